What follows belongs to an exercise in optimizing a design on an open flow for small area, a short achievable clock period and few clock cycles per item; a production flow would make more cautious choices. RTL that was checked went through simulation tests only; none was proved equivalent to the original. Order is by start time. A run may have started before the one above it ended, and the first run may already hold edits. Not every run is shown, and edits may drop behaviour that the tests do not exercise. No functional check of the RTL was part of runs 2 to 11, 14 to 16, 20 to 23, 25 to 27, 29, 31, 34, 35, 38 to 40, 44, 46 to 48 and 51.

===== config.mk =====
export PLATFORM = sky130hd
export DESIGN_NAME = comp_mult_top
export DESIGN_NICKNAME = comp_mult_top
export VERILOG_FILES = /design/flow/design.v
export SDC_FILE = /design/flow/constraint.sdc
export NUM_CORES = 4
export LEC_CHECK = 0
export CAP_MARGIN = 20
export CORE_MARGIN = 2
export CORE_UTILIZATION = 40
export SLEW_MARGIN = 20

===== constraint.sdc =====
create_clock -name core_clock -period 6.5 [get_ports {clk}]
set_input_delay 1.3000 -clock core_clock [delete_from_list [all_inputs] [get_ports {clk}]]
set_output_delay 1.3000 -clock core_clock [all_outputs]
set_load 0.01 [all_outputs]

===== design.v =====
`timescale 1ns/1ps
package cmul_types_pkg;
    localparam int ELEM_W    = 8;    
    localparam int RES_W     = 18;   
    localparam int RES_BYTES = 3;    
    localparam int ADDR_W    = 16;   
    localparam int REG_W     = 16;   
    typedef logic signed [ELEM_W-1:0] elem_t;       
    typedef logic signed [RES_W-1:0]  res_t;        
    typedef logic [ADDR_W-1:0]        addr_t;       
    typedef logic [REG_W-1:0]         reg_t;        
    typedef logic [2:0]               byte_cnt_t;   
endpackage
`timescale 1ns/1ps
package cmul_regmap_pkg;
    typedef enum logic [2:0] {
        OFS_OP1    = 3'd0,   
        OFS_OP2    = 3'd1,   
        OFS_RES    = 3'd2,   
        OFS_NUM_OP = 3'd3,   
        OFS_START  = 3'd4,   
        OFS_STATUS = 3'd5,   
        OFS_STATE  = 3'd6    
    } reg_offset_e;
    localparam int STS_DONE_BIT = 0;
    typedef enum logic [1:0] {
        ST_IDLE   = 2'd0,
        ST_RD_OPS = 2'd1,   
        ST_WORK   = 2'd2,   
        ST_WR_RES = 2'd3    
    } ctrl_state_e;
    localparam int OP_RD_BYTES  = 4;   
    localparam int RES_WR_BYTES = 6;   
    localparam int OP_STRIDE    = 2;   
    localparam int RES_STRIDE   = 6;   
endpackage
`timescale 1ns/1ps
module cmul_apb_regs
#(
    parameter logic [15:0] APB_BASE = '0   
) (
    input  logic        clk,
    input  logic        rst_n,
    input  cmul_types_pkg::addr_t       paddr,
    input  logic        pwrite,
    input  cmul_types_pkg::reg_t        pwdata,
    input  logic        psel,
    input  logic        finish,     
    input  cmul_regmap_pkg::ctrl_state_e state,      
    output logic        pready,
    output cmul_types_pkg::reg_t        prdata,
    output logic        pslverr,
    output cmul_types_pkg::addr_t       op1_base,
    output cmul_types_pkg::addr_t       op2_base,
    output cmul_types_pkg::addr_t       res_base,
    output cmul_types_pkg::reg_t        num_op,
    output logic        start       
);
    cmul_types_pkg::addr_t       ofs_full;   
    cmul_regmap_pkg::reg_offset_e ofs;
    logic        in_range;   
    logic        acc_ok;     
    logic        wr_en;
    logic        rd_en;
    logic        done;
    assign pready   = 1'b1;
    assign ofs_full = paddr - APB_BASE;              
    assign in_range = (ofs_full[cmul_types_pkg::ADDR_W-1:3] == '0);
    assign ofs      = cmul_regmap_pkg::reg_offset_e'(ofs_full[2:0]);
    always_comb begin
        case (ofs)
            cmul_regmap_pkg::OFS_OP1, cmul_regmap_pkg::OFS_OP2, cmul_regmap_pkg::OFS_RES, cmul_regmap_pkg::OFS_NUM_OP, cmul_regmap_pkg::OFS_START: acc_ok = pwrite;
            cmul_regmap_pkg::OFS_STATUS: acc_ok = 1'b1;      
            cmul_regmap_pkg::OFS_STATE:  acc_ok = ~pwrite;   
            default:    acc_ok = 1'b0;      
        endcase
    end
    assign wr_en = psel & pwrite & in_range & acc_ok;
    assign rd_en = psel & ~pwrite & in_range & acc_ok;
    always_ff @(posedge clk or negedge rst_n) begin
        if (!rst_n) begin
            op1_base <= '0;
            op2_base <= '0;
            res_base <= '0;
            num_op   <= '0;
            start    <= 1'b0;
            done     <= 1'b0;
            pslverr  <= 1'b0;
            prdata   <= '0;
        end else begin
            start   <= wr_en & (ofs == cmul_regmap_pkg::OFS_START) & pwdata[0];   
            pslverr <= psel & ~(in_range & acc_ok);              
            if (wr_en) begin
                case (ofs)
                    cmul_regmap_pkg::OFS_OP1:    op1_base <= pwdata;
                    cmul_regmap_pkg::OFS_OP2:    op2_base <= pwdata;
                    cmul_regmap_pkg::OFS_RES:    res_base <= pwdata;
                    cmul_regmap_pkg::OFS_NUM_OP: num_op   <= pwdata;
                    default: ;
                endcase
            end
            if (finish) begin
                done <= 1'b1;   
            end else if (wr_en && ofs == cmul_regmap_pkg::OFS_STATUS && !pwdata[cmul_regmap_pkg::STS_DONE_BIT]) begin
                done <= 1'b0;
            end
            if (rd_en) begin
                prdata <= (ofs == cmul_regmap_pkg::OFS_STATE) ? cmul_types_pkg::reg_t'(state) : cmul_types_pkg::reg_t'(done) << cmul_regmap_pkg::STS_DONE_BIT;
            end
        end
    end
endmodule
`timescale 1ns/1ps
module cmul_ctrl
(
    input  logic        clk,
    input  logic        rst_n,
    input  logic        start,
    input  cmul_types_pkg::reg_t        num_op,
    output logic        seq_cmd_rd,      
    output logic        seq_cmd_first,   
    output logic        seq_cmd_wr,      
    input  logic        seq_rd_done,     
    input  logic        seq_wr_done,     
    input  logic        seq_res_avail,   
    output logic        finish,   
    output cmul_regmap_pkg::ctrl_state_e state
);
    cmul_regmap_pkg::ctrl_state_e state_nxt;
    cmul_types_pkg::reg_t        op_done_cnt;   
    logic        go;            
    logic        last_op;
    assign go      = (state == cmul_regmap_pkg::ST_IDLE) & start & (num_op != '0);
    assign last_op = (op_done_cnt == num_op - 1'b1);
    assign seq_cmd_first = go;
    assign seq_cmd_rd    = go | ((state == cmul_regmap_pkg::ST_WR_RES) & seq_wr_done & ~last_op);
    assign seq_cmd_wr    = (state == cmul_regmap_pkg::ST_WORK) & seq_res_avail;
    assign finish        = (state == cmul_regmap_pkg::ST_WR_RES) & seq_wr_done & last_op;
    always_comb begin
        state_nxt = state;
        case (state)
            cmul_regmap_pkg::ST_IDLE: begin
                if (go) state_nxt = cmul_regmap_pkg::ST_RD_OPS;
            end
            cmul_regmap_pkg::ST_RD_OPS: begin
                if (seq_rd_done) state_nxt = cmul_regmap_pkg::ST_WORK;   
            end
            cmul_regmap_pkg::ST_WORK: begin
                if (seq_res_avail) state_nxt = cmul_regmap_pkg::ST_WR_RES;
            end
            cmul_regmap_pkg::ST_WR_RES: begin
                if (seq_wr_done) state_nxt = last_op ? cmul_regmap_pkg::ST_IDLE : cmul_regmap_pkg::ST_RD_OPS;
            end
            default: state_nxt = cmul_regmap_pkg::ST_IDLE;
        endcase
    end
    always_ff @(posedge clk or negedge rst_n) begin
        if (!rst_n) begin
            state       <= cmul_regmap_pkg::ST_IDLE;
            op_done_cnt <= '0;
        end else begin
            state <= state_nxt;
            if (go) begin
                op_done_cnt <= '0;   
            end else if (state == cmul_regmap_pkg::ST_WR_RES && seq_wr_done) begin
                op_done_cnt <= op_done_cnt + 1'b1;
            end
        end
    end
endmodule
`timescale 1ns/1ps
module cmul_mem_seq
(
    input  logic     clk,
    input  logic     rst_n,
    input  cmul_types_pkg::addr_t    op1_base,
    input  cmul_types_pkg::addr_t    op2_base,
    input  cmul_types_pkg::addr_t    res_base,
    input  cmul_types_pkg::elem_t    mem_rd_data,
    output logic     mem_ce,
    output logic     mem_we,
    output cmul_types_pkg::addr_t    mem_addr,
    output cmul_types_pkg::elem_t    mem_wr_data,
    input  logic     seq_cmd_rd,
    input  logic     seq_cmd_first,
    input  logic     seq_cmd_wr,
    output logic     seq_rd_done,
    output logic     seq_wr_done,
    output logic     seq_res_avail,
    output logic     mult_op_val,
    input  logic     mult_op_rdy,
    output logic [4*cmul_types_pkg::ELEM_W-1:0] mult_op_data,
    input  logic     mult_res_val,
    output logic     mult_res_rdy,
    input  logic [2*cmul_types_pkg::RES_W-1:0]  mult_res_data
);
    cmul_types_pkg::addr_t     op1_ptr;    
    cmul_types_pkg::addr_t     op2_ptr;    
    cmul_types_pkg::addr_t     res_ptr;    
    cmul_types_pkg::byte_cnt_t byte_cnt;   
    logic      rd_act;     
    logic      wr_act;     
    logic      rd_end;     
    logic      rd_vld;     
    cmul_types_pkg::byte_cnt_t rd_idx;     
    logic      op_hold;    
    logic      res_take;   
    logic      res_full_nxt;
    logic      res_full;
    cmul_types_pkg::res_t      res_comp;   
    cmul_types_pkg::byte_cnt_t res_idx;    
    logic [4*cmul_types_pkg::ELEM_W-1:0]         op_q;      
    logic [2*cmul_types_pkg::RES_W-1:0]          res_q;     
    logic [cmul_types_pkg::RES_BYTES*cmul_types_pkg::ELEM_W-1:0] res_ext;   
    assign mem_ce      = rd_act | wr_act;
    assign mem_we      = wr_act;
    assign rd_end      = rd_act & (byte_cnt == cmul_types_pkg::byte_cnt_t'(cmul_regmap_pkg::OP_RD_BYTES - 1));
    assign seq_wr_done = wr_act & (byte_cnt == cmul_types_pkg::byte_cnt_t'(cmul_regmap_pkg::RES_WR_BYTES - 1));
    assign seq_rd_done = rd_vld & (rd_idx == cmul_types_pkg::byte_cnt_t'(cmul_regmap_pkg::OP_RD_BYTES - 1));
    always_comb begin
        if (wr_act)
            mem_addr = res_ptr + cmul_types_pkg::addr_t'(byte_cnt);
        else if (byte_cnt < cmul_regmap_pkg::OP_STRIDE)
            mem_addr = op1_ptr + cmul_types_pkg::addr_t'(byte_cnt);
        else
            mem_addr = op2_ptr + cmul_types_pkg::addr_t'(byte_cnt) - cmul_types_pkg::addr_t'(cmul_regmap_pkg::OP_STRIDE);
    end
    assign mult_op_val  = seq_rd_done | op_hold;
    assign mult_op_data = op_hold ? op_q : {op_q[4*cmul_types_pkg::ELEM_W-1:cmul_types_pkg::ELEM_W], mem_rd_data};
    assign res_take     = mult_res_val & mult_res_rdy;
    assign res_full_nxt = (res_full | res_take) & ~seq_wr_done;   
    assign res_comp    = (byte_cnt < cmul_types_pkg::RES_BYTES) ? res_q[cmul_types_pkg::RES_W-1:0] : res_q[2*cmul_types_pkg::RES_W-1:cmul_types_pkg::RES_W];
    assign res_idx     = (byte_cnt < cmul_types_pkg::RES_BYTES) ? byte_cnt : cmul_types_pkg::byte_cnt_t'(byte_cnt - cmul_types_pkg::RES_BYTES);
    assign res_ext     = {{(cmul_types_pkg::RES_BYTES*cmul_types_pkg::ELEM_W-cmul_types_pkg::RES_W){1'b0}}, res_comp};
    assign mem_wr_data = res_ext[res_idx*cmul_types_pkg::ELEM_W +: cmul_types_pkg::ELEM_W];
    always_ff @(posedge clk) begin
        if (rd_vld)
            op_q[(cmul_regmap_pkg::OP_RD_BYTES-1-rd_idx)*cmul_types_pkg::ELEM_W +: cmul_types_pkg::ELEM_W] <= mem_rd_data;
        if (res_take)
            res_q <= mult_res_data;
    end
    always_ff @(posedge clk or negedge rst_n) begin
        if (!rst_n) begin
            op1_ptr       <= '0;
            op2_ptr       <= '0;
            res_ptr       <= '0;
            byte_cnt      <= '0;
            rd_act        <= 1'b0;
            wr_act        <= 1'b0;
            rd_vld        <= 1'b0;
            rd_idx        <= '0;
            op_hold       <= 1'b0;
            res_full      <= 1'b0;
            mult_res_rdy  <= 1'b0;
            seq_res_avail <= 1'b0;
        end else begin
            rd_vld        <= rd_act;                     
            rd_idx        <= byte_cnt;
            op_hold       <= mult_op_val & ~mult_op_rdy;
            res_full      <= res_full_nxt;
            mult_res_rdy  <= ~res_full_nxt;              
            seq_res_avail <= res_take;
            if (rd_end) begin
                rd_act  <= 1'b0;
                op1_ptr <= op1_ptr + cmul_types_pkg::addr_t'(cmul_regmap_pkg::OP_STRIDE);
                op2_ptr <= op2_ptr + cmul_types_pkg::addr_t'(cmul_regmap_pkg::OP_STRIDE);
            end
            if (seq_wr_done) begin
                wr_act  <= 1'b0;
                res_ptr <= res_ptr + cmul_types_pkg::addr_t'(cmul_regmap_pkg::RES_STRIDE);
            end
            if (seq_cmd_rd) begin
                rd_act   <= 1'b1;   
                byte_cnt <= '0;
            end else if (seq_cmd_wr) begin
                wr_act   <= 1'b1;
                byte_cnt <= '0;
            end else if (mem_ce) begin
                byte_cnt <= byte_cnt + 1'b1;
            end
            if (seq_cmd_first) begin
                op1_ptr <= op1_base;   
                op2_ptr <= op2_base;
                res_ptr <= res_base;
            end
        end
    end
endmodule
`timescale 1ns/1ps
module cmul_core
(
    input  logic                clk,
    input  logic                rst_n,
    input  logic                op_val,
    output logic                op_rdy,
    input  logic [4*cmul_types_pkg::ELEM_W-1:0] op_data,
    output logic                res_val,
    input  logic                res_rdy,
    output logic [2*cmul_types_pkg::RES_W-1:0]  res_data   
);
    cmul_types_pkg::elem_t x1;
    cmul_types_pkg::elem_t y1;
    cmul_types_pkg::elem_t x2;
    cmul_types_pkg::elem_t y2;
    cmul_types_pkg::res_t  p_xx;     
    cmul_types_pkg::res_t  p_yy;     
    cmul_types_pkg::res_t  p_xy;     
    cmul_types_pkg::res_t  p_yx;     
    cmul_types_pkg::res_t  xr;
    cmul_types_pkg::res_t  yr;
    logic  s1_val;   
    logic  stall;    
    assign {x1, y1, x2, y2} = op_data;
    assign stall         = res_val & ~res_rdy;
    assign op_rdy   = ~s1_val | ~stall;   
    assign res_data = {xr, yr};
    always_ff @(posedge clk or negedge rst_n) begin
        if (!rst_n) begin
            s1_val       <= 1'b0;
            res_val <= 1'b0;
        end else begin
            if (op_rdy)
                s1_val <= op_val;
            if (!stall)
                res_val <= s1_val;
        end
    end
    always_ff @(posedge clk) begin
        if (op_val && op_rdy) begin
            p_xx <= x1 * x2;
            p_yy <= y1 * y2;
            p_xy <= x1 * y2;
            p_yx <= y1 * x2;
        end
        if (s1_val && !stall) begin
            xr <= p_xx - p_yy;   
            yr <= p_xy + p_yx;   
        end
    end
endmodule
`timescale 1ns/1ps
module comp_mult_top
#(
    parameter logic [15:0] APB_BASE = '0   
) (
    input  logic  clk,
    input  logic  rst_n,
    input  cmul_types_pkg::addr_t paddr,
    input  logic  pwrite,
    input  cmul_types_pkg::reg_t  pwdata,
    input  logic  psel,
    output logic  pready,
    output cmul_types_pkg::reg_t  prdata,
    output logic  pslverr,
    output logic  mem_ce,
    output logic  mem_we,
    output cmul_types_pkg::addr_t mem_addr,
    output cmul_types_pkg::elem_t mem_wr_data,
    input  cmul_types_pkg::elem_t mem_rd_data
);
    cmul_types_pkg::addr_t       op1_base;
    cmul_types_pkg::addr_t       op2_base;
    cmul_types_pkg::addr_t       res_base;
    cmul_types_pkg::reg_t        num_op;
    logic        start;
    logic        finish;
    cmul_regmap_pkg::ctrl_state_e state;
    logic                seq_cmd_rd;
    logic                seq_cmd_first;
    logic                seq_cmd_wr;
    logic                seq_rd_done;
    logic                seq_wr_done;
    logic                seq_res_avail;
    logic                mult_op_val;
    logic                mult_op_rdy;
    logic [4*cmul_types_pkg::ELEM_W-1:0] mult_op_data;
    logic                mult_res_val;
    logic                mult_res_rdy;
    logic [2*cmul_types_pkg::RES_W-1:0]  mult_res_data;
    cmul_apb_regs #(
        .APB_BASE (APB_BASE)
    ) i_apb_regs (
        .clk      (clk),
        .rst_n    (rst_n),
        .paddr    (paddr),
        .pwrite   (pwrite),
        .pwdata   (pwdata),
        .psel     (psel),
        .finish   (finish),
        .state    (state),
        .pready   (pready),
        .prdata   (prdata),
        .pslverr  (pslverr),
        .op1_base (op1_base),
        .op2_base (op2_base),
        .res_base (res_base),
        .num_op   (num_op),
        .start    (start)
    );
    cmul_ctrl i_ctrl (
        .clk    (clk),
        .rst_n  (rst_n),
        .start  (start),
        .num_op (num_op),
        .seq_cmd_rd    (seq_cmd_rd),
        .seq_cmd_first (seq_cmd_first),
        .seq_cmd_wr    (seq_cmd_wr),
        .seq_rd_done   (seq_rd_done),
        .seq_wr_done   (seq_wr_done),
        .seq_res_avail (seq_res_avail),
        .finish (finish),
        .state  (state)
    );
    cmul_mem_seq i_mem_seq (
        .clk         (clk),
        .rst_n       (rst_n),
        .op1_base    (op1_base),
        .op2_base    (op2_base),
        .res_base    (res_base),
        .mem_rd_data (mem_rd_data),
        .mem_ce      (mem_ce),
        .mem_we      (mem_we),
        .mem_addr    (mem_addr),
        .mem_wr_data (mem_wr_data),
        .seq_cmd_rd    (seq_cmd_rd),
        .seq_cmd_first (seq_cmd_first),
        .seq_cmd_wr    (seq_cmd_wr),
        .seq_rd_done   (seq_rd_done),
        .seq_wr_done   (seq_wr_done),
        .seq_res_avail (seq_res_avail),
        .mult_op_val   (mult_op_val),
        .mult_op_rdy   (mult_op_rdy),
        .mult_op_data  (mult_op_data),
        .mult_res_val  (mult_res_val),
        .mult_res_rdy  (mult_res_rdy),
        .mult_res_data (mult_res_data)
    );
    cmul_core i_core (
        .clk   (clk),
        .rst_n (rst_n),
        .op_val   (mult_op_val),
        .op_rdy   (mult_op_rdy),
        .op_data  (mult_op_data),
        .res_val  (mult_res_val),
        .res_rdy  (mult_res_rdy),
        .res_data (mult_res_data)
    );
endmodule

===== run.sh =====
#!/bin/bash
# synth_recipe.tcl (not shown) runs the flow's synth.tcl, then flattens the netlist and writes it again
# the make line also repeats each setting of config.mk as NAME=value (left out here)
make -C /OpenROAD-flow-scripts/flow DESIGN_CONFIG=/design/flow/config.mk WORK_HOME=/design/flow/orfs CLKGATE_MAP_FILE= SYNTH_SCRIPT=/design/flow/synth_recipe.tcl finish

==> results_tabular.tex, run 1 <==
\begin{tabular}{lr}
\hline
Metric & Value \\
\hline
\multicolumn{2}{l}{\textbf{Final layout}} \\
\quad Most common library cell in the layout ignoring fill and taps & sky130\_fd\_sc\_hd\_\_inv\_1 \\
\quad Area added between synthesis and finish & 11.9\% \\
\quad Layout cell share with drive strength beyond 1 & 8.04\% \\
\quad Net count, final & 3062 \\
\quad Top library cells by usage in the layout, fill and taps aside & 304 x sky130\_fd\_sc\_hd\_\_inv\_1, 225 x sky130\_fd\_sc\_hd\_\_nand2\_1, 225 x sky130\_fd\_sc\_hd\_\_fa\_1, 202 x sky130\_fd\_sc\_hd\_\_ha\_1, 168 x sky130\_fd\_sc\_hd\_\_edfxtp\_1 \\
\quad Diodes inserted & 0 \\
\multicolumn{2}{l}{\textbf{Clock tree}} \\
\quad Clock latency on the worst-skew pair & 0.58 ns \\
\quad Number of clock sinks & 318 \\
\quad Hold buffer count at cts & 0 \\
\quad Clock tree from TritonCTS & built \\
\quad Clock-pin slew on the worst setup and hold paths & 0.06 ns \\
\quad Number of buffers on the longest clock path & 3 \\
\quad Post-CTS setup repair buffer count & 0 \\
\quad Total CTS buffers & 40 \\
\quad Htree depth & 2 \\
\quad CTS root buf & sky130\_fd\_sc\_hd\_\_clkbuf\_16 \\
\quad Number of gates resized after CTS & 0 \\
\multicolumn{2}{l}{\textbf{Worst setup path}} \\
\quad Critical path's slowest cell & sky130\_fd\_sc\_hd\_\_mux2i\_1 \\
\quad Required time at the worst-slack endpoint & 6.82 ns \\
\quad Max stage delay on crit path & 0.57 ns \\
\quad Critical path start-end classification & input port to flop \\
\quad Cell mode on critical path & sky130\_fd\_sc\_hd\_\_fa\_1 \\
\quad Maximum fanout along the worst path & 8 \\
\quad Crit path cell chain & clkdlybuf4s50\_1, mux2i\_1, inv\_1, fa\_1, inv\_1, fa\_1, inv\_1, fa\_1, fa\_1, ha\_1, nand2\_1, o211ai\_1, a31oi\_1, nor2b\_1, o21a\_1, o41ai\_1, xnor2\_1 \\
\quad Capturing element type of the critical path & flop \\
\quad Startpoint Class & input port \\
\quad Worst r2r path cells & 16 \\
\quad Crit path DAT & 6.23 ns \\
\multicolumn{2}{l}{\textbf{Global routing}} \\
\quad Vias in the first global route & 18500 \\
\quad Maximum number of pins on one net before global-route repair & 112 \\
\quad First-pass GRT wire length & 97500 um \\
\quad Antenna violations before repair & 0 \\
\quad Grt ovf & 0 \\
\quad Overall Global Routing Usage & 18.2\% \\
\multicolumn{2}{l}{\textbf{Timing}} \\
\quad Skew final & 0.0499 ns \\
\quad Final Critical Period & 5.91 ns \\
\quad Count of final setup violators & 0 \\
\quad Unrepaired setup endpoints after global routing & false \\
\quad Slew at the pin with the worst max-slew slack & 1.05 ns \\
\quad Pins over their slew limit & 0 \\
\quad Hold Vio Cnt, Final & 0 \\
\quad Worst max-slew margin expressed relative to the limit & 30.2\% \\
\quad Accumulated negative setup slack & 0 ns \\
\quad Post-route clock period utilization & 90.9\% \\
\quad Highest attainable clock frequency & 169 MHz \\
\multicolumn{2}{l}{\textbf{Floorplanning}} \\
\quad Area of the core & 0.0645 mm2 \\
\quad Number of primary I/O pins & 88 \\
\quad Number of placement rows & 93 \\
\quad Initial Utilization & 40.5\% \\
\quad Chip Height & 259 um \\
\quad Die Wd & 259 um \\
\quad Die ar. & 0.0673 mm2 \\
\multicolumn{2}{l}{\textbf{Synthesis}} \\
\quad Post-synthesis simple-gate area fraction & 15.0\% \\
\quad Cell count after synthesis & 2526 \\
\quad Fraction of the mapped netlist area in compound gates & 7.18\% \\
\quad Average cell area after synthesis & 10.3 um2 \\
\quad Cell variety after synth & 72 \\
\quad Multiplexer area fraction after synthesis & 4.97\% \\
\quad Count of yosys warnings during synthesis & 4 \\
\quad Dominant register cell in the synthesized netlist & sky130\_fd\_sc\_hd\_\_edfxtp\_1 \\
\quad Post-synth EDFFs & 168 \\
\quad Most area-hungry cell type in the Yosys netlist & sky130\_fd\_sc\_hd\_\_edfxtp\_1 \\
\quad Post-synthesis async set-or-reset flop share & 47.2\% \\
\quad Combinational family with the most area after synthesis & adder cells \\
\quad Proportion of synthesized chip area in sequential cells & 33.7\% \\
\quad Xor/xnor cell area share of the yosys netlist & 6.27\% \\
\quad Adder-cell share of the synthesized area & 26.9\% \\
\quad Number of storage elements in the synthesis netlist & 318 \\
\quad Area share of the largest cell type after synthesis & 19.3\% \\
\quad Area of the mapped netlist & 0.0261 mm2 \\
\quad Ranking of synthesized cells by area & sky130\_fd\_sc\_hd\_\_edfxtp\_1 19\%, sky130\_fd\_sc\_hd\_\_fa\_1 17\%, sky130\_fd\_sc\_hd\_\_dfrtp\_1 14\% \\
\multicolumn{2}{l}{\textbf{Run}} \\
\quad Maximum capacitance violations & 0 \\
\multicolumn{2}{l}{\textbf{Detailed routing}} \\
\quad Detailed-routing iteration count for the pre-antenna-repair pass & 5 \\
\quad Via Count & 17900 \\
\quad Iteration-0 DRC count of the detailed router & 1173 \\
\quad Detailed-route wire length & 59800 um \\
\quad Post-detailed-route DRC marker count & 0 \\
\quad Routed Antenna Nets & 0 \\
\quad Per-cell routed wire length & 17.2 um \\
\quad Post-detailed-route via-to-cell ratio & 5.16 \\
\multicolumn{2}{l}{\textbf{Placement}} \\
\quad IO buf count & 72 \\
\quad Final weighted congestion in routability-driven placement & 0.851 \\
\quad Final HPWL from detailed placement & 45800 um \\
\multicolumn{2}{l}{\textbf{Status}} \\
\quad Result of the run & timing/DRC/antenna clean \\
\multicolumn{2}{l}{\textbf{Hold path}} \\
\quad Kind of path behind the tightest hold check & flop to flop \\
\quad Number of stages on the worst hold path & 0 \\
\hline
\end{tabular}
## stage by stage
stage	hold WS [ns]	cells	util [%]	worst slack, ns	cell area, um2
5_1_grt	0.407	3478	45.3	0.340	29200
6_report	0.389	3478	45.3	0.589	29200
3_5_place_dp	0.405	3404	43.1	0.0130	27800
3_3_place_gp	0.405	3404	43.1	0.0429	27800
2_1_floorplan	0.389	2539	-	0.804	26100
4_1_cts	0.381	3478	45.3	0.626	29200
## metal layers
layer | track usage [%] | share of wire [%]
met2 | 32.2 | 50
met1 | 23.3 | 43
met5 | 0 | 0
met3 | 2.19 | 3.9
met4 | 4.96 | 2.5
## registers in the layout, summed over array words and instances (netlist names), 18 cells and up
name,flops
i_core.xr,18
i_core.yr,18
i_mem_seq.op_q,32
i_mem_seq.res_q,36
## final timing paths
| kind | slack (ns) | endpoint | from |
|---|---|---|---|
| setup reg to reg | 1.00 | i_core.p_xy[16] | i_mem_seq.op_hold |
| hold reg to reg | 0.39 | i_mem_seq.res_q[8] | i_core.yr[8] |
| setup / recovery | 0.59 | i_core.p_xy[16] | mem_rd_data[7] |
| hold / removal | 0.39 | i_mem_seq.res_q[8] | i_core.yr[8] |
| max in group asynchronous | 4.35 | i_mem_seq.op1_ptr[2] | rst_n |
| min in group asynchronous | 0.82 | i_mem_seq.op2_ptr[15] | rst_n |
## cell usage after synthesis, types with 13 or more instances
library cell               instances
sky130_fd_sc_hd__inv_1           304
sky130_fd_sc_hd__fa_1            225
sky130_fd_sc_hd__nand2_1         225
sky130_fd_sc_hd__ha_1            202
sky130_fd_sc_hd__edfxtp_1        168
sky130_fd_sc_hd__dfrtp_1         150
sky130_fd_sc_hd__nor2_1          145
sky130_fd_sc_hd__xnor2_1         128
sky130_fd_sc_hd__and2_1          124
sky130_fd_sc_hd__o21ai_0         104
sky130_fd_sc_hd__mux2_2           87
sky130_fd_sc_hd__a21oi_1          77
sky130_fd_sc_hd__clkbuf_1         67
sky130_fd_sc_hd__nor2b_1          60
sky130_fd_sc_hd__xor2_1           57
sky130_fd_sc_hd__nor3_1           44
sky130_fd_sc_hd__nand3_1          38
sky130_fd_sc_hd__nand2b_1         28
sky130_fd_sc_hd__nand4_1          21
sky130_fd_sc_hd__or2_2            18
sky130_fd_sc_hd__mux2i_1          16
sky130_fd_sc_hd__o211ai_1         16
sky130_fd_sc_hd__buf_4            15
sky130_fd_sc_hd__and3_1           14
sky130_fd_sc_hd__mux2_1           14
sky130_fd_sc_hd__a31oi_1          13
sky130_fd_sc_hd__or3_1            13
## cell type report
cell class / instances / area (um2)
fillers: 6070 / 35300
multi-input cells: 1828 / 15800
flip-flops and latches: 318 / 8800
clock buffers: 56 / 1150
inverters: 305 / 1140
well taps: 855 / 1070
repair buffers: 98 / 921
clock inverters: 18 / 263
## critical path, delay by kind of cell
family / cells / cell delay [ns]
XOR/XNOR: 1 / 0.11
multiplexers: 1 / 0.57
AND/OR/NAND/NOR: 2 / 0.18
adder cells (fa/ha/maj): 5 / 2.37
AO/OA/AOI/OAI: 4 / 0.88
buffers and inverters: 4 / 0.80
## cells by family (layout without fill, tap and decap cells)
family	Yosys count	count (layout)
AO/OA/AOI/OAI	306	306
AND/OR/NAND/NOR	777	777
XOR/XNOR	186	186
buffers and inverters	393	477
adder cells (fa/ha/maj)	427	427
flip-flops	318	318
other	2	15
multiplexers	117	117
Testbench counts, summed over its fixed seeds: cycles 30,132, items 2,070.
Power of run 1 is not shown: the default activity estimate is doubtful for this run.
==> run 2: changes to the inputs <==
==> design.v (replaced) <==
`timescale 1ns/1ps
package cmul_types_pkg;
    localparam int ELEM_W    = 8;    
    localparam int RES_W     = 18;   
    localparam int RES_BYTES = 3;    
    localparam int ADDR_W    = 16;   
    localparam int REG_W     = 16;   
    typedef logic signed [ELEM_W-1:0] elem_t;       
    typedef logic signed [RES_W-1:0]  res_t;        
    typedef logic [ADDR_W-1:0]        addr_t;       
    typedef logic [REG_W-1:0]         reg_t;        
    typedef logic [2:0]               byte_cnt_t;   
endpackage
`timescale 1ns/1ps
package cmul_regmap_pkg;
    typedef enum logic [2:0] {
        OFS_OP1    = 3'd0,   
        OFS_OP2    = 3'd1,   
        OFS_RES    = 3'd2,   
        OFS_NUM_OP = 3'd3,   
        OFS_START  = 3'd4,   
        OFS_STATUS = 3'd5,   
        OFS_STATE  = 3'd6    
    } reg_offset_e;
    localparam int STS_DONE_BIT = 0;
    typedef enum logic [1:0] {
        ST_IDLE   = 2'd0,
        ST_RD_OPS = 2'd1,   
        ST_WORK   = 2'd2,   
        ST_WR_RES = 2'd3    
    } ctrl_state_e;
    localparam int OP_RD_BYTES  = 4;   
    localparam int RES_WR_BYTES = 6;   
    localparam int OP_STRIDE    = 2;   
    localparam int RES_STRIDE   = 6;   
endpackage
`timescale 1ns/1ps
module comp_mult_top
#(
    parameter logic [15:0] APB_BASE = '0   
) (
    input  logic        clk,
    input  logic        rst_n,
    input  logic [15:0] paddr,
    input  logic        pwrite,
    input  logic [15:0] pwdata,
    input  logic        psel,
    output logic        pready,
    output logic [15:0] prdata,
    output logic        pslverr,
    output logic        mem_ce,
    output logic        mem_we,
    output logic [15:0] mem_addr,
    output logic [7:0]  mem_wr_data,
    input  logic [7:0]  mem_rd_data
);
    logic [15:0] ofs_full;
    logic [2:0]  ofs;
    logic        in_range;
    logic        acc_ok;
    logic        wr_en;
    logic [15:0] op1_ptr;    
    logic [15:0] op2_ptr;    
    logic [15:0] res_ptr;    
    logic [15:0] num;        
    logic        busy;       
    logic        done;
    logic        rd_q;       
    assign ofs_full = paddr - APB_BASE;
    assign in_range = (ofs_full[15:3] == 13'd0);
    assign ofs      = ofs_full[2:0];
    always_comb begin
        case (ofs)
            3'd0, 3'd1, 3'd2, 3'd3, 3'd4: acc_ok = pwrite;
            3'd5:                         acc_ok = 1'b1;
            3'd6:                         acc_ok = ~pwrite;
            default:                      acc_ok = 1'b0;
        endcase
    end
    assign wr_en = psel & pwrite & in_range & acc_ok;
    logic go;
    logic clr;
    assign go  = wr_en & (ofs == 3'd4) & pwdata[0] & ~busy & (num != 16'd0);
    assign clr = wr_en & (ofs == 3'd5) & ~pwdata[0];
    assign pready = 1'b1;
    assign prdata = {15'd0, rd_q};
    always_ff @(posedge clk) begin
        rd_q <= ofs[1] ? busy : done;
    end
    logic [3:0]  slot;       
    logic        f0;         
    logic        f1;         
    logic        lastf;      
    logic        lastmode;   
    logic        rd_slot;
    logic        wr_slot;
    logic        fend;
    logic        fin;
    logic [2:0]  widx;       
    assign lastmode = lastf & ~f1;
    assign rd_slot  = ~lastf & (slot < 4'd4);
    assign wr_slot  = ~f0 & (lastmode ? (slot < 4'd6) : (slot >= 4'd4));
    assign fend     = f0 ? (slot == 4'd4) : (lastmode ? (slot == 4'd5) : (slot == 4'd9));
    assign fin      = busy & lastf & fend;
    assign widx     = lastmode ? slot[2:0] : 3'(slot - 4'd4);
    assign mem_ce   = busy & (rd_slot | wr_slot);
    assign mem_we   = busy & wr_slot;
    assign mem_addr = rd_slot ? (slot[1] ? op2_ptr : op1_ptr) : res_ptr;
    logic [15:0] addr_inc;
    logic [15:0] ptr_d;
    assign addr_inc = mem_addr + 16'd1;
    assign ptr_d    = busy ? addr_inc : pwdata;
    always_ff @(posedge clk) begin
        if ((wr_en & (ofs == 3'd0)) | (mem_ce & rd_slot & ~slot[1])) op1_ptr <= ptr_d;
        if ((wr_en & (ofs == 3'd1)) | (mem_ce & rd_slot &  slot[1])) op2_ptr <= ptr_d;
        if ((wr_en & (ofs == 3'd2)) | (mem_ce & wr_slot))            res_ptr <= ptr_d;
    end
    always_ff @(posedge clk) begin
        if (go) begin
            slot  <= 4'd0;
            f0    <= 1'b1;
            f1    <= 1'b0;
            lastf <= 1'b0;
        end else if (fend) begin
            slot  <= 4'd0;
            f0    <= 1'b0;
            f1    <= f0;
            lastf <= (num == 16'd0);
        end else begin
            slot  <= slot + 4'd1;
        end
    end
    always_ff @(posedge clk or negedge rst_n) begin
        if (!rst_n) begin
            num     <= '0;
            busy    <= 1'b0;
            done    <= 1'b0;
            pslverr <= 1'b0;
        end else begin
            pslverr <= psel & ~(in_range & acc_ok);
            if (wr_en & (ofs == 3'd3))
                num <= pwdata;
            else if (busy & ~lastf & (slot == 4'd3))
                num <= num - 16'd1;
            if (go)
                busy <= 1'b1;
            else if (fin)
                busy <= 1'b0;
            if (fin)
                done <= 1'b1;
            else if (clr)
                done <= 1'b0;
        end
    end
    logic signed [7:0]  opa;    
    logic signed [7:0]  opb;    
    logic signed [7:0]  opc;    
    logic signed [7:0]  opd;    
    logic signed [15:0] prod;
    logic signed [16:0] xr;     
    logic signed [16:0] yr;
    always_ff @(posedge clk) begin
        if (slot == 4'd1) opa <= mem_rd_data;
        if (slot == 4'd2) opb <= mem_rd_data;
        if (slot == 4'd3) opc <= mem_rd_data;
        if (slot == 4'd4) opd <= mem_rd_data;
    end
    logic sel_b, sel_d;
    logic acc_en, acc_y, acc_first, acc_sub;
    always_comb begin
        if (f1 && (slot < 4'd4)) begin
            sel_b     = (slot == 4'd2);
            sel_d     = (slot == 4'd1) | (slot == 4'd2);
            acc_en    = 1'b1;
            acc_y     = (slot == 4'd0) | (slot == 4'd2);
            acc_first = (slot == 4'd0) | (slot == 4'd1);
            acc_sub   = (slot == 4'd3);
        end else begin
            sel_b     = (slot == 4'd0) | (slot == 4'd4) | (slot == 4'd7);
            sel_d     = (slot == 4'd0) | (slot == 4'd6);
            acc_en    = (slot == 4'd0) | (slot == 4'd1) | (slot == 4'd7) | (slot == 4'd8);
            acc_y     = (slot == 4'd7) | (slot == 4'd8);
            acc_first = (slot == 4'd0) | (slot == 4'd7);
            acc_sub   = (slot == 4'd1);
        end
    end
    logic signed [16:0] acc_in;
    logic signed [16:0] p_ext;
    logic signed [16:0] sum;
    assign acc_in = acc_first ? 17'sd0 : (acc_y ? yr : xr);
    assign p_ext  = {prod[15], prod};
    assign sum    = acc_sub ? (acc_in - p_ext) : (acc_in + p_ext);
    logic signed [7:0] mul_a, mul_b;
    assign mul_a = sel_b ? opb : opa;
    assign mul_b = sel_d ? opd : opc;
    always_ff @(posedge clk) begin
        prod <= mul_a * mul_b;
        if (acc_en &  acc_y) yr <= sum;
        if (acc_en & ~acc_y) xr <= sum;
    end
    always_comb begin
        case (widx)
            3'd0:    mem_wr_data = yr[7:0];
            3'd1:    mem_wr_data = yr[15:8];
            3'd2:    mem_wr_data = {6'd0, yr[16], yr[16]};
            3'd3:    mem_wr_data = xr[7:0];
            3'd4:    mem_wr_data = xr[15:8];
            default: mem_wr_data = {6'd0, xr[16], xr[16]};
        endcase
    end
endmodule
==> run 2 against run 1 <==
Compared with the run above:
- still clean
- cell area down 57%
- maximum frequency down 2.2%
- core utilization up 2.3 points
- area after synthesis down 59%
- global-route usage down 0.82 points
- highest routed layer unchanged
==> results_tabular.tex, run 2 <==
\begin{tabular}{lr}
\hline
Metric & Value \\
\hline
\multicolumn{2}{l}{\textbf{Final layout}} \\
\quad Net count, final & 1262 \\
\quad Top Registers & xr (17), yr (17) \\
\quad Area added between synthesis and finish & 16.5\% \\
\quad Most common library cell in the layout ignoring fill and taps & sky130\_fd\_sc\_hd\_\_nor2\_1 \\
\quad Diodes inserted & 0 \\
\multicolumn{2}{l}{\textbf{Worst setup path}} \\
\quad Max stage delay on crit path & 0.63 ns \\
\quad Critical path start-end classification & flop to flop \\
\quad Critical Path Stages & 22 \\
\quad Capturing element type of the critical path & flop \\
\quad Critical path's top delay family & adder cells \\
\quad Maximum fanout along the worst path & 8 \\
\quad Critical R2R Launch & slot[0] \\
\quad Critical path's slowest cell & sky130\_fd\_sc\_hd\_\_fa\_1 \\
\quad Critical path buffers and inverters & 7 \\
\quad Startpoint Class & flop \\
\quad Worst r2r path cells & 22 \\
\multicolumn{2}{l}{\textbf{Synthesis}} \\
\quad Dominant register cell in the synthesized netlist & sky130\_fd\_sc\_hd\_\_edfxtp\_1 \\
\quad Post-synthesis simple-gate area fraction & 13.2\% \\
\quad Leading post-synthesis cells by instance count & 129 x sky130\_fd\_sc\_hd\_\_nor2\_1, 114 x sky130\_fd\_sc\_hd\_\_edfxtp\_1, 98 x sky130\_fd\_sc\_hd\_\_inv\_1 \\
\quad Adder-cell share of the synthesized area & 16.6\% \\
\quad Top-count cell post-synth & sky130\_fd\_sc\_hd\_\_nor2\_1 \\
\quad Ranking of synthesized cells by area & sky130\_fd\_sc\_hd\_\_edfxtp\_1 32\%, sky130\_fd\_sc\_hd\_\_fa\_1 11\%, sky130\_fd\_sc\_hd\_\_ha\_1 6.1\% \\
\quad Post-synth EDFFs & 114 \\
\quad Area of the mapped netlist & 0.0107 mm2 \\
\quad Fraction of the mapped netlist area in compound gates & 10.1\% \\
\quad Number of storage elements in the synthesis netlist & 157 \\
\quad Average cell area after synthesis & 10.5 um2 \\
\quad Cell count after synthesis & 1019 \\
\quad Cell variety after synth & 72 \\
\quad Multiplexer area fraction after synthesis & 6.75\% \\
\quad Post-synthesis async set-or-reset flop share & 12.1\% \\
\quad Combinational family with the most area after synthesis & adder cells \\
\multicolumn{2}{l}{\textbf{Timing}} \\
\quad Post-route clock period utilization & 92.9\% \\
\quad Worst max-slew margin expressed relative to the limit & 42.8\% \\
\quad Highest attainable clock frequency & 166 MHz \\
\quad Skew final & 0.0138 ns \\
\quad Worst Slack Setup Final & 0.459 ns \\
\multicolumn{2}{l}{\textbf{Placement}} \\
\quad Final HPWL from detailed placement & 18000 um \\
\quad IO buf count & 71 \\
\quad Worst slack, placed & 0.312 ns \\
\multicolumn{2}{l}{\textbf{Floorplanning}} \\
\quad Initial Utilization & 40.8\% \\
\quad Die ar. & 0.0280 mm2 \\
\quad Chip Height & 167 um \\
\quad Number of primary I/O pins & 88 \\
\quad Die Wd & 167 um \\
\quad Area of the core & 0.0261 mm2 \\
\multicolumn{2}{l}{\textbf{Status}} \\
\quad Result of the run & timing/DRC/antenna clean \\
\multicolumn{2}{l}{\textbf{Clock tree}} \\
\quad CTS root buf & sky130\_fd\_sc\_hd\_\_clkbuf\_16 \\
\quad Clock-pin slew on the worst setup and hold paths & 0.07 ns \\
\quad Htree depth & 4 \\
\quad Number of gates resized after CTS & 0 \\
\quad Number of clock sinks & 157 \\
\quad Post-CTS setup repair buffer count & 0 \\
\quad Clock tree from TritonCTS & built \\
\quad Hold buffer count at cts & 0 \\
\quad Clock latency on the worst-skew pair & 0.43 ns \\
\quad Number of buffers on the longest clock path & 2 \\
\quad Total CTS buffers & 17 \\
\multicolumn{2}{l}{\textbf{Global routing}} \\
\quad Vias in the first global route & 7496 \\
\quad Grt ovf & 0 \\
\quad Overall Global Routing Usage & 17.3\% \\
\multicolumn{2}{l}{\textbf{Detailed routing}} \\
\quad Detailed-route wire length & 23400 um \\
\quad Detailed-routing iteration count for the pre-antenna-repair pass & 16 \\
\quad Post-detailed-route via-to-cell ratio & 5.08 \\
\quad Per-cell routed wire length & 16.1 um \\
\quad Routed Antenna Nets & 0 \\
\quad Post-detailed-route DRC marker count & 0 \\
\multicolumn{2}{l}{\textbf{Run}} \\
\quad Maximum capacitance violations & 0 \\
\multicolumn{2}{l}{\textbf{Hold path}} \\
\quad Number of stages on the worst hold path & 2 \\
\quad Launch point of the worst hold path & f0 \\
\quad Kind of path behind the tightest hold check & flop to flop \\
\hline
\end{tabular}
run 2: per-layer routing:
layer / vias to the layer above / global-route usage, % / wire [um] / part of all wire (%)
li1: 3659 / - / - / -
met1: 3584 / 24.6 / 11500 / 49
met2: 134 / 27.8 / 10800 / 46
met3: 23 / 2.84 / 835 / 3.6
met4: 0 / 4.35 / 278 / 1.2
met5: - / 0 / 0 / 0
run 2: final cells by class:
type	count	area, um2
Fill cell	2442	13700
Multi-Input combinational cell	732	5730
Sequential cell	157	4380
Timing Repair Buffer	104	958
Clock buffer	20	447
Tap cell	335	419
Inverter	98	368
Clock inverter	12	128
run 2: worst register-to-register path, cell delays in order, from the launching register on:
cell                       delay, ns
sky130_fd_sc_hd__dfxtp_1        0.39
sky130_fd_sc_hd__inv_1          0.10
sky130_fd_sc_hd__ha_1           0.23
sky130_fd_sc_hd__nor3_1         0.20
sky130_fd_sc_hd__nor2_1         0.07
sky130_fd_sc_hd__o21ai_1        0.12
sky130_fd_sc_hd__buf_4          0.23
sky130_fd_sc_hd__mux2i_1        0.54
sky130_fd_sc_hd__buf_4          0.23
sky130_fd_sc_hd__nor2_1         0.06
sky130_fd_sc_hd__fa_1           0.63
sky130_fd_sc_hd__inv_1          0.15
sky130_fd_sc_hd__fa_1           0.55
sky130_fd_sc_hd__inv_1          0.06
sky130_fd_sc_hd__fa_1           0.53
sky130_fd_sc_hd__inv_1          0.05
sky130_fd_sc_hd__fa_1           0.52
sky130_fd_sc_hd__inv_1          0.04
sky130_fd_sc_hd__ha_1           0.32
sky130_fd_sc_hd__and3_1         0.18
sky130_fd_sc_hd__a221oi_1       0.39
sky130_fd_sc_hd__o21ai_0        0.19
sky130_fd_sc_hd__xnor2_1        0.16
run 2: stage by stage:
stage,utilization (%),cells
after global placement,45.3,1426
final,47.6,1458
after floorplan,-,1033
after detailed placement,45.3,1426
after CTS,47.5,1458
after global routing,47.6,1458
run 2: cells by family (layout without fill, tap and decap cells):
family / count (synthesis) / after routing
other cells: 2 / 16
mux: 69 / 69
compound gates: 169 / 169
fa+ha+maj: 108 / 108
buf+inv: 144 / 234
xor+xnor: 75 / 75
simple gates: 295 / 295
flops: 157 / 157
run 2: path summary, 6_finish.rpt:
check / end / slack [ns]
max in group asynchronous: busy / 4.61
worst max-delay path: prod[15] / 0.46
worst min register to register: f1 / 0.50
min in group asynchronous: num[9] / 1.36
worst min-delay path: f1 / 0.50
worst max register to register: prod[15] / 0.46
Power of run 2 is left out: the tool's default activity adds up to more than one toggle a clock period on the data nets, which glitch-free logic cannot reach.
==> run 3: changes to the inputs <==
--- a/config.mk
+++ b/config.mk
@@ -5,7 +5,9 @@
 export SDC_FILE = /design/flow/constraint.sdc
 export NUM_CORES = 4
 export LEC_CHECK = 0
+export ABC_CLOCK_PERIOD_IN_PS = 3000
 export CAP_MARGIN = 20
 export CORE_MARGIN = 2
 export CORE_UTILIZATION = 40
+export SETUP_SLACK_MARGIN = 3.4
 export SLEW_MARGIN = 20
==> run 3 against run 2 <==
Compared with the run above:
- final cell count is 4.0% higher
- global-route usage is 2.0 points higher
- critical path type unchanged
- core utilization is 5.3 points higher
- flip-flop and latch count stayed put
- cell area is 11% higher
- maximum frequency is 17% higher
- sequential share of layout area is 3.4 points lower
- wire length is 12% higher
- count of clock-buffer cells in the layout is 2 lower
- worst hold slack better by 0.0044 ns
- synthesized cell count stayed put
==> results_tabular.tex, run 3 <==
\begin{tabular}{lr}
\hline
Metric & Value \\
\hline
\multicolumn{2}{l}{\textbf{Status}} \\
\quad Result of the run & timing/DRC/antenna clean \\
\multicolumn{2}{l}{\textbf{Worst setup path}} \\
\quad Critical path's slowest cell & sky130\_fd\_sc\_hd\_\_fa\_1 \\
\quad Critical path start-end classification & flop to flop \\
\quad Worst setup startpoint & slot[0] \\
\quad R2R Setup Slk & 1.33 ns \\
\quad Required time at the worst-slack endpoint & 6.81 ns \\
\quad Startpoint Class & flop \\
\quad Critical Path Stages & 24 \\
\quad Crit path cell chain & inv\_6, ha\_4, nor3\_4, nor3\_4, o21ai\_4, buf\_12, mux2i\_4, buf\_6, nor2\_4, fa\_1, inv\_1, fa\_1, inv\_2, fa\_1, inv\_1, fa\_1, inv\_2, ha\_4, o21ai\_2, o21bai\_1, a2111o\_1, a221oi\_4, o21ai\_2, xnor2\_1 \\
\quad Critical path's top delay family & adder cells \\
\multicolumn{2}{l}{\textbf{Global routing}} \\
\quad Grt ovf & 0 \\
\quad First-pass GRT wire length & 42800 um \\
\quad Maximum number of pins on one net before global-route repair & 36 \\
\multicolumn{2}{l}{\textbf{Synthesis}} \\
\quad Most area-hungry cell type in the Yosys netlist & sky130\_fd\_sc\_hd\_\_edfxtp\_1 \\
\quad Area of the mapped netlist & 0.0107 mm2 \\
\quad Proportion of synthesized chip area in sequential cells & 41.1\% \\
\quad Cell count after synthesis & 1019 \\
\quad Cell variety after synth & 72 \\
\quad Post-synthesis async set-or-reset flop share & 12.1\% \\
\quad Ranking of synthesized cells by area & sky130\_fd\_sc\_hd\_\_edfxtp\_1 32\%, sky130\_fd\_sc\_hd\_\_fa\_1 11\%, sky130\_fd\_sc\_hd\_\_ha\_1 6.1\% \\
\quad Area share of the largest cell type after synthesis & 32.1\% \\
\quad Average cell area after synthesis & 10.5 um2 \\
\quad Leading post-synthesis cells by instance count & 129 x sky130\_fd\_sc\_hd\_\_nor2\_1, 114 x sky130\_fd\_sc\_hd\_\_edfxtp\_1, 98 x sky130\_fd\_sc\_hd\_\_inv\_1 \\
\multicolumn{2}{l}{\textbf{Timing}} \\
\quad Worst max-slew margin expressed relative to the limit & 43.2\% \\
\quad Post-route clock period utilization & 79.6\% \\
\quad Accumulated negative setup slack & 0 ns \\
\quad Highest attainable clock frequency & 193 MHz \\
\quad Pins over their slew limit & 0 \\
\multicolumn{2}{l}{\textbf{Placement}} \\
\quad Final HPWL from detailed placement & 18400 um \\
\multicolumn{2}{l}{\textbf{Clock tree}} \\
\quad Total CTS buffers & 17 \\
\quad CTS root buf & sky130\_fd\_sc\_hd\_\_clkbuf\_16 \\
\quad Htree depth & 4 \\
\quad Clock tree from TritonCTS & built \\
\quad Number of buffers on the longest clock path & 2 \\
\multicolumn{2}{l}{\textbf{Floorplanning}} \\
\quad Die Wd & 167 um \\
\quad Die ar. & 0.0280 mm2 \\
\quad Area of the core & 0.0261 mm2 \\
\multicolumn{2}{l}{\textbf{Detailed routing}} \\
\quad WL met3 & 873 um \\
\quad Routed metal-1 wirelength & 12400 um \\
\quad Detailed-route wire length & 26200 um \\
\quad Detail Route met2 WL & 12600 um \\
\quad Post-detailed-route via-to-cell ratio & 5.15 \\
\quad Highest signal layer in the routed design & met4 \\
\multicolumn{2}{l}{\textbf{Final layout}} \\
\quad Area added between synthesis and finish & 29.5\% \\
\quad Layout cell share with drive strength beyond 1 & 25.0\% \\
\quad Most common library cell in the layout ignoring fill and taps & sky130\_fd\_sc\_hd\_\_nor2\_1 \\
\quad Final non-filler cell area & 0.0138 mm2 \\
\quad Net count, final & 1321 \\
\multicolumn{2}{l}{\textbf{Run}} \\
\quad Maximum capacitance violations & 0 \\
\hline
\end{tabular}
[run 3: cell types whose count changed in the layout (fill, tap and decap cells not counted), moves of 10 or more]
cell                              before  now
sky130_fd_sc_hd__buf_4                33   63
sky130_fd_sc_hd__buf_6                 0   18
sky130_fd_sc_hd__clkdlybuf4s50_1      71   59
sky130_fd_sc_hd__ha_1                 52   34
sky130_fd_sc_hd__ha_4                  0   14
sky130_fd_sc_hd__inv_1                98   85
sky130_fd_sc_hd__inv_2                 0   11
sky130_fd_sc_hd__mux2i_1              48   37
sky130_fd_sc_hd__mux2i_4               0   11
sky130_fd_sc_hd__o21ai_0              39   17
sky130_fd_sc_hd__o21ai_1               5   15
sky130_fd_sc_hd__o21ai_2               0   10
[run 3: cell families after synthesis]
logic type,count (synthesis),share of synthesized area [%]
fa+ha+maj,108,16.6
buf+inv,144,5.97
simple gates,295,13.2
compound gates,169,10.1
xor+xnor,75,6.16
flops,157,41.1
other cells,2,0.0704
mux,69,6.75
[run 3: final cells by class]
| cell class | instances | area, um2 |
|---|---|---|
| Fill cell | 2312 | 12300 |
| Inverter | 98 | 375 |
| Sequential cell | 157 | 4400 |
| Clock inverter | 14 | 170 |
| Multi-Input combinational cell | 734 | 6480 |
| Clock buffer | 18 | 439 |
| Timing Repair Buffer | 161 | 1530 |
| Tap cell | 335 | 419 |
[run 3: through the flow]
step / utilization (%) / cells / worst slack [ns]
6_report: 52.9 / 1517 / 1.33
3_3_place_gp: 46.1 / 1411 / 0.727
3_5_place_dp: 46.1 / 1411 / 0.637
4_1_cts: 51.8 / 1499 / 1.33
2_1_floorplan: - / 1033 / 1.11
5_1_grt: 52.9 / 1517 / 1.09
[run 3: how the worst min path moves through the flow]
stage               endpoint  slack, ns  cells past startpoint  start
detailed placement        f1       0.50                      2     f0
finish                  done       0.51                      1   done
global route            done       0.54                      1   done
global placement        done       0.49                      1   done
floorplan               done       0.46                      1   done
CTS                       f1       0.51                      2     f0
[run 3: metal layers]
metal | up-vias | GRT usage [%]
met5 | - | 0
met4 | 0 | 4.84
met3 | 22 | 2.51
met2 | 165 | 32.1
met1 | 3799 | 27.1
li1 | 3819 | -
[run 3: what timing repair did]
item,CTS,global route
cloned,5,0
resized for setup,121,74
pin swaps,23,28
setup buffers,51,18
setup endpoints to repair,160,142
endpoints found under the hold margin,0,0
Power of run 3 is left out for the same reason.
==> run 4: changes to the inputs <==
--- a/config.mk
+++ b/config.mk
@@ -9,5 +9,4 @@
 export CAP_MARGIN = 20
 export CORE_MARGIN = 2
 export CORE_UTILIZATION = 40
-export SETUP_SLACK_MARGIN = 3.4
 export SLEW_MARGIN = 20
==> run 4 against run 3 <==
Compared with the run above:
- worst hold slack worse by 0.0044 ns
- final cell count shrank 3.9%
- worst setup slack got worse by 0.87 ns
- maximum frequency fell by 14%
- global-route usage decreased by 2.0 points
- sequential share of layout area up 3.4 points
- first-iteration DRC count is 14% lower
- critical path depth decreased by 2
- wire length down 11%
- synthesized cell count unchanged
- area after synthesis stayed put
- cell area decreased by 10%
==> results_tabular.tex, run 4 <==
\begin{tabular}{lr}
\hline
Metric & Value \\
\hline
\multicolumn{2}{l}{\textbf{Clock tree}} \\
\quad Clock latency on the worst-skew pair & 0.43 ns \\
\quad Clock tree from TritonCTS & built \\
\quad Hold buffer count at cts & 0 \\
\quad Total CTS buffers & 17 \\
\quad Htree depth & 4 \\
\quad Clock-pin slew on the worst setup and hold paths & 0.07 ns \\
\quad CTS root buf & sky130\_fd\_sc\_hd\_\_clkbuf\_16 \\
\multicolumn{2}{l}{\textbf{Synthesis}} \\
\quad Cell variety after synth & 72 \\
\quad Cell count after synthesis & 1019 \\
\quad Dominant register cell in the synthesized netlist & sky130\_fd\_sc\_hd\_\_edfxtp\_1 \\
\quad Number of storage elements in the synthesis netlist & 157 \\
\quad Top-count cell post-synth & sky130\_fd\_sc\_hd\_\_nor2\_1 \\
\quad Post-synthesis async set-or-reset flop share & 12.1\% \\
\quad Area of the mapped netlist & 0.0107 mm2 \\
\quad Proportion of synthesized chip area in sequential cells & 41.1\% \\
\quad Most area-hungry cell type in the Yosys netlist & sky130\_fd\_sc\_hd\_\_edfxtp\_1 \\
\quad Post-synth EDFFs & 114 \\
\quad Area share of the largest cell type after synthesis & 32.1\% \\
\quad Leading post-synthesis cells by instance count & 129 x sky130\_fd\_sc\_hd\_\_nor2\_1, 114 x sky130\_fd\_sc\_hd\_\_edfxtp\_1, 98 x sky130\_fd\_sc\_hd\_\_inv\_1 \\
\multicolumn{2}{l}{\textbf{Worst setup path}} \\
\quad Max stage delay on crit path & 0.63 ns \\
\quad Crit path cell chain & inv\_1, ha\_1, nor3\_1, nor2\_1, o21ai\_1, buf\_4, mux2i\_1, buf\_4, nor2\_1, fa\_1, inv\_1, fa\_1, inv\_1, fa\_1, inv\_1, fa\_1, inv\_1, ha\_1, and3\_1, a221oi\_1, o21ai\_0, xnor2\_1 \\
\quad Critical path's slowest cell & sky130\_fd\_sc\_hd\_\_fa\_1 \\
\quad Maximum fanout along the worst path & 8 \\
\quad Critical path start-end classification & flop to flop \\
\quad Capturing element type of the critical path & flop \\
\quad Startpoint Class & flop \\
\quad Critical path buffers and inverters & 7 \\
\quad Cell mode on critical path & sky130\_fd\_sc\_hd\_\_inv\_1 \\
\quad Critical path's top delay family & adder cells \\
\quad Crit path DAT & 6.35 ns \\
\multicolumn{2}{l}{\textbf{Detailed routing}} \\
\quad Routed Antenna Nets & 0 \\
\quad Detailed-routing iteration count for the pre-antenna-repair pass & 16 \\
\quad Via Count & 7400 \\
\quad Iteration-0 DRC count of the detailed router & 401 \\
\quad Detailed-route wire length & 23400 um \\
\quad Post-detailed-route DRC marker count & 0 \\
\quad Per-cell routed wire length & 16.1 um \\
\quad Post-detailed-route via-to-cell ratio & 5.08 \\
\multicolumn{2}{l}{\textbf{Timing}} \\
\quad Accumulated negative setup slack & 0 ns \\
\quad Post-route clock period utilization & 92.9\% \\
\quad Slew at the pin with the worst max-slew slack & 0.855 ns \\
\quad Pins over their slew limit & 0 \\
\quad Final Critical Period & 6.04 ns \\
\quad Count of final setup violators & 0 \\
\quad Hold Vio Cnt, Final & 0 \\
\quad Worst max-slew margin expressed relative to the limit & 42.8\% \\
\quad Unrepaired setup endpoints after global routing & false \\
\multicolumn{2}{l}{\textbf{Final layout}} \\
\quad Diodes inserted & 0 \\
\quad Most common library cell in the layout ignoring fill and taps & sky130\_fd\_sc\_hd\_\_nor2\_1 \\
\quad Area added between synthesis and finish & 16.5\% \\
\quad Layout fillers & 2442 \\
\quad Storage element area & 0.00438 mm2 \\
\quad Layout cell share with drive strength beyond 1 & 10.5\% \\
\quad Top library cells by usage in the layout, fill and taps aside & 129 x sky130\_fd\_sc\_hd\_\_nor2\_1, 114 x sky130\_fd\_sc\_hd\_\_edfxtp\_1, 98 x sky130\_fd\_sc\_hd\_\_inv\_1, 71 x sky130\_fd\_sc\_hd\_\_clkdlybuf4s50\_1, 63 x sky130\_fd\_sc\_hd\_\_a21oi\_1 \\
\quad Top Registers & xr (17), yr (17) \\
\quad Net count, final & 1262 \\
\multicolumn{2}{l}{\textbf{Global routing}} \\
\quad Grt ovf & 0 \\
\quad Maximum number of pins on one net before global-route repair & 35 \\
\quad First-pass GRT wire length & 38600 um \\
\quad Vias in the first global route & 7496 \\
\quad Antenna violations before repair & 0 \\
\quad Overall Global Routing Usage & 17.3\% \\
\multicolumn{2}{l}{\textbf{Placement}} \\
\quad Final HPWL from detailed placement & 18000 um \\
\quad IO buf count & 71 \\
\quad Final weighted congestion in routability-driven placement & 0.848 \\
\multicolumn{2}{l}{\textbf{Status}} \\
\quad Result of the run & timing/DRC/antenna clean \\
\multicolumn{2}{l}{\textbf{Floorplanning}} \\
\quad Die Wd & 167 um \\
\quad Chip Height & 167 um \\
\quad Area of the core & 0.0261 mm2 \\
\quad Die ar. & 0.0280 mm2 \\
\multicolumn{2}{l}{\textbf{Hold path}} \\
\quad Kind of path behind the tightest hold check & flop to flop \\
\hline
\end{tabular}
-- run 4: final cells by class --
| type | count | area share (%) |
|---|---|---|
| timing repair buffer | 104 | 7.71 |
| inverter | 98 | 2.96 |
| clock buffer | 20 | 3.59 |
| tap | 335 | 3.37 |
| clock inverter | 12 | 1.03 |
| multi-input combinational | 732 | 46.1 |
| sequential | 157 | 35.2 |
-- run 4: tightest hold or removal path, stage by stage (launching register included) --
cell and delay (ns):
sky130_fd_sc_hd__dfxtp_1 0.32, sky130_fd_sc_hd__nand2_1 0.07, sky130_fd_sc_hd__a21boi_0 0.07
-- run 4: routing by layer --
layer  wire length (um)  up-vias  track usage, %
li1                   -     3659               -
met1              11500     3584            24.6
met3                835       23            2.84
met2              10800      134            27.8
met5                  0        -               0
met4                278        0            4.35
-- run 4: logic make-up (layout without fill, tap and decap cells) --
group           after synthesis  after routing  share of synthesized area (%)
other cells                   2             16                         0.0704
simple gates                295            295                           13.2
fa+ha+maj                   108            108                           16.6
xor+xnor                     75             75                           6.16
compound gates              169            169                           10.1
buf+inv                     144            234                           5.97
mux                          69             69                           6.75
flops                       157            157                           41.1
-- run 4: repair_timing --
| item | in CTS | in global routing |
|---|---|---|
| setup buffers | 0 | 0 |
| hold endpoints to repair | 0 | 0 |
| setup endpoints to repair | 0 | 1 |
| gates resized for setup | 0 | 2 |
-- run 4: worst paths after layout --
kind	start	to	slack, ns	cells after the start
max in group asynchronous	rst_n	busy	4.61	1
setup / recovery	slot[0]	prod[15]	0.46	22
hold / removal	f0	f1	0.50	2
setup reg to reg	slot[0]	prod[15]	0.46	22
hold reg to reg	f0	f1	0.50	2
min in group asynchronous	rst_n	num[9]	1.36	1
-- run 4: stage by stage --
step	std cells	instance area [um2]
floorplan	1033	10700
global placement	1426	11800
detailed placement	1426	11800
CTS	1458	12400
global route	1458	12400
finish	1458	12400
Power of run 4 is left out for the same reason.
==> run 5: too many edits to list; what changed since run 4 <==
design.v: 211 -> 219 lines; modules unchanged: 0
  comp_mult_top: edited, 174 -> 182 lines, shown in part
==> module comp_mult_top, changes in run 5, first 44 of 202 lines <==
@@ -26,6 +26,7 @@
     logic [15:0] op2_ptr;    
     logic [15:0] res_ptr;    
     logic [15:0] num;        
+    logic        num_ok;     
     logic        busy;       
     logic        done;
     logic        rd_q;       
@@ -43,68 +44,75 @@
     assign wr_en = psel & pwrite & in_range & acc_ok;
     logic go;
     logic clr;
-    assign go  = wr_en & (ofs == 3'd4) & pwdata[0] & ~busy & (num != 16'd0);
+    assign go  = wr_en & (ofs == 3'd4) & pwdata[0] & ~busy & num_ok & (num != 16'd0);
     assign clr = wr_en & (ofs == 3'd5) & ~pwdata[0];
     assign pready = 1'b1;
     assign prdata = {15'd0, rd_q};
     always_ff @(posedge clk) begin
         rd_q <= ofs[1] ? busy : done;
     end
-    logic [3:0]  slot;       
+    logic [4:0]  jc;
+    logic [9:0]  s;          
+    logic        lastf;      
     logic        f0;         
-    logic        f1;         
-    logic        lastf;      
-    logic        lastmode;   
     logic        rd_slot;
     logic        wr_slot;
     logic        fend;
     logic        fin;
-    logic [2:0]  widx;       
-    assign lastmode = lastf & ~f1;
-    assign rd_slot  = ~lastf & (slot < 4'd4);
-    assign wr_slot  = ~f0 & (lastmode ? (slot < 4'd6) : (slot >= 4'd4));
-    assign fend     = f0 ? (slot == 4'd4) : (lastmode ? (slot == 4'd5) : (slot == 4'd9));
-    assign fin      = busy & lastf & fend;
-    assign widx     = lastmode ? slot[2:0] : 3'(slot - 4'd4);
+    assign s[0] = ~jc[4] & ~jc[0];
+    assign s[1] =  jc[0] & ~jc[1];
+    assign s[2] =  jc[1] & ~jc[2];
+    assign s[3] =  jc[2] & ~jc[3];
+    assign s[4] =  jc[3] & ~jc[4];
removed: run.sh
==> flow/run.sh (new file) <==
#!/bin/bash
# standard layout, with plain buffers on the ports
set -euo pipefail
bash standard.sh BUFFER_PORTS_ARGS="-buffer_cell sky130_fd_sc_hd__buf_2" finish > standard.log 2>&1
==> standard.sh (new file) <==
#!/bin/bash
# synth_recipe.tcl (not shown) runs the flow's synth.tcl, then flattens the netlist and writes it again
# the make line also repeats each setting of config.mk as NAME=value (left out here)
make -C /OpenROAD-flow-scripts/flow DESIGN_CONFIG=/design/flow/config.mk WORK_HOME=/design/flow/orfs CLKGATE_MAP_FILE= SYNTH_SCRIPT=/design/flow/synth_recipe.tcl "${@:-finish}"
--- a/config.mk
+++ b/config.mk
@@ -5,7 +5,6 @@
 export SDC_FILE = /design/flow/constraint.sdc
 export NUM_CORES = 4
 export LEC_CHECK = 0
-export ABC_CLOCK_PERIOD_IN_PS = 3000
 export CAP_MARGIN = 20
 export CORE_MARGIN = 2
 export CORE_UTILIZATION = 40
==> run 5 against run 4 <==
Compared with the run above:
- die area down 10%
- global-route usage down 0.31 points
- critical path type unchanged
- register-to-register slack better by 0.83 ns
- highest routed layer unchanged
- cell area down 13%
- wire length down 12%
- synthesized cell count down 8.5%
==> results_tabular.tex, run 5 <==
\begin{tabular}{lr}
\hline
Metric & Value \\
\hline
\multicolumn{2}{l}{\textbf{Timing}} \\
\quad Hold Vio Cnt, Final & 0 \\
\quad Unrepaired setup endpoints after global routing & false \\
\quad Post-route clock period utilization & 80.1\% \\
\quad Count of final setup violators & 0 \\
\quad Worst Slack Setup Final & 1.29 ns \\
\quad Hold WS & 0.466 ns \\
\quad Slew at the pin with the worst max-slew slack & 1.04 ns \\
\quad Final Critical Period & 5.21 ns \\
\quad Accumulated negative setup slack & 0 ns \\
\quad Worst max-slew margin expressed relative to the limit & 30.9\% \\
\quad Skew final & 0.0102 ns \\
\multicolumn{2}{l}{\textbf{Worst setup path}} \\
\quad Capturing element type of the critical path & flop \\
\quad Critical path endpoint & prod[10] \\
\quad Critical path start-end classification & flop to flop \\
\quad R2R Setup Slk & 1.29 ns \\
\quad Critical R2R Launch & jc[4] \\
\quad End of the worst register-to-register path & prod[10] \\
\quad Required time at the worst-slack endpoint & 6.81 ns \\
\quad Maximum fanout along the worst path & 13 \\
\quad Worst r2r path cells & 17 \\
\quad Startpoint Class & flop \\
\quad Crit path DAT & 5.52 ns \\
\multicolumn{2}{l}{\textbf{Global routing}} \\
\quad Met2 layer usage reported by global route & 26.7\% \\
\quad Overall Global Routing Usage & 17.0\% \\
\quad Global routing usage on met3 & 3.18\% \\
\quad First-pass GRT wire length & 33300 um \\
\quad Vias in the first global route & 6480 \\
\quad Maximum number of pins on one net before global-route repair & 35 \\
\quad Fraction of met1 tracks used by global routing & 24.4\% \\
\quad Grt ovf & 0 \\
\quad Global routing's busiest layer & met2 \\
\quad Antenna violations before repair & 0 \\
\multicolumn{2}{l}{\textbf{Floorplanning}} \\
\quad Initial Utilization & 40.8\% \\
\quad Die ar. & 0.0252 mm2 \\
\quad Number of placement rows & 56 \\
\quad Area of the core & 0.0235 mm2 \\
\multicolumn{2}{l}{\textbf{Final layout}} \\
\quad Net count, final & 1107 \\
\quad Area added between synthesis and finish & 12.7\% \\
\quad Top Registers & xr (17), yr (17) \\
\quad Most common library cell in the layout ignoring fill and taps & sky130\_fd\_sc\_hd\_\_edfxtp\_1 \\
\quad Diodes inserted & 0 \\
\quad Final non-filler cell area & 0.0108 mm2 \\
\quad Finished Layout Cells & 1332 \\
\multicolumn{2}{l}{\textbf{Clock tree}} \\
\quad Total CTS buffers & 17 \\
\quad Hold buffer count at cts & 0 \\
\quad CTS root buf & sky130\_fd\_sc\_hd\_\_clkbuf\_16 \\
\quad Number of clock sinks & 155 \\
\quad Clock tree from TritonCTS & built \\
\quad Clock-pin slew on the worst setup and hold paths & 0.07 ns \\
\multicolumn{2}{l}{\textbf{Detailed routing}} \\
\quad Detail Route met2 WL & 9340 um \\
\quad Via Count & 6895 \\
\quad Detailed-route wire length & 20700 um \\
\quad Routed metal-1 wirelength & 10200 um \\
\quad Post-detailed-route DRC marker count & 0 \\
\quad WL met3 & 932 um \\
\quad Iteration-0 DRC count of the detailed router & 546 \\
\multicolumn{2}{l}{\textbf{Hold path}} \\
\quad Kind of path behind the tightest hold check & flop to flop \\
\quad Launch point of the worst hold path & num\_ok \\
\multicolumn{2}{l}{\textbf{Synthesis}} \\
\quad Number of storage elements in the synthesis netlist & 155 \\
\quad Leading post-synthesis cells by instance count & 130 x sky130\_fd\_sc\_hd\_\_edfxtp\_1, 99 x sky130\_fd\_sc\_hd\_\_nor2\_1, 86 x sky130\_fd\_sc\_hd\_\_nand2\_1 \\
\quad Area share of the largest cell type after synthesis & 40.8\% \\
\quad Most area-hungry cell type in the Yosys netlist & sky130\_fd\_sc\_hd\_\_edfxtp\_1 \\
\quad Dominant register cell in the synthesized netlist & sky130\_fd\_sc\_hd\_\_edfxtp\_1 \\
\quad Top-count cell post-synth & sky130\_fd\_sc\_hd\_\_edfxtp\_1 \\
\quad Cell variety after synth & 72 \\
\quad Proportion of synthesized chip area in sequential cells & 46.2\% \\
\quad Count of yosys warnings during synthesis & 1 \\
\quad Average cell area after synthesis & 10.3 um2 \\
\multicolumn{2}{l}{\textbf{Placement}} \\
\quad Final HPWL from detailed placement & 15400 um \\
\quad Worst slack, placed & 1.34 ns \\
\multicolumn{2}{l}{\textbf{Status}} \\
\quad Result of the run & timing/DRC/antenna clean \\
\hline
\end{tabular}
==> run 5: cell types whose count changed in the layout (fill, tap and decap cells not counted), moves of 16 or more <==
cell,change
sky130_fd_sc_hd__inv_1,-33
sky130_fd_sc_hd__nor2_1,-30
sky130_fd_sc_hd__buf_4,-21
sky130_fd_sc_hd__buf_2,+71
sky130_fd_sc_hd__fa_1,-31
sky130_fd_sc_hd__nand2_1,+38
sky130_fd_sc_hd__clkdlybuf4s50_1,-71
sky130_fd_sc_hd__edfxtp_1,+16
sky130_fd_sc_hd__mux2i_1,-23
==> run 5: cell type report <==
cell class | count | area (um2) | area share [%]
clock buffers | 18 | 429 | 3.98
flip-flops and latches | 155 | 4420 | 41.0
multi-input cells | 677 | 4680 | 43.4
well taps | 319 | 399 | 3.70
repair buffers | 83 | 445 | 4.13
inverters | 66 | 248 | 2.30
clock inverters | 14 | 156 | 1.45
==> run 5: worst max-delay path, stage by stage, from the launching register on <==
cell and delay [ns]:
sky130_fd_sc_hd__dfxtp_1 0.58, sky130_fd_sc_hd__and4b_1 0.30, sky130_fd_sc_hd__nor2_2 0.27, sky130_fd_sc_hd__mux2_2 0.37, sky130_fd_sc_hd__o21ai_1 0.47, sky130_fd_sc_hd__nor2_1 0.14, sky130_fd_sc_hd__fa_1 0.54, sky130_fd_sc_hd__inv_1 0.06
sky130_fd_sc_hd__fa_1 0.46, sky130_fd_sc_hd__fa_1 0.60, sky130_fd_sc_hd__inv_1 0.06, sky130_fd_sc_hd__ha_1 0.28, sky130_fd_sc_hd__a21o_1 0.17, sky130_fd_sc_hd__a21oi_1 0.21, sky130_fd_sc_hd__o21bai_1 0.08, sky130_fd_sc_hd__a21oi_1 0.21
sky130_fd_sc_hd__o21ai_0 0.14, sky130_fd_sc_hd__xor2_1 0.15
==> run 5: logic make-up after synthesis <==
kind of cell | Yosys count | share of synthesized area [%]
other cells | 2 | 0.0785
fa+ha+maj | 63 | 10.2
flops | 155 | 46.2
compound gates | 202 | 13.1
mux | 43 | 4.85
simple gates | 292 | 14.4
xor+xnor | 61 | 5.58
buf+inv | 114 | 5.47
==> run 5: how the worst min path moves through the flow <==
stage / to / cells after the start
2_1_floorplan: num_ok / 1
3_3_place_gp: num_ok / 1
3_5_place_dp: num_ok / 1
4_1_cts: num_ok / 1
5_1_grt: num_ok / 1
6_report: num_ok / 1
Power of run 5 is not shown: the default activity estimate is doubtful for this run.
==> run 6: changes to the inputs <==
==> run.sh (new file) <==
#!/bin/bash
# synth_recipe.tcl (not shown) runs the flow's synth.tcl, then flattens the netlist and writes it again
# the make line also repeats each setting of config.mk as NAME=value (left out here)
make -C /OpenROAD-flow-scripts/flow DESIGN_CONFIG=/design/flow/config.mk WORK_HOME=/design/flow/orfs CLKGATE_MAP_FILE= SYNTH_SCRIPT=/design/flow/synth_recipe.tcl finish
removed: flow/run.sh
removed: standard.sh
==> run 6 against run 5 <==
Compared with the run above:
- area after synthesis stayed put
- die area unchanged
- global-route usage up 0.82 points
- sequential share of layout area decreased by 1.3 points
- final cell count about the same
- first-iteration DRC count fell by 8.8%
- flip-flop and latch count unchanged
- critical path depth is the same
- count of clock-buffer cells in the layout fell by 1
- via count down 0.12%
- maximum frequency down 0.55%
- synthesized cell count stayed put
- critical endpoint unchanged
==> results_tabular.tex, run 6 <==
\begin{tabular}{lr}
\hline
Metric & Value \\
\hline
\multicolumn{2}{l}{\textbf{Global routing}} \\
\quad Maximum number of pins on one net before global-route repair & 35 \\
\quad Grt ovf & 0 \\
\quad Overall Global Routing Usage & 17.8\% \\
\quad Vias in the first global route & 6665 \\
\multicolumn{2}{l}{\textbf{Detailed routing}} \\
\quad Per-cell routed wire length & 15.9 um \\
\quad Routed Antenna Nets & 0 \\
\quad Via Count & 6887 \\
\quad Detailed-route wire length & 21200 um \\
\quad Post-detailed-route DRC marker count & 0 \\
\quad Iteration-0 DRC count of the detailed router & 498 \\
\quad Post-detailed-route via-to-cell ratio & 5.17 \\
\multicolumn{2}{l}{\textbf{Timing}} \\
\quad Hold Vio Cnt, Final & 0 \\
\quad Worst max-slew margin expressed relative to the limit & 26.8\% \\
\quad Accumulated negative setup slack & 0 ns \\
\quad Final Critical Period & 5.24 ns \\
\quad Highest attainable clock frequency & 191 MHz \\
\quad Post-route clock period utilization & 80.6\% \\
\quad Slew at the pin with the worst max-slew slack & 1.10 ns \\
\quad Count of final setup violators & 0 \\
\quad Pins over their slew limit & 0 \\
\quad Unrepaired setup endpoints after global routing & false \\
\multicolumn{2}{l}{\textbf{Hold path}} \\
\quad Kind of path behind the tightest hold check & flop to flop \\
\multicolumn{2}{l}{\textbf{Status}} \\
\quad Result of the run & timing/DRC/antenna clean \\
\multicolumn{2}{l}{\textbf{Run}} \\
\quad Maximum capacitance violations & 0 \\
\multicolumn{2}{l}{\textbf{Clock tree}} \\
\quad CTS root buf & sky130\_fd\_sc\_hd\_\_clkbuf\_16 \\
\quad Clock-pin slew on the worst setup and hold paths & 0.07 ns \\
\quad Post-CTS setup repair buffer count & 0 \\
\quad Clock tree from TritonCTS & built \\
\quad Total CTS buffers & 17 \\
\quad Htree depth & 4 \\
\quad Number of gates resized after CTS & 0 \\
\quad Number of clock sinks & 155 \\
\multicolumn{2}{l}{\textbf{Final layout}} \\
\quad Area added between synthesis and finish & 16.5\% \\
\quad Most common library cell in the layout ignoring fill and taps & sky130\_fd\_sc\_hd\_\_edfxtp\_1 \\
\quad Top Registers & xr (17), yr (17) \\
\quad Diodes inserted & 0 \\
\quad Layout cell share with drive strength beyond 1 & 7.59\% \\
\quad Net count, final & 1108 \\
\quad Top library cells by usage in the layout, fill and taps aside & 130 x sky130\_fd\_sc\_hd\_\_edfxtp\_1, 99 x sky130\_fd\_sc\_hd\_\_nor2\_1, 86 x sky130\_fd\_sc\_hd\_\_nand2\_1, 76 x sky130\_fd\_sc\_hd\_\_a21oi\_1, 71 x sky130\_fd\_sc\_hd\_\_clkdlybuf4s50\_1 \\
\multicolumn{2}{l}{\textbf{Worst setup path}} \\
\quad Critical path's top delay family & adder cells \\
\quad Startpoint Class & flop \\
\quad Crit path DAT & 5.53 ns \\
\quad Critical path's slowest cell & sky130\_fd\_sc\_hd\_\_fa\_1 \\
\quad Crit path cell chain & and4b\_1, nor2\_2, mux2\_2, o21ai\_1, nor2\_1, fa\_1, inv\_1, fa\_1, fa\_1, inv\_1, ha\_1, a21o\_1, a21oi\_1, o21bai\_1, a21oi\_1, o21ai\_0, xor2\_1 \\
\quad Capturing element type of the critical path & flop \\
\quad Critical path start-end classification & flop to flop \\
\quad Required time at the worst-slack endpoint & 6.79 ns \\
\quad Maximum fanout along the worst path & 13 \\
\multicolumn{2}{l}{\textbf{Synthesis}} \\
\quad Dominant register cell in the synthesized netlist & sky130\_fd\_sc\_hd\_\_edfxtp\_1 \\
\quad Combinational family with the most area after synthesis & simple AND/OR/NAND/NOR gates \\
\quad Leading post-synthesis cells by instance count & 130 x sky130\_fd\_sc\_hd\_\_edfxtp\_1, 99 x sky130\_fd\_sc\_hd\_\_nor2\_1, 86 x sky130\_fd\_sc\_hd\_\_nand2\_1 \\
\quad Multiplexer area fraction after synthesis & 4.85\% \\
\quad Top-count cell post-synth & sky130\_fd\_sc\_hd\_\_edfxtp\_1 \\
\quad Cell variety after synth & 72 \\
\quad Proportion of synthesized chip area in sequential cells & 46.2\% \\
\quad Count of yosys warnings during synthesis & 1 \\
\quad Average cell area after synthesis & 10.3 um2 \\
\quad Cell count after synthesis & 932 \\
\quad Area of the mapped netlist & 0.00957 mm2 \\
\quad Adder-cell share of the synthesized area & 10.2\% \\
\quad Ranking of synthesized cells by area & sky130\_fd\_sc\_hd\_\_edfxtp\_1 41\%, sky130\_fd\_sc\_hd\_\_fa\_1 5.2\%, sky130\_fd\_sc\_hd\_\_ha\_1 5.0\% \\
\quad Number of storage elements in the synthesis netlist & 155 \\
\quad Xor/xnor cell area share of the yosys netlist & 5.58\% \\
\quad Post-synthesis async set-or-reset flop share & 2.58\% \\
\multicolumn{2}{l}{\textbf{Floorplanning}} \\
\quad Number of placement rows & 56 \\
\quad Area of the core & 0.0235 mm2 \\
\quad Number of primary I/O pins & 88 \\
\quad Initial Utilization & 40.8\% \\
\multicolumn{2}{l}{\textbf{Placement}} \\
\quad Final weighted congestion in routability-driven placement & 0.806 \\
\quad IO buf count & 71 \\
\quad Final HPWL from detailed placement & 15600 um \\
\hline
\end{tabular}
[run 6: cell counts after synthesis]
Identical to the previous run, type by type.
[run 6: final cells by class]
type                            instances  area, um2
Timing Repair Buffer                   84        808
Sequential cell                       155       4420
Clock buffer                           17        425
Clock inverter                         15        164
Inverter                               66        248
Multi-Input combinational cell        677       4680
Tap cell                              319        399
Fill cell                            2210      12300
[run 6: metrics by stage]
stage                     setup slack (ns)  instance area (um2)  cells  hold slack [ns]  util, %
final                                 1.26                11100   1333            0.473     47.5
after global routing                 0.860                11100   1333            0.491     47.5
after CTS                             1.27                11100   1333            0.469     47.5
after detailed placement              1.30                10600   1301            0.450     45.0
after global placement                1.43                10600   1301            0.445     45.0
after floorplan                       1.80                 9620    946            0.426        -
[run 6: kinds of logic after synthesis]
| family | after synthesis |
|---|---|
| buffers and inverters | 114 |
| other | 2 |
| xor gates and xnor gates | 61 |
| adders and majority gates | 63 |
| DFF | 155 |
| AOI/OAI and AO/OA | 202 |
| and+or+nand+nor | 292 |
| muxes | 43 |
[run 6: worst paths after layout]
kind | startpoint | end | slack (ns) | cells after the start
worst max-delay path | jc[4] | prod[10] | 1.26 | 17
worst min-delay path | num_ok | num_ok | 0.47 | 1
worst max register to register | jc[4] | prod[10] | 1.26 | 17
worst min register to register | num_ok | num_ok | 0.47 | 1
max in group asynchronous | rst_n | busy | 5.22 | 1
min in group asynchronous | rst_n | num_ok | 1.08 | 1
[run 6: metal layers]
layer | share of wire, % | GRT usage, % | up-vias
met5 | 0 | 0 | -
met4 | 1.1 | 5.11 | 0
met3 | 3.9 | 3.10 | 17
met2 | 45 | 27.4 | 157
met1 | 50 | 26.0 | 3298
li1 | - | - | 3415
Power of run 6 is not shown: the default activity estimate is doubtful for this run.
==> run 7: changes to the inputs <==
--- a/design.v
+++ b/design.v
@@ -92,8 +92,6 @@
     logic [9:0]  s;          
     logic        lastf;      
     logic        f0;         
-    logic        rd_slot;
-    logic        wr_slot;
     logic        fend;
     logic        fin;
     assign s[0] = ~jc[4] & ~jc[0];
@@ -106,22 +104,40 @@
     assign s[7] = ~jc[1] &  jc[2];
     assign s[8] = ~jc[2] &  jc[3];
     assign s[9] = ~jc[3] &  jc[4];
-    assign rd_slot = ~lastf & ~jc[3] & ~jc[4];                        
-    assign wr_slot = lastf ? (s[1] | s[2] | s[3] | s[4] | s[5] | s[6])
-                           : (~f0 & (jc[3] | jc[4]));                 
     assign fend    = lastf ? s[6] : s[9];
     assign fin     = busy & lastf & fend;
-    assign mem_ce   = busy & (rd_slot | wr_slot);
-    assign mem_we   = busy & wr_slot;
-    assign mem_addr = rd_slot ? (jc[1] ? op2_ptr : op1_ptr) : res_ptr;
+    logic o_rd1, o_rd2, o_ce, o_we;
+    logic num_nz;
+    logic rd1_n, rd2_n, wr_n;
+    assign num_nz = (num != 16'd0);
+    assign rd1_n  = go | (busy & ~lastf & (s[0] | (s[9] & num_nz)));
+    assign rd2_n  = busy & ~lastf & (s[1] | s[2]);
+    assign wr_n   = busy & (lastf ? (s[0] | s[1] | s[2] | s[3] | s[4] | s[5])
+                                  : (~f0 & (s[3] | s[4] | s[5] | s[6] | s[7] | s[8])));
+    always_ff @(posedge clk or negedge rst_n) begin
+        if (!rst_n) begin
+            o_ce <= 1'b0;
+            o_we <= 1'b0;
+        end else begin
+            o_ce <= rd1_n | rd2_n | wr_n;
+            o_we <= wr_n;
+        end
+    end
+    always_ff @(posedge clk) begin
+        o_rd1 <= rd1_n;
+        o_rd2 <= rd2_n;
+    end
+    assign mem_ce   = o_ce;
+    assign mem_we   = o_we;
+    assign mem_addr = o_rd1 ? op1_ptr : (o_rd2 ? op2_ptr : res_ptr);
     logic [15:0] addr_inc;
     logic [15:0] ptr_d;
     assign addr_inc = mem_addr + 16'd1;
     assign ptr_d    = busy ? addr_inc : pwdata;
     always_ff @(posedge clk) begin
-        if ((wr_en & (ofs == 3'd0)) | (busy & rd_slot & ~jc[1])) op1_ptr <= ptr_d;
-        if ((wr_en & (ofs == 3'd1)) | (busy & rd_slot &  jc[1])) op2_ptr <= ptr_d;
-        if ((wr_en & (ofs == 3'd2)) | (busy & wr_slot))          res_ptr <= ptr_d;
+        if ((wr_en & (ofs == 3'd0)) | o_rd1)       op1_ptr <= ptr_d;
+        if ((wr_en & (ofs == 3'd1)) | o_rd2)       op2_ptr <= ptr_d;
+        if ((wr_en & (ofs == 3'd2)) | o_we)           res_ptr <= ptr_d;
         if (wr_en & (ofs == 3'd3))
             num <= pwdata;
         else if (busy & ~lastf & s[3])
@@ -174,32 +190,56 @@
         if (s[3]) opc <= mem_rd_data;
         if (s[4]) opd <= mem_rd_data;
     end
-    logic sel_b, sel_d, hi;
-    logic acc_en, acc_y, acc_first, acc_sub;
-    assign sel_b     = s[7] | s[8] | s[1] | s[2];
-    assign sel_d     = s[5] | s[6] | s[1] | s[2];
-    assign hi        = s[6] | s[8] | s[0] | s[2];
-    assign acc_en    = ~(s[4] | s[5]);
-    assign acc_y     = jc[4] & ~jc[0];                                
-    assign acc_first = s[6] | s[0];
-    assign acc_sub   = s[2] | s[3];
+    logic sel_b;                  
+    logic [1:0] bneg, bone, btwo;   
+    logic acc_x, acc_y, acc_first;   
+    logic       nx_d, nx_hi, nx_neg;
+    logic [7:0] nx_src;
+    logic [3:0] nx_nib;
+    logic       nx_m1;
+    logic [2:0] trip0, trip1;
+    assign nx_d   = s[6] | s[7] | s[0] | s[1];
+    assign nx_hi  = s[5] | s[7] | s[9] | s[1];
+    assign nx_neg = s[0] | s[1];
+    assign nx_src = nx_d ? opd : opc;
+    assign nx_nib = nx_hi ? nx_src[7:4] : nx_src[3:0];
+    assign nx_m1  = nx_hi & nx_src[3];
+    assign trip0  = {nx_nib[1:0], nx_m1};
+    assign trip1  = nx_nib[3:1];
+    always_ff @(posedge clk) begin
+        sel_b   <= s[4] | s[5] | s[0] | s[1];
+        bone[0] <= trip0[1] ^ trip0[0];
+        btwo[0] <= (trip0[2] & ~trip0[1] & ~trip0[0]) | (~trip0[2] & trip0[1] & trip0[0]);
+        bneg[0] <= (trip0[2] & ~(trip0[1] & trip0[0])) ^ nx_neg;
+        bone[1] <= trip1[1] ^ trip1[0];
+        btwo[1] <= (trip1[2] & ~trip1[1] & ~trip1[0]) | (~trip1[2] & trip1[1] & trip1[0]);
+        bneg[1] <= (trip1[2] & ~(trip1[1] & trip1[0])) ^ nx_neg;
+        p_hi    <= s[6] | s[8] | s[0] | s[2];
+        acc_y     <= s[5] | s[6] | s[7] | s[8];                     
+        acc_x     <= s[9] | s[0] | s[1] | s[2];                     
+        acc_first <= s[5] | s[9];                                   
+    end
     logic signed [7:0] mul_a;
-    logic signed [7:0] mul_bb;
-    logic signed [4:0] mul_n;
-    assign mul_a  = sel_b ? opb : opa;
-    assign mul_bb = sel_d ? opd : opc;
-    assign mul_n  = hi ? {mul_bb[7], mul_bb[7:4]} : {1'b0, mul_bb[3:0]};
+    logic [8:0]  pm0, pm1, px0, px1;
+    logic [11:0] row0, row1, row2;
+    assign mul_a = sel_b ? opb : opa;
+    assign pm0   = bone[0] ? {mul_a[7], mul_a} : (btwo[0] ? {mul_a, 1'b0} : 9'd0);
+    assign pm1   = bone[1] ? {mul_a[7], mul_a} : (btwo[1] ? {mul_a, 1'b0} : 9'd0);
+    assign px0   = pm0 ^ {9{bneg[0]}};
+    assign px1   = pm1 ^ {9{bneg[1]}};
+    assign row0  = {{3{px0[8]}}, px0};
+    assign row1  = {px1[8], px1, 1'b0, bneg[0]};
+    assign row2  = {9'd0, bneg[1], 2'b00};
     logic signed [16:0] acc_in;
     logic signed [16:0] p_ext;
     logic signed [16:0] sum;
     assign acc_in = acc_first ? 17'sd0 : (acc_y ? yr : xr);
     assign p_ext  = p_hi ? {prod[11], prod, 4'd0} : {{5{prod[11]}}, prod};
-    assign sum    = acc_sub ? (acc_in - p_ext) : (acc_in + p_ext);
-    always_ff @(posedge clk) begin
-        prod <= 12'(mul_a * mul_n);
-        p_hi <= hi;
-        if (acc_en &  acc_y) yr <= sum;
-        if (acc_en & ~acc_y) xr <= sum;
+    assign sum    = acc_in + p_ext;
+    always_ff @(posedge clk) begin
+        prod <= row0 + row1 + row2;
+        if (acc_y) yr <= sum;
+        if (acc_x) xr <= sum;
     end
     logic [5:0] wb;   
     assign wb[0] = lastf ? s[1] : s[4];
==> flow/run.sh (new file) <==
#!/bin/bash
# standard layout, with plain buffers on the ports
set -euo pipefail
bash standard.sh BUFFER_PORTS_ARGS="-buffer_cell sky130_fd_sc_hd__buf_2" finish > standard.log 2>&1
==> standard.sh (new file) <==
#!/bin/bash
# synth_recipe.tcl (not shown) runs the flow's synth.tcl, then flattens the netlist and writes it again
# the make line also repeats each setting of config.mk as NAME=value (left out here)
make -C /OpenROAD-flow-scripts/flow DESIGN_CONFIG=/design/flow/config.mk WORK_HOME=/design/flow/orfs CLKGATE_MAP_FILE= SYNTH_SCRIPT=/design/flow/synth_recipe.tcl "${@:-finish}"
--- a/config.mk
+++ b/config.mk
@@ -8,4 +8,5 @@
 export CAP_MARGIN = 20
 export CORE_MARGIN = 2
 export CORE_UTILIZATION = 40
+export SETUP_SLACK_MARGIN = 3.6
 export SLEW_MARGIN = 20
removed: run.sh
==> run 7 against run 6 <==
Compared with the run above:
- global-route usage fell by 0.94 points
- first-iteration DRC count fell by 32%
- critical path type is now flop to output port
- wire length fell by 5.4%
- final cell count fell by 8.5%
==> results_tabular.tex, run 7 <==
\begin{tabular}{lr}
\hline
Metric & Value \\
\hline
\multicolumn{2}{l}{\textbf{Status}} \\
\quad Result of the run & timing/DRC/antenna clean \\
\multicolumn{2}{l}{\textbf{Timing}} \\
\quad Unrepaired setup endpoints after global routing & true \\
\quad Slew at the pin with the worst max-slew slack & 0.845 ns \\
\quad Worst max-slew margin expressed relative to the limit & 43.6\% \\
\quad Pins over their slew limit & 0 \\
\quad Final Critical Period & 3.02 ns \\
\quad Highest attainable clock frequency & 331 MHz \\
\quad Accumulated negative setup slack & 0 ns \\
\quad Hold WS & 0.466 ns \\
\quad Count of final setup violators & 0 \\
\quad Worst Slack Setup Final & 3.48 ns \\
\quad Post-route clock period utilization & 46.5\% \\
\quad Hold Vio Cnt, Final & 0 \\
\multicolumn{2}{l}{\textbf{Global routing}} \\
\quad Vias in the first global route & 6068 \\
\quad Maximum number of pins on one net before global-route repair & 38 \\
\quad Grt ovf & 0 \\
\quad Antenna violations before repair & 0 \\
\quad Overall Global Routing Usage & 16.9\% \\
\multicolumn{2}{l}{\textbf{Synthesis}} \\
\quad Proportion of synthesized chip area in sequential cells & 51.8\% \\
\quad Number of storage elements in the synthesis netlist & 169 \\
\quad Post-synth EDFFs & 130 \\
\quad Most area-hungry cell type in the Yosys netlist & sky130\_fd\_sc\_hd\_\_edfxtp\_1 \\
\quad Area share of the largest cell type after synthesis & 42.9\% \\
\quad Area of the mapped netlist & 0.00910 mm2 \\
\quad Cell variety after synth & 70 \\
\quad Count of yosys warnings during synthesis & 1 \\
\quad Post-synthesis async set-or-reset flop share & 3.55\% \\
\quad Top-count cell post-synth & sky130\_fd\_sc\_hd\_\_edfxtp\_1 \\
\quad Cell count after synthesis & 809 \\
\quad Ranking of synthesized cells by area & sky130\_fd\_sc\_hd\_\_edfxtp\_1 43\%, sky130\_fd\_sc\_hd\_\_dfxtp\_1 7.3\%, sky130\_fd\_sc\_hd\_\_ha\_1 5.4\% \\
\quad Average cell area after synthesis & 11.3 um2 \\
\quad Leading post-synthesis cells by instance count & 130 x sky130\_fd\_sc\_hd\_\_edfxtp\_1, 81 x sky130\_fd\_sc\_hd\_\_nor2\_1, 62 x sky130\_fd\_sc\_hd\_\_nand2\_1 \\
\multicolumn{2}{l}{\textbf{Placement}} \\
\quad Final HPWL from detailed placement & 13400 um \\
\quad Worst slack, placed & 2.69 ns \\
\quad Final weighted congestion in routability-driven placement & 0.816 \\
\quad Cell count after placement & 1131 \\
\quad IO buf count & 71 \\
\quad Placed inst area & 0.00966 mm2 \\
\multicolumn{2}{l}{\textbf{Floorplanning}} \\
\quad Initial Utilization & 40.5\% \\
\quad Die ar. & 0.0240 mm2 \\
\quad Area of the core & 0.0225 mm2 \\
\quad Chip Height & 155 um \\
\quad Number of primary I/O pins & 88 \\
\multicolumn{2}{l}{\textbf{Final layout}} \\
\quad Area added between synthesis and finish & 23.9\% \\
\quad Storage element area & 0.00476 mm2 \\
\quad Layout fillers & 1954 \\
\quad Top library cells by usage in the layout, fill and taps aside & 130 x sky130\_fd\_sc\_hd\_\_edfxtp\_1, 79 x sky130\_fd\_sc\_hd\_\_nor2\_1, 72 x sky130\_fd\_sc\_hd\_\_buf\_2, 60 x sky130\_fd\_sc\_hd\_\_nand2\_1, 46 x sky130\_fd\_sc\_hd\_\_xnor2\_1 \\
\quad Finished Layout Cells & 1220 \\
\quad Layout cell share with drive strength beyond 1 & 30.7\% \\
\quad Most common library cell in the layout ignoring fill and taps & sky130\_fd\_sc\_hd\_\_edfxtp\_1 \\
\quad Final non-filler cell area & 0.0113 mm2 \\
\multicolumn{2}{l}{\textbf{Worst setup path}} \\
\quad Startpoint Class & flop \\
\quad Capturing element type of the critical path & output port \\
\quad Maximum fanout along the worst path & 9 \\
\quad Critical path start-end classification & flop to output port \\
\quad Worst r2r path cells & 10 \\
\quad R2R Setup Slk & 3.64 ns \\
\quad Required time at the worst-slack endpoint & 5.20 ns \\
\multicolumn{2}{l}{\textbf{Clock tree}} \\
\quad Total CTS buffers & 17 \\
\quad Number of buffers on the longest clock path & 2 \\
\quad Htree depth & 4 \\
\quad Clock tree from TritonCTS & built \\
\quad CTS root buf & sky130\_fd\_sc\_hd\_\_clkbuf\_16 \\
\multicolumn{2}{l}{\textbf{Detailed routing}} \\
\quad Post-detailed-route via-to-cell ratio & 5.21 \\
\quad Routed Antenna Nets & 0 \\
\quad Per-cell routed wire length & 16.5 um \\
\quad Post-detailed-route DRC marker count & 0 \\
\quad Detailed-route wire length & 20100 um \\
\multicolumn{2}{l}{\textbf{Run}} \\
\quad Maximum capacitance violations & 0 \\
\multicolumn{2}{l}{\textbf{Hold path}} \\
\quad Number of stages on the worst hold path & 2 \\
\quad Launch point of the worst hold path & f0 \\
\hline
\end{tabular}
-- run 7: cell types whose count changed in the layout (fill, tap and decap cells not counted), sizes merged, moves of 12 or more --
cell and change:
buf +116, clkdlybuf4s50 -71, inv -45, a21oi -31
a22oi +26, o21ai -26, fa -24, nand2 -22
nor2 -19, dfxtp +12
-- run 7: what timing repair did --
action	4_1_cts	5_1_grt
pin swaps	20	26
setup buffers	24	30
hold buffers	0	0
cloned	3	0
hold endpoints to repair	0	0
endpoints found under the setup margin	90	104
gates resized for setup	68	51
-- run 7: logic make-up after synthesis --
kind of cell,share of synthesized area [%]
AND/OR/NAND/NOR,13.0
XOR/XNOR,6.69
buffers and inverters,4.21
adder cells (fa/ha/maj),5.58
flip-flops,51.8
AO/OA/AOI/OAI,11.4
multiplexers,7.22
other,0.0825
-- run 7: critical path, stage by stage, from the launching register on --
cell and delay [ns]:
sky130_fd_sc_hd__dfxtp_4 0.39, sky130_fd_sc_hd__nand3_1 0.13, sky130_fd_sc_hd__o31ai_4 0.10, sky130_fd_sc_hd__buf_12 0.15
sky130_fd_sc_hd__a22oi_1 0.24, sky130_fd_sc_hd__nand3_1 0.12, sky130_fd_sc_hd__buf_2 0.16
-- run 7: layout make-up --
cell class	count	share of cell area [%]
repair buffers	131	8.38
well taps	285	3.16
clock inverters	15	1.56
clock buffers	17	3.77
inverters	19	0.699
multi-input cells	584	40.2
flip-flops and latches	169	42.2
-- run 7: worst max-delay path by stage --
stage / start / to / cells past startpoint / slack [ns]
finish: lastf / mem_wr_data[0] / 6 / 3.48
floorplan: paddr[4] / op1_ptr[0] / 4 / 3.56
global placement: paddr[4] / num[2] / 6 / 2.74
detailed placement: paddr[3] / num[5] / 6 / 2.69
global route: jc[3] / mem_wr_data[0] / 6 / 3.42
CTS: jc[0] / mem_wr_data[1] / 6 / 3.42
-- run 7: routing by layer --
metal | vias to the layer above | share of wire, % | wire length, um | track usage [%]
met5 | - | 0 | 0 | 0
met4 | 0 | 1.5 | 309 | 5.86
li1 | 3168 | - | - | -
met2 | 115 | 50 | 10000 | 28.3
met3 | 23 | 3.4 | 675 | 2.84
met1 | 3048 | 45 | 9110 | 22.4
Power of run 7 is not shown: the default activity estimate is doubtful for this run.
==> run 8: changes to the inputs <==
--- a/config.mk
+++ b/config.mk
@@ -8,5 +8,4 @@
 export CAP_MARGIN = 20
 export CORE_MARGIN = 2
 export CORE_UTILIZATION = 40
-export SETUP_SLACK_MARGIN = 3.6
 export SLEW_MARGIN = 20
==> run 8 against run 7 <==
Compared with the run above:
- still clean
- clock skew rose by 0.0020 ns
- via count down 4.3%
- synthesized cell count unchanged
- non-clock buffer count shrank 56
- wire length is 3.3% lower
- global-route usage shrank 0.48 points
- count of clock-buffer cells in the layout did not move
- first-iteration DRC count is 5.3% lower
- die area did not move
- critical path depth unchanged
- maximum frequency is 27% lower
- critical endpoint is now mem_wr_data[1]
- largest cell class unchanged
==> results_tabular.tex, run 8 <==
\begin{tabular}{lr}
\hline
Metric & Value \\
\hline
\multicolumn{2}{l}{\textbf{Status}} \\
\quad Result of the run & timing/DRC/antenna clean \\
\multicolumn{2}{l}{\textbf{Synthesis}} \\
\quad Dominant register cell in the synthesized netlist & sky130\_fd\_sc\_hd\_\_edfxtp\_1 \\
\quad Cell count after synthesis & 809 \\
\quad Most area-hungry cell type in the Yosys netlist & sky130\_fd\_sc\_hd\_\_edfxtp\_1 \\
\quad Ranking of synthesized cells by area & sky130\_fd\_sc\_hd\_\_edfxtp\_1 43\%, sky130\_fd\_sc\_hd\_\_dfxtp\_1 7.3\%, sky130\_fd\_sc\_hd\_\_ha\_1 5.4\% \\
\quad Post-synthesis async set-or-reset flop share & 3.55\% \\
\quad Number of storage elements in the synthesis netlist & 169 \\
\quad Area of the mapped netlist & 0.00910 mm2 \\
\quad Proportion of synthesized chip area in sequential cells & 51.8\% \\
\quad Average cell area after synthesis & 11.3 um2 \\
\quad Cell variety after synth & 70 \\
\quad Leading post-synthesis cells by instance count & 130 x sky130\_fd\_sc\_hd\_\_edfxtp\_1, 81 x sky130\_fd\_sc\_hd\_\_nor2\_1, 62 x sky130\_fd\_sc\_hd\_\_nand2\_1 \\
\quad Area share of the largest cell type after synthesis & 42.9\% \\
\multicolumn{2}{l}{\textbf{Timing}} \\
\quad Unrepaired setup endpoints after global routing & false \\
\quad Highest attainable clock frequency & 242 MHz \\
\quad Skew final & 0.0159 ns \\
\quad Count of final setup violators & 0 \\
\quad Hold Vio Cnt, Final & 0 \\
\quad Slew at the pin with the worst max-slew slack & 1.08 ns \\
\quad Post-route clock period utilization & 63.5\% \\
\quad Accumulated negative setup slack & 0 ns \\
\quad Worst max-slew margin expressed relative to the limit & 28.0\% \\
\multicolumn{2}{l}{\textbf{Final layout}} \\
\quad Net count, final & 949 \\
\quad Layout cell share with drive strength beyond 1 & 17.3\% \\
\quad Finished Layout Cells & 1163 \\
\quad Top library cells by usage in the layout, fill and taps aside & 130 x sky130\_fd\_sc\_hd\_\_edfxtp\_1, 81 x sky130\_fd\_sc\_hd\_\_nor2\_1, 71 x sky130\_fd\_sc\_hd\_\_buf\_2, 62 x sky130\_fd\_sc\_hd\_\_nand2\_1, 47 x sky130\_fd\_sc\_hd\_\_xnor2\_1 \\
\quad Area added between synthesis and finish & 12.3\% \\
\quad Layout fillers & 2062 \\
\multicolumn{2}{l}{\textbf{Global routing}} \\
\quad First-pass GRT wire length & 30600 um \\
\quad Vias in the first global route & 5801 \\
\quad Maximum number of pins on one net before global-route repair & 37 \\
\quad Overall Global Routing Usage & 16.4\% \\
\quad Grt ovf & 0 \\
\multicolumn{2}{l}{\textbf{Placement}} \\
\quad IO buf count & 71 \\
\quad Final weighted congestion in routability-driven placement & 0.821 \\
\quad Cell count after placement & 1131 \\
\quad Placed inst area & 0.00959 mm2 \\
\multicolumn{2}{l}{\textbf{Detailed routing}} \\
\quad Via Count & 6081 \\
\quad Iteration-0 DRC count of the detailed router & 321 \\
\quad Per-cell routed wire length & 16.7 um \\
\quad Post-detailed-route DRC marker count & 0 \\
\quad Detailed-routing iteration count for the pre-antenna-repair pass & 4 \\
\quad Post-detailed-route via-to-cell ratio & 5.23 \\
\multicolumn{2}{l}{\textbf{Clock tree}} \\
\quad Number of buffers on the longest clock path & 2 \\
\quad Hold buffer count at cts & 0 \\
\quad Total CTS buffers & 17 \\
\quad Clock tree from TritonCTS & built \\
\quad Clock-pin slew on the worst setup and hold paths & 0.07 ns \\
\quad Clock latency on the worst-skew pair & 0.44 ns \\
\quad Htree depth & 4 \\
\quad Number of gates resized after CTS & 0 \\
\quad CTS root buf & sky130\_fd\_sc\_hd\_\_clkbuf\_16 \\
\quad Post-CTS setup repair buffer count & 0 \\
\quad Number of clock sinks & 169 \\
\multicolumn{2}{l}{\textbf{Floorplanning}} \\
\quad Area of the core & 0.0225 mm2 \\
\quad Die Wd & 155 um \\
\quad Chip Height & 155 um \\
\quad Initial Utilization & 40.5\% \\
\multicolumn{2}{l}{\textbf{Hold path}} \\
\quad Kind of path behind the tightest hold check & flop to flop \\
\quad Launch point of the worst hold path & f0 \\
\quad Endpoint, Worst Hold & f0 \\
\quad Number of stages on the worst hold path & 2 \\
\multicolumn{2}{l}{\textbf{Worst setup path}} \\
\quad Critical R2R Launch & acc\_y \\
\quad Startpoint Class & flop \\
\quad R2R Setup Slk & 2.94 ns \\
\quad Required time at the worst-slack endpoint & 5.20 ns \\
\quad Crit path DAT & 2.83 ns \\
\quad Worst r2r path cells & 10 \\
\quad Critical path start-end classification & flop to output port \\
\quad Maximum fanout along the worst path & 12 \\
\multicolumn{2}{l}{\textbf{Run}} \\
\quad Maximum capacitance violations & 0 \\
\hline
\end{tabular}
-- run 8: worst max-delay path: stages (launching register included) --
cell and delay, ns:
sky130_fd_sc_hd__dfxtp_1 0.54, sky130_fd_sc_hd__nor2b_1 0.79, sky130_fd_sc_hd__nand2_1 0.12, sky130_fd_sc_hd__o21ai_1 0.48
sky130_fd_sc_hd__a22oi_1 0.20, sky130_fd_sc_hd__nand3_1 0.13, sky130_fd_sc_hd__buf_2 0.13
-- run 8: per-layer routing --
layer | track usage [%] | vias to the layer above | share of wire [%]
li1 | - | 3041 | -
met1 | 21.9 | 2910 | 46
met2 | 27.8 | 115 | 49
met3 | 2.87 | 15 | 3.7
met4 | 4.50 | 0 | 1.1
met5 | 0 | - | 0
-- run 8: logic make-up (layout without fill, tap and decap cells) --
logic type	Yosys count	count (layout)	share of synthesized area, %
multiplexers	59	59	7.22
other	2	16	0.0825
AND/OR/NAND/NOR	244	244	13.0
buffers and inverters	71	126	4.21
XOR/XNOR	68	68	6.69
adder cells (fa/ha/maj)	40	40	5.58
AO/OA/AOI/OAI	156	156	11.4
flip-flops	169	169	51.8
-- run 8: worst max-delay path by stage --
stage | from | end | cells after the start
2_1_floorplan | acc_y | xr[16] | 12
3_3_place_gp | paddr[4] | num[4] | 7
3_5_place_dp | paddr[4] | num[5] | 7
4_1_cts | jc[1] | mem_wr_data[1] | 6
5_1_grt | jc[1] | mem_wr_data[6] | 6
6_report | jc[1] | mem_wr_data[1] | 6
-- run 8: final cells by class --
class / instances / area, um2 / area share [%]
multi-input cells: 583 / 4060 / 39.7
repair buffers: 75 / 385 / 3.77
inverters: 19 / 71.3 / 0.698
clock inverters: 15 / 206 / 2.02
well taps: 285 / 357 / 3.49
flip-flops and latches: 169 / 4720 / 46.1
clock buffers: 17 / 425 / 4.16
-- run 8: metrics by stage --
step / utilization, % / worst slack (ns)
2_1_floorplan: - / 2.72
3_3_place_gp: 42.6 / 2.81
3_5_place_dp: 42.6 / 2.81
4_1_cts: 45.4 / 2.34
5_1_grt: 45.4 / 2.13
6_report: 45.4 / 2.37
Power of run 8 is not shown: the default activity estimate is doubtful for this run.
==> run 9: changes to the inputs <==
--- a/config.mk
+++ b/config.mk
@@ -8,4 +8,8 @@
 export CAP_MARGIN = 20
 export CORE_MARGIN = 2
 export CORE_UTILIZATION = 40
+export CTS_BUF_LIST = sky130_fd_sc_hd__clkbuf_4 sky130_fd_sc_hd__clkbuf_8
+export CTS_CLUSTER_DIAMETER = 60
+export CTS_CLUSTER_SIZE = 30
+export SETUP_SLACK_MARGIN = 3.6
 export SLEW_MARGIN = 20
==> run 9 against run 8 <==
Compared with the run above:
- worst hold slack better by 0.020 ns
- still clean on timing, DRC and antenna
- critical endpoint is now mem_wr_data[0]
- area after synthesis did not move
- global-route usage up 0.52 points
- maximum frequency up 36%
- sequential share of layout area is 3.1 points lower
==> results_tabular.tex, run 9 <==
\begin{tabular}{lr}
\hline
Metric & Value \\
\hline
\multicolumn{2}{l}{\textbf{Status}} \\
\quad Result of the run & timing/DRC/antenna clean \\
\multicolumn{2}{l}{\textbf{Timing}} \\
\quad Unrepaired setup endpoints after global routing & true \\
\quad Worst max-slew margin expressed relative to the limit & 43.9\% \\
\quad Count of final setup violators & 0 \\
\quad Accumulated negative setup slack & 0 ns \\
\quad Post-route clock period utilization & 46.8\% \\
\multicolumn{2}{l}{\textbf{Clock tree}} \\
\quad Clock-pin slew on the worst setup and hold paths & 0.10 ns \\
\quad Number of clock sinks & 169 \\
\quad Number of buffers on the longest clock path & 2 \\
\quad Total CTS buffers & 17 \\
\quad Hold buffer count at cts & 0 \\
\quad Clock latency on the worst-skew pair & 0.48 ns \\
\multicolumn{2}{l}{\textbf{Worst setup path}} \\
\quad Crit path DAT & 1.74 ns \\
\quad Worst setup startpoint & lastf \\
\quad Critical path start-end classification & flop to output port \\
\quad Critical path's slowest cell & sky130\_fd\_sc\_hd\_\_dfxtp\_4 \\
\quad Required time at the worst-slack endpoint & 5.20 ns \\
\quad Critical path's top delay family & flip-flops \\
\quad Crit path cell chain & nand3\_1, o31ai\_4, buf\_12, a22oi\_1, nand3\_1, buf\_2 \\
\multicolumn{2}{l}{\textbf{Floorplanning}} \\
\quad Chip Height & 155 um \\
\quad Number of primary I/O pins & 88 \\
\quad Die Wd & 155 um \\
\quad Number of placement rows & 55 \\
\multicolumn{2}{l}{\textbf{Detailed routing}} \\
\quad Detailed-route wire length & 20100 um \\
\quad Post-detailed-route DRC marker count & 0 \\
\quad Routed Antenna Nets & 0 \\
\quad Post-detailed-route via-to-cell ratio & 5.23 \\
\multicolumn{2}{l}{\textbf{Hold path}} \\
\quad Launch point of the worst hold path & f0 \\
\quad Kind of path behind the tightest hold check & flop to flop \\
\multicolumn{2}{l}{\textbf{Final layout}} \\
\quad Storage element area & 0.00476 mm2 \\
\quad Most common library cell in the layout ignoring fill and taps & sky130\_fd\_sc\_hd\_\_edfxtp\_1 \\
\quad Area added between synthesis and finish & 21.5\% \\
\quad Diodes inserted & 0 \\
\quad Top library cells by usage in the layout, fill and taps aside & 130 x sky130\_fd\_sc\_hd\_\_edfxtp\_1, 79 x sky130\_fd\_sc\_hd\_\_nor2\_1, 70 x sky130\_fd\_sc\_hd\_\_buf\_2, 60 x sky130\_fd\_sc\_hd\_\_nand2\_1, 46 x sky130\_fd\_sc\_hd\_\_xnor2\_1 \\
\multicolumn{2}{l}{\textbf{Synthesis}} \\
\quad Area of the mapped netlist & 0.00910 mm2 \\
\quad Dominant register cell in the synthesized netlist & sky130\_fd\_sc\_hd\_\_edfxtp\_1 \\
\quad Cell variety after synth & 70 \\
\quad Top-count cell post-synth & sky130\_fd\_sc\_hd\_\_edfxtp\_1 \\
\quad Proportion of synthesized chip area in sequential cells & 51.8\% \\
\quad Count of yosys warnings during synthesis & 1 \\
\quad Post-synth EDFFs & 130 \\
\quad Cell count after synthesis & 809 \\
\multicolumn{2}{l}{\textbf{Placement}} \\
\quad Final HPWL from detailed placement & 13400 um \\
\quad IO buf count & 71 \\
\quad Final weighted congestion in routability-driven placement & 0.816 \\
\multicolumn{2}{l}{\textbf{Global routing}} \\
\quad First-pass GRT wire length & 31700 um \\
\quad Maximum number of pins on one net before global-route repair & 38 \\
\quad Vias in the first global route & 6150 \\
\quad Overall Global Routing Usage & 16.9\% \\
\hline
\end{tabular}
==> run 9: cell counts after synthesis <==
Identical to the previous run, type by type.
==> run 9: logic make-up (layout without fill, tap and decap cells) <==
logic type,after synthesis,after routing,synth area share [%]
flops,169,169,51.8
mux,59,59,7.22
other cells,2,16,0.0825
fa+ha+maj,40,40,5.58
simple gates,244,245,13.0
buf+inv,71,177,4.21
xor+xnor,68,68,6.69
compound gates,156,156,11.4
==> run 9: what timing repair did <==
item                                    CTS  global route
gates resized for setup                  87            36
endpoints found under the setup margin   90            67
gates cloned                              2             0
setup buffers                            32            18
pin swaps                                25            22
==> run 9: area by class of cell <==
class | instances | area share, %
well taps | 285 | 3.22
clock inverters | 15 | 1.60
multi-input cells | 584 | 41.1
inverters | 19 | 0.713
clock buffers | 17 | 2.12
repair buffers | 126 | 8.21
flip-flops and latches | 169 | 43.0
==> run 9: worst reg2reg max path: cells and delay by family (launching register included) <==
kind	cells	cell delay, ns
buffers and inverters	2	0.21
and+or+nand+nor	2	0.57
muxes	1	0.36
DFF	1	0.43
AOI/OAI and AO/OA	2	0.25
adders and majority gates	2	0.67
xor gates and xnor gates	1	0.27
==> run 9: worst paths after layout <==
path / to / slack (ns) / depth (start not counted)
hold / removal: f0 / 0.48 / 2
min in group asynchronous: done / 0.64 / 1
setup / recovery: mem_wr_data[0] / 3.46 / 6
setup reg to reg: prod[11] / 3.64 / 10
hold reg to reg: f0 / 0.48 / 2
max in group asynchronous: o_ce / 5.69 / 1
==> run 9: layer usage <==
layer,GRT usage [%],share of wire [%],up-vias
met4,5.03,1.0,0
met1,22.1,46,3061
met2,28.6,49,130
met5,0,0,-
met3,3.45,4.0,15
li1,-,-,3143
==> run 9: metrics by stage <==
step | utilization (%) | instances | hold slack [ns] | setup slack [ns] | instance area [um2]
floorplan | - | 823 | 0.434 | 3.56 | 9270
global placement | 42.9 | 1131 | 0.446 | 2.74 | 9660
detailed placement | 42.9 | 1131 | 0.456 | 2.69 | 9660
CTS | 47.7 | 1197 | 0.472 | 3.45 | 10700
global route | 49.2 | 1215 | 0.489 | 3.38 | 11100
finish | 49.2 | 1215 | 0.478 | 3.46 | 11100
Power of run 9 is not shown: the default activity estimate is doubtful for this run.
--- run 10: outline of the changes from run 9 ---
design.v: 259 -> 268 lines; modules unchanged: 0
  comp_mult_top: edited, 222 -> 231 lines, shown in part
==> module comp_mult_top, changes in run 10, first 48 of 192 lines <==
@@ -42,14 +42,30 @@
         endcase
     end
     assign wr_en = psel & pwrite & in_range & acc_ok;
+    logic [15:0] wdat;
+    logic        w_op1, w_op2, w_res, w_num, w_start, w_clr;
+    always_ff @(posedge clk) begin
+        wdat    <= pwdata;
+        w_op1   <= wr_en & (ofs == 3'd0);
+        w_op2   <= wr_en & (ofs == 3'd1);
+        w_res   <= wr_en & (ofs == 3'd2);
+        w_start <= wr_en & (ofs == 3'd4) & pwdata[0];
+        w_clr   <= wr_en & (ofs == 3'd5) & ~pwdata[0];
+    end
+    always_ff @(posedge clk or negedge rst_n) begin
+        if (!rst_n)
+            w_num <= 1'b0;
+        else
+            w_num <= wr_en & (ofs == 3'd3);
+    end
+    logic num_nz;
     logic go;
-    logic clr;
-    assign go  = wr_en & (ofs == 3'd4) & pwdata[0] & ~busy & num_ok & (num != 16'd0);
-    assign clr = wr_en & (ofs == 3'd5) & ~pwdata[0];
+    assign num_nz = (num != 16'd0);
+    assign go     = w_start & ~busy & num_ok & num_nz;
     assign pready = 1'b1;
     assign prdata = {15'd0, rd_q};
     always_ff @(posedge clk) begin
-        rd_q <= ofs[1] ? busy : done;
+        rd_q <= ofs[1] ? busy : (done & ~w_clr);
     end
     logic [4:0]  jc;
     logic [9:0]  s;          
@@ -67,16 +83,16 @@
     assign s[7] = ~jc[1] &  jc[2];
     assign s[8] = ~jc[2] &  jc[3];
     assign s[9] = ~jc[3] &  jc[4];
-    assign fend    = lastf ? s[6] : s[9];
-    assign fin     = busy & lastf & fend;
-    logic o_rd1, o_rd2, o_ce, o_we;
-    logic num_nz;
-    logic rd1_n, rd2_n, wr_n;
-    assign num_nz = (num != 16'd0);
-    assign rd1_n  = go | (busy & ~lastf & (s[0] | (s[9] & num_nz)));
-    assign rd2_n  = busy & ~lastf & (s[1] | s[2]);
-    assign wr_n   = busy & (lastf ? (s[0] | s[1] | s[2] | s[3] | s[4] | s[5])
--- a/config.mk
+++ b/config.mk
@@ -8,8 +8,6 @@
 export CAP_MARGIN = 20
 export CORE_MARGIN = 2
 export CORE_UTILIZATION = 40
-export CTS_BUF_LIST = sky130_fd_sc_hd__clkbuf_4 sky130_fd_sc_hd__clkbuf_8
-export CTS_CLUSTER_DIAMETER = 60
-export CTS_CLUSTER_SIZE = 30
-export SETUP_SLACK_MARGIN = 3.6
+export CTS_BUF_LIST = sky130_fd_sc_hd__clkbuf_8
+export SETUP_SLACK_MARGIN = 4.0
 export SLEW_MARGIN = 20
==> run 10 against run 9 <==
Compared with the run above:
- still clean on timing, DRC and antenna
- worst setup slack got worse by 0.14 ns
- first-iteration DRC count increased by 37%
- core utilization increased by 3.6 points
- maximum frequency decreased by 4.4%
- clock skew increased by 0.0095 ns
- flip-flop and latch count increased by 36
- worst hold slack got worse by 0.013 ns
- critical path depth decreased by 2
- register-to-register slack got worse by 0.29 ns
- cell area increased by 16%
- final cell count increased by 15%
==> results_tabular.tex, run 10 <==
\begin{tabular}{lr}
\hline
Metric & Value \\
\hline
\multicolumn{2}{l}{\textbf{Final layout}} \\
\quad Diodes inserted & 0 \\
\quad Most common library cell in the layout ignoring fill and taps & sky130\_fd\_sc\_hd\_\_edfxtp\_1 \\
\quad Layout cell share with drive strength beyond 1 & 36.3\% \\
\quad Area added between synthesis and finish & 29.7\% \\
\quad Net count, final & 1133 \\
\quad Top Registers & xr (17), yr (17) \\
\multicolumn{2}{l}{\textbf{Synthesis}} \\
\quad Dominant register cell in the synthesized netlist & sky130\_fd\_sc\_hd\_\_edfxtp\_1 \\
\quad Area of the mapped netlist & 0.00987 mm2 \\
\quad Number of storage elements in the synthesis netlist & 205 \\
\quad Average cell area after synthesis & 11.6 um2 \\
\quad Count of yosys warnings during synthesis & 1 \\
\quad Cell variety after synth & 68 \\
\quad Top-count cell post-synth & sky130\_fd\_sc\_hd\_\_edfxtp\_1 \\
\quad Most area-hungry cell type in the Yosys netlist & sky130\_fd\_sc\_hd\_\_edfxtp\_1 \\
\quad Proportion of synthesized chip area in sequential cells & 55.1\% \\
\quad Area share of the largest cell type after synthesis & 39.6\% \\
\quad Ranking of synthesized cells by area & sky130\_fd\_sc\_hd\_\_edfxtp\_1 40\%, sky130\_fd\_sc\_hd\_\_dfxtp\_1 14\%, sky130\_fd\_sc\_hd\_\_ha\_1 5.1\% \\
\quad Cell count after synthesis & 851 \\
\quad Post-synth EDFFs & 130 \\
\multicolumn{2}{l}{\textbf{Clock tree}} \\
\quad Clock tree from TritonCTS & built \\
\quad Clock latency on the worst-skew pair & 0.53 ns \\
\quad Number of clock sinks & 205 \\
\quad Clock-pin slew on the worst setup and hold paths & 0.06 ns \\
\quad Hold buffer count at cts & 0 \\
\quad Number of buffers on the longest clock path & 3 \\
\quad Total CTS buffers & 35 \\
\quad Htree depth & 2 \\
\multicolumn{2}{l}{\textbf{Timing}} \\
\quad Unrepaired setup endpoints after global routing & true \\
\quad Hold WS & 0.465 ns \\
\quad Post-route clock period utilization & 49.0\% \\
\quad Slew at the pin with the worst max-slew slack & 0.916 ns \\
\quad Hold Vio Cnt, Final & 0 \\
\quad Highest attainable clock frequency & 314 MHz \\
\quad Final Critical Period & 3.19 ns \\
\quad Skew final & 0.0300 ns \\
\quad Accumulated negative setup slack & 0 ns \\
\multicolumn{2}{l}{\textbf{Global routing}} \\
\quad Overall Global Routing Usage & 17.4\% \\
\quad Global routing usage on met3 & 3.54\% \\
\quad First-pass GRT wire length & 36500 um \\
\quad Maximum number of pins on one net before global-route repair & 35 \\
\quad Vias in the first global route & 7131 \\
\quad Global routing's busiest layer & met2 \\
\quad Fraction of met1 tracks used by global routing & 23.1\% \\
\quad Met2 layer usage reported by global route & 28.9\% \\
\multicolumn{2}{l}{\textbf{Worst setup path}} \\
\quad Crit path cell chain & buf\_6, a222oi\_1, inv\_1, buf\_2 \\
\quad Maximum fanout along the worst path & 6 \\
\quad Required time at the worst-slack endpoint & 5.20 ns \\
\quad Capturing element type of the critical path & output port \\
\quad R2R Setup Slk & 3.35 ns \\
\quad Critical R2R Launch & o\_rd1 \\
\quad Critical path's top delay family & compound AO/OA/AOI/OAI gates \\
\quad Crit path DAT & 1.89 ns \\
\quad End of the worst register-to-register path & res\_ptr[9] \\
\quad Critical path's slowest cell & sky130\_fd\_sc\_hd\_\_a222oi\_1 \\
\quad Startpoint Class & flop \\
\multicolumn{2}{l}{\textbf{Floorplanning}} \\
\quad Die ar. & 0.0259 mm2 \\
\quad Initial Utilization & 40.7\% \\
\quad Number of placement rows & 57 \\
\quad Area of the core & 0.0242 mm2 \\
\multicolumn{2}{l}{\textbf{Detailed routing}} \\
\quad Detailed-routing iteration count for the pre-antenna-repair pass & 5 \\
\quad Via Count & 7261 \\
\quad Post-detailed-route DRC marker count & 0 \\
\quad Iteration-0 DRC count of the detailed router & 523 \\
\quad Detailed-route wire length & 23300 um \\
\quad Routed Antenna Nets & 0 \\
\quad Per-cell routed wire length & 16.6 um \\
\multicolumn{2}{l}{\textbf{Placement}} \\
\quad Final weighted congestion in routability-driven placement & 0.850 \\
\quad IO buf count & 71 \\
\multicolumn{2}{l}{\textbf{Hold path}} \\
\quad Launch point of the worst hold path & num\_ok \\
\quad Number of stages on the worst hold path & 1 \\
\multicolumn{2}{l}{\textbf{Status}} \\
\quad Result of the run & timing/DRC/antenna clean \\
\hline
\end{tabular}
[run 10: changes by cell type in the layout (fill, tap and decap cells not counted), sizes merged, moves of 15 or more]
cell,before,now
buf,126,197
dfxtp,33,68
nor2,81,50
clkbuf,17,42
inv,25,49
a21oi,45,23
a222oi,0,15
nor3,11,26
[run 10: worst max path at each step]
stage / end / startpoint / cells past startpoint / slack (ns)
floorplan: xr[14] / acc_y / 12 / 3.51
global placement: xr[14] / acc_y / 10 / 3.38
detailed placement: xr[14] / acc_y / 10 / 3.31
CTS: mem_addr[7] / o_rd1 / 3 / 3.38
global route: mem_addr[10] / o_rd1 / 4 / 3.20
finish: mem_addr[10] / o_rd1 / 4 / 3.31
[run 10: repair_timing]
action | CTS | global route
setup endpoints to repair | 81 | 79
setup buffers | 97 | 28
pin swaps | 50 | 49
gates resized for setup | 86 | 76
[run 10: logic make-up after synthesis]
family | Yosys count | synth area share (%)
fa+ha+maj | 41 | 5.28
buf+inv | 83 | 4.22
xor+xnor | 66 | 5.86
mux | 54 | 5.86
flops | 205 | 55.1
compound gates | 163 | 11.8
other cells | 2 | 0.0761
simple gates | 237 | 11.8
[run 10: through the flow]
stage               utilization, %  instances  setup slack [ns]
finish                        52.8       1399              3.31
global placement              43.3       1210              3.38
floorplan                        -        865              3.51
CTS                           50.7       1371              3.38
detailed placement            43.3       1210              3.31
global route                  52.8       1399              3.20
[run 10: routing by layer]
metal / up-vias / share of wire [%]
met5: - / 0
met4: 0 / 3.0
met3: 61 / 5.3
met2: 212 / 47
met1: 3487 / 44
li1: 3501 / -
[run 10: final cells by class]
cell class                 instances  area [um2]
clock buffer                      42         578
clock inverter                    22         183
fill                            2085       11500
inverter                          32         125
multi-input combinational        577        4550
sequential                       205        5490
tap                              324         405
timing repair buffer             197        1460
Power of run 10 is not shown: the default activity estimate is doubtful for this run.
==> run 11: changes to the inputs <==
--- a/config.mk
+++ b/config.mk
@@ -9,5 +9,5 @@
 export CORE_MARGIN = 2
 export CORE_UTILIZATION = 40
 export CTS_BUF_LIST = sky130_fd_sc_hd__clkbuf_8
-export SETUP_SLACK_MARGIN = 4.0
+export SETUP_SLACK_MARGIN = 4.3
 export SLEW_MARGIN = 20
==> run 11 against run 10 <==
Compared with the run above:
- still clean
- cell area increased by 4.4%
- synthesized cell count unchanged
- first-iteration DRC count increased by 1.7%
- area after synthesis unchanged
- final cell count increased by 1.6%
- worst setup slack got worse by 0.019 ns
- global-route usage decreased by 0.28 points
- non-clock buffer count increased by 21
- wire length increased by 5.8%
- count of clock-buffer cells in the layout decreased by 4
- critical path type unchanged
- largest cell class unchanged
- highest routed layer unchanged
==> results_tabular.tex, run 11 <==
\begin{tabular}{lr}
\hline
Metric & Value \\
\hline
\multicolumn{2}{l}{\textbf{Run}} \\
\quad Maximum capacitance violations & 0 \\
\multicolumn{2}{l}{\textbf{Synthesis}} \\
\quad Average cell area after synthesis & 11.6 um2 \\
\quad Cell count after synthesis & 851 \\
\quad Top-count cell post-synth & sky130\_fd\_sc\_hd\_\_edfxtp\_1 \\
\quad Proportion of synthesized chip area in sequential cells & 55.1\% \\
\quad Most area-hungry cell type in the Yosys netlist & sky130\_fd\_sc\_hd\_\_edfxtp\_1 \\
\quad Ranking of synthesized cells by area & sky130\_fd\_sc\_hd\_\_edfxtp\_1 40\%, sky130\_fd\_sc\_hd\_\_dfxtp\_1 14\%, sky130\_fd\_sc\_hd\_\_ha\_1 5.1\% \\
\quad Area share of the largest cell type after synthesis & 39.6\% \\
\quad Post-synth EDFFs & 130 \\
\quad Number of storage elements in the synthesis netlist & 205 \\
\quad Area of the mapped netlist & 0.00987 mm2 \\
\quad Leading post-synthesis cells by instance count & 130 x sky130\_fd\_sc\_hd\_\_edfxtp\_1, 76 x sky130\_fd\_sc\_hd\_\_nand2\_1, 68 x sky130\_fd\_sc\_hd\_\_dfxtp\_1 \\
\quad Count of yosys warnings during synthesis & 1 \\
\multicolumn{2}{l}{\textbf{Timing}} \\
\quad Final Critical Period & 3.20 ns \\
\quad Skew final & 0.0325 ns \\
\quad Highest attainable clock frequency & 312 MHz \\
\quad Pins over their slew limit & 0 \\
\quad Worst max-slew margin expressed relative to the limit & 39.0\% \\
\quad Hold Vio Cnt, Final & 0 \\
\quad Slew at the pin with the worst max-slew slack & 0.915 ns \\
\multicolumn{2}{l}{\textbf{Clock tree}} \\
\quad Total CTS buffers & 36 \\
\quad Htree depth & 2 \\
\quad CTS root buf & sky130\_fd\_sc\_hd\_\_clkbuf\_8 \\
\quad Clock-pin slew on the worst setup and hold paths & 0.06 ns \\
\quad Number of clock sinks & 205 \\
\quad Clock latency on the worst-skew pair & 0.53 ns \\
\quad Clock tree from TritonCTS & built \\
\multicolumn{2}{l}{\textbf{Final layout}} \\
\quad Area added between synthesis and finish & 35.4\% \\
\quad Top Registers & xr (17), yr (17) \\
\quad Diodes inserted & 0 \\
\quad Net count, final & 1155 \\
\quad Most common library cell in the layout ignoring fill and taps & sky130\_fd\_sc\_hd\_\_edfxtp\_1 \\
\quad Layout cell share with drive strength beyond 1 & 42.4\% \\
\multicolumn{2}{l}{\textbf{Global routing}} \\
\quad Maximum number of pins on one net before global-route repair & 35 \\
\quad Overall Global Routing Usage & 17.2\% \\
\multicolumn{2}{l}{\textbf{Status}} \\
\quad Result of the run & timing/DRC/antenna clean \\
\multicolumn{2}{l}{\textbf{Worst setup path}} \\
\quad Max stage delay on crit path & 0.41 ns \\
\quad Cell mode on critical path & sky130\_fd\_sc\_hd\_\_buf\_6 \\
\quad Capturing element type of the critical path & output port \\
\quad Maximum fanout along the worst path & 6 \\
\quad Crit path DAT & 1.90 ns \\
\multicolumn{2}{l}{\textbf{Floorplanning}} \\
\quad Chip Height & 161 um \\
\quad Die ar. & 0.0259 mm2 \\
\quad Area of the core & 0.0242 mm2 \\
\multicolumn{2}{l}{\textbf{Detailed routing}} \\
\quad Via Count & 7445 \\
\quad Detailed-routing iteration count for the pre-antenna-repair pass & 5 \\
\quad Iteration-0 DRC count of the detailed router & 532 \\
\multicolumn{2}{l}{\textbf{Hold path}} \\
\quad Kind of path behind the tightest hold check & flop to flop \\
\quad Number of stages on the worst hold path & 2 \\
\hline
\end{tabular}
-- run 11: cell count changes in the layout (fill, tap and decap cells not counted), sizes merged --
cell,change
buf,+21
clkbuf,-4
clkinv,+8
bufinv,-3
clkinvlp,+2
inv,-1
-- run 11: worst max-delay path: cells and delay by family, from the launching register on --
kind | cells | cell delay (ns)
DFF | 1 | 0.38
buffers and inverters | 4 | 0.58
AOI/OAI and AO/OA | 1 | 0.41
-- run 11: cell families after synthesis --
| logic type | after synthesis | share of synthesized area, % |
|---|---|---|
| other cells | 2 | 0.0761 |
| mux | 54 | 5.86 |
| fa+ha+maj | 41 | 5.28 |
| xor+xnor | 66 | 5.86 |
| compound gates | 163 | 11.8 |
| simple gates | 237 | 11.8 |
| flops | 205 | 55.1 |
| buf+inv | 83 | 4.22 |
-- run 11: timing repair --
action                                  CTS  global route
gates cloned                              1             0
pin swaps                                62            78
setup buffers                            92            53
resized for setup                       128           116
endpoints found under the setup margin  118           109
-- run 11: layout make-up --
class                           count  area (um2)
Fill cell                        2013       10900
Sequential cell                   205        5500
Multi-Input combinational cell    577        4990
Timing Repair Buffer              218        1670
Clock buffer                       38         523
Tap cell                          324         405
Clock inverter                     28         135
Inverter                           32         128
-- run 11: through the flow --
step                setup slack, ns  cells  cell area, um2  hold WS, ns  utilization (%)
finish                         3.30   1422           13400        0.453             55.1
global route                   3.21   1422           13400        0.470             55.1
CTS                            3.32   1369           12400        0.456             51.3
detailed placement             3.37   1210           10600        0.448             43.5
global placement               3.37   1210           10600        0.449             43.5
floorplan                      3.51    865           10100        0.431                -
-- run 11: path summary, 6_finish.rpt --
kind | start | end | slack (ns)
max | o_rd1 | mem_addr[2] | 3.30
min | f0 | f0 | 0.45
max reg2reg | o_rd1 | op1_ptr[10] | 3.44
min reg2reg | f0 | f0 | 0.45
max in group asynchronous | rst_n | busy | 5.72
min in group asynchronous | rst_n | busy | 0.60
-- run 11: layer usage --
metal	share of wire (%)	global-route usage, %	up-vias
li1	-	-	3548
met1	43	23.7	3581
met2	48	27.6	259
met3	5.6	2.98	57
met4	2.9	5.72	0
met5	0	0	-
Power of run 11 is not shown: the default activity estimate is doubtful for this run.
==> run 12: changes to the inputs <==
--- a/design.v
+++ b/design.v
@@ -59,9 +59,6 @@
     logic        in_range;
     logic        acc_ok;
     logic        wr_en;
-    logic [15:0] op1_ptr;    
-    logic [15:0] op2_ptr;    
-    logic [15:0] res_ptr;    
     logic [15:0] num;        
     logic        num_ok;     
     logic        busy;       
@@ -122,40 +119,43 @@
     assign s[9] = ~jc[3] &  jc[4];
     assign fend = lastf ? s[6] : s[9];
     assign fin  = busy & lastf & fend;
-    logic       o_rd1, o_rd2, o_wr, o_ce, o_we;
-    logic [5:0] wb;
-    logic       rd1_n, rd2_n, wr_n;
+    logic       o_ce, o_we;
+    logic       rd_n;
     logic [5:0] wb_n;
-    assign rd1_n = go | (busy & ~lastf & (s[0] | (s[9] & num_nz)));
-    assign rd2_n = busy & ~lastf & (s[1] | s[2]);
-    assign wb_n  = {6{busy}} & (lastf ? s[5:0] : ({6{~f0}} & s[8:3]));
-    assign wr_n  = |wb_n;
+    logic       wr_n;
+    assign rd_n = go | (busy & ~lastf & (s[0] | s[1] | s[2] | (s[9] & num_nz)));
+    assign wb_n = {6{busy}} & (lastf ? s[5:0] : ({6{~f0}} & s[8:3]));
+    assign wr_n = |wb_n;
     always_ff @(posedge clk or negedge rst_n) begin
         if (!rst_n) begin
             o_ce <= 1'b0;
             o_we <= 1'b0;
         end else begin
-            o_ce <= rd1_n | rd2_n | wr_n;
+            o_ce <= rd_n | wr_n;
             o_we <= wr_n;
         end
     end
-    always_ff @(posedge clk) begin
-        o_rd1 <= rd1_n;
-        o_rd2 <= rd2_n;
-        o_wr  <= wr_n;
-        wb    <= wb_n;
-    end
-    assign mem_ce   = o_ce;
-    assign mem_we   = o_we;
-    assign mem_addr = ({16{o_rd1}} & op1_ptr) | ({16{o_rd2}} & op2_ptr) | ({16{o_wr}} & res_ptr);
-    logic [15:0] addr_inc;
-    logic [15:0] ptr_d;
-    assign addr_inc = mem_addr + 16'd1;
-    assign ptr_d    = busy ? addr_inc : wdat;
-    always_ff @(posedge clk) begin
-        if (w_op1 | o_rd1) op1_ptr <= ptr_d;
-        if (w_op2 | o_rd2) op2_ptr <= ptr_d;
-        if (w_res | o_wr)  res_ptr <= ptr_d;
+    assign mem_ce = o_ce;
+    assign mem_we = o_we;
+    logic [15:0] cur_ptr, nx1_ptr, nx2_ptr;
+    logic [15:0] nxt;
+    logic        rot;
+    assign nxt = cur_ptr + {15'd0, o_ce};
+    assign rot = busy & ~lastf & (s[1] | s[3] | (s[9] & num_nz));
+    assign mem_addr = cur_ptr;
+    always_ff @(posedge clk) begin
+        if (w_op1)
+            cur_ptr <= wdat;
+        else if (busy)
+            cur_ptr <= rot ? nx1_ptr : nxt;
+        if (w_op2)
+            nx1_ptr <= wdat;
+        else if (rot)
+            nx1_ptr <= nx2_ptr;
+        if (w_res)
+            nx2_ptr <= wdat;
+        else if (rot)
+            nx2_ptr <= nxt;
         if (w_num)
             num <= wdat;
         else if (busy & ~lastf & s[3])
@@ -257,12 +257,14 @@
         if (acc_y) yr <= sum;
         if (acc_x) xr <= sum;
     end
-    always_comb begin
-        mem_wr_data = ({8{wb[0]}} & yr[7:0])
-                    | ({8{wb[1]}} & yr[15:8])
-                    | ({8{wb[2]}} & {6'd0, yr[16], yr[16]})
-                    | ({8{wb[3]}} & xr[7:0])
-                    | ({8{wb[4]}} & xr[15:8])
-                    | ({8{wb[5]}} & {6'd0, xr[16], xr[16]});
-    end
+    logic [7:0] wd_q;
+    always_ff @(posedge clk) begin
+        wd_q <= ({8{wb_n[0]}} & yr[7:0])
+              | ({8{wb_n[1]}} & yr[15:8])
+              | ({8{wb_n[2]}} & {6'd0, yr[16], yr[16]})
+              | ({8{wb_n[3]}} & (lastf ? sum[7:0] : xr[7:0]))
+              | ({8{wb_n[4]}} & xr[15:8])
+              | ({8{wb_n[5]}} & {6'd0, xr[16], xr[16]});
+    end
+    assign mem_wr_data = wd_q;
 endmodule
==> run 12 against run 11 <==
Compared with the run above:
- synthesized cell count is 4.0% higher
- global-route usage is 0.48 points higher
- maximum frequency rose by 25%
- die area is 3.3% higher
- area after synthesis rose by 3.4%
- flip-flop and latch count is 1 lower
- worst setup slack better by 0.64 ns
- clock skew down 0.014 ns
- critical path depth is 5 higher
- sequential share of layout area increased by 1.1 points
- core utilization decreased by 3.6 points
- largest cell class unchanged
==> results_tabular.tex, run 12 <==
\begin{tabular}{lr}
\hline
Metric & Value \\
\hline
\multicolumn{2}{l}{\textbf{Worst setup path}} \\
\quad Critical R2R Launch & acc\_y \\
\quad Worst r2r path cells & 10 \\
\quad Required time at the worst-slack endpoint & 6.83 ns \\
\quad End of the worst register-to-register path & yr[14] \\
\quad R2R Setup Slk & 3.93 ns \\
\quad Startpoint Class & flop \\
\quad Capturing element type of the critical path & flop \\
\quad Crit path DAT & 2.90 ns \\
\multicolumn{2}{l}{\textbf{Global routing}} \\
\quad First-pass GRT wire length & 37100 um \\
\quad Global routing usage on met3 & 3.68\% \\
\quad Grt ovf & 0 \\
\quad Met2 layer usage reported by global route & 28.9\% \\
\quad Antenna violations before repair & 0 \\
\quad Global routing's busiest layer & met2 \\
\quad Vias in the first global route & 7220 \\
\quad Fraction of met1 tracks used by global routing & 23.1\% \\
\quad Maximum number of pins on one net before global-route repair & 35 \\
\multicolumn{2}{l}{\textbf{Floorplanning}} \\
\quad Die Wd & 164 um \\
\quad Chip Height & 164 um \\
\quad Number of primary I/O pins & 88 \\
\quad Number of placement rows & 58 \\
\quad Die ar. & 0.0268 mm2 \\
\quad Initial Utilization & 40.6\% \\
\multicolumn{2}{l}{\textbf{Final layout}} \\
\quad Storage element area & 0.00546 mm2 \\
\quad Area of combinational cells with multiple inputs & 0.00501 mm2 \\
\quad Finished Layout Cells & 1403 \\
\quad Layout cell share with drive strength beyond 1 & 34.2\% \\
\quad Layout fillers & 2260 \\
\quad Most common library cell in the layout ignoring fill and taps & sky130\_fd\_sc\_hd\_\_edfxtp\_1 \\
\quad Area added between synthesis and finish & 26.7\% \\
\quad Net count, final & 1132 \\
\quad Final non-filler cell area & 0.0129 mm2 \\
\quad Diodes inserted & 0 \\
\multicolumn{2}{l}{\textbf{Synthesis}} \\
\quad Adder-cell share of the synthesized area & 5.23\% \\
\quad Average cell area after synthesis & 11.5 um2 \\
\quad Count of yosys warnings during synthesis & 1 \\
\quad Post-synthesis async set-or-reset flop share & 3.43\% \\
\quad Area share of the largest cell type after synthesis & 38.3\% \\
\quad Leading post-synthesis cells by instance count & 130 x sky130\_fd\_sc\_hd\_\_edfxtp\_1, 85 x sky130\_fd\_sc\_hd\_\_nand2\_1, 67 x sky130\_fd\_sc\_hd\_\_dfxtp\_1 \\
\quad Cell count after synthesis & 885 \\
\quad Top-count cell post-synth & sky130\_fd\_sc\_hd\_\_edfxtp\_1 \\
\quad Most area-hungry cell type in the Yosys netlist & sky130\_fd\_sc\_hd\_\_edfxtp\_1 \\
\quad Xor/xnor cell area share of the yosys netlist & 5.50\% \\
\quad Dominant register cell in the synthesized netlist & sky130\_fd\_sc\_hd\_\_edfxtp\_1 \\
\quad Number of storage elements in the synthesis netlist & 204 \\
\quad Ranking of synthesized cells by area & sky130\_fd\_sc\_hd\_\_edfxtp\_1 38\%, sky130\_fd\_sc\_hd\_\_dfxtp\_1 13\%, sky130\_fd\_sc\_hd\_\_mux2\_2 5.3\% \\
\multicolumn{2}{l}{\textbf{Detailed routing}} \\
\quad Routed Antenna Nets & 0 \\
\quad Post-detailed-route via-to-cell ratio & 5.15 \\
\quad Detailed-route wire length & 23500 um \\
\quad Iteration-0 DRC count of the detailed router & 414 \\
\multicolumn{2}{l}{\textbf{Clock tree}} \\
\quad Hold buffer count at cts & 0 \\
\quad Total CTS buffers & 36 \\
\quad Htree depth & 2 \\
\quad CTS root buf & sky130\_fd\_sc\_hd\_\_clkbuf\_8 \\
\quad Clock latency on the worst-skew pair & 0.53 ns \\
\quad Number of clock sinks & 204 \\
\quad Number of buffers on the longest clock path & 3 \\
\multicolumn{2}{l}{\textbf{Placement}} \\
\quad Final HPWL from detailed placement & 15200 um \\
\quad Placed inst area & 0.0110 mm2 \\
\quad Final weighted congestion in routability-driven placement & 0.832 \\
\quad IO buf count & 71 \\
\quad Cell count after placement & 1256 \\
\quad Worst slack, placed & 3.53 ns \\
\multicolumn{2}{l}{\textbf{Timing}} \\
\quad Highest attainable clock frequency & 389 MHz \\
\quad Slew at the pin with the worst max-slew slack & 1.01 ns \\
\quad Unrepaired setup endpoints after global routing & true \\
\quad Pins over their slew limit & 0 \\
\quad Worst Slack Setup Final & 3.93 ns \\
\multicolumn{2}{l}{\textbf{Run}} \\
\quad Maximum capacitance violations & 0 \\
\multicolumn{2}{l}{\textbf{Status}} \\
\quad Result of the run & timing/DRC/antenna clean \\
\multicolumn{2}{l}{\textbf{Hold path}} \\
\quad Kind of path behind the tightest hold check & flop to flop \\
\hline
\end{tabular}
run 12: logic make-up (layout without fill, tap and decap cells):
kind of cell / after synthesis / in the layout
simple gates: 241 / 243
flops: 204 / 204
compound gates: 159 / 159
mux: 98 / 98
buf+inv: 75 / 247
xor+xnor: 64 / 64
fa+ha+maj: 42 / 42
other cells: 2 / 16
run 12: worst min-delay path by stage:
stage,from,endpoint,slack (ns),depth (start not counted)
final,num_ok,num_ok,0.46,1
after global routing,num_ok,num_ok,0.48,1
after CTS,num_ok,num_ok,0.47,1
after detailed placement,num_ok,num_ok,0.45,1
after global placement,num_ok,num_ok,0.45,1
after floorplan,num_ok,num_ok,0.44,1
run 12: worst max-delay path, cell delays in order, from the launching register on:
cell	delay (ns)
sky130_fd_sc_hd__dfxtp_4	0.37
sky130_fd_sc_hd__buf_4	0.14
sky130_fd_sc_hd__mux2i_1	0.11
sky130_fd_sc_hd__or2_4	0.26
sky130_fd_sc_hd__fa_2	0.37
sky130_fd_sc_hd__nor2b_1	0.12
sky130_fd_sc_hd__o21a_1	0.17
sky130_fd_sc_hd__o211a_4	0.20
sky130_fd_sc_hd__nor4_4	0.06
sky130_fd_sc_hd__o311a_1	0.35
sky130_fd_sc_hd__a311oi_2	0.24
run 12: repair_timing:
item                                    in CTS  in global routing
endpoints found under the setup margin     118                122
resized for setup                           70                 50
pin swaps                                   29                 31
gates cloned                                 5                  0
setup buffers                               57                 20
run 12: layer usage:
layer	wire, um	share of wire, %
met1	10500	45
met2	11300	48
met3	1190	5.1
met4	533	2.3
met5	0	0
run 12: stage by stage:
stage | hold slack (ns) | utilization, %
finish | 0.465 | 51.5
global route | 0.475 | 51.5
global placement | 0.451 | 43.6
CTS | 0.469 | 49.8
detailed placement | 0.452 | 43.6
floorplan | 0.437 | -
run 12: final cells by class:
type / instances / share of cell area (%)
Clock buffer: 40 / 4.26
Clock inverter: 25 / 1.37
Inverter: 27 / 0.813
Multi-Input combinational cell: 622 / 38.8
Sequential cell: 204 / 42.3
Tap cell: 330 / 3.20
Timing Repair Buffer: 155 / 9.28
Testbench counts for the RTL of run 12, summed over its fixed seeds: cycles 22,748, items 2,070.
Power of run 12 is not shown: the default activity estimate is doubtful for this run.
==> run 13: changes to the inputs <==
--- a/config.mk
+++ b/config.mk
@@ -9,5 +9,5 @@
 export CORE_MARGIN = 2
 export CORE_UTILIZATION = 40
 export CTS_BUF_LIST = sky130_fd_sc_hd__clkbuf_8
-export SETUP_SLACK_MARGIN = 4.3
+export SETUP_SLACK_MARGIN = 4.0
 export SLEW_MARGIN = 20
==> run 13 against run 12 <==
Compared with the run above:
- still clean
- global-route usage is 0.87 points lower
- non-clock buffer count shrank 35
- critical path depth unchanged
- synthesized cell count unchanged
- wire length shrank 2.9%
- flip-flop and latch count is the same
- clock skew increased by 0.021 ns
- via count down 2.9%
- largest cell class unchanged
==> results_tabular.tex, run 13 <==
\begin{tabular}{lr}
\hline
Metric & Value \\
\hline
\multicolumn{2}{l}{\textbf{Status}} \\
\quad Result of the run & timing/DRC/antenna clean \\
\multicolumn{2}{l}{\textbf{Synthesis}} \\
\quad Area of the mapped netlist & 0.0102 mm2 \\
\quad Top-count cell post-synth & sky130\_fd\_sc\_hd\_\_edfxtp\_1 \\
\quad Average cell area after synthesis & 11.5 um2 \\
\quad Cell count after synthesis & 885 \\
\quad Most area-hungry cell type in the Yosys netlist & sky130\_fd\_sc\_hd\_\_edfxtp\_1 \\
\quad Cell variety after synth & 72 \\
\quad Dominant register cell in the synthesized netlist & sky130\_fd\_sc\_hd\_\_edfxtp\_1 \\
\quad Count of yosys warnings during synthesis & 1 \\
\quad Post-synth EDFFs & 130 \\
\quad Post-synthesis async set-or-reset flop share & 3.43\% \\
\quad Leading post-synthesis cells by instance count & 130 x sky130\_fd\_sc\_hd\_\_edfxtp\_1, 85 x sky130\_fd\_sc\_hd\_\_nand2\_1, 67 x sky130\_fd\_sc\_hd\_\_dfxtp\_1 \\
\quad Proportion of synthesized chip area in sequential cells & 53.1\% \\
\multicolumn{2}{l}{\textbf{Global routing}} \\
\quad Vias in the first global route & 6877 \\
\quad Global routing's busiest layer & met2 \\
\quad Maximum number of pins on one net before global-route repair & 35 \\
\quad Antenna violations before repair & 0 \\
\quad First-pass GRT wire length & 35400 um \\
\quad Global routing usage on met3 & 3.53\% \\
\quad Fraction of met1 tracks used by global routing & 21.1\% \\
\quad Met2 layer usage reported by global route & 28.8\% \\
\multicolumn{2}{l}{\textbf{Detailed routing}} \\
\quad Post-detailed-route via-to-cell ratio & 5.12 \\
\quad Iteration-0 DRC count of the detailed router & 370 \\
\quad Routed Antenna Nets & 0 \\
\quad Post-detailed-route DRC marker count & 0 \\
\quad Via Count & 7016 \\
\quad Detailed-route wire length & 22800 um \\
\quad Per-cell routed wire length & 16.7 um \\
\multicolumn{2}{l}{\textbf{Timing}} \\
\quad Accumulated negative setup slack & 0 ns \\
\quad Unrepaired setup endpoints after global routing & true \\
\quad Skew final & 0.0391 ns \\
\quad Slew at the pin with the worst max-slew slack & 0.941 ns \\
\quad Pins over their slew limit & 0 \\
\quad Post-route clock period utilization & 39.4\% \\
\quad Worst max-slew margin expressed relative to the limit & 37.2\% \\
\quad Count of final setup violators & 0 \\
\quad Hold WS & 0.471 ns \\
\quad Final Critical Period & 2.56 ns \\
\multicolumn{2}{l}{\textbf{Worst setup path}} \\
\quad Critical path buffers and inverters & 1 \\
\quad Crit path cell chain & buf\_6, mux2i\_1, or2\_4, fa\_2, nor2b\_1, o21a\_1, o211a\_4, nor4\_4, o311a\_1, a311oi\_2 \\
\quad Critical path start-end classification & flop to flop \\
\quad Startpoint Class & flop \\
\quad Crit path DAT & 2.87 ns \\
\quad Max stage delay on crit path & 0.38 ns \\
\quad Critical path's top delay family & compound AO/OA/AOI/OAI gates \\
\quad Critical path's slowest cell & sky130\_fd\_sc\_hd\_\_dfxtp\_4 \\
\multicolumn{2}{l}{\textbf{Clock tree}} \\
\quad Total CTS buffers & 37 \\
\quad CTS root buf & sky130\_fd\_sc\_hd\_\_clkbuf\_8 \\
\quad Clock latency on the worst-skew pair & 0.55 ns \\
\quad Clock tree from TritonCTS & built \\
\quad Clock-pin slew on the worst setup and hold paths & 0.06 ns \\
\quad Htree depth & 2 \\
\quad Number of clock sinks & 204 \\
\quad Number of buffers on the longest clock path & 3 \\
\multicolumn{2}{l}{\textbf{Floorplanning}} \\
\quad Number of placement rows & 58 \\
\quad Die Wd & 164 um \\
\quad Chip Height & 164 um \\
\quad Initial Utilization & 40.6\% \\
\quad Area of the core & 0.0251 mm2 \\
\multicolumn{2}{l}{\textbf{Final layout}} \\
\quad Area added between synthesis and finish & 20.1\% \\
\quad Top library cells by usage in the layout, fill and taps aside & 130 x sky130\_fd\_sc\_hd\_\_edfxtp\_1, 83 x sky130\_fd\_sc\_hd\_\_nand2\_1, 71 x sky130\_fd\_sc\_hd\_\_buf\_2, 57 x sky130\_fd\_sc\_hd\_\_dfxtp\_1, 49 x sky130\_fd\_sc\_hd\_\_nor2\_1 \\
\quad Diodes inserted & 0 \\
\quad Top Registers & xr (17), yr (17) \\
\quad Layout cell share with drive strength beyond 1 & 28.7\% \\
\quad Layout fillers & 2327 \\
\quad Net count, final & 1096 \\
\multicolumn{2}{l}{\textbf{Placement}} \\
\quad Final HPWL from detailed placement & 15400 um \\
\quad Final weighted congestion in routability-driven placement & 0.812 \\
\quad IO buf count & 71 \\
\multicolumn{2}{l}{\textbf{Run}} \\
\quad Maximum capacitance violations & 0 \\
\multicolumn{2}{l}{\textbf{Hold path}} \\
\quad Kind of path behind the tightest hold check & flop to flop \\
\hline
\end{tabular}
-- run 13: per-stage QoR --
step                setup slack, ns  area, um2  util, %  instances
floorplan                      3.77      10400        -        899
global placement               3.62      10800     43.2       1256
detailed placement             3.50      10800     43.2       1256
CTS                            3.93      12000     47.6       1350
global route                   3.82      12300     48.8       1369
finish                         3.94      12300     48.8       1369
-- run 13: logic make-up after synthesis --
logic type / Yosys count / share of synthesized area (%)
AND/OR/NAND/NOR: 241 / 11.6
multiplexers: 98 / 10.2
adder cells (fa/ha/maj): 42 / 5.23
other: 2 / 0.0736
buffers and inverters: 75 / 3.67
XOR/XNOR: 64 / 5.50
flip-flops: 204 / 53.1
AO/OA/AOI/OAI: 159 / 10.6
-- run 13: repair_timing --
item                       CTS  global route
gates cloned                 0             2
pin swaps                   18            36
resized for setup           45            32
setup buffers               26            17
setup endpoints to repair   85            74
hold buffers                 0             0
-- run 13: per-layer routing --
layer | vias to the layer above | part of all wire (%) | routed length, um
li1 | 3487 | - | -
met1 | 3340 | 43 | 9890
met2 | 154 | 50 | 11300
met3 | 35 | 4.9 | 1120
met4 | 0 | 2.1 | 478
met5 | - | 0 | 0
-- run 13: final timing paths --
kind | from | end | slack (ns) | cells after the start
setup / recovery | acc_y | xr[14] | 3.94 | 10
hold / removal | opa[5] | mcand[5] | 0.47 | 1
setup reg to reg | acc_y | xr[14] | 3.94 | 10
hold reg to reg | opa[5] | mcand[5] | 0.47 | 1
max in group asynchronous | rst_n | busy | 5.73 | 1
min in group asynchronous | rst_n | o_ce | 0.60 | 1
-- run 13: final cells by class --
cell class | count | area, um2 | share of cell area [%]
flip-flops and latches | 204 | 5450 | 44.5
multi-input cells | 620 | 4770 | 38.9
repair buffers | 120 | 783 | 6.39
clock buffers | 43 | 592 | 4.83
well taps | 330 | 413 | 3.37
clock inverters | 25 | 143 | 1.16
inverters | 27 | 101 | 0.827
Power of run 13 is not shown: the default activity estimate is doubtful for this run.
==> run 14: changes to the inputs <==
--- a/design.v
+++ b/design.v
@@ -78,20 +78,13 @@
     assign wr_en = psel & pwrite & in_range & acc_ok;
     logic [15:0] wdat;
     logic        w_op1, w_op2, w_res, w_num, w_start, w_clr;
-    always_ff @(posedge clk) begin
-        wdat    <= pwdata;
-        w_op1   <= wr_en & (ofs == 3'd0);
-        w_op2   <= wr_en & (ofs == 3'd1);
-        w_res   <= wr_en & (ofs == 3'd2);
-        w_start <= wr_en & (ofs == 3'd4) & pwdata[0];
-        w_clr   <= wr_en & (ofs == 3'd5) & ~pwdata[0];
-    end
-    always_ff @(posedge clk or negedge rst_n) begin
-        if (!rst_n)
-            w_num <= 1'b0;
-        else
-            w_num <= wr_en & (ofs == 3'd3);
-    end
+    assign wdat    = pwdata;
+    assign w_op1   = wr_en & (ofs == 3'd0);
+    assign w_op2   = wr_en & (ofs == 3'd1);
+    assign w_res   = wr_en & (ofs == 3'd2);
+    assign w_num   = wr_en & (ofs == 3'd3);
+    assign w_start = wr_en & (ofs == 3'd4) & pwdata[0];
+    assign w_clr   = wr_en & (ofs == 3'd5) & ~pwdata[0];
     logic num_nz;
     logic go;
     assign num_nz = (num != 16'd0);
@@ -99,7 +92,7 @@
     assign pready = 1'b1;
     assign prdata = {15'd0, rd_q};
     always_ff @(posedge clk) begin
-        rd_q <= ofs[1] ? busy : (done & ~w_clr);
+        rd_q <= ofs[1] ? busy : done;
     end
     logic [4:0]  jc;
     logic [9:0]  s;          
==> run 14 against run 13 <==
Compared with the run above:
- still clean
- synthesized cell count is 4.4% lower
- clock skew decreased by 0.020 ns
- non-clock buffer count grew 40
- count of clock-buffer cells in the layout fell by 26
- worst setup slack lost 0.15 ns
- area after synthesis is 5.3% lower
- global-route usage is 1.2 points higher
- via count up 0.50%
- sequential share of layout area shrank 4.1 points
- highest routed layer unchanged
==> results_tabular.tex, run 14 <==
\begin{tabular}{lr}
\hline
Metric & Value \\
\hline
\multicolumn{2}{l}{\textbf{Clock tree}} \\
\quad Total CTS buffers & 17 \\
\quad CTS root buf & sky130\_fd\_sc\_hd\_\_clkbuf\_8 \\
\quad Clock-pin slew on the worst setup and hold paths & 0.11 ns \\
\quad Post-CTS setup repair buffer count & 51 \\
\quad Number of clock sinks & 182 \\
\multicolumn{2}{l}{\textbf{Timing}} \\
\quad Slew at the pin with the worst max-slew slack & 1.02 ns \\
\quad Pins over their slew limit & 0 \\
\quad Hold Vio Cnt, Final & 0 \\
\quad Worst max-slew margin expressed relative to the limit & 31.9\% \\
\quad Unrepaired setup endpoints after global routing & true \\
\quad Accumulated negative setup slack & 0 ns \\
\quad Final Critical Period & 2.71 ns \\
\quad Skew final & 0.0193 ns \\
\multicolumn{2}{l}{\textbf{Global routing}} \\
\quad Antenna violations before repair & 0 \\
\quad Global routing usage on met3 & 3.67\% \\
\quad Maximum number of pins on one net before global-route repair & 35 \\
\quad Grt ovf & 0 \\
\quad Met2 layer usage reported by global route & 28.3\% \\
\quad First-pass GRT wire length & 36100 um \\
\multicolumn{2}{l}{\textbf{Run}} \\
\quad Maximum capacitance violations & 0 \\
\multicolumn{2}{l}{\textbf{Synthesis}} \\
\quad Ranking of synthesized cells by area & sky130\_fd\_sc\_hd\_\_edfxtp\_1 40\%, sky130\_fd\_sc\_hd\_\_dfxtp\_1 9.5\%, sky130\_fd\_sc\_hd\_\_mux2\_2 5.7\% \\
\quad Count of yosys warnings during synthesis & 1 \\
\quad Adder-cell share of the synthesized area & 5.39\% \\
\quad Combinational family with the most area after synthesis & simple AND/OR/NAND/NOR gates \\
\quad Cell variety after synth & 71 \\
\quad Multiplexer area fraction after synthesis & 10.4\% \\
\quad Area share of the largest cell type after synthesis & 40.4\% \\
\quad Dominant register cell in the synthesized netlist & sky130\_fd\_sc\_hd\_\_edfxtp\_1 \\
\multicolumn{2}{l}{\textbf{Worst setup path}} \\
\quad End of the worst register-to-register path & cur\_ptr[11] \\
\quad Crit path DAT & 2.94 ns \\
\quad Required time at the worst-slack endpoint & 6.73 ns \\
\multicolumn{2}{l}{\textbf{Detailed routing}} \\
\quad Iteration-0 DRC count of the detailed router & 447 \\
\quad Post-detailed-route via-to-cell ratio & 5.32 \\
\quad Post-detailed-route DRC marker count & 0 \\
\quad Routed Antenna Nets & 0 \\
\quad Via Count & 7051 \\
\quad Detailed-routing iteration count for the pre-antenna-repair pass & 5 \\
\multicolumn{2}{l}{\textbf{Placement}} \\
\quad IO buf count & 71 \\
\multicolumn{2}{l}{\textbf{Floorplanning}} \\
\quad Area of the core & 0.0236 mm2 \\
\quad Initial Utilization & 40.9\% \\
\quad Chip Height & 159 um \\
\quad Number of placement rows & 56 \\
\multicolumn{2}{l}{\textbf{Hold path}} \\
\quad Launch point of the worst hold path & opa[6] \\
\quad Kind of path behind the tightest hold check & flop to flop \\
\multicolumn{2}{l}{\textbf{Final layout}} \\
\quad Area added between synthesis and finish & 28.3\% \\
\quad Net count, final & 1079 \\
\quad Finished Layout Cells & 1326 \\
\quad Layout cell share with drive strength beyond 1 & 37.1\% \\
\multicolumn{2}{l}{\textbf{Status}} \\
\quad Result of the run & timing/DRC/antenna clean \\
\hline
\end{tabular}
## run 14: changes by cell type after synthesis, sizes merged, moves of 5 or more
cell   previous run  this run
dfxtp            67        46
nand2            85        56
a21o             14         7
inv              27        14
a21oi            18        47
xnor2            44        51
and2              9         3
o21ai            59        20
nor2b            11        22
mux2i            50        45
a22oi             9        16
nor2             50        83
xor2             20        15
nand4            10         4
## run 14: cells by family after synthesis
group                    after synthesis
flip-flops                           182
adder cells (fa/ha/maj)               41
AND/OR/NAND/NOR                      243
XOR/XNOR                              66
AO/OA/AOI/OAI                        153
other                                  2
buffers and inverters                 65
multiplexers                          94
## run 14: cell type report
type | count | area, um2 | share of cell area, %
Clock buffer | 17 | 234 | 1.89
Clock inverter | 15 | 136 | 1.10
Inverter | 14 | 52.6 | 0.424
Multi-Input combinational cell | 619 | 5270 | 42.5
Sequential cell | 182 | 5000 | 40.4
Tap cell | 319 | 399 | 3.22
Timing Repair Buffer | 160 | 1310 | 10.5
## run 14: per-stage QoR
step	instance area [um2]	setup slack (ns)	hold slack, ns	utilization [%]
after floorplan	10000	3.31	0.435	-
after global placement	10400	2.65	0.455	44.0
after CTS	11700	3.82	0.489	49.6
after detailed placement	10400	2.65	0.463	44.0
after global routing	12400	3.69	0.525	52.5
final	12400	3.79	0.484	52.5
## run 14: worst max path at each step
| stage | depth (start not counted) | to | start |
|---|---|---|---|
| floorplan | 6 | nx2_ptr[10] | paddr[3] |
| global placement | 6 | nx1_ptr[13] | paddr[3] |
| detailed placement | 6 | nx1_ptr[15] | paddr[3] |
| CTS | 10 | cur_ptr[4] | num[6] |
| global route | 10 | cur_ptr[4] | num[6] |
| finish | 10 | cur_ptr[11] | num[6] |
## run 14: critical path: stages (launching register included)
cell and delay (ns):
sky130_fd_sc_hd__edfxtp_1 0.43, sky130_fd_sc_hd__or3_4 0.41, sky130_fd_sc_hd__or4_4 0.45, sky130_fd_sc_hd__nor4_4 0.14
sky130_fd_sc_hd__buf_4 0.19, sky130_fd_sc_hd__nor2_4 0.05, sky130_fd_sc_hd__o31ai_4 0.20, sky130_fd_sc_hd__buf_4 0.16
sky130_fd_sc_hd__buf_12 0.14, sky130_fd_sc_hd__mux2i_4 0.23, sky130_fd_sc_hd__a21oi_2 0.08
## run 14: routing by layer
layer | vias up | wire [um]
li1 | 3407 | -
met1 | 3426 | 11200
met2 | 195 | 11100
met3 | 23 | 1110
met4 | 0 | 293
met5 | - | 0
Power of run 14 is not shown: the default activity estimate is doubtful for this run.
==> run 15: changes to the inputs <==
--- a/design.v
+++ b/design.v
@@ -78,13 +78,20 @@
     assign wr_en = psel & pwrite & in_range & acc_ok;
     logic [15:0] wdat;
     logic        w_op1, w_op2, w_res, w_num, w_start, w_clr;
-    assign wdat    = pwdata;
-    assign w_op1   = wr_en & (ofs == 3'd0);
-    assign w_op2   = wr_en & (ofs == 3'd1);
-    assign w_res   = wr_en & (ofs == 3'd2);
-    assign w_num   = wr_en & (ofs == 3'd3);
-    assign w_start = wr_en & (ofs == 3'd4) & pwdata[0];
-    assign w_clr   = wr_en & (ofs == 3'd5) & ~pwdata[0];
+    always_ff @(posedge clk) begin
+        wdat    <= pwdata;
+        w_op1   <= wr_en & (ofs == 3'd0);
+        w_op2   <= wr_en & (ofs == 3'd1);
+        w_res   <= wr_en & (ofs == 3'd2);
+        w_start <= wr_en & (ofs == 3'd4) & pwdata[0];
+        w_clr   <= wr_en & (ofs == 3'd5) & ~pwdata[0];
+    end
+    always_ff @(posedge clk or negedge rst_n) begin
+        if (!rst_n)
+            w_num <= 1'b0;
+        else
+            w_num <= wr_en & (ofs == 3'd3);
+    end
     logic num_nz;
     logic go;
     assign num_nz = (num != 16'd0);
@@ -92,7 +99,7 @@
     assign pready = 1'b1;
     assign prdata = {15'd0, rd_q};
     always_ff @(posedge clk) begin
-        rd_q <= ofs[1] ? busy : done;
+        rd_q <= ofs[1] ? busy : (done & ~w_clr);
     end
     logic [4:0]  jc;
     logic [9:0]  s;          
@@ -133,22 +140,13 @@
     logic [15:0] cur_ptr, nx1_ptr, nx2_ptr;
     logic [15:0] nxt;
     logic        rot;
-    assign nxt = cur_ptr + {15'd0, o_ce};
+    assign nxt = (busy ? cur_ptr : wdat) + {15'd0, o_ce};
     assign rot = busy & ~lastf & (s[1] | s[3] | (s[9] & num_nz));
     assign mem_addr = cur_ptr;
     always_ff @(posedge clk) begin
-        if (w_op1)
-            cur_ptr <= wdat;
-        else if (busy)
-            cur_ptr <= rot ? nx1_ptr : nxt;
-        if (w_op2)
-            nx1_ptr <= wdat;
-        else if (rot)
-            nx1_ptr <= nx2_ptr;
-        if (w_res)
-            nx2_ptr <= wdat;
-        else if (rot)
-            nx2_ptr <= nxt;
+        if (busy | w_op1) cur_ptr <= rot ? nx1_ptr : nxt;
+        if (rot | w_op2)  nx1_ptr <= rot ? nx2_ptr : nxt;
+        if (rot | w_res)  nx2_ptr <= nxt;
         if (w_num)
             num <= wdat;
         else if (busy & ~lastf & s[3])
==> run 15 against run 14 <==
Compared with the run above:
- synthesized cell count grew 8.2%
- global-route usage shrank 1.2 points
- non-clock buffer count fell by 51
- core utilization fell by 3.3 points
- area after synthesis increased by 7.4%
- register-to-register slack improved by 0.17 ns
- maximum frequency up 6.6%
- sequential share of layout area rose by 3.5 points
- wire length fell by 4.4%
- highest routed layer unchanged
==> results_tabular.tex, run 15 <==
\begin{tabular}{lr}
\hline
Metric & Value \\
\hline
\multicolumn{2}{l}{\textbf{Status}} \\
\quad Result of the run & timing/DRC/antenna clean \\
\multicolumn{2}{l}{\textbf{Synthesis}} \\
\quad Top-count cell post-synth & sky130\_fd\_sc\_hd\_\_edfxtp\_1 \\
\quad Post-synth EDFFs & 130 \\
\quad Area share of the largest cell type after synthesis & 37.6\% \\
\quad Number of storage elements in the synthesis netlist & 204 \\
\quad Count of yosys warnings during synthesis & 1 \\
\quad Dominant register cell in the synthesized netlist & sky130\_fd\_sc\_hd\_\_edfxtp\_1 \\
\quad Leading post-synthesis cells by instance count & 130 x sky130\_fd\_sc\_hd\_\_edfxtp\_1, 77 x sky130\_fd\_sc\_hd\_\_nand2\_1, 67 x sky130\_fd\_sc\_hd\_\_dfxtp\_1 \\
\quad Average cell area after synthesis & 11.3 um2 \\
\quad Cell count after synthesis & 915 \\
\quad Post-synthesis async set-or-reset flop share & 3.43\% \\
\quad Ranking of synthesized cells by area & sky130\_fd\_sc\_hd\_\_edfxtp\_1 38\%, sky130\_fd\_sc\_hd\_\_dfxtp\_1 13\%, sky130\_fd\_sc\_hd\_\_ha\_1 4.9\% \\
\quad Cell variety after synth & 82 \\
\quad Proportion of synthesized chip area in sequential cells & 52.3\% \\
\multicolumn{2}{l}{\textbf{Floorplanning}} \\
\quad Number of primary I/O pins & 88 \\
\quad Die ar. & 0.0272 mm2 \\
\quad Initial Utilization & 40.9\% \\
\quad Area of the core & 0.0253 mm2 \\
\quad Die Wd & 165 um \\
\quad Number of placement rows & 58 \\
\quad Chip Height & 165 um \\
\multicolumn{2}{l}{\textbf{Final layout}} \\
\quad Top Registers & xr (17), yr (17) \\
\quad Net count, final & 1117 \\
\quad Layout cell share with drive strength beyond 1 & 26.6\% \\
\quad Area added between synthesis and finish & 20.1\% \\
\quad Diodes inserted & 0 \\
\multicolumn{2}{l}{\textbf{Worst setup path}} \\
\quad Critical path's top delay family & compound AO/OA/AOI/OAI gates \\
\quad Critical path start-end classification & flop to flop \\
\quad Maximum fanout along the worst path & 8 \\
\quad End of the worst register-to-register path & yr[9] \\
\quad R2R Setup Slk & 3.96 ns \\
\quad Critical Path Stages & 8 \\
\quad Startpoint Class & flop \\
\quad Critical path buffers and inverters & 2 \\
\quad Crit path DAT & 2.77 ns \\
\quad Capturing element type of the critical path & flop \\
\quad Worst r2r path cells & 8 \\
\quad Required time at the worst-slack endpoint & 6.73 ns \\
\quad Critical R2R Launch & acc\_y \\
\quad Crit path cell chain & buf\_12, buf\_4, mux2i\_1, nor2\_1, ha\_2, nor3\_1, a2111oi\_2, o311ai\_2 \\
\multicolumn{2}{l}{\textbf{Timing}} \\
\quad Final Critical Period & 2.54 ns \\
\quad Count of final setup violators & 0 \\
\quad Unrepaired setup endpoints after global routing & true \\
\quad Worst max-slew margin expressed relative to the limit & 35.5\% \\
\quad Hold Vio Cnt, Final & 0 \\
\quad Accumulated negative setup slack & 0 ns \\
\quad Slew at the pin with the worst max-slew slack & 0.966 ns \\
\multicolumn{2}{l}{\textbf{Clock tree}} \\
\quad Total CTS buffers & 37 \\
\quad Clock-pin slew on the worst setup and hold paths & 0.06 ns \\
\quad Number of buffers on the longest clock path & 3 \\
\quad Clock tree from TritonCTS & built \\
\quad Htree depth & 2 \\
\quad Clock latency on the worst-skew pair & 0.52 ns \\
\multicolumn{2}{l}{\textbf{Hold path}} \\
\quad Endpoint, Worst Hold & num\_ok \\
\quad Number of stages on the worst hold path & 1 \\
\quad Launch point of the worst hold path & num\_ok \\
\multicolumn{2}{l}{\textbf{Detailed routing}} \\
\quad Per-cell routed wire length & 16.3 um \\
\quad Detailed-routing iteration count for the pre-antenna-repair pass & 5 \\
\quad Iteration-0 DRC count of the detailed router & 497 \\
\quad Detailed-route wire length & 22700 um \\
\quad Routed Antenna Nets & 0 \\
\quad Post-detailed-route DRC marker count & 0 \\
\multicolumn{2}{l}{\textbf{Global routing}} \\
\quad Vias in the first global route & 7068 \\
\quad Overall Global Routing Usage & 16.8\% \\
\quad Maximum number of pins on one net before global-route repair & 50 \\
\quad Grt ovf & 0 \\
\quad Antenna violations before repair & 1 \\
\multicolumn{2}{l}{\textbf{Placement}} \\
\quad Final HPWL from detailed placement & 15100 um \\
\quad IO buf count & 71 \\
\quad Final weighted congestion in routability-driven placement & 0.830 \\
\multicolumn{2}{l}{\textbf{Run}} \\
\quad Maximum capacitance violations & 0 \\
\hline
\end{tabular}
## run 15: cell types whose count changed after synthesis, sizes merged, moves of 13 or more
cell,before,now
a21o,7,33
a21oi,47,27
clkbuf,27,14
dfxtp,46,67
inv,14,29
mux2,49,30
nand2,56,78
nor2,83,63
o21ai,20,45
## run 15: area by class of cell
class / count / area [um2]
well taps: 330 / 413
flip-flops and latches: 204 / 5450
repair buffers: 109 / 763
fillers: 2283 / 12900
clock inverters: 22 / 96.3
inverters: 30 / 113
clock buffers: 45 / 619
multi-input cells: 649 / 4990
## run 15: kinds of logic after synthesis
family                     Yosys count  share of synthesized area, %
and+or+nand+nor                    274                          13.3
DFF                                204                          52.3
AOI/OAI and AO/OA                  178                          12.5
buffers and inverters               78                          3.85
muxes                               75                          7.64
xor gates and xnor gates            62                          5.24
adders and majority gates           42                          5.14
other                                2                        0.0724
## run 15: how the worst max path moves through the flow
stage	start	endpoint	slack (ns)
floorplan	busy	nx1_ptr[12]	3.89
global placement	acc_y	xr[16]	3.59
detailed placement	acc_y	xr[16]	3.50
CTS	acc_y	xr[13]	3.94
global route	acc_y	yr[16]	3.85
finish	acc_y	yr[9]	3.96
## run 15: metrics by stage
step                cells  utilization, %  setup WS, ns  hold WS [ns]  instance area (um2)
floorplan             929               -          3.89         0.429                10600
global placement     1285            43.6          3.59         0.443                11000
detailed placement   1285            43.6          3.50         0.449                11000
CTS                  1376            48.0          3.94         0.463                12100
global route         1389            49.2          3.85         0.470                12500
finish               1389            49.2          3.96         0.458                12500
## run 15: what timing repair did
| item | in CTS | in global routing |
|---|---|---|
| setup buffers | 21 | 13 |
| gates resized for setup | 45 | 43 |
| endpoints found under the setup margin | 94 | 47 |
| cloned | 3 | 0 |
| pin swaps | 12 | 11 |
## run 15: layer usage
layer	up-vias	track usage, %	share of wire [%]
li1	3562	-	-
met1	3485	22.3	45
met2	199	27.5	47
met3	38	3.16	5.5
met4	0	5.61	2.3
met5	-	0	0
Power of run 15 is not shown: the default activity estimate is doubtful for this run.
==> run 16: changes to the inputs <==
==> flow/run.sh (replaced) <==
#!/bin/bash
# standard layout, with plain buffers on the ports
set -euo pipefail
bash standard.sh BUFFER_PORTS_ARGS="-buffer_cell sky130_fd_sc_hd__buf_1" finish > standard.log 2>&1
==> run 16 against run 15 <==
Compared with the run above:
- core utilization rose by 0.62 points
- flip-flop and latch count stayed put
- worst hold slack better by 0.010 ns
- largest cell class unchanged
- wire length grew 3.7%
==> results_tabular.tex, run 16 <==
\begin{tabular}{lr}
\hline
Metric & Value \\
\hline
\multicolumn{2}{l}{\textbf{Status}} \\
\quad Result of the run & timing/DRC/antenna clean \\
\multicolumn{2}{l}{\textbf{Detailed routing}} \\
\quad Post-detailed-route DRC marker count & 0 \\
\quad Detailed-route wire length & 23500 um \\
\quad Via Count & 7360 \\
\quad Detailed-routing iteration count for the pre-antenna-repair pass & 9 \\
\quad Per-cell routed wire length & 16.6 um \\
\quad Iteration-0 DRC count of the detailed router & 552 \\
\multicolumn{2}{l}{\textbf{Clock tree}} \\
\quad Number of clock sinks & 204 \\
\quad Hold buffer count at cts & 0 \\
\quad CTS root buf & sky130\_fd\_sc\_hd\_\_clkbuf\_8 \\
\quad Total CTS buffers & 36 \\
\quad Clock latency on the worst-skew pair & 0.55 ns \\
\quad Htree depth & 2 \\
\quad Number of buffers on the longest clock path & 3 \\
\quad Clock tree from TritonCTS & built \\
\multicolumn{2}{l}{\textbf{Synthesis}} \\
\quad Average cell area after synthesis & 11.3 um2 \\
\quad Fraction of the mapped netlist area in compound gates & 12.5\% \\
\quad Post-synth EDFFs & 130 \\
\quad Cell count after synthesis & 915 \\
\quad Dominant register cell in the synthesized netlist & sky130\_fd\_sc\_hd\_\_edfxtp\_1 \\
\quad Multiplexer area fraction after synthesis & 7.64\% \\
\quad Count of yosys warnings during synthesis & 1 \\
\quad Number of storage elements in the synthesis netlist & 204 \\
\quad Top-count cell post-synth & sky130\_fd\_sc\_hd\_\_edfxtp\_1 \\
\quad Area share of the largest cell type after synthesis & 37.6\% \\
\multicolumn{2}{l}{\textbf{Final layout}} \\
\quad Count of clock buffers in the final design & 43 \\
\quad Number of combinational gates with multiple inputs & 649 \\
\quad Storage element area & 0.00545 mm2 \\
\quad Top library cells by usage in the layout, fill and taps aside & 130 x sky130\_fd\_sc\_hd\_\_edfxtp\_1, 75 x sky130\_fd\_sc\_hd\_\_nand2\_1, 71 x sky130\_fd\_sc\_hd\_\_buf\_1, 57 x sky130\_fd\_sc\_hd\_\_nor2\_1, 56 x sky130\_fd\_sc\_hd\_\_dfxtp\_1 \\
\quad Clock tree cell share of total cell area & 5.86\% \\
\quad Area added between synthesis and finish & 21.6\% \\
\quad Flip-flop and latch share of the layout cell area & 43.3\% \\
\quad Layout fillers & 2278 \\
\quad Number of sequential storage elements & 204 \\
\quad Layout cell share with drive strength beyond 1 & 22.4\% \\
\quad Multi-input logic portion of the cell area & 39.8\% \\
\quad Number of non-clock buffers & 136 \\
\quad Non-Clock Buffer Area Fraction & 6.95\% \\
\quad Top Registers & xr (17), yr (17) \\
\quad Most common library cell in the layout ignoring fill and taps & sky130\_fd\_sc\_hd\_\_edfxtp\_1 \\
\quad Diodes inserted & 0 \\
\multicolumn{2}{l}{\textbf{Global routing}} \\
\quad Grt ovf & 0 \\
\quad Antenna violations before repair & 0 \\
\quad Overall Global Routing Usage & 17.2\% \\
\multicolumn{2}{l}{\textbf{Worst setup path}} \\
\quad Critical path start-end classification & flop to flop \\
\quad Required time at the worst-slack endpoint & 6.75 ns \\
\quad Max stage delay on crit path & 0.39 ns \\
\quad Crit path cell chain & buf\_6, mux2i\_1, nor2\_1, ha\_2, inv\_2, fa\_2, nand2b\_4, a211oi\_2, o31ai\_2, a21oi\_2, nor2\_2, xnor2\_2 \\
\quad Critical path buffers and inverters & 2 \\
\quad Capturing element type of the critical path & flop \\
\quad Critical path's top delay family & compound AO/OA/AOI/OAI gates \\
\quad Crit path DAT & 2.83 ns \\
\multicolumn{2}{l}{\textbf{Floorplanning}} \\
\quad Chip Height & 165 um \\
\quad Area of the core & 0.0253 mm2 \\
\quad Tap Count & 330 \\
\quad Initial Utilization & 40.9\% \\
\quad Number of placement rows & 58 \\
\quad Die Wd & 165 um \\
\quad Number of primary I/O pins & 88 \\
\multicolumn{2}{l}{\textbf{Timing}} \\
\quad Post-route clock period utilization & 39.5\% \\
\quad Slew at the pin with the worst max-slew slack & 0.941 ns \\
\quad Final Critical Period & 2.57 ns \\
\quad Skew final & 0.0334 ns \\
\quad Pins over their slew limit & 0 \\
\quad Hold Vio Cnt, Final & 0 \\
\quad Accumulated negative setup slack & 0 ns \\
\multicolumn{2}{l}{\textbf{Placement}} \\
\quad IO buf count & 71 \\
\quad Final weighted congestion in routability-driven placement & 0.838 \\
\quad Final HPWL from detailed placement & 15300 um \\
\multicolumn{2}{l}{\textbf{Run}} \\
\quad Maximum capacitance violations & 0 \\
\multicolumn{2}{l}{\textbf{Hold path}} \\
\quad Kind of path behind the tightest hold check & flop to flop \\
\hline
\end{tabular}
==> run 16: changes by cell type in the layout (fill, tap and decap cells not counted), moves of 4 or more <==
cell	previous run	this run
sky130_fd_sc_hd__inv_1	38	42
sky130_fd_sc_hd__a21oi_2	5	9
sky130_fd_sc_hd__buf_4	27	52
sky130_fd_sc_hd__buf_2	71	0
sky130_fd_sc_hd__buf_1	0	71
==> run 16: routing by layer <==
layer	up-vias	wire [um]	global-route usage, %	part of all wire, %
li1	3626	-	-	-
met1	3476	10700	22.7	45
met2	221	11100	28.2	47
met3	37	1340	3.92	5.7
met4	0	418	5.30	1.8
met5	-	0	0	0
==> run 16: through the flow <==
stage               cells  hold slack (ns)  area (um2)  setup slack, ns  util (%)
finish               1415            0.469       12600             3.93      49.8
global route         1415            0.490       12600             3.76      49.8
CTS                  1392            0.468       12200             3.94      48.3
detailed placement   1285            0.448       10900             3.50      43.2
global placement     1285            0.443       10900             3.62      43.2
floorplan             929            0.429       10600             3.89         -
==> run 16: worst register-to-register path, stage by stage, from the launching register on <==
cell and delay [ns]:
sky130_fd_sc_hd__dfxtp_4 0.39, sky130_fd_sc_hd__buf_6 0.14, sky130_fd_sc_hd__mux2i_1 0.11, sky130_fd_sc_hd__nor2_1 0.10, sky130_fd_sc_hd__ha_2 0.20, sky130_fd_sc_hd__inv_2 0.04
sky130_fd_sc_hd__fa_2 0.34, sky130_fd_sc_hd__nand2b_4 0.16, sky130_fd_sc_hd__a211oi_2 0.23, sky130_fd_sc_hd__o31ai_2 0.09, sky130_fd_sc_hd__a21oi_2 0.24, sky130_fd_sc_hd__nor2_2 0.10
sky130_fd_sc_hd__xnor2_2 0.16
==> run 16: cells by family after synthesis <==
family	after synthesis
xor+xnor	62
compound gates	178
simple gates	274
mux	75
other cells	2
buf+inv	78
fa+ha+maj	42
flops	204
==> run 16: what timing repair did <==
action | CTS | global route
endpoints found under the setup margin | 96 | 92
gates cloned | 2 | 2
setup buffers | 39 | 21
pin swaps | 15 | 22
gates resized for setup | 59 | 44
==> run 16: worst paths after layout <==
kind | startpoint | endpoint | slack, ns | cells past startpoint
max | acc_y | yr[12] | 3.93 | 12
min | num_ok | num_ok | 0.47 | 1
max reg2reg | acc_y | yr[12] | 3.93 | 12
min reg2reg | num_ok | num_ok | 0.47 | 1
max in group asynchronous | rst_n | busy | 5.52 | 1
min in group asynchronous | rst_n | num_ok | 0.67 | 1
Power of run 16 is not shown: the default activity estimate is doubtful for this run.
==> run 17: changes to the inputs <==
--- a/design.v
+++ b/design.v
@@ -140,13 +140,22 @@
     logic [15:0] cur_ptr, nx1_ptr, nx2_ptr;
     logic [15:0] nxt;
     logic        rot;
-    assign nxt = (busy ? cur_ptr : wdat) + {15'd0, o_ce};
+    assign nxt = cur_ptr + {15'd0, o_ce};
     assign rot = busy & ~lastf & (s[1] | s[3] | (s[9] & num_nz));
     assign mem_addr = cur_ptr;
     always_ff @(posedge clk) begin
-        if (busy | w_op1) cur_ptr <= rot ? nx1_ptr : nxt;
-        if (rot | w_op2)  nx1_ptr <= rot ? nx2_ptr : nxt;
-        if (rot | w_res)  nx2_ptr <= nxt;
+        if (w_op1)
+            cur_ptr <= wdat;
+        else if (busy)
+            cur_ptr <= rot ? nx1_ptr : nxt;
+        if (w_op2)
+            nx1_ptr <= wdat;
+        else if (rot)
+            nx1_ptr <= nx2_ptr;
+        if (w_res)
+            nx2_ptr <= wdat;
+        else if (rot)
+            nx2_ptr <= nxt;
         if (w_num)
             num <= wdat;
         else if (busy & ~lastf & s[3])
==> flow/run.sh (replaced) <==
#!/bin/bash
# standard layout, with plain buffers on the ports
set -euo pipefail
bash standard.sh BUFFER_PORTS_ARGS="-buffer_cell sky130_fd_sc_hd__buf_2" finish > standard.log 2>&1
--- a/config.mk
+++ b/config.mk
@@ -9,5 +9,7 @@
 export CORE_MARGIN = 2
 export CORE_UTILIZATION = 40
 export CTS_BUF_LIST = sky130_fd_sc_hd__clkbuf_8
+export CTS_CLUSTER_DIAMETER = 100
+export CTS_CLUSTER_SIZE = 14
 export SETUP_SLACK_MARGIN = 4.0
 export SLEW_MARGIN = 20
==> run 17 against run 16 <==
Compared with the run above:
- sequential share of layout area rose by 2.8 points
- core utilization shrank 2.6 points
- wire length is 2.7% lower
- register-to-register slack worse by 0.02 ns
- synthesized cell count down 3.3%
- cell area is 6.0% lower
- critical endpoint is now xr[14]
==> results_tabular.tex, run 17 <==
\begin{tabular}{lr}
\hline
Metric & Value \\
\hline
\multicolumn{2}{l}{\textbf{Status}} \\
\quad Result of the run & timing/DRC/antenna clean \\
\multicolumn{2}{l}{\textbf{Synthesis}} \\
\quad Combinational family with the most area after synthesis & simple AND/OR/NAND/NOR gates \\
\quad Multiplexer area fraction after synthesis & 10.2\% \\
\quad Area of the mapped netlist & 0.0102 mm2 \\
\quad Area share of the largest cell type after synthesis & 38.3\% \\
\quad Fraction of the mapped netlist area in compound gates & 10.6\% \\
\quad Proportion of synthesized chip area in sequential cells & 53.1\% \\
\quad Most area-hungry cell type in the Yosys netlist & sky130\_fd\_sc\_hd\_\_edfxtp\_1 \\
\quad Xor/xnor cell area share of the yosys netlist & 5.50\% \\
\multicolumn{2}{l}{\textbf{Timing}} \\
\quad Worst max-slew margin expressed relative to the limit & 37.6\% \\
\quad Accumulated negative setup slack & 0 ns \\
\quad Post-route clock period utilization & 39.8\% \\
\quad Hold Vio Cnt, Final & 0 \\
\quad Pins over their slew limit & 0 \\
\quad Count of final setup violators & 0 \\
\quad Unrepaired setup endpoints after global routing & true \\
\quad Highest attainable clock frequency & 386 MHz \\
\multicolumn{2}{l}{\textbf{Worst setup path}} \\
\quad Critical path's top delay family & compound AO/OA/AOI/OAI gates \\
\quad Max stage delay on crit path & 0.39 ns \\
\quad Crit path cell chain & mux2i\_1, or2\_2, fa\_2, nor2b\_1, o21a\_1, o211a\_4, nor4\_4, o311a\_1, a311oi\_2 \\
\quad Critical path's slowest cell & sky130\_fd\_sc\_hd\_\_dfxtp\_4 \\
\quad Startpoint Class & flop \\
\quad Crit path DAT & 2.90 ns \\
\quad Capturing element type of the critical path & flop \\
\quad R2R Setup Slk & 3.91 ns \\
\quad Critical Path Stages & 9 \\
\multicolumn{2}{l}{\textbf{Clock tree}} \\
\quad CTS root buf & sky130\_fd\_sc\_hd\_\_clkbuf\_8 \\
\quad Clock-pin slew on the worst setup and hold paths & 0.11 ns \\
\quad Clock tree from TritonCTS & built \\
\quad Total CTS buffers & 18 \\
\multicolumn{2}{l}{\textbf{Final layout}} \\
\quad Top Registers & xr (17), yr (17) \\
\quad Net count, final & 1079 \\
\quad Most common library cell in the layout ignoring fill and taps & sky130\_fd\_sc\_hd\_\_edfxtp\_1 \\
\quad Area added between synthesis and finish & 16.2\% \\
\quad Layout cell share with drive strength beyond 1 & 26.6\% \\
\multicolumn{2}{l}{\textbf{Global routing}} \\
\quad Antenna violations before repair & 0 \\
\quad Vias in the first global route & 6807 \\
\quad Global routing's busiest layer & met2 \\
\quad Maximum number of pins on one net before global-route repair & 35 \\
\quad Fraction of met1 tracks used by global routing & 21.8\% \\
\multicolumn{2}{l}{\textbf{Placement}} \\
\quad Final weighted congestion in routability-driven placement & 0.812 \\
\quad IO buf count & 71 \\
\multicolumn{2}{l}{\textbf{Floorplanning}} \\
\quad Area of the core & 0.0251 mm2 \\
\quad Number of primary I/O pins & 88 \\
\quad Chip Height & 164 um \\
\quad Initial Utilization & 40.6\% \\
\multicolumn{2}{l}{\textbf{Detailed routing}} \\
\quad Via Count & 6914 \\
\quad Iteration-0 DRC count of the detailed router & 377 \\
\quad Routed Antenna Nets & 0 \\
\hline
\end{tabular}
[run 17: cell types whose count changed after synthesis, moves of 7 or more]
cell | before | now
sky130_fd_sc_hd__a21oi_1 | 26 | 18
sky130_fd_sc_hd__nor2b_1 | 19 | 11
sky130_fd_sc_hd__nor2_1 | 61 | 50
sky130_fd_sc_hd__nand2_1 | 77 | 85
sky130_fd_sc_hd__a21o_1 | 33 | 14
sky130_fd_sc_hd__nand3b_1 | 7 | 0
sky130_fd_sc_hd__mux2_2 | 25 | 48
sky130_fd_sc_hd__o21ai_1 | 2 | 21
sky130_fd_sc_hd__nand3_1 | 23 | 13
sky130_fd_sc_hd__clkbuf_1 | 14 | 24
[run 17: what timing repair did]
item,in CTS,in global routing
setup buffers,26,19
setup endpoints to repair,89,72
hold buffers,0,0
hold endpoints to repair,0,0
gates resized for setup,47,24
pin swaps,14,22
gates cloned,0,2
[run 17: cells by family after synthesis]
| kind of cell | after synthesis |
|---|---|
| and+or+nand+nor | 241 |
| DFF | 204 |
| AOI/OAI and AO/OA | 159 |
| muxes | 98 |
| buffers and inverters | 75 |
| xor gates and xnor gates | 64 |
| adders and majority gates | 42 |
| other | 2 |
[run 17: how the worst min path moves through the flow]
stage               startpoint  endpoint  slack [ns]  cells after the start
finish                  opb[7]  mcand[7]        0.47                      1
CTS                     opb[7]  mcand[7]        0.47                      1
global route            opb[7]  mcand[7]        0.48                      1
global placement        opa[2]  mcand[2]        0.45                      1
detailed placement      num_ok    num_ok        0.45                      1
floorplan               num_ok    num_ok        0.44                      1
[run 17: final cells by class]
cell class,instances,area (um2),share of cell area [%]
sequential,204,5450,46.0
multi-input combinational,620,4780,40.3
timing repair buffer,122,796,6.72
tap,330,413,3.49
clock buffer,18,248,2.09
inverter,27,101,0.855
clock inverter,14,61.3,0.517
[run 17: stage by stage]
stage | area [um2] | worst slack, ns | util [%] | std cells | hold WS, ns
detailed placement | 10800 | 3.50 | 43.2 | 1256 | 0.450
finish | 11800 | 3.91 | 47.2 | 1335 | 0.466
global route | 11800 | 3.81 | 47.2 | 1335 | 0.483
floorplan | 10400 | 3.77 | - | 899 | 0.437
global placement | 10800 | 3.62 | 43.2 | 1256 | 0.452
CTS | 11600 | 3.94 | 46.0 | 1314 | 0.467
[run 17: per-layer routing]
layer | routed length, um | vias to the layer above
met1 | 9910 | 3317
met3 | 1050 | 26
met5 | 0 | -
met4 | 357 | 0
li1 | - | 3427
met2 | 11600 | 144
Testbench counts for the RTL of run 17, summed over its fixed seeds: cycles 22,748, items 2,070.
Power of run 17 is not shown: the default activity estimate is doubtful for this run.
==> run 18: changes to the inputs <==
--- a/config.mk
+++ b/config.mk
@@ -8,8 +8,8 @@
 export CAP_MARGIN = 20
 export CORE_MARGIN = 2
 export CORE_UTILIZATION = 40
-export CTS_BUF_LIST = sky130_fd_sc_hd__clkbuf_8
-export CTS_CLUSTER_DIAMETER = 100
-export CTS_CLUSTER_SIZE = 14
-export SETUP_SLACK_MARGIN = 4.0
+export CTS_BUF_LIST = sky130_fd_sc_hd__clkbuf_16
+export CTS_CLUSTER_DIAMETER = 150
+export CTS_CLUSTER_SIZE = 24
+export SETUP_SLACK_MARGIN = 3.85
 export SLEW_MARGIN = 20
==> run 18 against run 17 <==
Compared with the run above:
- first-iteration DRC count is 34% higher
- still clean
- count of clock-buffer cells in the layout is 5 lower
- clock skew is 0.034 ns lower
==> results_tabular.tex, run 18 <==
\begin{tabular}{lr}
\hline
Metric & Value \\
\hline
\multicolumn{2}{l}{\textbf{Status}} \\
\quad Result of the run & timing/DRC/antenna clean \\
\multicolumn{2}{l}{\textbf{Floorplanning}} \\
\quad Number of primary I/O pins & 88 \\
\quad Die Wd & 164 um \\
\quad Number of placement rows & 58 \\
\quad Initial Utilization & 40.6\% \\
\quad Area of the core & 0.0251 mm2 \\
\quad Chip Height & 164 um \\
\multicolumn{2}{l}{\textbf{Clock tree}} \\
\quad Clock latency on the worst-skew pair & 0.47 ns \\
\quad Hold buffer count at cts & 0 \\
\quad Clock tree from TritonCTS & built \\
\quad Number of clock sinks & 204 \\
\quad Total CTS buffers & 12 \\
\quad Number of buffers on the longest clock path & 3 \\
\quad Htree depth & 1 \\
\multicolumn{2}{l}{\textbf{Timing}} \\
\quad Count of final setup violators & 0 \\
\quad Hold Vio Cnt, Final & 0 \\
\quad Accumulated negative setup slack & 0 ns \\
\quad Worst max-slew margin expressed relative to the limit & 33.9\% \\
\quad Unrepaired setup endpoints after global routing & true \\
\quad Highest attainable clock frequency & 374 MHz \\
\quad Skew final & 0.0262 ns \\
\quad Slew at the pin with the worst max-slew slack & 0.990 ns \\
\quad Post-route clock period utilization & 41.1\% \\
\multicolumn{2}{l}{\textbf{Synthesis}} \\
\quad Area of the mapped netlist & 0.0102 mm2 \\
\quad Average cell area after synthesis & 11.5 um2 \\
\quad Count of yosys warnings during synthesis & 1 \\
\quad Post-synthesis async set-or-reset flop share & 3.43\% \\
\quad Post-synth EDFFs & 130 \\
\quad Cell variety after synth & 72 \\
\quad Most area-hungry cell type in the Yosys netlist & sky130\_fd\_sc\_hd\_\_edfxtp\_1 \\
\quad Area share of the largest cell type after synthesis & 38.3\% \\
\quad Top-count cell post-synth & sky130\_fd\_sc\_hd\_\_edfxtp\_1 \\
\quad Dominant register cell in the synthesized netlist & sky130\_fd\_sc\_hd\_\_edfxtp\_1 \\
\quad Proportion of synthesized chip area in sequential cells & 53.1\% \\
\quad Ranking of synthesized cells by area & sky130\_fd\_sc\_hd\_\_edfxtp\_1 38\%, sky130\_fd\_sc\_hd\_\_dfxtp\_1 13\%, sky130\_fd\_sc\_hd\_\_mux2\_2 5.3\% \\
\multicolumn{2}{l}{\textbf{Final layout}} \\
\quad Most common library cell in the layout ignoring fill and taps & sky130\_fd\_sc\_hd\_\_edfxtp\_1 \\
\quad Finished Layout Cells & 1290 \\
\quad Area added between synthesis and finish & 12.7\% \\
\quad Top library cells by usage in the layout, fill and taps aside & 130 x sky130\_fd\_sc\_hd\_\_edfxtp\_1, 85 x sky130\_fd\_sc\_hd\_\_nand2\_1, 72 x sky130\_fd\_sc\_hd\_\_buf\_2, 57 x sky130\_fd\_sc\_hd\_\_dfxtp\_1, 50 x sky130\_fd\_sc\_hd\_\_mux2i\_1 \\
\quad Diodes inserted & 0 \\
\quad Layout cell share with drive strength beyond 1 & 21.4\% \\
\quad Final Core Density & 45.8\% \\
\multicolumn{2}{l}{\textbf{Detailed routing}} \\
\quad Via Count & 6707 \\
\quad Detail Route met2 WL & 10900 um \\
\quad Post-detailed-route via-to-cell ratio & 5.20 \\
\quad Highest signal layer in the routed design & met4 \\
\quad Detailed-route wire length & 22000 um \\
\quad Detailed-routing iteration count for the pre-antenna-repair pass & 5 \\
\quad WL met3 & 874 um \\
\quad Routed Antenna Nets & 0 \\
\quad Routed metal-1 wirelength & 9900 um \\
\multicolumn{2}{l}{\textbf{Global routing}} \\
\quad First-pass GRT wire length & 34500 um \\
\quad Overall Global Routing Usage & 16.2\% \\
\quad Antenna violations before repair & 1 \\
\quad Vias in the first global route & 6538 \\
\quad Grt ovf & 0 \\
\multicolumn{2}{l}{\textbf{Worst setup path}} \\
\quad Startpoint Class & flop \\
\quad Critical path's slowest cell & sky130\_fd\_sc\_hd\_\_dfxtp\_4 \\
\quad Worst setup startpoint & acc\_y \\
\quad Capturing element type of the critical path & flop \\
\quad Required time at the worst-slack endpoint & 6.77 ns \\
\quad Critical path start-end classification & flop to flop \\
\quad Crit path cell chain & mux2i\_1, or2\_2, fa\_2, nor2b\_1, o21a\_1, o211a\_4, nor4\_4, buf\_4, o311a\_1, a311oi\_2 \\
\quad Max stage delay on crit path & 0.39 ns \\
\quad Crit path DAT & 2.95 ns \\
\multicolumn{2}{l}{\textbf{Hold path}} \\
\quad Launch point of the worst hold path & opb[7] \\
\quad Kind of path behind the tightest hold check & flop to flop \\
\multicolumn{2}{l}{\textbf{Run}} \\
\quad Maximum capacitance violations & 0 \\
\multicolumn{2}{l}{\textbf{Placement}} \\
\quad IO buf count & 71 \\
\quad Final weighted congestion in routability-driven placement & 0.819 \\
\quad Cell count after placement & 1256 \\
\hline
\end{tabular}
## run 18: cell counts after synthesis
No cell type changed its count.
## run 18: metrics by stage
step | hold slack [ns] | area (um2) | setup slack (ns)
after CTS | 0.473 | 11300 | 3.85
after detailed placement | 0.450 | 10800 | 3.47
after global routing | 0.490 | 11500 | 3.73
after global placement | 0.456 | 10800 | 3.52
final | 0.468 | 11500 | 3.83
after floorplan | 0.437 | 10300 | 3.77
## run 18: cells by family (layout without fill, tap and decap cells)
group                      Yosys count  in the layout  share of synthesized area [%]
buffers and inverters               75            136                           3.67
muxes                               98             98                           10.2
other                                2             16                         0.0736
xor gates and xnor gates            64             64                           5.50
AOI/OAI and AO/OA                  159            159                           10.6
and+or+nand+nor                    241            241                           11.6
adders and majority gates           42             42                           5.23
DFF                                204            204                           53.1
## run 18: path summary, 6_finish.rpt
path | slack, ns | cells past startpoint | to
setup / recovery | 3.83 | 10 | xr[14]
hold / removal | 0.47 | 1 | mcand[7]
setup reg to reg | 3.83 | 10 | xr[14]
hold reg to reg | 0.47 | 1 | mcand[7]
max in group asynchronous | 5.68 | 1 | busy
min in group asynchronous | 0.65 | 1 | pslverr
## run 18: metal layers
layer / global-route usage (%) / up-vias
met1: 21.1 / 3233
li1: - / 3346
met4: 3.91 / 0
met5: 0 / -
met2: 28.4 / 104
met3: 2.39 / 24
## run 18: layout make-up
class,count,area [um2]
clock buffers,13,325
clock inverters,7,38.8
fillers,2325,13600
inverters,27,101
multi-input cells,620,4660
flip-flops and latches,204,5450
well taps,330,413
repair buffers,89,503
## run 18: timing repair
| item | CTS | global route |
|---|---|---|
| setup endpoints to repair | 65 | 56 |
| setup buffers | 9 | 5 |
| resized for setup | 25 | 27 |
| pin swaps | 2 | 15 |
| hold endpoints to repair | 0 | 0 |
## run 18: worst max-delay path, delay by kind of cell (launching register included)
| kind | cells | cell delay [ns] |
|---|---|---|
| compound gates | 4 | 0.97 |
| simple gates | 3 | 0.47 |
| flops | 1 | 0.39 |
| fa+ha+maj | 1 | 0.38 |
| buf+inv | 1 | 0.16 |
| mux | 1 | 0.12 |
Power of run 18 is not shown: the default activity estimate is doubtful for this run.
==> run 19: changes to the inputs <==
--- a/config.mk
+++ b/config.mk
@@ -7,9 +7,9 @@
 export LEC_CHECK = 0
 export CAP_MARGIN = 20
 export CORE_MARGIN = 2
-export CORE_UTILIZATION = 40
+export CORE_UTILIZATION = 55
 export CTS_BUF_LIST = sky130_fd_sc_hd__clkbuf_16
 export CTS_CLUSTER_DIAMETER = 150
 export CTS_CLUSTER_SIZE = 24
-export SETUP_SLACK_MARGIN = 3.85
+export SETUP_SLACK_MARGIN = 4.0
 export SLEW_MARGIN = 20
==> run 19 against run 18 <==
Compared with the run above:
- register-to-register slack gained 0.08 ns
- critical endpoint is now xr[10]
- maximum frequency rose by 3.2%
- critical path type unchanged
- count of clock-buffer cells in the layout did not move
==> results_tabular.tex, run 19 <==
\begin{tabular}{lr}
\hline
Metric & Value \\
\hline
\multicolumn{2}{l}{\textbf{Detailed routing}} \\
\quad Per-cell routed wire length & 19.1 um \\
\quad Routed Antenna Nets & 0 \\
\quad Detailed-routing iteration count for the pre-antenna-repair pass & 22 \\
\quad Detailed-route wire length & 23100 um \\
\quad Post-detailed-route DRC marker count & 0 \\
\quad Via Count & 7038 \\
\quad Post-detailed-route via-to-cell ratio & 5.82 \\
\multicolumn{2}{l}{\textbf{Run}} \\
\quad Maximum capacitance violations & 0 \\
\multicolumn{2}{l}{\textbf{Final layout}} \\
\quad Net count, final & 1060 \\
\quad Area added between synthesis and finish & 14.2\% \\
\quad Top library cells by usage in the layout, fill and taps aside & 130 x sky130\_fd\_sc\_hd\_\_edfxtp\_1, 84 x sky130\_fd\_sc\_hd\_\_nand2\_1, 71 x sky130\_fd\_sc\_hd\_\_buf\_2, 57 x sky130\_fd\_sc\_hd\_\_dfxtp\_1, 50 x sky130\_fd\_sc\_hd\_\_mux2i\_1 \\
\quad Most common library cell in the layout ignoring fill and taps & sky130\_fd\_sc\_hd\_\_edfxtp\_1 \\
\quad Top Registers & xr (17), yr (17) \\
\multicolumn{2}{l}{\textbf{Floorplanning}} \\
\quad Chip Height & 140 um \\
\quad Number of primary I/O pins & 88 \\
\quad Initial Utilization & 56.4\% \\
\quad Number of placement rows & 49 \\
\quad Die ar. & 0.0197 mm2 \\
\quad Area of the core & 0.0181 mm2 \\
\multicolumn{2}{l}{\textbf{Clock tree}} \\
\quad Number of clock sinks & 204 \\
\quad Hold buffer count at cts & 0 \\
\quad Clock-pin slew on the worst setup and hold paths & 0.10 ns \\
\quad Clock latency on the worst-skew pair & 0.47 ns \\
\quad Total CTS buffers & 12 \\
\quad CTS root buf & sky130\_fd\_sc\_hd\_\_clkbuf\_16 \\
\multicolumn{2}{l}{\textbf{Worst setup path}} \\
\quad Critical path start-end classification & flop to flop \\
\quad Critical path's top delay family & compound AO/OA/AOI/OAI gates \\
\quad Max stage delay on crit path & 0.42 ns \\
\quad Crit path cell chain & mux2i\_1, nor2\_1, ha\_2, inv\_2, fa\_2, nor2b\_1, o21a\_1, o211a\_1, buf\_6, o21ba\_4, o21a\_1, o211ai\_1 \\
\quad Critical path buffers and inverters & 2 \\
\quad Critical path's slowest cell & sky130\_fd\_sc\_hd\_\_dfxtp\_4 \\
\quad Required time at the worst-slack endpoint & 6.77 ns \\
\quad Crit path DAT & 2.86 ns \\
\quad Cell mode on critical path & sky130\_fd\_sc\_hd\_\_o21a\_1 \\
\quad Maximum fanout along the worst path & 7 \\
\quad Critical R2R Launch & acc\_y \\
\quad R2R Setup Slk & 3.91 ns \\
\multicolumn{2}{l}{\textbf{Timing}} \\
\quad Unrepaired setup endpoints after global routing & true \\
\quad Slew at the pin with the worst max-slew slack & 0.950 ns \\
\quad Highest attainable clock frequency & 386 MHz \\
\quad Worst Slack Setup Final & 3.91 ns \\
\quad Hold Vio Cnt, Final & 0 \\
\quad Pins over their slew limit & 0 \\
\quad Accumulated negative setup slack & 0 ns \\
\quad Post-route clock period utilization & 39.9\% \\
\multicolumn{2}{l}{\textbf{Status}} \\
\quad Result of the run & timing/DRC/antenna clean \\
\multicolumn{2}{l}{\textbf{Synthesis}} \\
\quad Most area-hungry cell type in the Yosys netlist & sky130\_fd\_sc\_hd\_\_edfxtp\_1 \\
\quad Cell count after synthesis & 885 \\
\quad Ranking of synthesized cells by area & sky130\_fd\_sc\_hd\_\_edfxtp\_1 38\%, sky130\_fd\_sc\_hd\_\_dfxtp\_1 13\%, sky130\_fd\_sc\_hd\_\_mux2\_2 5.3\% \\
\quad Leading post-synthesis cells by instance count & 130 x sky130\_fd\_sc\_hd\_\_edfxtp\_1, 85 x sky130\_fd\_sc\_hd\_\_nand2\_1, 67 x sky130\_fd\_sc\_hd\_\_dfxtp\_1 \\
\quad Average cell area after synthesis & 11.5 um2 \\
\quad Top-count cell post-synth & sky130\_fd\_sc\_hd\_\_edfxtp\_1 \\
\quad Post-synth EDFFs & 130 \\
\quad Area of the mapped netlist & 0.0102 mm2 \\
\quad Proportion of synthesized chip area in sequential cells & 53.1\% \\
\quad Dominant register cell in the synthesized netlist & sky130\_fd\_sc\_hd\_\_edfxtp\_1 \\
\quad Post-synthesis async set-or-reset flop share & 3.43\% \\
\multicolumn{2}{l}{\textbf{Global routing}} \\
\quad Grt ovf & 0 \\
\quad Antenna violations before repair & 2 \\
\quad First-pass GRT wire length & 36300 um \\
\quad Vias in the first global route & 7044 \\
\quad Maximum number of pins on one net before global-route repair & 35 \\
\quad Overall Global Routing Usage & 23.2\% \\
\multicolumn{2}{l}{\textbf{Placement}} \\
\quad Final HPWL from detailed placement & 16300 um \\
\quad Worst slack, placed & 3.50 ns \\
\quad Placed inst area & 0.0107 mm2 \\
\quad Final weighted congestion in routability-driven placement & 0.865 \\
\quad IO buf count & 71 \\
\multicolumn{2}{l}{\textbf{Hold path}} \\
\quad Number of stages on the worst hold path & 1 \\
\quad Endpoint, Worst Hold & num\_ok \\
\quad Kind of path behind the tightest hold check & flop to flop \\
\hline
\end{tabular}
[run 19: area by class of cell]
cell class | count | area (um2)
fillers | 1421 | 6440
flip-flops and latches | 204 | 5450
multi-input cells | 620 | 4750
repair buffers | 109 | 698
clock buffers | 13 | 325
well taps | 229 | 287
inverters | 27 | 101
clock inverters | 7 | 38.8
diodes | 1 | 2.50
[run 19: kinds of logic after synthesis]
logic type / share of synthesized area [%]
AND/OR/NAND/NOR: 11.6
flip-flops: 53.1
AO/OA/AOI/OAI: 10.6
multiplexers: 10.2
buffers and inverters: 3.67
XOR/XNOR: 5.50
adder cells (fa/ha/maj): 5.23
other: 0.0736
[run 19: timing repair]
action / 4_1_cts / 5_1_grt
gates cloned: 0 / 2
setup buffers: 22 / 12
endpoints found under the hold margin: 0 / 0
setup endpoints to repair: 83 / 73
gates resized for setup: 29 / 31
pin swaps: 13 / 11
[run 19: per-layer routing]
layer  track usage [%]  vias up  routed length [um]
li1                  -     3401                   -
met1              30.6     3406               10200
met2              40.3      185               11600
met3              2.84       44                 885
met4              6.96        2                 514
met5                 0        -                  13
[run 19: how the worst max path moves through the flow]
stage | start | end | slack [ns] | cells past startpoint
4_1_cts | acc_y | xr[14] | 3.90 | 10
3_5_place_dp | num[8] | nx1_ptr[15] | 3.50 | 6
2_1_floorplan | acc_y | xr[14] | 3.77 | 13
5_1_grt | acc_y | xr[10] | 3.80 | 12
6_report | acc_y | xr[10] | 3.91 | 12
3_3_place_gp | num[8] | nx1_ptr[13] | 3.57 | 6
[run 19: metrics by stage]
| step | instances | utilization [%] |
|---|---|---|
| finish | 1210 | 64.4 |
| global route | 1209 | 64.4 |
| CTS | 1195 | 62.8 |
| detailed placement | 1153 | 59.2 |
| global placement | 1153 | 59.2 |
| floorplan | 899 | - |
Power of run 19 is not shown: the default activity estimate is doubtful for this run.
==> run 20: changes to the inputs <==
--- a/design.v
+++ b/design.v
@@ -77,13 +77,12 @@
     end
     assign wr_en = psel & pwrite & in_range & acc_ok;
     logic [15:0] wdat;
-    logic        w_op1, w_op2, w_res, w_num, w_start, w_clr;
+    logic        w_op1, w_op2, w_res, w_num, w_clr;
     always_ff @(posedge clk) begin
         wdat    <= pwdata;
         w_op1   <= wr_en & (ofs == 3'd0);
         w_op2   <= wr_en & (ofs == 3'd1);
         w_res   <= wr_en & (ofs == 3'd2);
-        w_start <= wr_en & (ofs == 3'd4) & pwdata[0];
         w_clr   <= wr_en & (ofs == 3'd5) & ~pwdata[0];
     end
     always_ff @(posedge clk or negedge rst_n) begin
@@ -95,7 +94,8 @@
     logic num_nz;
     logic go;
     assign num_nz = (num != 16'd0);
-    assign go     = w_start & ~busy & num_ok & num_nz;
+    assign go     = wr_en & (ofs == 3'd4) & pwdata[0] & ~busy
+                  & (w_num ? (wdat != 16'd0) : (num_ok & num_nz));
     assign pready = 1'b1;
     assign prdata = {15'd0, rd_q};
     always_ff @(posedge clk) begin
@@ -166,6 +166,8 @@
             jc    <= 5'd0;
             f0    <= 1'b1;
             lastf <= 1'b0;
+        end else if (f0 & s[3]) begin
+            jc    <= 5'b11111;                                      
         end else if (fend) begin
             jc    <= 5'd0;
             f0    <= 1'b0;
@@ -206,7 +208,7 @@
         if (s[1]) opa <= mem_rd_data;
         if (s[2]) opb <= mem_rd_data;
         if (s[3]) opc <= mem_rd_data;
-        if (s[4]) opd <= mem_rd_data;
+        if (s[4] | (f0 & s[5])) opd <= mem_rd_data;
     end
     logic [7:0] mcand;
     logic [1:0] bneg, bone, btwo;
@@ -219,13 +221,13 @@
     assign nx_d   = s[6] | s[7] | s[0] | s[1];
     assign nx_hi  = s[5] | s[7] | s[9] | s[1];
     assign nx_neg = s[0] | s[1];
-    assign nx_src = nx_d ? opd : opc;
+    assign nx_src = (f0 & s[3]) ? mem_rd_data : (nx_d ? opd : opc);   
     assign nx_nib = nx_hi ? nx_src[7:4] : nx_src[3:0];
     assign nx_m1  = nx_hi & nx_src[3];
     assign trip0  = {nx_nib[1:0], nx_m1};
     assign trip1  = nx_nib[3:1];
     always_ff @(posedge clk) begin
-        mcand     <= (s[4] | s[5] | s[0] | s[1]) ? opb : opa;
+        mcand     <= (s[4] | s[5] | s[0] | s[1] | (f0 & s[3])) ? opb : opa;
         bone[0]   <= trip0[1] ^ trip0[0];
         btwo[0]   <= (trip0[2] & ~trip0[1] & ~trip0[0]) | (~trip0[2] & trip0[1] & trip0[0]);
         bneg[0]   <= (trip0[2] & ~(trip0[1] & trip0[0])) ^ nx_neg;
--- a/config.mk
+++ b/config.mk
@@ -7,7 +7,7 @@
 export LEC_CHECK = 0
 export CAP_MARGIN = 20
 export CORE_MARGIN = 2
-export CORE_UTILIZATION = 55
+export CORE_UTILIZATION = 40
 export CTS_BUF_LIST = sky130_fd_sc_hd__clkbuf_16
 export CTS_CLUSTER_DIAMETER = 150
 export CTS_CLUSTER_SIZE = 24
==> run 20 against run 19 <==
Compared with the run above:
- still clean on timing, DRC and antenna
- cell area grew 6.6%
- synthesized cell count up 5.4%
- clock skew rose by 0.0076 ns
- non-clock buffer count grew 22
- worst setup slack worse by 0.36 ns
- flip-flop and latch count decreased by 1
- first-iteration DRC count grew 8.3%
- critical path type unchanged
- largest cell class unchanged
- highest routed layer is now met4
==> results_tabular.tex, run 20 <==
\begin{tabular}{lr}
\hline
Metric & Value \\
\hline
\multicolumn{2}{l}{\textbf{Status}} \\
\quad Result of the run & timing/DRC/antenna clean \\
\multicolumn{2}{l}{\textbf{Placement}} \\
\quad IO buf count & 71 \\
\quad Final HPWL from detailed placement & 16100 um \\
\quad Final weighted congestion in routability-driven placement & 0.824 \\
\multicolumn{2}{l}{\textbf{Timing}} \\
\quad Accumulated negative setup slack & 0 ns \\
\quad Post-route clock period utilization & 45.4\% \\
\quad Unrepaired setup endpoints after global routing & true \\
\quad Highest attainable clock frequency & 339 MHz \\
\quad Skew final & 0.0268 ns \\
\quad Hold Vio Cnt, Final & 0 \\
\quad Count of final setup violators & 0 \\
\quad Slew at the pin with the worst max-slew slack & 1.02 ns \\
\quad Worst max-slew margin expressed relative to the limit & 32.3\% \\
\quad Pins over their slew limit & 0 \\
\multicolumn{2}{l}{\textbf{Global routing}} \\
\quad Overall Global Routing Usage & 17.6\% \\
\quad Antenna violations before repair & 1 \\
\quad Vias in the first global route & 7280 \\
\quad First-pass GRT wire length & 38000 um \\
\multicolumn{2}{l}{\textbf{Clock tree}} \\
\quad Total CTS buffers & 12 \\
\quad Number of buffers on the longest clock path & 3 \\
\quad Hold buffer count at cts & 0 \\
\quad Clock tree from TritonCTS & built \\
\quad Htree depth & 1 \\
\quad Clock-pin slew on the worst setup and hold paths & 0.10 ns \\
\quad CTS root buf & sky130\_fd\_sc\_hd\_\_clkbuf\_16 \\
\multicolumn{2}{l}{\textbf{Worst setup path}} \\
\quad Capturing element type of the critical path & flop \\
\quad Critical path buffers and inverters & 4 \\
\quad Max stage delay on crit path & 0.43 ns \\
\quad Critical path's top delay family & simple AND/OR/NAND/NOR gates \\
\quad Required time at the worst-slack endpoint & 6.73 ns \\
\quad Critical path's slowest cell & sky130\_fd\_sc\_hd\_\_edfxtp\_1 \\
\quad Crit path DAT & 3.18 ns \\
\quad Startpoint Class & flop \\
\quad Crit path cell chain & inv\_1, ha\_2, or3b\_4, or4\_4, o41a\_1, o31ai\_4, buf\_6, buf\_12, buf\_16, mux2i\_1, o21ai\_1 \\
\quad Critical path start-end classification & flop to flop \\
\quad Worst r2r path cells & 11 \\
\quad Maximum fanout along the worst path & 5 \\
\quad Critical Path Stages & 11 \\
\multicolumn{2}{l}{\textbf{Floorplanning}} \\
\quad Number of primary I/O pins & 88 \\
\quad Initial Utilization & 41.0\% \\
\quad Die Wd & 165 um \\
\quad Die ar. & 0.0273 mm2 \\
\quad Area of the core & 0.0253 mm2 \\
\multicolumn{2}{l}{\textbf{Detailed routing}} \\
\quad Detailed-routing iteration count for the pre-antenna-repair pass & 6 \\
\quad Per-cell routed wire length & 17.6 um \\
\quad Iteration-0 DRC count of the detailed router & 495 \\
\quad Routed Antenna Nets & 0 \\
\quad Post-detailed-route via-to-cell ratio & 5.34 \\
\quad Post-detailed-route DRC marker count & 0 \\
\quad Detailed-route wire length & 24100 um \\
\quad Via Count & 7324 \\
\multicolumn{2}{l}{\textbf{Synthesis}} \\
\quad Count of yosys warnings during synthesis & 1 \\
\quad Top-count cell post-synth & sky130\_fd\_sc\_hd\_\_edfxtp\_1 \\
\quad Area of the mapped netlist & 0.0104 mm2 \\
\quad Post-synth EDFFs & 130 \\
\quad Most area-hungry cell type in the Yosys netlist & sky130\_fd\_sc\_hd\_\_edfxtp\_1 \\
\quad Average cell area after synthesis & 11.1 um2 \\
\quad Leading post-synthesis cells by instance count & 130 x sky130\_fd\_sc\_hd\_\_edfxtp\_1, 90 x sky130\_fd\_sc\_hd\_\_nand2\_1, 66 x sky130\_fd\_sc\_hd\_\_dfxtp\_1 \\
\quad Cell variety after synth & 66 \\
\quad Dominant register cell in the synthesized netlist & sky130\_fd\_sc\_hd\_\_edfxtp\_1 \\
\quad Ranking of synthesized cells by area & sky130\_fd\_sc\_hd\_\_edfxtp\_1 38\%, sky130\_fd\_sc\_hd\_\_dfxtp\_1 13\%, sky130\_fd\_sc\_hd\_\_mux2\_2 5.3\% \\
\quad Cell count after synthesis & 933 \\
\quad Proportion of synthesized chip area in sequential cells & 52.0\% \\
\multicolumn{2}{l}{\textbf{Final layout}} \\
\quad Top library cells by usage in the layout, fill and taps aside & 130 x sky130\_fd\_sc\_hd\_\_edfxtp\_1, 88 x sky130\_fd\_sc\_hd\_\_nand2\_1, 71 x sky130\_fd\_sc\_hd\_\_buf\_2, 52 x sky130\_fd\_sc\_hd\_\_nor2\_1, 49 x sky130\_fd\_sc\_hd\_\_dfxtp\_1 \\
\quad Area added between synthesis and finish & 19.5\% \\
\quad Net count, final & 1121 \\
\quad Layout fillers & 2272 \\
\quad Top Registers & xr (17), yr (17) \\
\multicolumn{2}{l}{\textbf{Hold path}} \\
\quad Kind of path behind the tightest hold check & flop to flop \\
\quad Number of stages on the worst hold path & 1 \\
\multicolumn{2}{l}{\textbf{Run}} \\
\quad Maximum capacitance violations & 0 \\
\hline
\end{tabular}
## run 20: per-stage QoR
stage | util [%] | cell area [um2] | hold slack [ns] | instances | setup WS (ns)
finish | 49.0 | 12400 | 0.478 | 1372 | 3.55
global route | 49.0 | 12400 | 0.496 | 1372 | 3.44
CTS | 47.5 | 12000 | 0.481 | 1353 | 3.57
detailed placement | 43.7 | 11100 | 0.454 | 1294 | 3.40
global placement | 43.7 | 11100 | 0.454 | 1294 | 3.47
floorplan | - | 10700 | 0.438 | 947 | 3.56
## run 20: per-layer routing
layer	vias to the layer above	part of all wire [%]	track usage, %
li1	3609	-	-
met1	3543	44	23.3
met2	141	50	30.7
met3	31	3.5	1.82
met4	0	2.6	5.14
met5	-	0	0
## run 20: repair_timing
item / 4_1_cts / 5_1_grt
pin swaps: 16 / 27
endpoints found under the setup margin: 99 / 91
setup buffers: 35 / 19
gates resized for setup: 54 / 65
endpoints found under the hold margin: 0 / 0
gates cloned: 4 / 0
## run 20: logic make-up (layout without fill, tap and decap cells)
kind of cell,count (synthesis),count (layout),synth area share (%)
adder cells (fa/ha/maj),41,41,5.01
multiplexers,96,96,9.96
XOR/XNOR,65,65,5.48
other,2,16,0.0723
flip-flops,203,203,52.0
buffers and inverters,79,172,3.72
AND/OR/NAND/NOR,270,272,12.5
AO/OA/AOI/OAI,177,177,11.2
## run 20: final cells by class
cell class	count	area [um2]	area share [%]
Sequential cell	203	5450	43.9
Tap cell	330	413	3.33
Clock inverter	7	38.8	0.312
Clock buffer	13	325	2.62
Inverter	21	78.8	0.635
Multi-Input combinational cell	667	5160	41.6
Timing Repair Buffer	131	950	7.65
## run 20: final timing paths
kind | start | endpoint | slack (ns)
max reg2reg | num[0] | cur_ptr[13] | 3.55
max | num[0] | cur_ptr[13] | 3.55
min in group asynchronous | rst_n | pslverr | 0.66
min | num_ok | num_ok | 0.48
max in group asynchronous | rst_n | busy | 5.68
min reg2reg | num_ok | num_ok | 0.48
Power of run 20 is not shown: the default activity estimate is doubtful for this run.
==> run 21: changes to the inputs <==
--- a/config.mk
+++ b/config.mk
@@ -11,5 +11,5 @@
 export CTS_BUF_LIST = sky130_fd_sc_hd__clkbuf_16
 export CTS_CLUSTER_DIAMETER = 150
 export CTS_CLUSTER_SIZE = 24
-export SETUP_SLACK_MARGIN = 4.0
+export SETUP_SLACK_MARGIN = 4.15
 export SLEW_MARGIN = 20
==> run 21 against run 20 <==
Compared with the run above:
- cell area is 3.9% higher
- register-to-register slack better by 0.02 ns
- worst hold slack got worse by 0.012 ns
- synthesized cell count unchanged
- die area did not move
- highest routed layer unchanged
==> results_tabular.tex, run 21 <==
\begin{tabular}{lr}
\hline
Metric & Value \\
\hline
\multicolumn{2}{l}{\textbf{Final layout}} \\
\quad Area added between synthesis and finish & 24.2\% \\
\quad Most common library cell in the layout ignoring fill and taps & sky130\_fd\_sc\_hd\_\_edfxtp\_1 \\
\quad Top library cells by usage in the layout, fill and taps aside & 130 x sky130\_fd\_sc\_hd\_\_edfxtp\_1, 88 x sky130\_fd\_sc\_hd\_\_nand2\_1, 72 x sky130\_fd\_sc\_hd\_\_buf\_4, 71 x sky130\_fd\_sc\_hd\_\_buf\_2 \\
\multicolumn{2}{l}{\textbf{Worst setup path}} \\
\quad Capturing element type of the critical path & flop \\
\quad Required time at the worst-slack endpoint & 6.72 ns \\
\quad Critical R2R Launch & num[1] \\
\quad Maximum fanout along the worst path & 9 \\
\quad Crit path DAT & 3.15 ns \\
\quad Worst r2r path cells & 10 \\
\multicolumn{2}{l}{\textbf{Floorplanning}} \\
\quad Area of the core & 0.0253 mm2 \\
\quad Number of primary I/O pins & 88 \\
\quad Die Wd & 165 um \\
\quad Chip Height & 165 um \\
\multicolumn{2}{l}{\textbf{Hold path}} \\
\quad Launch point of the worst hold path & opa[3] \\
\quad Number of stages on the worst hold path & 1 \\
\quad Kind of path behind the tightest hold check & flop to flop \\
\multicolumn{2}{l}{\textbf{Global routing}} \\
\quad First-pass GRT wire length & 37900 um \\
\quad Vias in the first global route & 7241 \\
\quad Overall Global Routing Usage & 17.5\% \\
\multicolumn{2}{l}{\textbf{Synthesis}} \\
\quad Top-count cell post-synth & sky130\_fd\_sc\_hd\_\_edfxtp\_1 \\
\quad Cell count after synthesis & 933 \\
\quad Area share of the largest cell type after synthesis & 37.6\% \\
\quad Number of storage elements in the synthesis netlist & 203 \\
\quad Ranking of synthesized cells by area & sky130\_fd\_sc\_hd\_\_edfxtp\_1 38\%, sky130\_fd\_sc\_hd\_\_dfxtp\_1 13\%, sky130\_fd\_sc\_hd\_\_mux2\_2 5.3\% \\
\quad Dominant register cell in the synthesized netlist & sky130\_fd\_sc\_hd\_\_edfxtp\_1 \\
\quad Post-synthesis async set-or-reset flop share & 3.45\% \\
\quad Count of yosys warnings during synthesis & 1 \\
\quad Proportion of synthesized chip area in sequential cells & 52.0\% \\
\multicolumn{2}{l}{\textbf{Clock tree}} \\
\quad Hold buffer count at cts & 0 \\
\quad Clock latency on the worst-skew pair & 0.48 ns \\
\quad Number of clock sinks & 203 \\
\quad Clock-pin slew on the worst setup and hold paths & 0.10 ns \\
\quad Clock tree from TritonCTS & built \\
\quad CTS root buf & sky130\_fd\_sc\_hd\_\_clkbuf\_16 \\
\quad Htree depth & 1 \\
\multicolumn{2}{l}{\textbf{Detailed routing}} \\
\quad Detailed-routing iteration count for the pre-antenna-repair pass & 5 \\
\quad Routed Antenna Nets & 0 \\
\quad Post-detailed-route via-to-cell ratio & 5.35 \\
\quad Via Count & 7504 \\
\quad Post-detailed-route DRC marker count & 0 \\
\multicolumn{2}{l}{\textbf{Timing}} \\
\quad Accumulated negative setup slack & 0 ns \\
\quad Worst max-slew margin expressed relative to the limit & 28.7\% \\
\quad Post-route clock period utilization & 45.0\% \\
\quad Slew at the pin with the worst max-slew slack & 1.07 ns \\
\quad Highest attainable clock frequency & 342 MHz \\
\quad Pins over their slew limit & 0 \\
\multicolumn{2}{l}{\textbf{Placement}} \\
\quad Final weighted congestion in routability-driven placement & 0.824 \\
\quad Final HPWL from detailed placement & 16100 um \\
\multicolumn{2}{l}{\textbf{Status}} \\
\quad Result of the run & timing/DRC/antenna clean \\
\hline
\end{tabular}
-- run 21: repair_timing --
action | CTS | global route
cloned | 1 | 1
resized for setup | 69 | 89
setup endpoints to repair | 127 | 120
pin swaps | 24 | 57
setup buffers | 57 | 30
-- run 21: through the flow --
step	std cells	cell area (um2)	hold WS [ns]	utilization [%]	worst slack, ns
5_1_grt	1402	12900	0.491	50.9	3.46
4_1_cts	1371	12200	0.472	48.3	3.59
6_report	1402	12900	0.466	50.9	3.57
2_1_floorplan	947	10700	0.438	-	3.56
3_5_place_dp	1293	11100	0.453	43.9	3.34
3_3_place_gp	1293	11100	0.452	43.9	3.44
-- run 21: final cells by class --
class                   instances  area [um2]
fillers                      2228       12400
flip-flops and latches        203        5450
multi-input cells             665        5380
repair buffers                163        1200
well taps                     330         413
clock buffers                  13         325
inverters                      21        78.8
clock inverters                 7        38.8
-- run 21: worst max-delay path by stage --
stage / end / cells after the start / slack, ns
after floorplan: cur_ptr[11] / 11 / 3.56
after global placement: cur_ptr[9] / 9 / 3.44
after detailed placement: cur_ptr[13] / 9 / 3.34
after CTS: cur_ptr[10] / 10 / 3.59
after global routing: cur_ptr[5] / 10 / 3.46
final: cur_ptr[8] / 10 / 3.57
-- run 21: cell families (layout without fill, tap and decap cells) --
family / count (synthesis) / after routing / synth area share [%]
other: 2 / 16 / 0.0723
adders and majority gates: 41 / 41 / 5.01
buffers and inverters: 79 / 204 / 3.72
AOI/OAI and AO/OA: 177 / 177 / 11.2
muxes: 96 / 96 / 9.96
DFF: 203 / 203 / 52.0
xor gates and xnor gates: 65 / 65 / 5.48
and+or+nand+nor: 270 / 270 / 12.5
-- run 21: routing by layer --
metal,track usage (%),vias to the layer above,wire (um)
li1,-,3670,-
met1,22.5,3614,10700
met3,2.30,42,1020
met4,5.45,0,700
met5,0,-,0
met2,30.8,178,12300
-- run 21: worst max-delay path, cell delays in order, from the launching register on --
cell and delay, ns:
sky130_fd_sc_hd__edfxtp_1 0.42, sky130_fd_sc_hd__inv_1 0.08, sky130_fd_sc_hd__ha_2 0.19, sky130_fd_sc_hd__or3b_4 0.39, sky130_fd_sc_hd__or4_4 0.43, sky130_fd_sc_hd__o41a_1 0.37, sky130_fd_sc_hd__o31ai_4 0.20, sky130_fd_sc_hd__buf_4 0.17
sky130_fd_sc_hd__buf_16 0.15, sky130_fd_sc_hd__mux2i_1 0.20, sky130_fd_sc_hd__o21ai_1 0.07
Power of run 21 is not shown: the default activity estimate is doubtful for this run.
==> run 22: changes to the inputs <==
--- a/design.v
+++ b/design.v
@@ -60,7 +60,7 @@
     logic        acc_ok;
     logic        wr_en;
     logic [15:0] num;        
-    logic        num_ok;     
+    logic        num_nz;     
     logic        busy;       
     logic        done;
     logic        rd_q;       
@@ -91,11 +91,9 @@
         else
             w_num <= wr_en & (ofs == 3'd3);
     end
-    logic num_nz;
     logic go;
-    assign num_nz = (num != 16'd0);
     assign go     = wr_en & (ofs == 3'd4) & pwdata[0] & ~busy
-                  & (w_num ? (wdat != 16'd0) : (num_ok & num_nz));
+                  & (w_num ? (wdat != 16'd0) : num_nz);
     assign pready = 1'b1;
     assign prdata = {15'd0, rd_q};
     always_ff @(posedge clk) begin
@@ -178,14 +176,16 @@
     end
     always_ff @(posedge clk or negedge rst_n) begin
         if (!rst_n) begin
-            num_ok  <= 1'b0;
+            num_nz  <= 1'b0;
             busy    <= 1'b0;
             done    <= 1'b0;
             pslverr <= 1'b0;
         end else begin
             pslverr <= psel & ~(in_range & acc_ok);
             if (w_num)
-                num_ok <= 1'b1;
+                num_nz <= (wdat != 16'd0);
+            else if (busy & ~lastf & s[3])
+                num_nz <= (num != 16'd1);                           
             if (go)
                 busy <= 1'b1;
             else if (fin)
@@ -202,8 +202,8 @@
     logic signed [7:0]  opd;    
     logic signed [11:0] prod;   
     logic               p_hi;   
-    logic signed [16:0] xr;     
-    logic signed [16:0] yr;
+    logic signed [16:0] acc;    
+    logic signed [16:0] res;    
     always_ff @(posedge clk) begin
         if (s[1]) opa <= mem_rd_data;
         if (s[2]) opb <= mem_rd_data;
@@ -212,7 +212,7 @@
     end
     logic [7:0] mcand;
     logic [1:0] bneg, bone, btwo;
-    logic       acc_x, acc_y, acc_first;   
+    logic       acc_en, acc_first;   
     logic       nx_d, nx_hi, nx_neg;
     logic [7:0] nx_src;
     logic [3:0] nx_nib;
@@ -235,8 +235,7 @@
         btwo[1]   <= (trip1[2] & ~trip1[1] & ~trip1[0]) | (~trip1[2] & trip1[1] & trip1[0]);
         bneg[1]   <= (trip1[2] & ~(trip1[1] & trip1[0])) ^ nx_neg;
         p_hi      <= s[6] | s[8] | s[0] | s[2];
-        acc_y     <= s[5] | s[6] | s[7] | s[8];                     
-        acc_x     <= s[9] | s[0] | s[1] | s[2];                     
+        acc_en    <= ~(s[3] | s[4]);                                
         acc_first <= s[5] | s[9];                                   
     end
     logic [8:0]  pm0, pm1, px0, px1;
@@ -251,22 +250,31 @@
     logic signed [16:0] acc_in;
     logic signed [16:0] p_ext;
     logic signed [16:0] sum;
-    assign acc_in = acc_first ? 17'sd0 : (acc_y ? yr : xr);
+    assign acc_in = acc_first ? 17'sd0 : acc;
     assign p_ext  = p_hi ? {prod[11], prod, 4'd0} : {{5{prod[11]}}, prod};
     assign sum    = acc_in + p_ext;
     always_ff @(posedge clk) begin
         prod <= row0 + row1 + row2;
-        if (acc_y) yr <= sum;
-        if (acc_x) xr <= sum;
+        if (acc_en)      acc <= sum;
+        if (s[0] | s[6]) res <= acc;
     end
     logic [7:0] wd_q;
-    always_ff @(posedge clk) begin
-        wd_q <= ({8{wb_n[0]}} & yr[7:0])
-              | ({8{wb_n[1]}} & yr[15:8])
-              | ({8{wb_n[2]}} & {6'd0, yr[16], yr[16]})
-              | ({8{wb_n[3]}} & (lastf ? sum[7:0] : xr[7:0]))
-              | ({8{wb_n[4]}} & xr[15:8])
-              | ({8{wb_n[5]}} & {6'd0, xr[16], xr[16]});
+    logic [7:0] res_top, acc_top;
+    assign res_top = {6'd0, res[16], res[16]};
+    assign acc_top = {6'd0, acc[16], acc[16]};
+    always_ff @(posedge clk) begin
+        if (lastf)
+            wd_q <= ({8{s[0]}} & acc[7:0])
+                  | ({8{s[1]}} & res[15:8])
+                  | ({8{s[2]}} & res_top)
+                  | ({8{s[3]}} & sum[7:0])
+                  | ({8{s[4]}} & acc[15:8])
+                  | ({8{s[5]}} & acc_top);
+        else
+            wd_q <= ({8{s[3]}} & res[7:0])
+                  | ({8{s[4] | s[7]}} & res[15:8])
+                  | ({8{s[5] | s[8]}} & res_top)
+                  | ({8{s[6]}} & acc[7:0]);
     end
     assign mem_wr_data = wd_q;
 endmodule
==> run 22 against run 21 <==
Compared with the run above:
- first-iteration DRC count is 7.4% higher
- count of clock-buffer cells in the layout stayed put
- critical path depth stayed put
- clock skew is 0.0046 ns lower
- final cell count is 2.6% lower
- area after synthesis is 1.2% lower
- sequential share of layout area is 2.7 points higher
- maximum frequency is 14% higher
==> results_tabular.tex, run 22 <==
\begin{tabular}{lr}
\hline
Metric & Value \\
\hline
\multicolumn{2}{l}{\textbf{Synthesis}} \\
\quad Ranking of synthesized cells by area & sky130\_fd\_sc\_hd\_\_edfxtp\_1 38\%, sky130\_fd\_sc\_hd\_\_dfxtp\_1 13\%, sky130\_fd\_sc\_hd\_\_ha\_1 5.0\% \\
\quad Most area-hungry cell type in the Yosys netlist & sky130\_fd\_sc\_hd\_\_edfxtp\_1 \\
\quad Average cell area after synthesis & 11.0 um2 \\
\quad Cell variety after synth & 81 \\
\quad Post-synth EDFFs & 130 \\
\quad Post-synthesis async set-or-reset flop share & 3.47\% \\
\quad Top-count cell post-synth & sky130\_fd\_sc\_hd\_\_edfxtp\_1 \\
\quad Number of storage elements in the synthesis netlist & 202 \\
\quad Proportion of synthesized chip area in sequential cells & 52.4\% \\
\multicolumn{2}{l}{\textbf{Timing}} \\
\quad Unrepaired setup endpoints after global routing & true \\
\quad Slew at the pin with the worst max-slew slack & 1.08 ns \\
\quad Accumulated negative setup slack & 0 ns \\
\quad Hold WS & 0.459 ns \\
\quad Pins over their slew limit & 0 \\
\quad Hold Vio Cnt, Final & 0 \\
\quad Post-route clock period utilization & 39.5\% \\
\quad Highest attainable clock frequency & 390 MHz \\
\quad Worst max-slew margin expressed relative to the limit & 27.6\% \\
\quad Worst Slack Setup Final & 3.94 ns \\
\quad Final Critical Period & 2.56 ns \\
\multicolumn{2}{l}{\textbf{Floorplanning}} \\
\quad Number of primary I/O pins & 88 \\
\quad Area of the core & 0.0252 mm2 \\
\quad Number of placement rows & 58 \\
\quad Chip Height & 164 um \\
\quad Die ar. & 0.0270 mm2 \\
\multicolumn{2}{l}{\textbf{Final layout}} \\
\quad Top library cells by usage in the layout, fill and taps aside & 130 x sky130\_fd\_sc\_hd\_\_edfxtp\_1, 106 x sky130\_fd\_sc\_hd\_\_nand2\_1, 70 x sky130\_fd\_sc\_hd\_\_buf\_2, 50 x sky130\_fd\_sc\_hd\_\_dfxtp\_1, 49 x sky130\_fd\_sc\_hd\_\_buf\_4 \\
\quad Most common library cell in the layout ignoring fill and taps & sky130\_fd\_sc\_hd\_\_edfxtp\_1 \\
\quad Finished Layout Cells & 1365 \\
\quad Top Registers & acc (17), res (17) \\
\quad Net count, final & 1115 \\
\quad Layout cell share with drive strength beyond 1 & 25.5\% \\
\quad Final Core Density & 47.9\% \\
\quad Diodes inserted & 0 \\
\quad Area added between synthesis and finish & 17.5\% \\
\multicolumn{2}{l}{\textbf{Global routing}} \\
\quad Overall Global Routing Usage & 17.2\% \\
\quad Vias in the first global route & 6843 \\
\quad First-pass GRT wire length & 36800 um \\
\quad Antenna violations before repair & 0 \\
\quad Maximum number of pins on one net before global-route repair & 36 \\
\quad Grt ovf & 0 \\
\multicolumn{2}{l}{\textbf{Clock tree}} \\
\quad Number of gates resized after CTS & 47 \\
\quad CTS root buf & sky130\_fd\_sc\_hd\_\_clkbuf\_16 \\
\quad Clock tree from TritonCTS & built \\
\quad Hold buffer count at cts & 0 \\
\quad Htree depth & 1 \\
\quad Total CTS buffers & 12 \\
\quad Number of buffers on the longest clock path & 3 \\
\quad Number of clock sinks & 202 \\
\quad Clock-pin slew on the worst setup and hold paths & 0.09 ns \\
\quad Post-CTS setup repair buffer count & 36 \\
\multicolumn{2}{l}{\textbf{Worst setup path}} \\
\quad Critical path start-end classification & flop to flop \\
\quad Capturing element type of the critical path & flop \\
\quad Required time at the worst-slack endpoint & 6.72 ns \\
\quad Maximum fanout along the worst path & 3 \\
\quad Startpoint Class & flop \\
\quad Crit path DAT & 2.78 ns \\
\multicolumn{2}{l}{\textbf{Run}} \\
\quad Maximum capacitance violations & 0 \\
\multicolumn{2}{l}{\textbf{Status}} \\
\quad Result of the run & timing/DRC/antenna clean \\
\multicolumn{2}{l}{\textbf{Placement}} \\
\quad Final HPWL from detailed placement & 16000 um \\
\quad Final weighted congestion in routability-driven placement & 0.790 \\
\quad Worst slack, placed & 3.13 ns \\
\quad Placed inst area & 0.0110 mm2 \\
\multicolumn{2}{l}{\textbf{Detailed routing}} \\
\quad Post-detailed-route via-to-cell ratio & 5.28 \\
\quad Via Count & 7208 \\
\quad Post-detailed-route DRC marker count & 0 \\
\quad Detailed-routing iteration count for the pre-antenna-repair pass & 5 \\
\quad Iteration-0 DRC count of the detailed router & 553 \\
\quad Per-cell routed wire length & 17.2 um \\
\quad Routed Antenna Nets & 0 \\
\quad Detailed-route wire length & 23500 um \\
\multicolumn{2}{l}{\textbf{Hold path}} \\
\quad Kind of path behind the tightest hold check & flop to flop \\
\hline
\end{tabular}
run 22: cell count changes after synthesis, sizes merged, moves of 6 or more:
| cell | previous run | this run |
|---|---|---|
| mux2i | 46 | 18 |
| a21oi | 30 | 50 |
| nor2 | 58 | 38 |
| nand2 | 91 | 108 |
| nor2b | 14 | 28 |
| clkbuf | 37 | 26 |
| buf | 21 | 28 |
| a22oi | 12 | 18 |
run 22: worst max-delay path, stage by stage, from the launching register on:
cell and delay (ns):
sky130_fd_sc_hd__edfxtp_1 0.43, sky130_fd_sc_hd__nor2b_4 0.16, sky130_fd_sc_hd__ha_4 0.16, sky130_fd_sc_hd__fa_2 0.34, sky130_fd_sc_hd__a21o_1 0.19, sky130_fd_sc_hd__a21oi_2 0.16
sky130_fd_sc_hd__o21ai_2 0.08, sky130_fd_sc_hd__a31o_2 0.26, sky130_fd_sc_hd__a21oi_4 0.15, sky130_fd_sc_hd__nor4b_1 0.07, sky130_fd_sc_hd__or3_1 0.33
run 22: kinds of logic (layout without fill, tap and decap cells):
logic type | Yosys count | after routing | synth area share, %
AO/OA/AOI/OAI | 202 | 202 | 12.7
XOR/XNOR | 67 | 67 | 5.72
adder cells (fa/ha/maj) | 42 | 42 | 5.19
buffers and inverters | 79 | 170 | 3.72
flip-flops | 202 | 202 | 52.4
multiplexers | 63 | 63 | 6.80
other | 2 | 16 | 0.0732
AND/OR/NAND/NOR | 273 | 273 | 13.4
run 22: per-layer routing:
layer	GRT usage, %	vias up	share of wire (%)	wire [um]
li1	-	3578	-	-
met2	29.3	141	50	11800
met3	2.17	28	3.2	748
met1	23.3	3461	45	10600
met4	3.75	0	1.6	374
met5	0	-	0	0
run 22: path summary, 6_finish.rpt:
check                        from  endpoint  slack (ns)  depth (start not counted)
max reg2reg                acc[0]   acc[14]        3.94                         10
min reg2reg                opa[0]  mcand[0]        0.46                          1
max in group asynchronous   rst_n     w_num        5.65                          1
min                        opa[0]  mcand[0]        0.46                          1
min in group asynchronous   rst_n      o_we        0.66                          1
max                        acc[0]   acc[14]        3.94                         10
run 22: area by class of cell:
class / instances / area, um2
Inverter: 25 / 95.1
Timing Repair Buffer: 125 / 790
Tap cell: 330 / 413
Clock inverter: 7 / 38.8
Clock buffer: 13 / 325
Multi-Input combinational cell: 663 / 4970
Sequential cell: 202 / 5420
Fill cell: 2253 / 13100
Power of run 22 is not shown: the default activity estimate is doubtful for this run.
==> run 23: changes to the inputs <==
--- a/config.mk
+++ b/config.mk
@@ -11,5 +11,5 @@
 export CTS_BUF_LIST = sky130_fd_sc_hd__clkbuf_16
 export CTS_CLUSTER_DIAMETER = 150
 export CTS_CLUSTER_SIZE = 24
-export SETUP_SLACK_MARGIN = 4.15
+export SETUP_SLACK_MARGIN = 4.0
 export SLEW_MARGIN = 20
==> run 23 against run 22 <==
Compared with the run above:
- area after synthesis unchanged
- cell area fell by 1.5%
- sequential share of layout area up 0.63 points
- flip-flop and latch count unchanged
- maximum frequency decreased by 2.0%
- final cell count shrank 1.2%
- register-to-register slack got worse by 0.05 ns
- critical path type unchanged
==> results_tabular.tex, run 23 <==
\begin{tabular}{lr}
\hline
Metric & Value \\
\hline
\multicolumn{2}{l}{\textbf{Synthesis}} \\
\quad Leading post-synthesis cells by instance count & 130 x sky130\_fd\_sc\_hd\_\_edfxtp\_1, 108 x sky130\_fd\_sc\_hd\_\_nand2\_1, 65 x sky130\_fd\_sc\_hd\_\_dfxtp\_1 \\
\quad Average cell area after synthesis & 11.0 um2 \\
\quad Cell variety after synth & 81 \\
\quad Dominant register cell in the synthesized netlist & sky130\_fd\_sc\_hd\_\_edfxtp\_1 \\
\quad Area share of the largest cell type after synthesis & 38.0\% \\
\quad Top-count cell post-synth & sky130\_fd\_sc\_hd\_\_edfxtp\_1 \\
\quad Area of the mapped netlist & 0.0103 mm2 \\
\quad Ranking of synthesized cells by area & sky130\_fd\_sc\_hd\_\_edfxtp\_1 38\%, sky130\_fd\_sc\_hd\_\_dfxtp\_1 13\%, sky130\_fd\_sc\_hd\_\_ha\_1 5.0\% \\
\quad Post-synth EDFFs & 130 \\
\quad Number of storage elements in the synthesis netlist & 202 \\
\quad Cell count after synthesis & 930 \\
\multicolumn{2}{l}{\textbf{Clock tree}} \\
\quad Htree depth & 1 \\
\quad Clock tree from TritonCTS & built \\
\quad Hold buffer count at cts & 0 \\
\quad CTS root buf & sky130\_fd\_sc\_hd\_\_clkbuf\_16 \\
\quad Clock-pin slew on the worst setup and hold paths & 0.10 ns \\
\quad Number of clock sinks & 202 \\
\quad Number of buffers on the longest clock path & 3 \\
\multicolumn{2}{l}{\textbf{Global routing}} \\
\quad Overall Global Routing Usage & 17.4\% \\
\quad Antenna violations before repair & 0 \\
\quad Fraction of met1 tracks used by global routing & 23.5\% \\
\quad Grt ovf & 0 \\
\quad Vias in the first global route & 7032 \\
\quad Global routing usage on met3 & 1.89\% \\
\quad Met2 layer usage reported by global route & 30.2\% \\
\quad Maximum number of pins on one net before global-route repair & 36 \\
\multicolumn{2}{l}{\textbf{Floorplanning}} \\
\quad Initial Utilization & 40.8\% \\
\quad Chip Height & 164 um \\
\quad Die ar. & 0.0270 mm2 \\
\quad Number of placement rows & 58 \\
\quad Area of the core & 0.0252 mm2 \\
\quad Die Wd & 164 um \\
\quad Number of primary I/O pins & 88 \\
\multicolumn{2}{l}{\textbf{Placement}} \\
\quad Final weighted congestion in routability-driven placement & 0.790 \\
\quad Final HPWL from detailed placement & 16100 um \\
\multicolumn{2}{l}{\textbf{Worst setup path}} \\
\quad Capturing element type of the critical path & flop \\
\quad Critical path's top delay family & compound AO/OA/AOI/OAI gates \\
\quad Critical path's slowest cell & sky130\_fd\_sc\_hd\_\_dfxtp\_4 \\
\quad Crit path DAT & 2.84 ns \\
\quad Max stage delay on crit path & 0.39 ns \\
\quad Maximum fanout along the worst path & 5 \\
\quad Worst setup startpoint & p\_hi \\
\quad Required time at the worst-slack endpoint & 6.72 ns \\
\quad Cell mode on critical path & sky130\_fd\_sc\_hd\_\_a21o\_1 \\
\quad Critical R2R Launch & p\_hi \\
\quad Startpoint Class & flop \\
\multicolumn{2}{l}{\textbf{Timing}} \\
\quad Worst max-slew margin expressed relative to the limit & 25.9\% \\
\quad Slew at the pin with the worst max-slew slack & 1.11 ns \\
\quad Highest attainable clock frequency & 382 MHz \\
\quad Final Critical Period & 2.62 ns \\
\quad Unrepaired setup endpoints after global routing & true \\
\quad Pins over their slew limit & 0 \\
\quad Post-route clock period utilization & 40.3\% \\
\quad Accumulated negative setup slack & 0 ns \\
\quad Count of final setup violators & 0 \\
\multicolumn{2}{l}{\textbf{Detailed routing}} \\
\quad Detailed-routing iteration count for the pre-antenna-repair pass & 4 \\
\quad Highest signal layer in the routed design & met4 \\
\quad Routed Antenna Nets & 0 \\
\quad WL met3 & 773 um \\
\quad Via Count & 7184 \\
\quad Iteration-0 DRC count of the detailed router & 509 \\
\quad Post-detailed-route via-to-cell ratio & 5.33 \\
\quad Detail Route met2 WL & 11700 um \\
\quad Routed metal-1 wirelength & 10800 um \\
\multicolumn{2}{l}{\textbf{Final layout}} \\
\quad Most common library cell in the layout ignoring fill and taps & sky130\_fd\_sc\_hd\_\_edfxtp\_1 \\
\quad Diodes inserted & 0 \\
\quad Net count, final & 1099 \\
\quad Area added between synthesis and finish & 15.8\% \\
\multicolumn{2}{l}{\textbf{Hold path}} \\
\quad Kind of path behind the tightest hold check & flop to flop \\
\quad Launch point of the worst hold path & opa[1] \\
\multicolumn{2}{l}{\textbf{Status}} \\
\quad Result of the run & timing/DRC/antenna clean \\
\hline
\end{tabular}
## run 23: cell counts after synthesis
Identical to the previous run, type by type.
## run 23: worst reg2reg max path: stages, from the launching register on
cell and delay, ns:
sky130_fd_sc_hd__dfxtp_4 0.39, sky130_fd_sc_hd__mux2_2 0.37, sky130_fd_sc_hd__ha_4 0.27, sky130_fd_sc_hd__a21o_1 0.17, sky130_fd_sc_hd__a21o_1 0.17, sky130_fd_sc_hd__a21o_1 0.21, sky130_fd_sc_hd__a31o_2 0.24, sky130_fd_sc_hd__a21oi_4 0.13
sky130_fd_sc_hd__nor4b_1 0.07, sky130_fd_sc_hd__or3_1 0.34
## run 23: through the flow
step | util (%) | cell area, um2 | cells | hold WS (ns) | worst slack (ns)
6_report | 47.2 | 11900 | 1349 | 0.458 | 3.88
2_1_floorplan | - | 10400 | 944 | 0.425 | 3.61
3_3_place_gp | 43.3 | 10900 | 1295 | 0.427 | 3.21
4_1_cts | 46.2 | 11600 | 1339 | 0.458 | 3.84
5_1_grt | 47.2 | 11900 | 1349 | 0.467 | 3.83
3_5_place_dp | 43.3 | 10900 | 1295 | 0.434 | 3.14
## run 23: final timing paths
path / endpoint / slack, ns / cells past startpoint
max: acc[14] / 3.88 / 9
min: mcand[1] / 0.46 / 1
max reg2reg: acc[14] / 3.88 / 9
min reg2reg: mcand[1] / 0.46 / 1
max in group asynchronous: w_num / 5.64 / 1
min in group asynchronous: o_we / 0.65 / 1
## run 23: cell type report
type / instances / area (um2)
Inverter: 25 / 97.6
Clock buffer: 13 / 325
Tap cell: 330 / 413
Fill cell: 2308 / 13300
Timing Repair Buffer: 109 / 673
Clock inverter: 7 / 38.8
Multi-Input combinational cell: 663 / 4910
Sequential cell: 202 / 5420
## run 23: timing repair
action,in CTS,in global routing
setup buffers,24,10
gates resized for setup,50,39
endpoints found under the hold margin,0,0
pin swaps,24,27
endpoints found under the setup margin,88,68
## run 23: logic make-up after synthesis
| logic type | count (synthesis) | share of synthesized area (%) |
|---|---|---|
| compound gates | 202 | 12.7 |
| xor+xnor | 67 | 5.72 |
| fa+ha+maj | 42 | 5.19 |
| buf+inv | 79 | 3.72 |
| flops | 202 | 52.4 |
| mux | 63 | 6.80 |
| other cells | 2 | 0.0732 |
| simple gates | 273 | 13.4 |
Power of run 23 is not shown: the default activity estimate is doubtful for this run.
==> run 24: changes to the inputs <==
==> design.v: back to that of run 12 <==
==> run 24 against run 23 <==
Compared with the run above:
- worst setup slack better by 0.084 ns
- synthesized cell count down 4.8%
- non-clock buffer count is 7 higher
- first-iteration DRC count is 25% lower
- via count decreased by 5.2%
- cell area is essentially flat
- global-route usage decreased by 0.92 points
- die area decreased by 0.60%
- core utilization rose by 0.16 points
- sequential share of layout area is 0.27 points higher
- clock skew down 0.0099 ns
- largest cell class unchanged
- highest routed layer unchanged
==> results_tabular.tex, run 24 <==
\begin{tabular}{lr}
\hline
Metric & Value \\
\hline
\multicolumn{2}{l}{\textbf{Status}} \\
\quad Result of the run & timing/DRC/antenna clean \\
\multicolumn{2}{l}{\textbf{Synthesis}} \\
\quad Top-count cell post-synth & sky130\_fd\_sc\_hd\_\_edfxtp\_1 \\
\quad Adder-cell share of the synthesized area & 5.23\% \\
\quad Multiplexer area fraction after synthesis & 10.2\% \\
\quad Number of storage elements in the synthesis netlist & 204 \\
\quad Combinational family with the most area after synthesis & simple AND/OR/NAND/NOR gates \\
\quad Post-synthesis simple-gate area fraction & 11.6\% \\
\quad Area share of the largest cell type after synthesis & 38.3\% \\
\quad Count of yosys warnings during synthesis & 1 \\
\quad Most area-hungry cell type in the Yosys netlist & sky130\_fd\_sc\_hd\_\_edfxtp\_1 \\
\quad Fraction of the mapped netlist area in compound gates & 10.6\% \\
\quad Post-synth EDFFs & 130 \\
\quad Dominant register cell in the synthesized netlist & sky130\_fd\_sc\_hd\_\_edfxtp\_1 \\
\quad Average cell area after synthesis & 11.5 um2 \\
\quad Proportion of synthesized chip area in sequential cells & 53.1\% \\
\multicolumn{2}{l}{\textbf{Worst setup path}} \\
\quad Worst setup startpoint & acc\_y \\
\quad Crit path cell chain & mux2i\_1, nor2\_1, ha\_2, inv\_2, fa\_2, nor2b\_1, o21a\_1, o211a\_4, nor4\_4, o311a\_1, a311oi\_2 \\
\quad Critical path buffers and inverters & 1 \\
\quad Worst r2r path cells & 11 \\
\quad R2R Setup Slk & 3.97 ns \\
\quad Critical R2R Launch & acc\_y \\
\quad End of the worst register-to-register path & xr[14] \\
\quad Crit path DAT & 2.82 ns \\
\quad Capturing element type of the critical path & flop \\
\quad Startpoint Class & flop \\
\quad Max stage delay on crit path & 0.39 ns \\
\quad Critical path endpoint & xr[14] \\
\quad Required time at the worst-slack endpoint & 6.78 ns \\
\multicolumn{2}{l}{\textbf{Global routing}} \\
\quad Vias in the first global route & 6652 \\
\quad First-pass GRT wire length & 35000 um \\
\quad Grt ovf & 0 \\
\quad Antenna violations before repair & 0 \\
\quad Overall Global Routing Usage & 16.4\% \\
\quad Maximum number of pins on one net before global-route repair & 35 \\
\multicolumn{2}{l}{\textbf{Final layout}} \\
\quad Top Registers & xr (17), yr (17) \\
\quad Most common library cell in the layout ignoring fill and taps & sky130\_fd\_sc\_hd\_\_edfxtp\_1 \\
\quad Storage element area & 0.00545 mm2 \\
\quad Net count, final & 1067 \\
\quad Top library cells by usage in the layout, fill and taps aside & 130 x sky130\_fd\_sc\_hd\_\_edfxtp\_1, 85 x sky130\_fd\_sc\_hd\_\_nand2\_1, 71 x sky130\_fd\_sc\_hd\_\_buf\_2, 56 x sky130\_fd\_sc\_hd\_\_dfxtp\_1, 49 x sky130\_fd\_sc\_hd\_\_nor2\_1 \\
\quad Final Core Density & 47.3\% \\
\quad Finished Layout Cells & 1317 \\
\quad Diodes inserted & 0 \\
\multicolumn{2}{l}{\textbf{Timing}} \\
\quad Slew at the pin with the worst max-slew slack & 0.963 ns \\
\quad Highest attainable clock frequency & 395 MHz \\
\quad Unrepaired setup endpoints after global routing & true \\
\quad Count of final setup violators & 0 \\
\quad Post-route clock period utilization & 39.0\% \\
\quad Accumulated negative setup slack & 0 ns \\
\quad Final Critical Period & 2.53 ns \\
\multicolumn{2}{l}{\textbf{Clock tree}} \\
\quad Clock-pin slew on the worst setup and hold paths & 0.09 ns \\
\quad Htree depth & 1 \\
\quad Clock tree from TritonCTS & built \\
\quad Total CTS buffers & 12 \\
\quad Clock latency on the worst-skew pair & 0.48 ns \\
\quad Number of buffers on the longest clock path & 3 \\
\quad Number of clock sinks & 204 \\
\multicolumn{2}{l}{\textbf{Detailed routing}} \\
\quad Detailed-routing iteration count for the pre-antenna-repair pass & 8 \\
\quad Post-detailed-route DRC marker count & 0 \\
\quad Detailed-route wire length & 22600 um \\
\quad Via Count & 6811 \\
\quad Post-detailed-route via-to-cell ratio & 5.17 \\
\quad Per-cell routed wire length & 17.1 um \\
\multicolumn{2}{l}{\textbf{Placement}} \\
\quad Final HPWL from detailed placement & 15400 um \\
\quad Cell count after placement & 1256 \\
\quad IO buf count & 71 \\
\quad Final weighted congestion in routability-driven placement & 0.812 \\
\multicolumn{2}{l}{\textbf{Floorplanning}} \\
\quad Number of primary I/O pins & 88 \\
\quad Number of placement rows & 58 \\
\quad Initial Utilization & 40.6\% \\
\quad Area of the core & 0.0251 mm2 \\
\multicolumn{2}{l}{\textbf{Run}} \\
\quad Maximum capacitance violations & 0 \\
\hline
\end{tabular}
run 24: cell types whose count changed after synthesis, moves of 12 or more:
cell                      delta
sky130_fd_sc_hd__mux2_2     +14
sky130_fd_sc_hd__nand2_1    -23
sky130_fd_sc_hd__nor2_1     +12
sky130_fd_sc_hd__mux2i_1    +32
sky130_fd_sc_hd__a21oi_1    -29
sky130_fd_sc_hd__nor2b_1    -17
run 24: kinds of logic (layout without fill, tap and decap cells):
group	count (synthesis)	after routing
compound gates	159	159
xor+xnor	64	64
fa+ha+maj	42	42
buf+inv	75	163
flops	204	204
mux	98	98
other cells	2	16
simple gates	241	241
run 24: per-layer routing:
metal / share of wire [%] / track usage [%]
met2: 51 / 29.1
met1: 44 / 21.6
met5: 0 / 0
met3: 3.2 / 2.08
met4: 1.5 / 3.27
run 24: timing repair:
| item | CTS | global route |
|---|---|---|
| hold endpoints to repair | 0 | 0 |
| gates resized for setup | 50 | 29 |
| endpoints found under the setup margin | 77 | 70 |
| setup buffers | 23 | 16 |
| pin swaps | 13 | 30 |
| cloned | 0 | 2 |
| hold buffers | 0 | 0 |
run 24: worst min path at each step:
stage                           to  cells after the start  slack, ns   start
after CTS                 mcand[3]                      1       0.48  opa[3]
after global routing      mcand[3]                      1       0.49  opa[3]
after floorplan             num_ok                      1       0.44  num_ok
final                     mcand[3]                      1       0.48  opa[3]
after global placement    mcand[2]                      1       0.45  opa[2]
after detailed placement    num_ok                      1       0.45  num_ok
run 24: final cells by class:
cell class	count	area share, %
well taps	330	3.47
inverters	27	0.853
flip-flops and latches	204	45.9
repair buffers	116	6.32
clock buffers	12	2.53
clock inverters	8	0.463
multi-input cells	620	40.5
run 24: through the flow:
stage / hold WS, ns / setup slack [ns] / instance area [um2]
5_1_grt: 0.489 / 3.86 / 11900
3_3_place_gp: 0.452 / 3.62 / 10800
3_5_place_dp: 0.450 / 3.50 / 10800
6_report: 0.477 / 3.97 / 11900
2_1_floorplan: 0.437 / 3.77 / 10400
4_1_cts: 0.478 / 3.93 / 11600
Testbench counts for the RTL of run 24, summed over its fixed seeds: cycles 22,748, items 2,070.
Power of run 24 is not shown: the default activity estimate is doubtful for this run.
==> run 25: changes to the inputs <==
--- a/design.v
+++ b/design.v
@@ -60,7 +60,7 @@
     logic        acc_ok;
     logic        wr_en;
     logic [15:0] num;        
-    logic        num_ok;     
+    logic        num_nz;     
     logic        busy;       
     logic        done;
     logic        rd_q;       
@@ -77,13 +77,12 @@
     end
     assign wr_en = psel & pwrite & in_range & acc_ok;
     logic [15:0] wdat;
-    logic        w_op1, w_op2, w_res, w_num, w_start, w_clr;
+    logic        w_op1, w_op2, w_res, w_num, w_clr;
     always_ff @(posedge clk) begin
         wdat    <= pwdata;
         w_op1   <= wr_en & (ofs == 3'd0);
         w_op2   <= wr_en & (ofs == 3'd1);
         w_res   <= wr_en & (ofs == 3'd2);
-        w_start <= wr_en & (ofs == 3'd4) & pwdata[0];
         w_clr   <= wr_en & (ofs == 3'd5) & ~pwdata[0];
     end
     always_ff @(posedge clk or negedge rst_n) begin
@@ -92,10 +91,9 @@
         else
             w_num <= wr_en & (ofs == 3'd3);
     end
-    logic num_nz;
     logic go;
-    assign num_nz = (num != 16'd0);
-    assign go     = w_start & ~busy & num_ok & num_nz;
+    assign go     = wr_en & (ofs == 3'd4) & pwdata[0] & ~busy
+                  & (w_num ? (wdat != 16'd0) : num_nz);
     assign pready = 1'b1;
     assign prdata = {15'd0, rd_q};
     always_ff @(posedge clk) begin
@@ -166,6 +164,8 @@
             jc    <= 5'd0;
             f0    <= 1'b1;
             lastf <= 1'b0;
+        end else if (f0 & s[3]) begin
+            jc    <= 5'b11111;                                      
         end else if (fend) begin
             jc    <= 5'd0;
             f0    <= 1'b0;
@@ -176,14 +176,16 @@
     end
     always_ff @(posedge clk or negedge rst_n) begin
         if (!rst_n) begin
-            num_ok  <= 1'b0;
+            num_nz  <= 1'b0;
             busy    <= 1'b0;
             done    <= 1'b0;
             pslverr <= 1'b0;
         end else begin
             pslverr <= psel & ~(in_range & acc_ok);
             if (w_num)
-                num_ok <= 1'b1;
+                num_nz <= (wdat != 16'd0);
+            else if (busy & ~lastf & s[3])
+                num_nz <= (num != 16'd1);                           
             if (go)
                 busy <= 1'b1;
             else if (fin)
@@ -200,18 +202,18 @@
     logic signed [7:0]  opd;    
     logic signed [11:0] prod;   
     logic               p_hi;   
-    logic signed [16:0] xr;     
-    logic signed [16:0] yr;
+    logic signed [16:0] acc;    
+    logic signed [16:0] res;    
     always_ff @(posedge clk) begin
         if (s[1]) opa <= mem_rd_data;
         if (s[2]) opb <= mem_rd_data;
         if (s[3]) opc <= mem_rd_data;
-        if (s[4]) opd <= mem_rd_data;
+        if (s[4] | (f0 & s[5])) opd <= mem_rd_data;
     end
     logic [7:0] mcand;
     logic [1:0] bneg, bone, btwo;
-    logic       acc_x, acc_y, acc_first;   
-    logic       nx_d, nx_hi, nx_neg;
+    logic       acc_first;           
+    logic       nx_d, nx_hi, nx_neg, nx_none;
     logic [7:0] nx_src;
     logic [3:0] nx_nib;
     logic       nx_m1;
@@ -219,13 +221,14 @@
     assign nx_d   = s[6] | s[7] | s[0] | s[1];
     assign nx_hi  = s[5] | s[7] | s[9] | s[1];
     assign nx_neg = s[0] | s[1];
-    assign nx_src = nx_d ? opd : opc;
+    assign nx_src = (f0 & s[3]) ? mem_rd_data : (nx_d ? opd : opc);   
     assign nx_nib = nx_hi ? nx_src[7:4] : nx_src[3:0];
     assign nx_m1  = nx_hi & nx_src[3];
-    assign trip0  = {nx_nib[1:0], nx_m1};
-    assign trip1  = nx_nib[3:1];
-    always_ff @(posedge clk) begin
-        mcand     <= (s[4] | s[5] | s[0] | s[1]) ? opb : opa;
+    assign nx_none = (s[2] | s[3]) & ~(f0 & s[3]);
+    assign trip0  = {nx_nib[1:0], nx_m1} & {3{~nx_none}};
+    assign trip1  = nx_nib[3:1] & {3{~nx_none}};
+    always_ff @(posedge clk) begin
+        mcand     <= (s[4] | s[5] | s[0] | s[1] | (f0 & s[3])) ? opb : opa;
         bone[0]   <= trip0[1] ^ trip0[0];
         btwo[0]   <= (trip0[2] & ~trip0[1] & ~trip0[0]) | (~trip0[2] & trip0[1] & trip0[0]);
         bneg[0]   <= (trip0[2] & ~(trip0[1] & trip0[0])) ^ nx_neg;
@@ -233,8 +236,6 @@
         btwo[1]   <= (trip1[2] & ~trip1[1] & ~trip1[0]) | (~trip1[2] & trip1[1] & trip1[0]);
         bneg[1]   <= (trip1[2] & ~(trip1[1] & trip1[0])) ^ nx_neg;
         p_hi      <= s[6] | s[8] | s[0] | s[2];
-        acc_y     <= s[5] | s[6] | s[7] | s[8];                     
-        acc_x     <= s[9] | s[0] | s[1] | s[2];                     
         acc_first <= s[5] | s[9];                                   
     end
     logic [8:0]  pm0, pm1, px0, px1;
@@ -249,22 +250,31 @@
     logic signed [16:0] acc_in;
     logic signed [16:0] p_ext;
     logic signed [16:0] sum;
-    assign acc_in = acc_first ? 17'sd0 : (acc_y ? yr : xr);
+    assign acc_in = acc_first ? 17'sd0 : acc;
     assign p_ext  = p_hi ? {prod[11], prod, 4'd0} : {{5{prod[11]}}, prod};
     assign sum    = acc_in + p_ext;
     always_ff @(posedge clk) begin
         prod <= row0 + row1 + row2;
-        if (acc_y) yr <= sum;
-        if (acc_x) xr <= sum;
+        acc <= sum;
+        if (s[0] | s[6]) res <= acc;
     end
     logic [7:0] wd_q;
-    always_ff @(posedge clk) begin
-        wd_q <= ({8{wb_n[0]}} & yr[7:0])
-              | ({8{wb_n[1]}} & yr[15:8])
-              | ({8{wb_n[2]}} & {6'd0, yr[16], yr[16]})
-              | ({8{wb_n[3]}} & (lastf ? sum[7:0] : xr[7:0]))
-              | ({8{wb_n[4]}} & xr[15:8])
-              | ({8{wb_n[5]}} & {6'd0, xr[16], xr[16]});
+    logic [7:0] res_top, acc_top;
+    assign res_top = {6'd0, res[16], res[16]};
+    assign acc_top = {6'd0, acc[16], acc[16]};
+    always_ff @(posedge clk) begin
+        if (lastf)
+            wd_q <= ({8{s[0]}} & acc[7:0])
+                  | ({8{s[1]}} & res[15:8])
+                  | ({8{s[2]}} & res_top)
+                  | ({8{s[3]}} & sum[7:0])
+                  | ({8{s[4]}} & acc[15:8])
+                  | ({8{s[5]}} & acc_top);
+        else
+            wd_q <= ({8{s[3]}} & res[7:0])
+                  | ({8{s[4] | s[7]}} & res[15:8])
+                  | ({8{s[5] | s[8]}} & res_top)
+                  | ({8{s[6]}} & acc[7:0]);
     end
     assign mem_wr_data = wd_q;
 endmodule
==> run 25 against run 24 <==
Compared with the run above:
- still clean
- register-to-register slack got worse by 0.06 ns
- worst hold slack lost 0.0011 ns
- wire length rose by 1.5%
- core utilization fell by 0.15 points
- die area shrank 2.9%
- critical endpoint is now prod[11]
- largest cell class unchanged
- highest routed layer unchanged
==> results_tabular.tex, run 25 <==
\begin{tabular}{lr}
\hline
Metric & Value \\
\hline
\multicolumn{2}{l}{\textbf{Timing}} \\
\quad Highest attainable clock frequency & 386 MHz \\
\quad Worst max-slew margin expressed relative to the limit & 41.3\% \\
\quad Final Critical Period & 2.59 ns \\
\quad Post-route clock period utilization & 39.8\% \\
\quad Pins over their slew limit & 0 \\
\quad Unrepaired setup endpoints after global routing & true \\
\multicolumn{2}{l}{\textbf{Global routing}} \\
\quad Vias in the first global route & 6658 \\
\quad Overall Global Routing Usage & 17.3\% \\
\quad Grt ovf & 0 \\
\quad Maximum number of pins on one net before global-route repair & 35 \\
\multicolumn{2}{l}{\textbf{Clock tree}} \\
\quad Clock tree from TritonCTS & built \\
\quad CTS root buf & sky130\_fd\_sc\_hd\_\_clkbuf\_16 \\
\quad Clock-pin slew on the worst setup and hold paths & 0.10 ns \\
\quad Htree depth & 1 \\
\quad Number of clock sinks & 201 \\
\quad Number of buffers on the longest clock path & 3 \\
\quad Total CTS buffers & 12 \\
\quad Hold buffer count at cts & 0 \\
\quad Clock latency on the worst-skew pair & 0.47 ns \\
\multicolumn{2}{l}{\textbf{Floorplanning}} \\
\quad Number of primary I/O pins & 88 \\
\quad Initial Utilization & 40.7\% \\
\quad Die Wd & 161 um \\
\quad Area of the core & 0.0243 mm2 \\
\quad Die ar. & 0.0260 mm2 \\
\quad Chip Height & 161 um \\
\quad Number of placement rows & 57 \\
\multicolumn{2}{l}{\textbf{Worst setup path}} \\
\quad Startpoint Class & flop \\
\quad Critical Path Stages & 11 \\
\quad Crit path DAT & 3.00 ns \\
\quad Critical R2R Launch & bone[0] \\
\quad Max stage delay on crit path & 0.42 ns \\
\quad Required time at the worst-slack endpoint & 6.91 ns \\
\quad R2R Setup Slk & 3.91 ns \\
\quad Critical path's slowest cell & sky130\_fd\_sc\_hd\_\_dfxtp\_4 \\
\quad End of the worst register-to-register path & prod[11] \\
\quad Worst r2r path cells & 11 \\
\quad Crit path cell chain & nor2b\_4, a22oi\_2, xor3\_1, ha\_1, a21o\_1, a21oi\_2, o21bai\_2, a2111oi\_4, o31ai\_1, a21oi\_1, xor2\_1 \\
\quad Maximum fanout along the worst path & 7 \\
\quad Critical path's top delay family & compound AO/OA/AOI/OAI gates \\
\quad Capturing element type of the critical path & flop \\
\multicolumn{2}{l}{\textbf{Final layout}} \\
\quad Layout fillers & 2263 \\
\quad Area of combinational cells with multiple inputs & 0.00470 mm2 \\
\quad Top Registers & acc (17), res (17) \\
\quad Layout cell share with drive strength beyond 1 & 25.1\% \\
\quad Final non-filler cell area & 0.0115 mm2 \\
\quad Storage element area & 0.00522 mm2 \\
\quad Diodes inserted & 0 \\
\multicolumn{2}{l}{\textbf{Synthesis}} \\
\quad Number of storage elements in the synthesis netlist & 201 \\
\quad Area of the mapped netlist & 0.00990 mm2 \\
\quad Ranking of synthesized cells by area & sky130\_fd\_sc\_hd\_\_edfxtp\_1 34\%, sky130\_fd\_sc\_hd\_\_dfxtp\_1 16\%, sky130\_fd\_sc\_hd\_\_ha\_1 5.2\% \\
\quad Dominant register cell in the synthesized netlist & sky130\_fd\_sc\_hd\_\_edfxtp\_1 \\
\quad Top-count cell post-synth & sky130\_fd\_sc\_hd\_\_edfxtp\_1 \\
\quad Leading post-synthesis cells by instance count & 113 x sky130\_fd\_sc\_hd\_\_edfxtp\_1, 87 x sky130\_fd\_sc\_hd\_\_nand2\_1, 81 x sky130\_fd\_sc\_hd\_\_dfxtp\_1 \\
\quad Post-synthesis async set-or-reset flop share & 3.48\% \\
\quad Area share of the largest cell type after synthesis & 34.3\% \\
\quad Average cell area after synthesis & 11.1 um2 \\
\quad Cell variety after synth & 70 \\
\quad Proportion of synthesized chip area in sequential cells & 52.4\% \\
\quad Cell count after synthesis & 891 \\
\multicolumn{2}{l}{\textbf{Status}} \\
\quad Result of the run & timing/DRC/antenna clean \\
\multicolumn{2}{l}{\textbf{Hold path}} \\
\quad Endpoint, Worst Hold & mcand[1] \\
\quad Number of stages on the worst hold path & 1 \\
\quad Kind of path behind the tightest hold check & flop to flop \\
\multicolumn{2}{l}{\textbf{Detailed routing}} \\
\quad Per-cell routed wire length & 17.5 um \\
\quad Routed Antenna Nets & 0 \\
\quad Detailed-route wire length & 22900 um \\
\quad Iteration-0 DRC count of the detailed router & 459 \\
\multicolumn{2}{l}{\textbf{Placement}} \\
\quad IO buf count & 71 \\
\quad Final HPWL from detailed placement & 16000 um \\
\quad Placed inst area & 0.0106 mm2 \\
\multicolumn{2}{l}{\textbf{Run}} \\
\quad Maximum capacitance violations & 0 \\
\hline
\end{tabular}
==> run 25: changes by cell type after synthesis, sizes merged, moves of 8 or more <==
cell,before,now
a21oi,18,53
a22oi,9,23
and2,9,1
dfxtp,67,81
edfxtp,130,113
mux2i,50,24
nor2,50,41
nor2b,11,35
o21ai,59,50
==> run 25: cell families after synthesis <==
kind of cell,share of synthesized area [%]
flip-flops,52.4
AO/OA/AOI/OAI,12.7
AND/OR/NAND/NOR,11.8
XOR/XNOR,6.34
adder cells (fa/ha/maj),5.38
multiplexers,7.20
other,0.0759
buffers and inverters,4.03
==> run 25: timing repair <==
item | CTS | global route
setup buffers | 20 | 10
endpoints found under the setup margin | 73 | 70
gates resized for setup | 30 | 42
cloned | 0 | 1
pin swaps | 9 | 18
==> run 25: how the worst max path moves through the flow <==
stage          endpoint     start  slack, ns
6_report       prod[11]   bone[0]       3.91
5_1_grt        prod[11]   bone[0]       3.72
4_1_cts        prod[11]   bone[0]       3.87
3_5_place_dp      jc[4]  paddr[5]       3.29
3_3_place_gp       o_ce  paddr[5]       3.32
2_1_floorplan     jc[0]  paddr[5]       3.76
==> run 25: through the flow <==
| stage | util [%] | hold WS, ns | std cells | setup WS, ns |
|---|---|---|---|---|
| 6_report | 47.2 | 0.476 | 1309 | 3.91 |
| 5_1_grt | 47.2 | 0.494 | 1309 | 3.72 |
| 4_1_cts | 46.1 | 0.480 | 1298 | 3.87 |
| 3_5_place_dp | 43.6 | 0.456 | 1258 | 3.29 |
| 3_3_place_gp | 43.6 | 0.450 | 1258 | 3.32 |
| 2_1_floorplan | - | 0.422 | 905 | 3.76 |
==> run 25: layer usage <==
metal	GRT usage [%]	share of wire [%]	vias to the layer above	wire length (um)
li1	-	-	3372	-
met1	24.4	48	3313	11000
met2	28.7	47	131	10800
met3	2.34	3.9	20	887
met4	3.57	1.2	0	267
met5	0	0	-	0
==> run 25: cell type report <==
class | instances | share of cell area [%]
flip-flops and latches | 201 | 45.5
multi-input cells | 623 | 40.9
repair buffers | 112 | 5.90
well taps | 324 | 3.53
clock buffers | 13 | 2.84
inverters | 29 | 0.949
clock inverters | 7 | 0.338
Power of run 25 is not shown: the default activity estimate is doubtful for this run.
==> run 26: changes to the inputs <==
--- a/config.mk
+++ b/config.mk
@@ -11,5 +11,5 @@
 export CTS_BUF_LIST = sky130_fd_sc_hd__clkbuf_16
 export CTS_CLUSTER_DIAMETER = 150
 export CTS_CLUSTER_SIZE = 24
-export SETUP_SLACK_MARGIN = 4.0
+export SETUP_SLACK_MARGIN = 4.15
 export SLEW_MARGIN = 20
==> run 26 against run 25 <==
Compared with the run above:
- maximum frequency rose by 3.1%
- die area did not move
- register-to-register slack improved by 0.08 ns
- synthesized cell count did not move
- non-clock buffer count rose by 41
- worst hold slack got worse by 0.0014 ns
- critical path type unchanged
==> results_tabular.tex, run 26 <==
\begin{tabular}{lr}
\hline
Metric & Value \\
\hline
\multicolumn{2}{l}{\textbf{Timing}} \\
\quad Hold Vio Cnt, Final & 0 \\
\quad Highest attainable clock frequency & 398 MHz \\
\quad Pins over their slew limit & 0 \\
\quad Final Critical Period & 2.51 ns \\
\quad Worst max-slew margin expressed relative to the limit & 50.6\% \\
\quad Slew at the pin with the worst max-slew slack & 0.742 ns \\
\quad Post-route clock period utilization & 38.7\% \\
\quad Accumulated negative setup slack & 0 ns \\
\multicolumn{2}{l}{\textbf{Synthesis}} \\
\quad Adder-cell share of the synthesized area & 5.38\% \\
\quad Ranking of synthesized cells by area & sky130\_fd\_sc\_hd\_\_edfxtp\_1 34\%, sky130\_fd\_sc\_hd\_\_dfxtp\_1 16\%, sky130\_fd\_sc\_hd\_\_ha\_1 5.2\% \\
\quad Fraction of the mapped netlist area in compound gates & 12.7\% \\
\quad Area of the mapped netlist & 0.00990 mm2 \\
\quad Area share of the largest cell type after synthesis & 34.3\% \\
\quad Most area-hungry cell type in the Yosys netlist & sky130\_fd\_sc\_hd\_\_edfxtp\_1 \\
\quad Multiplexer area fraction after synthesis & 7.20\% \\
\quad Leading post-synthesis cells by instance count & 113 x sky130\_fd\_sc\_hd\_\_edfxtp\_1, 87 x sky130\_fd\_sc\_hd\_\_nand2\_1, 81 x sky130\_fd\_sc\_hd\_\_dfxtp\_1 \\
\quad Xor/xnor cell area share of the yosys netlist & 6.34\% \\
\quad Cell variety after synth & 70 \\
\quad Post-synthesis async set-or-reset flop share & 3.48\% \\
\quad Cell count after synthesis & 891 \\
\quad Number of storage elements in the synthesis netlist & 201 \\
\quad Average cell area after synthesis & 11.1 um2 \\
\quad Top-count cell post-synth & sky130\_fd\_sc\_hd\_\_edfxtp\_1 \\
\quad Post-synth EDFFs & 113 \\
\multicolumn{2}{l}{\textbf{Run}} \\
\quad Maximum capacitance violations & 0 \\
\multicolumn{2}{l}{\textbf{Status}} \\
\quad Result of the run & timing/DRC/antenna clean \\
\multicolumn{2}{l}{\textbf{Worst setup path}} \\
\quad R2R Setup Slk & 3.99 ns \\
\quad Cell mode on critical path & sky130\_fd\_sc\_hd\_\_a21oi\_2 \\
\quad Crit path cell chain & nor2b\_4, a22oi\_2, xnor2\_1, ha\_1, ha\_4, a21o\_1, a21oi\_2, o21bai\_2, a2111oi\_4, o31ai\_2, a21oi\_2, xor2\_1 \\
\quad Critical path start-end classification & flop to flop \\
\quad Critical path's top delay family & compound AO/OA/AOI/OAI gates \\
\quad End of the worst register-to-register path & prod[11] \\
\quad Crit path DAT & 2.89 ns \\
\quad Max stage delay on crit path & 0.35 ns \\
\quad Critical path's slowest cell & sky130\_fd\_sc\_hd\_\_dfxtp\_2 \\
\quad Critical path buffers and inverters & 0 \\
\quad Worst r2r path cells & 12 \\
\quad Capturing element type of the critical path & flop \\
\quad Critical Path Stages & 12 \\
\multicolumn{2}{l}{\textbf{Final layout}} \\
\quad Finished Layout Cells & 1350 \\
\quad Net count, final & 1106 \\
\quad Storage element area & 0.00523 mm2 \\
\quad Top library cells by usage in the layout, fill and taps aside & 113 x sky130\_fd\_sc\_hd\_\_edfxtp\_1, 84 x sky130\_fd\_sc\_hd\_\_nand2\_1, 76 x sky130\_fd\_sc\_hd\_\_buf\_4, 70 x sky130\_fd\_sc\_hd\_\_buf\_2, 66 x sky130\_fd\_sc\_hd\_\_dfxtp\_1 \\
\quad Most common library cell in the layout ignoring fill and taps & sky130\_fd\_sc\_hd\_\_edfxtp\_1 \\
\quad Area added between synthesis and finish & 21.1\% \\
\quad Layout fillers & 2161 \\
\quad Diodes inserted & 0 \\
\quad Area of combinational cells with multiple inputs & 0.00486 mm2 \\
\multicolumn{2}{l}{\textbf{Global routing}} \\
\quad Grt ovf & 0 \\
\quad Overall Global Routing Usage & 17.3\% \\
\quad Vias in the first global route & 7045 \\
\multicolumn{2}{l}{\textbf{Placement}} \\
\quad Cell count after placement & 1256 \\
\quad IO buf count & 71 \\
\quad Final HPWL from detailed placement & 15200 um \\
\quad Final weighted congestion in routability-driven placement & 0.798 \\
\multicolumn{2}{l}{\textbf{Hold path}} \\
\quad Number of stages on the worst hold path & 0 \\
\quad Kind of path behind the tightest hold check & flop to flop \\
\quad Launch point of the worst hold path & acc[8] \\
\multicolumn{2}{l}{\textbf{Detailed routing}} \\
\quad Post-detailed-route via-to-cell ratio & 5.23 \\
\quad Iteration-0 DRC count of the detailed router & 503 \\
\quad Per-cell routed wire length & 16.9 um \\
\multicolumn{2}{l}{\textbf{Floorplanning}} \\
\quad Chip Height & 161 um \\
\quad Area of the core & 0.0243 mm2 \\
\quad Number of placement rows & 57 \\
\quad Die ar. & 0.0260 mm2 \\
\quad Initial Utilization & 40.7\% \\
\quad Die Wd & 161 um \\
\multicolumn{2}{l}{\textbf{Clock tree}} \\
\quad Clock-pin slew on the worst setup and hold paths & 0.10 ns \\
\quad Total CTS buffers & 12 \\
\quad Hold buffer count at cts & 0 \\
\quad Clock tree from TritonCTS & built \\
\hline
\end{tabular}
-- run 26: metal layers --
metal	up-vias	GRT usage, %	part of all wire (%)
met2	137	29.8	48
met4	0	3.25	1.3
met3	24	1.95	3.2
li1	3458	-	-
met1	3444	23.8	47
met5	-	0	0
-- run 26: logic make-up after synthesis --
kind of cell,Yosys count
and+or+nand+nor,237
DFF,201
AOI/OAI and AO/OA,191
buffers and inverters,82
xor gates and xnor gates,70
muxes,66
adders and majority gates,42
other,2
-- run 26: repair_timing --
| action | CTS | global route |
|---|---|---|
| gates resized for setup | 54 | 52 |
| setup buffers | 47 | 26 |
| hold endpoints to repair | 0 | 0 |
| endpoints found under the setup margin | 128 | 66 |
| pin swaps | 31 | 30 |
| gates cloned | 1 | 0 |
-- run 26: through the flow --
step	hold slack [ns]	setup WS, ns	area, um2
2_1_floorplan	0.422	3.76	10100
3_3_place_gp	0.453	3.44	10600
6_report	0.475	3.99	12000
5_1_grt	0.487	3.84	12000
4_1_cts	0.478	3.78	11500
3_5_place_dp	0.460	3.42	10600
-- run 26: cell type report --
| type | instances | area share [%] |
|---|---|---|
| Clock inverter | 7 | 0.323 |
| Timing Repair Buffer | 153 | 8.41 |
| Sequential cell | 201 | 43.7 |
| Multi-Input combinational cell | 623 | 40.6 |
| Clock buffer | 13 | 2.71 |
| Tap cell | 324 | 3.38 |
| Inverter | 29 | 0.970 |
-- run 26: how the worst max path moves through the flow --
stage / start / to / slack, ns
floorplan: paddr[5] / jc[0] / 3.76
global route: bone[1] / prod[11] / 3.84
global placement: paddr[5] / jc[2] / 3.44
finish: btwo[0] / prod[11] / 3.99
CTS: bone[0] / prod[11] / 3.78
detailed placement: paddr[5] / jc[2] / 3.42
Power of run 26 is not shown: the default activity estimate is doubtful for this run.
==> run 27: changes to the inputs <==
--- a/design.v
+++ b/design.v
@@ -200,8 +200,8 @@
     logic signed [7:0]  opb;    
     logic signed [7:0]  opc;    
     logic signed [7:0]  opd;    
-    logic signed [11:0] prod;   
-    logic               p_hi;   
+    logic signed [15:0] prod;   
+    logic               b_hi;   
     logic signed [16:0] acc;    
     logic signed [16:0] res;    
     always_ff @(posedge clk) begin
@@ -235,7 +235,7 @@
         bone[1]   <= trip1[1] ^ trip1[0];
         btwo[1]   <= (trip1[2] & ~trip1[1] & ~trip1[0]) | (~trip1[2] & trip1[1] & trip1[0]);
         bneg[1]   <= (trip1[2] & ~(trip1[1] & trip1[0])) ^ nx_neg;
-        p_hi      <= s[6] | s[8] | s[0] | s[2];
+        b_hi      <= nx_hi;
         acc_first <= s[5] | s[9];                                   
     end
     logic [8:0]  pm0, pm1, px0, px1;
@@ -247,14 +247,48 @@
     assign row0 = {{3{px0[8]}}, px0};
     assign row1 = {px1[8], px1, 1'b0, bneg[0]};
     assign row2 = {9'd0, bneg[1], 2'b00};
+    logic [11:0] ca, cb, psum;
+    assign ca = row0 ^ row1 ^ row2;
+    assign cb = {(row0[10:0] & row1[10:0]) | (row0[10:0] & row2[10:0]) | (row1[10:0] & row2[10:0]), 1'b0};
+    always_comb begin
+        logic [11:0] g, p, gn, pn;
+        g = ca & cb;
+        p = ca ^ cb;
+        for (int d = 1; d < 12; d = d * 2) begin
+            gn = g;
+            pn = p;
+            for (int i = d; i < 12; i++) begin
+                gn[i] = g[i] | (p[i] & g[i-d]);
+                pn[i] = p[i] & p[i-d];
+            end
+            g = gn;
+            p = pn;
+        end
+        psum = ca ^ cb ^ {g[10:0], 1'b0};
+    end
     logic signed [16:0] acc_in;
     logic signed [16:0] p_ext;
     logic signed [16:0] sum;
     assign acc_in = acc_first ? 17'sd0 : acc;
-    assign p_ext  = p_hi ? {prod[11], prod, 4'd0} : {{5{prod[11]}}, prod};
-    assign sum    = acc_in + p_ext;
-    always_ff @(posedge clk) begin
-        prod <= row0 + row1 + row2;
+    assign p_ext  = {prod[15], prod};
+    always_comb begin
+        logic [16:0] g, p, gn, pn;
+        g = acc_in & p_ext;
+        p = acc_in ^ p_ext;
+        for (int d = 1; d < 17; d = d * 2) begin
+            gn = g;
+            pn = p;
+            for (int i = d; i < 17; i++) begin
+                gn[i] = g[i] | (p[i] & g[i-d]);
+                pn[i] = p[i] & p[i-d];
+            end
+            g = gn;
+            p = pn;
+        end
+        sum = acc_in ^ p_ext ^ {g[15:0], 1'b0};
+    end
+    always_ff @(posedge clk) begin
+        prod <= b_hi ? {psum, 4'd0} : {{4{psum[11]}}, psum};
         acc <= sum;
         if (s[0] | s[6]) res <= acc;
     end
--- a/config.mk
+++ b/config.mk
@@ -11,5 +11,5 @@
 export CTS_BUF_LIST = sky130_fd_sc_hd__clkbuf_16
 export CTS_CLUSTER_DIAMETER = 150
 export CTS_CLUSTER_SIZE = 24
-export SETUP_SLACK_MARGIN = 4.15
+export SETUP_SLACK_MARGIN = 4.0
 export SLEW_MARGIN = 20
==> run 27 against run 26 <==
Compared with the run above:
- critical path depth stayed put
- worst setup slack lost 0.29 ns
- wire length increased by 2.7%
- maximum frequency decreased by 10%
- sequential share of layout area increased by 1.5 points
- highest routed layer unchanged
- count of clock-buffer cells in the layout did not move
- via count is 0.74% higher
- global-route usage decreased by 0.055 points
==> results_tabular.tex, run 27 <==
\begin{tabular}{lr}
\hline
Metric & Value \\
\hline
\multicolumn{2}{l}{\textbf{Status}} \\
\quad Result of the run & timing/DRC/antenna clean \\
\multicolumn{2}{l}{\textbf{Worst setup path}} \\
\quad Required time at the worst-slack endpoint & 6.89 ns \\
\quad Maximum fanout along the worst path & 6 \\
\quad Cell mode on critical path & sky130\_fd\_sc\_hd\_\_o211ai\_1 \\
\quad Capturing element type of the critical path & flop \\
\quad Critical path's slowest cell & sky130\_fd\_sc\_hd\_\_or3\_1 \\
\quad Crit path cell chain & nor2b\_4, a22oi\_2, xnor2\_1, ha\_1, ha\_4, inv\_4, or3\_1, mux2i\_2, buf\_4, o211ai\_1, a211o\_1, o211ai\_1 \\
\quad Crit path DAT & 3.20 ns \\
\multicolumn{2}{l}{\textbf{Synthesis}} \\
\quad Post-synthesis async set-or-reset flop share & 3.41\% \\
\quad Ranking of synthesized cells by area & sky130\_fd\_sc\_hd\_\_edfxtp\_1 33\%, sky130\_fd\_sc\_hd\_\_dfxtp\_1 17\%, sky130\_fd\_sc\_hd\_\_ha\_1 5.0\% \\
\quad Cell variety after synth & 79 \\
\quad Number of storage elements in the synthesis netlist & 205 \\
\quad Average cell area after synthesis & 11.0 um2 \\
\quad Cell count after synthesis & 935 \\
\quad Proportion of synthesized chip area in sequential cells & 51.2\% \\
\quad Area share of the largest cell type after synthesis & 33.0\% \\
\quad Area of the mapped netlist & 0.0103 mm2 \\
\quad Most area-hungry cell type in the Yosys netlist & sky130\_fd\_sc\_hd\_\_edfxtp\_1 \\
\quad Leading post-synthesis cells by instance count & 113 x sky130\_fd\_sc\_hd\_\_edfxtp\_1, 86 x sky130\_fd\_sc\_hd\_\_nand2\_1, 85 x sky130\_fd\_sc\_hd\_\_dfxtp\_1 \\
\multicolumn{2}{l}{\textbf{Hold path}} \\
\quad Kind of path behind the tightest hold check & flop to flop \\
\multicolumn{2}{l}{\textbf{Global routing}} \\
\quad Grt ovf & 0 \\
\quad Vias in the first global route & 6941 \\
\quad Maximum number of pins on one net before global-route repair & 36 \\
\quad Overall Global Routing Usage & 17.3\% \\
\multicolumn{2}{l}{\textbf{Timing}} \\
\quad Hold WS & 0.477 ns \\
\quad Count of final setup violators & 0 \\
\quad Pins over their slew limit & 0 \\
\quad Accumulated negative setup slack & 0 ns \\
\quad Worst Slack Setup Final & 3.70 ns \\
\multicolumn{2}{l}{\textbf{Detailed routing}} \\
\quad Iteration-0 DRC count of the detailed router & 555 \\
\quad Highest signal layer in the routed design & met4 \\
\quad Per-cell routed wire length & 17.3 um \\
\quad Post-detailed-route via-to-cell ratio & 5.28 \\
\quad Routed metal-1 wirelength & 10800 um \\
\quad Detailed-route wire length & 23400 um \\
\quad WL met3 & 933 um \\
\quad Via Count & 7115 \\
\multicolumn{2}{l}{\textbf{Clock tree}} \\
\quad Number of clock sinks & 205 \\
\quad Clock latency on the worst-skew pair & 0.47 ns \\
\quad Htree depth & 1 \\
\quad Total CTS buffers & 12 \\
\multicolumn{2}{l}{\textbf{Final layout}} \\
\quad Net count, final & 1097 \\
\quad Top library cells by usage in the layout, fill and taps aside & 113 x sky130\_fd\_sc\_hd\_\_edfxtp\_1, 86 x sky130\_fd\_sc\_hd\_\_nand2\_1, 74 x sky130\_fd\_sc\_hd\_\_dfxtp\_1, 71 x sky130\_fd\_sc\_hd\_\_buf\_2, 47 x sky130\_fd\_sc\_hd\_\_xnor2\_1 \\
\quad Most common library cell in the layout ignoring fill and taps & sky130\_fd\_sc\_hd\_\_edfxtp\_1 \\
\multicolumn{2}{l}{\textbf{Floorplanning}} \\
\quad Number of placement rows & 58 \\
\quad Die ar. & 0.0270 mm2 \\
\quad Initial Utilization & 40.8\% \\
\multicolumn{2}{l}{\textbf{Placement}} \\
\quad Final weighted congestion in routability-driven placement & 0.801 \\
\quad Final HPWL from detailed placement & 16500 um \\
\hline
\end{tabular}
-- run 27: changes by cell type in the layout (fill, tap and decap cells not counted), moves of 5 or more --
cell and change:
sky130_fd_sc_hd__or3_1 +5, sky130_fd_sc_hd__xor2_1 -5, sky130_fd_sc_hd__dfxtp_1 +8, sky130_fd_sc_hd__buf_4 -47
sky130_fd_sc_hd__nand4_1 +5, sky130_fd_sc_hd__mux2_2 +5, sky130_fd_sc_hd__nand3_1 +10, sky130_fd_sc_hd__nor2_1 +5
sky130_fd_sc_hd__and2_1 +8, sky130_fd_sc_hd__o21ai_0 +5, sky130_fd_sc_hd__a21oi_2 -7
-- run 27: layout make-up --
class                      count  area, um2
inverter                      25       98.8
clock buffer                  13        325
antenna                        1       2.50
clock inverter                 7       38.8
timing repair buffer         102        596
fill                        2343      13500
tap                          330        413
multi-input combinational    665       4960
sequential                   205       5300
-- run 27: kinds of logic (layout without fill, tap and decap cells) --
group                      Yosys count  in the layout  synth area share (%)
other                                2             17                0.0730
adders and majority gates           42             42                  5.18
AOI/OAI and AO/OA                  194            194                  12.7
DFF                                205            205                  51.2
buffers and inverters               79            147                  3.73
xor gates and xnor gates            64             64                  5.45
and+or+nand+nor                    278            278                  14.0
muxes                               71             71                  7.70
-- run 27: worst paths after layout --
check	startpoint	to	slack, ns	depth (start not counted)
max in group asynchronous	rst_n	w_num	5.62	1
setup reg to reg	btwo[1]	prod[14]	3.70	12
min in group asynchronous	rst_n	o_we	0.66	1
hold reg to reg	opb[0]	mcand[0]	0.48	1
setup / recovery	btwo[1]	prod[14]	3.70	12
hold / removal	opb[0]	mcand[0]	0.48	1
-- run 27: per-stage QoR --
stage          area, um2  instances
3_3_place_gp       11000       1299
5_1_grt            11700       1347
2_1_floorplan      10500        949
3_5_place_dp       11000       1299
6_report           11700       1348
4_1_cts            11600       1341
-- run 27: timing repair --
| action | CTS | global route |
|---|---|---|
| resized for setup | 42 | 22 |
| endpoints found under the hold margin | 0 | 0 |
| setup buffers | 22 | 6 |
| pin swaps | 13 | 8 |
| setup endpoints to repair | 89 | 18 |
-- run 27: routing by layer --
layer / track usage [%] / vias to the layer above
met2: 29.1 / 132
li1: - / 3558
met1: 23.9 / 3401
met5: 0 / -
met4: 3.79 / 0
met3: 2.03 / 24
Power of run 27 is not shown: the default activity estimate is doubtful for this run.
==> run 28: changes to the inputs <==
--- a/design.v
+++ b/design.v
@@ -200,8 +200,8 @@
     logic signed [7:0]  opb;    
     logic signed [7:0]  opc;    
     logic signed [7:0]  opd;    
-    logic signed [15:0] prod;   
-    logic               b_hi;   
+    logic signed [11:0] prod;   
+    logic               p_hi;   
     logic signed [16:0] acc;    
     logic signed [16:0] res;    
     always_ff @(posedge clk) begin
@@ -235,7 +235,7 @@
         bone[1]   <= trip1[1] ^ trip1[0];
         btwo[1]   <= (trip1[2] & ~trip1[1] & ~trip1[0]) | (~trip1[2] & trip1[1] & trip1[0]);
         bneg[1]   <= (trip1[2] & ~(trip1[1] & trip1[0])) ^ nx_neg;
-        b_hi      <= nx_hi;
+        p_hi      <= s[6] | s[8] | s[0] | s[2];
         acc_first <= s[5] | s[9];                                   
     end
     logic [8:0]  pm0, pm1, px0, px1;
@@ -270,7 +270,7 @@
     logic signed [16:0] p_ext;
     logic signed [16:0] sum;
     assign acc_in = acc_first ? 17'sd0 : acc;
-    assign p_ext  = {prod[15], prod};
+    assign p_ext  = p_hi ? {prod[11], prod, 4'd0} : {{5{prod[11]}}, prod};
     always_comb begin
         logic [16:0] g, p, gn, pn;
         g = acc_in & p_ext;
@@ -288,7 +288,7 @@
         sum = acc_in ^ p_ext ^ {g[15:0], 1'b0};
     end
     always_ff @(posedge clk) begin
-        prod <= b_hi ? {psum, 4'd0} : {{4{psum[11]}}, psum};
+        prod <= psum;
         acc <= sum;
         if (s[0] | s[6]) res <= acc;
     end
==> run 28 against run 27 <==
Compared with the run above:
- area after synthesis fell by 1.6%
- worst setup slack improved by 0.28 ns
- core utilization fell by 0.60 points
- count of clock-buffer cells in the layout did not move
- global-route usage fell by 0.18 points
- via count fell by 1.6%
- critical path depth fell by 1
- largest cell class unchanged
==> results_tabular.tex, run 28 <==
\begin{tabular}{lr}
\hline
Metric & Value \\
\hline
\multicolumn{2}{l}{\textbf{Worst setup path}} \\
\quad Capturing element type of the critical path & flop \\
\quad Crit path DAT & 2.91 ns \\
\quad Max stage delay on crit path & 0.38 ns \\
\quad Maximum fanout along the worst path & 6 \\
\quad Critical path's slowest cell & sky130\_fd\_sc\_hd\_\_dfxtp\_4 \\
\quad Critical path start-end classification & flop to flop \\
\quad Startpoint Class & flop \\
\quad Crit path cell chain & buf\_6, nand3b\_1, a211oi\_4, mux2\_4, ha\_4, a21o\_1, a21oi\_4, o211ai\_1, a31o\_2, a21oi\_2, xor2\_1 \\
\quad Worst r2r path cells & 11 \\
\quad Required time at the worst-slack endpoint & 6.89 ns \\
\multicolumn{2}{l}{\textbf{Clock tree}} \\
\quad CTS root buf & sky130\_fd\_sc\_hd\_\_clkbuf\_16 \\
\quad Clock latency on the worst-skew pair & 0.48 ns \\
\quad Htree depth & 1 \\
\quad Number of buffers on the longest clock path & 3 \\
\quad Clock tree from TritonCTS & built \\
\quad Number of clock sinks & 201 \\
\quad Total CTS buffers & 12 \\
\multicolumn{2}{l}{\textbf{Timing}} \\
\quad Worst max-slew margin expressed relative to the limit & 35.3\% \\
\quad Count of final setup violators & 0 \\
\quad Hold Vio Cnt, Final & 0 \\
\quad Final Critical Period & 2.52 ns \\
\quad Slew at the pin with the worst max-slew slack & 0.965 ns \\
\quad Highest attainable clock frequency & 396 MHz \\
\quad Hold WS & 0.440 ns \\
\quad Pins over their slew limit & 0 \\
\quad Skew final & 0.0198 ns \\
\quad Accumulated negative setup slack & 0 ns \\
\quad Unrepaired setup endpoints after global routing & true \\
\multicolumn{2}{l}{\textbf{Synthesis}} \\
\quad Dominant register cell in the synthesized netlist & sky130\_fd\_sc\_hd\_\_edfxtp\_1 \\
\quad Cell variety after synth & 78 \\
\quad Average cell area after synthesis & 11.1 um2 \\
\quad Post-synth EDFFs & 113 \\
\quad Most area-hungry cell type in the Yosys netlist & sky130\_fd\_sc\_hd\_\_edfxtp\_1 \\
\quad Cell count after synthesis & 912 \\
\quad Area share of the largest cell type after synthesis & 33.5\% \\
\quad Ranking of synthesized cells by area & sky130\_fd\_sc\_hd\_\_edfxtp\_1 34\%, sky130\_fd\_sc\_hd\_\_dfxtp\_1 16\%, sky130\_fd\_sc\_hd\_\_mux2\_2 5.2\% \\
\quad Top-count cell post-synth & sky130\_fd\_sc\_hd\_\_edfxtp\_1 \\
\quad Proportion of synthesized chip area in sequential cells & 51.2\% \\
\quad Post-synthesis async set-or-reset flop share & 3.48\% \\
\quad Leading post-synthesis cells by instance count & 113 x sky130\_fd\_sc\_hd\_\_edfxtp\_1, 89 x sky130\_fd\_sc\_hd\_\_nand2\_1, 81 x sky130\_fd\_sc\_hd\_\_dfxtp\_1 \\
\multicolumn{2}{l}{\textbf{Floorplanning}} \\
\quad Chip Height & 163 um \\
\quad Number of primary I/O pins & 88 \\
\quad Die ar. & 0.0266 mm2 \\
\quad Area of the core & 0.0250 mm2 \\
\quad Die Wd & 163 um \\
\quad Initial Utilization & 40.5\% \\
\multicolumn{2}{l}{\textbf{Hold path}} \\
\quad Kind of path behind the tightest hold check & flop to flop \\
\quad Number of stages on the worst hold path & 1 \\
\multicolumn{2}{l}{\textbf{Final layout}} \\
\quad Net count, final & 1069 \\
\quad Most common library cell in the layout ignoring fill and taps & sky130\_fd\_sc\_hd\_\_edfxtp\_1 \\
\quad Top library cells by usage in the layout, fill and taps aside & 113 x sky130\_fd\_sc\_hd\_\_edfxtp\_1, 89 x sky130\_fd\_sc\_hd\_\_nand2\_1, 71 x sky130\_fd\_sc\_hd\_\_buf\_2, 67 x sky130\_fd\_sc\_hd\_\_dfxtp\_1, 48 x sky130\_fd\_sc\_hd\_\_xnor2\_1 \\
\quad Area added between synthesis and finish & 13.4\% \\
\quad Layout cell share with drive strength beyond 1 & 22.4\% \\
\quad Layout fillers & 2352 \\
\quad Diodes inserted & 0 \\
\multicolumn{2}{l}{\textbf{Detailed routing}} \\
\quad Post-detailed-route via-to-cell ratio & 5.31 \\
\quad Per-cell routed wire length & 17.4 um \\
\quad Post-detailed-route DRC marker count & 0 \\
\quad Iteration-0 DRC count of the detailed router & 581 \\
\quad Detailed-routing iteration count for the pre-antenna-repair pass & 6 \\
\quad Routed Antenna Nets & 0 \\
\quad Via Count & 6998 \\
\multicolumn{2}{l}{\textbf{Global routing}} \\
\quad Vias in the first global route & 6811 \\
\quad Overall Global Routing Usage & 17.1\% \\
\quad Antenna violations before repair & 1 \\
\quad Maximum number of pins on one net before global-route repair & 36 \\
\quad First-pass GRT wire length & 36200 um \\
\quad Grt ovf & 0 \\
\multicolumn{2}{l}{\textbf{Placement}} \\
\quad Final HPWL from detailed placement & 15900 um \\
\quad IO buf count & 71 \\
\multicolumn{2}{l}{\textbf{Status}} \\
\quad Result of the run & timing/DRC/antenna clean \\
\hline
\end{tabular}
[run 28: worst max-delay path: cells and delay by family, from the launching register on]
kind                       cells  cell delay (ns)
AOI/OAI and AO/OA              6             1.10
xor gates and xnor gates       1             0.20
adders and majority gates      1             0.22
buffers and inverters          1             0.13
DFF                            1             0.38
muxes                          1             0.21
and+or+nand+nor                1             0.19
[run 28: stage by stage]
stage               utilization [%]  instance area (um2)  setup WS (ns)
CTS                            45.5                11400           4.00
global route                   45.9                11500           3.87
finish                         45.9                11500           3.98
global placement               43.0                10800           3.30
floorplan                         -                10300           3.98
detailed placement             43.0                10800           3.25
[run 28: cell families after synthesis]
group	after synthesis	share of synthesized area, %
xor+xnor	68	5.95
fa+ha+maj	42	5.26
buf+inv	74	3.57
mux	74	8.07
simple gates	255	12.9
flops	201	51.2
other cells	2	0.0741
compound gates	196	12.9
[run 28: metal layers]
metal | GRT usage [%] | vias up | part of all wire (%)
met5 | 0 | - | 0
met4 | 3.22 | 0 | 1.2
met3 | 2.03 | 20 | 4.6
met2 | 29.4 | 172 | 48
met1 | 23.4 | 3342 | 46
li1 | - | 3464 | -
[run 28: worst paths after layout]
check / start / slack, ns / end
setup / recovery: bone[0] / 3.98 / prod[11]
hold reg to reg: opa[4] / 0.44 / mcand[4]
hold / removal: opa[4] / 0.44 / mcand[4]
min in group asynchronous: rst_n / 0.63 / busy
max in group asynchronous: rst_n / 5.71 / w_num
setup reg to reg: bone[0] / 3.98 / prod[11]
[run 28: final cells by class]
class                           instances  area [um2]  area share, %
Inverter                               18        67.6          0.588
Clock buffer                           13         325           2.83
Timing Repair Buffer                   99         593           5.16
Sequential cell                       201        5230           45.5
Multi-Input combinational cell        651        4820           42.0
Tap cell                              330         413           3.59
Clock inverter                          7        38.8          0.338
[run 28: repair_timing]
action | 4_1_cts | 5_1_grt
resized for setup | 44 | 18
setup buffers | 17 | 3
hold buffers | 0 | 0
endpoints found under the setup margin | 69 | 30
pin swaps | 7 | 12
Testbench counts for the RTL of run 28, summed over its fixed seeds: cycles 22,492, items 2,070.
Power of run 28 is not shown: the default activity estimate is doubtful for this run.
==> run 29: changes to the inputs <==
--- a/design.v
+++ b/design.v
@@ -35,6 +35,31 @@
     localparam int RES_STRIDE   = 6;   
 endpackage
 `timescale 1ns/1ps
+module cmul_ks_add #(
+    parameter int W = 12
+) (
+    input  logic [W-1:0] a,
+    input  logic [W-1:0] b,
+    output logic [W-1:0] s
+);
+    always_comb begin
+        logic [W-1:0] g, p, gn, pn;
+        g = a & b;
+        p = a ^ b;
+        for (int d = 1; d < W; d = d * 2) begin
+            gn = g;
+            pn = p;
+            for (int i = d; i < W; i++) begin
+                gn[i] = g[i] | (p[i] & g[i-d]);
+                pn[i] = p[i] & p[i-d];
+            end
+            g = gn;
+            p = pn;
+        end
+        s = a ^ b ^ {g[W-2:0], 1'b0};
+    end
+endmodule
+`timescale 1ns/1ps
 module comp_mult_top
 #(
     parameter logic [15:0] APB_BASE = '0   
@@ -137,14 +162,14 @@
     assign mem_we = o_we;
     logic [15:0] cur_ptr, nx1_ptr, nx2_ptr;
     logic [15:0] nxt;
-    logic        rot;
-    assign nxt = cur_ptr + {15'd0, o_ce};
-    assign rot = busy & ~lastf & (s[1] | s[3] | (s[9] & num_nz));
+    logic        rot;    
+    assign nxt = cur_ptr + {15'd0, o_ce};   
     assign mem_addr = cur_ptr;
     always_ff @(posedge clk) begin
+        rot <= busy & ~lastf & (s[0] | s[2] | (s[8] & num_nz));   
         if (w_op1)
             cur_ptr <= wdat;
-        else if (busy)
+        else
             cur_ptr <= rot ? nx1_ptr : nxt;
         if (w_op2)
             nx1_ptr <= wdat;
@@ -250,43 +275,13 @@
     logic [11:0] ca, cb, psum;
     assign ca = row0 ^ row1 ^ row2;
     assign cb = {(row0[10:0] & row1[10:0]) | (row0[10:0] & row2[10:0]) | (row1[10:0] & row2[10:0]), 1'b0};
-    always_comb begin
-        logic [11:0] g, p, gn, pn;
-        g = ca & cb;
-        p = ca ^ cb;
-        for (int d = 1; d < 12; d = d * 2) begin
-            gn = g;
-            pn = p;
-            for (int i = d; i < 12; i++) begin
-                gn[i] = g[i] | (p[i] & g[i-d]);
-                pn[i] = p[i] & p[i-d];
-            end
-            g = gn;
-            p = pn;
-        end
-        psum = ca ^ cb ^ {g[10:0], 1'b0};
-    end
+    cmul_ks_add #(.W(12)) i_prod_add (.a(ca), .b(cb), .s(psum));
     logic signed [16:0] acc_in;
     logic signed [16:0] p_ext;
     logic signed [16:0] sum;
     assign acc_in = acc_first ? 17'sd0 : acc;
     assign p_ext  = p_hi ? {prod[11], prod, 4'd0} : {{5{prod[11]}}, prod};
-    always_comb begin
-        logic [16:0] g, p, gn, pn;
-        g = acc_in & p_ext;
-        p = acc_in ^ p_ext;
-        for (int d = 1; d < 17; d = d * 2) begin
-            gn = g;
-            pn = p;
-            for (int i = d; i < 17; i++) begin
-                gn[i] = g[i] | (p[i] & g[i-d]);
-                pn[i] = p[i] & p[i-d];
-            end
-            g = gn;
-            p = pn;
-        end
-        sum = acc_in ^ p_ext ^ {g[15:0], 1'b0};
-    end
+    cmul_ks_add #(.W(17)) i_acc_add (.a(acc_in), .b(p_ext), .s(sum));
     always_ff @(posedge clk) begin
         prod <= psum;
         acc <= sum;
--- a/config.mk
+++ b/config.mk
@@ -13,3 +13,4 @@
 export CTS_CLUSTER_SIZE = 24
 export SETUP_SLACK_MARGIN = 4.0
 export SLEW_MARGIN = 20
+export SYNTH_HIERARCHICAL = 1
==> run 29 against run 28 <==
Compared with the run above:
- maximum frequency grew 3.7%
- global-route usage hardly changed
- sequential share of layout area is 0.85 points lower
- flip-flop and latch count rose by 1
- non-clock buffer count down 13
- register-to-register slack gained 0.09 ns
- worst setup slack better by 0.089 ns
- area after synthesis up 0.94%
- highest routed layer unchanged
==> results_tabular.tex, run 29 <==
\begin{tabular}{lr}
\hline
Metric & Value \\
\hline
\multicolumn{2}{l}{\textbf{Final layout}} \\
\quad Net count, final & 1096 \\
\quad Most common library cell in the layout ignoring fill and taps & sky130\_fd\_sc\_hd\_\_edfxtp\_1 \\
\quad Top Registers & acc (17), res (17) \\
\quad Diodes inserted & 0 \\
\quad Layout cell share with drive strength beyond 1 & 19.8\% \\
\quad Layout fillers & 2400 \\
\quad Top library cells by usage in the layout, fill and taps aside & 97 x sky130\_fd\_sc\_hd\_\_edfxtp\_1, 87 x sky130\_fd\_sc\_hd\_\_nand2\_1, 83 x sky130\_fd\_sc\_hd\_\_dfxtp\_1, 71 x sky130\_fd\_sc\_hd\_\_buf\_2, 57 x sky130\_fd\_sc\_hd\_\_nor2\_1 \\
\quad Area added between synthesis and finish & 11.3\% \\
\quad Final non-filler cell area & 0.0114 mm2 \\
\multicolumn{2}{l}{\textbf{Synthesis}} \\
\quad Number of storage elements in the synthesis netlist & 202 \\
\quad Area of the mapped netlist & 0.0102 mm2 \\
\quad Top-count cell post-synth & sky130\_fd\_sc\_hd\_\_dfxtp\_1 \\
\quad Post-synthesis async set-or-reset flop share & 3.47\% \\
\quad Post-synth EDFFs & 97 \\
\quad Most area-hungry cell type in the Yosys netlist & sky130\_fd\_sc\_hd\_\_edfxtp\_1 \\
\quad Leading post-synthesis cells by instance count & 98 x sky130\_fd\_sc\_hd\_\_dfxtp\_1, 97 x sky130\_fd\_sc\_hd\_\_edfxtp\_1, 87 x sky130\_fd\_sc\_hd\_\_nand2\_1 \\
\quad Cell variety after synth & 84 \\
\quad Average cell area after synthesis & 10.7 um2 \\
\quad Ranking of synthesized cells by area & sky130\_fd\_sc\_hd\_\_edfxtp\_1 28\%, sky130\_fd\_sc\_hd\_\_dfxtp\_1 19\%, sky130\_fd\_sc\_hd\_\_ha\_1 5.1\% \\
\quad Area share of the largest cell type after synthesis & 28.5\% \\
\quad Count of yosys warnings during synthesis & 9 \\
\quad Proportion of synthesized chip area in sequential cells & 49.4\% \\
\multicolumn{2}{l}{\textbf{Floorplanning}} \\
\quad Die ar. & 0.0269 mm2 \\
\quad Area of the core & 0.0251 mm2 \\
\quad Die Wd & 164 um \\
\quad Chip Height & 164 um \\
\quad Initial Utilization & 40.7\% \\
\multicolumn{2}{l}{\textbf{Detailed routing}} \\
\quad WL met3 & 699 um \\
\quad Highest signal layer in the routed design & met4 \\
\quad Iteration-0 DRC count of the detailed router & 525 \\
\quad Detailed-route wire length & 23000 um \\
\quad Post-detailed-route DRC marker count & 0 \\
\quad Routed metal-1 wirelength & 10500 um \\
\quad Detail Route met2 WL & 11300 um \\
\quad Routed Antenna Nets & 0 \\
\quad Via Count & 7111 \\
\multicolumn{2}{l}{\textbf{Clock tree}} \\
\quad Clock-pin slew on the worst setup and hold paths & 0.10 ns \\
\quad Total CTS buffers & 12 \\
\quad Clock tree from TritonCTS & built \\
\quad Htree depth & 1 \\
\quad Number of clock sinks & 202 \\
\quad Number of buffers on the longest clock path & 3 \\
\quad Clock latency on the worst-skew pair & 0.48 ns \\
\quad Hold buffer count at cts & 0 \\
\quad CTS root buf & sky130\_fd\_sc\_hd\_\_clkbuf\_16 \\
\multicolumn{2}{l}{\textbf{Hold path}} \\
\quad Kind of path behind the tightest hold check & flop to flop \\
\multicolumn{2}{l}{\textbf{Global routing}} \\
\quad Overall Global Routing Usage & 17.1\% \\
\quad Maximum number of pins on one net before global-route repair & 35 \\
\quad Antenna violations before repair & 0 \\
\quad Grt ovf & 0 \\
\multicolumn{2}{l}{\textbf{Placement}} \\
\quad Final weighted congestion in routability-driven placement & 0.798 \\
\quad IO buf count & 71 \\
\quad Final HPWL from detailed placement & 16600 um \\
\multicolumn{2}{l}{\textbf{Worst setup path}} \\
\quad Crit path DAT & 2.77 ns \\
\quad Critical path buffers and inverters & 0 \\
\quad Critical path start-end classification & flop to flop \\
\quad Critical path's top delay family & compound AO/OA/AOI/OAI gates \\
\quad Max stage delay on crit path & 0.41 ns \\
\quad R2R Setup Slk & 4.07 ns \\
\quad Critical path's slowest cell & sky130\_fd\_sc\_hd\_\_dfxtp\_4 \\
\quad Crit path cell chain & mux2\_2, ha\_2, a21o\_1, a31o\_1, nor2\_2, xnor2\_1, a221oi\_2, mux2i\_1 \\
\multicolumn{2}{l}{\textbf{Timing}} \\
\quad Hold Vio Cnt, Final & 0 \\
\quad Skew final & 0.0211 ns \\
\quad Count of final setup violators & 0 \\
\quad Unrepaired setup endpoints after global routing & true \\
\quad Worst max-slew margin expressed relative to the limit & 26.8\% \\
\quad Highest attainable clock frequency & 411 MHz \\
\quad Slew at the pin with the worst max-slew slack & 1.10 ns \\
\quad Pins over their slew limit & 0 \\
\quad Accumulated negative setup slack & 0 ns \\
\multicolumn{2}{l}{\textbf{Status}} \\
\quad Result of the run & timing/DRC/antenna clean \\
\hline
\end{tabular}
## run 29: cell count changes in the layout (fill, tap and decap cells not counted), moves of 11 or more
cell / delta
sky130_fd_sc_hd__dfxtp_1: +16
sky130_fd_sc_hd__edfxtp_1: -16
sky130_fd_sc_hd__nand3_1: +13
sky130_fd_sc_hd__nor2_1: +20
sky130_fd_sc_hd__a21oi_1: -12
sky130_fd_sc_hd__buf_4: -11
## run 29: path summary, 6_finish.rpt
check / from / to / cells past startpoint
worst max-delay path: p_hi / wd_q[7] / 8
worst min-delay path: opa[2] / mcand[2] / 1
min in group asynchronous: rst_n / o_we / 1
worst min register to register: opa[2] / mcand[2] / 1
max in group asynchronous: rst_n / num_nz / 1
worst max register to register: p_hi / wd_q[7] / 8
## run 29: per-layer routing
metal | up-vias | global-route usage, %
li1 | 3551 | -
met1 | 3424 | 22.6
met2 | 110 | 29.4
met3 | 26 | 2.10
met4 | 0 | 4.86
met5 | - | 0
## run 29: stage by stage
stage / utilization, % / hold WS (ns) / setup WS [ns]
detailed placement: 43.0 / 0.439 / 3.52
finish: 45.3 / 0.466 / 4.07
CTS: 44.7 / 0.460 / 4.00
global placement: 43.0 / 0.433 / 3.59
floorplan: - / 0.423 / 3.97
global route: 45.3 / 0.487 / 3.92
## run 29: area by class of cell
class	instances	area, um2	area share, %
flip-flops and latches	202	5080	44.7
multi-input cells	681	4930	43.3
repair buffers	86	505	4.44
well taps	330	413	3.63
clock buffers	13	325	2.86
inverters	25	93.8	0.825
clock inverters	6	35.0	0.308
## run 29: repair_timing
action / CTS / global route
setup endpoints to repair: 44 / 24
setup buffers: 3 / 7
pin swaps: 0 / 1
gates resized for setup: 21 / 19
## run 29: kinds of logic after synthesis
logic type	Yosys count	share of synthesized area, %
and+or+nand+nor	275	13.6
DFF	202	49.4
AOI/OAI and AO/OA	200	13.3
buffers and inverters	86	4.16
muxes	76	8.18
xor gates and xnor gates	68	5.83
adders and majority gates	44	5.53
other	2	0.0735
Power of run 29 is not shown: the default activity estimate is doubtful for this run.
==> run 30: changes to the inputs <==
--- a/design.v
+++ b/design.v
@@ -35,31 +35,6 @@
     localparam int RES_STRIDE   = 6;   
 endpackage
 `timescale 1ns/1ps
-module cmul_ks_add #(
-    parameter int W = 12
-) (
-    input  logic [W-1:0] a,
-    input  logic [W-1:0] b,
-    output logic [W-1:0] s
-);
-    always_comb begin
-        logic [W-1:0] g, p, gn, pn;
-        g = a & b;
-        p = a ^ b;
-        for (int d = 1; d < W; d = d * 2) begin
-            gn = g;
-            pn = p;
-            for (int i = d; i < W; i++) begin
-                gn[i] = g[i] | (p[i] & g[i-d]);
-                pn[i] = p[i] & p[i-d];
-            end
-            g = gn;
-            p = pn;
-        end
-        s = a ^ b ^ {g[W-2:0], 1'b0};
-    end
-endmodule
-`timescale 1ns/1ps
 module comp_mult_top
 #(
     parameter logic [15:0] APB_BASE = '0   
@@ -275,13 +250,43 @@
     logic [11:0] ca, cb, psum;
     assign ca = row0 ^ row1 ^ row2;
     assign cb = {(row0[10:0] & row1[10:0]) | (row0[10:0] & row2[10:0]) | (row1[10:0] & row2[10:0]), 1'b0};
-    cmul_ks_add #(.W(12)) i_prod_add (.a(ca), .b(cb), .s(psum));
+    always_comb begin
+        logic [11:0] g, p, gn, pn;
+        g = ca & cb;
+        p = ca ^ cb;
+        for (int d = 1; d < 12; d = d * 2) begin
+            gn = g;
+            pn = p;
+            for (int i = d; i < 12; i++) begin
+                gn[i] = g[i] | (p[i] & g[i-d]);
+                pn[i] = p[i] & p[i-d];
+            end
+            g = gn;
+            p = pn;
+        end
+        psum = ca ^ cb ^ {g[10:0], 1'b0};
+    end
     logic signed [16:0] acc_in;
     logic signed [16:0] p_ext;
     logic signed [16:0] sum;
     assign acc_in = acc_first ? 17'sd0 : acc;
     assign p_ext  = p_hi ? {prod[11], prod, 4'd0} : {{5{prod[11]}}, prod};
-    cmul_ks_add #(.W(17)) i_acc_add (.a(acc_in), .b(p_ext), .s(sum));
+    always_comb begin
+        logic [16:0] g, p, gn, pn;
+        g = acc_in & p_ext;
+        p = acc_in ^ p_ext;
+        for (int d = 1; d < 17; d = d * 2) begin
+            gn = g;
+            pn = p;
+            for (int i = d; i < 17; i++) begin
+                gn[i] = g[i] | (p[i] & g[i-d]);
+                pn[i] = p[i] & p[i-d];
+            end
+            g = gn;
+            p = pn;
+        end
+        sum = acc_in ^ p_ext ^ {g[15:0], 1'b0};
+    end
     always_ff @(posedge clk) begin
         prod <= psum;
         acc <= sum;
--- a/config.mk
+++ b/config.mk
@@ -11,6 +11,5 @@
 export CTS_BUF_LIST = sky130_fd_sc_hd__clkbuf_16
 export CTS_CLUSTER_DIAMETER = 150
 export CTS_CLUSTER_SIZE = 24
-export SETUP_SLACK_MARGIN = 4.0
+export SETUP_SLACK_MARGIN = 4.2
 export SLEW_MARGIN = 20
-export SYNTH_HIERARCHICAL = 1
==> run 30 against run 29 <==
Compared with the run above:
- still clean
- critical path depth is 1 lower
- maximum frequency is 1.7% lower
- worst setup slack worse by 0.041 ns
- wire length is 1.8% higher
- first-iteration DRC count is 20% lower
- critical endpoint is now o_ce
==> results_tabular.tex, run 30 <==
\begin{tabular}{lr}
\hline
Metric & Value \\
\hline
\multicolumn{2}{l}{\textbf{Synthesis}} \\
\quad Dominant register cell in the synthesized netlist & sky130\_fd\_sc\_hd\_\_dfxtp\_1 \\
\quad Post-synth EDFFs & 97 \\
\quad Cell count after synthesis & 918 \\
\quad Leading post-synthesis cells by instance count & 98 x sky130\_fd\_sc\_hd\_\_dfxtp\_1, 97 x sky130\_fd\_sc\_hd\_\_edfxtp\_1, 88 x sky130\_fd\_sc\_hd\_\_nand2\_1 \\
\quad Count of yosys warnings during synthesis & 1 \\
\quad Top-count cell post-synth & sky130\_fd\_sc\_hd\_\_dfxtp\_1 \\
\quad Area share of the largest cell type after synthesis & 29.1\% \\
\quad Proportion of synthesized chip area in sequential cells & 50.5\% \\
\multicolumn{2}{l}{\textbf{Timing}} \\
\quad Highest attainable clock frequency & 404 MHz \\
\quad Final Critical Period & 2.48 ns \\
\quad Worst max-slew margin expressed relative to the limit & 27.5\% \\
\quad Pins over their slew limit & 0 \\
\quad Skew final & 0.0282 ns \\
\quad Count of final setup violators & 0 \\
\quad Accumulated negative setup slack & 0 ns \\
\multicolumn{2}{l}{\textbf{Status}} \\
\quad Result of the run & timing/DRC/antenna clean \\
\multicolumn{2}{l}{\textbf{Clock tree}} \\
\quad Hold buffer count at cts & 0 \\
\quad Total CTS buffers & 12 \\
\quad Number of clock sinks & 202 \\
\quad Clock latency on the worst-skew pair & 0.48 ns \\
\quad Clock tree from TritonCTS & built \\
\multicolumn{2}{l}{\textbf{Floorplanning}} \\
\quad Area of the core & 0.0245 mm2 \\
\quad Die Wd & 162 um \\
\quad Die ar. & 0.0263 mm2 \\
\multicolumn{2}{l}{\textbf{Worst setup path}} \\
\quad Max stage delay on crit path & 0.53 ns \\
\quad Critical R2R Launch & btwo[0] \\
\quad Critical path's slowest cell & sky130\_fd\_sc\_hd\_\_or4\_4 \\
\quad R2R Setup Slk & 4.10 ns \\
\quad Startpoint Class & input port \\
\quad Worst r2r path cells & 11 \\
\quad Critical path start-end classification & input port to flop \\
\quad Crit path cell chain & buf\_6, or4\_4, nor4\_4, nand4\_4, a2111oi\_4, buf\_4, a211o\_1 \\
\quad Required time at the worst-slack endpoint & 6.90 ns \\
\multicolumn{2}{l}{\textbf{Global routing}} \\
\quad Antenna violations before repair & 0 \\
\quad Fraction of met1 tracks used by global routing & 23.2\% \\
\quad Grt ovf & 0 \\
\quad Global routing's busiest layer & met2 \\
\quad Maximum number of pins on one net before global-route repair & 37 \\
\multicolumn{2}{l}{\textbf{Placement}} \\
\quad Final HPWL from detailed placement & 15900 um \\
\quad IO buf count & 71 \\
\multicolumn{2}{l}{\textbf{Final layout}} \\
\quad Area added between synthesis and finish & 18.0\% \\
\quad Top Registers & acc (17), res (17) \\
\quad Diodes inserted & 0 \\
\multicolumn{2}{l}{\textbf{Hold path}} \\
\quad Endpoint, Worst Hold & mcand[7] \\
\quad Launch point of the worst hold path & opa[7] \\
\multicolumn{2}{l}{\textbf{Run}} \\
\quad Maximum capacitance violations & 0 \\
\multicolumn{2}{l}{\textbf{Detailed routing}} \\
\quad Post-detailed-route via-to-cell ratio & 5.32 \\
\quad Via Count & 7160 \\
\quad Per-cell routed wire length & 17.4 um \\
\hline
\end{tabular}
==> run 30: changes by cell type in the layout (fill, tap and decap cells not counted), sizes merged, moves of 6 or more <==
cell,change
nand2b,+9
a31oi,-6
a211oi,+7
buf,+40
xor2,-6
xnor2,+7
o211ai,+6
inv,-6
a21oi,+15
o21a,-8
nor2,-28
nand3,-11
==> run 30: worst max-delay path by stage <==
stage	start	endpoint	slack, ns
CTS	paddr[6]	o_ce	3.91
floorplan	paddr[6]	o_ce	3.66
detailed placement	paddr[6]	lastf	3.36
finish	paddr[6]	o_ce	4.02
global placement	paddr[6]	jc[4]	3.37
global route	btwo[0]	prod[11]	3.93
==> run 30: layout make-up <==
class / instances / area [um2]
fillers: 2212 / 12700
inverters: 18 / 75.1
well taps: 324 / 405
clock inverters: 7 / 38.8
flip-flops and latches: 202 / 5140
repair buffers: 126 / 797
multi-input cells: 656 / 5030
clock buffers: 13 / 325
==> run 30: logic make-up (layout without fill, tap and decap cells) <==
logic type               count (synthesis)  in the layout  synth area share, %
other                                    2             16               0.0750
flip-flops                             202            202                 50.5
XOR/XNOR                                69             69                 6.04
buffers and inverters                   74            164                 3.68
AO/OA/AOI/OAI                          199            199                 13.1
adder cells (fa/ha/maj)                 42             42                 5.33
AND/OR/NAND/NOR                        259            259                 13.5
multiplexers                            71             71                 7.88
==> run 30: metal layers <==
| metal | wire [um] | part of all wire (%) |
|---|---|---|
| met2 | 11800 | 50 |
| met3 | 729 | 3.1 |
| met5 | 0 | 0 |
| met1 | 10600 | 45 |
| met4 | 283 | 1.2 |
==> run 30: critical path: cells and delay by family <==
family,cells,cell delay (ns)
AOI/OAI and AO/OA,2,0.34
and+or+nand+nor,3,0.93
buffers and inverters,2,0.29
==> run 30: what timing repair did <==
item / CTS / global route
setup buffers: 27 / 23
cloned: 1 / 0
pin swaps: 20 / 16
gates resized for setup: 75 / 41
setup endpoints to repair: 63 / 51
==> run 30: per-stage QoR <==
| step | std cells | cell area, um2 | hold WS [ns] | utilization [%] | worst slack, ns |
|---|---|---|---|---|---|
| global placement | 1275 | 10700 | 0.450 | 43.7 | 3.37 |
| floorplan | 932 | 10200 | 0.423 | - | 3.66 |
| detailed placement | 1275 | 10700 | 0.460 | 43.7 | 3.36 |
| CTS | 1323 | 11500 | 0.476 | 46.9 | 3.91 |
| global route | 1346 | 11800 | 0.503 | 48.3 | 3.93 |
| finish | 1346 | 11800 | 0.478 | 48.3 | 4.02 |
Testbench counts for the RTL of run 30, summed over its fixed seeds: cycles 22,492, items 2,070.
Power of run 30 is not shown: the default activity estimate is doubtful for this run.
==> run 31: changes to the inputs <==
--- a/design.v
+++ b/design.v
@@ -35,6 +35,75 @@
     localparam int RES_STRIDE   = 6;   
 endpackage
 `timescale 1ns/1ps
+module cmul_apb_dec
+#(
+    parameter logic [15:0] APB_BASE = '0   
+) (
+    input  logic [15:0] paddr,
+    input  logic        pwrite,
+    input  logic        psel,
+    input  logic        wd0,        
+    output logic        wr_op1,
+    output logic        wr_op2,
+    output logic        wr_res,
+    output logic        wr_num,
+    output logic        wr_start,   
+    output logic        wr_clr,     
+    output logic        err,        
+    output logic        rd_state    
+);
+    logic [15:0] ofs_full;
+    logic [2:0]  ofs;
+    logic        in_range;
+    logic        acc_ok;
+    logic        wr_en;
+    assign ofs_full = paddr - APB_BASE;
+    assign in_range = (ofs_full[15:3] == 13'd0);
+    assign ofs      = ofs_full[2:0];
+    always_comb begin
+        case (ofs)
+            3'd0, 3'd1, 3'd2, 3'd3, 3'd4: acc_ok = pwrite;
+            3'd5:                         acc_ok = 1'b1;
+            3'd6:                         acc_ok = ~pwrite;
+            default:                      acc_ok = 1'b0;
+        endcase
+    end
+    assign wr_en    = psel & pwrite & in_range & acc_ok;
+    assign wr_op1   = wr_en & (ofs == 3'd0);
+    assign wr_op2   = wr_en & (ofs == 3'd1);
+    assign wr_res   = wr_en & (ofs == 3'd2);
+    assign wr_num   = wr_en & (ofs == 3'd3);
+    assign wr_start = wr_en & (ofs == 3'd4) & wd0;
+    assign wr_clr   = wr_en & (ofs == 3'd5) & ~wd0;
+    assign err      = psel & ~(in_range & acc_ok);
+    assign rd_state = ofs[1];
+endmodule
+`timescale 1ns/1ps
+module cmul_ks_add #(
+    parameter int W = 12
+) (
+    input  logic [W-1:0] a,
+    input  logic [W-1:0] b,
+    output logic [W-1:0] s
+);
+    always_comb begin
+        logic [W-1:0] g, p, gn, pn;
+        g = a & b;
+        p = a ^ b;
+        for (int d = 1; d < W; d = d * 2) begin
+            gn = g;
+            pn = p;
+            for (int i = d; i < W; i++) begin
+                gn[i] = g[i] | (p[i] & g[i-d]);
+                pn[i] = p[i] & p[i-d];
+            end
+            g = gn;
+            p = pn;
+        end
+        s = a ^ b ^ {g[W-2:0], 1'b0};
+    end
+endmodule
+`timescale 1ns/1ps
 module comp_mult_top
 #(
     parameter logic [15:0] APB_BASE = '0   
@@ -54,50 +123,50 @@
     output logic [7:0]  mem_wr_data,
     input  logic [7:0]  mem_rd_data
 );
-    logic [15:0] ofs_full;
-    logic [2:0]  ofs;
-    logic        in_range;
-    logic        acc_ok;
-    logic        wr_en;
     logic [15:0] num;        
     logic        num_nz;     
     logic        busy;       
     logic        done;
     logic        rd_q;       
-    assign ofs_full = paddr - APB_BASE;
-    assign in_range = (ofs_full[15:3] == 13'd0);
-    assign ofs      = ofs_full[2:0];
-    always_comb begin
-        case (ofs)
-            3'd0, 3'd1, 3'd2, 3'd3, 3'd4: acc_ok = pwrite;
-            3'd5:                         acc_ok = 1'b1;
-            3'd6:                         acc_ok = ~pwrite;
-            default:                      acc_ok = 1'b0;
-        endcase
-    end
-    assign wr_en = psel & pwrite & in_range & acc_ok;
+    logic        wr_op1, wr_op2, wr_res, wr_num, wr_start, wr_clr, acc_err, rd_state;
+    cmul_apb_dec #(
+        .APB_BASE (APB_BASE)
+    ) i_apb_dec (
+        .paddr    (paddr),
+        .pwrite   (pwrite),
+        .psel     (psel),
+        .wd0      (pwdata[0]),
+        .wr_op1   (wr_op1),
+        .wr_op2   (wr_op2),
+        .wr_res   (wr_res),
+        .wr_num   (wr_num),
+        .wr_start (wr_start),
+        .wr_clr   (wr_clr),
+        .err      (acc_err),
+        .rd_state (rd_state)
+    );
     logic [15:0] wdat;
     logic        w_op1, w_op2, w_res, w_num, w_clr;
     always_ff @(posedge clk) begin
         wdat    <= pwdata;
-        w_op1   <= wr_en & (ofs == 3'd0);
-        w_op2   <= wr_en & (ofs == 3'd1);
-        w_res   <= wr_en & (ofs == 3'd2);
-        w_clr   <= wr_en & (ofs == 3'd5) & ~pwdata[0];
+        w_op1   <= wr_op1;
+        w_op2   <= wr_op2;
+        w_res   <= wr_res;
+        w_clr   <= wr_clr;
     end
     always_ff @(posedge clk or negedge rst_n) begin
         if (!rst_n)
             w_num <= 1'b0;
         else
-            w_num <= wr_en & (ofs == 3'd3);
+            w_num <= wr_num;
     end
     logic go;
-    assign go     = wr_en & (ofs == 3'd4) & pwdata[0] & ~busy
+    assign go     = wr_start & ~busy
                   & (w_num ? (wdat != 16'd0) : num_nz);
     assign pready = 1'b1;
     assign prdata = {15'd0, rd_q};
     always_ff @(posedge clk) begin
-        rd_q <= ofs[1] ? busy : (done & ~w_clr);
+        rd_q <= rd_state ? busy : (done & ~w_clr);
     end
     logic [4:0]  jc;
     logic [9:0]  s;          
@@ -181,7 +250,7 @@
             done    <= 1'b0;
             pslverr <= 1'b0;
         end else begin
-            pslverr <= psel & ~(in_range & acc_ok);
+            pslverr <= acc_err;
             if (w_num)
                 num_nz <= (wdat != 16'd0);
             else if (busy & ~lastf & s[3])
@@ -250,43 +319,13 @@
     logic [11:0] ca, cb, psum;
     assign ca = row0 ^ row1 ^ row2;
     assign cb = {(row0[10:0] & row1[10:0]) | (row0[10:0] & row2[10:0]) | (row1[10:0] & row2[10:0]), 1'b0};
-    always_comb begin
-        logic [11:0] g, p, gn, pn;
-        g = ca & cb;
-        p = ca ^ cb;
-        for (int d = 1; d < 12; d = d * 2) begin
-            gn = g;
-            pn = p;
-            for (int i = d; i < 12; i++) begin
-                gn[i] = g[i] | (p[i] & g[i-d]);
-                pn[i] = p[i] & p[i-d];
-            end
-            g = gn;
-            p = pn;
-        end
-        psum = ca ^ cb ^ {g[10:0], 1'b0};
-    end
+    cmul_ks_add #(.W(12)) i_prod_add (.a(ca), .b(cb), .s(psum));
     logic signed [16:0] acc_in;
     logic signed [16:0] p_ext;
     logic signed [16:0] sum;
     assign acc_in = acc_first ? 17'sd0 : acc;
     assign p_ext  = p_hi ? {prod[11], prod, 4'd0} : {{5{prod[11]}}, prod};
-    always_comb begin
-        logic [16:0] g, p, gn, pn;
-        g = acc_in & p_ext;
-        p = acc_in ^ p_ext;
-        for (int d = 1; d < 17; d = d * 2) begin
-            gn = g;
-            pn = p;
-            for (int i = d; i < 17; i++) begin
-                gn[i] = g[i] | (p[i] & g[i-d]);
-                pn[i] = p[i] & p[i-d];
-            end
-            g = gn;
-            p = pn;
-        end
-        sum = acc_in ^ p_ext ^ {g[15:0], 1'b0};
-    end
+    cmul_ks_add #(.W(17)) i_acc_add (.a(acc_in), .b(p_ext), .s(sum));
     always_ff @(posedge clk) begin
         prod <= psum;
         acc <= sum;
--- a/config.mk
+++ b/config.mk
@@ -11,5 +11,6 @@
 export CTS_BUF_LIST = sky130_fd_sc_hd__clkbuf_16
 export CTS_CLUSTER_DIAMETER = 150
 export CTS_CLUSTER_SIZE = 24
-export SETUP_SLACK_MARGIN = 4.2
+export SETUP_SLACK_MARGIN = 4.0
 export SLEW_MARGIN = 20
+export SYNTH_HIERARCHICAL = 1
==> run 31 against run 30 <==
Compared with the run above:
- area after synthesis rose by 2.4%
- wire length shrank 2.7%
- die area up 2.4%
- cell area is 3.2% lower
- flip-flop and latch count stayed put
- register-to-register slack worse by 0.05 ns
- sequential share of layout area is 0.88 points higher
- clock skew is 0.0096 ns lower
- still clean on timing, DRC and antenna
- worst setup slack improved by 0.028 ns
- synthesized cell count increased by 4.7%
==> results_tabular.tex, run 31 <==
\begin{tabular}{lr}
\hline
Metric & Value \\
\hline
\multicolumn{2}{l}{\textbf{Detailed routing}} \\
\quad Post-detailed-route DRC marker count & 0 \\
\quad Detailed-routing iteration count for the pre-antenna-repair pass & 7 \\
\quad Detailed-route wire length & 22700 um \\
\multicolumn{2}{l}{\textbf{Final layout}} \\
\quad Most common library cell in the layout ignoring fill and taps & sky130\_fd\_sc\_hd\_\_edfxtp\_1 \\
\quad Layout cell share with drive strength beyond 1 & 20.5\% \\
\quad Storage element area & 0.00508 mm2 \\
\quad Area added between synthesis and finish & 11.6\% \\
\quad Layout fillers & 2346 \\
\quad Diodes inserted & 0 \\
\quad Net count, final & 1105 \\
\quad Area of combinational cells with multiple inputs & 0.00502 mm2 \\
\multicolumn{2}{l}{\textbf{Worst setup path}} \\
\quad Maximum fanout along the worst path & 8 \\
\quad Critical path start-end classification & flop to flop \\
\quad Critical path buffers and inverters & 0 \\
\quad Critical path's top delay family & compound AO/OA/AOI/OAI gates \\
\quad Startpoint Class & flop \\
\quad Cell mode on critical path & sky130\_fd\_sc\_hd\_\_nor2\_1 \\
\quad End of the worst register-to-register path & wd\_q[7] \\
\quad Critical path's slowest cell & sky130\_fd\_sc\_hd\_\_dfxtp\_4 \\
\quad Capturing element type of the critical path & flop \\
\quad Required time at the worst-slack endpoint & 6.90 ns \\
\quad R2R Setup Slk & 4.05 ns \\
\multicolumn{2}{l}{\textbf{Global routing}} \\
\quad Fraction of met1 tracks used by global routing & 22.9\% \\
\quad Grt ovf & 0 \\
\quad Overall Global Routing Usage & 17.0\% \\
\quad Maximum number of pins on one net before global-route repair & 36 \\
\quad Antenna violations before repair & 0 \\
\quad Global routing usage on met3 & 1.92\% \\
\multicolumn{2}{l}{\textbf{Timing}} \\
\quad Accumulated negative setup slack & 0 ns \\
\quad Post-route clock period utilization & 37.7\% \\
\quad Worst max-slew margin expressed relative to the limit & 34.6\% \\
\quad Slew at the pin with the worst max-slew slack & 0.981 ns \\
\quad Unrepaired setup endpoints after global routing & true \\
\quad Highest attainable clock frequency & 409 MHz \\
\quad Pins over their slew limit & 0 \\
\quad Final Critical Period & 2.45 ns \\
\multicolumn{2}{l}{\textbf{Synthesis}} \\
\quad Average cell area after synthesis & 10.7 um2 \\
\quad Post-synthesis async set-or-reset flop share & 3.47\% \\
\quad Top-count cell post-synth & sky130\_fd\_sc\_hd\_\_dfxtp\_1 \\
\quad Multiplexer area fraction after synthesis & 7.93\% \\
\quad Proportion of synthesized chip area in sequential cells & 49.3\% \\
\quad Combinational family with the most area after synthesis & compound AO/OA/AOI/OAI gates \\
\quad Area share of the largest cell type after synthesis & 28.4\% \\
\quad Cell count after synthesis & 961 \\
\quad Xor/xnor cell area share of the yosys netlist & 5.81\% \\
\quad Area of the mapped netlist & 0.0102 mm2 \\
\quad Post-synth EDFFs & 97 \\
\quad Leading post-synthesis cells by instance count & 98 x sky130\_fd\_sc\_hd\_\_dfxtp\_1, 97 x sky130\_fd\_sc\_hd\_\_edfxtp\_1, 92 x sky130\_fd\_sc\_hd\_\_nand2\_1 \\
\quad Number of storage elements in the synthesis netlist & 202 \\
\quad Adder-cell share of the synthesized area & 5.52\% \\
\quad Fraction of the mapped netlist area in compound gates & 13.8\% \\
\quad Cell variety after synth & 83 \\
\multicolumn{2}{l}{\textbf{Clock tree}} \\
\quad Number of clock sinks & 202 \\
\quad Hold buffer count at cts & 0 \\
\quad Clock tree from TritonCTS & built \\
\quad Clock latency on the worst-skew pair & 0.48 ns \\
\quad CTS root buf & sky130\_fd\_sc\_hd\_\_clkbuf\_16 \\
\quad Clock-pin slew on the worst setup and hold paths & 0.10 ns \\
\quad Htree depth & 1 \\
\quad Total CTS buffers & 12 \\
\multicolumn{2}{l}{\textbf{Status}} \\
\quad Result of the run & timing/DRC/antenna clean \\
\multicolumn{2}{l}{\textbf{Hold path}} \\
\quad Endpoint, Worst Hold & res[15] \\
\multicolumn{2}{l}{\textbf{Floorplanning}} \\
\quad Number of placement rows & 58 \\
\quad Chip Height & 164 um \\
\quad Area of the core & 0.0252 mm2 \\
\quad Die Wd & 164 um \\
\quad Initial Utilization & 40.7\% \\
\multicolumn{2}{l}{\textbf{Placement}} \\
\quad Final HPWL from detailed placement & 16200 um \\
\quad Final weighted congestion in routability-driven placement & 0.830 \\
\quad IO buf count & 71 \\
\multicolumn{2}{l}{\textbf{Run}} \\
\quad Maximum capacitance violations & 0 \\
\hline
\end{tabular}
==> run 31: cell types whose count changed after synthesis, moves of 5 or more <==
cell and change:
sky130_fd_sc_hd__nand2b_1 -8, sky130_fd_sc_hd__nand3_1 +9, sky130_fd_sc_hd__a211oi_1 -6, sky130_fd_sc_hd__o21a_1 +7, sky130_fd_sc_hd__xor2_1 +8, sky130_fd_sc_hd__xnor2_1 -9
sky130_fd_sc_hd__nor3_1 +6, sky130_fd_sc_hd__and2_1 -6, sky130_fd_sc_hd__inv_1 +5, sky130_fd_sc_hd__nor2_1 +28, sky130_fd_sc_hd__a21oi_1 -13
==> run 31: cells by family (layout without fill, tap and decap cells) <==
kind of cell             Yosys count  count (layout)
AO/OA/AOI/OAI                    206             206
other                              2              18
flip-flops                       202             202
AND/OR/NAND/NOR                  281             281
multiplexers                      75              75
adder cells (fa/ha/maj)           44              44
XOR/XNOR                          68              68
buffers and inverters             83             129
==> run 31: through the flow <==
stage | area [um2] | setup slack (ns) | hold WS [ns] | util (%)
4_1_cts | 11300 | 4.02 | 0.485 | 44.8
2_1_floorplan | 10300 | 3.85 | 0.423 | -
6_report | 11400 | 4.05 | 0.479 | 45.4
3_5_place_dp | 10800 | 3.60 | 0.460 | 42.9
5_1_grt | 11400 | 3.89 | 0.495 | 45.4
3_3_place_gp | 10800 | 3.65 | 0.464 | 42.9
==> run 31: metal layers <==
metal  wire [um]  vias up
met4         512        0
met3         685       30
met5           0        -
met1       10600     3372
met2       11000      115
li1            -     3590
==> run 31: worst max path at each step <==
stage / startpoint / cells past startpoint / to / slack (ns)
5_1_grt: p_hi / 11 / wd_q[7] / 3.89
3_3_place_gp: acc_first / 12 / wd_q[6] / 3.65
4_1_cts: p_hi / 11 / wd_q[7] / 4.02
3_5_place_dp: p_hi / 11 / wd_q[7] / 3.60
2_1_floorplan: paddr[0] / 7 / o_ce / 3.85
6_report: p_hi / 11 / wd_q[7] / 4.05
==> run 31: area by class of cell <==
type                            instances  area share, %
Sequential cell                       202           44.4
Multi-Input combinational cell        692           43.9
Timing Repair Buffer                   85           4.09
Tap cell                              330           3.61
Clock buffer                           13           2.84
Inverter                               24          0.788
Clock inverter                          7          0.339
==> run 31: timing repair <==
item | 4_1_cts | 5_1_grt
setup buffers | 5 | 3
resized for setup | 22 | 35
pin swaps | 0 | 7
endpoints found under the setup margin | 23 | 21
Power of run 31 is not shown: the default activity estimate is doubtful for this run.
==> run 32: changes to the inputs <==
==> design.v: back to that of run 30 <==
--- a/config.mk
+++ b/config.mk
@@ -13,4 +13,3 @@
 export CTS_CLUSTER_SIZE = 24
 export SETUP_SLACK_MARGIN = 4.0
 export SLEW_MARGIN = 20
-export SYNTH_HIERARCHICAL = 1
==> run 32 against run 31 <==
Compared with the run above:
- sequential share of layout area rose by 0.70 points
- die area fell by 2.3%
- global-route usage fell by 0.098 points
- non-clock buffer count rose by 8
- first-iteration DRC count rose by 38%
- still clean
==> results_tabular.tex, run 32 <==
\begin{tabular}{lr}
\hline
Metric & Value \\
\hline
\multicolumn{2}{l}{\textbf{Detailed routing}} \\
\quad Via Count & 6992 \\
\quad Detailed-routing iteration count for the pre-antenna-repair pass & 7 \\
\quad Post-detailed-route DRC marker count & 0 \\
\quad Per-cell routed wire length & 17.4 um \\
\quad Iteration-0 DRC count of the detailed router & 484 \\
\quad Routed Antenna Nets & 0 \\
\quad Post-detailed-route via-to-cell ratio & 5.33 \\
\quad Detailed-route wire length & 22900 um \\
\multicolumn{2}{l}{\textbf{Global routing}} \\
\quad Overall Global Routing Usage & 16.9\% \\
\quad Vias in the first global route & 6696 \\
\quad Grt ovf & 0 \\
\quad Maximum number of pins on one net before global-route repair & 37 \\
\quad Antenna violations before repair & 0 \\
\multicolumn{2}{l}{\textbf{Final layout}} \\
\quad Top library cells by usage in the layout, fill and taps aside & 97 x sky130\_fd\_sc\_hd\_\_edfxtp\_1, 88 x sky130\_fd\_sc\_hd\_\_nand2\_1, 84 x sky130\_fd\_sc\_hd\_\_dfxtp\_1, 70 x sky130\_fd\_sc\_hd\_\_buf\_2, 54 x sky130\_fd\_sc\_hd\_\_o21ai\_0 \\
\quad Area of combinational cells with multiple inputs & 0.00482 mm2 \\
\quad Finished Layout Cells & 1313 \\
\quad Area added between synthesis and finish & 12.7\% \\
\quad Diodes inserted & 0 \\
\quad Top Registers & acc (17), res (17) \\
\quad Most common library cell in the layout ignoring fill and taps & sky130\_fd\_sc\_hd\_\_edfxtp\_1 \\
\quad Layout fillers & 2319 \\
\quad Final non-filler cell area & 0.0113 mm2 \\
\multicolumn{2}{l}{\textbf{Timing}} \\
\quad Accumulated negative setup slack & 0 ns \\
\quad Count of final setup violators & 0 \\
\quad Final Critical Period & 2.47 ns \\
\quad Slew at the pin with the worst max-slew slack & 1.15 ns \\
\quad Worst max-slew margin expressed relative to the limit & 22.9\% \\
\quad Highest attainable clock frequency & 405 MHz \\
\quad Skew final & 0.0155 ns \\
\quad Hold WS & 0.480 ns \\
\quad Hold Vio Cnt, Final & 0 \\
\quad Post-route clock period utilization & 37.9\% \\
\quad Unrepaired setup endpoints after global routing & true \\
\multicolumn{2}{l}{\textbf{Floorplanning}} \\
\quad Die ar. & 0.0263 mm2 \\
\quad Initial Utilization & 40.9\% \\
\quad Chip Height & 162 um \\
\quad Number of primary I/O pins & 88 \\
\quad Area of the core & 0.0245 mm2 \\
\multicolumn{2}{l}{\textbf{Clock tree}} \\
\quad Hold buffer count at cts & 0 \\
\quad Clock tree from TritonCTS & built \\
\quad Htree depth & 1 \\
\quad Total CTS buffers & 12 \\
\quad Post-CTS setup repair buffer count & 7 \\
\quad Number of gates resized after CTS & 28 \\
\quad CTS root buf & sky130\_fd\_sc\_hd\_\_clkbuf\_16 \\
\quad Clock-pin slew on the worst setup and hold paths & 0.10 ns \\
\multicolumn{2}{l}{\textbf{Placement}} \\
\quad IO buf count & 71 \\
\quad Final weighted congestion in routability-driven placement & 0.800 \\
\quad Cell count after placement & 1275 \\
\quad Final HPWL from detailed placement & 15900 um \\
\quad Placed inst area & 0.0106 mm2 \\
\multicolumn{2}{l}{\textbf{Worst setup path}} \\
\quad Worst setup startpoint & bone[0] \\
\quad Critical R2R Launch & bone[0] \\
\quad Maximum fanout along the worst path & 7 \\
\quad Required time at the worst-slack endpoint & 6.90 ns \\
\quad Crit path DAT & 2.87 ns \\
\quad Startpoint Class & flop \\
\quad Capturing element type of the critical path & flop \\
\multicolumn{2}{l}{\textbf{Status}} \\
\quad Result of the run & timing/DRC/antenna clean \\
\multicolumn{2}{l}{\textbf{Synthesis}} \\
\quad Proportion of synthesized chip area in sequential cells & 50.5\% \\
\quad Cell count after synthesis & 918 \\
\quad Leading post-synthesis cells by instance count & 98 x sky130\_fd\_sc\_hd\_\_dfxtp\_1, 97 x sky130\_fd\_sc\_hd\_\_edfxtp\_1, 88 x sky130\_fd\_sc\_hd\_\_nand2\_1 \\
\quad Top-count cell post-synth & sky130\_fd\_sc\_hd\_\_dfxtp\_1 \\
\quad Post-synth EDFFs & 97 \\
\quad Post-synthesis async set-or-reset flop share & 3.47\% \\
\quad Most area-hungry cell type in the Yosys netlist & sky130\_fd\_sc\_hd\_\_edfxtp\_1 \\
\quad Average cell area after synthesis & 10.9 um2 \\
\quad Area of the mapped netlist & 0.0100 mm2 \\
\quad Number of storage elements in the synthesis netlist & 202 \\
\multicolumn{2}{l}{\textbf{Hold path}} \\
\quad Kind of path behind the tightest hold check & flop to flop \\
\multicolumn{2}{l}{\textbf{Run}} \\
\quad Maximum capacitance violations & 0 \\
\hline
\end{tabular}
run 32: cell types whose count changed after synthesis, sizes merged, moves of 5 or more:
cell / change
and2: +6
a21oi: +11
o21a: -7
nor3: -5
nor2: -29
nand2b: +8
xnor2: +9
a211oi: +6
inv: -7
nand3: -9
xor2: -8
run 32: path summary, 6_finish.rpt:
check,to,slack [ns],depth (start not counted)
setup / recovery,prod[11],4.03,11
hold / removal,mcand[3],0.48,1
max in group asynchronous,done,5.67,1
hold reg to reg,mcand[3],0.48,1
min in group asynchronous,o_we,0.65,1
setup reg to reg,prod[11],4.03,11
run 32: cells by family (layout without fill, tap and decap cells):
family / after synthesis / count (layout) / synth area share (%)
AND/OR/NAND/NOR: 259 / 259 / 13.5
flip-flops: 202 / 202 / 50.5
AO/OA/AOI/OAI: 199 / 199 / 13.1
buffers and inverters: 74 / 131 / 3.68
multiplexers: 71 / 71 / 7.88
XOR/XNOR: 69 / 69 / 6.04
adder cells (fa/ha/maj): 42 / 42 / 5.33
other: 2 / 16 / 0.0750
run 32: final cells by class:
class	instances	area share [%]
Multi-Input combinational cell	656	42.7
Clock inverter	7	0.344
Sequential cell	202	45.1
Tap cell	324	3.59
Inverter	18	0.599
Timing Repair Buffer	93	4.74
Clock buffer	13	2.88
run 32: critical path: stages (launching register included):
cell and delay, ns:
sky130_fd_sc_hd__dfxtp_4 0.38, sky130_fd_sc_hd__buf_6 0.14, sky130_fd_sc_hd__nand3b_1 0.19, sky130_fd_sc_hd__a211oi_4 0.30, sky130_fd_sc_hd__mux2_4 0.22, sky130_fd_sc_hd__ha_4 0.20, sky130_fd_sc_hd__a21o_1 0.16, sky130_fd_sc_hd__a21oi_2 0.17
sky130_fd_sc_hd__o211ai_1 0.12, sky130_fd_sc_hd__a31o_2 0.27, sky130_fd_sc_hd__a21oi_2 0.12, sky130_fd_sc_hd__xor2_1 0.13
run 32: per-layer routing:
layer  share of wire [%]  up-vias  GRT usage [%]
met5                   0        -              0
met4                 1.5        0           3.42
met3                 3.2       19           2.15
met2                  49      120           28.7
met1                  47     3402           23.4
li1                    -     3451              -
run 32: per-stage QoR:
stage | utilization [%] | setup slack, ns
global placement | 43.4 | 3.35
floorplan | - | 3.66
global route | 46.1 | 3.89
finish | 46.1 | 4.03
detailed placement | 43.4 | 3.34
CTS | 45.5 | 3.91
Testbench counts for the RTL of run 32, summed over its fixed seeds: cycles 22,492, items 2,070.
Power of run 32 is not shown: the default activity estimate is doubtful for this run.
==> run 33: changes to the inputs <==
--- a/config.mk
+++ b/config.mk
@@ -5,6 +5,7 @@
 export SDC_FILE = /design/flow/constraint.sdc
 export NUM_CORES = 4
 export LEC_CHECK = 0
+export ABC_AREA = 1
 export CAP_MARGIN = 20
 export CORE_MARGIN = 2
 export CORE_UTILIZATION = 40
==> run 33 against run 32 <==
Compared with the run above:
- cell area shrank 0.28%
- count of clock-buffer cells in the layout is the same
- core utilization shrank 1.2 points
- critical path depth grew 2
- largest cell class unchanged
- highest routed layer unchanged
==> results_tabular.tex, run 33 <==
\begin{tabular}{lr}
\hline
Metric & Value \\
\hline
\multicolumn{2}{l}{\textbf{Status}} \\
\quad Result of the run & timing/DRC/antenna clean \\
\multicolumn{2}{l}{\textbf{Clock tree}} \\
\quad Clock tree from TritonCTS & built \\
\quad Total CTS buffers & 12 \\
\quad CTS root buf & sky130\_fd\_sc\_hd\_\_clkbuf\_16 \\
\quad Number of clock sinks & 202 \\
\quad Post-CTS setup repair buffer count & 0 \\
\quad Clock latency on the worst-skew pair & 0.48 ns \\
\quad Htree depth & 1 \\
\quad Clock-pin slew on the worst setup and hold paths & 0.09 ns \\
\multicolumn{2}{l}{\textbf{Timing}} \\
\quad Highest attainable clock frequency & 411 MHz \\
\quad Skew final & 0.0211 ns \\
\quad Count of final setup violators & 0 \\
\quad Post-route clock period utilization & 37.4\% \\
\quad Accumulated negative setup slack & 0 ns \\
\quad Final Critical Period & 2.43 ns \\
\quad Hold WS & 0.419 ns \\
\quad Hold Vio Cnt, Final & 0 \\
\quad Worst max-slew margin expressed relative to the limit & 39.3\% \\
\quad Worst Slack Setup Final & 4.07 ns \\
\quad Pins over their slew limit & 0 \\
\multicolumn{2}{l}{\textbf{Global routing}} \\
\quad Grt ovf & 0 \\
\quad First-pass GRT wire length & 37000 um \\
\quad Maximum number of pins on one net before global-route repair & 34 \\
\quad Vias in the first global route & 7460 \\
\quad Overall Global Routing Usage & 17.2\% \\
\multicolumn{2}{l}{\textbf{Final layout}} \\
\quad Storage element area & 0.00506 mm2 \\
\quad Final non-filler cell area & 0.0112 mm2 \\
\quad Top library cells by usage in the layout, fill and taps aside & 217 x sky130\_fd\_sc\_hd\_\_nand2\_1, 157 x sky130\_fd\_sc\_hd\_\_inv\_1, 115 x sky130\_fd\_sc\_hd\_\_o21ai\_0, 100 x sky130\_fd\_sc\_hd\_\_nor2\_1, 97 x sky130\_fd\_sc\_hd\_\_edfxtp\_1 \\
\quad Top Registers & acc (17), res (17) \\
\quad Net count, final & 1315 \\
\quad Area added between synthesis and finish & 10.8\% \\
\quad Most common library cell in the layout ignoring fill and taps & sky130\_fd\_sc\_hd\_\_nand2\_1 \\
\quad Diodes inserted & 0 \\
\multicolumn{2}{l}{\textbf{Synthesis}} \\
\quad Post-synthesis simple-gate area fraction & 18.2\% \\
\quad Count of yosys warnings during synthesis & 1 \\
\quad Post-synthesis async set-or-reset flop share & 3.47\% \\
\quad Combinational family with the most area after synthesis & simple AND/OR/NAND/NOR gates \\
\quad Number of storage elements in the synthesis netlist & 202 \\
\quad Proportion of synthesized chip area in sequential cells & 49.7\% \\
\quad Xor/xnor cell area share of the yosys netlist & 4.14\% \\
\quad Fraction of the mapped netlist area in compound gates & 13.1\% \\
\quad Multiplexer area fraction after synthesis & 0.887\% \\
\quad Most area-hungry cell type in the Yosys netlist & sky130\_fd\_sc\_hd\_\_edfxtp\_1 \\
\quad Area of the mapped netlist & 0.0102 mm2 \\
\quad Average cell area after synthesis & 8.67 um2 \\
\quad Leading post-synthesis cells by instance count & 219 x sky130\_fd\_sc\_hd\_\_nand2\_1, 153 x sky130\_fd\_sc\_hd\_\_inv\_1, 125 x sky130\_fd\_sc\_hd\_\_o21ai\_0 \\
\multicolumn{2}{l}{\textbf{Worst setup path}} \\
\quad Crit path cell chain & inv\_2, o21ai\_0, o21ai\_0, xor2\_1, ha\_1, ha\_4, inv\_1, o21ai\_2, nand3\_1, nand2\_1, a21oi\_2, o21bai\_1, xor2\_1 \\
\quad Critical path's slowest cell & sky130\_fd\_sc\_hd\_\_dfxtp\_1 \\
\quad Startpoint Class & flop \\
\quad Critical path start-end classification & flop to flop \\
\quad Maximum fanout along the worst path & 13 \\
\quad Required time at the worst-slack endpoint & 6.90 ns \\
\quad End of the worst register-to-register path & prod[9] \\
\quad Crit path DAT & 2.83 ns \\
\multicolumn{2}{l}{\textbf{Hold path}} \\
\quad Launch point of the worst hold path & acc[8] \\
\quad Kind of path behind the tightest hold check & flop to flop \\
\quad Number of stages on the worst hold path & 0 \\
\multicolumn{2}{l}{\textbf{Placement}} \\
\quad Final HPWL from detailed placement & 16900 um \\
\quad IO buf count & 71 \\
\quad Final weighted congestion in routability-driven placement & 0.827 \\
\multicolumn{2}{l}{\textbf{Floorplanning}} \\
\quad Die Wd & 163 um \\
\quad Number of placement rows & 58 \\
\quad Die ar. & 0.0267 mm2 \\
\quad Initial Utilization & 40.6\% \\
\multicolumn{2}{l}{\textbf{Detailed routing}} \\
\quad Detailed-routing iteration count for the pre-antenna-repair pass & 5 \\
\quad Post-detailed-route DRC marker count & 0 \\
\quad Detailed-route wire length & 23000 um \\
\quad Post-detailed-route via-to-cell ratio & 5.01 \\
\quad Iteration-0 DRC count of the detailed router & 551 \\
\quad Via Count & 7837 \\
\multicolumn{2}{l}{\textbf{Run}} \\
\quad Maximum capacitance violations & 0 \\
\hline
\end{tabular}
## run 33: cell types whose count changed in the layout (fill, tap and decap cells not counted), sizes merged, moves of 38 or more
cell | before | now
mux2 | 49 | 8
nand3 | 13 | 52
nor2 | 33 | 108
nand2 | 88 | 226
o21ai | 59 | 127
xnor2 | 49 | 11
inv | 24 | 168
## run 33: worst max path at each step
| stage | from | endpoint | cells after the start |
|---|---|---|---|
| global placement | paddr[14] | jc[0] | 8 |
| detailed placement | jc[0] | bneg[1] | 14 |
| CTS | jc[2] | bneg[1] | 12 |
| global route | bone[0] | prod[9] | 13 |
| finish | bone[0] | prod[9] | 13 |
| floorplan | jc[2] | num[0] | 4 |
## run 33: worst max-delay path: cells and delay by family (launching register included)
family,cells,cell delay (ns)
AOI/OAI and AO/OA,5,0.61
xor gates and xnor gates,2,0.31
adders and majority gates,2,0.62
buffers and inverters,2,0.21
DFF,1,0.41
and+or+nand+nor,2,0.20
## run 33: final cells by class
cell class / instances / area share (%)
clock buffers: 13 / 2.89
clock inverters: 7 / 0.345
inverters: 163 / 5.46
multi-input cells: 775 / 39.2
flip-flops and latches: 202 / 45.0
well taps: 330 / 3.67
repair buffers: 75 / 3.43
## run 33: stage by stage
stage | instances | utilization (%)
6_report | 1565 | 44.9
3_3_place_gp | 1544 | 42.9
5_1_grt | 1565 | 44.9
3_5_place_dp | 1544 | 42.9
4_1_cts | 1564 | 44.5
2_1_floorplan | 1185 | -
## run 33: cell families after synthesis
| logic type | count (synthesis) |
|---|---|
| compound gates | 233 |
| simple gates | 427 |
| fa+ha+maj | 42 |
| flops | 202 |
| mux | 8 |
| buf+inv | 209 |
| other cells | 2 |
| xor+xnor | 48 |
## run 33: what timing repair did
action                                  in CTS  in global routing
gates resized for setup                      9                 28
pin swaps                                    0                  4
endpoints found under the setup margin      16                 19
cloned                                       0                  1
hold buffers                                 0                  0
## run 33: per-layer routing
layer	up-vias	global-route usage [%]	wire (um)
met5	-	0	0
met4	0	4.47	440
met3	25	1.68	926
met2	156	28.7	10700
met1	3649	23.8	10900
li1	4007	-	-
Power of run 33 is not shown: the default activity estimate is doubtful for this run.
==> run 34: changes to the inputs <==
--- a/design.v
+++ b/design.v
@@ -77,9 +77,10 @@
     end
     assign wr_en = psel & pwrite & in_range & acc_ok;
     logic [15:0] wdat;
+    logic [7:0]  wd_next;
     logic        w_op1, w_op2, w_res, w_num, w_clr;
     always_ff @(posedge clk) begin
-        wdat    <= pwdata;
+        wdat    <= {pwdata[15:8], busy ? wd_next : pwdata[7:0]};
         w_op1   <= wr_en & (ofs == 3'd0);
         w_op2   <= wr_en & (ofs == 3'd1);
         w_res   <= wr_en & (ofs == 3'd2);
@@ -292,23 +293,22 @@
         acc <= sum;
         if (s[0] | s[6]) res <= acc;
     end
-    logic [7:0] wd_q;
     logic [7:0] res_top, acc_top;
     assign res_top = {6'd0, res[16], res[16]};
     assign acc_top = {6'd0, acc[16], acc[16]};
-    always_ff @(posedge clk) begin
+    always_comb begin
         if (lastf)
-            wd_q <= ({8{s[0]}} & acc[7:0])
+            wd_next = ({8{s[0]}} & acc[7:0])
                   | ({8{s[1]}} & res[15:8])
                   | ({8{s[2]}} & res_top)
                   | ({8{s[3]}} & sum[7:0])
                   | ({8{s[4]}} & acc[15:8])
                   | ({8{s[5]}} & acc_top);
         else
-            wd_q <= ({8{s[3]}} & res[7:0])
+            wd_next = ({8{s[3]}} & res[7:0])
                   | ({8{s[4] | s[7]}} & res[15:8])
                   | ({8{s[5] | s[8]}} & res_top)
                   | ({8{s[6]}} & acc[7:0]);
     end
-    assign mem_wr_data = wd_q;
+    assign mem_wr_data = wdat[7:0];
 endmodule
==> run 34 against run 33 <==
Compared with the run above:
- still clean
- worst setup slack worse by 0.0044 ns
- via count is 2.0% higher
- cell area is 1.6% higher
- sequential share of layout area fell by 2.2 points
- area after synthesis increased by 1.0%
- worst hold slack gained 0.0073 ns
- wire length increased by 5.6%
- count of clock-buffer cells in the layout up 4
==> results_tabular.tex, run 34 <==
\begin{tabular}{lr}
\hline
Metric & Value \\
\hline
\multicolumn{2}{l}{\textbf{Detailed routing}} \\
\quad Post-detailed-route DRC marker count & 0 \\
\quad Post-detailed-route via-to-cell ratio & 5.00 \\
\quad Detailed-routing iteration count for the pre-antenna-repair pass & 5 \\
\quad Via Count & 7991 \\
\quad Routed Antenna Nets & 0 \\
\quad Per-cell routed wire length & 15.2 um \\
\multicolumn{2}{l}{\textbf{Hold path}} \\
\quad Number of stages on the worst hold path & 0 \\
\quad Endpoint, Worst Hold & res[8] \\
\quad Launch point of the worst hold path & acc[8] \\
\multicolumn{2}{l}{\textbf{Floorplanning}} \\
\quad Initial Utilization & 40.7\% \\
\quad Chip Height & 164 um \\
\quad Die ar. & 0.0269 mm2 \\
\quad Area of the core & 0.0252 mm2 \\
\quad Number of primary I/O pins & 88 \\
\quad Number of placement rows & 58 \\
\quad Die Wd & 164 um \\
\multicolumn{2}{l}{\textbf{Timing}} \\
\quad Post-route clock period utilization & 37.5\% \\
\quad Worst max-slew margin expressed relative to the limit & 39.9\% \\
\quad Accumulated negative setup slack & 0 ns \\
\quad Final Critical Period & 2.44 ns \\
\quad Worst Slack Setup Final & 4.06 ns \\
\quad Hold Vio Cnt, Final & 0 \\
\quad Pins over their slew limit & 0 \\
\quad Highest attainable clock frequency & 410 MHz \\
\quad Slew at the pin with the worst max-slew slack & 0.900 ns \\
\multicolumn{2}{l}{\textbf{Synthesis}} \\
\quad Dominant register cell in the synthesized netlist & sky130\_fd\_sc\_hd\_\_edfxtp\_1 \\
\quad Post-synth EDFFs & 97 \\
\quad Leading post-synthesis cells by instance count & 231 x sky130\_fd\_sc\_hd\_\_nand2\_1, 147 x sky130\_fd\_sc\_hd\_\_inv\_1, 129 x sky130\_fd\_sc\_hd\_\_o21ai\_0 \\
\quad Top-count cell post-synth & sky130\_fd\_sc\_hd\_\_nand2\_1 \\
\quad Ranking of synthesized cells by area & sky130\_fd\_sc\_hd\_\_edfxtp\_1 28\%, sky130\_fd\_sc\_hd\_\_dfxtp\_1 18\%, sky130\_fd\_sc\_hd\_\_nand2\_1 8.5\% \\
\quad Average cell area after synthesis & 8.55 um2 \\
\quad Cell variety after synth & 55 \\
\quad Count of yosys warnings during synthesis & 1 \\
\quad Area of the mapped netlist & 0.0103 mm2 \\
\quad Cell count after synthesis & 1200 \\
\multicolumn{2}{l}{\textbf{Placement}} \\
\quad Cell count after placement & 1564 \\
\quad Final weighted congestion in routability-driven placement & 0.872 \\
\quad Final HPWL from detailed placement & 18000 um \\
\quad Worst slack, placed & 3.81 ns \\
\quad IO buf count & 71 \\
\multicolumn{2}{l}{\textbf{Worst setup path}} \\
\quad Startpoint Class & flop \\
\quad Critical R2R Launch & btwo[0] \\
\quad Required time at the worst-slack endpoint & 5.20 ns \\
\quad End of the worst register-to-register path & prod[9] \\
\quad Critical path's top delay family & flip-flops \\
\quad Critical Path Stages & 1 \\
\quad Maximum fanout along the worst path & 4 \\
\quad Max stage delay on crit path & 0.50 ns \\
\quad Critical path start-end classification & flop to output port \\
\quad Worst r2r path cells & 13 \\
\quad Crit path cell chain & buf\_2 \\
\quad Crit path DAT & 1.14 ns \\
\quad Critical path's slowest cell & sky130\_fd\_sc\_hd\_\_dfxtp\_1 \\
\quad R2R Setup Slk & 4.11 ns \\
\multicolumn{2}{l}{\textbf{Status}} \\
\quad Result of the run & timing/DRC/antenna clean \\
\multicolumn{2}{l}{\textbf{Final layout}} \\
\quad Finished Layout Cells & 1598 \\
\quad Diodes inserted & 0 \\
\quad Area of combinational cells with multiple inputs & 0.00458 mm2 \\
\quad Area added between synthesis and finish & 11.4\% \\
\quad Layout fillers & 2460 \\
\quad Net count, final & 1341 \\
\quad Most common library cell in the layout ignoring fill and taps & sky130\_fd\_sc\_hd\_\_nand2\_1 \\
\quad Storage element area & 0.00489 mm2 \\
\multicolumn{2}{l}{\textbf{Clock tree}} \\
\quad Number of buffers on the longest clock path & 2 \\
\quad CTS root buf & sky130\_fd\_sc\_hd\_\_clkbuf\_16 \\
\quad Clock tree from TritonCTS & built \\
\multicolumn{2}{l}{\textbf{Global routing}} \\
\quad Maximum number of pins on one net before global-route repair & 34 \\
\quad Vias in the first global route & 7501 \\
\quad First-pass GRT wire length & 38100 um \\
\quad Antenna violations before repair & 0 \\
\multicolumn{2}{l}{\textbf{Run}} \\
\quad Maximum capacitance violations & 0 \\
\hline
\end{tabular}
==> run 34: how the worst max path moves through the flow <==
| stage | from | to | slack [ns] |
|---|---|---|---|
| 2_1_floorplan | paddr[14] | jc[2] | 4.07 |
| 3_3_place_gp | paddr[14] | lastf | 3.84 |
| 3_5_place_dp | paddr[14] | jc[4] | 3.81 |
| 4_1_cts | bone[1] | prod[9] | 3.94 |
| 5_1_grt | btwo[1] | prod[9] | 3.84 |
| 6_report | wdat[6] | mem_wr_data[6] | 4.06 |
==> run 34: final cells by class <==
type                       instances  share of cell area, %
timing repair buffer              75                   3.37
multi-input combinational        806                   40.1
sequential                       194                   42.8
tap                              330                   3.61
inverter                         161                   5.34
clock buffer                      17                   3.72
clock inverter                    15                   1.09
==> run 34: cells by family (layout without fill, tap and decap cells) <==
kind of cell | after synthesis | count (layout) | share of synthesized area (%)
xor+xnor | 49 | 49 | 4.18
compound gates | 236 | 236 | 12.9
flops | 194 | 194 | 47.7
simple gates | 454 | 455 | 20.1
other cells | 2 | 16 | 0.0732
buf+inv | 215 | 268 | 9.01
mux | 8 | 8 | 0.878
fa+ha+maj | 42 | 42 | 5.20
==> run 34: per-stage QoR <==
stage / hold WS, ns / utilization (%) / cell area, um2
after floorplan: 0.408 / - / 10300
after global placement: 0.410 / 42.8 / 10800
after detailed placement: 0.414 / 42.8 / 10800
after CTS: 0.431 / 45.1 / 11400
after global routing: 0.435 / 45.4 / 11400
final: 0.426 / 45.4 / 11400
==> run 34: routing by layer <==
| layer | GRT usage (%) | wire, um | vias to the layer above |
|---|---|---|---|
| li1 | - | - | 4074 |
| met1 | 22.4 | 10900 | 3744 |
| met2 | 32.0 | 12100 | 140 |
| met3 | 3.16 | 764 | 33 |
| met4 | 6.26 | 490 | 0 |
| met5 | 0 | 0 | - |
==> run 34: what timing repair did <==
| action | 4_1_cts | 5_1_grt |
|---|---|---|
| pin swaps | 1 | 2 |
| endpoints found under the setup margin | 20 | 34 |
| resized for setup | 4 | 18 |
| gates cloned | 1 | 0 |
| setup buffers | 0 | 1 |
Power of run 34 is not shown: the default activity estimate is doubtful for this run.
==> run 35: changes to the inputs <==
--- a/config.mk
+++ b/config.mk
@@ -5,7 +5,6 @@
 export SDC_FILE = /design/flow/constraint.sdc
 export NUM_CORES = 4
 export LEC_CHECK = 0
-export ABC_AREA = 1
 export CAP_MARGIN = 20
 export CORE_MARGIN = 2
 export CORE_UTILIZATION = 40
==> run 35 against run 34 <==
Compared with the run above:
- die area shrank 5.1%
- register-to-register slack worse by 0.27 ns
- via count decreased by 14%
==> results_tabular.tex, run 35 <==
\begin{tabular}{lr}
\hline
Metric & Value \\
\hline
\multicolumn{2}{l}{\textbf{Timing}} \\
\quad Post-route clock period utilization & 40.9\% \\
\quad Worst max-slew margin expressed relative to the limit & 30.0\% \\
\quad Highest attainable clock frequency & 376 MHz \\
\quad Skew final & 0.0182 ns \\
\quad Hold Vio Cnt, Final & 0 \\
\quad Accumulated negative setup slack & 0 ns \\
\quad Worst Slack Setup Final & 3.84 ns \\
\quad Slew at the pin with the worst max-slew slack & 1.05 ns \\
\quad Pins over their slew limit & 0 \\
\quad Final Critical Period & 2.66 ns \\
\quad Unrepaired setup endpoints after global routing & true \\
\quad Count of final setup violators & 0 \\
\multicolumn{2}{l}{\textbf{Floorplanning}} \\
\quad Area of the core & 0.0241 mm2 \\
\quad Chip Height & 160 um \\
\quad Die Wd & 160 um \\
\quad Number of placement rows & 57 \\
\quad Initial Utilization & 40.3\% \\
\quad Number of primary I/O pins & 88 \\
\quad Die ar. & 0.0256 mm2 \\
\multicolumn{2}{l}{\textbf{Clock tree}} \\
\quad Number of clock sinks & 194 \\
\quad CTS root buf & sky130\_fd\_sc\_hd\_\_clkbuf\_16 \\
\quad Clock tree from TritonCTS & built \\
\quad Total CTS buffers & 17 \\
\quad Hold buffer count at cts & 0 \\
\quad Clock latency on the worst-skew pair & 0.44 ns \\
\multicolumn{2}{l}{\textbf{Global routing}} \\
\quad Overall Global Routing Usage & 17.3\% \\
\quad Grt ovf & 0 \\
\quad Maximum number of pins on one net before global-route repair & 37 \\
\quad Antenna violations before repair & 0 \\
\quad First-pass GRT wire length & 35300 um \\
\quad Vias in the first global route & 6506 \\
\multicolumn{2}{l}{\textbf{Synthesis}} \\
\quad Leading post-synthesis cells by instance count & 97 x sky130\_fd\_sc\_hd\_\_edfxtp\_1, 94 x sky130\_fd\_sc\_hd\_\_nand2\_1, 90 x sky130\_fd\_sc\_hd\_\_dfxtp\_1 \\
\quad Most area-hungry cell type in the Yosys netlist & sky130\_fd\_sc\_hd\_\_edfxtp\_1 \\
\quad Cell variety after synth & 68 \\
\quad Post-synth EDFFs & 97 \\
\quad Proportion of synthesized chip area in sequential cells & 50.3\% \\
\quad Count of yosys warnings during synthesis & 1 \\
\quad Area of the mapped netlist & 0.00972 mm2 \\
\quad Top-count cell post-synth & sky130\_fd\_sc\_hd\_\_edfxtp\_1 \\
\quad Area share of the largest cell type after synthesis & 30.0\% \\
\quad Post-synthesis async set-or-reset flop share & 3.61\% \\
\quad Dominant register cell in the synthesized netlist & sky130\_fd\_sc\_hd\_\_edfxtp\_1 \\
\quad Average cell area after synthesis & 10.8 um2 \\
\multicolumn{2}{l}{\textbf{Final layout}} \\
\quad Final non-filler cell area & 0.0114 mm2 \\
\quad Most common library cell in the layout ignoring fill and taps & sky130\_fd\_sc\_hd\_\_edfxtp\_1 \\
\quad Top library cells by usage in the layout, fill and taps aside & 97 x sky130\_fd\_sc\_hd\_\_edfxtp\_1, 92 x sky130\_fd\_sc\_hd\_\_nand2\_1, 73 x sky130\_fd\_sc\_hd\_\_dfxtp\_1, 71 x sky130\_fd\_sc\_hd\_\_buf\_2, 50 x sky130\_fd\_sc\_hd\_\_mux2\_2 \\
\quad Diodes inserted & 0 \\
\quad Layout cell share with drive strength beyond 1 & 25.6\% \\
\quad Top Registers & acc (17), res (17) \\
\quad Final Core Density & 47.3\% \\
\quad Area added between synthesis and finish & 17.3\% \\
\quad Net count, final & 1062 \\
\multicolumn{2}{l}{\textbf{Placement}} \\
\quad Placed inst area & 0.0103 mm2 \\
\quad Worst slack, placed & 3.40 ns \\
\quad Final weighted congestion in routability-driven placement & 0.775 \\
\quad IO buf count & 71 \\
\quad Final HPWL from detailed placement & 15500 um \\
\multicolumn{2}{l}{\textbf{Worst setup path}} \\
\quad Crit path DAT & 3.01 ns \\
\quad Required time at the worst-slack endpoint & 6.86 ns \\
\quad Startpoint Class & flop \\
\quad R2R Setup Slk & 3.84 ns \\
\multicolumn{2}{l}{\textbf{Hold path}} \\
\quad Kind of path behind the tightest hold check & flop to flop \\
\multicolumn{2}{l}{\textbf{Detailed routing}} \\
\quad Iteration-0 DRC count of the detailed router & 423 \\
\quad Post-detailed-route DRC marker count & 0 \\
\quad Routed Antenna Nets & 0 \\
\quad Post-detailed-route via-to-cell ratio & 5.21 \\
\quad Detailed-route wire length & 22400 um \\
\quad Detailed-routing iteration count for the pre-antenna-repair pass & 5 \\
\quad Via Count & 6840 \\
\quad Per-cell routed wire length & 17.1 um \\
\multicolumn{2}{l}{\textbf{Status}} \\
\quad Result of the run & timing/DRC/antenna clean \\
\hline
\end{tabular}
-- run 35: worst paths after layout --
kind / from / endpoint / depth (start not counted)
setup / recovery: p_hi / acc[16] / 9
hold / removal: acc[14] / res[14] / 0
setup reg to reg: p_hi / acc[16] / 9
hold reg to reg: acc[14] / res[14] / 0
max in group asynchronous: rst_n / o_ce / 1
min in group asynchronous: rst_n / o_we / 1
-- run 35: layout make-up --
cell class / count / area, um2
multi-input cells: 646 / 4810
repair buffers: 103 / 611
inverters: 14 / 52.6
clock inverters: 15 / 173
well taps: 324 / 405
fillers: 2248 / 12700
flip-flops and latches: 194 / 4930
clock buffers: 17 / 425
-- run 35: kinds of logic (layout without fill, tap and decap cells) --
family                   after synthesis  in the layout  share of synthesized area, %
multiplexers                          75             75                          8.38
AO/OA/AOI/OAI                        198            198                          13.3
AND/OR/NAND/NOR                      245            245                          12.2
flip-flops                           194            194                          50.3
buffers and inverters                 76            149                          3.94
adder cells (fa/ha/maj)               42             42                          5.48
other                                  2             16                        0.0773
XOR/XNOR                              70             70                          6.31
-- run 35: worst max-delay path, cell delays in order, from the launching register on --
cell and delay (ns):
sky130_fd_sc_hd__dfxtp_4 0.42, sky130_fd_sc_hd__buf_4 0.14, sky130_fd_sc_hd__mux2_2 0.33, sky130_fd_sc_hd__ha_1 0.36, sky130_fd_sc_hd__and3_1 0.23, sky130_fd_sc_hd__o311a_1 0.12, sky130_fd_sc_hd__o41a_1 0.41, sky130_fd_sc_hd__a221o_1 0.32
sky130_fd_sc_hd__a21oi_2 0.14, sky130_fd_sc_hd__xnor2_1 0.12
-- run 35: per-layer routing --
layer  vias up  GRT usage [%]  share of wire [%]
li1       3392              -                  -
met1      3309           23.1                 46
met2       120           29.4                 50
met3        19           2.99                3.4
met4         0           4.18                1.1
met5         -              0                  0
-- run 35: per-stage QoR --
step	cells	hold WS, ns
2_1_floorplan	916	0.422
3_3_place_gp	1253	0.453
3_5_place_dp	1253	0.455
4_1_cts	1306	0.472
5_1_grt	1313	0.496
6_report	1313	0.476
-- run 35: repair_timing --
action / in CTS / in global routing
setup endpoints to repair: 21 / 39
pin swaps: 14 / 11
setup buffers: 21 / 7
resized for setup: 38 / 30
Power of run 35 is not shown: the default activity estimate is doubtful for this run.
==> run 36: changes to the inputs <==
--- a/design.v
+++ b/design.v
@@ -77,10 +77,9 @@
     end
     assign wr_en = psel & pwrite & in_range & acc_ok;
     logic [15:0] wdat;
-    logic [7:0]  wd_next;
     logic        w_op1, w_op2, w_res, w_num, w_clr;
     always_ff @(posedge clk) begin
-        wdat    <= {pwdata[15:8], busy ? wd_next : pwdata[7:0]};
+        wdat    <= pwdata;
         w_op1   <= wr_en & (ofs == 3'd0);
         w_op2   <= wr_en & (ofs == 3'd1);
         w_res   <= wr_en & (ofs == 3'd2);
@@ -293,22 +292,23 @@
         acc <= sum;
         if (s[0] | s[6]) res <= acc;
     end
+    logic [7:0] wd_q;
     logic [7:0] res_top, acc_top;
     assign res_top = {6'd0, res[16], res[16]};
     assign acc_top = {6'd0, acc[16], acc[16]};
-    always_comb begin
+    always_ff @(posedge clk) begin
         if (lastf)
-            wd_next = ({8{s[0]}} & acc[7:0])
+            wd_q <= ({8{s[0]}} & acc[7:0])
                   | ({8{s[1]}} & res[15:8])
                   | ({8{s[2]}} & res_top)
                   | ({8{s[3]}} & sum[7:0])
                   | ({8{s[4]}} & acc[15:8])
                   | ({8{s[5]}} & acc_top);
         else
-            wd_next = ({8{s[3]}} & res[7:0])
+            wd_q <= ({8{s[3]}} & res[7:0])
                   | ({8{s[4] | s[7]}} & res[15:8])
                   | ({8{s[5] | s[8]}} & res_top)
                   | ({8{s[6]}} & acc[7:0]);
     end
-    assign mem_wr_data = wdat[7:0];
+    assign mem_wr_data = wd_q;
 endmodule
--- a/config.mk
+++ b/config.mk
@@ -5,11 +5,13 @@
 export SDC_FILE = /design/flow/constraint.sdc
 export NUM_CORES = 4
 export LEC_CHECK = 0
+export ABC_AREA = 1
 export CAP_MARGIN = 20
 export CORE_MARGIN = 2
 export CORE_UTILIZATION = 40
 export CTS_BUF_LIST = sky130_fd_sc_hd__clkbuf_16
 export CTS_CLUSTER_DIAMETER = 150
 export CTS_CLUSTER_SIZE = 24
+export PLACE_DENSITY = 0.7
 export SETUP_SLACK_MARGIN = 4.0
 export SLEW_MARGIN = 20
==> run 36 against run 35 <==
Compared with the run above:
- core utilization is 2.3 points lower
- synthesized cell count grew 30%
- cell area decreased by 1.2%
- sequential share of layout area increased by 1.8 points
- clock skew increased by 0.0063 ns
- count of clock-buffer cells in the layout is 4 lower
- flip-flop and latch count is 8 higher
- die area up 4.3%
- global-route usage is 0.33 points lower
- critical path type is now flop to output port
- highest routed layer unchanged
==> results_tabular.tex, run 36 <==
\begin{tabular}{lr}
\hline
Metric & Value \\
\hline
\multicolumn{2}{l}{\textbf{Status}} \\
\quad Result of the run & timing/DRC/antenna clean \\
\multicolumn{2}{l}{\textbf{Worst setup path}} \\
\quad Critical R2R Launch & rot \\
\quad Required time at the worst-slack endpoint & 5.20 ns \\
\quad Crit path DAT & 1.14 ns \\
\quad Maximum fanout along the worst path & 7 \\
\quad R2R Setup Slk & 4.15 ns \\
\quad Capturing element type of the critical path & output port \\
\quad Max stage delay on crit path & 0.48 ns \\
\quad Critical path start-end classification & flop to output port \\
\quad Worst r2r path cells & 2 \\
\quad End of the worst register-to-register path & nx2\_ptr[8] \\
\quad Critical path's top delay family & flip-flops \\
\quad Critical path buffers and inverters & 1 \\
\multicolumn{2}{l}{\textbf{Final layout}} \\
\quad Most common library cell in the layout ignoring fill and taps & sky130\_fd\_sc\_hd\_\_nand2\_1 \\
\quad Net count, final & 1314 \\
\quad Layout cell share with drive strength beyond 1 & 12.8\% \\
\quad Top library cells by usage in the layout, fill and taps aside & 215 x sky130\_fd\_sc\_hd\_\_nand2\_1, 154 x sky130\_fd\_sc\_hd\_\_inv\_1, 112 x sky130\_fd\_sc\_hd\_\_o21ai\_0, 99 x sky130\_fd\_sc\_hd\_\_nor2\_1, 97 x sky130\_fd\_sc\_hd\_\_edfxtp\_1 \\
\multicolumn{2}{l}{\textbf{Synthesis}} \\
\quad Area share of the largest cell type after synthesis & 28.7\% \\
\quad Most area-hungry cell type in the Yosys netlist & sky130\_fd\_sc\_hd\_\_edfxtp\_1 \\
\quad Area of the mapped netlist & 0.0102 mm2 \\
\quad Post-synth EDFFs & 97 \\
\quad Dominant register cell in the synthesized netlist & sky130\_fd\_sc\_hd\_\_dfxtp\_1 \\
\quad Cell count after synthesis & 1171 \\
\quad Cell variety after synth & 53 \\
\quad Average cell area after synthesis & 8.67 um2 \\
\quad Count of yosys warnings during synthesis & 1 \\
\quad Ranking of synthesized cells by area & sky130\_fd\_sc\_hd\_\_edfxtp\_1 29\%, sky130\_fd\_sc\_hd\_\_dfxtp\_1 19\%, sky130\_fd\_sc\_hd\_\_nand2\_1 8.1\% \\
\quad Proportion of synthesized chip area in sequential cells & 49.7\% \\
\quad Top-count cell post-synth & sky130\_fd\_sc\_hd\_\_nand2\_1 \\
\multicolumn{2}{l}{\textbf{Run}} \\
\quad Maximum capacitance violations & 0 \\
\multicolumn{2}{l}{\textbf{Detailed routing}} \\
\quad Routed Antenna Nets & 0 \\
\quad Post-detailed-route DRC marker count & 0 \\
\quad Detailed-route wire length & 23000 um \\
\quad Per-cell routed wire length & 14.7 um \\
\quad Detailed-routing iteration count for the pre-antenna-repair pass & 5 \\
\quad Post-detailed-route via-to-cell ratio & 5.11 \\
\quad Iteration-0 DRC count of the detailed router & 554 \\
\quad Via Count & 7991 \\
\multicolumn{2}{l}{\textbf{Global routing}} \\
\quad Vias in the first global route & 7588 \\
\quad Overall Global Routing Usage & 17.0\% \\
\quad Antenna violations before repair & 0 \\
\quad First-pass GRT wire length & 37100 um \\
\quad Grt ovf & 0 \\
\quad Maximum number of pins on one net before global-route repair & 34 \\
\multicolumn{2}{l}{\textbf{Timing}} \\
\quad Accumulated negative setup slack & 0 ns \\
\quad Skew final & 0.0245 ns \\
\quad Slew at the pin with the worst max-slew slack & 0.893 ns \\
\quad Hold Vio Cnt, Final & 0 \\
\quad Count of final setup violators & 0 \\
\quad Final Critical Period & 2.44 ns \\
\quad Post-route clock period utilization & 37.5\% \\
\quad Unrepaired setup endpoints after global routing & false \\
\multicolumn{2}{l}{\textbf{Clock tree}} \\
\quad Hold buffer count at cts & 0 \\
\quad Clock-pin slew on the worst setup and hold paths & 0.10 ns \\
\quad Htree depth & 1 \\
\quad CTS root buf & sky130\_fd\_sc\_hd\_\_clkbuf\_16 \\
\quad Total CTS buffers & 12 \\
\quad Clock tree from TritonCTS & built \\
\quad Number of clock sinks & 202 \\
\multicolumn{2}{l}{\textbf{Placement}} \\
\quad Final weighted congestion in routability-driven placement & 0.866 \\
\quad Final HPWL from detailed placement & 16900 um \\
\quad Placed inst area & 0.0107 mm2 \\
\quad IO buf count & 71 \\
\multicolumn{2}{l}{\textbf{Floorplanning}} \\
\quad Number of primary I/O pins & 88 \\
\quad Initial Utilization & 40.6\% \\
\quad Area of the core & 0.0250 mm2 \\
\quad Number of placement rows & 58 \\
\quad Chip Height & 163 um \\
\multicolumn{2}{l}{\textbf{Hold path}} \\
\quad Kind of path behind the tightest hold check & flop to flop \\
\quad Number of stages on the worst hold path & 0 \\
\quad Launch point of the worst hold path & acc[8] \\
\hline
\end{tabular}
[run 36: kinds of logic (layout without fill, tap and decap cells)]
kind of cell | count (synthesis) | after routing | share of synthesized area, %
AOI/OAI and AO/OA | 233 | 233 | 13.1
adders and majority gates | 42 | 42 | 5.25
muxes | 8 | 8 | 0.887
other | 2 | 16 | 0.0740
buffers and inverters | 209 | 257 | 8.55
xor gates and xnor gates | 48 | 48 | 4.14
DFF | 202 | 202 | 49.7
and+or+nand+nor | 427 | 428 | 18.2
[run 36: what timing repair did]
item / CTS / global route
endpoints found under the setup margin: 46 / 15
pin swaps: 0 / 6
setup buffers: 0 / 1
resized for setup: 13 / 37
cloned: 0 / 2
[run 36: layer usage]
metal | GRT usage, % | vias up | share of wire, %
met4 | 4.67 | 0 | 2.1
met3 | 2.13 | 39 | 5.4
li1 | - | 4008 | -
met5 | 0 | - | 0
met1 | 21.9 | 3707 | 45
met2 | 30.0 | 237 | 48
[run 36: final cells by class]
type / instances / area [um2]
sequential: 202 / 5060
fill: 2422 / 13800
timing repair buffer: 73 / 370
clock inverter: 7 / 38.8
timing repair inverter: 1 / 7.51
tap: 330 / 413
multi-input combinational: 775 / 4420
clock buffer: 13 / 325
inverter: 163 / 623
[run 36: how the worst max path moves through the flow]
| stage | start | end | slack, ns | cells after the start |
|---|---|---|---|---|
| after floorplan | jc[2] | num[0] | 4.07 | 4 |
| final | cur_ptr[9] | mem_addr[9] | 4.06 | 1 |
| after global placement | paddr[14] | jc[0] | 3.76 | 8 |
| after detailed placement | jc[0] | bneg[1] | 3.69 | 14 |
| after CTS | jc[0] | bneg[1] | 3.97 | 14 |
| after global routing | bone[1] | prod[9] | 4.00 | 13 |
[run 36: metrics by stage]
| stage | setup WS, ns | instances | hold slack (ns) |
|---|---|---|---|
| 2_1_floorplan | 4.07 | 1185 | 0.408 |
| 3_3_place_gp | 3.76 | 1541 | 0.412 |
| 3_5_place_dp | 3.69 | 1541 | 0.417 |
| 4_1_cts | 3.97 | 1561 | 0.423 |
| 5_1_grt | 4.00 | 1564 | 0.454 |
| 6_report | 4.06 | 1564 | 0.433 |
Testbench counts for the RTL of run 36, summed over its fixed seeds: cycles 22,492, items 2,070.
Power of run 36 is not shown: the default activity estimate is doubtful for this run.
==> run 37: changes to the inputs <==
--- a/config.mk
+++ b/config.mk
@@ -10,8 +10,7 @@
 export CORE_MARGIN = 2
 export CORE_UTILIZATION = 40
 export CTS_BUF_LIST = sky130_fd_sc_hd__clkbuf_16
-export CTS_CLUSTER_DIAMETER = 150
-export CTS_CLUSTER_SIZE = 24
-export PLACE_DENSITY = 0.7
+export CTS_CLUSTER_DIAMETER = 200
+export CTS_CLUSTER_SIZE = 30
 export SETUP_SLACK_MARGIN = 4.0
 export SLEW_MARGIN = 20
==> run 37 against run 36 <==
Compared with the run above:
- still clean
- via count is 2.2% lower
- die area stayed put
- clock skew is 0.0015 ns higher
- register-to-register slack worse by 0.06 ns
- maximum frequency is 1.0% higher
- non-clock buffer count is 3 higher
- cell area is 0.88% lower
- critical path depth stayed put
- worst setup slack better by 0.024 ns
- largest cell class unchanged
==> results_tabular.tex, run 37 <==
\begin{tabular}{lr}
\hline
Metric & Value \\
\hline
\multicolumn{2}{l}{\textbf{Floorplanning}} \\
\quad Die Wd & 163 um \\
\quad Die ar. & 0.0267 mm2 \\
\quad Area of the core & 0.0250 mm2 \\
\quad Number of placement rows & 58 \\
\quad Number of primary I/O pins & 88 \\
\quad Initial Utilization & 40.6\% \\
\multicolumn{2}{l}{\textbf{Synthesis}} \\
\quad Cell count after synthesis & 1171 \\
\quad Dominant register cell in the synthesized netlist & sky130\_fd\_sc\_hd\_\_dfxtp\_1 \\
\quad Top-count cell post-synth & sky130\_fd\_sc\_hd\_\_nand2\_1 \\
\quad Count of yosys warnings during synthesis & 1 \\
\quad Ranking of synthesized cells by area & sky130\_fd\_sc\_hd\_\_edfxtp\_1 29\%, sky130\_fd\_sc\_hd\_\_dfxtp\_1 19\%, sky130\_fd\_sc\_hd\_\_nand2\_1 8.1\% \\
\quad Post-synthesis async set-or-reset flop share & 3.47\% \\
\quad Leading post-synthesis cells by instance count & 219 x sky130\_fd\_sc\_hd\_\_nand2\_1, 153 x sky130\_fd\_sc\_hd\_\_inv\_1, 125 x sky130\_fd\_sc\_hd\_\_o21ai\_0 \\
\quad Area of the mapped netlist & 0.0102 mm2 \\
\quad Cell variety after synth & 53 \\
\multicolumn{2}{l}{\textbf{Final layout}} \\
\quad Layout cell share with drive strength beyond 1 & 12.2\% \\
\quad Area added between synthesis and finish & 9.96\% \\
\quad Finished Layout Cells & 1562 \\
\quad Net count, final & 1314 \\
\quad Top library cells by usage in the layout, fill and taps aside & 217 x sky130\_fd\_sc\_hd\_\_nand2\_1, 155 x sky130\_fd\_sc\_hd\_\_inv\_1, 117 x sky130\_fd\_sc\_hd\_\_o21ai\_0, 100 x sky130\_fd\_sc\_hd\_\_nor2\_1, 97 x sky130\_fd\_sc\_hd\_\_edfxtp\_1 \\
\quad Final non-filler cell area & 0.0112 mm2 \\
\quad Diodes inserted & 0 \\
\multicolumn{2}{l}{\textbf{Global routing}} \\
\quad Vias in the first global route & 7416 \\
\quad Antenna violations before repair & 0 \\
\multicolumn{2}{l}{\textbf{Placement}} \\
\quad Final weighted congestion in routability-driven placement & 0.827 \\
\quad Placed inst area & 0.0107 mm2 \\
\quad IO buf count & 71 \\
\quad Final HPWL from detailed placement & 16900 um \\
\quad Cell count after placement & 1544 \\
\multicolumn{2}{l}{\textbf{Detailed routing}} \\
\quad Detailed-routing iteration count for the pre-antenna-repair pass & 5 \\
\quad Via Count & 7814 \\
\quad Post-detailed-route via-to-cell ratio & 5.00 \\
\quad Per-cell routed wire length & 14.6 um \\
\quad Post-detailed-route DRC marker count & 0 \\
\quad Routed Antenna Nets & 0 \\
\multicolumn{2}{l}{\textbf{Worst setup path}} \\
\quad Critical path buffers and inverters & 1 \\
\quad Required time at the worst-slack endpoint & 5.20 ns \\
\quad Max stage delay on crit path & 0.47 ns \\
\quad Maximum fanout along the worst path & 7 \\
\quad Crit path cell chain & buf\_2 \\
\multicolumn{2}{l}{\textbf{Timing}} \\
\quad Hold WS & 0.426 ns \\
\quad Highest attainable clock frequency & 414 MHz \\
\quad Worst Slack Setup Final & 4.08 ns \\
\quad Post-route clock period utilization & 37.2\% \\
\quad Worst max-slew margin expressed relative to the limit & 38.8\% \\
\quad Final Critical Period & 2.42 ns \\
\quad Accumulated negative setup slack & 0 ns \\
\multicolumn{2}{l}{\textbf{Status}} \\
\quad Result of the run & timing/DRC/antenna clean \\
\multicolumn{2}{l}{\textbf{Clock tree}} \\
\quad Clock latency on the worst-skew pair & 0.49 ns \\
\hline
\end{tabular}
run 37: worst reg2reg max path, cell delays in order, from the launching register on:
cell,delay [ns]
sky130_fd_sc_hd__dfxtp_2,0.36
sky130_fd_sc_hd__inv_2,0.15
sky130_fd_sc_hd__nand2_1,0.08
sky130_fd_sc_hd__o21ai_1,0.09
sky130_fd_sc_hd__xor2_1,0.16
sky130_fd_sc_hd__inv_1,0.06
sky130_fd_sc_hd__ha_1,0.33
sky130_fd_sc_hd__ha_4,0.30
sky130_fd_sc_hd__inv_1,0.09
sky130_fd_sc_hd__o21ai_2,0.16
sky130_fd_sc_hd__nand3_1,0.09
sky130_fd_sc_hd__nand2_1,0.10
sky130_fd_sc_hd__a21oi_2,0.06
sky130_fd_sc_hd__o21bai_1,0.17
sky130_fd_sc_hd__xor2_1,0.15
run 37: repair_timing:
| item | in CTS | in global routing |
|---|---|---|
| pin swaps | 0 | 3 |
| setup buffers | 0 | 1 |
| hold buffers | 0 | 0 |
| setup endpoints to repair | 14 | 19 |
| resized for setup | 9 | 23 |
| gates cloned | 0 | 1 |
run 37: path summary, 6_finish.rpt:
check | from | to | cells after the start
max in group asynchronous | rst_n | num_nz | 1
min | acc[8] | res[8] | 0
min reg2reg | acc[8] | res[8] | 0
min in group asynchronous | rst_n | busy | 1
max reg2reg | bone[1] | prod[9] | 14
max | cur_ptr[9] | mem_addr[9] | 1
run 37: per-layer routing:
layer  global-route usage (%)  wire [um]  up-vias
li1                         -          -     4000
met1                     23.7      10900     3621
met2                     28.9      10700      168
met3                     1.65        889       25
met4                     3.34        331        0
met5                        0          0        -
run 37: layout make-up:
class / count / area, um2
clock inverters: 5 / 23.8
repair buffers: 76 / 393
multi-input cells: 775 / 4390
inverters: 163 / 612
well taps: 330 / 413
fillers: 2431 / 13900
flip-flops and latches: 202 / 5060
clock buffers: 11 / 275
run 37: cell families (layout without fill, tap and decap cells):
family	count (synthesis)	after routing	share of synthesized area (%)
adders and majority gates	42	42	5.25
xor gates and xnor gates	48	48	4.14
buffers and inverters	209	255	8.55
muxes	8	8	0.887
DFF	202	202	49.7
AOI/OAI and AO/OA	233	233	13.1
other	2	16	0.0740
and+or+nand+nor	427	428	18.2
Power of run 37 is not shown: the default activity estimate is doubtful for this run.
==> run 38: changes to the inputs <==
--- a/design.v
+++ b/design.v
@@ -35,6 +35,75 @@
     localparam int RES_STRIDE   = 6;   
 endpackage
 `timescale 1ns/1ps
+module cmul_apb_dec
+#(
+    parameter logic [15:0] APB_BASE = '0   
+) (
+    input  logic [15:0] paddr,
+    input  logic        pwrite,
+    input  logic        psel,
+    input  logic        wd0,        
+    output logic        wr_op1,
+    output logic        wr_op2,
+    output logic        wr_res,
+    output logic        wr_num,
+    output logic        wr_start,   
+    output logic        wr_clr,     
+    output logic        err,        
+    output logic        rd_state    
+);
+    logic [15:0] ofs_full;
+    logic [2:0]  ofs;
+    logic        in_range;
+    logic        acc_ok;
+    logic        wr_en;
+    assign ofs_full = paddr - APB_BASE;
+    assign in_range = (ofs_full[15:3] == 13'd0);
+    assign ofs      = ofs_full[2:0];
+    always_comb begin
+        case (ofs)
+            3'd0, 3'd1, 3'd2, 3'd3, 3'd4: acc_ok = pwrite;
+            3'd5:                         acc_ok = 1'b1;
+            3'd6:                         acc_ok = ~pwrite;
+            default:                      acc_ok = 1'b0;
+        endcase
+    end
+    assign wr_en    = psel & pwrite & in_range & acc_ok;
+    assign wr_op1   = wr_en & (ofs == 3'd0);
+    assign wr_op2   = wr_en & (ofs == 3'd1);
+    assign wr_res   = wr_en & (ofs == 3'd2);
+    assign wr_num   = wr_en & (ofs == 3'd3);
+    assign wr_start = wr_en & (ofs == 3'd4) & wd0;
+    assign wr_clr   = wr_en & (ofs == 3'd5) & ~wd0;
+    assign err      = psel & ~(in_range & acc_ok);
+    assign rd_state = ofs[1];
+endmodule
+`timescale 1ns/1ps
+module cmul_ks_add #(
+    parameter int W = 12
+) (
+    input  logic [W-1:0] a,
+    input  logic [W-1:0] b,
+    output logic [W-1:0] s
+);
+    always_comb begin
+        logic [W-1:0] g, p, gn, pn;
+        g = a & b;
+        p = a ^ b;
+        for (int d = 1; d < W; d = d * 2) begin
+            gn = g;
+            pn = p;
+            for (int i = d; i < W; i++) begin
+                gn[i] = g[i] | (p[i] & g[i-d]);
+                pn[i] = p[i] & p[i-d];
+            end
+            g = gn;
+            p = pn;
+        end
+        s = a ^ b ^ {g[W-2:0], 1'b0};
+    end
+endmodule
+`timescale 1ns/1ps
 module comp_mult_top
 #(
     parameter logic [15:0] APB_BASE = '0   
@@ -54,50 +123,42 @@
     output logic [7:0]  mem_wr_data,
     input  logic [7:0]  mem_rd_data
 );
-    logic [15:0] ofs_full;
-    logic [2:0]  ofs;
-    logic        in_range;
-    logic        acc_ok;
-    logic        wr_en;
     logic [15:0] num;        
     logic        num_nz;     
     logic        busy;       
     logic        done;
     logic        rd_q;       
-    assign ofs_full = paddr - APB_BASE;
-    assign in_range = (ofs_full[15:3] == 13'd0);
-    assign ofs      = ofs_full[2:0];
-    always_comb begin
-        case (ofs)
-            3'd0, 3'd1, 3'd2, 3'd3, 3'd4: acc_ok = pwrite;
-            3'd5:                         acc_ok = 1'b1;
-            3'd6:                         acc_ok = ~pwrite;
-            default:                      acc_ok = 1'b0;
-        endcase
-    end
-    assign wr_en = psel & pwrite & in_range & acc_ok;
+    logic        wr_op1, wr_op2, wr_res, wr_num, wr_start, wr_clr, acc_err, rd_state;
+    cmul_apb_dec #(
+        .APB_BASE (APB_BASE)
+    ) i_apb_dec (
+        .paddr    (paddr),
+        .pwrite   (pwrite),
+        .psel     (psel),
+        .wd0      (pwdata[0]),
+        .wr_op1   (wr_op1),
+        .wr_op2   (wr_op2),
+        .wr_res   (wr_res),
+        .wr_num   (wr_num),
+        .wr_start (wr_start),
+        .wr_clr   (wr_clr),
+        .err      (acc_err),
+        .rd_state (rd_state)
+    );
     logic [15:0] wdat;
     logic        w_op1, w_op2, w_res, w_num, w_clr;
-    always_ff @(posedge clk) begin
-        wdat    <= pwdata;
-        w_op1   <= wr_en & (ofs == 3'd0);
-        w_op2   <= wr_en & (ofs == 3'd1);
-        w_res   <= wr_en & (ofs == 3'd2);
-        w_clr   <= wr_en & (ofs == 3'd5) & ~pwdata[0];
-    end
-    always_ff @(posedge clk or negedge rst_n) begin
-        if (!rst_n)
-            w_num <= 1'b0;
-        else
-            w_num <= wr_en & (ofs == 3'd3);
-    end
+    assign wdat  = pwdata;
+    assign w_op1 = wr_op1;
+    assign w_op2 = wr_op2;
+    assign w_res = wr_res;
+    assign w_num = wr_num;
+    assign w_clr = wr_clr;
     logic go;
-    assign go     = wr_en & (ofs == 3'd4) & pwdata[0] & ~busy
-                  & (w_num ? (wdat != 16'd0) : num_nz);
+    assign go     = wr_start & ~busy & num_nz;
     assign pready = 1'b1;
     assign prdata = {15'd0, rd_q};
     always_ff @(posedge clk) begin
-        rd_q <= ofs[1] ? busy : (done & ~w_clr);
+        rd_q <= rd_state ? busy : done;
     end
     logic [4:0]  jc;
     logic [9:0]  s;          
@@ -181,7 +242,7 @@
             done    <= 1'b0;
             pslverr <= 1'b0;
         end else begin
-            pslverr <= psel & ~(in_range & acc_ok);
+            pslverr <= acc_err;
             if (w_num)
                 num_nz <= (wdat != 16'd0);
             else if (busy & ~lastf & s[3])
@@ -250,43 +311,13 @@
     logic [11:0] ca, cb, psum;
     assign ca = row0 ^ row1 ^ row2;
     assign cb = {(row0[10:0] & row1[10:0]) | (row0[10:0] & row2[10:0]) | (row1[10:0] & row2[10:0]), 1'b0};
-    always_comb begin
-        logic [11:0] g, p, gn, pn;
-        g = ca & cb;
-        p = ca ^ cb;
-        for (int d = 1; d < 12; d = d * 2) begin
-            gn = g;
-            pn = p;
-            for (int i = d; i < 12; i++) begin
-                gn[i] = g[i] | (p[i] & g[i-d]);
-                pn[i] = p[i] & p[i-d];
-            end
-            g = gn;
-            p = pn;
-        end
-        psum = ca ^ cb ^ {g[10:0], 1'b0};
-    end
+    cmul_ks_add #(.W(12)) i_prod_add (.a(ca), .b(cb), .s(psum));
     logic signed [16:0] acc_in;
     logic signed [16:0] p_ext;
     logic signed [16:0] sum;
     assign acc_in = acc_first ? 17'sd0 : acc;
     assign p_ext  = p_hi ? {prod[11], prod, 4'd0} : {{5{prod[11]}}, prod};
-    always_comb begin
-        logic [16:0] g, p, gn, pn;
-        g = acc_in & p_ext;
-        p = acc_in ^ p_ext;
-        for (int d = 1; d < 17; d = d * 2) begin
-            gn = g;
-            pn = p;
-            for (int i = d; i < 17; i++) begin
-                gn[i] = g[i] | (p[i] & g[i-d]);
-                pn[i] = p[i] & p[i-d];
-            end
-            g = gn;
-            p = pn;
-        end
-        sum = acc_in ^ p_ext ^ {g[15:0], 1'b0};
-    end
+    cmul_ks_add #(.W(17)) i_acc_add (.a(acc_in), .b(p_ext), .s(sum));
     always_ff @(posedge clk) begin
         prod <= psum;
         acc <= sum;
==> config.mk (replaced) <==
export PLATFORM = sky130hd
export DESIGN_NAME = comp_mult_top
export DESIGN_NICKNAME = comp_mult_top
export VERILOG_FILES = /design/flow/design.v
export SDC_FILE = /design/flow/constraint.sdc
export NUM_CORES = 4
export LEC_CHECK = 0
export CAP_MARGIN = 20
export CORE_MARGIN = 2
export CORE_UTILIZATION = 40
export CTS_BUF_LIST = sky130_fd_sc_hd__clkbuf_16
export CTS_CLUSTER_DIAMETER = 150
export CTS_CLUSTER_SIZE = 24
export SETUP_SLACK_MARGIN = 4.0
export SLEW_MARGIN = 20
export SYNTH_HIERARCHICAL = 1
==> run 38 against run 37 <==
Compared with the run above:
- worst setup slack got worse by 0.38 ns
- maximum frequency is 14% lower
- sequential share of layout area down 6.7 points
- area after synthesis down 2.8%
- clock skew fell by 0.0088 ns
- die area fell by 2.7%
- synthesized cell count decreased by 19%
- final cell count fell by 12%
- count of clock-buffer cells in the layout is 7 higher
==> results_tabular.tex, run 38 <==
\begin{tabular}{lr}
\hline
Metric & Value \\
\hline
\multicolumn{2}{l}{\textbf{Status}} \\
\quad Result of the run & timing/DRC/antenna clean \\
\multicolumn{2}{l}{\textbf{Placement}} \\
\quad IO buf count & 71 \\
\quad Final HPWL from detailed placement & 16500 um \\
\quad Final weighted congestion in routability-driven placement & 0.809 \\
\quad Placed inst area & 0.0106 mm2 \\
\multicolumn{2}{l}{\textbf{Final layout}} \\
\quad Top library cells by usage in the layout, fill and taps aside & 97 x sky130\_fd\_sc\_hd\_\_edfxtp\_1, 91 x sky130\_fd\_sc\_hd\_\_nand2\_1, 67 x sky130\_fd\_sc\_hd\_\_buf\_2, 62 x sky130\_fd\_sc\_hd\_\_dfxtp\_1, 59 x sky130\_fd\_sc\_hd\_\_nor2\_1 \\
\quad Most common library cell in the layout ignoring fill and taps & sky130\_fd\_sc\_hd\_\_edfxtp\_1 \\
\quad Net count, final & 1127 \\
\quad Final non-filler cell area & 0.0121 mm2 \\
\quad Layout cell share with drive strength beyond 1 & 29.1\% \\
\quad Layout fillers & 2152 \\
\quad Area added between synthesis and finish & 22.2\% \\
\quad Finished Layout Cells & 1376 \\
\quad Storage element area & 0.00466 mm2 \\
\quad Top Registers & acc (17), res (17) \\
\multicolumn{2}{l}{\textbf{Timing}} \\
\quad Worst max-slew margin expressed relative to the limit & 32.8\% \\
\quad Slew at the pin with the worst max-slew slack & 1.00 ns \\
\quad Count of final setup violators & 0 \\
\quad Unrepaired setup endpoints after global routing & true \\
\quad Accumulated negative setup slack & 0 ns \\
\quad Hold Vio Cnt, Final & 0 \\
\quad Highest attainable clock frequency & 358 MHz \\
\quad Post-route clock period utilization & 43.0\% \\
\quad Skew final & 0.0171 ns \\
\quad Final Critical Period & 2.79 ns \\
\quad Pins over their slew limit & 0 \\
\multicolumn{2}{l}{\textbf{Floorplanning}} \\
\quad Number of primary I/O pins & 88 \\
\quad Area of the core & 0.0242 mm2 \\
\quad Die ar. & 0.0260 mm2 \\
\quad Die Wd & 161 um \\
\quad Number of placement rows & 57 \\
\quad Initial Utilization & 40.7\% \\
\multicolumn{2}{l}{\textbf{Detailed routing}} \\
\quad Post-detailed-route DRC marker count & 0 \\
\quad Detailed-routing iteration count for the pre-antenna-repair pass & 5 \\
\quad Via Count & 7376 \\
\quad Detailed-route wire length & 24000 um \\
\quad Routed Antenna Nets & 0 \\
\quad Per-cell routed wire length & 17.4 um \\
\multicolumn{2}{l}{\textbf{Clock tree}} \\
\quad Htree depth & 4 \\
\quad Hold buffer count at cts & 0 \\
\quad Number of clock sinks & 181 \\
\quad CTS root buf & sky130\_fd\_sc\_hd\_\_clkbuf\_16 \\
\quad Clock-pin slew on the worst setup and hold paths & 0.08 ns \\
\quad Clock tree from TritonCTS & built \\
\quad Clock latency on the worst-skew pair & 0.44 ns \\
\quad Number of buffers on the longest clock path & 2 \\
\multicolumn{2}{l}{\textbf{Worst setup path}} \\
\quad Capturing element type of the critical path & flop \\
\quad Critical path start-end classification & input port to flop \\
\quad Crit path DAT & 2.99 ns \\
\quad Startpoint Class & input port \\
\quad Required time at the worst-slack endpoint & 6.70 ns \\
\quad Maximum fanout along the worst path & 5 \\
\quad R2R Setup Slk & 4.06 ns \\
\multicolumn{2}{l}{\textbf{Hold path}} \\
\quad Kind of path behind the tightest hold check & flop to flop \\
\multicolumn{2}{l}{\textbf{Synthesis}} \\
\quad Most area-hungry cell type in the Yosys netlist & sky130\_fd\_sc\_hd\_\_edfxtp\_1 \\
\quad Proportion of synthesized chip area in sequential cells & 46.8\% \\
\quad Area of the mapped netlist & 0.00987 mm2 \\
\quad Dominant register cell in the synthesized netlist & sky130\_fd\_sc\_hd\_\_edfxtp\_1 \\
\quad Ranking of synthesized cells by area & sky130\_fd\_sc\_hd\_\_edfxtp\_1 30\%, sky130\_fd\_sc\_hd\_\_dfxtp\_1 16\%, sky130\_fd\_sc\_hd\_\_mux2\_2 5.7\% \\
\quad Area share of the largest cell type after synthesis & 29.5\% \\
\quad Post-synthesis async set-or-reset flop share & 3.31\% \\
\quad Count of yosys warnings during synthesis & 10 \\
\quad Top-count cell post-synth & sky130\_fd\_sc\_hd\_\_edfxtp\_1 \\
\quad Cell variety after synth & 83 \\
\multicolumn{2}{l}{\textbf{Global routing}} \\
\quad Grt ovf & 0 \\
\quad Vias in the first global route & 6969 \\
\quad First-pass GRT wire length & 37700 um \\
\quad Global routing usage on met3 & 3.47\% \\
\quad Fraction of met1 tracks used by global routing & 26.9\% \\
\quad Antenna violations before repair & 0 \\
\quad Global routing's busiest layer & met2 \\
\hline
\end{tabular}
[run 38: cell families (layout without fill, tap and decap cells)]
| family | count (synthesis) | in the layout | synth area share [%] |
|---|---|---|---|
| other | 2 | 18 | 0.0761 |
| flip-flops | 181 | 181 | 46.8 |
| adder cells (fa/ha/maj) | 44 | 44 | 5.73 |
| AO/OA/AOI/OAI | 204 | 204 | 14.3 |
| XOR/XNOR | 68 | 68 | 6.03 |
| AND/OR/NAND/NOR | 287 | 291 | 14.6 |
| buffers and inverters | 82 | 170 | 4.12 |
| multiplexers | 76 | 76 | 8.34 |
[run 38: area by class of cell]
cell class | count | share of cell area [%]
multi-input combinational | 701 | 44.7
tap | 324 | 3.36
clock inverter | 14 | 1.31
clock buffer | 18 | 3.73
inverter | 24 | 0.788
timing repair buffer | 114 | 7.46
sequential | 181 | 38.6
[run 38: path summary, 6_finish.rpt]
check                      startpoint           to  cells after the start
min in group asynchronous       rst_n         o_we                      1
max in group asynchronous       rst_n       num_nz                      1
setup / recovery            paddr[11]  nx1_ptr[15]                      8
setup reg to reg                 p_hi      wd_q[6]                     13
hold / removal                 opa[5]     mcand[5]                      1
hold reg to reg                opa[5]     mcand[5]                      1
[run 38: per-layer routing]
| layer | share of wire (%) | routed length [um] |
|---|---|---|
| met4 | 0.95 | 229 |
| met3 | 4.2 | 1000 |
| met2 | 45 | 10900 |
| met5 | 0 | 0 |
| met1 | 49 | 11900 |
[run 38: what timing repair did]
item	in CTS	in global routing
setup buffers	17	13
resized for setup	42	86
cloned	9	2
endpoints found under the setup margin	118	131
pin swaps	8	25
[run 38: critical path: stages]
cell                      delay (ns)
sky130_fd_sc_hd__buf_6          0.10
sky130_fd_sc_hd__nor4_4         0.34
sky130_fd_sc_hd__nand4_4        0.20
sky130_fd_sc_hd__buf_6          0.17
sky130_fd_sc_hd__nor4b_4        0.25
sky130_fd_sc_hd__buf_4          0.20
sky130_fd_sc_hd__buf_6          0.14
sky130_fd_sc_hd__mux2_4         0.29
[run 38: through the flow]
stage               worst slack (ns)  util [%]
CTS                             3.75      47.9
floorplan                       3.53         -
global placement                3.03      43.7
detailed placement              2.98      43.7
finish                          3.71      49.7
global route                    3.65      49.7
Power of run 38 is not shown: the default activity estimate is doubtful for this run.
==> run 39: changes to the inputs <==
--- a/config.mk
+++ b/config.mk
@@ -5,6 +5,7 @@
 export SDC_FILE = /design/flow/constraint.sdc
 export NUM_CORES = 4
 export LEC_CHECK = 0
+export ABC_AREA = 1
 export CAP_MARGIN = 20
 export CORE_MARGIN = 2
 export CORE_UTILIZATION = 40
==> run 39 against run 38 <==
Compared with the run above:
- still clean
- core utilization is 2.8 points lower
- register-to-register slack better by 0.05 ns
- synthesized cell count is 38% higher
- final cell count is 27% higher
- worst hold slack worse by 0.046 ns
- die area is 5.5% higher
- area after synthesis is 5.6% higher
- critical endpoint is now nx1_ptr[12]
==> results_tabular.tex, run 39 <==
\begin{tabular}{lr}
\hline
Metric & Value \\
\hline
\multicolumn{2}{l}{\textbf{Status}} \\
\quad Result of the run & timing/DRC/antenna clean \\
\multicolumn{2}{l}{\textbf{Floorplanning}} \\
\quad Number of primary I/O pins & 88 \\
\quad Initial Utilization & 40.4\% \\
\quad Die ar. & 0.0274 mm2 \\
\quad Chip Height & 165 um \\
\quad Number of placement rows & 59 \\
\multicolumn{2}{l}{\textbf{Synthesis}} \\
\quad Combinational family with the most area after synthesis & simple AND/OR/NAND/NOR gates \\
\quad Post-synthesis async set-or-reset flop share & 3.31\% \\
\quad Ranking of synthesized cells by area & sky130\_fd\_sc\_hd\_\_edfxtp\_1 28\%, sky130\_fd\_sc\_hd\_\_dfxtp\_1 15\%, sky130\_fd\_sc\_hd\_\_nand2\_1 11\% \\
\quad Area share of the largest cell type after synthesis & 27.9\% \\
\quad Post-synth EDFFs & 97 \\
\quad Multiplexer area fraction after synthesis & 0.864\% \\
\quad Post-synthesis simple-gate area fraction & 23.9\% \\
\quad Fraction of the mapped netlist area in compound gates & 11.1\% \\
\quad Adder-cell share of the synthesized area & 5.42\% \\
\quad Dominant register cell in the synthesized netlist & sky130\_fd\_sc\_hd\_\_edfxtp\_1 \\
\quad Number of storage elements in the synthesis netlist & 181 \\
\quad Area of the mapped netlist & 0.0104 mm2 \\
\quad Cell variety after synth & 56 \\
\quad Average cell area after synthesis & 7.98 um2 \\
\multicolumn{2}{l}{\textbf{Global routing}} \\
\quad First-pass GRT wire length & 40200 um \\
\quad Global routing's busiest layer & met2 \\
\quad Fraction of met1 tracks used by global routing & 23.7\% \\
\quad Overall Global Routing Usage & 18.7\% \\
\quad Maximum number of pins on one net before global-route repair & 27 \\
\quad Grt ovf & 0 \\
\multicolumn{2}{l}{\textbf{Final layout}} \\
\quad Area added between synthesis and finish & 16.4\% \\
\quad Final non-filler cell area & 0.0121 mm2 \\
\quad Net count, final & 1481 \\
\quad Diodes inserted & 0 \\
\quad Layout cell share with drive strength beyond 1 & 18.5\% \\
\quad Finished Layout Cells & 1741 \\
\quad Most common library cell in the layout ignoring fill and taps & sky130\_fd\_sc\_hd\_\_nand2\_1 \\
\multicolumn{2}{l}{\textbf{Detailed routing}} \\
\quad Detailed-route wire length & 25300 um \\
\quad Routed Antenna Nets & 0 \\
\quad Highest signal layer in the routed design & met4 \\
\quad WL met3 & 1080 um \\
\quad Routed metal-1 wirelength & 11300 um \\
\quad Detailed-routing iteration count for the pre-antenna-repair pass & 5 \\
\quad Post-detailed-route DRC marker count & 0 \\
\multicolumn{2}{l}{\textbf{Clock tree}} \\
\quad Number of buffers on the longest clock path & 2 \\
\quad CTS root buf & sky130\_fd\_sc\_hd\_\_clkbuf\_16 \\
\quad Clock latency on the worst-skew pair & 0.44 ns \\
\quad Htree depth & 4 \\
\quad Total CTS buffers & 17 \\
\quad Hold buffer count at cts & 0 \\
\multicolumn{2}{l}{\textbf{Worst setup path}} \\
\quad End of the worst register-to-register path & nx2\_ptr[12] \\
\quad Startpoint Class & input port \\
\quad Required time at the worst-slack endpoint & 6.68 ns \\
\quad Critical path endpoint & nx1\_ptr[12] \\
\quad Crit path DAT & 2.69 ns \\
\quad Critical R2R Launch & rot \\
\quad Worst r2r path cells & 2 \\
\quad Worst setup startpoint & paddr[12] \\
\multicolumn{2}{l}{\textbf{Placement}} \\
\quad Final weighted congestion in routability-driven placement & 0.861 \\
\quad Final HPWL from detailed placement & 18200 um \\
\quad IO buf count & 71 \\
\quad Placed inst area & 0.0111 mm2 \\
\quad Cell count after placement & 1685 \\
\multicolumn{2}{l}{\textbf{Hold path}} \\
\quad Launch point of the worst hold path & acc[4] \\
\quad Number of stages on the worst hold path & 0 \\
\quad Endpoint, Worst Hold & res[4] \\
\multicolumn{2}{l}{\textbf{Timing}} \\
\quad Worst max-slew margin expressed relative to the limit & 39.8\% \\
\quad Final Critical Period & 2.51 ns \\
\quad Hold WS & 0.433 ns \\
\quad Slew at the pin with the worst max-slew slack & 0.898 ns \\
\quad Hold Vio Cnt, Final & 0 \\
\quad Pins over their slew limit & 0 \\
\quad Accumulated negative setup slack & 0 ns \\
\quad Skew final & 0.0159 ns \\
\multicolumn{2}{l}{\textbf{Run}} \\
\quad Maximum capacitance violations & 0 \\
\hline
\end{tabular}
## run 39: changes by cell type in the layout (fill, tap and decap cells not counted), moves of 19 or more
| cell | change |
|---|---|
| sky130_fd_sc_hd__inv_1 | +175 |
| sky130_fd_sc_hd__inv_2 | +19 |
| sky130_fd_sc_hd__mux2_2 | -25 |
| sky130_fd_sc_hd__mux2_4 | -25 |
| sky130_fd_sc_hd__mux2i_1 | -26 |
| sky130_fd_sc_hd__nand2_1 | +197 |
| sky130_fd_sc_hd__nand2_2 | +33 |
| sky130_fd_sc_hd__nand3_1 | +42 |
| sky130_fd_sc_hd__nor2_1 | +32 |
| sky130_fd_sc_hd__nor2b_1 | -24 |
| sky130_fd_sc_hd__o21ai_0 | +56 |
| sky130_fd_sc_hd__xnor2_1 | -32 |
## run 39: critical path, cell delays in order
cell	delay [ns]
sky130_fd_sc_hd__buf_6	0.09
sky130_fd_sc_hd__inv_2	0.03
sky130_fd_sc_hd__nand2_1	0.04
sky130_fd_sc_hd__nor2_1	0.09
sky130_fd_sc_hd__nand2_1	0.09
sky130_fd_sc_hd__nor2_4	0.12
sky130_fd_sc_hd__nand3_4	0.09
sky130_fd_sc_hd__buf_6	0.14
sky130_fd_sc_hd__nor2_4	0.13
sky130_fd_sc_hd__clkinvlp_4	0.23
sky130_fd_sc_hd__buf_8	0.22
sky130_fd_sc_hd__nand2_2	0.05
sky130_fd_sc_hd__o21ai_1	0.06
## run 39: what timing repair did
item                                    in CTS  in global routing
gates resized for setup                     34                 70
endpoints found under the setup margin      96                104
gates cloned                                 4                  1
setup buffers                               18                  1
pin swaps                                    7                 12
## run 39: layout make-up
| type | instances | area (um2) |
|---|---|---|
| clock buffer | 17 | 425 |
| sequential | 181 | 4630 |
| clock inverter | 15 | 159 |
| inverter | 227 | 897 |
| multi-input combinational | 869 | 4960 |
| timing repair buffer | 92 | 598 |
| fill | 2513 | 13700 |
| tap | 335 | 419 |
| timing repair inverter | 5 | 37.5 |
## run 39: metrics by stage
stage	util [%]	worst slack, ns
2_1_floorplan	-	3.89
5_1_grt	47.0	3.91
3_5_place_dp	42.9	2.75
6_report	47.0	3.99
3_3_place_gp	42.9	2.84
4_1_cts	46.2	3.97
Power of run 39 is not shown: the default activity estimate is doubtful for this run.
==> run 40: changes to the inputs <==
==> design.v: back to that of run 34 <==
--- a/config.mk
+++ b/config.mk
@@ -10,8 +10,8 @@
 export CORE_MARGIN = 2
 export CORE_UTILIZATION = 40
 export CTS_BUF_LIST = sky130_fd_sc_hd__clkbuf_16
-export CTS_CLUSTER_DIAMETER = 150
-export CTS_CLUSTER_SIZE = 24
+export CTS_CLUSTER_DIAMETER = 180
+export CTS_CLUSTER_SIZE = 28
+export PLACE_DENSITY = 0.7
 export SETUP_SLACK_MARGIN = 4.0
 export SLEW_MARGIN = 20
-export SYNTH_HIERARCHICAL = 1
==> run 40 against run 39 <==
Compared with the run above:
- still clean
- register-to-register slack improved by 0.02 ns
- worst hold slack got worse by 0.0064 ns
- maximum frequency increased by 5.2%
- sequential share of layout area increased by 4.4 points
- flip-flop and latch count increased by 13
- critical path depth decreased by 12
- synthesized cell count decreased by 8.2%
- worst setup slack improved by 0.12 ns
- clock skew decreased by 0.0091 ns
==> results_tabular.tex, run 40 <==
\begin{tabular}{lr}
\hline
Metric & Value \\
\hline
\multicolumn{2}{l}{\textbf{Clock tree}} \\
\quad Number of clock sinks & 194 \\
\quad CTS root buf & sky130\_fd\_sc\_hd\_\_clkbuf\_16 \\
\quad Total CTS buffers & 17 \\
\quad Number of buffers on the longest clock path & 2 \\
\multicolumn{2}{l}{\textbf{Worst setup path}} \\
\quad Capturing element type of the critical path & output port \\
\quad Max stage delay on crit path & 0.47 ns \\
\quad R2R Setup Slk & 4.13 ns \\
\quad Maximum fanout along the worst path & 4 \\
\quad End of the worst register-to-register path & prod[9] \\
\quad Required time at the worst-slack endpoint & 5.20 ns \\
\quad Worst r2r path cells & 12 \\
\multicolumn{2}{l}{\textbf{Floorplanning}} \\
\quad Number of primary I/O pins & 88 \\
\quad Die ar. & 0.0269 mm2 \\
\quad Initial Utilization & 40.7\% \\
\quad Number of placement rows & 58 \\
\quad Die Wd & 164 um \\
\multicolumn{2}{l}{\textbf{Final layout}} \\
\quad Area added between synthesis and finish & 12.0\% \\
\quad Layout cell share with drive strength beyond 1 & 14.8\% \\
\quad Area of combinational cells with multiple inputs & 0.00462 mm2 \\
\quad Storage element area & 0.00489 mm2 \\
\quad Most common library cell in the layout ignoring fill and taps & sky130\_fd\_sc\_hd\_\_nand2\_1 \\
\multicolumn{2}{l}{\textbf{Global routing}} \\
\quad Grt ovf & 0 \\
\quad Antenna violations before repair & 1 \\
\quad Overall Global Routing Usage & 17.9\% \\
\multicolumn{2}{l}{\textbf{Synthesis}} \\
\quad Most area-hungry cell type in the Yosys netlist & sky130\_fd\_sc\_hd\_\_edfxtp\_1 \\
\quad Ranking of synthesized cells by area & sky130\_fd\_sc\_hd\_\_edfxtp\_1 28\%, sky130\_fd\_sc\_hd\_\_dfxtp\_1 18\%, sky130\_fd\_sc\_hd\_\_nand2\_1 8.5\% \\
\quad Post-synthesis async set-or-reset flop share & 3.61\% \\
\quad Leading post-synthesis cells by instance count & 231 x sky130\_fd\_sc\_hd\_\_nand2\_1, 147 x sky130\_fd\_sc\_hd\_\_inv\_1, 129 x sky130\_fd\_sc\_hd\_\_o21ai\_0 \\
\quad Area share of the largest cell type after synthesis & 28.4\% \\
\quad Area of the mapped netlist & 0.0103 mm2 \\
\quad Number of storage elements in the synthesis netlist & 194 \\
\quad Top-count cell post-synth & sky130\_fd\_sc\_hd\_\_nand2\_1 \\
\quad Cell count after synthesis & 1200 \\
\quad Count of yosys warnings during synthesis & 1 \\
\multicolumn{2}{l}{\textbf{Detailed routing}} \\
\quad Iteration-0 DRC count of the detailed router & 650 \\
\quad Detailed-route wire length & 23800 um \\
\quad Per-cell routed wire length & 14.9 um \\
\quad Routed Antenna Nets & 0 \\
\quad Via Count & 8151 \\
\quad Detailed-routing iteration count for the pre-antenna-repair pass & 7 \\
\multicolumn{2}{l}{\textbf{Hold path}} \\
\quad Kind of path behind the tightest hold check & flop to flop \\
\quad Number of stages on the worst hold path & 0 \\
\multicolumn{2}{l}{\textbf{Status}} \\
\quad Result of the run & timing/DRC/antenna clean \\
\multicolumn{2}{l}{\textbf{Placement}} \\
\quad IO buf count & 71 \\
\quad Final weighted congestion in routability-driven placement & 0.861 \\
\multicolumn{2}{l}{\textbf{Timing}} \\
\quad Hold Vio Cnt, Final & 0 \\
\quad Slew at the pin with the worst max-slew slack & 0.911 ns \\
\quad Pins over their slew limit & 0 \\
\quad Final Critical Period & 2.39 ns \\
\hline
\end{tabular}
[run 40: cell types whose count changed after synthesis, sizes merged, moves of 6 or more]
cell | previous run | this run
o21ai | 122 | 136
buf | 22 | 31
a21oi | 33 | 44
nand2 | 330 | 251
nor2 | 112 | 103
a221oi | 11 | 1
dfxtp | 78 | 90
inv | 225 | 156
nand3 | 76 | 58
nand4 | 15 | 21
[run 40: how the worst max path moves through the flow]
stage                                end  slack (ns)  cells after the start
after floorplan                    jc[2]        4.07                      7
after global placement             lastf        3.83                      8
after detailed placement           lastf        3.75                      8
after CTS                     nx1_ptr[5]        3.98                      2
after global routing             prod[9]        3.88                     13
final                     mem_wr_data[1]        4.11                      1
[run 40: what timing repair did]
action                                  in CTS  in global routing
gates cloned                                 0                  1
resized for setup                            4                 26
pin swaps                                    0                  3
endpoints found under the setup margin      19                 41
[run 40: kinds of logic after synthesis]
kind of cell               synth area share (%)
DFF                                        47.7
adders and majority gates                  5.20
AOI/OAI and AO/OA                          12.9
muxes                                     0.878
and+or+nand+nor                            20.1
other                                    0.0732
buffers and inverters                      9.01
xor gates and xnor gates                   4.18
[run 40: final cells by class]
| class | instances | area share, % |
|---|---|---|
| multi-input combinational | 806 | 40.2 |
| timing repair buffer | 74 | 3.29 |
| inverter | 161 | 5.33 |
| clock buffer | 17 | 3.70 |
| tap | 330 | 3.59 |
| clock inverter | 15 | 1.30 |
| antenna | 1 | 0.0218 |
| sequential | 194 | 42.6 |
[run 40: metal layers]
| layer | up-vias | global-route usage, % | share of wire [%] |
|---|---|---|---|
| met3 | 36 | 3.26 | 4.7 |
| met2 | 196 | 31.1 | 50 |
| met4 | 0 | 5.50 | 2.1 |
| met5 | - | 0 | 0 |
| li1 | 4066 | - | - |
| met1 | 3853 | 22.5 | 43 |
[run 40: metrics by stage]
step | cells | util (%) | instance area (um2) | setup WS (ns) | hold slack, ns
6_report | 1598 | 45.6 | 11500 | 4.11 | 0.427
5_1_grt | 1598 | 45.6 | 11500 | 3.88 | 0.431
4_1_cts | 1596 | 45.2 | 11400 | 3.98 | 0.428
3_5_place_dp | 1564 | 42.8 | 10800 | 3.75 | 0.416
3_3_place_gp | 1564 | 42.8 | 10800 | 3.83 | 0.412
2_1_floorplan | 1214 | - | 10300 | 4.07 | 0.408
Power of run 40 is not shown: the default activity estimate is doubtful for this run.
==> run 41: changes to the inputs <==
--- a/design.v
+++ b/design.v
@@ -77,10 +77,9 @@
     end
     assign wr_en = psel & pwrite & in_range & acc_ok;
     logic [15:0] wdat;
-    logic [7:0]  wd_next;
     logic        w_op1, w_op2, w_res, w_num, w_clr;
     always_ff @(posedge clk) begin
-        wdat    <= {pwdata[15:8], busy ? wd_next : pwdata[7:0]};
+        wdat    <= pwdata;
         w_op1   <= wr_en & (ofs == 3'd0);
         w_op2   <= wr_en & (ofs == 3'd1);
         w_res   <= wr_en & (ofs == 3'd2);
@@ -293,22 +292,23 @@
         acc <= sum;
         if (s[0] | s[6]) res <= acc;
     end
+    logic [7:0] wd_q;
     logic [7:0] res_top, acc_top;
     assign res_top = {6'd0, res[16], res[16]};
     assign acc_top = {6'd0, acc[16], acc[16]};
-    always_comb begin
+    always_ff @(posedge clk) begin
         if (lastf)
-            wd_next = ({8{s[0]}} & acc[7:0])
+            wd_q <= ({8{s[0]}} & acc[7:0])
                   | ({8{s[1]}} & res[15:8])
                   | ({8{s[2]}} & res_top)
                   | ({8{s[3]}} & sum[7:0])
                   | ({8{s[4]}} & acc[15:8])
                   | ({8{s[5]}} & acc_top);
         else
-            wd_next = ({8{s[3]}} & res[7:0])
+            wd_q <= ({8{s[3]}} & res[7:0])
                   | ({8{s[4] | s[7]}} & res[15:8])
                   | ({8{s[5] | s[8]}} & res_top)
                   | ({8{s[6]}} & acc[7:0]);
     end
-    assign mem_wr_data = wdat[7:0];
+    assign mem_wr_data = wd_q;
 endmodule
==> run 41 against run 40 <==
Compared with the run above:
- global-route usage down 0.86 points
- non-clock buffer count up 3
- sequential share of layout area up 2.4 points
- die area down 1.0%
- flip-flop and latch count up 8
- area after synthesis down 1.0%
- register-to-register slack better by 0.02 ns
- core utilization down 0.72 points
- final cell count down 2.1%
- first-iteration DRC count up 3.1%
- worst hold slack better by 0.015 ns
==> results_tabular.tex, run 41 <==
\begin{tabular}{lr}
\hline
Metric & Value \\
\hline
\multicolumn{2}{l}{\textbf{Global routing}} \\
\quad Grt ovf & 0 \\
\quad Antenna violations before repair & 0 \\
\quad Overall Global Routing Usage & 17.0\% \\
\multicolumn{2}{l}{\textbf{Worst setup path}} \\
\quad Max stage delay on crit path & 0.47 ns \\
\quad Required time at the worst-slack endpoint & 5.20 ns \\
\quad Critical path's top delay family & flip-flops \\
\quad Crit path DAT & 1.12 ns \\
\quad Crit path cell chain & buf\_2 \\
\quad Startpoint Class & flop \\
\multicolumn{2}{l}{\textbf{Final layout}} \\
\quad Diodes inserted & 0 \\
\quad Top library cells by usage in the layout, fill and taps aside & 215 x sky130\_fd\_sc\_hd\_\_nand2\_1, 153 x sky130\_fd\_sc\_hd\_\_inv\_1, 109 x sky130\_fd\_sc\_hd\_\_o21ai\_0, 99 x sky130\_fd\_sc\_hd\_\_nor2\_1, 97 x sky130\_fd\_sc\_hd\_\_edfxtp\_1 \\
\quad Top Registers & acc (17), res (17) \\
\quad Final non-filler cell area & 0.0112 mm2 \\
\quad Final Core Density & 44.9\% \\
\quad Area added between synthesis and finish & 10.8\% \\
\quad Layout cell share with drive strength beyond 1 & 12.8\% \\
\quad Most common library cell in the layout ignoring fill and taps & sky130\_fd\_sc\_hd\_\_nand2\_1 \\
\quad Storage element area & 0.00506 mm2 \\
\multicolumn{2}{l}{\textbf{Status}} \\
\quad Result of the run & timing/DRC/antenna clean \\
\multicolumn{2}{l}{\textbf{Detailed routing}} \\
\quad Via Count & 7963 \\
\quad Routed Antenna Nets & 0 \\
\quad Per-cell routed wire length & 14.7 um \\
\quad Post-detailed-route DRC marker count & 0 \\
\quad Iteration-0 DRC count of the detailed router & 670 \\
\multicolumn{2}{l}{\textbf{Synthesis}} \\
\quad Proportion of synthesized chip area in sequential cells & 49.7\% \\
\quad Leading post-synthesis cells by instance count & 219 x sky130\_fd\_sc\_hd\_\_nand2\_1, 153 x sky130\_fd\_sc\_hd\_\_inv\_1, 125 x sky130\_fd\_sc\_hd\_\_o21ai\_0 \\
\quad Post-synthesis async set-or-reset flop share & 3.47\% \\
\quad Number of storage elements in the synthesis netlist & 202 \\
\quad Top-count cell post-synth & sky130\_fd\_sc\_hd\_\_nand2\_1 \\
\quad Post-synth EDFFs & 97 \\
\quad Count of yosys warnings during synthesis & 1 \\
\quad Cell count after synthesis & 1171 \\
\quad Most area-hungry cell type in the Yosys netlist & sky130\_fd\_sc\_hd\_\_edfxtp\_1 \\
\multicolumn{2}{l}{\textbf{Clock tree}} \\
\quad Htree depth & 1 \\
\quad Total CTS buffers & 11 \\
\quad Number of clock sinks & 202 \\
\quad Hold buffer count at cts & 0 \\
\quad Clock tree from TritonCTS & built \\
\quad Clock-pin slew on the worst setup and hold paths & 0.11 ns \\
\quad Number of buffers on the longest clock path & 3 \\
\multicolumn{2}{l}{\textbf{Placement}} \\
\quad IO buf count & 71 \\
\quad Placed inst area & 0.0107 mm2 \\
\multicolumn{2}{l}{\textbf{Floorplanning}} \\
\quad Die Wd & 163 um \\
\quad Chip Height & 163 um \\
\multicolumn{2}{l}{\textbf{Timing}} \\
\quad Highest attainable clock frequency & 413 MHz \\
\quad Count of final setup violators & 0 \\
\quad Pins over their slew limit & 0 \\
\quad Skew final & 0.0324 ns \\
\multicolumn{2}{l}{\textbf{Run}} \\
\quad Maximum capacitance violations & 0 \\
\hline
\end{tabular}
[run 41: cell types whose count changed in the layout (fill, tap and decap cells not counted), moves of 4 or more]
cell / before / now
sky130_fd_sc_hd__nand2_1: 229 / 215
sky130_fd_sc_hd__o21ai_0: 121 / 109
sky130_fd_sc_hd__a221oi_1: 1 / 10
sky130_fd_sc_hd__inv_1: 145 / 153
sky130_fd_sc_hd__nand2_2: 16 / 9
sky130_fd_sc_hd__clkbuf_16: 17 / 11
sky130_fd_sc_hd__nor2_1: 93 / 99
sky130_fd_sc_hd__clkinv_4: 5 / 0
sky130_fd_sc_hd__dfxtp_1: 88 / 92
sky130_fd_sc_hd__inv_8: 4 / 0
sky130_fd_sc_hd__nand3_2: 5 / 1
[run 41: final timing paths]
check,end,start,cells past startpoint
worst max-delay path,mem_addr[9],cur_ptr[9],1
worst min-delay path,mcand[4],opb[4],1
worst max register to register,prod[9],bneg[1],11
worst min register to register,mcand[4],opb[4],1
max in group asynchronous,pslverr,rst_n,1
min in group asynchronous,o_we,rst_n,1
[run 41: area by class of cell]
| type | count | area share [%] |
|---|---|---|
| well taps | 330 | 3.67 |
| repair buffers | 77 | 3.56 |
| inverters | 163 | 5.52 |
| flip-flops and latches | 202 | 45.0 |
| clock buffers | 11 | 2.45 |
| clock inverters | 6 | 0.434 |
| multi-input cells | 775 | 39.4 |
[run 41: through the flow]
stage	instances	setup slack [ns]	hold slack [ns]
after floorplan	1185	4.07	0.408
after global placement	1541	3.76	0.412
final	1564	4.08	0.442
after global routing	1564	4.01	0.453
after CTS	1558	3.95	0.443
after detailed placement	1541	3.69	0.417
[run 41: cells by family after synthesis]
group | synth area share, %
XOR/XNOR | 4.14
flip-flops | 49.7
adder cells (fa/ha/maj) | 5.25
other | 0.0740
buffers and inverters | 8.55
AO/OA/AOI/OAI | 13.1
multiplexers | 0.887
AND/OR/NAND/NOR | 18.2
[run 41: timing repair]
item | CTS | global route
pin swaps | 0 | 11
setup buffers | 0 | 5
resized for setup | 12 | 38
endpoints found under the setup margin | 47 | 13
gates cloned | 0 | 1
[run 41: metal layers]
metal / share of wire (%) / vias up
met5: 0 / -
met4: 2.4 / 0
met3: 5.1 / 42
met2: 48 / 226
met1: 45 / 3695
li1: - / 4000
Testbench counts for the RTL of run 41, summed over its fixed seeds: cycles 22,492, items 2,070.
Power of run 41 is not shown: the default activity estimate is doubtful for this run.
==> run 42: changes to the inputs <==
--- a/config.mk
+++ b/config.mk
@@ -13,5 +13,5 @@
 export CTS_CLUSTER_DIAMETER = 180
 export CTS_CLUSTER_SIZE = 28
 export PLACE_DENSITY = 0.7
-export SETUP_SLACK_MARGIN = 4.0
+export SETUP_SLACK_MARGIN = 4.07
 export SLEW_MARGIN = 20
==> run 42 against run 41 <==
Compared with the run above:
- still clean on timing, DRC and antenna
- register-to-register slack got worse by 0.05 ns
- cell area grew 0.68%
- final cell count is 0.26% higher
==> results_tabular.tex, run 42 <==
\begin{tabular}{lr}
\hline
Metric & Value \\
\hline
\multicolumn{2}{l}{\textbf{Status}} \\
\quad Result of the run & timing/DRC/antenna clean \\
\multicolumn{2}{l}{\textbf{Hold path}} \\
\quad Launch point of the worst hold path & acc[8] \\
\quad Endpoint, Worst Hold & res[8] \\
\quad Number of stages on the worst hold path & 0 \\
\multicolumn{2}{l}{\textbf{Placement}} \\
\quad Final weighted congestion in routability-driven placement & 0.879 \\
\quad Final HPWL from detailed placement & 16700 um \\
\quad IO buf count & 71 \\
\multicolumn{2}{l}{\textbf{Final layout}} \\
\quad Finished Layout Cells & 1568 \\
\quad Final Core Density & 45.2\% \\
\quad Layout cell share with drive strength beyond 1 & 13.9\% \\
\quad Top Registers & acc (17), res (17) \\
\quad Diodes inserted & 0 \\
\quad Area of combinational cells with multiple inputs & 0.00447 mm2 \\
\quad Net count, final & 1320 \\
\quad Layout fillers & 2412 \\
\multicolumn{2}{l}{\textbf{Worst setup path}} \\
\quad Capturing element type of the critical path & flop \\
\quad Critical path's slowest cell & sky130\_fd\_sc\_hd\_\_dfxtp\_4 \\
\quad Required time at the worst-slack endpoint & 6.90 ns \\
\quad Max stage delay on crit path & 0.41 ns \\
\quad Startpoint Class & flop \\
\quad Crit path DAT & 2.80 ns \\
\quad End of the worst register-to-register path & prod[9] \\
\quad Crit path cell chain & clkinvlp\_4, o21ai\_2, xor2\_1, inv\_1, ha\_4, ha\_4, nand2\_1, nor3\_4, a21oi\_2, o21bai\_1, xor2\_1 \\
\quad Maximum fanout along the worst path & 7 \\
\quad R2R Setup Slk & 4.10 ns \\
\quad Critical R2R Launch & bone[1] \\
\quad Critical path start-end classification & flop to flop \\
\multicolumn{2}{l}{\textbf{Synthesis}} \\
\quad Most area-hungry cell type in the Yosys netlist & sky130\_fd\_sc\_hd\_\_edfxtp\_1 \\
\quad Average cell area after synthesis & 8.67 um2 \\
\quad Dominant register cell in the synthesized netlist & sky130\_fd\_sc\_hd\_\_dfxtp\_1 \\
\quad Leading post-synthesis cells by instance count & 219 x sky130\_fd\_sc\_hd\_\_nand2\_1, 153 x sky130\_fd\_sc\_hd\_\_inv\_1, 125 x sky130\_fd\_sc\_hd\_\_o21ai\_0 \\
\quad Area of the mapped netlist & 0.0102 mm2 \\
\quad Ranking of synthesized cells by area & sky130\_fd\_sc\_hd\_\_edfxtp\_1 29\%, sky130\_fd\_sc\_hd\_\_dfxtp\_1 19\%, sky130\_fd\_sc\_hd\_\_nand2\_1 8.1\% \\
\quad Number of storage elements in the synthesis netlist & 202 \\
\quad Area share of the largest cell type after synthesis & 28.7\% \\
\quad Post-synth EDFFs & 97 \\
\quad Proportion of synthesized chip area in sequential cells & 49.7\% \\
\quad Count of yosys warnings during synthesis & 1 \\
\quad Cell count after synthesis & 1171 \\
\multicolumn{2}{l}{\textbf{Global routing}} \\
\quad Vias in the first global route & 7534 \\
\quad Antenna violations before repair & 0 \\
\quad Overall Global Routing Usage & 16.8\% \\
\quad First-pass GRT wire length & 36600 um \\
\multicolumn{2}{l}{\textbf{Detailed routing}} \\
\quad Detailed-routing iteration count for the pre-antenna-repair pass & 6 \\
\quad Routed Antenna Nets & 0 \\
\quad Via Count & 7996 \\
\quad Detailed-route wire length & 23200 um \\
\quad Per-cell routed wire length & 14.8 um \\
\quad Post-detailed-route via-to-cell ratio & 5.10 \\
\quad Iteration-0 DRC count of the detailed router & 559 \\
\quad Post-detailed-route DRC marker count & 0 \\
\multicolumn{2}{l}{\textbf{Run}} \\
\quad Maximum capacitance violations & 0 \\
\multicolumn{2}{l}{\textbf{Timing}} \\
\quad Unrepaired setup endpoints after global routing & true \\
\quad Slew at the pin with the worst max-slew slack & 0.871 ns \\
\quad Pins over their slew limit & 0 \\
\quad Skew final & 0.0346 ns \\
\quad Highest attainable clock frequency & 417 MHz \\
\quad Hold Vio Cnt, Final & 0 \\
\quad Worst max-slew margin expressed relative to the limit & 41.9\% \\
\quad Post-route clock period utilization & 36.9\% \\
\quad Final Critical Period & 2.40 ns \\
\quad Count of final setup violators & 0 \\
\multicolumn{2}{l}{\textbf{Floorplanning}} \\
\quad Number of placement rows & 58 \\
\quad Initial Utilization & 40.6\% \\
\quad Die ar. & 0.0267 mm2 \\
\multicolumn{2}{l}{\textbf{Clock tree}} \\
\quad Clock-pin slew on the worst setup and hold paths & 0.11 ns \\
\quad Number of clock sinks & 202 \\
\quad Number of buffers on the longest clock path & 3 \\
\quad Total CTS buffers & 11 \\
\quad Hold buffer count at cts & 0 \\
\quad Clock latency on the worst-skew pair & 0.47 ns \\
\hline
\end{tabular}
==> run 42: cell counts after synthesis <==
Identical to the previous run, type by type.
==> run 42: cells by family after synthesis <==
family	share of synthesized area [%]
other cells	0.0740
flops	49.7
simple gates	18.2
compound gates	13.1
xor+xnor	4.14
buf+inv	8.55
mux	0.887
fa+ha+maj	5.25
==> run 42: layout make-up <==
cell class / count / area share (%)
tap: 330 / 3.65
clock buffer: 11 / 2.43
inverter: 163 / 5.48
timing repair inverter: 1 / 0.0663
clock inverter: 6 / 0.431
timing repair buffer: 80 / 3.71
multi-input combinational: 775 / 39.5
sequential: 202 / 44.8
==> run 42: repair_timing <==
item,4_1_cts,5_1_grt
resized for setup,17,45
setup endpoints to repair,38,19
setup buffers,0,6
cloned,0,2
pin swaps,0,9
==> run 42: routing by layer <==
layer / share of wire, % / vias to the layer above / track usage [%]
met5: 0 / - / 0
met4: 1.7 / 0 / 3.54
met3: 4.8 / 29 / 1.80
met2: 49 / 229 / 30.0
met1: 44 / 3730 / 21.8
li1: - / 4008 / -
==> run 42: worst max-delay path, delay by kind of cell (launching register included) <==
kind | cells | cell delay [ns]
adder cells (fa/ha/maj) | 2 | 0.55
flip-flops | 1 | 0.41
AO/OA/AOI/OAI | 3 | 0.45
AND/OR/NAND/NOR | 2 | 0.32
XOR/XNOR | 2 | 0.32
buffers and inverters | 2 | 0.27
==> run 42: worst max path at each step <==
stage	from	end	slack [ns]	cells past startpoint
6_report	bone[1]	prod[9]	4.10	11
5_1_grt	bone[1]	prod[11]	3.94	10
4_1_cts	jc[2]	bneg[1]	4.03	12
3_5_place_dp	paddr[14]	jc[0]	3.72	8
3_3_place_gp	paddr[14]	jc[0]	3.77	8
2_1_floorplan	paddr[14]	jc[0]	4.07	7
==> run 42: per-stage QoR <==
stage / hold slack (ns) / instance area [um2] / setup WS (ns)
after detailed placement: 0.416 / 10700 / 3.72
after global routing: 0.428 / 11300 / 3.94
after CTS: 0.411 / 11100 / 4.03
after floorplan: 0.408 / 10200 / 4.07
after global placement: 0.412 / 10700 / 3.77
final: 0.410 / 11300 / 4.10
Power of run 42 is not shown: the default activity estimate is doubtful for this run.
==> run 43: changes to the inputs <==
--- a/config.mk
+++ b/config.mk
@@ -13,5 +13,5 @@
 export CTS_CLUSTER_DIAMETER = 180
 export CTS_CLUSTER_SIZE = 28
 export PLACE_DENSITY = 0.7
-export SETUP_SLACK_MARGIN = 4.07
+export SETUP_SLACK_MARGIN = 3.95
 export SLEW_MARGIN = 20
==> run 43 against run 42 <==
Compared with the run above:
- worst setup slack got worse by 0.035 ns
- flip-flop and latch count unchanged
- count of clock-buffer cells in the layout unchanged
- via count decreased by 0.65%
- still clean
- maximum frequency decreased by 1.4%
- area after synthesis unchanged
- synthesized cell count unchanged
- first-iteration DRC count increased by 12%
==> results_tabular.tex, run 43 <==
\begin{tabular}{lr}
\hline
Metric & Value \\
\hline
\multicolumn{2}{l}{\textbf{Worst setup path}} \\
\quad Max stage delay on crit path & 0.48 ns \\
\quad Crit path DAT & 1.13 ns \\
\quad Critical path's top delay family & flip-flops \\
\quad Crit path cell chain & buf\_2 \\
\quad Required time at the worst-slack endpoint & 5.20 ns \\
\quad Critical path's slowest cell & sky130\_fd\_sc\_hd\_\_dfxtp\_1 \\
\quad R2R Setup Slk & 4.12 ns \\
\quad Critical path start-end classification & flop to output port \\
\quad Startpoint Class & flop \\
\quad Worst r2r path cells & 9 \\
\quad Capturing element type of the critical path & output port \\
\quad Maximum fanout along the worst path & 7 \\
\multicolumn{2}{l}{\textbf{Synthesis}} \\
\quad Cell count after synthesis & 1171 \\
\quad Area of the mapped netlist & 0.0102 mm2 \\
\quad Average cell area after synthesis & 8.67 um2 \\
\quad Dominant register cell in the synthesized netlist & sky130\_fd\_sc\_hd\_\_dfxtp\_1 \\
\quad Area share of the largest cell type after synthesis & 28.7\% \\
\quad Number of storage elements in the synthesis netlist & 202 \\
\quad Top-count cell post-synth & sky130\_fd\_sc\_hd\_\_nand2\_1 \\
\quad Post-synthesis async set-or-reset flop share & 3.47\% \\
\quad Ranking of synthesized cells by area & sky130\_fd\_sc\_hd\_\_edfxtp\_1 29\%, sky130\_fd\_sc\_hd\_\_dfxtp\_1 19\%, sky130\_fd\_sc\_hd\_\_nand2\_1 8.1\% \\
\quad Proportion of synthesized chip area in sequential cells & 49.7\% \\
\quad Post-synth EDFFs & 97 \\
\quad Count of yosys warnings during synthesis & 1 \\
\multicolumn{2}{l}{\textbf{Detailed routing}} \\
\quad Post-detailed-route via-to-cell ratio & 5.10 \\
\quad Detailed-route wire length & 23000 um \\
\quad Iteration-0 DRC count of the detailed router & 628 \\
\quad Post-detailed-route DRC marker count & 0 \\
\multicolumn{2}{l}{\textbf{Timing}} \\
\quad Accumulated negative setup slack & 0 ns \\
\quad Skew final & 0.0323 ns \\
\quad Post-route clock period utilization & 37.5\% \\
\quad Unrepaired setup endpoints after global routing & true \\
\quad Final Critical Period & 2.43 ns \\
\quad Hold Vio Cnt, Final & 0 \\
\quad Pins over their slew limit & 0 \\
\quad Count of final setup violators & 0 \\
\quad Worst max-slew margin expressed relative to the limit & 39.7\% \\
\quad Slew at the pin with the worst max-slew slack & 0.903 ns \\
\multicolumn{2}{l}{\textbf{Placement}} \\
\quad Final weighted congestion in routability-driven placement & 0.866 \\
\quad Final HPWL from detailed placement & 16900 um \\
\quad Placed inst area & 0.0107 mm2 \\
\quad IO buf count & 71 \\
\multicolumn{2}{l}{\textbf{Global routing}} \\
\quad Antenna violations before repair & 0 \\
\quad Maximum number of pins on one net before global-route repair & 34 \\
\quad Vias in the first global route & 7595 \\
\quad First-pass GRT wire length & 37100 um \\
\quad Overall Global Routing Usage & 17.0\% \\
\quad Grt ovf & 0 \\
\multicolumn{2}{l}{\textbf{Clock tree}} \\
\quad Clock-pin slew on the worst setup and hold paths & 0.11 ns \\
\quad Hold buffer count at cts & 0 \\
\quad CTS root buf & sky130\_fd\_sc\_hd\_\_clkbuf\_16 \\
\quad Number of buffers on the longest clock path & 3 \\
\quad Total CTS buffers & 11 \\
\multicolumn{2}{l}{\textbf{Floorplanning}} \\
\quad Number of placement rows & 58 \\
\quad Die Wd & 163 um \\
\quad Chip Height & 163 um \\
\quad Number of primary I/O pins & 88 \\
\quad Die ar. & 0.0267 mm2 \\
\quad Area of the core & 0.0250 mm2 \\
\multicolumn{2}{l}{\textbf{Run}} \\
\quad Maximum capacitance violations & 0 \\
\multicolumn{2}{l}{\textbf{Hold path}} \\
\quad Launch point of the worst hold path & acc[13] \\
\quad Endpoint, Worst Hold & res[13] \\
\multicolumn{2}{l}{\textbf{Final layout}} \\
\quad Net count, final & 1311 \\
\quad Final non-filler cell area & 0.0112 mm2 \\
\quad Area added between synthesis and finish & 9.90\% \\
\quad Layout fillers & 2437 \\
\quad Layout cell share with drive strength beyond 1 & 11.9\% \\
\quad Top Registers & acc (17), res (17) \\
\quad Top library cells by usage in the layout, fill and taps aside & 215 x sky130\_fd\_sc\_hd\_\_nand2\_1, 156 x sky130\_fd\_sc\_hd\_\_inv\_1, 113 x sky130\_fd\_sc\_hd\_\_o21ai\_0, 99 x sky130\_fd\_sc\_hd\_\_nor2\_1, 97 x sky130\_fd\_sc\_hd\_\_edfxtp\_1 \\
\quad Most common library cell in the layout ignoring fill and taps & sky130\_fd\_sc\_hd\_\_nand2\_1 \\
\multicolumn{2}{l}{\textbf{Status}} \\
\quad Result of the run & timing/DRC/antenna clean \\
\hline
\end{tabular}
[run 43: kinds of logic after synthesis]
group	count (synthesis)	synth area share [%]
other cells	2	0.0740
compound gates	233	13.1
flops	202	49.7
xor+xnor	48	4.14
fa+ha+maj	42	5.25
simple gates	427	18.2
buf+inv	209	8.55
mux	8	0.887
[run 43: how the worst max path moves through the flow]
stage          slack [ns]          end  depth (start not counted)
2_1_floorplan        4.07       num[0]                          4
3_3_place_gp         3.76        jc[0]                          8
3_5_place_dp         3.69      bneg[1]                         14
4_1_cts              3.95      bneg[1]                         12
5_1_grt              3.94     prod[10]                         11
6_report             4.07  mem_addr[9]                          1
[run 43: layer usage]
layer	track usage (%)	share of wire [%]	routed length, um	vias up
li1	-	-	-	3988
met1	22.0	45	10300	3696
met2	29.9	47	10900	220
met3	1.88	5.3	1230	40
met4	5.11	2.4	558	0
met5	0	0	0	-
[run 43: layout make-up]
class	count	area, um2	share of cell area, %
flip-flops and latches	202	5060	45.3
multi-input cells	775	4390	39.3
inverters	163	614	5.51
well taps	330	413	3.70
repair buffers	72	363	3.25
clock buffers	11	275	2.47
clock inverters	6	48.8	0.437
[run 43: per-stage QoR]
stage | utilization [%] | cells | hold slack, ns | worst slack, ns
after global placement | 42.8 | 1541 | 0.412 | 3.76
after detailed placement | 42.8 | 1541 | 0.417 | 3.69
after CTS | 44.2 | 1558 | 0.443 | 3.95
final | 44.6 | 1559 | 0.440 | 4.07
after floorplan | - | 1185 | 0.408 | 4.07
after global routing | 44.6 | 1559 | 0.453 | 3.94
[run 43: repair_timing]
| item | 4_1_cts | 5_1_grt |
|---|---|---|
| gates cloned | 0 | 1 |
| resized for setup | 7 | 30 |
| setup endpoints to repair | 26 | 33 |
| pin swaps | 0 | 4 |
| setup buffers | 0 | 0 |
Power of run 43 is not shown: the default activity estimate is doubtful for this run.
==> run 44: changes to the inputs <==
--- a/design.v
+++ b/design.v
@@ -115,14 +115,14 @@
     assign s[7] = ~jc[1] &  jc[2];
     assign s[8] = ~jc[2] &  jc[3];
     assign s[9] = ~jc[3] &  jc[4];
-    assign fend = lastf ? s[6] : s[9];
+    assign fend = lastf ? s[7] : s[9];
     assign fin  = busy & lastf & fend;
     logic       o_ce, o_we;
     logic       rd_n;
     logic [5:0] wb_n;
     logic       wr_n;
     assign rd_n = go | (busy & ~lastf & (s[0] | s[1] | s[2] | (s[9] & num_nz)));
-    assign wb_n = {6{busy}} & (lastf ? s[5:0] : ({6{~f0}} & s[8:3]));
+    assign wb_n = {6{busy}} & (lastf ? {s[6:4], s[2:0]} : ({6{~f0}} & s[8:3]));
     assign wr_n = |wb_n;
     always_ff @(posedge clk or negedge rst_n) begin
         if (!rst_n) begin
@@ -290,25 +290,16 @@
     always_ff @(posedge clk) begin
         prod <= psum;
         acc <= sum;
-        if (s[0] | s[6]) res <= acc;
+        if (s[0] | s[6] | (lastf & s[4])) res <= acc;
     end
     logic [7:0] wd_q;
-    logic [7:0] res_top, acc_top;
+    logic [7:0] res_top;
     assign res_top = {6'd0, res[16], res[16]};
-    assign acc_top = {6'd0, acc[16], acc[16]};
     always_ff @(posedge clk) begin
-        if (lastf)
-            wd_q <= ({8{s[0]}} & acc[7:0])
-                  | ({8{s[1]}} & res[15:8])
-                  | ({8{s[2]}} & res_top)
-                  | ({8{s[3]}} & sum[7:0])
-                  | ({8{s[4]}} & acc[15:8])
-                  | ({8{s[5]}} & acc_top);
-        else
-            wd_q <= ({8{s[3]}} & res[7:0])
-                  | ({8{s[4] | s[7]}} & res[15:8])
-                  | ({8{s[5] | s[8]}} & res_top)
-                  | ({8{s[6]}} & acc[7:0]);
+        wd_q <= ({8{~lastf & s[3]}} & res[7:0])
+              | ({8{lastf ? (s[1] | s[5]) : (s[4] | s[7])}} & res[15:8])
+              | ({8{lastf ? (s[2] | s[6]) : (s[5] | s[8])}} & res_top)
+              | ({8{lastf ? (s[0] | s[4]) : s[6]}} & acc[7:0]);
     end
     assign mem_wr_data = wd_q;
 endmodule
==> run 44 against run 43 <==
Compared with the run above:
- flip-flop and latch count unchanged
- still clean on timing, DRC and antenna
- area after synthesis decreased by 0.80%
- sequential share of layout area increased by 0.40 points
- critical path depth rose by 11
- cell area decreased by 0.99%
- core utilization is 0.31 points lower
==> results_tabular.tex, run 44 <==
\begin{tabular}{lr}
\hline
Metric & Value \\
\hline
\multicolumn{2}{l}{\textbf{Status}} \\
\quad Result of the run & timing/DRC/antenna clean \\
\multicolumn{2}{l}{\textbf{Clock tree}} \\
\quad Clock tree from TritonCTS & built \\
\quad CTS root buf & sky130\_fd\_sc\_hd\_\_clkbuf\_16 \\
\quad Total CTS buffers & 11 \\
\quad Number of clock sinks & 202 \\
\quad Number of buffers on the longest clock path & 3 \\
\quad Htree depth & 1 \\
\multicolumn{2}{l}{\textbf{Synthesis}} \\
\quad Area of the mapped netlist & 0.0101 mm2 \\
\quad Leading post-synthesis cells by instance count & 222 x sky130\_fd\_sc\_hd\_\_nand2\_1, 147 x sky130\_fd\_sc\_hd\_\_inv\_1, 113 x sky130\_fd\_sc\_hd\_\_o21ai\_0 \\
\quad Post-synth EDFFs & 97 \\
\quad Area share of the largest cell type after synthesis & 28.9\% \\
\quad Ranking of synthesized cells by area & sky130\_fd\_sc\_hd\_\_edfxtp\_1 29\%, sky130\_fd\_sc\_hd\_\_dfxtp\_1 19\%, sky130\_fd\_sc\_hd\_\_nand2\_1 8.3\% \\
\quad Average cell area after synthesis & 8.77 um2 \\
\quad Count of yosys warnings during synthesis & 1 \\
\quad Cell count after synthesis & 1148 \\
\quad Number of storage elements in the synthesis netlist & 202 \\
\quad Post-synthesis async set-or-reset flop share & 3.47\% \\
\quad Cell variety after synth & 51 \\
\quad Combinational family with the most area after synthesis & simple AND/OR/NAND/NOR gates \\
\quad Post-synthesis simple-gate area fraction & 20.2\% \\
\quad Fraction of the mapped netlist area in compound gates & 10.8\% \\
\quad Top-count cell post-synth & sky130\_fd\_sc\_hd\_\_nand2\_1 \\
\quad Xor/xnor cell area share of the yosys netlist & 4.26\% \\
\quad Dominant register cell in the synthesized netlist & sky130\_fd\_sc\_hd\_\_dfxtp\_1 \\
\multicolumn{2}{l}{\textbf{Global routing}} \\
\quad Antenna violations before repair & 0 \\
\quad Fraction of met1 tracks used by global routing & 20.9\% \\
\quad Maximum number of pins on one net before global-route repair & 34 \\
\quad Met2 layer usage reported by global route & 26.4\% \\
\quad Grt ovf & 0 \\
\quad Global routing usage on met3 & 2.11\% \\
\quad First-pass GRT wire length & 33600 um \\
\quad Global routing's busiest layer & met2 \\
\multicolumn{2}{l}{\textbf{Detailed routing}} \\
\quad Post-detailed-route via-to-cell ratio & 4.89 \\
\quad Iteration-0 DRC count of the detailed router & 595 \\
\quad Post-detailed-route DRC marker count & 0 \\
\quad Per-cell routed wire length & 13.4 um \\
\quad Via Count & 7533 \\
\quad Detailed-routing iteration count for the pre-antenna-repair pass & 5 \\
\multicolumn{2}{l}{\textbf{Placement}} \\
\quad IO buf count & 71 \\
\quad Final HPWL from detailed placement & 15300 um \\
\quad Placed inst area & 0.0107 mm2 \\
\quad Final weighted congestion in routability-driven placement & 0.880 \\
\quad Worst slack, placed & 3.83 ns \\
\multicolumn{2}{l}{\textbf{Final layout}} \\
\quad Net count, final & 1293 \\
\quad Diodes inserted & 0 \\
\quad Top Registers & acc (17), res (17) \\
\quad Final Core Density & 44.3\% \\
\quad Most common library cell in the layout ignoring fill and taps & sky130\_fd\_sc\_hd\_\_nand2\_1 \\
\quad Area added between synthesis and finish & 9.69\% \\
\quad Final non-filler cell area & 0.0110 mm2 \\
\multicolumn{2}{l}{\textbf{Timing}} \\
\quad Highest attainable clock frequency & 411 MHz \\
\quad Slew at the pin with the worst max-slew slack & 0.925 ns \\
\quad Accumulated negative setup slack & 0 ns \\
\quad Final Critical Period & 2.43 ns \\
\quad Count of final setup violators & 0 \\
\quad Pins over their slew limit & 0 \\
\quad Post-route clock period utilization & 37.4\% \\
\multicolumn{2}{l}{\textbf{Worst setup path}} \\
\quad Critical Path Stages & 12 \\
\quad Maximum fanout along the worst path & 6 \\
\quad Critical path start-end classification & flop to flop \\
\quad Critical path buffers and inverters & 2 \\
\quad Worst r2r path cells & 12 \\
\quad Max stage delay on crit path & 0.39 ns \\
\multicolumn{2}{l}{\textbf{Hold path}} \\
\quad Number of stages on the worst hold path & 0 \\
\quad Kind of path behind the tightest hold check & flop to flop \\
\multicolumn{2}{l}{\textbf{Floorplanning}} \\
\quad Die Wd & 163 um \\
\quad Number of placement rows & 58 \\
\quad Die ar. & 0.0265 mm2 \\
\quad Initial Utilization & 40.3\% \\
\quad Chip Height & 163 um \\
\multicolumn{2}{l}{\textbf{Run}} \\
\quad Maximum capacitance violations & 0 \\
\hline
\end{tabular}
[run 44: changes by cell type after synthesis, moves of 4 or more]
cell,before,now
sky130_fd_sc_hd__o21ai_0,125,113
sky130_fd_sc_hd__nand3_2,1,12
sky130_fd_sc_hd__a221oi_1,10,0
sky130_fd_sc_hd__nor2_1,100,90
sky130_fd_sc_hd__a22oi_1,8,2
sky130_fd_sc_hd__inv_1,153,147
sky130_fd_sc_hd__a21oi_1,42,37
sky130_fd_sc_hd__nand3_1,51,55
sky130_fd_sc_hd__nor2_2,2,6
sky130_fd_sc_hd__nor3_1,11,15
sky130_fd_sc_hd__o21ai_1,1,5
[run 44: cells by family after synthesis]
kind of cell               Yosys count
adders and majority gates           42
AOI/OAI and AO/OA                  198
buffers and inverters              200
DFF                                202
xor gates and xnor gates            49
other                                2
muxes                                8
and+or+nand+nor                    447
[run 44: cell type report]
type,count,area [um2]
Multi-Input combinational cell,760,4280
Inverter,155,582
Timing Repair Buffer,77,400
Fill cell,2399,13900
Sequential cell,202,5050
Tap cell,330,413
Clock buffer,11,275
Clock inverter,6,48.8
[run 44: per-layer routing]
metal | wire length, um | part of all wire [%]
met5 | 0 | 0
met4 | 393 | 1.9
met3 | 746 | 3.6
met2 | 9730 | 47
met1 | 9780 | 47
[run 44: through the flow]
stage / hold WS [ns] / std cells
after floorplan: 0.408 / 1162
after global placement: 0.414 / 1523
after detailed placement: 0.422 / 1523
after CTS: 0.450 / 1540
after global routing: 0.456 / 1541
final: 0.443 / 1541
[run 44: what timing repair did]
action	CTS	global route
resized for setup	3	17
pin swaps	0	3
setup endpoints to repair	2	12
hold buffers	0	0
setup buffers	0	1
[run 44: final timing paths]
kind	endpoint	slack, ns	startpoint
worst min register to register	res[15]	0.44	acc[15]
max in group asynchronous	pslverr	5.67	rst_n
worst max-delay path	prod[9]	4.07	btwo[1]
min in group asynchronous	w_num	0.65	rst_n
worst max register to register	prod[9]	4.07	btwo[1]
worst min-delay path	res[15]	0.44	acc[15]
Power of run 44 is not shown: the default activity estimate is doubtful for this run.
==> run 45: changes to the inputs <==
--- a/design.v
+++ b/design.v
@@ -164,8 +164,6 @@
             jc    <= 5'd0;
             f0    <= 1'b1;
             lastf <= 1'b0;
-        end else if (f0 & s[3]) begin
-            jc    <= 5'b11111;                                      
         end else if (fend) begin
             jc    <= 5'd0;
             f0    <= 1'b0;
@@ -208,7 +206,7 @@
         if (s[1]) opa <= mem_rd_data;
         if (s[2]) opb <= mem_rd_data;
         if (s[3]) opc <= mem_rd_data;
-        if (s[4] | (f0 & s[5])) opd <= mem_rd_data;
+        if (s[4]) opd <= mem_rd_data;
     end
     logic [7:0] mcand;
     logic [1:0] bneg, bone, btwo;
@@ -221,14 +219,14 @@
     assign nx_d   = s[6] | s[7] | s[0] | s[1];
     assign nx_hi  = s[5] | s[7] | s[9] | s[1];
     assign nx_neg = s[0] | s[1];
-    assign nx_src = (f0 & s[3]) ? mem_rd_data : (nx_d ? opd : opc);   
+    assign nx_src = nx_d ? opd : opc;
     assign nx_nib = nx_hi ? nx_src[7:4] : nx_src[3:0];
     assign nx_m1  = nx_hi & nx_src[3];
-    assign nx_none = (s[2] | s[3]) & ~(f0 & s[3]);
+    assign nx_none = s[2] | s[3];
     assign trip0  = {nx_nib[1:0], nx_m1} & {3{~nx_none}};
     assign trip1  = nx_nib[3:1] & {3{~nx_none}};
     always_ff @(posedge clk) begin
-        mcand     <= (s[4] | s[5] | s[0] | s[1] | (f0 & s[3])) ? opb : opa;
+        mcand     <= (s[4] | s[5] | s[0] | s[1]) ? opb : opa;
         bone[0]   <= trip0[1] ^ trip0[0];
         btwo[0]   <= (trip0[2] & ~trip0[1] & ~trip0[0]) | (~trip0[2] & trip0[1] & trip0[0]);
         bneg[0]   <= (trip0[2] & ~(trip0[1] & trip0[0])) ^ nx_neg;
==> run 45 against run 44 <==
Compared with the run above:
- global-route usage hardly changed
- flip-flop and latch count unchanged
- non-clock buffer count is 5 lower
- via count decreased by 4.6%
- worst hold slack worse by 0.0032 ns
- core utilization grew 0.12 points
- first-iteration DRC count down 35%
- register-to-register slack better by 0.04 ns
- critical path type is now flop to output port
==> results_tabular.tex, run 45 <==
\begin{tabular}{lr}
\hline
Metric & Value \\
\hline
\multicolumn{2}{l}{\textbf{Global routing}} \\
\quad Overall Global Routing Usage & 15.5\% \\
\quad Grt ovf & 0 \\
\quad Vias in the first global route & 6788 \\
\quad Maximum number of pins on one net before global-route repair & 34 \\
\multicolumn{2}{l}{\textbf{Synthesis}} \\
\quad Dominant register cell in the synthesized netlist & sky130\_fd\_sc\_hd\_\_dfxtp\_1 \\
\quad Area share of the largest cell type after synthesis & 29.8\% \\
\quad Post-synthesis async set-or-reset flop share & 3.47\% \\
\quad Ranking of synthesized cells by area & sky130\_fd\_sc\_hd\_\_edfxtp\_1 30\%, sky130\_fd\_sc\_hd\_\_dfxtp\_1 20\%, sky130\_fd\_sc\_hd\_\_nand2\_1 9.0\% \\
\quad Leading post-synthesis cells by instance count & 233 x sky130\_fd\_sc\_hd\_\_nand2\_1, 136 x sky130\_fd\_sc\_hd\_\_inv\_1, 104 x sky130\_fd\_sc\_hd\_\_nor2\_1 \\
\quad Top-count cell post-synth & sky130\_fd\_sc\_hd\_\_nand2\_1 \\
\quad Most area-hungry cell type in the Yosys netlist & sky130\_fd\_sc\_hd\_\_edfxtp\_1 \\
\quad Cell count after synthesis & 1106 \\
\quad Number of storage elements in the synthesis netlist & 202 \\
\quad Area of the mapped netlist & 0.00977 mm2 \\
\quad Post-synth EDFFs & 97 \\
\quad Proportion of synthesized chip area in sequential cells & 51.7\% \\
\multicolumn{2}{l}{\textbf{Final layout}} \\
\quad Storage element area & 0.00505 mm2 \\
\quad Top library cells by usage in the layout, fill and taps aside & 233 x sky130\_fd\_sc\_hd\_\_nand2\_1, 139 x sky130\_fd\_sc\_hd\_\_inv\_1, 101 x sky130\_fd\_sc\_hd\_\_nor2\_1, 98 x sky130\_fd\_sc\_hd\_\_o21ai\_0, 97 x sky130\_fd\_sc\_hd\_\_edfxtp\_1 \\
\quad Top Registers & acc (17), res (17) \\
\quad Layout fillers & 2316 \\
\quad Net count, final & 1250 \\
\quad Diodes inserted & 0 \\
\quad Most common library cell in the layout ignoring fill and taps & sky130\_fd\_sc\_hd\_\_nand2\_1 \\
\quad Final non-filler cell area & 0.0107 mm2 \\
\multicolumn{2}{l}{\textbf{Run}} \\
\quad Maximum capacitance violations & 0 \\
\multicolumn{2}{l}{\textbf{Clock tree}} \\
\quad Clock latency on the worst-skew pair & 0.47 ns \\
\quad Total CTS buffers & 11 \\
\quad Clock-pin slew on the worst setup and hold paths & 0.11 ns \\
\quad CTS root buf & sky130\_fd\_sc\_hd\_\_clkbuf\_16 \\
\quad Clock tree from TritonCTS & built \\
\quad Number of buffers on the longest clock path & 3 \\
\multicolumn{2}{l}{\textbf{Detailed routing}} \\
\quad Per-cell routed wire length & 13.3 um \\
\quad Detail Route met2 WL & 8900 um \\
\quad Iteration-0 DRC count of the detailed router & 384 \\
\quad Post-detailed-route via-to-cell ratio & 4.82 \\
\quad Routed metal-1 wirelength & 9620 um \\
\quad WL met3 & 1040 um \\
\quad Post-detailed-route DRC marker count & 0 \\
\quad Via Count & 7189 \\
\multicolumn{2}{l}{\textbf{Timing}} \\
\quad Worst max-slew margin expressed relative to the limit & 35.0\% \\
\quad Skew final & 0.0323 ns \\
\quad Final Critical Period & 2.44 ns \\
\quad Hold Vio Cnt, Final & 0 \\
\quad Highest attainable clock frequency & 409 MHz \\
\quad Post-route clock period utilization & 37.6\% \\
\quad Accumulated negative setup slack & 0 ns \\
\quad Unrepaired setup endpoints after global routing & true \\
\quad Pins over their slew limit & 0 \\
\quad Count of final setup violators & 0 \\
\quad Slew at the pin with the worst max-slew slack & 0.971 ns \\
\multicolumn{2}{l}{\textbf{Floorplanning}} \\
\quad Chip Height & 160 um \\
\quad Area of the core & 0.0242 mm2 \\
\quad Die ar. & 0.0257 mm2 \\
\quad Number of primary I/O pins & 88 \\
\quad Number of placement rows & 57 \\
\quad Die Wd & 160 um \\
\quad Initial Utilization & 40.4\% \\
\multicolumn{2}{l}{\textbf{Worst setup path}} \\
\quad Crit path DAT & 1.14 ns \\
\quad Crit path cell chain & buf\_2 \\
\quad Startpoint Class & flop \\
\quad Critical path buffers and inverters & 1 \\
\quad Critical path's top delay family & flip-flops \\
\quad Max stage delay on crit path & 0.48 ns \\
\quad Critical path start-end classification & flop to output port \\
\quad Critical path's slowest cell & sky130\_fd\_sc\_hd\_\_dfxtp\_1 \\
\multicolumn{2}{l}{\textbf{Placement}} \\
\quad IO buf count & 71 \\
\quad Final weighted congestion in routability-driven placement & 0.863 \\
\quad Final HPWL from detailed placement & 15100 um \\
\quad Worst slack, placed & 3.84 ns \\
\multicolumn{2}{l}{\textbf{Status}} \\
\quad Result of the run & timing/DRC/antenna clean \\
\multicolumn{2}{l}{\textbf{Hold path}} \\
\quad Kind of path behind the tightest hold check & flop to flop \\
\hline
\end{tabular}
run 45: timing repair:
action                     CTS  global route
setup endpoints to repair    4            21
setup buffers                0             1
resized for setup            3            18
pin swaps                    0             1
hold buffers                 0             0
run 45: cell families (layout without fill, tap and decap cells):
group           Yosys count  in the layout  share of synthesized area (%)
other cells               2             16                         0.0769
mux                       8              8                          0.922
xor+xnor                 53             53                           4.75
flops                   202            202                           51.7
compound gates          178            178                           10.1
fa+ha+maj                42             42                           5.46
simple gates            440            440                           19.3
buf+inv                 181            229                           7.64
run 45: final timing paths:
check	startpoint	endpoint	slack, ns	cells after the start
hold reg to reg	acc[15]	res[15]	0.44	0
min in group asynchronous	rst_n	done	0.66	1
setup / recovery	cur_ptr[4]	mem_addr[4]	4.06	1
max in group asynchronous	rst_n	w_num	5.64	1
hold / removal	acc[15]	res[15]	0.44	0
setup reg to reg	bone[1]	prod[10]	4.11	13
run 45: per-layer routing:
layer	up-vias	global-route usage (%)
met5	-	0
met1	3251	22.2
met2	200	24.9
li1	3720	-
met4	0	3.69
met3	18	2.34
run 45: final cells by class:
class | instances | area share, %
Sequential cell | 202 | 47.1
Multi-Input combinational cell | 737 | 37.8
Inverter | 140 | 4.90
Tap cell | 324 | 3.78
Timing Repair Buffer | 72 | 3.38
Clock buffer | 11 | 2.57
Clock inverter | 6 | 0.455
run 45: metrics by stage:
stage / hold slack, ns / utilization [%] / instances
finish: 0.440 / 44.4 / 1492
global route: 0.459 / 44.4 / 1492
CTS: 0.441 / 44.2 / 1491
detailed placement: 0.415 / 42.9 / 1474
global placement: 0.412 / 42.9 / 1474
floorplan: 0.408 / - / 1120
Testbench counts for the RTL of run 45, summed over its fixed seeds: cycles 22,748, items 2,070.
Power of run 45 is not shown: the default activity estimate is doubtful for this run.
==> run 46: changes to the inputs <==
--- a/design.v
+++ b/design.v
@@ -77,12 +77,13 @@
     end
     assign wr_en = psel & pwrite & in_range & acc_ok;
     logic [15:0] wdat;
-    logic        w_op1, w_op2, w_res, w_num, w_clr;
+    logic        w_op1, w_op2, w_res, w_num, w_start, w_clr;
     always_ff @(posedge clk) begin
         wdat    <= pwdata;
         w_op1   <= wr_en & (ofs == 3'd0);
         w_op2   <= wr_en & (ofs == 3'd1);
         w_res   <= wr_en & (ofs == 3'd2);
+        w_start <= wr_en & (ofs == 3'd4) & pwdata[0];
         w_clr   <= wr_en & (ofs == 3'd5) & ~pwdata[0];
     end
     always_ff @(posedge clk or negedge rst_n) begin
@@ -92,8 +93,7 @@
             w_num <= wr_en & (ofs == 3'd3);
     end
     logic go;
-    assign go     = wr_en & (ofs == 3'd4) & pwdata[0] & ~busy
-                  & (w_num ? (wdat != 16'd0) : num_nz);
+    assign go = w_start & ~busy & num_nz;
     assign pready = 1'b1;
     assign prdata = {15'd0, rd_q};
     always_ff @(posedge clk) begin
==> run 46 against run 45 <==
Compared with the run above:
- final cell count grew 0.67%
- clock skew shrank 0.010 ns
- still clean
- core utilization grew 0.37 points
- area after synthesis grew 0.37%
- synthesized cell count grew 0.90%
- maximum frequency grew 0.25%
- via count grew 3.3%
- worst setup slack gained 0.0061 ns
==> results_tabular.tex, run 46 <==
\begin{tabular}{lr}
\hline
Metric & Value \\
\hline
\multicolumn{2}{l}{\textbf{Final layout}} \\
\quad Area added between synthesis and finish & 10.4\% \\
\quad Most common library cell in the layout ignoring fill and taps & sky130\_fd\_sc\_hd\_\_nand2\_1 \\
\quad Top Registers & acc (17), res (17) \\
\quad Net count, final & 1261 \\
\quad Diodes inserted & 0 \\
\quad Top library cells by usage in the layout, fill and taps aside & 224 x sky130\_fd\_sc\_hd\_\_nand2\_1, 146 x sky130\_fd\_sc\_hd\_\_inv\_1, 106 x sky130\_fd\_sc\_hd\_\_nor2\_1, 98 x sky130\_fd\_sc\_hd\_\_o21ai\_0 \\
\quad Layout cell share with drive strength beyond 1 & 11.0\% \\
\multicolumn{2}{l}{\textbf{Synthesis}} \\
\quad Number of storage elements in the synthesis netlist & 203 \\
\quad Area of the mapped netlist & 0.00980 mm2 \\
\quad Leading post-synthesis cells by instance count & 226 x sky130\_fd\_sc\_hd\_\_nand2\_1, 144 x sky130\_fd\_sc\_hd\_\_inv\_1, 107 x sky130\_fd\_sc\_hd\_\_nor2\_1 \\
\quad Cell count after synthesis & 1116 \\
\quad Post-synth EDFFs & 97 \\
\quad Average cell area after synthesis & 8.78 um2 \\
\quad Most area-hungry cell type in the Yosys netlist & sky130\_fd\_sc\_hd\_\_edfxtp\_1 \\
\quad Dominant register cell in the synthesized netlist & sky130\_fd\_sc\_hd\_\_dfxtp\_1 \\
\quad Post-synthesis async set-or-reset flop share & 3.45\% \\
\quad Count of yosys warnings during synthesis & 1 \\
\quad Cell variety after synth & 49 \\
\quad Proportion of synthesized chip area in sequential cells & 51.7\% \\
\multicolumn{2}{l}{\textbf{Clock tree}} \\
\quad Post-CTS setup repair buffer count & 0 \\
\quad Number of buffers on the longest clock path & 3 \\
\quad Total CTS buffers & 11 \\
\quad Number of clock sinks & 203 \\
\quad Clock tree from TritonCTS & built \\
\quad Clock-pin slew on the worst setup and hold paths & 0.11 ns \\
\quad Htree depth & 1 \\
\quad CTS root buf & sky130\_fd\_sc\_hd\_\_clkbuf\_16 \\
\quad Clock latency on the worst-skew pair & 0.47 ns \\
\multicolumn{2}{l}{\textbf{Worst setup path}} \\
\quad End of the worst register-to-register path & prod[9] \\
\quad Worst setup startpoint & btwo[0] \\
\quad Crit path DAT & 2.80 ns \\
\quad R2R Setup Slk & 4.06 ns \\
\quad Critical path endpoint & prod[9] \\
\quad Critical R2R Launch & btwo[0] \\
\quad Startpoint Class & flop \\
\quad Worst r2r path cells & 15 \\
\quad Critical path start-end classification & flop to flop \\
\multicolumn{2}{l}{\textbf{Floorplanning}} \\
\quad Area of the core & 0.0242 mm2 \\
\quad Number of placement rows & 57 \\
\quad Die Wd & 161 um \\
\quad Chip Height & 161 um \\
\quad Number of primary I/O pins & 88 \\
\quad Die ar. & 0.0258 mm2 \\
\quad Initial Utilization & 40.5\% \\
\multicolumn{2}{l}{\textbf{Timing}} \\
\quad Post-route clock period utilization & 37.5\% \\
\quad Skew final & 0.0224 ns \\
\quad Pins over their slew limit & 0 \\
\quad Accumulated negative setup slack & 0 ns \\
\quad Worst Slack Setup Final & 4.06 ns \\
\quad Hold WS & 0.441 ns \\
\quad Final Critical Period & 2.44 ns \\
\quad Worst max-slew margin expressed relative to the limit & 34.0\% \\
\quad Unrepaired setup endpoints after global routing & true \\
\quad Count of final setup violators & 0 \\
\quad Slew at the pin with the worst max-slew slack & 0.987 ns \\
\multicolumn{2}{l}{\textbf{Detailed routing}} \\
\quad Per-cell routed wire length & 13.6 um \\
\quad Iteration-0 DRC count of the detailed router & 484 \\
\quad Detailed-routing iteration count for the pre-antenna-repair pass & 5 \\
\quad Routed Antenna Nets & 0 \\
\quad Post-detailed-route via-to-cell ratio & 4.94 \\
\quad Via Count & 7424 \\
\multicolumn{2}{l}{\textbf{Hold path}} \\
\quad Number of stages on the worst hold path & 0 \\
\quad Endpoint, Worst Hold & res[14] \\
\multicolumn{2}{l}{\textbf{Placement}} \\
\quad IO buf count & 71 \\
\quad Final weighted congestion in routability-driven placement & 0.908 \\
\quad Final HPWL from detailed placement & 15300 um \\
\multicolumn{2}{l}{\textbf{Global routing}} \\
\quad First-pass GRT wire length & 33000 um \\
\quad Antenna violations before repair & 0 \\
\quad Vias in the first global route & 6923 \\
\quad Maximum number of pins on one net before global-route repair & 33 \\
\multicolumn{2}{l}{\textbf{Status}} \\
\quad Result of the run & timing/DRC/antenna clean \\
\hline
\end{tabular}
run 46: logic make-up (layout without fill, tap and decap cells):
logic type                 after synthesis  in the layout  share of synthesized area [%]
xor gates and xnor gates                48             48                           4.29
muxes                                    8              8                          0.919
and+or+nand+nor                        447            447                           19.5
adders and majority gates               42             42                           5.44
other                                    2             16                         0.0766
buffers and inverters                  187            235                           7.82
AOI/OAI and AO/OA                      179            179                           10.2
DFF                                    203            203                           51.7
run 46: cell type report:
| cell class | count | area, um2 |
|---|---|---|
| Clock inverter | 5 | 45.0 |
| Multi-Input combinational cell | 740 | 4100 |
| Inverter | 147 | 554 |
| Fill cell | 2332 | 13400 |
| Sequential cell | 203 | 5070 |
| Tap cell | 324 | 405 |
| Timing Repair Buffer | 72 | 363 |
| Clock buffer | 11 | 275 |
run 46: repair_timing:
action | in CTS | in global routing
pin swaps | 0 | 1
endpoints found under the hold margin | 0 | 0
endpoints found under the setup margin | 1 | 47
gates resized for setup | 1 | 25
run 46: stage by stage:
step           instance area, um2  instances  utilization (%)
2_1_floorplan                9860       1130                -
3_3_place_gp                10400       1486             43.1
3_5_place_dp                10400       1486             43.1
4_1_cts                     10700       1502             44.4
5_1_grt                     10800       1502             44.7
6_report                    10800       1502             44.7
run 46: worst max-delay path: stages (launching register included):
cell and delay, ns:
sky130_fd_sc_hd__dfxtp_1 0.36, sky130_fd_sc_hd__inv_1 0.10, sky130_fd_sc_hd__o21ai_0 0.18, sky130_fd_sc_hd__o21ai_1 0.11, sky130_fd_sc_hd__xor2_1 0.15, sky130_fd_sc_hd__ha_1 0.31, sky130_fd_sc_hd__ha_2 0.33, sky130_fd_sc_hd__a21oi_2 0.18
sky130_fd_sc_hd__nand2_1 0.10, sky130_fd_sc_hd__nand2_1 0.07, sky130_fd_sc_hd__nand2_1 0.04, sky130_fd_sc_hd__nand2_1 0.05, sky130_fd_sc_hd__nand2_1 0.08, sky130_fd_sc_hd__nand3_1 0.08, sky130_fd_sc_hd__nand2_1 0.06, sky130_fd_sc_hd__xor2_1 0.13
run 46: per-layer routing:
layer  GRT usage, %  wire length, um
met1           20.4             9530
met2           26.8             9670
met3           1.96              812
met4           4.30              434
met5              0                0
Power of run 46 is not shown: the default activity estimate is doubtful for this run.
==> run 47: changes to the inputs <==
--- a/design.v
+++ b/design.v
@@ -77,13 +77,12 @@
     end
     assign wr_en = psel & pwrite & in_range & acc_ok;
     logic [15:0] wdat;
-    logic        w_op1, w_op2, w_res, w_num, w_start, w_clr;
+    logic        w_op1, w_op2, w_res, w_num, w_clr;
     always_ff @(posedge clk) begin
         wdat    <= pwdata;
         w_op1   <= wr_en & (ofs == 3'd0);
         w_op2   <= wr_en & (ofs == 3'd1);
         w_res   <= wr_en & (ofs == 3'd2);
-        w_start <= wr_en & (ofs == 3'd4) & pwdata[0];
         w_clr   <= wr_en & (ofs == 3'd5) & ~pwdata[0];
     end
     always_ff @(posedge clk or negedge rst_n) begin
@@ -93,7 +92,8 @@
             w_num <= wr_en & (ofs == 3'd3);
     end
     logic go;
-    assign go = w_start & ~busy & num_nz;
+    assign go     = wr_en & (ofs == 3'd4) & pwdata[0] & ~busy
+                  & (w_num ? (wdat != 16'd0) : num_nz);
     assign pready = 1'b1;
     assign prdata = {15'd0, rd_q};
     always_ff @(posedge clk) begin
@@ -115,14 +115,14 @@
     assign s[7] = ~jc[1] &  jc[2];
     assign s[8] = ~jc[2] &  jc[3];
     assign s[9] = ~jc[3] &  jc[4];
-    assign fend = lastf ? s[7] : s[9];
+    assign fend = lastf ? s[6] : s[9];
     assign fin  = busy & lastf & fend;
     logic       o_ce, o_we;
     logic       rd_n;
     logic [5:0] wb_n;
     logic       wr_n;
     assign rd_n = go | (busy & ~lastf & (s[0] | s[1] | s[2] | (s[9] & num_nz)));
-    assign wb_n = {6{busy}} & (lastf ? {s[6:4], s[2:0]} : ({6{~f0}} & s[8:3]));
+    assign wb_n = {6{busy}} & (lastf ? s[5:0] : ({6{~f0}} & s[8:3]));
     assign wr_n = |wb_n;
     always_ff @(posedge clk or negedge rst_n) begin
         if (!rst_n) begin
@@ -288,16 +288,25 @@
     always_ff @(posedge clk) begin
         prod <= psum;
         acc <= sum;
-        if (s[0] | s[6] | (lastf & s[4])) res <= acc;
+        if (s[0] | s[6]) res <= acc;
     end
     logic [7:0] wd_q;
-    logic [7:0] res_top;
+    logic [7:0] res_top, acc_top;
     assign res_top = {6'd0, res[16], res[16]};
+    assign acc_top = {6'd0, acc[16], acc[16]};
     always_ff @(posedge clk) begin
-        wd_q <= ({8{~lastf & s[3]}} & res[7:0])
-              | ({8{lastf ? (s[1] | s[5]) : (s[4] | s[7])}} & res[15:8])
-              | ({8{lastf ? (s[2] | s[6]) : (s[5] | s[8])}} & res_top)
-              | ({8{lastf ? (s[0] | s[4]) : s[6]}} & acc[7:0]);
+        if (lastf)
+            wd_q <= ({8{s[0]}} & acc[7:0])
+                  | ({8{s[1]}} & res[15:8])
+                  | ({8{s[2]}} & res_top)
+                  | ({8{s[3]}} & sum[7:0])
+                  | ({8{s[4]}} & acc[15:8])
+                  | ({8{s[5]}} & acc_top);
+        else
+            wd_q <= ({8{s[3]}} & res[7:0])
+                  | ({8{s[4] | s[7]}} & res[15:8])
+                  | ({8{s[5] | s[8]}} & res_top)
+                  | ({8{s[6]}} & acc[7:0]);
     end
     assign mem_wr_data = wd_q;
 endmodule
==> run 47 against run 46 <==
Compared with the run above:
- largest cell class unchanged
- highest routed layer unchanged
- worst hold slack improved by 0.0027 ns
- still clean on timing, DRC and antenna
- clock skew increased by 0.011 ns
- flip-flop and latch count decreased by 1
- sequential share of layout area decreased by 0.73 points
==> results_tabular.tex, run 47 <==
\begin{tabular}{lr}
\hline
Metric & Value \\
\hline
\multicolumn{2}{l}{\textbf{Floorplanning}} \\
\quad Area of the core & 0.0244 mm2 \\
\quad Die ar. & 0.0262 mm2 \\
\quad Chip Height & 162 um \\
\quad Number of placement rows & 57 \\
\quad Die Wd & 162 um \\
\multicolumn{2}{l}{\textbf{Timing}} \\
\quad Pins over their slew limit & 0 \\
\quad Post-route clock period utilization & 37.5\% \\
\quad Unrepaired setup endpoints after global routing & true \\
\quad Highest attainable clock frequency & 411 MHz \\
\quad Count of final setup violators & 0 \\
\multicolumn{2}{l}{\textbf{Run}} \\
\quad Maximum capacitance violations & 0 \\
\multicolumn{2}{l}{\textbf{Worst setup path}} \\
\quad R2R Setup Slk & 4.06 ns \\
\quad Capturing element type of the critical path & flop \\
\quad Startpoint Class & flop \\
\multicolumn{2}{l}{\textbf{Clock tree}} \\
\quad Post-CTS setup repair buffer count & 0 \\
\quad Total CTS buffers & 11 \\
\quad Number of gates resized after CTS & 4 \\
\quad Clock-pin slew on the worst setup and hold paths & 0.11 ns \\
\quad Clock latency on the worst-skew pair & 0.47 ns \\
\multicolumn{2}{l}{\textbf{Final layout}} \\
\quad Layout fillers & 2388 \\
\quad Top library cells by usage in the layout, fill and taps aside & 211 x sky130\_fd\_sc\_hd\_\_nand2\_1, 142 x sky130\_fd\_sc\_hd\_\_inv\_1, 113 x sky130\_fd\_sc\_hd\_\_o21ai\_0, 104 x sky130\_fd\_sc\_hd\_\_nor2\_1, 97 x sky130\_fd\_sc\_hd\_\_edfxtp\_1 \\
\quad Area added between synthesis and finish & 10.0\% \\
\quad Most common library cell in the layout ignoring fill and taps & sky130\_fd\_sc\_hd\_\_nand2\_1 \\
\quad Net count, final & 1276 \\
\quad Diodes inserted & 0 \\
\quad Area of combinational cells with multiple inputs & 0.00423 mm2 \\
\multicolumn{2}{l}{\textbf{Detailed routing}} \\
\quad Routed metal-1 wirelength & 9640 um \\
\quad Post-detailed-route via-to-cell ratio & 5.10 \\
\quad Iteration-0 DRC count of the detailed router & 665 \\
\quad Detail Route met2 WL & 10900 um \\
\quad WL met3 & 1200 um \\
\quad Detailed-routing iteration count for the pre-antenna-repair pass & 5 \\
\quad Detailed-route wire length & 22200 um \\
\quad Via Count & 7742 \\
\multicolumn{2}{l}{\textbf{Synthesis}} \\
\quad Ranking of synthesized cells by area & sky130\_fd\_sc\_hd\_\_edfxtp\_1 29\%, sky130\_fd\_sc\_hd\_\_dfxtp\_1 20\%, sky130\_fd\_sc\_hd\_\_nand2\_1 8.0\% \\
\quad Leading post-synthesis cells by instance count & 212 x sky130\_fd\_sc\_hd\_\_nand2\_1, 139 x sky130\_fd\_sc\_hd\_\_inv\_1, 119 x sky130\_fd\_sc\_hd\_\_o21ai\_0 \\
\quad Post-synthesis simple-gate area fraction & 18.2\% \\
\quad Most area-hungry cell type in the Yosys netlist & sky130\_fd\_sc\_hd\_\_edfxtp\_1 \\
\quad Fraction of the mapped netlist area in compound gates & 12.5\% \\
\quad Combinational family with the most area after synthesis & simple AND/OR/NAND/NOR gates \\
\quad Area share of the largest cell type after synthesis & 29.3\% \\
\quad Adder-cell share of the synthesized area & 5.36\% \\
\quad Post-synthesis async set-or-reset flop share & 3.47\% \\
\quad Post-synth EDFFs & 97 \\
\multicolumn{2}{l}{\textbf{Hold path}} \\
\quad Kind of path behind the tightest hold check & flop to flop \\
\multicolumn{2}{l}{\textbf{Global routing}} \\
\quad Antenna violations before repair & 0 \\
\quad Vias in the first global route & 7584 \\
\multicolumn{2}{l}{\textbf{Placement}} \\
\quad IO buf count & 71 \\
\multicolumn{2}{l}{\textbf{Status}} \\
\quad Result of the run & timing/DRC/antenna clean \\
\hline
\end{tabular}
## run 47: changes by cell type in the layout (fill, tap and decap cells not counted), sizes merged, moves of 3 or more
cell | before | now
a21o | 2 | 5
nor2 | 114 | 111
a221oi | 0 | 9
nor4 | 8 | 0
o21ai | 109 | 124
a22oi | 3 | 7
nand2 | 231 | 220
buf | 72 | 76
nand3 | 58 | 50
a21oi | 24 | 29
a21boi | 5 | 2
## run 47: stage by stage
stage,hold slack [ns],utilization [%],cell area (um2),worst slack (ns)
floorplan,0.408,-,10000,4.14
global placement,0.409,43.2,10500,3.98
detailed placement,0.415,43.2,10500,3.93
CTS,0.442,44.6,10900,3.98
global route,0.459,44.9,10900,3.83
finish,0.444,44.9,10900,4.06
## run 47: layout make-up
type / count / area share (%)
sequential: 202 / 46.1
multi-input combinational: 753 / 38.6
inverter: 146 / 5.01
tap: 324 / 3.70
timing repair buffer: 76 / 3.59
clock buffer: 11 / 2.51
clock inverter: 6 / 0.446
## run 47: kinds of logic (layout without fill, tap and decap cells)
| group | count (synthesis) | after routing |
|---|---|---|
| xor gates and xnor gates | 49 | 49 |
| DFF | 202 | 202 |
| buffers and inverters | 190 | 239 |
| muxes | 8 | 8 |
| and+or+nand+nor | 421 | 421 |
| AOI/OAI and AO/OA | 217 | 217 |
| other | 2 | 16 |
| adders and majority gates | 42 | 42 |
## run 47: final timing paths
| path | startpoint | endpoint | depth (start not counted) |
|---|---|---|---|
| max | btwo[0] | prod[9] | 13 |
| min | acc[5] | res[5] | 0 |
| max reg2reg | btwo[0] | prod[9] | 13 |
| min reg2reg | acc[5] | res[5] | 0 |
| max in group asynchronous | rst_n | pslverr | 1 |
| min in group asynchronous | rst_n | num_nz | 1 |
## run 47: worst max-delay path: stages (launching register included)
cell and delay [ns]:
sky130_fd_sc_hd__dfxtp_1 0.38, sky130_fd_sc_hd__inv_1 0.11, sky130_fd_sc_hd__o21ai_0 0.15, sky130_fd_sc_hd__o21ai_0 0.13, sky130_fd_sc_hd__xor2_1 0.16, sky130_fd_sc_hd__ha_1 0.34
sky130_fd_sc_hd__ha_4 0.29, sky130_fd_sc_hd__inv_1 0.06, sky130_fd_sc_hd__o21ai_1 0.17, sky130_fd_sc_hd__nand3_1 0.09, sky130_fd_sc_hd__nand2_1 0.09, sky130_fd_sc_hd__a21oi_1 0.07
sky130_fd_sc_hd__o21bai_1 0.17, sky130_fd_sc_hd__xor2_1 0.16
Power of run 47 is not shown: the default activity estimate is doubtful for this run.
==> run 48: changes to the inputs <==
--- a/design.v
+++ b/design.v
@@ -115,14 +115,14 @@
     assign s[7] = ~jc[1] &  jc[2];
     assign s[8] = ~jc[2] &  jc[3];
     assign s[9] = ~jc[3] &  jc[4];
-    assign fend = lastf ? s[6] : s[9];
+    assign fend = s[9];
     assign fin  = busy & lastf & fend;
     logic       o_ce, o_we;
     logic       rd_n;
     logic [5:0] wb_n;
     logic       wr_n;
     assign rd_n = go | (busy & ~lastf & (s[0] | s[1] | s[2] | (s[9] & num_nz)));
-    assign wb_n = {6{busy}} & (lastf ? s[5:0] : ({6{~f0}} & s[8:3]));
+    assign wb_n = {6{busy & ~f0}} & s[8:3];
     assign wr_n = |wb_n;
     always_ff @(posedge clk or negedge rst_n) begin
         if (!rst_n) begin
@@ -291,22 +291,13 @@
         if (s[0] | s[6]) res <= acc;
     end
     logic [7:0] wd_q;
-    logic [7:0] res_top, acc_top;
+    logic [7:0] res_top;
     assign res_top = {6'd0, res[16], res[16]};
-    assign acc_top = {6'd0, acc[16], acc[16]};
     always_ff @(posedge clk) begin
-        if (lastf)
-            wd_q <= ({8{s[0]}} & acc[7:0])
-                  | ({8{s[1]}} & res[15:8])
-                  | ({8{s[2]}} & res_top)
-                  | ({8{s[3]}} & sum[7:0])
-                  | ({8{s[4]}} & acc[15:8])
-                  | ({8{s[5]}} & acc_top);
-        else
-            wd_q <= ({8{s[3]}} & res[7:0])
-                  | ({8{s[4] | s[7]}} & res[15:8])
-                  | ({8{s[5] | s[8]}} & res_top)
-                  | ({8{s[6]}} & acc[7:0]);
+        wd_q <= ({8{s[3]}} & res[7:0])
+              | ({8{s[4] | s[7]}} & res[15:8])
+              | ({8{s[5] | s[8]}} & res_top)
+              | ({8{s[6]}} & acc[7:0]);
     end
     assign mem_wr_data = wd_q;
 endmodule
==> run 48 against run 47 <==
Compared with the run above:
- cell area decreased by 1.1%
- first-iteration DRC count decreased by 15%
- largest cell class unchanged
- maximum frequency increased by 0.98%
- global-route usage decreased by 0.57 points
- core utilization decreased by 0.25 points
- wire length decreased by 3.9%
- still clean
- register-to-register slack improved by 0.05 ns
- clock skew decreased by 0.0017 ns
==> results_tabular.tex, run 48 <==
\begin{tabular}{lr}
\hline
Metric & Value \\
\hline
\multicolumn{2}{l}{\textbf{Status}} \\
\quad Result of the run & timing/DRC/antenna clean \\
\multicolumn{2}{l}{\textbf{Timing}} \\
\quad Skew final & 0.0315 ns \\
\quad Unrepaired setup endpoints after global routing & true \\
\quad Highest attainable clock frequency & 415 MHz \\
\quad Final Critical Period & 2.41 ns \\
\quad Slew at the pin with the worst max-slew slack & 0.857 ns \\
\quad Worst max-slew margin expressed relative to the limit & 42.7\% \\
\multicolumn{2}{l}{\textbf{Worst setup path}} \\
\quad Capturing element type of the critical path & output port \\
\quad Crit path DAT & 1.11 ns \\
\quad Worst r2r path cells & 10 \\
\quad End of the worst register-to-register path & prod[9] \\
\quad Max stage delay on crit path & 0.47 ns \\
\quad Critical path buffers and inverters & 1 \\
\quad Worst setup startpoint & cur\_ptr[2] \\
\quad Startpoint Class & flop \\
\quad Maximum fanout along the worst path & 5 \\
\quad Critical path start-end classification & flop to output port \\
\quad R2R Setup Slk & 4.11 ns \\
\quad Critical R2R Launch & bneg[1] \\
\quad Critical path's top delay family & flip-flops \\
\quad Required time at the worst-slack endpoint & 5.20 ns \\
\multicolumn{2}{l}{\textbf{Clock tree}} \\
\quad Htree depth & 1 \\
\quad Clock-pin slew on the worst setup and hold paths & 0.10 ns \\
\quad Clock latency on the worst-skew pair & 0.47 ns \\
\quad Clock tree from TritonCTS & built \\
\quad Total CTS buffers & 11 \\
\multicolumn{2}{l}{\textbf{Synthesis}} \\
\quad Post-synthesis simple-gate area fraction & 19.5\% \\
\quad Cell variety after synth & 49 \\
\quad Adder-cell share of the synthesized area & 5.42\% \\
\quad Post-synth EDFFs & 97 \\
\quad Leading post-synthesis cells by instance count & 254 x sky130\_fd\_sc\_hd\_\_nand2\_1, 139 x sky130\_fd\_sc\_hd\_\_inv\_1, 109 x sky130\_fd\_sc\_hd\_\_nor2\_1 \\
\quad Fraction of the mapped netlist area in compound gates & 10.4\% \\
\quad Combinational family with the most area after synthesis & simple AND/OR/NAND/NOR gates \\
\quad Count of yosys warnings during synthesis & 1 \\
\quad Proportion of synthesized chip area in sequential cells & 51.3\% \\
\quad Number of storage elements in the synthesis netlist & 202 \\
\quad Multiplexer area fraction after synthesis & 0.916\% \\
\quad Dominant register cell in the synthesized netlist & sky130\_fd\_sc\_hd\_\_dfxtp\_1 \\
\quad Cell count after synthesis & 1126 \\
\quad Top-count cell post-synth & sky130\_fd\_sc\_hd\_\_nand2\_1 \\
\quad Area of the mapped netlist & 0.00984 mm2 \\
\multicolumn{2}{l}{\textbf{Floorplanning}} \\
\quad Initial Utilization & 40.6\% \\
\quad Chip Height & 161 um \\
\quad Die ar. & 0.0259 mm2 \\
\quad Number of primary I/O pins & 88 \\
\quad Area of the core & 0.0242 mm2 \\
\quad Die Wd & 161 um \\
\multicolumn{2}{l}{\textbf{Global routing}} \\
\quad Maximum number of pins on one net before global-route repair & 30 \\
\quad Global routing's busiest layer & met2 \\
\quad Fraction of met1 tracks used by global routing & 21.7\% \\
\quad First-pass GRT wire length & 35200 um \\
\quad Grt ovf & 0 \\
\quad Overall Global Routing Usage & 16.5\% \\
\quad Vias in the first global route & 7200 \\
\multicolumn{2}{l}{\textbf{Final layout}} \\
\quad Final non-filler cell area & 0.0108 mm2 \\
\quad Net count, final & 1274 \\
\quad Diodes inserted & 0 \\
\quad Area added between synthesis and finish & 10.0\% \\
\quad Most common library cell in the layout ignoring fill and taps & sky130\_fd\_sc\_hd\_\_nand2\_1 \\
\quad Top Registers & acc (17), res (17) \\
\quad Top library cells by usage in the layout, fill and taps aside & 254 x sky130\_fd\_sc\_hd\_\_nand2\_1, 142 x sky130\_fd\_sc\_hd\_\_inv\_1, 107 x sky130\_fd\_sc\_hd\_\_nor2\_1, 97 x sky130\_fd\_sc\_hd\_\_edfxtp\_1, 96 x sky130\_fd\_sc\_hd\_\_dfxtp\_1 \\
\multicolumn{2}{l}{\textbf{Detailed routing}} \\
\quad Per-cell routed wire length & 14.0 um \\
\quad Detailed-route wire length & 21300 um \\
\quad Via Count & 7452 \\
\quad Post-detailed-route DRC marker count & 0 \\
\multicolumn{2}{l}{\textbf{Run}} \\
\quad Maximum capacitance violations & 0 \\
\multicolumn{2}{l}{\textbf{Placement}} \\
\quad Final HPWL from detailed placement & 15900 um \\
\quad Final weighted congestion in routability-driven placement & 0.875 \\
\quad IO buf count & 71 \\
\multicolumn{2}{l}{\textbf{Hold path}} \\
\quad Number of stages on the worst hold path & 0 \\
\quad Kind of path behind the tightest hold check & flop to flop \\
\hline
\end{tabular}
-- run 48: changes by cell type after synthesis, sizes merged, moves of 4 or more --
cell / delta
nand2: +39
nor3: -5
a221oi: -9
o21ai: -24
nand4: -4
clkbuf: -4
a31oi: +4
-- run 48: worst max-delay path by stage --
| stage | endpoint | slack [ns] | cells past startpoint |
|---|---|---|---|
| floorplan | prod[9] | 4.10 | 14 |
| CTS | prod[9] | 3.97 | 12 |
| detailed placement | w_op2 | 3.77 | 7 |
| global route | prod[9] | 3.88 | 12 |
| finish | mem_addr[2] | 4.09 | 1 |
| global placement | w_op2 | 3.78 | 7 |
-- run 48: cell families (layout without fill, tap and decap cells) --
| kind of cell | after synthesis | after routing |
|---|---|---|
| adders and majority gates | 42 | 42 |
| buffers and inverters | 183 | 235 |
| and+or+nand+nor | 457 | 457 |
| DFF | 202 | 202 |
| xor gates and xnor gates | 52 | 52 |
| muxes | 8 | 8 |
| AOI/OAI and AO/OA | 180 | 180 |
| other | 2 | 16 |
-- run 48: layer usage --
layer / routed length [um] / part of all wire, %
met4: 358 / 1.7
met3: 1010 / 4.7
met1: 9470 / 44
met5: 0 / 0
met2: 10500 / 49
-- run 48: layout make-up --
class                   instances  area [um2]  area share (%)
well taps                     324         405            3.75
multi-input cells             755        4130            38.1
flip-flops and latches        202        5050            46.7
clock inverters                 6        48.8           0.451
repair buffers                 73         370            3.42
clock buffers                  11         275            2.54
inverters                     145         546            5.04
-- run 48: through the flow --
stage | cells | utilization (%) | hold WS, ns | setup slack, ns
3_5_place_dp | 1499 | 43.1 | 0.414 | 3.77
5_1_grt | 1516 | 44.6 | 0.443 | 3.88
2_1_floorplan | 1140 | - | 0.408 | 4.10
3_3_place_gp | 1499 | 43.1 | 0.410 | 3.78
6_report | 1516 | 44.6 | 0.438 | 4.09
4_1_cts | 1516 | 44.4 | 0.439 | 3.97
-- run 48: what timing repair did --
item | in CTS | in global routing
endpoints found under the hold margin | 0 | 0
setup endpoints to repair | 0 | 29
gates resized for setup | 0 | 19
setup buffers | 0 | 0
Power of run 48 is not shown: the default activity estimate is doubtful for this run.
==> run 49: changes to the inputs <==
--- a/design.v
+++ b/design.v
@@ -115,14 +115,14 @@
     assign s[7] = ~jc[1] &  jc[2];
     assign s[8] = ~jc[2] &  jc[3];
     assign s[9] = ~jc[3] &  jc[4];
-    assign fend = s[9];
+    assign fend = lastf ? s[7] : s[9];
     assign fin  = busy & lastf & fend;
     logic       o_ce, o_we;
     logic       rd_n;
     logic [5:0] wb_n;
     logic       wr_n;
     assign rd_n = go | (busy & ~lastf & (s[0] | s[1] | s[2] | (s[9] & num_nz)));
-    assign wb_n = {6{busy & ~f0}} & s[8:3];
+    assign wb_n = {6{busy}} & (lastf ? {s[6:4], s[2:0]} : ({6{~f0}} & s[8:3]));
     assign wr_n = |wb_n;
     always_ff @(posedge clk or negedge rst_n) begin
         if (!rst_n) begin
@@ -288,16 +288,16 @@
     always_ff @(posedge clk) begin
         prod <= psum;
         acc <= sum;
-        if (s[0] | s[6]) res <= acc;
+        if (s[0] | s[6] | (lastf & s[4])) res <= acc;
     end
     logic [7:0] wd_q;
     logic [7:0] res_top;
     assign res_top = {6'd0, res[16], res[16]};
     always_ff @(posedge clk) begin
-        wd_q <= ({8{s[3]}} & res[7:0])
-              | ({8{s[4] | s[7]}} & res[15:8])
-              | ({8{s[5] | s[8]}} & res_top)
-              | ({8{s[6]}} & acc[7:0]);
+        wd_q <= ({8{~lastf & s[3]}} & res[7:0])
+              | ({8{lastf ? (s[1] | s[5]) : (s[4] | s[7])}} & res[15:8])
+              | ({8{lastf ? (s[2] | s[6]) : (s[5] | s[8])}} & res_top)
+              | ({8{lastf ? (s[0] | s[4]) : s[6]}} & acc[7:0]);
     end
     assign mem_wr_data = wd_q;
 endmodule
--- a/config.mk
+++ b/config.mk
@@ -13,5 +13,5 @@
 export CTS_CLUSTER_DIAMETER = 180
 export CTS_CLUSTER_SIZE = 28
 export PLACE_DENSITY = 0.7
-export SETUP_SLACK_MARGIN = 3.95
+export SETUP_SLACK_MARGIN = 3.85
 export SLEW_MARGIN = 20
==> run 49 against run 48 <==
Compared with the run above:
- wire length down 6.9%
- clock skew up 0.0013 ns
- worst hold slack improved by 0.0022 ns
- flip-flop and latch count did not move
==> results_tabular.tex, run 49 <==
\begin{tabular}{lr}
\hline
Metric & Value \\
\hline
\multicolumn{2}{l}{\textbf{Worst setup path}} \\
\quad Critical Path Stages & 1 \\
\quad Worst setup startpoint & cur\_ptr[4] \\
\quad Critical path start-end classification & flop to output port \\
\quad Startpoint Class & flop \\
\quad Critical path's top delay family & flip-flops \\
\quad Max stage delay on crit path & 0.48 ns \\
\quad Critical path's slowest cell & sky130\_fd\_sc\_hd\_\_dfxtp\_1 \\
\quad End of the worst register-to-register path & prod[10] \\
\quad Maximum fanout along the worst path & 5 \\
\quad R2R Setup Slk & 4.09 ns \\
\quad Critical R2R Launch & btwo[0] \\
\quad Required time at the worst-slack endpoint & 5.20 ns \\
\quad Worst r2r path cells & 12 \\
\quad Capturing element type of the critical path & output port \\
\quad Critical path buffers and inverters & 1 \\
\quad Critical path endpoint & mem\_addr[4] \\
\multicolumn{2}{l}{\textbf{Global routing}} \\
\quad Met2 layer usage reported by global route & 24.9\% \\
\quad Overall Global Routing Usage & 15.5\% \\
\quad Fraction of met1 tracks used by global routing & 22.2\% \\
\quad Grt ovf & 0 \\
\quad Global routing's busiest layer & met2 \\
\quad Vias in the first global route & 6788 \\
\quad Maximum number of pins on one net before global-route repair & 34 \\
\quad First-pass GRT wire length & 32800 um \\
\multicolumn{2}{l}{\textbf{Synthesis}} \\
\quad Count of yosys warnings during synthesis & 1 \\
\quad Post-synthesis async set-or-reset flop share & 3.47\% \\
\quad Average cell area after synthesis & 8.83 um2 \\
\quad Cell variety after synth & 49 \\
\quad Dominant register cell in the synthesized netlist & sky130\_fd\_sc\_hd\_\_dfxtp\_1 \\
\quad Area of the mapped netlist & 0.00977 mm2 \\
\quad Area share of the largest cell type after synthesis & 29.8\% \\
\quad Most area-hungry cell type in the Yosys netlist & sky130\_fd\_sc\_hd\_\_edfxtp\_1 \\
\quad Leading post-synthesis cells by instance count & 233 x sky130\_fd\_sc\_hd\_\_nand2\_1, 136 x sky130\_fd\_sc\_hd\_\_inv\_1, 104 x sky130\_fd\_sc\_hd\_\_nor2\_1 \\
\quad Proportion of synthesized chip area in sequential cells & 51.7\% \\
\quad Cell count after synthesis & 1106 \\
\multicolumn{2}{l}{\textbf{Floorplanning}} \\
\quad Number of placement rows & 57 \\
\quad Die Wd & 160 um \\
\quad Number of primary I/O pins & 88 \\
\quad Initial Utilization & 40.4\% \\
\quad Area of the core & 0.0242 mm2 \\
\quad Die ar. & 0.0257 mm2 \\
\quad Chip Height & 160 um \\
\multicolumn{2}{l}{\textbf{Timing}} \\
\quad Slew at the pin with the worst max-slew slack & 0.992 ns \\
\quad Highest attainable clock frequency & 409 MHz \\
\quad Final Critical Period & 2.44 ns \\
\quad Hold Vio Cnt, Final & 0 \\
\quad Pins over their slew limit & 0 \\
\quad Worst Slack Setup Final & 4.06 ns \\
\quad Count of final setup violators & 0 \\
\quad Post-route clock period utilization & 37.6\% \\
\quad Accumulated negative setup slack & 0 ns \\
\multicolumn{2}{l}{\textbf{Hold path}} \\
\quad Kind of path behind the tightest hold check & flop to flop \\
\quad Launch point of the worst hold path & acc[15] \\
\multicolumn{2}{l}{\textbf{Clock tree}} \\
\quad Clock-pin slew on the worst setup and hold paths & 0.11 ns \\
\quad Total CTS buffers & 11 \\
\quad CTS root buf & sky130\_fd\_sc\_hd\_\_clkbuf\_16 \\
\multicolumn{2}{l}{\textbf{Final layout}} \\
\quad Layout cell share with drive strength beyond 1 & 11.6\% \\
\quad Top library cells by usage in the layout, fill and taps aside & 233 x sky130\_fd\_sc\_hd\_\_nand2\_1, 139 x sky130\_fd\_sc\_hd\_\_inv\_1, 103 x sky130\_fd\_sc\_hd\_\_nor2\_1, 102 x sky130\_fd\_sc\_hd\_\_o21ai\_0, 97 x sky130\_fd\_sc\_hd\_\_edfxtp\_1 \\
\quad Most common library cell in the layout ignoring fill and taps & sky130\_fd\_sc\_hd\_\_nand2\_1 \\
\quad Final Core Density & 44.3\% \\
\quad Diodes inserted & 0 \\
\quad Top Registers & acc (17), res (17) \\
\quad Net count, final & 1250 \\
\multicolumn{2}{l}{\textbf{Status}} \\
\quad Result of the run & timing/DRC/antenna clean \\
\multicolumn{2}{l}{\textbf{Detailed routing}} \\
\quad Detailed-routing iteration count for the pre-antenna-repair pass & 5 \\
\quad Detailed-route wire length & 19800 um \\
\quad Routed Antenna Nets & 0 \\
\multicolumn{2}{l}{\textbf{Run}} \\
\quad Maximum capacitance violations & 0 \\
\multicolumn{2}{l}{\textbf{Placement}} \\
\quad Worst slack, placed & 3.84 ns \\
\quad Final HPWL from detailed placement & 15100 um \\
\quad IO buf count & 71 \\
\hline
\end{tabular}
run 49: cell types whose count changed in the layout (fill, tap and decap cells not counted), sizes merged, moves of 2 or more:
cell     delta
nand2      -21
a31oi       -6
a21boi      +2
o21bai      -4
a21oi       -2
nor3        +3
o21ai      +10
clkinv      -2
o31ai       +2
o2111ai     -2
o22ai       +3
inv         -3
a21o        -2
o211ai      -4
run 49: kinds of logic after synthesis:
kind of cell	share of synthesized area (%)
AOI/OAI and AO/OA	10.1
adders and majority gates	5.46
and+or+nand+nor	19.3
buffers and inverters	7.64
xor gates and xnor gates	4.75
muxes	0.922
DFF	51.7
other	0.0769
run 49: worst min path at each step:
stage               endpoint  cells after the start
finish               res[15]                      0
global route         res[15]                      0
CTS                  res[13]                      0
detailed placement   res[13]                      0
global placement     res[15]                      0
floorplan            res[10]                      0
run 49: cell type report:
cell class	count	area, um2
clock buffer	11	275
clock inverter	6	48.8
fill	2320	13500
inverter	140	526
multi-input combinational	737	4050
sequential	202	5050
tap	324	405
timing repair buffer	72	363
run 49: routing by layer:
metal / wire length (um) / part of all wire, % / up-vias
li1: - / - / 3720
met1: 9580 / 48 / 3245
met2: 8850 / 45 / 190
met3: 1060 / 5.3 / 18
met4: 333 / 1.7 / 0
met5: 0 / 0 / -
run 49: timing repair:
action	CTS	global route
endpoints found under the setup margin	1	8
gates resized for setup	1	12
setup buffers	0	1
pin swaps	0	1
run 49: metrics by stage:
stage | hold WS [ns] | instance area (um2) | cells
4_1_cts | 0.441 | 10700 | 1491
3_5_place_dp | 0.415 | 10400 | 1474
2_1_floorplan | 0.408 | 9820 | 1120
3_3_place_gp | 0.412 | 10400 | 1474
6_report | 0.440 | 10700 | 1492
5_1_grt | 0.459 | 10700 | 1492
Testbench counts for the RTL of run 49, summed over its fixed seeds: cycles 22,748, items 2,070.
Power of run 49 is not shown: the default activity estimate is doubtful for this run.
==> run 50: changes to the inputs <==
--- a/config.mk
+++ b/config.mk
@@ -13,5 +13,5 @@
 export CTS_CLUSTER_DIAMETER = 180
 export CTS_CLUSTER_SIZE = 28
 export PLACE_DENSITY = 0.7
-export SETUP_SLACK_MARGIN = 3.85
+export SETUP_SLACK_MARGIN = 4.05
 export SLEW_MARGIN = 20
==> run 50 against run 49 <==
Compared with the run above:
- still clean on timing, DRC and antenna
- maximum frequency grew 0.15%
- sequential share of layout area shrank 0.33 points
- clock skew shrank 0.0074 ns
- critical path depth is 1 higher
- cell area rose by 0.93%
- flip-flop and latch count unchanged
- non-clock buffer count grew 1
- global-route usage shrank 0.21 points
- register-to-register slack worse by 0.03 ns
- critical path type is now flop to flop
==> results_tabular.tex, run 50 <==
\begin{tabular}{lr}
\hline
Metric & Value \\
\hline
\multicolumn{2}{l}{\textbf{Timing}} \\
\quad Unrepaired setup endpoints after global routing & true \\
\quad Highest attainable clock frequency & 410 MHz \\
\quad Worst max-slew margin expressed relative to the limit & 48.5\% \\
\quad Pins over their slew limit & 0 \\
\quad Hold Vio Cnt, Final & 0 \\
\quad Final Critical Period & 2.44 ns \\
\quad Slew at the pin with the worst max-slew slack & 0.771 ns \\
\quad Count of final setup violators & 0 \\
\quad Hold WS & 0.444 ns \\
\multicolumn{2}{l}{\textbf{Final layout}} \\
\quad Area of combinational cells with multiple inputs & 0.00414 mm2 \\
\quad Storage element area & 0.00506 mm2 \\
\quad Top library cells by usage in the layout, fill and taps aside & 232 x sky130\_fd\_sc\_hd\_\_nand2\_1, 136 x sky130\_fd\_sc\_hd\_\_inv\_1, 100 x sky130\_fd\_sc\_hd\_\_nor2\_1, 97 x sky130\_fd\_sc\_hd\_\_edfxtp\_1, 94 x sky130\_fd\_sc\_hd\_\_o21ai\_0 \\
\quad Layout cell share with drive strength beyond 1 & 13.0\% \\
\quad Top Registers & acc (17), res (17) \\
\quad Diodes inserted & 0 \\
\quad Most common library cell in the layout ignoring fill and taps & sky130\_fd\_sc\_hd\_\_nand2\_1 \\
\quad Area added between synthesis and finish & 10.8\% \\
\quad Net count, final & 1251 \\
\multicolumn{2}{l}{\textbf{Synthesis}} \\
\quad Cell count after synthesis & 1106 \\
\quad Post-synth EDFFs & 97 \\
\quad Number of storage elements in the synthesis netlist & 202 \\
\quad Adder-cell share of the synthesized area & 5.46\% \\
\quad Cell variety after synth & 49 \\
\quad Combinational family with the most area after synthesis & simple AND/OR/NAND/NOR gates \\
\quad Area share of the largest cell type after synthesis & 29.8\% \\
\quad Xor/xnor cell area share of the yosys netlist & 4.75\% \\
\quad Post-synthesis async set-or-reset flop share & 3.47\% \\
\quad Area of the mapped netlist & 0.00977 mm2 \\
\quad Post-synthesis simple-gate area fraction & 19.3\% \\
\quad Fraction of the mapped netlist area in compound gates & 10.1\% \\
\quad Count of yosys warnings during synthesis & 1 \\
\quad Top-count cell post-synth & sky130\_fd\_sc\_hd\_\_nand2\_1 \\
\quad Most area-hungry cell type in the Yosys netlist & sky130\_fd\_sc\_hd\_\_edfxtp\_1 \\
\quad Leading post-synthesis cells by instance count & 233 x sky130\_fd\_sc\_hd\_\_nand2\_1, 136 x sky130\_fd\_sc\_hd\_\_inv\_1, 104 x sky130\_fd\_sc\_hd\_\_nor2\_1 \\
\quad Average cell area after synthesis & 8.83 um2 \\
\multicolumn{2}{l}{\textbf{Global routing}} \\
\quad Grt ovf & 0 \\
\quad Vias in the first global route & 6623 \\
\quad First-pass GRT wire length & 32500 um \\
\quad Maximum number of pins on one net before global-route repair & 34 \\
\multicolumn{2}{l}{\textbf{Clock tree}} \\
\quad Total CTS buffers & 11 \\
\quad Number of buffers on the longest clock path & 3 \\
\quad CTS root buf & sky130\_fd\_sc\_hd\_\_clkbuf\_16 \\
\quad Clock latency on the worst-skew pair & 0.46 ns \\
\quad Hold buffer count at cts & 0 \\
\quad Htree depth & 1 \\
\quad Clock-pin slew on the worst setup and hold paths & 0.11 ns \\
\quad Clock tree from TritonCTS & built \\
\multicolumn{2}{l}{\textbf{Worst setup path}} \\
\quad Maximum fanout along the worst path & 27 \\
\quad Crit path DAT & 2.54 ns \\
\quad Crit path cell chain & clkinv\_1, nand2\_1 \\
\quad Max stage delay on crit path & 0.85 ns \\
\quad Critical path buffers and inverters & 1 \\
\quad Critical path's top delay family & simple AND/OR/NAND/NOR gates \\
\multicolumn{2}{l}{\textbf{Hold path}} \\
\quad Kind of path behind the tightest hold check & flop to flop \\
\multicolumn{2}{l}{\textbf{Placement}} \\
\quad IO buf count & 71 \\
\quad Final weighted congestion in routability-driven placement & 0.854 \\
\quad Final HPWL from detailed placement & 15100 um \\
\multicolumn{2}{l}{\textbf{Floorplanning}} \\
\quad Die Wd & 160 um \\
\quad Area of the core & 0.0242 mm2 \\
\quad Number of placement rows & 57 \\
\quad Initial Utilization & 40.4\% \\
\quad Die ar. & 0.0257 mm2 \\
\quad Number of primary I/O pins & 88 \\
\multicolumn{2}{l}{\textbf{Detailed routing}} \\
\quad Iteration-0 DRC count of the detailed router & 512 \\
\quad Routed Antenna Nets & 0 \\
\quad Detailed-route wire length & 19900 um \\
\quad Per-cell routed wire length & 13.4 um \\
\quad Via Count & 7175 \\
\quad Post-detailed-route DRC marker count & 0 \\
\multicolumn{2}{l}{\textbf{Status}} \\
\quad Result of the run & timing/DRC/antenna clean \\
\multicolumn{2}{l}{\textbf{Run}} \\
\quad Maximum capacitance violations & 0 \\
\hline
\end{tabular}
-- run 50: cell counts after synthesis --
No cell type changed its count.
-- run 50: stage by stage --
step           worst slack (ns)  cells  utilization, %  instance area, um2
2_1_floorplan              4.10   1120               -                9820
3_3_place_gp               3.89   1475            42.9               10400
3_5_place_dp               3.88   1475            42.9               10400
4_1_cts                    4.07   1490            44.3               10700
5_1_grt                    3.91   1491            44.8               10800
6_report                   4.06   1491            44.8               10800
-- run 50: kinds of logic (layout without fill, tap and decap cells) --
| family | Yosys count | in the layout |
|---|---|---|
| flops | 202 | 202 |
| compound gates | 178 | 178 |
| buf+inv | 181 | 228 |
| xor+xnor | 53 | 53 |
| mux | 8 | 8 |
| fa+ha+maj | 42 | 42 |
| other cells | 2 | 16 |
| simple gates | 440 | 440 |
-- run 50: final timing paths --
path                       startpoint    endpoint  slack (ns)  cells past startpoint
hold / removal                acc[13]     res[13]        0.44                      0
hold reg to reg               acc[13]     res[13]        0.44                      0
setup reg to reg                  rot  nx1_ptr[2]        4.06                      2
min in group asynchronous       rst_n        done        0.66                      1
setup / recovery                  rot  nx1_ptr[2]        4.06                      2
max in group asynchronous       rst_n        busy        5.64                      1
-- run 50: area by class of cell --
| class | instances | share of cell area (%) |
|---|---|---|
| inverter | 140 | 4.88 |
| tap | 324 | 3.75 |
| timing repair buffer | 73 | 3.42 |
| clock inverter | 4 | 0.382 |
| multi-input combinational | 737 | 38.2 |
| sequential | 202 | 46.8 |
| clock buffer | 11 | 2.54 |
-- run 50: routing by layer --
metal / share of wire (%) / track usage (%)
met4: 1.5 / 3.28
met2: 45 / 24.4
met1: 48 / 22.0
met5: 0 / 0
met3: 5.2 / 2.52
-- run 50: worst reg2reg max path: cells and delay by family (launching register included) --
family	cells	cell delay, ns
buffers and inverters	1	0.67
and+or+nand+nor	1	0.86
DFF	1	0.55
-- run 50: repair_timing --
| action | in CTS | in global routing |
|---|---|---|
| setup buffers | 0 | 1 |
| pin swaps | 2 | 3 |
| setup endpoints to repair | 6 | 74 |
| resized for setup | 6 | 36 |
Power of run 50 is not shown: the default activity estimate is doubtful for this run.
==> run 51: changes to the inputs <==
--- a/design.v
+++ b/design.v
@@ -194,8 +194,8 @@
                 done <= 1'b0;
         end
     end
-    logic signed [7:0]  opa;    
-    logic signed [7:0]  opb;    
+    logic signed [7:0]  mb;     
+    logic signed [7:0]  na;     
     logic signed [7:0]  opc;    
     logic signed [7:0]  opd;    
     logic signed [11:0] prod;   
@@ -203,12 +203,19 @@
     logic signed [16:0] acc;    
     logic signed [16:0] res;    
     always_ff @(posedge clk) begin
-        if (s[1]) opa <= mem_rd_data;
-        if (s[2]) opb <= mem_rd_data;
+        if (s[1])
+            na <= mem_rd_data;
+        else if (s[0] | s[6])
+            na <= mb;
+        if (s[2])
+            mb <= mem_rd_data;
+        else if (s[0] | s[6])
+            mb <= na;
         if (s[3]) opc <= mem_rd_data;
         if (s[4]) opd <= mem_rd_data;
     end
     logic [7:0] mcand;
+    assign mcand = mb;
     logic [1:0] bneg, bone, btwo;
     logic       acc_first;           
     logic       nx_d, nx_hi, nx_neg, nx_none;
@@ -226,7 +233,6 @@
     assign trip0  = {nx_nib[1:0], nx_m1} & {3{~nx_none}};
     assign trip1  = nx_nib[3:1] & {3{~nx_none}};
     always_ff @(posedge clk) begin
-        mcand     <= (s[4] | s[5] | s[0] | s[1]) ? opb : opa;
         bone[0]   <= trip0[1] ^ trip0[0];
         btwo[0]   <= (trip0[2] & ~trip0[1] & ~trip0[0]) | (~trip0[2] & trip0[1] & trip0[0]);
         bneg[0]   <= (trip0[2] & ~(trip0[1] & trip0[0])) ^ nx_neg;
--- a/config.mk
+++ b/config.mk
@@ -13,5 +13,5 @@
 export CTS_CLUSTER_DIAMETER = 180
 export CTS_CLUSTER_SIZE = 28
 export PLACE_DENSITY = 0.7
-export SETUP_SLACK_MARGIN = 4.05
+export SETUP_SLACK_MARGIN = 3.95
 export SLEW_MARGIN = 20
==> run 51 against run 50 <==
Compared with the run above:
- final cell count rose by 2.5%
- worst setup slack better by 0.012 ns
- maximum frequency is 0.48% higher
- non-clock buffer count rose by 5
- area after synthesis is 1.4% lower
- critical path depth is 9 higher
- sequential share of layout area shrank 2.3 points
- cell area grew 1.7%
- register-to-register slack barely moved
- critical path type unchanged
- critical endpoint is now prod[6]
- largest cell class unchanged
- highest routed layer unchanged
==> results_tabular.tex, run 51 <==
\begin{tabular}{lr}
\hline
Metric & Value \\
\hline
\multicolumn{2}{l}{\textbf{Worst setup path}} \\
\quad End of the worst register-to-register path & prod[6] \\
\quad Critical Path Stages & 11 \\
\quad Worst setup startpoint & mb[0] \\
\quad R2R Setup Slk & 4.07 ns \\
\quad Crit path DAT & 2.76 ns \\
\quad Critical path start-end classification & flop to flop \\
\quad Cell mode on critical path & sky130\_fd\_sc\_hd\_\_nand2\_1 \\
\quad Maximum fanout along the worst path & 5 \\
\multicolumn{2}{l}{\textbf{Clock tree}} \\
\quad Htree depth & 4 \\
\quad CTS root buf & sky130\_fd\_sc\_hd\_\_clkbuf\_16 \\
\quad Clock latency on the worst-skew pair & 0.45 ns \\
\quad Number of clock sinks & 194 \\
\quad Number of buffers on the longest clock path & 2 \\
\multicolumn{2}{l}{\textbf{Floorplanning}} \\
\quad Number of placement rows & 56 \\
\quad Area of the core & 0.0235 mm2 \\
\quad Number of primary I/O pins & 88 \\
\quad Die Wd & 159 um \\
\multicolumn{2}{l}{\textbf{Synthesis}} \\
\quad Ranking of synthesized cells by area & sky130\_fd\_sc\_hd\_\_edfxtp\_1 30\%, sky130\_fd\_sc\_hd\_\_dfxtp\_1 19\%, sky130\_fd\_sc\_hd\_\_nand2\_1 9.7\% \\
\quad Most area-hungry cell type in the Yosys netlist & sky130\_fd\_sc\_hd\_\_edfxtp\_1 \\
\quad Number of storage elements in the synthesis netlist & 194 \\
\quad Dominant register cell in the synthesized netlist & sky130\_fd\_sc\_hd\_\_edfxtp\_1 \\
\quad Top-count cell post-synth & sky130\_fd\_sc\_hd\_\_nand2\_1 \\
\quad Post-synthesis async set-or-reset flop share & 3.61\% \\
\quad Proportion of synthesized chip area in sequential cells & 50.8\% \\
\quad Cell variety after synth & 47 \\
\multicolumn{2}{l}{\textbf{Global routing}} \\
\quad Maximum number of pins on one net before global-route repair & 34 \\
\quad First-pass GRT wire length & 34700 um \\
\quad Grt ovf & 0 \\
\quad Overall Global Routing Usage & 16.5\% \\
\multicolumn{2}{l}{\textbf{Timing}} \\
\quad Worst max-slew margin expressed relative to the limit & 37.5\% \\
\quad Post-route clock period utilization & 37.4\% \\
\quad Hold Vio Cnt, Final & 0 \\
\quad Accumulated negative setup slack & 0 ns \\
\quad Pins over their slew limit & 0 \\
\quad Slew at the pin with the worst max-slew slack & 0.937 ns \\
\quad Highest attainable clock frequency & 412 MHz \\
\quad Count of final setup violators & 0 \\
\multicolumn{2}{l}{\textbf{Final layout}} \\
\quad Area added between synthesis and finish & 14.2\% \\
\quad Most common library cell in the layout ignoring fill and taps & sky130\_fd\_sc\_hd\_\_nand2\_1 \\
\quad Top library cells by usage in the layout, fill and taps aside & 245 x sky130\_fd\_sc\_hd\_\_nand2\_1, 140 x sky130\_fd\_sc\_hd\_\_inv\_1, 121 x sky130\_fd\_sc\_hd\_\_o21ai\_0, 106 x sky130\_fd\_sc\_hd\_\_nor2\_1, 97 x sky130\_fd\_sc\_hd\_\_edfxtp\_1 \\
\quad Diodes inserted & 0 \\
\quad Net count, final & 1282 \\
\quad Layout cell share with drive strength beyond 1 & 12.5\% \\
\multicolumn{2}{l}{\textbf{Detailed routing}} \\
\quad Routed Antenna Nets & 0 \\
\quad Iteration-0 DRC count of the detailed router & 612 \\
\quad Detailed-routing iteration count for the pre-antenna-repair pass & 5 \\
\quad Post-detailed-route DRC marker count & 0 \\
\multicolumn{2}{l}{\textbf{Status}} \\
\quad Result of the run & timing/DRC/antenna clean \\
\multicolumn{2}{l}{\textbf{Placement}} \\
\quad Final HPWL from detailed placement & 15100 um \\
\hline
\end{tabular}
## run 51: metal layers
layer  up-vias  wire length [um]  track usage, %
met5         -                 0               0
met4         0               310            4.96
met3        18               978            3.18
met2       193             10100            28.0
met1      3514              9430            21.5
li1       3825                 -               -
## run 51: area by class of cell
cell class | instances | area (um2) | area share [%]
tap | 319 | 399 | 3.63
multi-input combinational | 756 | 4080 | 37.0
sequential | 194 | 4890 | 44.5
inverter | 149 | 562 | 5.10
clock buffer | 17 | 425 | 3.87
clock inverter | 15 | 243 | 2.21
timing repair buffer | 78 | 408 | 3.71
## run 51: logic make-up after synthesis
group                      synth area share, %
other                                   0.0780
adders and majority gates                 5.53
xor gates and xnor gates                  4.82
DFF                                       50.8
AOI/OAI and AO/OA                         11.1
buffers and inverters                     8.26
and+or+nand+nor                           19.4
## run 51: repair_timing
item	in CTS	in global routing
setup buffers	0	6
setup endpoints to repair	2	45
resized for setup	3	27
pin swaps	0	2
gates cloned	0	0
## run 51: metrics by stage
stage / instances / worst slack, ns
after floorplan: 1143 / 4.04
after global placement: 1490 / 3.88
after detailed placement: 1490 / 3.84
after CTS: 1522 / 3.97
after global routing: 1528 / 3.87
final: 1528 / 4.07
## run 51: worst min-delay path by stage
stage                       start  endpoint  slack, ns  cells after the start
after floorplan           acc[10]   res[10]       0.41                      0
after global placement    acc[10]   res[10]       0.42                      0
after detailed placement  acc[10]   res[10]       0.41                      0
after CTS                 acc[10]   res[10]       0.43                      0
after global routing      acc[14]   res[14]       0.44                      0
final                     acc[14]   res[14]       0.43                      0
## run 51: worst reg2reg max path, stage by stage, from the launching register on
cell	delay, ns
sky130_fd_sc_hd__edfxtp_1	0.42
sky130_fd_sc_hd__inv_1	0.07
sky130_fd_sc_hd__o21ai_0	0.18
sky130_fd_sc_hd__o21ai_0	0.14
sky130_fd_sc_hd__xnor2_1	0.15
sky130_fd_sc_hd__ha_1	0.30
sky130_fd_sc_hd__ha_1	0.39
sky130_fd_sc_hd__nand2_1	0.07
sky130_fd_sc_hd__o21ai_1	0.27
sky130_fd_sc_hd__nand2_1	0.15
sky130_fd_sc_hd__nand3_1	0.11
sky130_fd_sc_hd__nand2_1	0.06
Power of run 51 is not shown: the default activity estimate is doubtful for this run.
==> run 52: changes to the inputs <==
--- a/design.v
+++ b/design.v
@@ -194,8 +194,8 @@
                 done <= 1'b0;
         end
     end
-    logic signed [7:0]  mb;     
-    logic signed [7:0]  na;     
+    logic signed [7:0]  opa;    
+    logic signed [7:0]  opb;    
     logic signed [7:0]  opc;    
     logic signed [7:0]  opd;    
     logic signed [11:0] prod;   
@@ -203,19 +203,12 @@
     logic signed [16:0] acc;    
     logic signed [16:0] res;    
     always_ff @(posedge clk) begin
-        if (s[1])
-            na <= mem_rd_data;
-        else if (s[0] | s[6])
-            na <= mb;
-        if (s[2])
-            mb <= mem_rd_data;
-        else if (s[0] | s[6])
-            mb <= na;
+        if (s[1]) opa <= mem_rd_data;
+        if (s[2]) opb <= mem_rd_data;
         if (s[3]) opc <= mem_rd_data;
         if (s[4]) opd <= mem_rd_data;
     end
     logic [7:0] mcand;
-    assign mcand = mb;
     logic [1:0] bneg, bone, btwo;
     logic       acc_first;           
     logic       nx_d, nx_hi, nx_neg, nx_none;
@@ -233,6 +226,7 @@
     assign trip0  = {nx_nib[1:0], nx_m1} & {3{~nx_none}};
     assign trip1  = nx_nib[3:1] & {3{~nx_none}};
     always_ff @(posedge clk) begin
+        mcand     <= (s[4] | s[5] | s[0] | s[1]) ? opb : opa;
         bone[0]   <= trip0[1] ^ trip0[0];
         btwo[0]   <= (trip0[2] & ~trip0[1] & ~trip0[0]) | (~trip0[2] & trip0[1] & trip0[0]);
         bneg[0]   <= (trip0[2] & ~(trip0[1] & trip0[0])) ^ nx_neg;
--- a/config.mk
+++ b/config.mk
@@ -12,6 +12,7 @@
 export CTS_BUF_LIST = sky130_fd_sc_hd__clkbuf_16
 export CTS_CLUSTER_DIAMETER = 180
 export CTS_CLUSTER_SIZE = 28
+export GPL_ROUTABILITY_DRIVEN = 0
 export PLACE_DENSITY = 0.7
 export SETUP_SLACK_MARGIN = 3.95
 export SLEW_MARGIN = 20
==> run 52 against run 51 <==
Compared with the run above:
- still clean
- non-clock buffer count fell by 6
- count of clock-buffer cells in the layout decreased by 6
- final cell count down 2.4%
- synthesized cell count decreased by 2.0%
- worst setup slack lost 0.014 ns
- first-iteration DRC count shrank 37%
- flip-flop and latch count increased by 8
- via count down 4.8%
- clock skew is 0.013 ns higher
- die area up 1.4%
- highest routed layer unchanged
==> results_tabular.tex, run 52 <==
\begin{tabular}{lr}
\hline
Metric & Value \\
\hline
\multicolumn{2}{l}{\textbf{Global routing}} \\
\quad First-pass GRT wire length & 32800 um \\
\quad Maximum number of pins on one net before global-route repair & 34 \\
\quad Antenna violations before repair & 0 \\
\quad Vias in the first global route & 6788 \\
\quad Met2 layer usage reported by global route & 24.9\% \\
\quad Global routing's busiest layer & met2 \\
\quad Grt ovf & 0 \\
\quad Fraction of met1 tracks used by global routing & 22.2\% \\
\quad Global routing usage on met3 & 2.34\% \\
\quad Overall Global Routing Usage & 15.5\% \\
\multicolumn{2}{l}{\textbf{Final layout}} \\
\quad Final Core Density & 44.4\% \\
\quad Top library cells by usage in the layout, fill and taps aside & 233 x sky130\_fd\_sc\_hd\_\_nand2\_1, 139 x sky130\_fd\_sc\_hd\_\_inv\_1, 101 x sky130\_fd\_sc\_hd\_\_nor2\_1, 98 x sky130\_fd\_sc\_hd\_\_o21ai\_0, 97 x sky130\_fd\_sc\_hd\_\_edfxtp\_1 \\
\quad Final non-filler cell area & 0.0107 mm2 \\
\quad Most common library cell in the layout ignoring fill and taps & sky130\_fd\_sc\_hd\_\_nand2\_1 \\
\quad Net count, final & 1250 \\
\multicolumn{2}{l}{\textbf{Worst setup path}} \\
\quad Critical path start-end classification & flop to output port \\
\quad Critical path's slowest cell & sky130\_fd\_sc\_hd\_\_dfxtp\_1 \\
\quad Required time at the worst-slack endpoint & 5.20 ns \\
\quad Crit path cell chain & buf\_2 \\
\quad Capturing element type of the critical path & output port \\
\quad Maximum fanout along the worst path & 5 \\
\quad Critical R2R Launch & bone[1] \\
\quad Crit path DAT & 1.14 ns \\
\quad Max stage delay on crit path & 0.48 ns \\
\quad Critical path buffers and inverters & 1 \\
\multicolumn{2}{l}{\textbf{Detailed routing}} \\
\quad Per-cell routed wire length & 13.3 um \\
\quad Via Count & 7189 \\
\quad Post-detailed-route via-to-cell ratio & 4.82 \\
\quad Detail Route met2 WL & 8900 um \\
\quad Iteration-0 DRC count of the detailed router & 384 \\
\quad Post-detailed-route DRC marker count & 0 \\
\quad Detailed-route wire length & 19900 um \\
\quad Routed metal-1 wirelength & 9620 um \\
\quad WL met3 & 1040 um \\
\quad Routed Antenna Nets & 0 \\
\quad Highest signal layer in the routed design & met4 \\
\multicolumn{2}{l}{\textbf{Timing}} \\
\quad Hold Vio Cnt, Final & 0 \\
\quad Worst max-slew margin expressed relative to the limit & 35.0\% \\
\quad Count of final setup violators & 0 \\
\quad Final Critical Period & 2.44 ns \\
\quad Pins over their slew limit & 0 \\
\quad Post-route clock period utilization & 37.6\% \\
\quad Unrepaired setup endpoints after global routing & true \\
\quad Hold WS & 0.440 ns \\
\quad Accumulated negative setup slack & 0 ns \\
\quad Highest attainable clock frequency & 409 MHz \\
\multicolumn{2}{l}{\textbf{Floorplanning}} \\
\quad Chip Height & 160 um \\
\quad Die ar. & 0.0257 mm2 \\
\quad Area of the core & 0.0242 mm2 \\
\multicolumn{2}{l}{\textbf{Synthesis}} \\
\quad Area of the mapped netlist & 0.00977 mm2 \\
\quad Most area-hungry cell type in the Yosys netlist & sky130\_fd\_sc\_hd\_\_edfxtp\_1 \\
\quad Post-synth EDFFs & 97 \\
\quad Dominant register cell in the synthesized netlist & sky130\_fd\_sc\_hd\_\_dfxtp\_1 \\
\quad Area share of the largest cell type after synthesis & 29.8\% \\
\quad Average cell area after synthesis & 8.83 um2 \\
\quad Post-synthesis async set-or-reset flop share & 3.47\% \\
\quad Number of storage elements in the synthesis netlist & 202 \\
\quad Cell variety after synth & 49 \\
\multicolumn{2}{l}{\textbf{Clock tree}} \\
\quad Number of clock sinks & 202 \\
\quad Htree depth & 1 \\
\quad Clock tree from TritonCTS & built \\
\quad CTS root buf & sky130\_fd\_sc\_hd\_\_clkbuf\_16 \\
\quad Clock-pin slew on the worst setup and hold paths & 0.11 ns \\
\quad Clock latency on the worst-skew pair & 0.47 ns \\
\quad Hold buffer count at cts & 0 \\
\multicolumn{2}{l}{\textbf{Hold path}} \\
\quad Number of stages on the worst hold path & 0 \\
\quad Launch point of the worst hold path & acc[15] \\
\quad Kind of path behind the tightest hold check & flop to flop \\
\multicolumn{2}{l}{\textbf{Placement}} \\
\quad IO buf count & 71 \\
\multicolumn{2}{l}{\textbf{Status}} \\
\quad Result of the run & timing/DRC/antenna clean \\
\multicolumn{2}{l}{\textbf{Run}} \\
\quad Maximum capacitance violations & 0 \\
\hline
\end{tabular}
## run 52: changes by cell type in the layout (fill, tap and decap cells not counted), moves of 6 or more
cell | before | now
sky130_fd_sc_hd__clkbuf_16 | 17 | 11
sky130_fd_sc_hd__clkinv_8 | 6 | 0
sky130_fd_sc_hd__nand2_1 | 245 | 233
sky130_fd_sc_hd__buf_4 | 7 | 1
sky130_fd_sc_hd__dfxtp_1 | 88 | 94
sky130_fd_sc_hd__mux2_2 | 0 | 8
sky130_fd_sc_hd__o21ai_0 | 121 | 98
## run 52: cells by family after synthesis
logic type      synth area share, %
compound gates                 10.1
xor+xnor                       4.75
fa+ha+maj                      5.46
buf+inv                        7.64
flops                          51.7
mux                           0.922
other cells                  0.0769
simple gates                   19.3
## run 52: stage by stage
step                cells  setup slack, ns
finish               1492             4.06
global route         1492             3.83
CTS                  1491             3.93
detailed placement   1474             3.84
global placement     1474             3.89
floorplan            1120             4.04
## run 52: final cells by class
class	count	area [um2]	area share, %
sequential	202	5050	47.1
clock inverter	6	48.8	0.455
inverter	140	526	4.90
tap	324	405	3.78
multi-input combinational	737	4060	37.8
clock buffer	11	275	2.57
timing repair buffer	72	363	3.38
## run 52: timing repair
action | 4_1_cts | 5_1_grt
resized for setup | 3 | 18
setup buffers | 0 | 1
pin swaps | 0 | 1
setup endpoints to repair | 4 | 21
## run 52: worst register-to-register path, stage by stage (launching register included)
cell and delay (ns):
sky130_fd_sc_hd__dfxtp_1 0.34, sky130_fd_sc_hd__inv_2 0.15, sky130_fd_sc_hd__o21ai_0 0.11, sky130_fd_sc_hd__o21ai_0 0.10, sky130_fd_sc_hd__xor2_1 0.16, sky130_fd_sc_hd__inv_1 0.06
sky130_fd_sc_hd__ha_1 0.28, sky130_fd_sc_hd__ha_2 0.33, sky130_fd_sc_hd__a21oi_2 0.20, sky130_fd_sc_hd__o21ai_0 0.14, sky130_fd_sc_hd__a211oi_2 0.26, sky130_fd_sc_hd__nand2_1 0.08
sky130_fd_sc_hd__nand2_1 0.06, sky130_fd_sc_hd__nand2_1 0.04
## run 52: worst max path at each step
stage	end	startpoint	cells after the start	slack, ns
after floorplan	prod[10]	bone[1]	13	4.04
after detailed placement	jc[0]	paddr[12]	8	3.84
after global routing	prod[10]	btwo[1]	13	3.83
final	mem_addr[4]	cur_ptr[4]	1	4.06
after global placement	jc[0]	paddr[12]	8	3.89
after CTS	prod[10]	btwo[0]	12	3.93
Testbench counts for the RTL of run 52, summed over its fixed seeds: cycles 22,748, items 2,070.
Power of run 52 is not shown: the default activity estimate is doubtful for this run.

## separate check: timing with driven ports
How much do the figures lean on ideal ports? The routed layouts below were timed once more, with nothing changed but the port constraints.
Step 1 sets driving cells, clkbuf_16 on the clock port and buf_2 on the other inputs (assumed; they add their load-dependent delay and slew).
Step 2 also shifts input and output timing later by t, the mid clock arrival at the registers, as if the neighbouring blocks saw the same clock.
Three values: ideal ports, drivers, drivers and shift; two values: the first two.
run	t (ns)	slack for setup (ns)	worst data-port slew with drivers (ns)	cell pins on the clock port's net
run 1	0.617	0.589 / 0.626 / 0.009	0.08	1
run 2	0.469	0.459 / 0.459 / 0.459	0.07	1
run 3	0.472	1.329 / 1.329 / 1.329	0.06	1
run 4	0.469	0.459 / 0.459 / 0.459	0.07	1
run 5	0.465	1.291 / 1.291 / 1.291	0.04	1
run 6	0.463	1.262 / 1.262 / 1.262	0.04	1
run 7	0.479	3.479 / 3.431 / 3.396	0.04	1
run 8	0.478	2.374 / 2.327 / 2.805	0.05	1
run 9	0.508	3.456 / 3.414 / 3.379	0.04	1
run 10	0.550	3.315 / 3.274 / 3.355	0.04	1
run 11	0.561	3.295 / 3.251 / 3.438	0.03	1
run 12	0.564	3.931 / 3.931 / 3.931	0.04	1
run 13	0.569	3.941 / 3.941 / 3.774	0.04	1
run 14	0.508	3.794 / 3.794 / 3.323	0.10	1
run 15	0.554	3.963 / 3.963 / 3.781	0.05	1
run 16	0.569	3.930 / 3.930 / 3.831	0.05	1
run 17	0.562	3.910 / 3.910 / 3.801	0.04	1
run 18	0.505	3.826 / 3.826 / 3.776	0.07	1
run 19	0.498	3.908 / 3.908 / 3.686	0.07	1
run 20	0.522	3.550 / 3.550 / 3.550	0.03	1
run 21	0.515	3.574 / 3.574 / 3.574	0.06	1
run 22	0.506	3.935 / 3.935 / 3.576	0.04	1
run 23	0.512	3.883 / 3.883 / 3.575	0.04	1
run 24	0.516	3.968 / 3.968 / 3.772	0.04	1
run 25	0.508	3.910 / 3.910 / 3.544	0.05	1
run 26	0.505	3.988 / 3.988 / 3.531	0.04	1
run 27	0.512	3.698 / 3.698 / 3.675	0.07	1
run 28	0.508	3.976 / 3.976 / 3.727	0.04	1
run 29	0.518	4.066 / 4.037 / 3.686	0.03	1
run 30	0.516	4.024 / 4.035 / 3.520	0.07	1
run 31	0.514	4.052 / 4.052 / 3.702	0.04	1
run 32	0.518	4.033 / 4.013 / 3.536	0.07	1
run 33	0.514	4.068 / 4.039 / 3.764	0.03	1
run 34	0.482	4.064 / 4.018 / 3.823	0.03	1
run 35	0.473	3.843 / 3.843 / 3.758	0.04	1
run 36	0.509	4.060 / 4.017 / 3.737	0.05	1
run 37	0.518	4.085 / 4.039 / 3.751	0.03	1
run 38	0.483	3.707 / 3.727 / 3.244	0.07	1
run 39	0.479	3.991 / 4.000 / 3.521	0.06	1
run 40	0.479	4.114 / 4.067 / 3.774	0.06	1
run 41	0.502	4.077 / 4.032 / 3.764	0.05	1
run 42	0.496	4.101 / 4.074 / 3.787	0.05	1
run 43	0.502	4.065 / 4.021 / 3.745	0.05	1
run 44	0.511	4.066 / 4.041 / 3.820	0.04	1
run 45	0.504	4.057 / 4.010 / 3.844	0.04	1
run 46	0.504	4.063 / 4.021 / 4.063	0.04	1
run 47	0.502	4.065 / 4.061 / 3.994	0.04	1
run 48	0.501	4.088 / 4.042 / 3.830	0.04	1
run 49	0.503	4.056 / 4.008 / 3.846	0.03	1
run 50	0.497	4.059 / 4.036 / 3.913	0.04	1
run 51	0.485	4.071 / 4.061 / 3.852	0.04	1
run 52	0.504	4.057 / 4.010 / 3.844	0.04	1
After both steps every run listed still meets setup and hold. The setup slack of run 1, which loses most, moves by +0.037 ns with the drivers and by -0.580 ns with both steps.
